From an optimization exercise on the open Yosys and OpenROAD flow, aimed at small area, a short achievable clock period and few clock cycles per item; shortcuts taken in it are not production practice.
Function was checked by simulation only, so behaviour that the tests miss may differ from the original.
Order is by start time. A run may have started before the one above it ended, and the first run may already hold edits.
The series may have gaps, and a smaller design here may also do less where the tests do not look.
Power figures rest on the tool's default switching activity, not on a simulated workload.

==> flow/design.v <==
package swac_pkg;
	localparam int WINDOW_MAX_DEF = 8;
	localparam logic [9:0] HDR_END     = 10'd12;
	localparam logic [9:0] HDR_ACK     = 10'd8;
	localparam logic [9:0] PAYLOAD_MAX = 10'd500;
	localparam logic [1:0] KIND_DATA = 2'd0;
	localparam logic [1:0] KIND_END  = 2'd1;
	localparam logic [1:0] KIND_RECV = 2'd2;
	localparam logic [1:0] KIND_TICK = 2'd3;
	localparam logic [2:0] ACT_SEND   = 3'd0;
	localparam logic [2:0] ACT_END    = 3'd1;
	localparam logic [2:0] ACT_RESEND = 3'd2;
	localparam logic [2:0] ACT_ACK    = 3'd3;
	localparam logic [2:0] ACT_PIGGY  = 3'd4;
	localparam logic [2:0] ACT_DELIV  = 3'd5;
	localparam logic [2:0] ACT_FULL   = 3'd6;
	localparam logic [2:0] ACT_CLOSE  = 3'd7;
	localparam logic [1:0] REG_WINDOW  = 2'd0;
	localparam logic [1:0] REG_TICK    = 2'd1;
	localparam logic [1:0] REG_TIMEOUT = 2'd2;
	typedef struct packed {
		logic [2:0]  slot;
		logic [9:0]  len;
		logic [31:0] ackno;
		logic [31:0] seqno;
		logic [2:0]  action;
	} res_t;
	typedef struct packed {
		logic [31:0] seq;
		logic [31:0] ack;
		logic [9:0]  len;
	} slot_t;
endpackage
module swac_cell (
	input  logic            clk,
	input  logic            wr_en,
	input  logic            ack_en,
	input  logic [31:0]     ackn,
	input  logic [73:0]     wr_data,
	input  logic [31:0]     mark,
	output logic [73:0]     rd_data,
	output logic            due
);
	swac_pkg::slot_t slot_q;
	always_ff @(posedge clk) begin
		if (wr_en) begin
			slot_q <= wr_data;
		end else if (ack_en) begin
			slot_q.ack <= ackn;
		end
	end
	assign due     = (slot_q.seq <= mark);
	assign rd_data = slot_q;
endmodule
module sliding_window_arq_control #(
	parameter int WINDOW_MAX = swac_pkg::WINDOW_MAX_DEF
) (
	input  logic        clk,
	input  logic        arst_n,
	input  logic        s_tvalid,
	output logic        s_tready,
	input  logic [47:0] s_tdata,    
	input  logic [1:0]  s_tuser,    
	output logic        m_tvalid,
	input  logic        m_tready,
	output logic [79:0] m_tdata,    
	output logic [2:0]  m_tuser,    
	output logic        m_tlast,
	input  logic        cfg_valid,
	output logic        cfg_ready,
	input  logic [1:0]  cfg_index,
	input  logic [30:0] cfg_data
);
	localparam int IW = (WINDOW_MAX > 1) ? $clog2(WINDOW_MAX) : 1;
	localparam int OW = $clog2(WINDOW_MAX + 1);
	localparam logic [2:0] ST_IDLE   = 3'd0;
	localparam logic [2:0] ST_EXEC   = 3'd1;
	localparam logic [2:0] ST_SECOND = 3'd2;
	localparam logic [2:0] ST_POP    = 3'd3;
	localparam logic [2:0] ST_WALK   = 3'd4;
	localparam logic [2:0] ST_FLUSH  = 3'd5;
	logic [2:0]  state_q;
	logic [1:0]  kind_q;
	logic [9:0]  len_q;
	logic [31:0] ackn_q;
	logic [3:0]  window_q;
	logic [15:0] tick_q;
	logic [30:0] timeout_q;
	logic [IW-1:0] head_q, tail_q, walk_idx_q;
	logic [OW-1:0] occ_q, walk_cnt_q;
	logic [31:0] send_seq_q, expect_q, mark_q, countdown_q;
	logic        ended_q;
	swac_pkg::res_t        sec_q;
	swac_pkg::res_t        pend_q, out_q;
	logic        pend_v_q, out_v_q, out_last_q;
	logic [OW-1:0] size;
	logic [IW-1:0] tail_m1, head_nx, tail_nx, walk_nx, rd_idx;
	logic          space, out_free, push_ok, push_en, flush_en;
	swac_pkg::res_t          push_res;
	logic [9:0]    pay_len, deliv_len;
	logic [31:0]   cd_new;
	logic [WINDOW_MAX-1:0] wr_en, ack_en, due;
	logic [WINDOW_MAX*74-1:0] cell_rd;
	swac_pkg::slot_t         rd, wr_data;
	assign s_tready  = (state_q == ST_IDLE);
	assign cfg_ready = 1'b1;
	always_comb begin
		if (window_q == 4'd0) begin
			size = OW'(1);
		end else if (32'(window_q) > 32'(WINDOW_MAX)) begin
			size = OW'(WINDOW_MAX);
		end else begin
			size = OW'(window_q);
		end
	end
	assign head_nx = (32'(head_q) + 32'd1 >= 32'(size)) ? '0 : head_q + IW'(1);
	assign tail_nx = (32'(tail_q) + 32'd1 >= 32'(size)) ? '0 : tail_q + IW'(1);
	assign walk_nx = (32'(walk_idx_q) + 32'd1 >= 32'(size)) ? '0 : walk_idx_q + IW'(1);
	assign tail_m1 = (tail_q == '0) ? IW'(size - OW'(1)) : tail_q - IW'(1);
	assign space   = (occ_q < size);
	always_comb begin
		case (state_q)
			ST_WALK: rd_idx = walk_idx_q;
			ST_POP:  rd_idx = head_q;
			default: rd_idx = tail_m1;
		endcase
	end
	assign rd = cell_rd[32'(rd_idx)*74 +: 74];
	assign pay_len   = (len_q > swac_pkg::PAYLOAD_MAX) ? swac_pkg::PAYLOAD_MAX : len_q;
	assign deliv_len = (len_q >= swac_pkg::HDR_END) ? len_q - swac_pkg::HDR_END : 10'd0;
	assign cd_new    = (countdown_q > 32'(tick_q)) ? countdown_q - 32'(tick_q) : 32'd0;
	assign wr_data.seq = send_seq_q;
	assign wr_data.ack = expect_q;
	assign wr_data.len = pay_len + swac_pkg::HDR_END;
	assign out_free = !out_v_q || m_tready;
	assign push_ok  = !pend_v_q || out_free;
	assign flush_en = (state_q == ST_FLUSH) && pend_v_q && out_free;
	for (genvar g = 0; g < WINDOW_MAX; g++) begin : g_cell
		swac_cell u_cell (
			.clk     (clk),
			.wr_en   (wr_en[g]),
			.ack_en  (ack_en[g]),
			.ackn    (expect_q + 32'd1),
			.wr_data (wr_data),
			.mark    (mark_q),
			.rd_data (cell_rd[g*74 +: 74]),
			.due     (due[g])
		);
	end
	always_comb begin
		push_en  = 1'b0;
		push_res = '0;
		wr_en    = '0;
		ack_en   = '0;
		case (state_q)
			ST_EXEC: begin
				if (kind_q == swac_pkg::KIND_DATA || kind_q == swac_pkg::KIND_END) begin
					if (!space) begin
						push_en         = 1'b1;
						push_res.action = swac_pkg::ACT_FULL;
					end else if (kind_q == swac_pkg::KIND_DATA) begin
						if (len_q != 10'd0) begin
							push_en     = 1'b1;
							push_res.slot = 3'(tail_q);
							push_res.len = pay_len + swac_pkg::HDR_END;
							push_res.ackno = expect_q;
							push_res.seqno = send_seq_q;
							push_res.action = swac_pkg::ACT_SEND;
							wr_en[tail_q] = 1'b1;
						end
					end else begin
						push_en  = 1'b1;
						push_res.slot = 3'd0;
						push_res.len = swac_pkg::HDR_END;
						push_res.ackno = expect_q;
						push_res.seqno = send_seq_q;
						push_res.action = swac_pkg::ACT_END;
					end
				end else if (kind_q == swac_pkg::KIND_RECV) begin
					if (len_q == swac_pkg::HDR_END) begin
						push_en         = 1'b1;
						push_res.action = swac_pkg::ACT_DELIV;
					end else if (len_q != swac_pkg::HDR_ACK) begin
						push_en = 1'b1;
						if (occ_q == '0) begin
							push_res.slot = 3'd0;
							push_res.len = swac_pkg::HDR_ACK;
							push_res.ackno = expect_q + 32'd1;
							push_res.seqno = 32'd0;
							push_res.action = swac_pkg::ACT_ACK;
						end else begin
							push_res.slot = 3'(tail_m1);
							push_res.len = rd.len;
							push_res.ackno = expect_q + 32'd1;
							push_res.seqno = rd.seq;
							push_res.action = swac_pkg::ACT_PIGGY;
							ack_en[tail_m1] = 1'b1;
						end
					end
				end
			end
			ST_SECOND: begin
				push_en  = out_free;
				push_res = sec_q;
			end
			ST_WALK: begin
				if (push_ok && due[walk_idx_q]) begin
					push_en  = 1'b1;
					push_res.slot = 3'(walk_idx_q);
					push_res.len = rd.len;
					push_res.ackno = rd.ack;
					push_res.seqno = rd.seq;
					push_res.action = swac_pkg::ACT_RESEND;
				end
			end
			default: ;
		endcase
	end
	always_ff @(posedge clk or negedge arst_n) begin
		if (!arst_n) begin
			state_q     <= ST_IDLE;
			window_q    <= 4'd8;
			tick_q      <= 16'd10;
			timeout_q   <= 31'd200;
			head_q      <= '0;
			tail_q      <= '0;
			occ_q       <= '0;
			send_seq_q  <= 32'd1;
			expect_q    <= 32'd1;
			mark_q      <= 32'd0;
			countdown_q <= 32'd200;
			ended_q     <= 1'b0;
			walk_idx_q  <= '0;
			walk_cnt_q  <= '0;
		end else begin
			case (state_q)
				ST_IDLE: begin
					if (s_tvalid) begin
						state_q <= ST_EXEC;
					end
				end
				ST_EXEC: begin
					state_q <= ST_FLUSH;
					case (kind_q)
						swac_pkg::KIND_DATA: begin
							if (space) begin
								ended_q <= 1'b0;
								if (len_q != 10'd0) begin
									tail_q     <= tail_nx;
									occ_q      <= occ_q + OW'(1);
									send_seq_q <= send_seq_q + 32'd1;
								end
							end
						end
						swac_pkg::KIND_END: begin
							if (space) begin
								ended_q    <= 1'b1;
								send_seq_q <= send_seq_q + 32'd1;
							end
						end
						swac_pkg::KIND_RECV: begin
							if (len_q == swac_pkg::HDR_ACK) begin
								state_q <= ST_POP;
							end else if (len_q == swac_pkg::HDR_END) begin
								if (ended_q && occ_q == '0) begin
									sec_q.slot <= 3'd0;
									sec_q.len <= 10'd0;
									sec_q.ackno <= 32'd0;
									sec_q.seqno <= 32'd0;
									sec_q.action <= swac_pkg::ACT_CLOSE;
									state_q <= ST_SECOND;
								end
							end else begin
								expect_q <= expect_q + 32'd1;
								sec_q.slot <= 3'd0;
								sec_q.len <= deliv_len;
								sec_q.ackno <= 32'd0;
								sec_q.seqno <= 32'd0;
								sec_q.action <= swac_pkg::ACT_DELIV;
								state_q  <= ST_SECOND;
							end
						end
						default: begin
							countdown_q <= cd_new;
							if (cd_new == 32'd0 && occ_q != '0) begin
								walk_idx_q <= head_q;
								walk_cnt_q <= '0;
								state_q    <= ST_WALK;
							end
						end
					endcase
				end
				ST_SECOND: begin
					if (out_free) begin
						state_q <= ST_FLUSH;
					end
				end
				ST_POP: begin
					if (occ_q != '0 && rd.seq < ackn_q) begin
						head_q <= head_nx;
						occ_q  <= occ_q - OW'(1);
					end else begin
						state_q <= ST_IDLE;
					end
				end
				ST_WALK: begin
					if (push_ok) begin
						if (walk_cnt_q == occ_q - OW'(1)) begin
							mark_q      <= rd.seq;
							countdown_q <= 32'(timeout_q);
							state_q     <= ST_FLUSH;
						end else begin
							walk_idx_q <= walk_nx;
							walk_cnt_q <= walk_cnt_q + OW'(1);
						end
					end
				end
				ST_FLUSH: begin
					if (!pend_v_q || out_free) begin
						state_q <= ST_IDLE;
					end
				end
				default: state_q <= ST_IDLE;
			endcase
			if (cfg_valid) begin
				case (cfg_index)
					swac_pkg::REG_WINDOW: begin
						window_q <= cfg_data[3:0];
						head_q   <= '0;
						tail_q   <= '0;
						occ_q    <= '0;
					end
					swac_pkg::REG_TICK:    tick_q    <= cfg_data[15:0];
					swac_pkg::REG_TIMEOUT: timeout_q <= cfg_data;
					default: ;
				endcase
			end
		end
	end
	always_ff @(posedge clk) begin
		if (s_tvalid && s_tready) begin
			kind_q <= s_tuser;
			len_q  <= s_tdata[9:0];
			ackn_q <= s_tdata[41:10];
		end
	end
	always_ff @(posedge clk or negedge arst_n) begin
		if (!arst_n) begin
			pend_v_q <= 1'b0;
			out_v_q  <= 1'b0;
		end else begin
			if (push_en && pend_v_q) begin
				out_v_q <= 1'b1;
			end else if (flush_en) begin
				out_v_q <= 1'b1;
			end else if (m_tready) begin
				out_v_q <= 1'b0;
			end
			if (push_en) begin
				pend_v_q <= 1'b1;
			end else if (flush_en) begin
				pend_v_q <= 1'b0;
			end
		end
	end
	always_ff @(posedge clk) begin
		if ((push_en && pend_v_q) || flush_en) begin
			out_q      <= pend_q;
			out_last_q <= flush_en;
		end
		if (push_en) begin
			pend_q <= push_res;
		end
	end
	assign m_tvalid = out_v_q;
	assign m_tlast  = out_last_q;
	assign m_tuser  = out_q.action;
	assign m_tdata  = {3'd0, out_q.slot, out_q.len, out_q.ackno, out_q.seqno};
endmodule
==> flow/run.sh <==
#!/bin/bash
# synth_recipe.tcl (not shown) runs the flow's synth.tcl, then flattens the netlist and writes it again
# the make line also repeats each setting of config.mk as NAME=value (left out here)
make -C /OpenROAD-flow-scripts/flow DESIGN_CONFIG=/design/flow/config.mk WORK_HOME=/design/flow/orfs CLKGATE_MAP_FILE= SYNTH_SCRIPT=/design/flow/synth_recipe.tcl finish
==> flow/config.mk <==
export PLATFORM = sky130hd
export DESIGN_NAME = sliding_window_arq_control
export DESIGN_NICKNAME = sliding_window_arq_control
export VERILOG_FILES = /design/flow/design.v
export SDC_FILE = /design/flow/constraint.sdc
export NUM_CORES = 4
export LEC_CHECK = 0
export CAP_MARGIN = 20
export CORE_MARGIN = 2
export CORE_UTILIZATION = 40
export SLEW_MARGIN = 20
==> flow/constraint.sdc <==
create_clock -name core_clock -period 10.0 [get_ports {clk}]
set_input_delay 2.0000 -clock core_clock [delete_from_list [all_inputs] [get_ports {clk}]]
set_output_delay 2.0000 -clock core_clock [all_outputs]
set_load 0.01 [all_outputs]
==> out/results.env, run 1 <==
ANTENNA_FOUND_INITIAL=5
DRT_ITER0_DRC=3596
PLACEMENTROWS=133
POST_CTS_RESIZED=0
GPL.FINAL_WEIGHTED_CONGESTION=0.9010
VIAS_PER_CELL=5.655
POSTLAYOUTSETUPSLACKWORST_NS=2.425
CRITPATHMAXFANOUT=64
FIN_NETS=5324
SYNTH_COMMON_CELLS='sky130_fd_sc_hd__nand2_1 (870), sky130_fd_sc_hd__edfxtp_1 (808), sky130_fd_sc_hd__ha_1 (338), sky130_fd_sc_hd__nor2_1 (295), sky130_fd_sc_hd__clkbuf_1 (224)'
TOP_LEVEL_PORTS=175
POST-ROUTE-MIN-PERIOD_NS=7.575
SYN_INST=4833
CRITPATHCAPTURETYPE='register'
SYN-MEAN-INSTANCE-AREA_SQ_UM=10.94
LAYOUT-AREA-OVERHEAD-VS-SYNTH_PCT=13.96
SYNTH_AREA_SQ_MM=0.05288
WORSTHOLDPATHCELLS=0
GRT_MAX_DEGREE=135
POST-ROUTE-DRC-COUNT=0
CRITICAL_PATH_SLOWEST_STAGE_CELL='sky130_fd_sc_hd__a211oi_2'
SEQ_POWER_SHARE=0.303
MAX_SLEW_MARGIN=0.2425
SYNTHXORXNORAREAFRAC=0.05284
ROUTED_VIA_COUNT=38190
BUFFER_PORTS.INSERTED=164
DRV_SLEW=0
POSTROUTEWIRELENGTH_UM=159700
DRTPASS1ITERATIONS=8
CLKSINKCOUNT=1010
TOTAL_LEAKAGE_POWER_nW=24.48
WORST_R2R_PATH_DEPTH=25
YOSYS.AREA.TOP_TYPE='sky130_fd_sc_hd__edfxtp_1'
POSTCTSSETUPREPAIRBUFS=0
FMAX_MHz=132.0
MAXCAPVIOLCOUNT=0
FIN_SKEW_NS=0.04361
POST_CTS_HOLD_BUFFER_COUNT=0
OUTCOME='no timing/DRC/antenna violations'
SW_FRAC_OF_TOTAL=0.4240
YOSYS.CELL_COUNT.TOP_TYPE='sky130_fd_sc_hd__nand2_1'
TIMING.FINAL.CRIT_SHARE=0.7575
SYNTH_COMPOUND_GATE_AREA_SHARE=0.1108
WORST_EP_ARRIVAL_TIME_NS=8.23
REGTOREGSTARTPOINT='tail_q[0]$_DFF_PN0_'
YOSYS.AREA.TOP_TYPE_SHARE=0.4589
FLOORPLAN.INITIALDENSITY=0.4027
R2R_SETUP_SLACK_NS=2.42
TIMING.CRITICAL_PATH.REQUIRED_NS=10.66
NON_FILLER_INSTANCES=6753
POWER_PER_CELL_AREA_mW_PER_MM2=327.9
PLACED_CELLS=6536
CLKPWRFRAC=0.222
SYNTH-SEQ-AREA-SHARE=0.5547
FINAL-SETUP-VIOL-COUNT=0
STARTPOINT_TYPE='register'
CHIPHEIGHT_UM=367.6
CTS_BUFFER_DEPTH=3
YS.WARNINGS.COUNT=2
CLOCK_TREE.ROOT_CELL='sky130_fd_sc_hd__clkbuf_16'
DIE_W_UM=367.6
PRE_CTS_SLACK_NS=2.496
DESIGN.CORE.AREA_SQ_MM=0.1313
GRTUSAGETOTAL=0.2324
FP.DIEAREA_SQ_MM=0.1351
DPL_CELL_AREA_SQ_MM=0.05632
WHS_NS=0.4134
HOLD_PATH.STARTPOINT='pend_q[65]$_DFFE_PP_'
WORST_R2R_ENDPOINT='occ_q[1]$_DFF_PN0_'
STDCELL_AREA_SQ_MM=0.06026
FINALSETUPTNS_NS=0
SYNTH_COMB_AREA_LEADER='simple AND/OR/NAND/NOR gates'
TIGHTEST_SLEW_NS=1.127
FIRST_GLOBAL_VIAS=37620
YS_TOP_CELLS_BY_AREA='sky130_fd_sc_hd__edfxtp_1 (46%), sky130_fd_sc_hd__dfrtp_1 (9.0%), sky130_fd_sc_hd__ha_1 (8.0%)'
WORST_HOLD_PATH_TYPE='register to register'
INTERNAL_POWER_mW=11.38
DRT-WIRELENGTH-PER-CELL_UM=23.65
SYNTH_FA_HA_AREA_FRAC=0.08036
POWER.IR.VDD_WORST_uV=368.5
TIMING.CRITICAL_PATH.MODE_CELL='sky130_fd_sc_hd__ha_1'
CTSHTREEMAXLEVEL=3
TRITONCTS='built'
SYNTH_ASYNC_SR_FLOP_SHARE=0.2000
YOSYS-MUX-AREA-FRACTION=0.01363
HOLDPATHEND='out_q[65]$_DFFE_PP_'
SYNTH-EDFF-COUNT=808
CTS.CLK_SLEW.WORST_PATHS_NS=0.06
CRITPATHTOPFAMILY='compound AO/OA/AOI/OAI gates'
POWER.SWITCHING_mW=8.378
TIMING.FINAL.HOLD_VIOLATIONS=0
DP_HPWL_UM=100300
GLOBALROUTE.TOTALOVERFLOW=0
LAYOUT-DRIVE-GT1-SHARE=0.08924
YS_TYPES=91
RSZ_0062_RAISED_AFTER_GLOBAL_ROUTING='no'
ANT_NETS=0
SYNTH_SIMPLE_GATE_AREA_SHARE=0.1555
TRITONCTS.NUM_BUFFERS=114
SEQ_CELLS_POST_SYNTH=1010
WORST-SETUP-PATH-TYPE='register to register'
YS_DOMINANT_REG_CELL='sky130_fd_sc_hd__edfxtp_1'
WORSTPATHBUFFERINVERTERCOUNT=3
INSERTION_DELAY_NS=0.75
SLOWEST_DELAY_NS=0.87
WIRE_LENGTH_OF_THE_FIRST_GLOBAL_ROUTING_PASS_UM=238500
ANTENNA_CELLS=0
PWR-SHARE-COMB=0.474
==> registers in the layout, summed over array words and instances (netlist names), 32 cells and up <==
name and flops:
g_cell.u_cell.slot_q 592, expect_q 32, pend_q 80, out_q 80, ackn_q 32, send_seq_q 32
mark_q 32, countdown_q 32
==> how the worst max path moves through the flow <==
stage	from	end	slack (ns)	cells past startpoint
floorplan	m_tready	out_last_q$_DFFE_PP_	4.13	11
global placement	tail_q[0]$_DFF_PN0_	head_q[2]$_DFF_PN0_	2.53	25
detailed placement	tail_q[0]$_DFF_PN0_	occ_q[1]$_DFF_PN0_	2.50	25
CTS	tail_q[0]$_DFF_PN0_	occ_q[1]$_DFF_PN0_	2.47	25
global route	tail_q[0]$_DFF_PN0_	head_q[2]$_DFF_PN0_	2.01	24
finish	tail_q[0]$_DFF_PN0_	occ_q[1]$_DFF_PN0_	2.42	25
==> through the flow <==
step           utilization  power [mW]
4_1_cts             0.4589       19.82
3_5_place_dp        0.4289       15.38
6_report            0.4589       19.76
5_1_grt             0.4589       20.93
2_1_floorplan            -       12.05
3_3_place_gp        0.4289       15.28
==> worst reg2reg max path: stages (launching register included) <==
cell	delay, ns
sky130_fd_sc_hd__dfrtp_1	0.69
sky130_fd_sc_hd__inv_1	0.14
sky130_fd_sc_hd__ha_1	0.23
sky130_fd_sc_hd__ha_1	0.26
sky130_fd_sc_hd__nand2b_1	0.21
sky130_fd_sc_hd__o31ai_4	0.13
sky130_fd_sc_hd__ha_1	0.24
sky130_fd_sc_hd__inv_1	0.07
sky130_fd_sc_hd__a32oi_1	0.76
sky130_fd_sc_hd__and2_4	0.84
sky130_fd_sc_hd__buf_4	0.44
sky130_fd_sc_hd__nand2_1	0.08
sky130_fd_sc_hd__and3_1	0.18
sky130_fd_sc_hd__a311oi_1	0.27
sky130_fd_sc_hd__a31o_2	0.19
sky130_fd_sc_hd__ha_1	0.25
sky130_fd_sc_hd__a21o_1	0.16
sky130_fd_sc_hd__a21o_1	0.16
sky130_fd_sc_hd__a21oi_1	0.16
sky130_fd_sc_hd__o211ai_1	0.11
sky130_fd_sc_hd__o211ai_1	0.15
sky130_fd_sc_hd__o211ai_1	0.37
sky130_fd_sc_hd__a211oi_2	0.88
sky130_fd_sc_hd__nor2_1	0.08
sky130_fd_sc_hd__or3_1	0.33
sky130_fd_sc_hd__a21oi_1	0.15
==> final cells by class <==
cell class                 count  area, sq um
sequential                  1010        29330
multi-input combinational   3394        22080
clock inverter                55        705.7
clock buffer                 162         3224
fill                       11980        71040
inverter                     144        541.8
timing repair buffer         233         2173
tap                         1755         2196
==> cell usage in the layout (no fill, tap or decap), drive strengths merged, types with 27 or more instances in the layout <==
cell type,instances
clkinv,30
a31o,57
nor2,298
a31oi,27
a21o,95
a311oi,75
dfrtp,191
nand4,76
ha,338
a221o,27
nand2,871
xor2,134
buf,70
o21ai,186
xnor2,185
a22o,35
clkdlybuf4s50,163
clkbuf,162
nand3,223
nor3,74
edfxtp,808
nand2b,41
a21oi,178
and3,113
mux2,56
inv,152
nor2b,28
==> cells by family after synthesis <==
group / count (synthesis)
simple gates: 1820
flops: 1010
compound gates: 847
buf+inv: 431
fa+ha+maj: 339
xor+xnor: 319
mux: 65
other cells: 2
==> power groups by stage <==
stage | logic [mW] | clock network [mW] | registers [mW]
global placement | 9.22 | 0 | 6.07
CTS | 9.35 | 4.47 | 6.00
floorplan | 6.06 | 0 | 5.99
global route | 10.2 | 4.63 | 6.07
finish | 9.37 | 4.39 | 6.00
detailed placement | 9.31 | 0 | 6.07
==> metal layers <==
layer	up-vias	routed length [um]	GRT usage
met5	-	27	0
met4	4	4896	0.07889
met3	266	11330	0.03536
met2	1429	73960	0.3741
met1	18840	69480	0.3197
li1	17660	-	-
Testbench counts, summed over its fixed seeds: cycles 17,302, items 4,800.
==> inputs of run 2 (changes only) <==
==> flow/design.v (replaced) <==
package swac_pkg;
	localparam logic [9:0] HDR_END     = 10'd12;
	localparam logic [9:0] HDR_ACK     = 10'd8;
	localparam logic [9:0] PAYLOAD_MAX = 10'd500;
	localparam logic [1:0] KIND_DATA = 2'd0;
	localparam logic [1:0] KIND_END  = 2'd1;
	localparam logic [1:0] KIND_RECV = 2'd2;
	localparam logic [1:0] KIND_TICK = 2'd3;
	localparam logic [2:0] ACT_SEND   = 3'd0;
	localparam logic [2:0] ACT_END    = 3'd1;
	localparam logic [2:0] ACT_RESEND = 3'd2;
	localparam logic [2:0] ACT_ACK    = 3'd3;
	localparam logic [2:0] ACT_PIGGY  = 3'd4;
	localparam logic [2:0] ACT_DELIV  = 3'd5;
	localparam logic [2:0] ACT_FULL   = 3'd6;
	localparam logic [2:0] ACT_CLOSE  = 3'd7;
	localparam logic [1:0] REG_WINDOW  = 2'd0;
	localparam logic [1:0] REG_TICK    = 2'd1;
	localparam logic [1:0] REG_TIMEOUT = 2'd2;
endpackage
module swac_cell (
	input  logic        clk,
	input  logic        wr_en,
	input  logic        ack_en,
	input  logic [31:0] wr_seq,
	input  logic [31:0] wr_ack,
	input  logic [9:0]  wr_len,
	input  logic [31:0] cmp_x,
	input  logic        le_mode,
	output logic [31:0] seq,
	output logic [31:0] ack,
	output logic [9:0]  len,
	output logic        hit
);
	logic [32:0] diff;
	always_ff @(posedge clk) begin
		if (wr_en) begin
			seq <= wr_seq;
			len <= wr_len;
		end
		if (ack_en) begin
			ack <= wr_ack;
		end
	end
	assign diff = {1'b0, cmp_x} + {1'b0, ~seq} + 33'(le_mode);
	assign hit  = diff[32];
endmodule
module sliding_window_arq_control (
	input  logic        clk,
	input  logic        arst_n,
	input  logic        s_tvalid,
	output logic        s_tready,
	input  logic [47:0] s_tdata,    
	input  logic [1:0]  s_tuser,    
	output logic        m_tvalid,
	input  logic        m_tready,
	output logic [79:0] m_tdata,    
	output logic [2:0]  m_tuser,    
	output logic        m_tlast,
	input  logic        cfg_valid,
	output logic        cfg_ready,
	input  logic [1:0]  cfg_index,
	input  logic [30:0] cfg_data
);
	logic [3:0]  window_q;
	logic [15:0] tick_q;
	logic [30:0] timeout_q;
	logic [2:0]  head_q, tail_q;
	logic [7:0]  occ_q;             
	logic [31:0] send_seq_q, expect_q, mark_q, countdown_q;
	logic        ended_q;
	logic        in_v_q;
	logic [1:0]  in_kind_q;
	logic [9:0]  in_len_q;
	logic [31:0] in_ack_q;
	logic        sec_v_q, sec_close_q;
	logic [9:0]  sec_len_q;
	logic        walk_v_q;
	logic [7:0]  walk_q;
	logic        out_v_q, q2_v_q;
	logic [80:0] out_q, q2_q;       
	logic [31:0] c_seq [8];
	logic [31:0] c_ack [8];
	logic [9:0]  c_len [8];
	logic [7:0]  hit, wr_en, ack_en;
	logic [2:0] size_m1, tail_m1, tail_nx, rd_idx, pick;
	logic       empty, full, space;
	always_comb begin
		if (window_q == 4'd0)       size_m1 = 3'd0;
		else if (window_q[3])       size_m1 = 3'd7;
		else                        size_m1 = 3'(window_q - 4'd1);
	end
	assign tail_m1 = (tail_q == 3'd0) ? size_m1 : tail_q - 3'd1;
	assign tail_nx = (tail_q == size_m1) ? 3'd0 : tail_q + 3'd1;
	assign empty   = (occ_q == 8'd0);
	assign full    = !empty && (head_q == tail_q);
	assign space   = !full;
	logic is_data, is_end, is_recv, is_tick, is_ack, is_hdr;
	assign is_data = (in_kind_q == swac_pkg::KIND_DATA);
	assign is_end  = (in_kind_q == swac_pkg::KIND_END);
	assign is_recv = (in_kind_q == swac_pkg::KIND_RECV);
	assign is_tick = (in_kind_q == swac_pkg::KIND_TICK);
	assign is_ack  = is_recv && (in_len_q == swac_pkg::HDR_ACK);
	assign is_hdr  = is_recv && (in_len_q == swac_pkg::HDR_END);
	logic makes_word, room, fire;
	assign makes_word = is_end || is_recv && !is_ack || is_data && (full || in_len_q != 10'd0);
	assign room = !q2_v_q;
	always_comb begin
		if (!in_v_q)          fire = 1'b0;
		else if (makes_word)  fire = room && !sec_v_q && !walk_v_q;
		else                  fire = !walk_v_q;
	end
	assign s_tready = !in_v_q || fire;
	logic [31:0] rd_seq, rd_ack;
	logic [9:0]  rd_len;
	assign rd_idx = walk_v_q ? pick : tail_m1;
	assign rd_seq = c_seq[rd_idx];
	assign rd_ack = c_ack[rd_idx];
	assign rd_len = c_len[rd_idx];
	logic [31:0] cmp_x;
	assign cmp_x = is_tick ? mark_q : in_ack_q;
	logic [7:0] stop, stop_rot, keep_rot, keep, occ_pop;
	logic [2:0] first_stop;
	assign stop     = occ_q & ~hit;
	assign stop_rot = (8'(stop >> head_q)) | (8'(stop << (4'd8 - 4'(head_q))));
	always_comb begin
		keep_rot = 8'd0;
		for (int j = 7; j >= 0; j--) begin
			if (stop_rot[j]) keep_rot = 8'hFF << j;
		end
	end
	assign keep = (8'(keep_rot << head_q)) | (8'(keep_rot >> (4'd8 - 4'(head_q))));
	assign occ_pop = occ_q & keep;
	always_comb begin
		first_stop = 3'd0;
		for (int j = 7; j >= 0; j--) begin
			if (stop_rot[j]) first_stop = 3'(j);
		end
	end
	logic [7:0] walk_rot, walk_rest;
	logic [2:0] walk_first;
	assign walk_rot = (8'(walk_q >> head_q)) | (8'(walk_q << (4'd8 - 4'(head_q))));
	always_comb begin
		walk_first = 3'd0;
		for (int j = 7; j >= 0; j--) begin
			if (walk_rot[j]) walk_first = 3'(j);
		end
	end
	assign pick      = head_q + walk_first;
	assign walk_rest = walk_q & ~(8'd1 << pick);
	logic [32:0] cd_diff;
	logic        cd_zero;
	assign cd_diff = {1'b0, countdown_q} - {17'd0, tick_q};
	assign cd_zero = cd_diff[32] || (cd_diff[31:0] == 32'd0);
	logic [9:0] pay_len, deliv_len;
	assign pay_len   = ((in_len_q > swac_pkg::PAYLOAD_MAX) ? swac_pkg::PAYLOAD_MAX : in_len_q)
	                   + swac_pkg::HDR_END;
	assign deliv_len = (in_len_q >= swac_pkg::HDR_END) ? in_len_q - swac_pkg::HDR_END : 10'd0;
	logic [31:0] expect_p1;
	assign expect_p1 = expect_q + 32'd1;
	logic        push;
	logic [2:0]  w_act, w_slot;
	logic [31:0] w_seq, w_ack;
	logic [9:0]  w_len;
	logic        w_last;
	logic        do_push_slot, do_piggy;
	always_comb begin
		push   = 1'b0;
		w_act  = swac_pkg::ACT_FULL;
		w_slot = 3'd0;
		w_seq  = 32'd0;
		w_ack  = 32'd0;
		w_len  = 10'd0;
		w_last = 1'b1;
		do_push_slot = 1'b0;
		do_piggy     = 1'b0;
		if (sec_v_q) begin
			push  = room;
			w_act = sec_close_q ? swac_pkg::ACT_CLOSE : swac_pkg::ACT_DELIV;
			w_len = sec_len_q;
		end else if (walk_v_q) begin
			push   = room;
			w_act  = swac_pkg::ACT_RESEND;
			w_slot = pick;
			w_seq  = rd_seq;
			w_ack  = rd_ack;
			w_len  = rd_len;
			w_last = (walk_rest == 8'd0);
		end else if (fire && makes_word) begin
			push = 1'b1;
			if ((is_data || is_end) && full) begin
				w_act = swac_pkg::ACT_FULL;
			end else if (is_data) begin
				do_push_slot = 1'b1;
				w_act  = swac_pkg::ACT_SEND;
				w_slot = tail_q;
				w_seq  = send_seq_q;
				w_ack  = expect_q;
				w_len  = pay_len;
			end else if (is_end) begin
				w_act = swac_pkg::ACT_END;
				w_seq = send_seq_q;
				w_ack = expect_q;
				w_len = swac_pkg::HDR_END;
			end else if (is_hdr) begin
				w_act  = swac_pkg::ACT_DELIV;
				w_last = !(ended_q && empty);
			end else if (empty) begin
				w_act  = swac_pkg::ACT_ACK;
				w_ack  = expect_p1;
				w_len  = swac_pkg::HDR_ACK;
				w_last = 1'b0;
			end else begin
				do_piggy = 1'b1;
				w_act  = swac_pkg::ACT_PIGGY;
				w_slot = tail_m1;
				w_seq  = rd_seq;
				w_ack  = expect_p1;
				w_len  = rd_len;
				w_last = 1'b0;
			end
		end
	end
	for (genvar g = 0; g < 8; g++) begin : g_cell
		assign wr_en[g]  = do_push_slot && (tail_q == 3'(g));
		assign ack_en[g] = wr_en[g] || do_piggy && (tail_m1 == 3'(g));
		swac_cell u_cell (
			.clk     (clk),
			.wr_en   (wr_en[g]),
			.ack_en  (ack_en[g]),
			.wr_seq  (send_seq_q),
			.wr_ack  (do_piggy ? expect_p1 : expect_q),
			.wr_len  (pay_len),
			.cmp_x   (cmp_x),
			.le_mode (is_tick),
			.seq     (c_seq[g]),
			.ack     (c_ack[g]),
			.len     (c_len[g]),
			.hit     (hit[g])
		);
	end
	always_ff @(posedge clk or negedge arst_n) begin
		if (!arst_n) begin
			window_q    <= 4'd8;
			tick_q      <= 16'd10;
			timeout_q   <= 31'd200;
			head_q      <= 3'd0;
			tail_q      <= 3'd0;
			occ_q       <= 8'd0;
			send_seq_q  <= 32'd1;
			expect_q    <= 32'd1;
			mark_q      <= 32'd0;
			countdown_q <= 32'd200;
			ended_q     <= 1'b0;
			in_v_q      <= 1'b0;
			sec_v_q     <= 1'b0;
			walk_v_q    <= 1'b0;
		end else begin
			if (s_tvalid && s_tready) begin
				in_v_q <= 1'b1;
			end else if (fire) begin
				in_v_q <= 1'b0;
			end
			if (sec_v_q && room) begin
				sec_v_q <= 1'b0;
			end
			if (walk_v_q && !sec_v_q && room && walk_rest == 8'd0) begin
				walk_v_q <= 1'b0;
			end
			if (fire) begin
				case (in_kind_q)
					swac_pkg::KIND_DATA: begin
						if (space) begin
							ended_q <= 1'b0;
							if (in_len_q != 10'd0) begin
								tail_q     <= tail_nx;
								occ_q      <= occ_q | (8'd1 << tail_q);
								send_seq_q <= send_seq_q + 32'd1;
							end
						end
					end
					swac_pkg::KIND_END: begin
						if (space) begin
							ended_q    <= 1'b1;
							send_seq_q <= send_seq_q + 32'd1;
						end
					end
					swac_pkg::KIND_RECV: begin
						if (is_ack) begin
							occ_q <= occ_pop;
							if (occ_pop == 8'd0) begin
								head_q <= tail_q;
							end else begin
								head_q <= head_q + first_stop;
							end
						end else if (is_hdr) begin
							if (ended_q && empty) begin
								sec_v_q <= 1'b1;
							end
						end else begin
							expect_q <= expect_p1;
							sec_v_q  <= 1'b1;
						end
					end
					default: begin
						if (cd_zero && !empty) begin
							mark_q      <= rd_seq;
							countdown_q <= 32'(timeout_q);
							walk_v_q    <= ((occ_q & hit) != 8'd0);
						end else begin
							countdown_q <= cd_zero ? 32'd0 : cd_diff[31:0];
						end
					end
				endcase
			end
			if (cfg_valid) begin
				case (cfg_index)
					swac_pkg::REG_WINDOW: begin
						window_q <= cfg_data[3:0];
						head_q   <= 3'd0;
						tail_q   <= 3'd0;
						occ_q    <= 8'd0;
					end
					swac_pkg::REG_TICK:    tick_q    <= cfg_data[15:0];
					swac_pkg::REG_TIMEOUT: timeout_q <= cfg_data;
					default: ;
				endcase
			end
		end
	end
	always_ff @(posedge clk) begin
		if (s_tvalid && s_tready) begin
			in_kind_q <= s_tuser;
			in_len_q  <= s_tdata[9:0];
			in_ack_q  <= s_tdata[41:10];
		end
		if (fire && is_recv && !is_ack) begin
			sec_close_q <= is_hdr;
			sec_len_q   <= is_hdr ? 10'd0 : deliv_len;
		end
		if (fire && is_tick) begin
			walk_q <= occ_q & hit;
		end else if (walk_v_q && !sec_v_q && room) begin
			walk_q <= walk_rest;
		end
	end
	logic out_free;
	assign out_free = !out_v_q || m_tready;
	always_ff @(posedge clk or negedge arst_n) begin
		if (!arst_n) begin
			out_v_q <= 1'b0;
			q2_v_q  <= 1'b0;
		end else begin
			if (out_free) begin
				out_v_q <= q2_v_q || push;
			end
			if (q2_v_q) begin
				q2_v_q <= !out_free || push;
			end else begin
				q2_v_q <= push && !out_free;
			end
		end
	end
	logic [80:0] w_word;
	assign w_word = {w_last, w_slot, w_len, w_ack, w_seq, w_act};
	always_ff @(posedge clk) begin
		if (out_free) begin
			out_q <= q2_v_q ? q2_q : w_word;
		end
		if (push && (q2_v_q ? out_free : !out_free)) begin
			q2_q <= w_word;
		end
	end
	assign m_tvalid  = out_v_q;
	assign m_tuser   = out_q[2:0];
	assign m_tdata   = {3'd0, out_q[79:3]};
	assign m_tlast   = out_q[80];
	assign cfg_ready = 1'b1;
endmodule
==> run 2 against run 1 <==
  * Still clean
  * Non-clock buffer count grew 46
  * Synthesized cell count down 6.1%
  * Sequential share of layout area up 0.87 points
  * Clock skew increased by 0.015 ns
  * Maximum frequency up 2.6%
  * Final cell count fell by 3.2%
  * Critical path depth is 9 lower
  * Area after synthesis decreased by 2.0%
  * Utilization is 0.32 points higher
  * Cell area decreased by 1.1%
  * Largest power group is now sequential cells
==> out/results.env, run 2 <==
TIMING.FINAL.CRIT_SHARE=0.7384  # was 0.7575
POST-ROUTE-DRC-COUNT=0  # unchanged
NON_FILLER_INSTANCES=6534  # was 6753
POWER_PER_CELL_AREA_mW_PER_MM2=247.6  # was 327.9 mW/mm^2
CRITICAL_PATH_SLOWEST_STAGE_CELL='sky130_fd_sc_hd__nor4_1'  # was sky130_fd_sc_hd__a211oi_2
YOSYS.AREA.TOP_TYPE_SHARE=0.4734  # was 0.4589
FMAX_MHz=135.4  # was 132.0 MHz
BUFFER_PORTS.INSERTED=164  # unchanged
POST_CTS_RESIZED=0  # unchanged
LAYOUT_COMMONEST_CELL='sky130_fd_sc_hd__edfxtp_1'  # was sky130_fd_sc_hd__nand2_1
GPL.FINAL_WEIGHTED_CONGESTION=0.9549  # was 0.9010
POST-ROUTE-MIN-PERIOD_NS=7.384  # was 7.575 ns
MAXCAPVIOLCOUNT=0  # unchanged
MOST-COMMON-LAYOUT-CELLS='sky130_fd_sc_hd__edfxtp_1 (817), sky130_fd_sc_hd__nand2_1 (496), sky130_fd_sc_hd__a21oi_1 (351)'  # was sky130_fd_sc_hd__nand2_1 (863), sky130_fd_sc_hd__edfxtp_1 (808), sky130_fd_sc_hd__ha_1 (338)
TIMING.CRITICAL_PATH.REQUIRED_NS=10.68  # was 10.66 ns
POSTCTSSETUPREPAIRBUFS=0  # unchanged
UTILIZATION=0.4621  # was 0.4589
SYN-MEAN-INSTANCE-AREA_SQ_UM=11.41  # was 10.94 sq um
YOSYS.AREA.TOP_TYPE='sky130_fd_sc_hd__edfxtp_1'  # unchanged
DIE_W_UM=363.9  # was 367.6 um
ROUTED_VIA_COUNT=37840  # was 38.19k
WORST-SETUP-PATH-TYPE='register to register'  # unchanged
ANTENNA_FOUND_INITIAL=1  # was 5
DRTPASS1ITERATIONS=5  # was 8
RSZ_0062_RAISED_AFTER_GLOBAL_ROUTING='no'  # unchanged
GRT_MAX_DEGREE=118  # was 135
WORST_HOLD_PATH_TYPE='register to register'  # unchanged
MULTIINPUTGATEAREA_SQ_MM=0.02030  # was 0.02208 sq mm
SEQ_CELLS_POST_SYNTH=1016  # was 1010
WHS_NS=0.4697  # was 0.4134 ns
FLOORPLAN.INITIALDENSITY=0.4018  # was 0.4027
FINALPOWER_mW=14.76  # was 19.76 mW
POWER.IR.VDD_WORST_uV=194.5  # was 368.5 uV
MAX_SLEW_MARGIN=0.2569  # was 0.2425
LAYOUT-DRIVE-GT1-SHARE=0.1156  # was 0.08924
PLACED_CELLS=6323  # was 6536
SLOWEST_DELAY_NS=0.77  # was 0.87 ns
DESIGN.CORE.AREA_SQ_MM=0.1290  # was 0.1313 sq mm
ANT_NETS=0  # unchanged
CTSHTREEMAXLEVEL=3  # unchanged
ANTENNA_CELLS=0  # unchanged
CRITPATHTOPFAMILY='simple AND/OR/NAND/NOR gates'  # was compound AO/OA/AOI/OAI gates
WIRE_LENGTH_OF_THE_FIRST_GLOBAL_ROUTING_PASS_UM=246000  # was 238500 um
CTS_BUFFER_DEPTH=3  # unchanged
TRITONCTS.NUM_BUFFERS=111  # was 114
FINAL-SETUP-VIOL-COUNT=0  # unchanged
TOP_LEVEL_PORTS=175  # unchanged
YS_DOMINANT_REG_CELL='sky130_fd_sc_hd__edfxtp_1'  # unchanged
CRITPATHMAXFANOUT=19  # was 64
POSTROUTEWIRELENGTH_UM=168000  # was 159700 um
FINALSETUPTNS_NS=0  # unchanged
REGISTER_AREA_SQ_MM=0.02953  # was 0.02933 sq mm
CLKSINKCOUNT=1016  # was 1010
INSERTION_DELAY_NS=0.77  # was 0.75 ns
DRT-WIRELENGTH-PER-CELL_UM=25.71  # was 23.65 um
SYNTH-EDFF-COUNT=817  # was 808
CRIT_CHAIN='nand2_2 -> buf_4 -> mux2_2 -> ha_1 -> nand2_1 -> nor4_1 -> o31ai_1 -> a21oi_1 -> nor2_1 -> a32oi_1 -> mux2i_1 -> a211oi_1 -> nand4_1 -> nor2_1 -> mux2_2 -> a21oi_1'
TOTAL_LEAKAGE_POWER_nW=23.91  # was 24.48 nW
SYNTH_ASYNC_SR_FLOP_SHARE=0.1959  # was 0.2000
TIGHTEST_SLEW_NS=1.115  # was 1.127 ns
YS_TYPES=92  # was 91
DRT_ITER0_DRC=3806  # was 3596
SYN_INST=4540  # was 4833
POST_CTS_HOLD_BUFFER_COUNT=0  # unchanged
YS.WARNINGS.COUNT=5  # was 2
CRITPATHCAPTURETYPE='register'  # unchanged
FIRST_GLOBAL_VIAS=36820  # was 37.62k
VIAS_PER_CELL=5.792  # was 5.655
DP_HPWL_UM=108800  # was 100300 um
TRITONCTS='built'  # unchanged
FIN_SKEW_NS=0.05847  # was 0.04361 ns
GRTUSAGETOTAL=0.2508  # was 0.2324
SYNTH-SEQ-AREA-SHARE=0.5698  # was 0.5547
FILL_CELLS=11770  # was 11.98k
YOSYS.CELL_COUNT.TOP_TYPE='sky130_fd_sc_hd__edfxtp_1'  # was sky130_fd_sc_hd__nand2_1
WORST_EP_ARRIVAL_TIME_NS=8.07  # was 8.23 ns
BIGGESTREGSBYFLOPS='g_cell.u_cell.ack: 256 flops, g_cell.u_cell.seq: 256 flops'  # was g_cell.u_cell.slot_q: 592 flops, out_q: 80 flops, pend_q: 80 flops
SYNTH_AREA_SQ_MM=0.05182  # was 0.05288 sq mm
DRV_SLEW=0  # unchanged
CTS.CLK_SLEW.WORST_PATHS_NS=0.06  # about the same
PLACEMENTROWS=132  # was 133
CHIPHEIGHT_UM=363.9  # was 367.6 um
SYNTH_COMMON_CELLS='sky130_fd_sc_hd__edfxtp_1 (817), sky130_fd_sc_hd__nand2_1 (499), sky130_fd_sc_hd__a21oi_1 (351), sky130_fd_sc_hd__inv_1 (315), sky130_fd_sc_hd__nor2_1 (295)'  # was sky130_fd_sc_hd__nand2_1 (870), sky130_fd_sc_hd__edfxtp_1 (808), sky130_fd_sc_hd__ha_1 (338), sky130_fd_sc_hd__nor2_1 (295), sky130_fd_sc_hd__clkbuf_1 (224)
OUTCOME='no timing/DRC/antenna violations'  # unchanged
LAYOUT-AREA-OVERHEAD-VS-SYNTH_PCT=15.02  # was 13.96%
STARTPOINT_TYPE='register'  # unchanged
FP.DIEAREA_SQ_MM=0.1325  # was 0.1351 sq mm
WORSTPATHBUFFERINVERTERCOUNT=1  # was 3
TIMING.FINAL.HOLD_VIOLATIONS=0  # unchanged
GLOBALROUTE.TOTALOVERFLOW=0  # unchanged
CLOCK_TREE.ROOT_CELL='sky130_fd_sc_hd__clkbuf_16'  # unchanged
YS_TOP_CELLS_BY_AREA='sky130_fd_sc_hd__edfxtp_1 (47%), sky130_fd_sc_hd__dfrtp_1 (9.1%), sky130_fd_sc_hd__ha_1 (7.0%)'  # was sky130_fd_sc_hd__edfxtp_1 (46%), sky130_fd_sc_hd__dfrtp_1 (9.0%), sky130_fd_sc_hd__ha_1 (8.0%)
FIN_NETS=5076  # was 5324
==> run 2: cell count changes in the layout (fill, tap and decap cells not counted), sizes merged, moves of 78 or more <==
cell and change:
nand2 -372, a21oi +173, inv +166, nand3 -132, xnor2 -117, mux2 +93
xor2 -81, a21o -79, o21ai +79, and3 -78
==> run 2: final cells by class <==
cell class / count / share of cell area
flip-flops and latches: 1016 / 0.4955
multi-input cells: 2967 / 0.3406
clock buffers: 143 / 0.04996
repair buffers: 279 / 0.04270
well taps: 1742 / 0.03657
inverters: 319 / 0.02011
clock inverters: 68 / 0.01455
==> run 2: where the power goes <==
part,total [mW],internal [mW],switching (mW)
Clock,4.31,2.49,1.83
Combinational,5.16,1.72,3.44
Sequential,5.29,5.04,0.252
==> run 2: logic make-up (layout without fill, tap and decap cells) <==
| group | after synthesis | after routing | synth area share |
|---|---|---|---|
| buffers and inverters | 559 | 809 | 0.04351 |
| other | 2 | 4 | 0.0001449 |
| AO/OA/AOI/OAI | 1102 | 1102 | 0.1337 |
| flip-flops | 1016 | 1016 | 0.5698 |
| multiplexers | 224 | 224 | 0.05362 |
| adder cells (fa/ha/maj) | 294 | 294 | 0.07142 |
| AND/OR/NAND/NOR | 1222 | 1222 | 0.1074 |
| XOR/XNOR | 121 | 121 | 0.02045 |
==> run 2: final timing paths <==
path                       slack, ns                     endpoint                 startpoint  cells after the start
setup / recovery                2.62          head_q[1]$_DFF_PN0_     in_kind_q[1]$_DFFE_PP_                     16
hold / removal                  0.47  countdown_q[17]$_DFFE_PN0P_  timeout_q[17]$_DFFE_PN0P_                      1
setup reg to reg                2.62          head_q[1]$_DFF_PN0_     in_kind_q[1]$_DFFE_PP_                     16
hold reg to reg                 0.47  countdown_q[17]$_DFFE_PN0P_  timeout_q[17]$_DFFE_PN0P_                      1
max in group asynchronous       7.24          head_q[0]$_DFF_PN0_                     arst_n                      2
min in group asynchronous       1.32        mark_q[0]$_DFFE_PN0P_                     arst_n                      1
==> run 2: routing by layer <==
metal | up-vias | part of all wire | track usage
met4 | 2 | 0.035 | 0.08697
met3 | 291 | 0.078 | 0.04324
li1 | 17110 | - | -
met1 | 18850 | 0.43 | 0.3484
met5 | - | 0.000065 | 0
met2 | 1591 | 0.46 | 0.3962
==> run 2: through the flow <==
| stage | setup WS (ns) | instance area (sq um) |
|---|---|---|
| finish | 2.616 | 59610 |
| global route | 2.313 | 59610 |
| CTS | 2.752 | 59600 |
| global placement | 2.774 | 55750 |
| floorplan | 0.002287 | 51830 |
| detailed placement | 2.784 | 55760 |
Testbench counts for the RTL of run 2, summed over its fixed seeds: cycles 5,350, items 4,800.
==> inputs of run 3 (changes only) <==
==> flow/design.v (replaced) <==
package swac_pkg;
	localparam logic [9:0] HDR_END     = 10'd12;
	localparam logic [9:0] HDR_ACK     = 10'd8;
	localparam logic [9:0] PAYLOAD_MAX = 10'd500;
	localparam logic [1:0] KIND_DATA = 2'd0;
	localparam logic [1:0] KIND_END  = 2'd1;
	localparam logic [1:0] KIND_RECV = 2'd2;
	localparam logic [1:0] KIND_TICK = 2'd3;
	localparam logic [2:0] ACT_SEND   = 3'd0;
	localparam logic [2:0] ACT_END    = 3'd1;
	localparam logic [2:0] ACT_RESEND = 3'd2;
	localparam logic [2:0] ACT_ACK    = 3'd3;
	localparam logic [2:0] ACT_PIGGY  = 3'd4;
	localparam logic [2:0] ACT_DELIV  = 3'd5;
	localparam logic [2:0] ACT_FULL   = 3'd6;
	localparam logic [2:0] ACT_CLOSE  = 3'd7;
	localparam logic [1:0] REG_WINDOW  = 2'd0;
	localparam logic [1:0] REG_TICK    = 2'd1;
	localparam logic [1:0] REG_TIMEOUT = 2'd2;
endpackage
module swac_cell (
	input  logic        clk,
	input  logic        wr_en,
	input  logic        ack_en,
	input  logic [31:0] wr_seq,
	input  logic [31:0] wr_ack,
	input  logic [9:0]  wr_len,
	input  logic [31:0] cmp_x,
	input  logic        le_mode,
	output logic [31:0] seq,
	output logic [31:0] ack,
	output logic [9:0]  len,
	output logic        hit
);
	logic [31:0] g0, l0;
	logic [15:0] g1, l1;
	logic [7:0]  g2, l2;
	logic [3:0]  g3, l3;
	logic [1:0]  g4, l4;
	logic        gt, lt;
	assign g0 = cmp_x & ~seq;
	assign l0 = ~cmp_x & seq;
	for (genvar i = 0; i < 16; i++) begin : g_t1
		assign g1[i] = g0[2*i+1] | !l0[2*i+1] & g0[2*i];
		assign l1[i] = l0[2*i+1] | !g0[2*i+1] & l0[2*i];
	end
	for (genvar i = 0; i < 8; i++) begin : g_t2
		assign g2[i] = g1[2*i+1] | !l1[2*i+1] & g1[2*i];
		assign l2[i] = l1[2*i+1] | !g1[2*i+1] & l1[2*i];
	end
	for (genvar i = 0; i < 4; i++) begin : g_t3
		assign g3[i] = g2[2*i+1] | !l2[2*i+1] & g2[2*i];
		assign l3[i] = l2[2*i+1] | !g2[2*i+1] & l2[2*i];
	end
	for (genvar i = 0; i < 2; i++) begin : g_t4
		assign g4[i] = g3[2*i+1] | !l3[2*i+1] & g3[2*i];
		assign l4[i] = l3[2*i+1] | !g3[2*i+1] & l3[2*i];
	end
	assign gt = g4[1] | !l4[1] & g4[0];
	assign lt = l4[1] | !g4[1] & l4[0];
	always_ff @(posedge clk) begin
		if (wr_en) begin
			seq <= wr_seq;
			len <= wr_len;
		end
		if (ack_en) begin
			ack <= wr_ack;
		end
	end
	assign hit = le_mode ? !lt : gt;
endmodule
module sliding_window_arq_control (
	input  logic        clk,
	input  logic        arst_n,
	input  logic        s_tvalid,
	output logic        s_tready,
	input  logic [47:0] s_tdata,    
	input  logic [1:0]  s_tuser,    
	output logic        m_tvalid,
	input  logic        m_tready,
	output logic [79:0] m_tdata,    
	output logic [2:0]  m_tuser,    
	output logic        m_tlast,
	input  logic        cfg_valid,
	output logic        cfg_ready,
	input  logic [1:0]  cfg_index,
	input  logic [30:0] cfg_data
);
	logic [3:0]  window_q;
	logic [15:0] tick_q;
	logic [30:0] timeout_q;
	logic [2:0]  head_q, tail_q;
	logic [2:0]  ptr_q;             
	logic [7:0]  occ_q;             
	logic        full_q;
	logic [31:0] send_seq_q, expect_q, mark_q, countdown_q;
	logic        ended_q;
	logic        in_v_q;
	logic        in_data_q, in_end_q, in_recv_q, in_tick_q;
	logic        in_ack_q, in_hdr_q, in_word_q;
	logic [9:0]  in_len_q;
	logic [31:0] cmp_q;
	logic        sec_v_q, sec_close_q;
	logic [9:0]  sec_len_q;
	logic        walk_v_q;
	logic [7:0]  walk_q;
	logic        out_v_q, q2_v_q;
	logic [80:0] out_q, q2_q;       
	logic [31:0] c_seq [8];
	logic [31:0] c_ack [8];
	logic [9:0]  c_len [8];
	logic [7:0]  hit, wr_en, ack_en;
	function automatic [2:0] last_slot(input [3:0] w);
		if (w == 4'd0)   last_slot = 3'd0;
		else if (w[3])   last_slot = 3'd7;
		else             last_slot = w[2:0] - 3'd1;
	endfunction
	logic [2:0] size_m1, tail_m1, tail_nx, ptr_nx;
	logic       empty;
	assign size_m1 = last_slot(window_q);
	assign tail_m1 = (tail_q == 3'd0) ? size_m1 : tail_q - 3'd1;
	assign tail_nx = (tail_q == size_m1) ? 3'd0 : tail_q + 3'd1;
	assign ptr_nx  = (ptr_q == size_m1) ? 3'd0 : ptr_q + 3'd1;
	assign empty   = (occ_q == 8'd0);
	logic makes_word, room, fire;
	assign makes_word = in_word_q || in_data_q && full_q;
	assign room = !q2_v_q;
	always_comb begin
		if (!in_v_q || walk_v_q) fire = 1'b0;
		else if (makes_word)     fire = room && !sec_v_q;
		else                     fire = 1'b1;
	end
	assign s_tready = !in_v_q || fire;
	logic [31:0] rd_seq, rd_ack;
	logic [9:0]  rd_len;
	assign rd_seq = c_seq[ptr_q];
	assign rd_ack = c_ack[ptr_q];
	assign rd_len = c_len[ptr_q];
	logic [7:0] stop, ge_head, st_a, st_b, pre_a, pre_b, popped;
	logic       any_a, any_b;
	logic [2:0] first_a, first_b;
	assign stop = occ_q & ~hit;
	always_comb begin
		for (int i = 0; i < 8; i++) ge_head[i] = (3'(i) >= head_q);
	end
	assign st_a  = stop & ge_head;
	assign st_b  = stop & ~ge_head;
	assign any_a = (st_a != 8'd0);
	assign any_b = (st_b != 8'd0);
	always_comb begin
		pre_a[0] = 1'b0;
		pre_b[0] = 1'b0;
		for (int i = 1; i < 8; i++) begin
			pre_a[i] = pre_a[i-1] | st_a[i-1];
			pre_b[i] = pre_b[i-1] | st_b[i-1];
		end
		for (int i = 0; i < 8; i++) begin
			popped[i] = occ_q[i] && hit[i] && (ge_head[i] ? !pre_a[i] : !any_a && !pre_b[i]);
		end
		first_a = 3'd0;
		first_b = 3'd0;
		for (int i = 7; i >= 0; i--) begin
			if (st_a[i]) first_a = 3'(i);
			if (st_b[i]) first_b = 3'(i);
		end
	end
	logic [32:0] cd_diff;
	logic        cd_zero;
	assign cd_diff = {1'b0, countdown_q} - {17'd0, tick_q};
	assign cd_zero = cd_diff[32] || (cd_diff[31:0] == 32'd0);
	logic [9:0] pay_len, deliv_len;
	assign pay_len   = ((in_len_q > swac_pkg::PAYLOAD_MAX) ? swac_pkg::PAYLOAD_MAX : in_len_q)
	                   + swac_pkg::HDR_END;
	assign deliv_len = (in_len_q >= swac_pkg::HDR_END) ? in_len_q - swac_pkg::HDR_END : 10'd0;
	logic [31:0] expect_p1;
	assign expect_p1 = expect_q + 32'd1;
	logic        push, walk_due, walk_end;
	logic [7:0]  walk_rest;
	logic [2:0]  w_act, w_slot;
	logic [31:0] w_seq, w_ack;
	logic [9:0]  w_len;
	logic        w_last;
	logic        do_push_slot, do_piggy, walk_start;
	assign walk_due  = walk_q[ptr_q];
	assign walk_rest = walk_q & ~(8'd1 << ptr_q);
	assign walk_end  = (walk_rest == 8'd0);
	always_comb begin
		push   = 1'b0;
		w_act  = swac_pkg::ACT_FULL;
		w_slot = 3'd0;
		w_seq  = 32'd0;
		w_ack  = 32'd0;
		w_len  = 10'd0;
		w_last = 1'b1;
		do_push_slot = 1'b0;
		do_piggy     = 1'b0;
		if (sec_v_q) begin
			push  = room;
			w_act = sec_close_q ? swac_pkg::ACT_CLOSE : swac_pkg::ACT_DELIV;
			w_len = sec_len_q;
		end else if (walk_v_q) begin
			push   = room && walk_due;
			w_act  = swac_pkg::ACT_RESEND;
			w_slot = ptr_q;
			w_seq  = rd_seq;
			w_ack  = rd_ack;
			w_len  = rd_len;
			w_last = walk_end;
		end else if (fire && makes_word) begin
			push = 1'b1;
			if ((in_data_q || in_end_q) && full_q) begin
				w_act = swac_pkg::ACT_FULL;
			end else if (in_data_q) begin
				do_push_slot = 1'b1;
				w_act  = swac_pkg::ACT_SEND;
				w_slot = tail_q;
				w_seq  = send_seq_q;
				w_ack  = expect_q;
				w_len  = pay_len;
			end else if (in_end_q) begin
				w_act = swac_pkg::ACT_END;
				w_seq = send_seq_q;
				w_ack = expect_q;
				w_len = swac_pkg::HDR_END;
			end else if (in_hdr_q) begin
				w_act  = swac_pkg::ACT_DELIV;
				w_last = !(ended_q && empty);
			end else if (empty) begin
				w_act  = swac_pkg::ACT_ACK;
				w_ack  = expect_p1;
				w_len  = swac_pkg::HDR_ACK;
				w_last = 1'b0;
			end else begin
				do_piggy = 1'b1;
				w_act  = swac_pkg::ACT_PIGGY;
				w_slot = ptr_q;
				w_seq  = rd_seq;
				w_ack  = expect_p1;
				w_len  = rd_len;
				w_last = 1'b0;
			end
		end
	end
	assign walk_start = fire && in_tick_q && cd_zero && !empty;
	for (genvar g = 0; g < 8; g++) begin : g_cell
		assign wr_en[g]  = do_push_slot && (tail_q == 3'(g));
		assign ack_en[g] = wr_en[g] || do_piggy && (ptr_q == 3'(g));
		swac_cell u_cell (
			.clk     (clk),
			.wr_en   (wr_en[g]),
			.ack_en  (ack_en[g]),
			.wr_seq  (send_seq_q),
			.wr_ack  (do_piggy ? expect_p1 : expect_q),
			.wr_len  (pay_len),
			.cmp_x   (cmp_q),
			.le_mode (in_tick_q),
			.seq     (c_seq[g]),
			.ack     (c_ack[g]),
			.len     (c_len[g]),
			.hit     (hit[g])
		);
	end
	logic take;
	assign take = s_tvalid && s_tready;
	always_ff @(posedge clk or negedge arst_n) begin
		if (!arst_n) begin
			window_q    <= 4'd8;
			tick_q      <= 16'd10;
			timeout_q   <= 31'd200;
			head_q      <= 3'd0;
			tail_q      <= 3'd0;
			ptr_q       <= 3'd7;
			occ_q       <= 8'd0;
			full_q      <= 1'b0;
			send_seq_q  <= 32'd1;
			expect_q    <= 32'd1;
			mark_q      <= 32'd0;
			countdown_q <= 32'd200;
			ended_q     <= 1'b0;
			in_v_q      <= 1'b0;
			sec_v_q     <= 1'b0;
			walk_v_q    <= 1'b0;
		end else begin
			if (take) begin
				in_v_q <= 1'b1;
			end else if (fire) begin
				in_v_q <= 1'b0;
			end
			if (sec_v_q && room) begin
				sec_v_q <= 1'b0;
			end
			if (walk_v_q && !sec_v_q && (room || !walk_due)) begin
				if (walk_end) begin
					walk_v_q <= 1'b0;
					ptr_q    <= tail_m1;
				end else begin
					ptr_q    <= ptr_nx;
				end
			end
			if (fire) begin
				if (in_data_q) begin
					if (!full_q) begin
						ended_q <= 1'b0;
						if (in_len_q != 10'd0) begin
							tail_q     <= tail_nx;
							ptr_q      <= tail_q;
							occ_q      <= occ_q | (8'd1 << tail_q);
							full_q     <= (tail_nx == head_q);
							send_seq_q <= send_seq_q + 32'd1;
						end
					end
				end
				if (in_end_q) begin
					if (!full_q) begin
						ended_q    <= 1'b1;
						send_seq_q <= send_seq_q + 32'd1;
					end
				end
				if (in_recv_q) begin
					if (in_ack_q) begin
						occ_q  <= occ_q & ~popped;
						full_q <= full_q && !hit[head_q];
						if (any_a) begin
							head_q <= first_a;
						end else if (any_b) begin
							head_q <= first_b;
						end else begin
							head_q <= tail_q;
						end
					end else if (!in_hdr_q) begin
						expect_q <= expect_p1;
					end
					if (!in_ack_q && (!in_hdr_q || ended_q && empty)) begin
						sec_v_q <= 1'b1;
					end
				end
				if (in_tick_q) begin
					if (cd_zero && !empty) begin
						mark_q      <= rd_seq;
						countdown_q <= 32'(timeout_q);
						if ((occ_q & hit) != 8'd0) begin
							walk_v_q <= 1'b1;
							ptr_q    <= head_q;
						end
					end else begin
						countdown_q <= cd_zero ? 32'd0 : cd_diff[31:0];
					end
				end
			end
			if (cfg_valid) begin
				case (cfg_index)
					swac_pkg::REG_WINDOW: begin
						window_q <= cfg_data[3:0];
						head_q   <= 3'd0;
						tail_q   <= 3'd0;
						ptr_q    <= last_slot(cfg_data[3:0]);
						occ_q    <= 8'd0;
						full_q   <= 1'b0;
					end
					swac_pkg::REG_TICK:    tick_q    <= cfg_data[15:0];
					swac_pkg::REG_TIMEOUT: timeout_q <= cfg_data;
					default: ;
				endcase
			end
		end
	end
	logic [9:0] s_len;
	assign s_len = s_tdata[9:0];
	always_ff @(posedge clk) begin
		if (take) begin
			in_data_q <= (s_tuser == swac_pkg::KIND_DATA);
			in_end_q  <= (s_tuser == swac_pkg::KIND_END);
			in_recv_q <= (s_tuser == swac_pkg::KIND_RECV);
			in_tick_q <= (s_tuser == swac_pkg::KIND_TICK);
			in_ack_q  <= (s_len == swac_pkg::HDR_ACK);
			in_hdr_q  <= (s_len == swac_pkg::HDR_END);
			in_word_q <= (s_tuser == swac_pkg::KIND_END)
			          || (s_tuser == swac_pkg::KIND_RECV) && (s_len != swac_pkg::HDR_ACK)
			          || (s_tuser == swac_pkg::KIND_DATA) && (s_len != 10'd0);
			in_len_q  <= s_len;
			if (s_tuser == swac_pkg::KIND_TICK) begin
				cmp_q <= walk_start ? rd_seq : mark_q;
			end else begin
				cmp_q <= s_tdata[41:10];
			end
		end
		if (fire && in_recv_q && !in_ack_q) begin
			sec_close_q <= in_hdr_q;
			sec_len_q   <= in_hdr_q ? 10'd0 : deliv_len;
		end
		if (walk_start) begin
			walk_q <= occ_q & hit;
		end else if (walk_v_q && !sec_v_q && (room || !walk_due)) begin
			walk_q <= walk_rest;
		end
	end
	logic out_free;
	assign out_free = !out_v_q || m_tready;
	always_ff @(posedge clk or negedge arst_n) begin
		if (!arst_n) begin
			out_v_q <= 1'b0;
			q2_v_q  <= 1'b0;
		end else begin
			if (out_free) begin
				out_v_q <= q2_v_q || push;
				q2_v_q  <= 1'b0;
			end else if (push) begin
				q2_v_q  <= 1'b1;
			end
		end
	end
	logic [80:0] w_word;
	assign w_word = {w_last, w_slot, w_len, w_ack, w_seq, w_act};
	always_ff @(posedge clk) begin
		if (out_free) begin
			out_q <= q2_v_q ? q2_q : w_word;
		end
		if (push && !out_free) begin
			q2_q <= w_word;
		end
	end
	assign m_tvalid  = out_v_q;
	assign m_tuser   = out_q[2:0];
	assign m_tdata   = {3'd0, out_q[79:3]};
	assign m_tlast   = out_q[80];
	assign cfg_ready = 1'b1;
endmodule
==> run 3 against run 2 <==
  * Critical path type unchanged
  * Largest cell class unchanged
  * Register-to-register slack improved by 1.5 ns
  * Sequential power is 19% higher
  * Final cell count decreased by 5.7%
  * Power grew 14%
  * Setup slack better by 1.5 ns
  * Cell area shrank 1.9%
  * Utilization is 0.16 points higher
  * Combinational power increased by 15%
  * Maximum frequency increased by 25%
  * Clock skew is 0.033 ns higher
  * Routed wire length shrank 9.0%
  * First-iteration DRC count shrank 2.0%
==> out/results.env, run 3 <==
OUTCOME='no timing/DRC/antenna violations'  # unchanged
SYNTH_AREA_SQ_MM=0.05097  # was 0.05182 sq mm
STDCELL_AREA_SQ_MM=0.05845  # was 0.05961 sq mm
FINALSETUPTNS_NS=0  # unchanged
POST_CTS_RESIZED=0  # unchanged
YOSYS.AREA.TOP_TYPE_SHARE=0.4843  # was 0.4734
INSERTION_DELAY_NS=0.78  # was 0.77 ns
SYNTH_ASYNC_SR_FLOP_SHARE=0.1980  # was 0.1959
POSTLAYOUTSETUPSLACKWORST_NS=4.095  # was 2.616 ns
CTS_BUFFER_DEPTH=3  # unchanged
TIMING.FINAL.HOLD_VIOLATIONS=0  # unchanged
LAYOUT-AREA-OVERHEAD-VS-SYNTH_PCT=14.68  # was 15.02%
MAX_SLEW_MARGIN=0.2352  # was 0.2569
POWER_PER_CELL_AREA_mW_PER_MM2=288.5  # was 247.6 mW/mm^2
DPL_CELL_AREA_SQ_MM=0.05422  # was 0.05576 sq mm
ANTENNA_CELLS=0  # unchanged
WHS_NS=0.4639  # was 0.4697 ns
TIMING.FINAL.CRIT_SHARE=0.5905  # was 0.7384
DRTPASS1ITERATIONS=9  # was 5
RSZ_0062_RAISED_AFTER_GLOBAL_ROUTING='no'  # unchanged
SYN-MEAN-INSTANCE-AREA_SQ_UM=11.79  # was 11.41 sq um
YS.WARNINGS.COUNT=5  # unchanged
DESIGN.CORE.AREA_SQ_MM=0.1261  # was 0.1290 sq mm
REGTOREGSTARTPOINT='tick_q[2]$_DFFE_PN0P_'  # was in_kind_q[1]$_DFFE_PP_
FIRST_GLOBAL_VIAS=35680  # was 36.82k
ROUTED_VIA_COUNT=36570  # was 37.84k
SYNTH_COMMON_CELLS='sky130_fd_sc_hd__edfxtp_1 (822), sky130_fd_sc_hd__nand2_1 (474), sky130_fd_sc_hd__mux2_2 (264), sky130_fd_sc_hd__nor2_1 (249), sky130_fd_sc_hd__a21oi_1 (243)'  # was sky130_fd_sc_hd__edfxtp_1 (817), sky130_fd_sc_hd__nand2_1 (499), sky130_fd_sc_hd__a21oi_1 (351), sky130_fd_sc_hd__inv_1 (315), sky130_fd_sc_hd__nor2_1 (295)
YS_TYPES=103  # was 92
FIN_SKEW_NS=0.09181  # was 0.05847 ns
DRT-WIRELENGTH-PER-CELL_UM=24.80  # was 25.71 um
BIGGESTREGSBYFLOPS='g_cell.u_cell.ack: 256 flops, g_cell.u_cell.seq: 256 flops'  # unchanged
FINAL-SETUP-VIOL-COUNT=0  # unchanged
DIE_W_UM=361.0  # was 363.9 um
CLKSINKCOUNT=1025  # was 1016
MET3ROUTEDLENGTH_UM=10080  # was 13060 um
POSTCTSSETUPREPAIRBUFS=0  # unchanged
POST-ROUTE-MIN-PERIOD_NS=5.905  # was 7.384 ns
GRT_MAX_DEGREE=138  # was 118
FP.DIEAREA_SQ_MM=0.1303  # was 0.1325 sq mm
HIGHEST_LAYER='met5'  # unchanged
YOSYS.AREA.TOP_TYPE='sky130_fd_sc_hd__edfxtp_1'  # unchanged
R2R_SETUP_SLACK_NS=4.10  # was 2.62 ns
FIN_NETS=4537  # was 5076
WIRE_LENGTH_OF_THE_FIRST_GLOBAL_ROUTING_PASS_UM=227700  # was 246000 um
PLACEMENTROWS=130  # was 132
SYN_INST=4323  # was 4540
CLOCK_TREE.ROOT_CELL='sky130_fd_sc_hd__clkbuf_16'  # unchanged
ANT_NETS=0  # unchanged
TRITONCTS.NUM_BUFFERS=115  # was 111
WORST_HOLD_PATH_TYPE='register to register'  # unchanged
POWER.IR.VDD_WORST_uV=199.2  # was 194.5 uV
STARTPOINT_TYPE='register'  # unchanged
MAXCAPVIOLCOUNT=0  # unchanged
WORSTHOLDPATHCELLS=2  # was 1
CRITPATHCAPTURETYPE='register'  # unchanged
CRITPATHMAXFANOUT=54  # was 19
YS_DOMINANT_REG_CELL='sky130_fd_sc_hd__edfxtp_1'  # unchanged
LAYOUT-DRIVE-GT1-SHARE=0.1390  # was 0.1156
MOST-COMMON-LAYOUT-CELLS='sky130_fd_sc_hd__edfxtp_1 (822), sky130_fd_sc_hd__nand2_1 (473), sky130_fd_sc_hd__mux2_2 (264)'  # was sky130_fd_sc_hd__edfxtp_1 (817), sky130_fd_sc_hd__nand2_1 (496), sky130_fd_sc_hd__a21oi_1 (351)
TIGHTEST_SLEW_NS=1.147  # was 1.115 ns
ROUTEDLENGTHMET1_UM=66590  # was 72240 um
WORST_R2R_PATH_DEPTH=13  # was 16
DRV_SLEW=0  # unchanged
UTILIZATION=0.4637  # was 0.4621
FLOORPLAN.INITIALDENSITY=0.4043  # was 0.4018
PLACED_CELLS=5942  # was 6323
HOLDPATHEND='countdown_q[6]$_DFFE_PN1P_'  # was countdown_q[17]$_DFFE_PN0P_
WORST-SETUP-PATH-TYPE='register to register'  # unchanged
SEQ_CELLS_POST_SYNTH=1025  # was 1016
SYNTH-SEQ-AREA-SHARE=0.5843  # was 0.5698
TOP_LEVEL_PORTS=175  # unchanged
FINALPOWER_mW=16.87  # was 14.76 mW
POST_CTS_HOLD_BUFFER_COUNT=0  # unchanged
DP_HPWL_UM=96020  # was 108800 um
YS_TOP_CELLS_BY_AREA='sky130_fd_sc_hd__edfxtp_1 (48%), sky130_fd_sc_hd__dfrtp_1 (9.3%), sky130_fd_sc_hd__mux2_2 (5.8%)'  # was sky130_fd_sc_hd__edfxtp_1 (47%), sky130_fd_sc_hd__dfrtp_1 (9.1%), sky130_fd_sc_hd__ha_1 (7.0%)
ANTENNA_FOUND_INITIAL=5  # was 1
WORST_R2R_ENDPOINT='walk_q[2]$_DFFE_PP_'  # was head_q[1]$_DFF_PN0_
BUFFER_PORTS.INSERTED=164  # unchanged
HOLD_PATH.STARTPOINT='timeout_q[6]$_DFFE_PN1P_'  # was timeout_q[17]$_DFFE_PN0P_
SYNTH-EDFF-COUNT=822  # was 817
TRITONCTS='built'  # unchanged
VIAS_PER_CELL=5.937  # was 5.792
LAYOUT_COMMONEST_CELL='sky130_fd_sc_hd__edfxtp_1'  # unchanged
GLOBALROUTE.TOTALOVERFLOW=0  # unchanged
GPL.FINAL_WEIGHTED_CONGESTION=0.9176  # was 0.9549
MET2_WIRELENGTH_UM=71810  # was 76850 um
TIMING.CRITICAL_PATH.REQUIRED_NS=10.36  # was 10.68 ns
CHIPHEIGHT_UM=361.0  # was 363.9 um
PRE_CTS_SLACK_NS=4.214  # was 2.784 ns
CTS.CLK_SLEW.WORST_PATHS_NS=0.06  # about the same
WORST_EP_ARRIVAL_TIME_NS=6.26  # was 8.07 ns
NON_FILLER_INSTANCES=6160  # was 6534
FMAX_MHz=169.4  # was 135.4 MHz
POST-ROUTE-DRC-COUNT=0  # unchanged
CTSHTREEMAXLEVEL=3  # unchanged
POSTROUTEWIRELENGTH_UM=152800  # was 168000 um
YOSYS.CELL_COUNT.TOP_TYPE='sky130_fd_sc_hd__edfxtp_1'  # unchanged
DRT_ITER0_DRC=3730  # was 3806
TOTAL_LEAKAGE_POWER_nW=20.81  # was 23.91 nW
GRTUSAGETOTAL=0.2294  # was 0.2508
[run 3: cells by family after synthesis]
logic type	count (synthesis)	share of synthesized area
fa+ha+maj	119	0.02548
xor+xnor	121	0.02079
flops	1025	0.5843
other cells	2	0.0001473
buf+inv	403	0.03154
compound gates	1117	0.1505
simple gates	1207	0.1124
mux	329	0.07485
[run 3: how the worst max path moves through the flow]
| stage | startpoint | end | slack [ns] | cells after the start |
|---|---|---|---|---|
| final | tick_q[2]$_DFFE_PN0P_ | walk_q[2]$_DFFE_PP_ | 4.10 | 13 |
| after detailed placement | countdown_q[0]$_DFFE_PN0P_ | walk_q[1]$_DFFE_PP_ | 4.21 | 14 |
| after global placement | countdown_q[0]$_DFFE_PN0P_ | walk_q[1]$_DFFE_PP_ | 4.16 | 14 |
| after global routing | tick_q[2]$_DFFE_PN0P_ | walk_q[4]$_DFFE_PP_ | 3.62 | 13 |
| after CTS | tick_q[2]$_DFFE_PN0P_ | walk_q[1]$_DFFE_PP_ | 4.16 | 13 |
| after floorplan | m_tready | q2_q[0]$_DFFE_PP_ | 1.70 | 2 |
[run 3: cell type report]
class | count | area (sq um)
repair buffers | 216 | 2074
multi-input cells | 2897 | 19730
clock buffers | 135 | 3064
inverters | 155 | 581.8
fillers | 11380 | 67610
well taps | 1650 | 2064
clock inverters | 82 | 1149
flip-flops and latches | 1025 | 29790
[run 3: critical path, cell delays in order, from the launching register on]
cell                        delay [ns]
sky130_fd_sc_hd__dfrtp_1          0.35
sky130_fd_sc_hd__inv_1            0.05
sky130_fd_sc_hd__ha_1             0.35
sky130_fd_sc_hd__nor2b_1          0.17
sky130_fd_sc_hd__o31ai_1          0.47
sky130_fd_sc_hd__a2111oi_1        0.26
sky130_fd_sc_hd__o31ai_1          0.45
sky130_fd_sc_hd__nand2b_1         0.28
sky130_fd_sc_hd__or2_2            0.38
sky130_fd_sc_hd__nor3_1           0.73
sky130_fd_sc_hd__a31o_2           0.26
sky130_fd_sc_hd__buf_4            0.52
sky130_fd_sc_hd__nand3_1          0.54
sky130_fd_sc_hd__o21ai_1          0.66
[run 3: layer usage]
metal,vias up,global-route usage
li1,16590,-
met1,18260,0.3177
met2,1427,0.3733
met3,284,0.02905
met4,2,0.07638
met5,-,0
[run 3: power by group]
part           internal, mW  total (mW)  switching (mW)
sequential             5.63        6.30           0.671
clock                  2.76        4.64            1.88
combinational          2.26        5.93            3.67
Testbench counts for the RTL of run 3, summed over its fixed seeds: cycles 5,350, items 4,800.
==> inputs of run 4 (changes only) <==
--- a/flow/config.mk
+++ b/flow/config.mk
@@ -6,6 +6,8 @@
 export NUM_CORES = 4
 export LEC_CHECK = 0
+export ABC_CLOCK_PERIOD_IN_PS = 3500
 export CAP_MARGIN = 20
 export CORE_MARGIN = 2
 export CORE_UTILIZATION = 40
+export SETUP_SLACK_MARGIN = 5
 export SLEW_MARGIN = 20
==> run 4 against run 3 <==
  * Sequential cell count unchanged
  * Register-to-register slack better by 1.0 ns
  * Setup slack better by 1.0 ns
  * Critical path type unchanged
  * Sequential share of layout area about the same
  * Routed wire length up 0.64%
  * Largest cell class unchanged
  * Area after synthesis unchanged
  * First-iteration DRC count up 1.0%
  * Maximum frequency up 21%
  * Still clean
==> out/results.env, run 4 <==
FMAX_MHz=204.3  # was 169.4 MHz
SYNTH_COMMON_CELLS='sky130_fd_sc_hd__edfxtp_1 (822), sky130_fd_sc_hd__nand2_1 (474), sky130_fd_sc_hd__mux2_2 (264), sky130_fd_sc_hd__nor2_1 (249), sky130_fd_sc_hd__a21oi_1 (243)'  # unchanged
BIGGESTREGSBYFLOPS='g_cell.u_cell.ack: 256 flops, g_cell.u_cell.seq: 256 flops'  # unchanged
WORST-SETUP-PATH-TYPE='register to register'  # unchanged
TRITONCTS.NUM_BUFFERS=110  # was 115
YS_DOMINANT_REG_CELL='sky130_fd_sc_hd__edfxtp_1'  # unchanged
CTS_BUFFER_DEPTH=3  # unchanged
PLACEMENTROWS=130  # unchanged
TOP_LEVEL_PORTS=175  # unchanged
R2R_SETUP_SLACK_NS=5.10  # was 4.10 ns
YOSYS.AREA.TOP_TYPE_SHARE=0.4843  # unchanged
ANTENNA_CELLS=0  # unchanged
POST-ROUTE-MIN-PERIOD_NS=4.896  # was 5.905 ns
BUFFER_PORTS.INSERTED=164  # unchanged
TIMING.FINAL.HOLD_VIOLATIONS=0  # unchanged
TIGHTEST_SLEW_NS=1.060  # was 1.147 ns
SYNTH_COMB_AREA_LEADER='compound AO/OA/AOI/OAI gates'  # unchanged
MAXCAPVIOLCOUNT=0  # unchanged
SYN_INST=4323  # unchanged
CLOCK_TREE.ROOT_CELL='sky130_fd_sc_hd__clkbuf_16'  # unchanged
GRTUSAGETOTAL=0.2305  # was 0.2294
MOST-COMMON-LAYOUT-CELLS='sky130_fd_sc_hd__edfxtp_1 (822), sky130_fd_sc_hd__nand2_1 (473), sky130_fd_sc_hd__mux2_2 (264)'  # unchanged
SYNTH_AREA_SQ_MM=0.05097  # unchanged
RSZ_0062_RAISED_AFTER_GLOBAL_ROUTING='no'  # unchanged
UTILIZATION=0.4639  # was 0.4637
POWER_PER_CELL_AREA_mW_PER_MM2=285.2  # was 288.5 mW/mm^2
ROUTED_VIA_COUNT=36490  # was 36.57k
TIMING.FINAL.CRIT_SHARE=0.4896  # was 0.5905
DRV_SLEW=0  # unchanged
LAYOUT-AREA-OVERHEAD-VS-SYNTH_PCT=14.72  # was 14.68%
SYNTH_COMPOUND_GATE_AREA_SHARE=0.1505  # unchanged
SYNTH_SIMPLE_GATE_AREA_SHARE=0.1124  # unchanged
FP.DIEAREA_SQ_MM=0.1303  # unchanged
FIN_SKEW_NS=0.05649  # was 0.09181 ns
MAX_SLEW_MARGIN=0.2932  # was 0.2352
DP_HPWL_UM=96330  # was 96020 um
WIRE_LENGTH_OF_THE_FIRST_GLOBAL_ROUTING_PASS_UM=227500  # was 227700 um
SEQ_CELLS_POST_SYNTH=1025  # unchanged
DRTPASS1ITERATIONS=7  # was 9
WORSTHOLDPATHCELLS=2  # unchanged
HOLDPATHEND='countdown_q[6]$_DFFE_PN1P_'  # unchanged
FIN_NETS=4551  # was 4537
LAYOUT_COMMONEST_CELL='sky130_fd_sc_hd__edfxtp_1'  # unchanged
DESIGN.CORE.AREA_SQ_MM=0.1261  # unchanged
WORST_HOLD_PATH_TYPE='register to register'  # unchanged
DRT_ITER0_DRC=3768  # was 3730
TRITONCTS='built'  # unchanged
WORST_R2R_ENDPOINT='head_q[0]$_DFF_PN0_'  # was walk_q[2]$_DFFE_PP_
WORST_EP_ARRIVAL_TIME_NS=5.56  # was 6.26 ns
YOSYS.CELL_COUNT.TOP_TYPE='sky130_fd_sc_hd__edfxtp_1'  # unchanged
SYNTH_ASYNC_SR_FLOP_SHARE=0.1980  # unchanged
FINALSETUPTNS_NS=0  # unchanged
STARTPOINT_TYPE='register'  # unchanged
CLKSINKCOUNT=1025  # unchanged
POSTROUTEWIRELENGTH_UM=153800  # was 152800 um
STDCELL_AREA_SQ_MM=0.05847  # was 0.05845 sq mm
FILL_CELLS=11290  # was 11.38k
CRITPATHMAXFANOUT=19  # was 54
GPL.FINAL_WEIGHTED_CONGESTION=0.8882  # was 0.9176
REGTOREGSTARTPOINT='cmp_q[18]$_DFFE_PP_'  # was tick_q[2]$_DFFE_PN0P_
DPL_CELL_AREA_SQ_MM=0.05424  # was 0.05422 sq mm
TOTAL_LEAKAGE_POWER_nW=20.78  # was 20.81 nW
OUTCOME='no timing/DRC/antenna violations'  # unchanged
GLOBALROUTE.TOTALOVERFLOW=0  # unchanged
ANT_NETS=0  # unchanged
SYNTH_FA_HA_AREA_FRAC=0.02548  # unchanged
SYNTH-SEQ-AREA-SHARE=0.5843  # unchanged
POST-ROUTE-DRC-COUNT=0  # unchanged
DRT-WIRELENGTH-PER-CELL_UM=24.92  # was 24.80 um
VIAS_PER_CELL=5.915  # was 5.937
ANTENNA_FOUND_INITIAL=1  # was 5
CTS.CLK_SLEW.WORST_PATHS_NS=0.06  # about the same
YOSYS.AREA.TOP_TYPE='sky130_fd_sc_hd__edfxtp_1'  # unchanged
POST_CTS_HOLD_BUFFER_COUNT=0  # unchanged
FIRST_GLOBAL_VIAS=35340  # was 35.68k
YS.WARNINGS.COUNT=5  # unchanged
POWER.IR.VDD_WORST_uV=178.6  # was 199.2 uV
YOSYS-MUX-AREA-FRACTION=0.07485  # unchanged
SYN-MEAN-INSTANCE-AREA_SQ_UM=11.79  # unchanged
SYNTH-EDFF-COUNT=822  # unchanged
YS_TOP_CELLS_BY_AREA='sky130_fd_sc_hd__edfxtp_1 (48%), sky130_fd_sc_hd__dfrtp_1 (9.3%), sky130_fd_sc_hd__mux2_2 (5.8%)'  # unchanged
GRT_MAX_DEGREE=155  # was 138
HOLD_PATH.STARTPOINT='timeout_q[6]$_DFFE_PN1P_'  # unchanged
INSERTION_DELAY_NS=0.76  # was 0.78 ns
SYNTHXORXNORAREAFRAC=0.02079  # unchanged
CRITPATHCAPTURETYPE='register'  # unchanged
CHIPHEIGHT_UM=361.0  # unchanged
DIE_W_UM=361.0  # unchanged
YS_TYPES=103  # unchanged
WORST_R2R_PATH_DEPTH=12  # was 13
CTSHTREEMAXLEVEL=3  # unchanged
TIMING.CRITICAL_PATH.REQUIRED_NS=10.66  # was 10.36 ns
FLOORPLAN.INITIALDENSITY=0.4043  # unchanged
LAYOUT-DRIVE-GT1-SHARE=0.1403  # was 0.1390
FINAL-SETUP-VIOL-COUNT=0  # unchanged
## run 4: cell types whose count changed in the layout (fill, tap and decap cells not counted), moves of 3 or more
cell / change
sky130_fd_sc_hd__clkinv_4: -5
sky130_fd_sc_hd__clkbuf_16: -5
sky130_fd_sc_hd__clkinv_1: +5
sky130_fd_sc_hd__buf_12: +5
sky130_fd_sc_hd__buf_4: +9
sky130_fd_sc_hd__clkbuf_8: -8
sky130_fd_sc_hd__inv_6: -3
sky130_fd_sc_hd__clkbuf_1: +9
## run 4: worst max-delay path by stage
stage | startpoint | to | slack, ns | cells past startpoint
5_1_grt | cmp_q[5]$_DFFE_PP_ | occ_q[0]$_DFF_PN0_ | 5.00 | 12
6_report | cmp_q[18]$_DFFE_PP_ | head_q[0]$_DFF_PN0_ | 5.10 | 12
4_1_cts | tick_q[15]$_DFFE_PN0P_ | cmp_q[19]$_DFFE_PP_ | 5.02 | 15
3_5_place_dp | countdown_q[0]$_DFFE_PN0P_ | walk_q[0]$_DFFE_PP_ | 4.28 | 14
3_3_place_gp | countdown_q[0]$_DFFE_PN0P_ | walk_q[1]$_DFFE_PP_ | 4.16 | 14
2_1_floorplan | tick_q[0]$_DFFE_PN0P_ | cmp_q[22]$_DFFE_PP_ | 5.57 | 17
## run 4: cell type report
cell class / count / area [sq um] / area share
multi-input combinational: 2898 / 19830 / 0.3391
clock inverter: 77 / 1047 / 0.01791
tap: 1650 / 2064 / 0.03531
timing repair buffer: 234 / 2321 / 0.03969
inverter: 155 / 581.8 / 0.009950
sequential: 1025 / 29790 / 0.5095
clock buffer: 130 / 2838 / 0.04853
## run 4: cells by family (layout without fill, tap and decap cells)
family | count (synthesis) | after routing
simple gates | 1207 | 1208
buf+inv | 403 | 596
xor+xnor | 121 | 121
mux | 329 | 329
fa+ha+maj | 119 | 119
compound gates | 1117 | 1117
other cells | 2 | 4
flops | 1025 | 1025
## run 4: critical path, stage by stage (launching register included)
cell and delay, ns:
sky130_fd_sc_hd__edfxtp_1 0.79, sky130_fd_sc_hd__nor2_1 0.29, sky130_fd_sc_hd__a222oi_1 0.51, sky130_fd_sc_hd__o211ai_1 0.19
sky130_fd_sc_hd__a311oi_1 0.79, sky130_fd_sc_hd__nor4_1 0.10, sky130_fd_sc_hd__buf_4 0.20, sky130_fd_sc_hd__nor2_1 0.43
sky130_fd_sc_hd__o22ai_1 0.23, sky130_fd_sc_hd__a31o_1 0.26, sky130_fd_sc_hd__or3b_1 0.55, sky130_fd_sc_hd__a311o_1 0.39
sky130_fd_sc_hd__nand3_1 0.08
## run 4: power by group
group	internal [mW]	switching (mW)
Combinational	2.29	3.75
Sequential	5.63	0.637
Clock	2.56	1.81
## run 4: stage by stage
stage          worst slack (ns)  cells  hold slack (ns)  total power, mW
3_3_place_gp              4.163   5947           0.4589            12.21
4_1_cts                   5.018   6162           0.4714            16.70
3_5_place_dp              4.278   5947           0.4684            12.25
5_1_grt                   4.998   6169           0.4942            17.51
2_1_floorplan             5.572   4325           0.4495            9.961
6_report                  5.104   6169           0.4714            16.67
## run 4: repair_timing
action,4_1_cts,5_1_grt
setup endpoints to repair,98,59
resized for setup,14,12
setup buffers,7,5
cloned,1,1
pin swaps,0,2
## run 4: per-layer routing
| metal | track usage | part of all wire | up-vias |
|---|---|---|---|
| met1 | 0.3163 | 0.43 | 18280 |
| met2 | 0.3757 | 0.47 | 1315 |
| li1 | - | - | 16620 |
| met5 | 0 | 0 | - |
| met3 | 0.02929 | 0.062 | 282 |
| met4 | 0.08311 | 0.035 | 0 |
==> inputs of run 5 (changes only) <==
--- a/flow/design.v
+++ b/flow/design.v
@@ -87,24 +87,25 @@
 	input  logic [30:0] cfg_data
 );
-	logic [3:0]  window_q;
+	logic [2:0]  size_m1_q;         
 	logic [15:0] tick_q;
 	logic [30:0] timeout_q;
-	logic [2:0]  head_q, tail_q;
+	logic [2:0]  tail_q;
 	logic [2:0]  ptr_q;             
 	logic [7:0]  occ_q;             
-	logic        full_q;
-	logic [31:0] send_seq_q, expect_q, mark_q, countdown_q;
+	logic [31:0] send_seq_q, expect_q, mark_q;
+	logic [30:0] countdown_q;
 	logic        ended_q;
-	logic        in_v_q;
+	logic        in_v_q, in2_v_q;
 	logic        in_data_q, in_end_q, in_recv_q, in_tick_q;
-	logic        in_ack_q, in_hdr_q, in_word_q;
-	logic [9:0]  in_len_q;
-	logic [31:0] cmp_q;
+	logic        in_ack_q, in_hdr_q, in_zero_q, in_word_q;
+	logic [31:0] opd_q;
+	logic [7:0]  in2_flags_q;
+	logic [31:0] in2_opd_q;
 	logic        sec_v_q, sec_close_q;
 	logic [9:0]  sec_len_q;
 	logic        walk_v_q;
 	logic [7:0]  walk_q;
-	logic        out_v_q, q2_v_q;
-	logic [80:0] out_q, q2_q;       
+	logic        out_v_q;
+	logic [80:0] out_q;             
 	logic [31:0] c_seq [8];
 	logic [31:0] c_ack [8];
@@ -116,20 +117,30 @@
 		else             last_slot = w[2:0] - 3'd1;
 	endfunction
-	logic [2:0] size_m1, tail_m1, tail_nx, ptr_nx;
-	logic       empty;
-	assign size_m1 = last_slot(window_q);
-	assign tail_m1 = (tail_q == 3'd0) ? size_m1 : tail_q - 3'd1;
-	assign tail_nx = (tail_q == size_m1) ? 3'd0 : tail_q + 3'd1;
-	assign ptr_nx  = (ptr_q == size_m1) ? 3'd0 : ptr_q + 3'd1;
+	logic [2:0] tail_m1, tail_nx, ptr_nx, head;
+	logic [7:0] size_mask, ge_tail, occ_rot;
+	logic       empty, full;
+	always_comb begin
+		for (int i = 0; i < 8; i++) begin
+			size_mask[i] = (3'(i) <= size_m1_q);
+			ge_tail[i]   = (3'(i) >= tail_q);
+		end
+	end
+	assign tail_m1 = (tail_q == 3'd0) ? size_m1_q : tail_q - 3'd1;
+	assign tail_nx = (tail_q == size_m1_q) ? 3'd0 : tail_q + 3'd1;
+	assign ptr_nx  = (ptr_q == size_m1_q) ? 3'd0 : ptr_q + 3'd1;
 	assign empty   = (occ_q == 8'd0);
-	logic makes_word, room, fire;
-	assign makes_word = in_word_q || in_data_q && full_q;
-	assign room = !q2_v_q;
+	assign full    = (occ_q == size_mask);
+	assign occ_rot = (8'(occ_q >> tail_q)) | (8'(occ_q << (4'd8 - 4'(tail_q))));
 	always_comb begin
-		if (!in_v_q || walk_v_q) fire = 1'b0;
-		else if (makes_word)     fire = room && !sec_v_q;
-		else                     fire = 1'b1;
+		head = tail_q;
+		for (int j = 7; j >= 0; j--) begin
+			if (occ_rot[j]) head = tail_q + 3'(j);
+		end
 	end
-	assign s_tready = !in_v_q || fire;
+	logic makes_word, room, fire;
+	assign room = !out_v_q || m_tready;
+	assign fire = in_v_q && !walk_v_q && (!in_word_q || room && !sec_v_q);
+	assign s_tready = !in2_v_q;
+	assign makes_word = in_word_q && !(in_data_q && !full && in_zero_q);
 	logic [31:0] rd_seq, rd_ack;
 	logic [9:0]  rd_len;
@@ -137,15 +148,10 @@
 	assign rd_ack = c_ack[ptr_q];
 	assign rd_len = c_len[ptr_q];
-	logic [7:0] stop, ge_head, st_a, st_b, pre_a, pre_b, popped;
-	logic       any_a, any_b;
-	logic [2:0] first_a, first_b;
-	assign stop = occ_q & ~hit;
-	always_comb begin
-		for (int i = 0; i < 8; i++) ge_head[i] = (3'(i) >= head_q);
-	end
-	assign st_a  = stop & ge_head;
-	assign st_b  = stop & ~ge_head;
+	logic [7:0] stop, st_a, st_b, pre_a, pre_b, popped;
+	logic       any_a;
+	assign stop  = occ_q & ~hit;
+	assign st_a  = stop & ge_tail;
+	assign st_b  = stop & ~ge_tail;
 	assign any_a = (st_a != 8'd0);
-	assign any_b = (st_b != 8'd0);
 	always_comb begin
 		pre_a[0] = 1'b0;
@@ -156,21 +162,16 @@
 		end
 		for (int i = 0; i < 8; i++) begin
-			popped[i] = occ_q[i] && hit[i] && (ge_head[i] ? !pre_a[i] : !any_a && !pre_b[i]);
-		end
-		first_a = 3'd0;
-		first_b = 3'd0;
-		for (int i = 7; i >= 0; i--) begin
-			if (st_a[i]) first_a = 3'(i);
-			if (st_b[i]) first_b = 3'(i);
+			popped[i] = occ_q[i] && hit[i] && (ge_tail[i] ? !pre_a[i] : !any_a && !pre_b[i]);
 		end
 	end
-	logic [32:0] cd_diff;
+	logic [31:0] cd_diff;
 	logic        cd_zero;
-	assign cd_diff = {1'b0, countdown_q} - {17'd0, tick_q};
-	assign cd_zero = cd_diff[32] || (cd_diff[31:0] == 32'd0);
-	logic [9:0] pay_len, deliv_len;
-	assign pay_len   = ((in_len_q > swac_pkg::PAYLOAD_MAX) ? swac_pkg::PAYLOAD_MAX : in_len_q)
+	assign cd_diff = {1'b0, countdown_q} - {16'd0, tick_q};
+	assign cd_zero = cd_diff[31] || (cd_diff[30:0] == 31'd0);
+	logic [9:0] in_len, pay_len, deliv_len;
+	assign in_len    = opd_q[9:0];
+	assign pay_len   = ((in_len > swac_pkg::PAYLOAD_MAX) ? swac_pkg::PAYLOAD_MAX : in_len)
 	                   + swac_pkg::HDR_END;
-	assign deliv_len = (in_len_q >= swac_pkg::HDR_END) ? in_len_q - swac_pkg::HDR_END : 10'd0;
+	assign deliv_len = (in_len >= swac_pkg::HDR_END) ? in_len - swac_pkg::HDR_END : 10'd0;
 	logic [31:0] expect_p1;
 	assign expect_p1 = expect_q + 32'd1;
@@ -181,8 +182,9 @@
 	logic [9:0]  w_len;
 	logic        w_last;
-	logic        do_push_slot, do_piggy, walk_start;
+	logic        do_push_slot, do_piggy, walk_start, walk_step;
 	assign walk_due  = walk_q[ptr_q];
 	assign walk_rest = walk_q & ~(8'd1 << ptr_q);
 	assign walk_end  = (walk_rest == 8'd0);
+	assign walk_step = walk_v_q && !sec_v_q && (room || !walk_due);
 	always_comb begin
 		push   = 1'b0;
@@ -209,5 +211,5 @@
 		end else if (fire && makes_word) begin
 			push = 1'b1;
-			if ((in_data_q || in_end_q) && full_q) begin
+			if ((in_data_q || in_end_q) && full) begin
 				w_act = swac_pkg::ACT_FULL;
 			end else if (in_data_q) begin
@@ -253,5 +255,5 @@
 			.wr_ack  (do_piggy ? expect_p1 : expect_q),
 			.wr_len  (pay_len),
-			.cmp_x   (cmp_q),
+			.cmp_x   (opd_q),
 			.le_mode (in_tick_q),
 			.seq     (c_seq[g]),
@@ -265,30 +267,30 @@
 	always_ff @(posedge clk or negedge arst_n) begin
 		if (!arst_n) begin
-			window_q    <= 4'd8;
+			size_m1_q   <= 3'd7;
 			tick_q      <= 16'd10;
 			timeout_q   <= 31'd200;
-			head_q      <= 3'd0;
 			tail_q      <= 3'd0;
 			ptr_q       <= 3'd7;
 			occ_q       <= 8'd0;
-			full_q      <= 1'b0;
 			send_seq_q  <= 32'd1;
 			expect_q    <= 32'd1;
 			mark_q      <= 32'd0;
-			countdown_q <= 32'd200;
+			countdown_q <= 31'd200;
 			ended_q     <= 1'b0;
 			in_v_q      <= 1'b0;
+			in2_v_q     <= 1'b0;
 			sec_v_q     <= 1'b0;
 			walk_v_q    <= 1'b0;
 		end else begin
-			if (take) begin
-				in_v_q <= 1'b1;
-			end else if (fire) begin
-				in_v_q <= 1'b0;
+			if (fire || !in_v_q) begin
+				in_v_q  <= in2_v_q || take;
+				in2_v_q <= 1'b0;
+			end else if (take) begin
+				in2_v_q <= 1'b1;
 			end
 			if (sec_v_q && room) begin
 				sec_v_q <= 1'b0;
 			end
-			if (walk_v_q && !sec_v_q && (room || !walk_due)) begin
+			if (walk_step) begin
 				if (walk_end) begin
 					walk_v_q <= 1'b0;
@@ -300,11 +302,10 @@
 			if (fire) begin
 				if (in_data_q) begin
-					if (!full_q) begin
+					if (!full) begin
 						ended_q <= 1'b0;
-						if (in_len_q != 10'd0) begin
+						if (!in_zero_q) begin
 							tail_q     <= tail_nx;
 							ptr_q      <= tail_q;
 							occ_q      <= occ_q | (8'd1 << tail_q);
-							full_q     <= (tail_nx == head_q);
 							send_seq_q <= send_seq_q + 32'd1;
 						end
@@ -312,5 +313,5 @@
 				end
 				if (in_end_q) begin
-					if (!full_q) begin
+					if (!full) begin
 						ended_q    <= 1'b1;
 						send_seq_q <= send_seq_q + 32'd1;
@@ -319,13 +320,5 @@
 				if (in_recv_q) begin
 					if (in_ack_q) begin
-						occ_q  <= occ_q & ~popped;
-						full_q <= full_q && !hit[head_q];
-						if (any_a) begin
-							head_q <= first_a;
-						end else if (any_b) begin
-							head_q <= first_b;
-						end else begin
-							head_q <= tail_q;
-						end
+						occ_q <= occ_q & ~popped;
 					end else if (!in_hdr_q) begin
 						expect_q <= expect_p1;
@@ -338,11 +331,11 @@
 					if (cd_zero && !empty) begin
 						mark_q      <= rd_seq;
-						countdown_q <= 32'(timeout_q);
+						countdown_q <= timeout_q;
 						if ((occ_q & hit) != 8'd0) begin
 							walk_v_q <= 1'b1;
-							ptr_q    <= head_q;
+							ptr_q    <= head;
 						end
 					end else begin
-						countdown_q <= cd_zero ? 32'd0 : cd_diff[31:0];
+						countdown_q <= cd_zero ? 31'd0 : cd_diff[30:0];
 					end
 				end
@@ -351,10 +344,8 @@
 				case (cfg_index)
 					swac_pkg::REG_WINDOW: begin
-						window_q <= cfg_data[3:0];
-						head_q   <= 3'd0;
-						tail_q   <= 3'd0;
-						ptr_q    <= last_slot(cfg_data[3:0]);
-						occ_q    <= 8'd0;
-						full_q   <= 1'b0;
+						size_m1_q <= last_slot(cfg_data[3:0]);
+						tail_q    <= 3'd0;
+						ptr_q     <= last_slot(cfg_data[3:0]);
+						occ_q     <= 8'd0;
 					end
 					swac_pkg::REG_TICK:    tick_q    <= cfg_data[15:0];
@@ -366,22 +357,34 @@
 	end
 	logic [9:0] s_len;
+	logic       s_ack;
 	assign s_len = s_tdata[9:0];
+	assign s_ack = (s_tuser == swac_pkg::KIND_RECV) && (s_len == swac_pkg::HDR_ACK);
+	logic [7:0]  s_flags, nx_flags;
+	logic [31:0] s_opd, nx_opd;
+	assign s_flags = {
+		(s_tuser != swac_pkg::KIND_TICK) && !s_ack,
+		(s_len == 10'd0),
+		(s_len == swac_pkg::HDR_END),
+		(s_len == swac_pkg::HDR_ACK),
+		(s_tuser == swac_pkg::KIND_TICK),
+		(s_tuser == swac_pkg::KIND_RECV),
+		(s_tuser == swac_pkg::KIND_END),
+		(s_tuser == swac_pkg::KIND_DATA)
+	};
+	assign s_opd    = s_ack ? s_tdata[41:10] : {22'd0, s_len};
+	assign nx_flags = in2_v_q ? in2_flags_q : s_flags;
+	assign nx_opd   = in2_v_q ? in2_opd_q : s_opd;
 	always_ff @(posedge clk) begin
-		if (take) begin
-			in_data_q <= (s_tuser == swac_pkg::KIND_DATA);
-			in_end_q  <= (s_tuser == swac_pkg::KIND_END);
-			in_recv_q <= (s_tuser == swac_pkg::KIND_RECV);
-			in_tick_q <= (s_tuser == swac_pkg::KIND_TICK);
-			in_ack_q  <= (s_len == swac_pkg::HDR_ACK);
-			in_hdr_q  <= (s_len == swac_pkg::HDR_END);
-			in_word_q <= (s_tuser == swac_pkg::KIND_END)
-			          || (s_tuser == swac_pkg::KIND_RECV) && (s_len != swac_pkg::HDR_ACK)
-			          || (s_tuser == swac_pkg::KIND_DATA) && (s_len != 10'd0);
-			in_len_q  <= s_len;
-			if (s_tuser == swac_pkg::KIND_TICK) begin
-				cmp_q <= walk_start ? rd_seq : mark_q;
+		if (fire || !in_v_q) begin
+			{in_word_q, in_zero_q, in_hdr_q, in_ack_q,
+			 in_tick_q, in_recv_q, in_end_q, in_data_q} <= nx_flags;
+			if (nx_flags[3]) begin
+				opd_q <= walk_start ? rd_seq : mark_q;
 			end else begin
-				cmp_q <= s_tdata[41:10];
+				opd_q <= nx_opd;
 			end
+		end else if (take) begin
+			in2_flags_q <= s_flags;
+			in2_opd_q   <= s_opd;
 		end
 		if (fire && in_recv_q && !in_ack_q) begin
@@ -391,31 +394,18 @@
 		if (walk_start) begin
 			walk_q <= occ_q & hit;
-		end else if (walk_v_q && !sec_v_q && (room || !walk_due)) begin
+		end else if (walk_step) begin
 			walk_q <= walk_rest;
 		end
 	end
-	logic out_free;
-	assign out_free = !out_v_q || m_tready;
 	always_ff @(posedge clk or negedge arst_n) begin
 		if (!arst_n) begin
 			out_v_q <= 1'b0;
-			q2_v_q  <= 1'b0;
-		end else begin
-			if (out_free) begin
-				out_v_q <= q2_v_q || push;
-				q2_v_q  <= 1'b0;
-			end else if (push) begin
-				q2_v_q  <= 1'b1;
-			end
+		end else if (room) begin
+			out_v_q <= push;
 		end
 	end
-	logic [80:0] w_word;
-	assign w_word = {w_last, w_slot, w_len, w_ack, w_seq, w_act};
 	always_ff @(posedge clk) begin
-		if (out_free) begin
-			out_q <= q2_v_q ? q2_q : w_word;
-		end
-		if (push && !out_free) begin
-			q2_q <= w_word;
+		if (push) begin
+			out_q <= {w_last, w_slot, w_len, w_ack, w_seq, w_act};
 		end
 	end
==> run 5 against run 4 <==
  * Die area is 3.3% lower
  * Count of clock-buffer cells in the layout is 1 lower
  * Synthesized cell count is 1.0% lower
  * Register-to-register slack better by 0.27 ns
  * First-iteration DRC count hardly changed
  * Highest routed layer unchanged
==> out/results.env, run 5 <==
TIMING.FINAL.HOLD_VIOLATIONS=0  # unchanged
WORST_EP_ARRIVAL_TIME_NS=5.28  # was 5.56 ns
REGTOREGSTARTPOINT='tick_q[15]$_DFFE_PN0P_'  # was cmp_q[18]$_DFFE_PP_
CHIPHEIGHT_UM=355.0  # was 361.0 um
TRITONCTS.NUM_BUFFERS=104  # was 110
YS_TOP_CELLS_BY_AREA='sky130_fd_sc_hd__edfxtp_1 (47%), sky130_fd_sc_hd__dfrtp_1 (9.2%), sky130_fd_sc_hd__mux2_2 (4.7%)'  # was sky130_fd_sc_hd__edfxtp_1 (48%), sky130_fd_sc_hd__dfrtp_1 (9.3%), sky130_fd_sc_hd__mux2_2 (5.8%)
WORSTHOLDPATHCELLS=2  # unchanged
GRT_MAX_DEGREE=94  # was 155
MAXCAPVIOLCOUNT=0  # unchanged
LAYOUT_COMMONEST_CELL='sky130_fd_sc_hd__edfxtp_1'  # unchanged
POST-ROUTE-MIN-PERIOD_NS=4.918  # was 4.896 ns
TOP_LEVEL_PORTS=175  # unchanged
DIE_W_UM=355.0  # was 361.0 um
RSZ_0062_RAISED_AFTER_GLOBAL_ROUTING='no'  # unchanged
BIGGESTREGSBYFLOPS='g_cell.u_cell.ack: 256 flops, g_cell.u_cell.seq: 256 flops, out_q: 81 flops'  # was g_cell.u_cell.ack: 256 flops, g_cell.u_cell.seq: 256 flops
SYNTH_COMMON_CELLS='sky130_fd_sc_hd__edfxtp_1 (772), sky130_fd_sc_hd__nand2_1 (394), sky130_fd_sc_hd__nor2_1 (285), sky130_fd_sc_hd__o21ai_0 (249), sky130_fd_sc_hd__mux2_2 (205)'  # was sky130_fd_sc_hd__edfxtp_1 (822), sky130_fd_sc_hd__nand2_1 (474), sky130_fd_sc_hd__mux2_2 (264), sky130_fd_sc_hd__nor2_1 (249), sky130_fd_sc_hd__a21oi_1 (243)
GRTUSAGETOTAL=0.2333  # was 0.2305
FIN_NETS=4475  # was 4551
FINALSETUPTNS_NS=0  # unchanged
FINAL-SETUP-VIOL-COUNT=0  # unchanged
MOST-COMMON-LAYOUT-CELLS='sky130_fd_sc_hd__edfxtp_1 (772), sky130_fd_sc_hd__nand2_1 (389), sky130_fd_sc_hd__nor2_1 (281)'  # was sky130_fd_sc_hd__edfxtp_1 (822), sky130_fd_sc_hd__nand2_1 (473), sky130_fd_sc_hd__mux2_2 (264)
WORST_HOLD_PATH_TYPE='register to register'  # unchanged
PLACED_CELLS=5855  # was 5947
TIGHTEST_SLEW_NS=1.109  # was 1.060 ns
LAYOUT-DRIVE-GT1-SHARE=0.1272  # was 0.1403
MAX_SLEW_MARGIN=0.2604  # was 0.2932
TOTAL_LEAKAGE_POWER_nW=20.32  # was 20.78 nW
SYN_INST=4279  # was 4323
CTS_BUFFER_DEPTH=3  # unchanged
HOLDPATHEND='countdown_q[3]$_DFFE_PN1P_'  # was countdown_q[6]$_DFFE_PN1P_
YOSYS.AREA.TOP_TYPE_SHARE=0.4703  # was 0.4843
POST-ROUTE-DRC-COUNT=0  # unchanged
NON_FILLER_INSTANCES=6062  # was 6169
SYN-MEAN-INSTANCE-AREA_SQ_UM=11.52  # was 11.79 sq um
WORST_R2R_ENDPOINT='opd_q[27]$_DFFE_PN_'  # was head_q[0]$_DFF_PN0_
DRTPASS1ITERATIONS=7  # unchanged
STARTPOINT_TYPE='input port'  # was register
ANTENNA_FOUND_INITIAL=1  # unchanged
DRT_ITER0_DRC=3771  # was 3768
YOSYS.CELL_COUNT.TOP_TYPE='sky130_fd_sc_hd__edfxtp_1'  # unchanged
POSTROUTEWIRELENGTH_UM=151500  # was 153800 um
CRITPATHMAXFANOUT=44  # was 19
CTSHTREEMAXLEVEL=3  # unchanged
YS.WARNINGS.COUNT=5  # unchanged
YOSYS.AREA.TOP_TYPE='sky130_fd_sc_hd__edfxtp_1'  # unchanged
BUFFER_PORTS.INSERTED=164  # unchanged
VIAS_PER_CELL=6.016  # was 5.915
DRV_SLEW=0  # unchanged
SYNTH_AREA_SQ_MM=0.04929  # was 0.05097 sq mm
HOLD_PATH.STARTPOINT='countdown_q[3]$_DFFE_PN1P_'  # was timeout_q[6]$_DFFE_PN1P_
POWER_PER_CELL_AREA_mW_PER_MM2=304.0  # was 285.2 mW/mm^2
CTS.CLK_SLEW.WORST_PATHS_NS=0.06  # about the same
WORST-SETUP-PATH-TYPE='input port to register'  # was register to register
CLKSINKCOUNT=969  # was 1025
SYNTH_ASYNC_SR_FLOP_SHARE=0.2033  # was 0.1980
GLOBALROUTE.TOTALOVERFLOW=0  # unchanged
WORST_R2R_PATH_DEPTH=14  # was 12
SYNTH-SEQ-AREA-SHARE=0.5707  # was 0.5843
DRT-WIRELENGTH-PER-CELL_UM=25.00  # was 24.92 um
CRITPATHCAPTURETYPE='register'  # unchanged
ANT_NETS=0  # unchanged
YS_TYPES=104  # was 103
OUTCOME='no timing/DRC/antenna violations'  # unchanged
DESIGN.CORE.AREA_SQ_MM=0.1220  # was 0.1261 sq mm
INSERTION_DELAY_NS=0.72  # was 0.76 ns
FILL_CELLS=11060  # was 11.29k
FP.DIEAREA_SQ_MM=0.1261  # was 0.1303 sq mm
PLACEMENTROWS=128  # was 130
CLOCK_TREE.ROOT_CELL='sky130_fd_sc_hd__clkbuf_16'  # unchanged
FMAX_MHz=203.3  # was 204.3 MHz
FIRST_GLOBAL_VIAS=35470  # was 35.34k
TIMING.FINAL.CRIT_SHARE=0.4918  # was 0.4896
FIN_SKEW_NS=0.04634  # was 0.05649 ns
GPL.FINAL_WEIGHTED_CONGESTION=0.9078  # was 0.8882
SEQ_CELLS_POST_SYNTH=969  # was 1025
POST_CTS_HOLD_BUFFER_COUNT=0  # unchanged
POWER.IR.VDD_WORST_uV=365.3  # was 178.6 uV
TRITONCTS='built'  # unchanged
YS_DOMINANT_REG_CELL='sky130_fd_sc_hd__edfxtp_1'  # unchanged
R2R_SETUP_SLACK_NS=5.37  # was 5.10 ns
TIMING.CRITICAL_PATH.REQUIRED_NS=10.36  # was 10.66 ns
DP_HPWL_UM=94760  # was 96330 um
SYNTH-EDFF-COUNT=772  # was 822
LAYOUT-AREA-OVERHEAD-VS-SYNTH_PCT=14.69  # was 14.72%
FINALPOWER_mW=17.19  # was 16.67 mW
WIRE_LENGTH_OF_THE_FIRST_GLOBAL_ROUTING_PASS_UM=223600  # was 227500 um
FLOORPLAN.INITIALDENSITY=0.4039  # was 0.4043
ROUTED_VIA_COUNT=36470  # was 36.49k
==> run 5: cell types whose count changed after synthesis, sizes merged, moves of 18 or more <==
cell / previous run / this run
inv: 149 / 171
a22o: 8 / 48
buf: 44 / 64
maj3: 80 / 123
nand2: 474 / 394
nor2b: 84 / 66
a22oi: 46 / 92
mux2: 312 / 210
edfxtp: 822 / 772
and3: 24 / 51
a21oi: 243 / 187
nor2: 249 / 285
==> run 5: cell type report <==
| type | instances | area (sq um) | share of cell area |
|---|---|---|---|
| Inverter | 176 | 660.6 | 0.01169 |
| Tap cell | 1625 | 2033 | 0.03596 |
| Sequential cell | 969 | 28140 | 0.4977 |
| Antenna cell | 2 | 5.005 | 0.00008853 |
| Multi-Input combinational cell | 2870 | 19720 | 0.3488 |
| Clock inverter | 67 | 949.7 | 0.01680 |
| Timing Repair Buffer | 224 | 2175 | 0.03847 |
| Clock buffer | 129 | 2859 | 0.05057 |
==> run 5: logic make-up after synthesis <==
| kind of cell | after synthesis | share of synthesized area |
|---|---|---|
| simple gates | 1192 | 0.1172 |
| compound gates | 1152 | 0.1642 |
| flops | 969 | 0.5707 |
| buf+inv | 443 | 0.03539 |
| mux | 239 | 0.05551 |
| fa+ha+maj | 165 | 0.03602 |
| xor+xnor | 117 | 0.02079 |
| other cells | 2 | 0.0001524 |
==> run 5: report_power, final <==
group | internal, mW | switching [mW] | total [mW]
Clock | 2.60 | 1.66 | 4.25
Combinational | 2.41 | 4.43 | 6.83
Sequential | 5.35 | 0.751 | 6.10
==> run 5: layer usage <==
layer / global-route usage / wire [um] / up-vias
met5: 0 / 0 / -
met4: 0.1000 / 6352 / 0
met3: 0.03728 / 11500 / 340
met2: 0.3761 / 70460 / 1503
met1: 0.3122 / 63220 / 18190
li1: - / - / 16440
==> run 5: how the worst max path moves through the flow <==
stage                        start                                 end  slack, ns  depth (start not counted)
after floorplan           m_tready   g_cell[2].u_cell.ack[0]$_DFFE_PP_       4.67                          7
after global placement    m_tready          send_seq_q[29]$_DFFE_PN0P_       3.65                         10
after detailed placement  m_tready  g_cell[5].u_cell.ack[14]$_DFFE_PP_       3.59                         10
after CTS                 m_tready          send_seq_q[29]$_DFFE_PN0P_       5.01                         11
after global routing      m_tready  g_cell[1].u_cell.ack[25]$_DFFE_PP_       5.03                          9
final                     m_tready   g_cell[5].u_cell.ack[6]$_DFFE_PP_       5.08                         10
==> run 5: timing repair <==
action                     4_1_cts  5_1_grt
pin swaps                        1        1
resized for setup               13        7
setup endpoints to repair      143      238
cloned                           1        2
setup buffers                    2        4
==> run 5: per-stage QoR <==
stage               hold WS [ns]  area (sq um)  setup slack [ns]    util
global route              0.4999         56530             5.033  0.4632
finish                    0.4796         56530             5.082  0.4633
floorplan                 0.4497         49380             4.672       -
detailed placement        0.4704         52510             3.592  0.4303
CTS                       0.4802         56400             5.007  0.4622
global placement          0.4658         52500             3.653  0.4302
==> run 5: worst max-delay path: stages <==
cell and delay [ns]:
sky130_fd_sc_hd__clkdlybuf4s50_1 0.62, sky130_fd_sc_hd__nor2b_4 0.11, sky130_fd_sc_hd__o21ai_1 0.20, sky130_fd_sc_hd__and3b_2 0.37, sky130_fd_sc_hd__o211ai_1 0.13, sky130_fd_sc_hd__buf_4 0.22
sky130_fd_sc_hd__nor2_1 0.42, sky130_fd_sc_hd__and3_2 0.27, sky130_fd_sc_hd__buf_6 0.52, sky130_fd_sc_hd__a21o_4 0.37
Testbench counts for the RTL of run 5, summed over its fixed seeds: cycles 5,350, items 4,800.
==> inputs of run 6 (changes only) <==
==> flow/flow/run.sh (new file) <==
#!/bin/bash
# Standard layout, with timing repair aimed below the clock period: repair
# works until setup slack reaches the margin, so it keeps shortening paths
# the 10 ns constraint alone would leave as they are.
set -euo pipefail
export SETUP_SLACK_MARGIN=6.5
bash standard.sh > make.log 2>&1
==> flow/standard.sh (new file) <==
#!/bin/bash
# synth_recipe.tcl (not shown) runs the flow's synth.tcl, then flattens the netlist and writes it again
# the make line also repeats each setting of config.mk as NAME=value (left out here)
make -C /OpenROAD-flow-scripts/flow DESIGN_CONFIG=/design/flow/config.mk WORK_HOME=/design/flow/orfs CLKGATE_MAP_FILE= SYNTH_SCRIPT=/design/flow/synth_recipe.tcl "${@:-finish}"
--- a/flow/config.mk
+++ b/flow/config.mk
@@ -10,4 +10,3 @@
 export CORE_MARGIN = 2
 export CORE_UTILIZATION = 40
-export SETUP_SLACK_MARGIN = 5
 export SLEW_MARGIN = 20
removed: flow/run.sh
==> run 6 against run 5 <==
  * Sequential cell count is the same
  * Hold slack lost 0.0094 ns
  * Largest cell class unchanged
  * Setup slack gained 0.78 ns
  * Routed wire length grew 14%
  * Die area is the same
  * Still clean on timing, DRC and antenna
  * Count of clock-buffer cells in the layout shrank 8
==> out/results.env, run 6 <==
POWER.IR.VDD_WORST_uV=267.1  # was 365.3 uV
TIMING.CRITICAL_PATH.REQUIRED_NS=10.45  # was 10.36 ns
SYN_INST=4279  # unchanged
POST-ROUTE-DRC-COUNT=0  # unchanged
PRE_CTS_SLACK_NS=3.924  # was 3.592 ns
PLACED_CELLS=5852  # was 5855
STARTPOINT_TYPE='register'  # was input port
CLOCK_TREE.ROOT_CELL='sky130_fd_sc_hd__clkbuf_16'  # unchanged
FILL_CELLS=10510  # was 11.06k
YS.WARNINGS.COUNT=5  # unchanged
POST-ROUTE-MIN-PERIOD_NS=4.137  # was 4.918 ns
CTS.CLK_SLEW.WORST_PATHS_NS=0.07  # was 0.06 ns
ANTENNA_FOUND_INITIAL=9  # was 1
YOSYS.CELL_COUNT.TOP_TYPE='sky130_fd_sc_hd__edfxtp_1'  # unchanged
BUFFER_PORTS.INSERTED=164  # unchanged
TRITONCTS.NUM_BUFFERS=103  # was 104
MOST-COMMON-LAYOUT-CELLS='sky130_fd_sc_hd__edfxtp_1 (772), sky130_fd_sc_hd__nand2_1 (379), sky130_fd_sc_hd__nor2_1 (247)'  # was sky130_fd_sc_hd__edfxtp_1 (772), sky130_fd_sc_hd__nand2_1 (389), sky130_fd_sc_hd__nor2_1 (281)
WORST_EP_ARRIVAL_TIME_NS=4.59  # was 5.28 ns
DP_HPWL_UM=95200  # was 94760 um
SLOWEST_DELAY_NS=0.39  # was 0.62 ns
SEQ_CELLS_POST_SYNTH=969  # unchanged
LAYOUT_COMMONEST_CELL='sky130_fd_sc_hd__edfxtp_1'  # unchanged
YS_TYPES=104  # unchanged
YOSYS.AREA.TOP_TYPE_SHARE=0.4703  # unchanged
OUTCOME='no timing/DRC/antenna violations'  # unchanged
POSTLAYOUTSETUPSLACKWORST_NS=5.863  # was 5.082 ns
YS_DOMINANT_REG_CELL='sky130_fd_sc_hd__edfxtp_1'  # unchanged
ROUTED_VIA_COUNT=39330  # was 36.47k
FINALSETUPTNS_NS=0  # unchanged
LAYOUT-DRIVE-GT1-SHARE=0.2457  # was 0.1272
POST_CTS_HOLD_BUFFER_COUNT=0  # unchanged
GPL.FINAL_WEIGHTED_CONGESTION=0.9231  # was 0.9078
SYNTH-EDFF-COUNT=772  # unchanged
CRIT_CHAIN='ha_2 -> fa_2 -> nand2b_4 -> a21o_4 -> a211o_4 -> a31oi_4 -> o211ai_1 -> a211o_1 -> nor4_4 -> buf_4 -> a41oi_4 -> buf_12 -> buf_16 -> mux2_4 -> mux2_2'  # was clkdlybuf4s50_1 -> nor2b_4 -> o21ai_1 -> and3b_2 -> o211ai_1 -> buf_4 -> nor2_1 -> and3_2 -> buf_6 -> a21o_4
YOSYS.AREA.TOP_TYPE='sky130_fd_sc_hd__edfxtp_1'  # unchanged
GRT_MAX_DEGREE=87  # was 94
CRITPATHMAXFANOUT=7  # was 44
CLKSINKCOUNT=969  # unchanged
DRT-WIRELENGTH-PER-CELL_UM=27.08  # was 25.00 um
TIMING.FINAL.CRIT_SHARE=0.4137  # was 0.4918
DIE_W_UM=355.0  # unchanged
CTSHTREEMAXLEVEL=3  # unchanged
TRITONCTS='built'  # unchanged
GRTUSAGETOTAL=0.2587  # was 0.2333
LAYOUT-AREA-OVERHEAD-VS-SYNTH_PCT=26.58  # was 14.69%
NON_FILLER_INSTANCES=6394  # was 6062
TOP_LEVEL_PORTS=175  # unchanged
CHIPHEIGHT_UM=355.0  # unchanged
BIGGESTREGSBYFLOPS='g_cell.u_cell.ack: 256 flops, g_cell.u_cell.seq: 256 flops, out_q: 81 flops'  # unchanged
SYNTH-SEQ-AREA-SHARE=0.5707  # unchanged
TIMING.FINAL.HOLD_VIOLATIONS=0  # unchanged
FINAL-SETUP-VIOL-COUNT=0  # unchanged
RSZ_0062_RAISED_AFTER_GLOBAL_ROUTING='yes'  # was no
PLACEMENTROWS=128  # unchanged
TIGHTEST_SLEW_NS=1.057  # was 1.109 ns
MAX_SLEW_MARGIN=0.2932  # was 0.2604
DESIGN.CORE.AREA_SQ_MM=0.1220  # unchanged
POWER_PER_CELL_AREA_mW_PER_MM2=300.6  # was 304.0 mW/mm^2
FLOORPLAN.INITIALDENSITY=0.4039  # unchanged
FP.DIEAREA_SQ_MM=0.1261  # unchanged
SYN-MEAN-INSTANCE-AREA_SQ_UM=11.52  # unchanged
UTILIZATION=0.5113  # was 0.4633
ANT_NETS=0  # unchanged
WIRE_LENGTH_OF_THE_FIRST_GLOBAL_ROUTING_PASS_UM=244500  # was 223600 um
SYNTH_AREA_SQ_MM=0.04929  # unchanged
CRITPATHTOPFAMILY='compound AO/OA/AOI/OAI gates'  # was buffers and inverters
FINALPOWER_mW=18.75  # was 17.19 mW
YS_TOP_CELLS_BY_AREA='sky130_fd_sc_hd__edfxtp_1 (47%), sky130_fd_sc_hd__dfrtp_1 (9.2%), sky130_fd_sc_hd__mux2_2 (4.7%)'  # unchanged
VIAS_PER_CELL=6.150  # was 6.016
CRITICAL_PATH_SLOWEST_STAGE_CELL='sky130_fd_sc_hd__dfrtp_1'  # was sky130_fd_sc_hd__clkdlybuf4s50_1
WORST_HOLD_PATH_TYPE='register to register'  # unchanged
GLOBALROUTE.TOTALOVERFLOW=0  # unchanged
WORSTPATHBUFFERINVERTERCOUNT=3  # unchanged
SYNTH_COMMON_CELLS='sky130_fd_sc_hd__edfxtp_1 (772), sky130_fd_sc_hd__nand2_1 (394), sky130_fd_sc_hd__nor2_1 (285), sky130_fd_sc_hd__o21ai_0 (249), sky130_fd_sc_hd__mux2_2 (205)'  # unchanged
CTS_BUFFER_DEPTH=3  # unchanged
DRTPASS1ITERATIONS=8  # was 7
DRV_SLEW=0  # unchanged
DRT_ITER0_DRC=4899  # was 3771
MAXCAPVIOLCOUNT=0  # unchanged
CRITPATHCAPTURETYPE='register'  # unchanged
SYNTH_ASYNC_SR_FLOP_SHARE=0.2033  # unchanged
FIN_NETS=4807  # was 4475
WORST-SETUP-PATH-TYPE='register to register'  # was input port to register
FMAX_MHz=241.7  # was 203.3 MHz
FIRST_GLOBAL_VIAS=37580  # was 35.47k
POSTROUTEWIRELENGTH_UM=173200  # was 151500 um
INSERTION_DELAY_NS=0.76  # was 0.72 ns
TOTAL_LEAKAGE_POWER_nW=22.95  # was 20.32 nW
FIN_SKEW_NS=0.09413  # was 0.04634 ns
-- run 6: cell counts after synthesis --
No cell type changed its count.
-- run 6: final timing paths --
check | start | endpoint | slack (ns) | depth (start not counted)
max in group asynchronous | arst_n | expect_q[2]$_DFFE_PN0P_ | 7.24 | 2
setup / recovery | tick_q[0]$_DFFE_PN0P_ | opd_q[29]$_DFFE_PN_ | 5.86 | 15
hold / removal | countdown_q[6]$_DFFE_PN1P_ | countdown_q[6]$_DFFE_PN1P_ | 0.47 | 2
min in group asynchronous | arst_n | timeout_q[21]$_DFFE_PN0P_ | 1.31 | 1
setup reg to reg | tick_q[0]$_DFFE_PN0P_ | opd_q[29]$_DFFE_PN_ | 5.86 | 15
hold reg to reg | countdown_q[6]$_DFFE_PN1P_ | countdown_q[6]$_DFFE_PN1P_ | 0.47 | 2
-- run 6: worst reg2reg max path, delay by kind of cell (launching register included) --
kind | cells | cell delay [ns]
multiplexers | 2 | 0.57
flip-flops | 1 | 0.39
AO/OA/AOI/OAI | 6 | 1.36
buffers and inverters | 3 | 0.55
AND/OR/NAND/NOR | 2 | 0.41
adder cells (fa/ha/maj) | 2 | 0.55
-- run 6: final cells by class --
type                            instances  area, sq um  share of cell area
Timing Repair Buffer                  530         5881             0.09425
Sequential cell                       969        28150              0.4511
Inverter                              176        715.7             0.01147
Multi-Input combinational cell       2895        22000              0.3527
Clock buffer                          121         2675             0.04287
Clock inverter                         73        922.1             0.01478
Timing Repair inverter                  2        10.01           0.0001604
Antenna cell                            3        7.507           0.0001203
Tap cell                             1625         2033             0.03259
-- run 6: logic make-up after synthesis --
family,share of synthesized area
DFF,0.5707
and+or+nand+nor,0.1172
muxes,0.05551
buffers and inverters,0.03539
AOI/OAI and AO/OA,0.1642
other,0.0001524
xor gates and xnor gates,0.02079
adders and majority gates,0.03602
-- run 6: power breakdown --
part           switching [mW]  leakage (nW)  internal, mW
Sequential              0.591          9.64          5.34
Combinational            5.41          11.6          3.36
Clock                    1.75          1.72          2.31
Total                    7.75          23.0          11.0
-- run 6: per-layer routing --
metal | GRT usage | wire (um) | share of wire
met3 | 0.04379 | 16340 | 0.094
met5 | 0 | 46 | 0.00027
met1 | 0.3402 | 67930 | 0.39
met2 | 0.4152 | 78960 | 0.46
met4 | 0.1264 | 9872 | 0.057
-- run 6: through the flow --
step                      cell area, sq um  hold WS [ns]
final                                62390        0.4702
after global routing                 62390        0.5004
after CTS                            59950        0.4714
after detailed placement             52890        0.4698
after global placement               52890        0.4669
after floorplan                      49990        0.4497
-- run 6: repair_timing --
action                                  CTS  global route
pin swaps                                95            94
setup buffers                           173           115
gates cloned                             36            21
setup endpoints to repair              1389           847
resized for setup                       427           181
endpoints found under the hold margin     0             0
==> inputs of run 7 (changes only) <==
--- a/flow/design.v
+++ b/flow/design.v
@@ -118,10 +118,9 @@
 	endfunction
 	logic [2:0] tail_m1, tail_nx, ptr_nx, head;
-	logic [7:0] size_mask, ge_tail, occ_rot;
+	logic [7:0] size_mask, occ_rot;
 	logic       empty, full;
 	always_comb begin
 		for (int i = 0; i < 8; i++) begin
 			size_mask[i] = (3'(i) <= size_m1_q);
-			ge_tail[i]   = (3'(i) >= tail_q);
 		end
 	end
@@ -148,19 +147,13 @@
 	assign rd_ack = c_ack[ptr_q];
 	assign rd_len = c_len[ptr_q];
-	logic [7:0] stop, st_a, st_b, pre_a, pre_b, popped;
-	logic       any_a;
-	assign stop  = occ_q & ~hit;
-	assign st_a  = stop & ge_tail;
-	assign st_b  = stop & ~ge_tail;
-	assign any_a = (st_a != 8'd0);
+	logic [7:0] span [8];
+	logic [7:0] kept;
 	always_comb begin
-		pre_a[0] = 1'b0;
-		pre_b[0] = 1'b0;
-		for (int i = 1; i < 8; i++) begin
-			pre_a[i] = pre_a[i-1] | st_a[i-1];
-			pre_b[i] = pre_b[i-1] | st_b[i-1];
-		end
 		for (int i = 0; i < 8; i++) begin
-			popped[i] = occ_q[i] && hit[i] && (ge_tail[i] ? !pre_a[i] : !any_a && !pre_b[i]);
+			for (int j = 0; j < 8; j++) begin
+				if (3'(i) >= tail_q) span[i][j] = (3'(j) >= tail_q) && (j <= i);
+				else                 span[i][j] = (3'(j) >= tail_q) || (j <= i);
+			end
+			kept[i] = occ_q[i] && ((occ_q & span[i] & ~hit) != 8'd0);
 		end
 	end
@@ -320,5 +313,5 @@
 				if (in_recv_q) begin
 					if (in_ack_q) begin
-						occ_q <= occ_q & ~popped;
+						occ_q <= kept;
 					end else if (!in_hdr_q) begin
 						expect_q <= expect_p1;
==> flow/run.sh (new file) <==
#!/bin/bash
# synth_recipe.tcl (not shown) runs the flow's synth.tcl, then flattens the netlist and writes it again
# the make line also repeats each setting of config.mk as NAME=value (left out here)
make -C /OpenROAD-flow-scripts/flow DESIGN_CONFIG=/design/flow/config.mk WORK_HOME=/design/flow/orfs CLKGATE_MAP_FILE= SYNTH_SCRIPT=/design/flow/synth_recipe.tcl finish
--- a/flow/config.mk
+++ b/flow/config.mk
@@ -10,3 +10,4 @@
 export CORE_MARGIN = 2
 export CORE_UTILIZATION = 40
+export SETUP_SLACK_MARGIN = 5
 export SLEW_MARGIN = 20
removed: flow/flow/run.sh
removed: flow/standard.sh
==> run 7 against run 6 <==
  * Utilization is 5.3 points lower
  * Largest power group unchanged
  * Highest routed layer is now met4
  * Critical endpoint is now g_cell[0].u_cell.ack[6]$_DFFE_PP_
  * Routed wire length decreased by 11%
  * Non-clock buffer count down 308
  * Synthesized cell count shrank 1.5%
  * Largest cell class unchanged
  * Via count shrank 8.7%
  * Clock skew is 0.054 ns lower
  * Power decreased by 11%
  * Critical path depth down 4
  * Sequential cell count is the same
  * Cell area fell by 11%
==> out/results.env, run 7 <==
DRTPASS1ITERATIONS=9  # was 8
FIN_SKEW_NS=0.03980  # was 0.09413 ns
FIRST_GLOBAL_VIAS=34180  # was 37.58k
MOST-COMMON-LAYOUT-CELLS='sky130_fd_sc_hd__edfxtp_1 (772), sky130_fd_sc_hd__nand2_1 (394), sky130_fd_sc_hd__nor2_1 (245)'  # was sky130_fd_sc_hd__edfxtp_1 (772), sky130_fd_sc_hd__nand2_1 (379), sky130_fd_sc_hd__nor2_1 (247)
WORSTHOLDPATHCELLS=2  # unchanged
LAYOUT-AREA-OVERHEAD-VS-SYNTH_PCT=14.12  # was 26.58%
GRTUSAGETOTAL=0.2410  # was 0.2587
YOSYS.AREA.TOP_TYPE_SHARE=0.4744  # was 0.4703
YS.WARNINGS.COUNT=7  # was 5
POSTROUTEWIRELENGTH_UM=154400  # was 173200 um
DPL_CELL_AREA_SQ_MM=0.05206  # was 0.05289 sq mm
YOSYS.AREA.TOP_TYPE='sky130_fd_sc_hd__edfxtp_1'  # unchanged
CRITPATHMAXFANOUT=43  # was 7
RSZ_0062_RAISED_AFTER_GLOBAL_ROUTING='no'  # was yes
ROUTED_VIA_COUNT=35890  # was 39.33k
WORST_HOLD_PATH_TYPE='register to register'  # unchanged
FMAX_MHz=204.9  # was 241.7 MHz
OUTCOME='no timing/DRC/antenna violations'  # unchanged
YS_TYPES=94  # was 104
TIMING.FINAL.HOLD_VIOLATIONS=0  # unchanged
TOTAL_LEAKAGE_POWER_nW=20.04  # was 22.95 nW
SYNTH_AREA_SQ_MM=0.04886  # was 0.04929 sq mm
FINALSETUPTNS_NS=0  # unchanged
PLACEMENTROWS=128  # unchanged
DRT_ITER0_DRC=3899  # was 4899
YOSYS.CELL_COUNT.TOP_TYPE='sky130_fd_sc_hd__edfxtp_1'  # unchanged
CRITPATHCAPTURETYPE='register'  # unchanged
DIE_W_UM=353.5  # was 355.0 um
DP_HPWL_UM=97130  # was 95200 um
SYN_INST=4214  # was 4279
POSTLAYOUTSETUPSLACKWORST_NS=5.121  # was 5.863 ns
TIGHTEST_SLEW_NS=1.142  # was 1.057 ns
GLOBALROUTE.TOTALOVERFLOW=0  # unchanged
MAX_SLEW_MARGIN=0.2329  # was 0.2932
ANTENNA_FOUND_INITIAL=2  # was 9
POST-ROUTE-MIN-PERIOD_NS=4.879  # was 4.137 ns
FLOORPLAN.INITIALDENSITY=0.4020  # was 0.4039
FINAL-SETUP-VIOL-COUNT=0  # unchanged
INSERTION_DELAY_NS=0.71  # was 0.76 ns
TIMING.CRITICAL_PATH.REQUIRED_NS=10.34  # was 10.45 ns
WHS_NS=0.4689  # was 0.4702 ns
TRITONCTS='built'  # unchanged
SYNTH_COMMON_CELLS='sky130_fd_sc_hd__edfxtp_1 (772), sky130_fd_sc_hd__nand2_1 (397), sky130_fd_sc_hd__nor2_1 (254), sky130_fd_sc_hd__o21ai_0 (235), sky130_fd_sc_hd__clkbuf_1 (221)'  # was sky130_fd_sc_hd__edfxtp_1 (772), sky130_fd_sc_hd__nand2_1 (394), sky130_fd_sc_hd__nor2_1 (285), sky130_fd_sc_hd__o21ai_0 (249), sky130_fd_sc_hd__mux2_2 (205)
CTS_BUFFER_DEPTH=3  # unchanged
BUFFER_PORTS.INSERTED=164  # unchanged
STDCELL_AREA_SQ_MM=0.05576  # was 0.06239 sq mm
CLKSINKCOUNT=969  # unchanged
DRT-WIRELENGTH-PER-CELL_UM=25.77  # was 27.08 um
CTSHTREEMAXLEVEL=3  # unchanged
BIGGESTREGSBYFLOPS='g_cell.u_cell.ack: 256 flops, g_cell.u_cell.seq: 256 flops, out_q: 81 flops'  # unchanged
WIRE_LENGTH_OF_THE_FIRST_GLOBAL_ROUTING_PASS_UM=227800  # was 244500 um
GRT_MAX_DEGREE=92  # was 87
STARTPOINT_TYPE='input port'  # was register
CHIPHEIGHT_UM=353.5  # was 355.0 um
WORST_EP_ARRIVAL_TIME_NS=5.22  # was 4.59 ns
FINALPOWER_mW=16.70  # was 18.75 mW
GPL.FINAL_WEIGHTED_CONGESTION=0.9097  # was 0.9231
TRITONCTS.NUM_BUFFERS=101  # was 103
CLOCK_TREE.ROOT_CELL='sky130_fd_sc_hd__clkbuf_16'  # unchanged
PRE_CTS_SLACK_NS=3.631  # was 3.924 ns
WORST_R2R_PATH_DEPTH=9  # was 15
SYNTH-EDFF-COUNT=772  # unchanged
NON_FILLER_INSTANCES=5991  # was 6394
PLACED_CELLS=5793  # was 5852
SYNTH-SEQ-AREA-SHARE=0.5757  # was 0.5707
WORST-SETUP-PATH-TYPE='input port to register'  # was register to register
POWER.IR.VDD_WORST_uV=299.2  # was 267.1 uV
TOP_LEVEL_PORTS=175  # unchanged
UTILIZATION=0.4587  # was 0.5113
SYNTH_ASYNC_SR_FLOP_SHARE=0.2033  # unchanged
YS_DOMINANT_REG_CELL='sky130_fd_sc_hd__edfxtp_1'  # unchanged
CTS.CLK_SLEW.WORST_PATHS_NS=0.06  # was 0.07 ns
ANT_NETS=0  # unchanged
POST_CTS_HOLD_BUFFER_COUNT=0  # unchanged
POST-ROUTE-DRC-COUNT=0  # unchanged
YS_TOP_CELLS_BY_AREA='sky130_fd_sc_hd__edfxtp_1 (47%), sky130_fd_sc_hd__dfrtp_1 (9.3%), sky130_fd_sc_hd__mux2_2 (4.6%)'  # was sky130_fd_sc_hd__edfxtp_1 (47%), sky130_fd_sc_hd__dfrtp_1 (9.2%), sky130_fd_sc_hd__mux2_2 (4.7%)
SYN-MEAN-INSTANCE-AREA_SQ_UM=11.60  # was 11.52 sq um
SEQ_CELLS_POST_SYNTH=969  # unchanged
VIAS_PER_CELL=5.990  # was 6.150
ANTENNA_CELLS=0  # was 3
DRV_SLEW=0  # unchanged
TIMING.FINAL.CRIT_SHARE=0.4879  # was 0.4137
MAXCAPVIOLCOUNT=0  # unchanged
POWER_PER_CELL_AREA_mW_PER_MM2=299.4  # was 300.6 mW/mm^2
FIN_NETS=4413  # was 4807
LAYOUT-DRIVE-GT1-SHARE=0.1225  # was 0.2457
LAYOUT_COMMONEST_CELL='sky130_fd_sc_hd__edfxtp_1'  # unchanged
FP.DIEAREA_SQ_MM=0.1250  # was 0.1261 sq mm
DESIGN.CORE.AREA_SQ_MM=0.1216  # was 0.1220 sq mm
run 7: cell types whose count changed in the layout (fill, tap and decap cells not counted), sizes merged, moves of 33 or more:
cell	delta
nor2b	+36
maj3	-39
clkdlybuf4s50	+84
dlygate4sd2	-77
nand2b	+33
buf	-298
run 7: where the power goes:
| group | internal [mW] | switching [mW] | total, mW |
|---|---|---|---|
| sequential | 5.30 | 0.764 | 6.07 |
| clock | 2.35 | 1.65 | 4.00 |
| combinational | 2.28 | 4.35 | 6.62 |
| total | 9.93 | 6.76 | 16.7 |
run 7: critical path, cell delays in order:
cell	delay [ns]
sky130_fd_sc_hd__clkdlybuf4s50_1	0.61
sky130_fd_sc_hd__nor2b_1	0.17
sky130_fd_sc_hd__o21ai_1	0.17
sky130_fd_sc_hd__and3b_1	0.37
sky130_fd_sc_hd__o211ai_1	0.15
sky130_fd_sc_hd__buf_4	0.20
sky130_fd_sc_hd__nor2_4	0.27
sky130_fd_sc_hd__and2_2	0.22
sky130_fd_sc_hd__buf_8	0.40
sky130_fd_sc_hd__o21bai_4	0.23
sky130_fd_sc_hd__buf_6	0.40
run 7: layout make-up:
| type | count | area [sq um] |
|---|---|---|
| Inverter | 171 | 641.9 |
| Multi-Input combinational cell | 2814 | 19300 |
| Clock inverter | 67 | 823.3 |
| Fill cell | 11040 | 65800 |
| Sequential cell | 969 | 28140 |
| Timing Repair Buffer | 222 | 2110 |
| Tap cell | 1625 | 2033 |
| Clock buffer | 123 | 2711 |
run 7: cells by family after synthesis:
group,synth area share
xor+xnor,0.02169
compound gates,0.1606
simple gates,0.1183
other cells,0.0001537
mux,0.05895
buf+inv,0.03539
fa+ha+maj,0.02914
flops,0.5757
run 7: final timing paths:
kind | to | slack, ns | startpoint
setup / recovery | g_cell[0].u_cell.ack[6]$_DFFE_PP_ | 5.12 | m_tready
hold / removal | countdown_q[6]$_DFFE_PN1P_ | 0.47 | countdown_q[6]$_DFFE_PN1P_
setup reg to reg | opd_q[31]$_DFFE_PN_ | 5.15 | ptr_q[0]$_DFF_PN1_
hold reg to reg | countdown_q[6]$_DFFE_PN1P_ | 0.47 | countdown_q[6]$_DFFE_PN1P_
max in group asynchronous | tick_q[6]$_DFFE_PN0P_ | 7.22 | arst_n
min in group asynchronous | mark_q[12]$_DFFE_PN0P_ | 1.36 | arst_n
run 7: per-layer routing:
metal	routed length, um	vias to the layer above	GRT usage
met4	4659	0	0.07728
li1	-	16160	-
met3	12710	233	0.03582
met5	0	-	0
met2	69040	1616	0.3700
met1	68000	17880	0.3510
run 7: what timing repair did:
action,CTS,global route
setup endpoints to repair,144,100
gates resized for setup,9,9
pin swaps,1,0
hold endpoints to repair,0,0
setup buffers,4,2
gates cloned,1,1
Testbench counts for the RTL of run 7, summed over its fixed seeds: cycles 5,350, items 4,800.
==> inputs of run 8 (changes only) <==
--- a/flow/design.v
+++ b/flow/design.v
@@ -95,4 +95,5 @@
 	logic [31:0] send_seq_q, expect_q, mark_q;
 	logic [30:0] countdown_q;
+	logic        cd_zero_q;         
 	logic        ended_q;
 	logic        in_v_q, in2_v_q;
@@ -158,8 +159,11 @@
 		end
 	end
-	logic [31:0] cd_diff;
-	logic        cd_zero;
-	assign cd_diff = {1'b0, countdown_q} - {16'd0, tick_q};
-	assign cd_zero = cd_diff[31] || (cd_diff[30:0] == 31'd0);
+	logic [30:0] cd_diff;
+	logic        cd_le_tick, cd_le_2tick, to_le_tick, cd_zero;
+	assign cd_diff     = countdown_q - {15'd0, tick_q};
+	assign cd_le_tick  = (countdown_q <= {15'd0, tick_q});
+	assign cd_le_2tick = (countdown_q <= {14'd0, tick_q, 1'b0});
+	assign to_le_tick  = (timeout_q <= {15'd0, tick_q});
+	assign cd_zero     = cd_zero_q;
 	logic [9:0] in_len, pay_len, deliv_len;
 	assign in_len    = opd_q[9:0];
@@ -237,5 +241,5 @@
 		end
 	end
-	assign walk_start = fire && in_tick_q && cd_zero && !empty;
+	assign walk_start = in_v_q && !walk_v_q && in_tick_q && cd_zero && !empty;
 	for (genvar g = 0; g < 8; g++) begin : g_cell
 		assign wr_en[g]  = do_push_slot && (tail_q == 3'(g));
@@ -270,4 +274,5 @@
 			mark_q      <= 32'd0;
 			countdown_q <= 31'd200;
+			cd_zero_q   <= 1'b0;
 			ended_q     <= 1'b0;
 			in_v_q      <= 1'b0;
@@ -293,4 +298,5 @@
 				end
 			end
+			cd_zero_q <= cd_le_tick;
 			if (fire) begin
 				if (in_data_q) begin
@@ -325,4 +331,5 @@
 						mark_q      <= rd_seq;
 						countdown_q <= timeout_q;
+						cd_zero_q   <= to_le_tick;
 						if ((occ_q & hit) != 8'd0) begin
 							walk_v_q <= 1'b1;
@@ -330,5 +337,6 @@
 						end
 					end else begin
-						countdown_q <= cd_zero ? 31'd0 : cd_diff[30:0];
+						countdown_q <= cd_zero ? 31'd0 : cd_diff;
+						cd_zero_q   <= cd_zero || cd_le_2tick;
 					end
 				end
==> flow/flow/run.sh (new file) <==
#!/bin/bash
# Standard layout, with timing repair aimed below the clock period: repair
# works until setup slack reaches the margin, so it keeps shortening paths
# the 10 ns constraint alone would leave as they are.
set -euo pipefail
export SETUP_SLACK_MARGIN=6.5
bash standard.sh > make.log 2>&1
==> flow/standard.sh (new file) <==
#!/bin/bash
# synth_recipe.tcl (not shown) runs the flow's synth.tcl, then flattens the netlist and writes it again
# the make line also repeats each setting of config.mk as NAME=value (left out here)
make -C /OpenROAD-flow-scripts/flow DESIGN_CONFIG=/design/flow/config.mk WORK_HOME=/design/flow/orfs CLKGATE_MAP_FILE= SYNTH_SCRIPT=/design/flow/synth_recipe.tcl "${@:-finish}"
--- a/flow/config.mk
+++ b/flow/config.mk
@@ -10,4 +10,4 @@
 export CORE_MARGIN = 2
 export CORE_UTILIZATION = 40
-export SETUP_SLACK_MARGIN = 5
 export SLEW_MARGIN = 20
+export TNS_END_PERCENT = 5
removed: flow/run.sh
==> run 8 against run 7 <==
  * Still clean on timing, DRC and antenna
  * First-iteration DRC count rose by 11%
  * Synthesized cell count rose by 3.0%
  * Clock power fell by 5%
  * Sequential share of layout area fell by 3.7 points
  * Cell area rose by 8.1%
  * Routed wire length rose by 5.5%
  * Area after synthesis rose by 0.72%
  * Critical path type unchanged
  * Largest cell class unchanged
  * Largest power group unchanged
  * Highest routed layer is now met5
==> out/results.env, run 8 <==
POST-ROUTE-MIN-PERIOD_NS=3.698  # was 4.879 ns
DRT-WIRELENGTH-PER-CELL_UM=25.66  # was 25.77 um
WORST_R2R_ENDPOINT='occ_q[0]$_DFF_PN0_'  # was opd_q[31]$_DFFE_PN_
POWER.IR.VDD_WORST_uV=361.5  # was 299.2 uV
POSTROUTEWIRELENGTH_UM=162900  # was 154400 um
GRT_MAX_DEGREE=124  # was 92
INSERTION_DELAY_NS=0.72  # was 0.71 ns
TIMING.CRITICAL_PATH.REQUIRED_NS=10.38  # was 10.34 ns
DRV_SLEW=0  # unchanged
YOSYS.AREA.TOP_TYPE_SHARE=0.4711  # was 0.4744
SYN_INST=4339  # was 4214
SEQ_POWER_SHARE=0.327  # was 0.363
POWER_PER_CELL_AREA_mW_PER_MM2=303.7  # was 299.4 mW/mm^2
BIGGESTREGSBYFLOPS='g_cell.u_cell.ack: 256 flops, g_cell.u_cell.seq: 256 flops, out_q: 81 flops'  # unchanged
STARTPOINT_TYPE='input port'  # unchanged
INTERNAL_POWER_mW=10.75  # was 9.931 mW
DRT_ITER0_DRC=4328  # was 3899
YOSYS.CELL_COUNT.TOP_TYPE='sky130_fd_sc_hd__edfxtp_1'  # unchanged
CTSHTREEMAXLEVEL=3  # unchanged
FIRST_GLOBAL_VIAS=36710  # was 34.18k
SW_FRAC_OF_TOTAL=0.4128  # was 0.4052
CRIT_CHAIN='buf_4 -> nor2b_4 -> o21ai_2 -> and2_4 -> buf_4 -> o211ai_1 -> bufbuf_16 -> inv_2 -> nand2_4 -> nor4_4 -> buf_4 -> bufbuf_16'  # was clkdlybuf4s50_1 -> nor2b_1 -> o21ai_1 -> and3b_1 -> o211ai_1 -> buf_4 -> nor2_4 -> and2_2 -> buf_8 -> o21bai_4 -> buf_6
TIMING.CRITICAL_PATH.MODE_CELL='sky130_fd_sc_hd__buf_4'
TIMING.FINAL.CRIT_SHARE=0.3698  # was 0.4879
SYNTH_COMMON_CELLS='sky130_fd_sc_hd__edfxtp_1 (772), sky130_fd_sc_hd__nand2_1 (442), sky130_fd_sc_hd__o21ai_0 (318), sky130_fd_sc_hd__a21oi_1 (242), sky130_fd_sc_hd__nor2_1 (232)'  # was sky130_fd_sc_hd__edfxtp_1 (772), sky130_fd_sc_hd__nand2_1 (397), sky130_fd_sc_hd__nor2_1 (254), sky130_fd_sc_hd__o21ai_0 (235), sky130_fd_sc_hd__clkbuf_1 (221)
FIN_NETS=4795  # was 4413
SYNTH_AREA_SQ_MM=0.04921  # was 0.04886 sq mm
SYNTH-EDFF-COUNT=772  # unchanged
WORSTHOLDPATHCELLS=2  # unchanged
SLOWEST_DELAY_NS=0.32  # was 0.61 ns
ANT_NETS=0  # unchanged
POST_CTS_HOLD_BUFFER_COUNT=0  # unchanged
YS.WARNINGS.COUNT=7  # unchanged
CLKSINKCOUNT=970  # was 969
TIMING.FINAL.HOLD_VIOLATIONS=0  # unchanged
MAXCAPVIOLCOUNT=0  # unchanged
TRITONCTS='built'  # unchanged
VIAS_PER_CELL=6.068  # was 5.990
SEQ_CELLS_POST_SYNTH=970  # was 969
FP.DIEAREA_SQ_MM=0.1259  # was 0.1250 sq mm
REGTOREGSTARTPOINT='opd_q[23]$_DFFE_PN_'  # was ptr_q[0]$_DFF_PN1_
DIE_W_UM=354.8  # was 353.5 um
TIGHTEST_SLEW_NS=1.102  # was 1.142 ns
CRITPATHCAPTURETYPE='register'  # unchanged
CRITICAL_PATH_SLOWEST_STAGE_CELL='sky130_fd_sc_hd__bufbuf_16'  # was sky130_fd_sc_hd__clkdlybuf4s50_1
SYNTH-SEQ-AREA-SHARE=0.5722  # was 0.5757
GPL.FINAL_WEIGHTED_CONGESTION=0.9053  # was 0.9097
FLOORPLAN.INITIALDENSITY=0.4038  # was 0.4020
STDCELL_AREA_SQ_MM=0.06027  # was 0.05576 sq mm
LAYOUT-DRIVE-GT1-SHARE=0.2019  # was 0.1225
PLACEMENTROWS=128  # unchanged
CLOCK_TREE.ROOT_CELL='sky130_fd_sc_hd__clkbuf_16'  # unchanged
CHIPHEIGHT_UM=354.8  # was 353.5 um
WORST_R2R_PATH_DEPTH=15  # was 9
YS_DOMINANT_REG_CELL='sky130_fd_sc_hd__edfxtp_1'  # unchanged
YS_TOP_CELLS_BY_AREA='sky130_fd_sc_hd__edfxtp_1 (47%), sky130_fd_sc_hd__dfrtp_1 (9.3%), sky130_fd_sc_hd__mux2_2 (3.4%)'  # was sky130_fd_sc_hd__edfxtp_1 (47%), sky130_fd_sc_hd__dfrtp_1 (9.3%), sky130_fd_sc_hd__mux2_2 (4.6%)
ANTENNA_FOUND_INITIAL=3  # was 2
FMAX_MHz=270.4  # was 204.9 MHz
CRITPATHMAXFANOUT=11  # was 43
LAYOUT-AREA-OVERHEAD-VS-SYNTH_PCT=22.46  # was 14.12%
R2R_SETUP_SLACK_NS=6.33  # was 5.15 ns
HOLD_PATH.STARTPOINT='mark_q[7]$_DFFE_PN0P_'  # was countdown_q[6]$_DFFE_PN1P_
TRITONCTS.NUM_BUFFERS=101  # unchanged
DP_HPWL_UM=94670  # was 97130 um
CLKPWRFRAC=0.208  # was 0.240
FINALSETUPTNS_NS=0  # unchanged
WORST_EP_ARRIVAL_TIME_NS=4.08  # was 5.22 ns
DESIGN.CORE.AREA_SQ_MM=0.1219  # was 0.1216 sq mm
POWER.SWITCHING_mW=7.555  # was 6.764 mW
WIRE_LENGTH_OF_THE_FIRST_GLOBAL_ROUTING_PASS_UM=234300  # was 227800 um
PWR-SHARE-COMB=0.465  # was 0.397
MAX_SLEW_MARGIN=0.2638  # was 0.2329
BUFFER_PORTS.INSERTED=164  # unchanged
SYNTH_ASYNC_SR_FLOP_SHARE=0.2041  # was 0.2033
FIN_SKEW_NS=0.05123  # was 0.03980 ns
OUTCOME='no timing/DRC/antenna violations'  # unchanged
YS_TYPES=99  # was 94
WORST-SETUP-PATH-TYPE='input port to register'  # unchanged
CTS_BUFFER_DEPTH=3  # unchanged
FINAL-SETUP-VIOL-COUNT=0  # unchanged
LAYOUT_COMMONEST_CELL='sky130_fd_sc_hd__edfxtp_1'  # unchanged
TOP_LEVEL_PORTS=175  # unchanged
ROUTED_VIA_COUNT=38510  # was 35.89k
TOTAL_LEAKAGE_POWER_nW=21.45  # was 20.04 nW
RSZ_0062_RAISED_AFTER_GLOBAL_ROUTING='yes'  # was no
SYN-MEAN-INSTANCE-AREA_SQ_UM=11.34  # was 11.60 sq um
GLOBALROUTE.TOTALOVERFLOW=0  # unchanged
CTS.CLK_SLEW.WORST_PATHS_NS=0.06  # about the same
WORST_HOLD_PATH_TYPE='register to register'  # unchanged
DRTPASS1ITERATIONS=12  # was 9
POST-ROUTE-DRC-COUNT=0  # unchanged
MOST-COMMON-LAYOUT-CELLS='sky130_fd_sc_hd__edfxtp_1 (772), sky130_fd_sc_hd__nand2_1 (421), sky130_fd_sc_hd__o21ai_0 (279)'  # was sky130_fd_sc_hd__edfxtp_1 (772), sky130_fd_sc_hd__nand2_1 (394), sky130_fd_sc_hd__nor2_1 (245)
GRTUSAGETOTAL=0.2459  # was 0.2410
FINALPOWER_mW=18.30  # was 16.70 mW
DPL_CELL_AREA_SQ_MM=0.05239  # was 0.05206 sq mm
YOSYS.AREA.TOP_TYPE='sky130_fd_sc_hd__edfxtp_1'  # unchanged
HOLDPATHEND='mark_q[7]$_DFFE_PN0P_'  # was countdown_q[6]$_DFFE_PN1P_
## run 8: timing repair
| action | in CTS | in global routing |
|---|---|---|
| hold endpoints to repair | 0 | 0 |
| cloned | 19 | 9 |
| endpoints found under the setup margin | 1360 | 1167 |
| setup buffers | 117 | 97 |
| pin swaps | 19 | 104 |
| resized for setup | 198 | 308 |
## run 8: cells by family after synthesis
| family | count (synthesis) | synth area share |
|---|---|---|
| adders and majority gates | 147 | 0.03409 |
| muxes | 208 | 0.04709 |
| xor gates and xnor gates | 120 | 0.02136 |
| DFF | 970 | 0.5722 |
| AOI/OAI and AO/OA | 1312 | 0.1784 |
| and+or+nand+nor | 1145 | 0.1110 |
| buffers and inverters | 435 | 0.03575 |
| other | 2 | 0.0001526 |
## run 8: stage by stage
stage          instances    util  setup WS (ns)  hold slack [ns]
2_1_floorplan       4341       -          4.668           0.4457
3_3_place_gp        5911  0.4298          3.127           0.4605
3_5_place_dp        5911  0.4298          3.159           0.4627
4_1_cts             6238  0.4765          6.334           0.4776
5_1_grt             6344  0.4944          6.264           0.5110
6_report            6346  0.4945          6.302           0.4763
## run 8: layout make-up
type,instances,area [sq um]
inverter,162,665.6
clock buffer,137,2723
clock inverter,54,591.8
sequential,970,28170
timing repair buffer,448,4826
timing repair inverter,5,30.03
antenna,2,5.005
tap,1625,2033
fill,10660,61610
multi-input combinational,2943,21220
## run 8: power groups by stage
stage	logic (mW)	registers, mW	clock network (mW)
CTS	7.55	6.01	3.87
floorplan	4.46	5.90	0
global placement	6.56	6.31	0
detailed placement	6.64	6.32	0
finish	8.51	5.99	3.81
global route	9.05	6.06	4.02
## run 8: per-layer routing
layer | GRT usage | vias up | share of wire
met5 | 0 | - | 0.000074
met2 | 0.3975 | 1721 | 0.46
met4 | 0.1056 | 2 | 0.047
met1 | 0.3280 | 19240 | 0.41
met3 | 0.03943 | 413 | 0.082
li1 | - | 17130 | -
## run 8: worst max path at each step
stage                                                    end  slack (ns)             startpoint
after global routing      g_cell[3].u_cell.seq[15]$_DFFE_PP_        6.26               m_tready
final                     g_cell[3].u_cell.seq[11]$_DFFE_PP_        6.30               m_tready
after detailed placement  g_cell[2].u_cell.ack[16]$_DFFE_PP_        3.16               m_tready
after CTS                        countdown_q[27]$_DFFE_PN0P_        6.33  tick_q[1]$_DFFE_PN1P_
after floorplan            g_cell[3].u_cell.ack[0]$_DFFE_PP_        4.67               m_tready
after global placement    g_cell[2].u_cell.ack[16]$_DFFE_PP_        3.13               m_tready
## run 8: critical path, delay by kind of cell
family,cells,cell delay [ns]
buf+inv,6,1.16
simple gates,4,0.65
compound gates,2,0.27
Testbench counts for the RTL of run 8, summed over its fixed seeds: cycles 5,350, items 4,800.
==> inputs of run 9 (changes only) <==
--- a/flow/config.mk
+++ b/flow/config.mk
@@ -9,5 +9,6 @@
 export CAP_MARGIN = 20
 export CORE_MARGIN = 2
-export CORE_UTILIZATION = 40
+export CORE_UTILIZATION = 60
+export CTS_BUF_LIST = sky130_fd_sc_hd__clkbuf_8
 export SLEW_MARGIN = 20
 export TNS_END_PERCENT = 5
==> run 9 against run 8 <==
  * Area after synthesis is the same
  * Still clean on timing, DRC and antenna
  * Highest routed layer is now met4
  * Setup slack lost 0.046 ns
  * Register-to-register slack lost 0.07 ns
  * Non-clock buffer count is the same
  * Maximum frequency shrank 1.2%
  * Count of clock-buffer cells in the layout grew 42
  * Via count grew 2.1%
  * Combinational power shrank 2%
  * Utilization grew 22 points
==> out/results.env, run 9 <==
OUTCOME='no timing/DRC/antenna violations'  # unchanged
DIE_W_UM=290.4  # was 354.8 um
GLOBALROUTE.TOTALOVERFLOW=0  # unchanged
POSTROUTEWIRELENGTH_UM=165600  # was 162900 um
MOST-COMMON-LAYOUT-CELLS='sky130_fd_sc_hd__edfxtp_1 (772), sky130_fd_sc_hd__nand2_1 (428), sky130_fd_sc_hd__o21ai_0 (287)'  # was sky130_fd_sc_hd__edfxtp_1 (772), sky130_fd_sc_hd__nand2_1 (421), sky130_fd_sc_hd__o21ai_0 (279)
DPL_CELL_AREA_SQ_MM=0.05176  # was 0.05239 sq mm
GRT_MAX_DEGREE=92  # was 124
ANT_NETS=0  # unchanged
DRT-WIRELENGTH-PER-CELL_UM=28.14  # was 25.66 um
CLKPWRFRAC=0.192  # was 0.208
DRV_SLEW=0  # unchanged
PWR-SHARE-COMB=0.469  # was 0.465
POST-ROUTE-MIN-PERIOD_NS=3.745  # was 3.698 ns
GLOBALROUTE.BUSIESTLAYER='met2'  # unchanged
WORST_HOLD_PATH_TYPE='register to register'  # unchanged
GROUTE.LAYER.MET1.USAGE=0.4793  # was 0.3280
ROUTED_VIA_COUNT=39320  # was 38.51k
CHIPHEIGHT_UM=290.4  # was 354.8 um
YOSYS.AREA.TOP_TYPE='sky130_fd_sc_hd__edfxtp_1'  # unchanged
YS_TYPES=99  # unchanged
YOSYS.CELL_COUNT.TOP_TYPE='sky130_fd_sc_hd__edfxtp_1'  # unchanged
WORSTPATHBUFFERINVERTERCOUNT=1  # was 6
DP_HPWL_UM=98150  # was 94670 um
FIN_NETS=4845  # was 4795
TOTAL_LEAKAGE_POWER_nW=21.49  # was 21.45 nW
DRTPASS1ITERATIONS=11  # was 12
BIGGESTREGSBYFLOPS='g_cell.u_cell.ack: 256 flops, g_cell.u_cell.seq: 256 flops, out_q: 81 flops'  # unchanged
DRT_ITER0_DRC=4492  # was 4328
CTS_BUFFER_DEPTH=3  # unchanged
LAYOUT-AREA-OVERHEAD-VS-SYNTH_PCT=19.08  # was 22.46%
PLACED_CELLS=5369  # was 5911
SYNTH-SEQ-AREA-SHARE=0.5722  # unchanged
CRITPATHMAXFANOUT=6  # was 11
FP.DIEAREA_SQ_MM=0.08433  # was 0.1259 sq mm
STARTPOINT_TYPE='register'  # was input port
SYNTH_AREA_SQ_MM=0.04921  # unchanged
TIMING.CRITICAL_PATH.REQUIRED_NS=10.78  # was 10.38 ns
WIRE_LENGTH_OF_THE_FIRST_GLOBAL_ROUTING_PASS_UM=237900  # was 234300 um
SYNTH_ASYNC_SR_FLOP_SHARE=0.2041  # unchanged
TOP_LEVEL_PORTS=175  # unchanged
RSZ_0062_RAISED_AFTER_GLOBAL_ROUTING='yes'  # unchanged
SW_FRAC_OF_TOTAL=0.4294  # was 0.4128
CRITPATHCAPTURETYPE='register'  # unchanged
POST-ROUTE-DRC-COUNT=0  # unchanged
YS_TOP_CELLS_BY_AREA='sky130_fd_sc_hd__edfxtp_1 (47%), sky130_fd_sc_hd__dfrtp_1 (9.3%), sky130_fd_sc_hd__mux2_2 (3.4%)'  # unchanged
MAX_SLEW_MARGIN=0.2843  # was 0.2638
UTILIZATION=0.7183  # was 0.4945
YOSYS.AREA.TOP_TYPE_SHARE=0.4711  # unchanged
PLACEMENTROWS=105  # was 128
FIRST_GLOBAL_VIAS=37390  # was 36.71k
SYN_INST=4339  # unchanged
NON_FILLER_INSTANCES=5883  # was 6346
CTSHTREEMAXLEVEL=4  # was 3
POWER.IR.VDD_WORST_uV=238.5  # was 361.5 uV
POWER_PER_CELL_AREA_mW_PER_MM2=303.7  # about the same
YS.WARNINGS.COUNT=7  # unchanged
SYN-MEAN-INSTANCE-AREA_SQ_UM=11.34  # unchanged
CRITPATHTOPFAMILY='compound AO/OA/AOI/OAI gates'  # was buffers and inverters
TIMING.FINAL.HOLD_VIOLATIONS=0  # unchanged
SYNTH_COMMON_CELLS='sky130_fd_sc_hd__edfxtp_1 (772), sky130_fd_sc_hd__nand2_1 (442), sky130_fd_sc_hd__o21ai_0 (318), sky130_fd_sc_hd__a21oi_1 (242), sky130_fd_sc_hd__nor2_1 (232)'  # unchanged
SEQ_CELLS_POST_SYNTH=970  # unchanged
FMAX_MHz=267.0  # was 270.4 MHz
TIGHTEST_SLEW_NS=1.067  # was 1.102 ns
POWER.SWITCHING_mW=7.641  # was 7.555 mW
CLKSINKCOUNT=970  # unchanged
CLOCK_TREE.ROOT_CELL='sky130_fd_sc_hd__clkbuf_8'  # was sky130_fd_sc_hd__clkbuf_16
MAXCAPVIOLCOUNT=0  # unchanged
YS_DOMINANT_REG_CELL='sky130_fd_sc_hd__edfxtp_1'  # unchanged
CTS.CLK_SLEW.WORST_PATHS_NS=0.07  # was 0.06 ns
GPL.FINAL_WEIGHTED_CONGESTION=0.9786  # was 0.9053
ANTENNA_FOUND_INITIAL=2  # was 3
WORST_EP_ARRIVAL_TIME_NS=4.52  # was 4.08 ns
FLOORPLAN.INITIALDENSITY=0.6032  # was 0.4038
FINAL-SETUP-VIOL-COUNT=0  # unchanged
FIN_SKEW_NS=0.04547  # was 0.05123 ns
TIMING.FINAL.CRIT_SHARE=0.3745  # was 0.3698
SYNTH-EDFF-COUNT=772  # unchanged
WORST-SETUP-PATH-TYPE='register to register'  # was input port to register
WHS_NS=0.4769  # was 0.4763 ns
CRIT_CHAIN='buf_6 -> nor2_8 -> a21o_1 -> o2111ai_4 -> a221o_1 -> a311o_1 -> o211ai_1 -> a2bb2oi_2 -> nand2_2 -> o2bb2ai_4 -> or4b_4 -> a2111oi_4 -> nor3_1'  # was buf_4 -> nor2b_4 -> o21ai_2 -> and2_4 -> buf_4 -> o211ai_1 -> bufbuf_16 -> inv_2 -> nand2_4 -> nor4_4 -> buf_4 -> bufbuf_16
GR-USAGE-MET3=0.07479  # was 0.03943
TRITONCTS='built'  # unchanged
GRTUSAGETOTAL=0.3824  # was 0.2459
TRITONCTS.NUM_BUFFERS=159  # was 101
CRITICAL_PATH_SLOWEST_STAGE_CELL='sky130_fd_sc_hd__or4b_4'  # was sky130_fd_sc_hd__bufbuf_16
DESIGN.CORE.AREA_SQ_MM=0.08158  # was 0.1219 sq mm
BUFFER_PORTS.INSERTED=164  # unchanged
FINALSETUPTNS_NS=0  # unchanged
SEQ_POWER_SHARE=0.339  # was 0.327
INSERTION_DELAY_NS=0.87  # was 0.72 ns
LAYOUT_COMMONEST_CELL='sky130_fd_sc_hd__edfxtp_1'  # unchanged
INTERNAL_POWER_mW=10.15  # was 10.75 mW
GRT_UTIL_MET2=0.6028  # was 0.3975
STDCELL_AREA_SQ_MM=0.05860  # was 0.06027 sq mm
LAYOUT-DRIVE-GT1-SHARE=0.2017  # was 0.2019
SLOWEST_DELAY_NS=0.54  # was 0.32 ns
VIAS_PER_CELL=6.684  # was 6.068
[run 9: cell counts after synthesis]
No cell type changed its count.
[run 9: repair_timing]
action / 4_1_cts / 5_1_grt
setup buffers: 107 / 94
cloned: 16 / 4
hold buffers: 0 / 0
endpoints found under the setup margin: 1311 / 1109
resized for setup: 283 / 220
pin swaps: 38 / 64
[run 9: per-stage QoR]
step,power (mW),setup slack (ns)
after floorplan,10.36,4.668
after global placement,12.93,3.343
after detailed placement,13.03,3.338
after CTS,17.02,6.305
after global routing,18.48,6.185
final,17.80,6.255
[run 9: per-layer routing]
layer | vias up | share of wire
met5 | - | 0
met4 | 0 | 0.080
met3 | 579 | 0.095
met2 | 2227 | 0.46
met1 | 19260 | 0.36
li1 | 17260 | -
[run 9: power groups by stage]
stage               logic, mW  clock network [mW]  registers, mW
CTS                      7.56                3.44           6.03
floorplan                4.46                   0           5.90
detailed placement       6.73                   0           6.30
global placement         6.65                   0           6.28
global route             8.78                3.62           6.09
finish                   8.35                3.42           6.03
[run 9: cell families (layout without fill, tap and decap cells)]
logic type	count (synthesis)	count (layout)	share of synthesized area
simple gates	1145	1145	0.1110
mux	208	208	0.04709
fa+ha+maj	147	147	0.03409
flops	970	970	0.5722
other cells	2	7	0.0001526
xor+xnor	120	120	0.02136
compound gates	1312	1313	0.1784
buf+inv	435	903	0.03575
[run 9: final cells by class]
class	count	area, sq um
clock buffer	179	2464
clock inverter	111	639.4
timing repair buffer	448	4429
antenna	3	7.507
inverter	162	656.9
sequential	970	28180
multi-input combinational	2937	20870
fill	5874	22980
timing repair inverter	3	17.52
tap	1070	1339
[run 9: final timing paths]
kind	depth (start not counted)	to	start	slack (ns)
setup / recovery	13	ptr_q[0]$_DFF_PN1_	opd_q[16]$_DFFE_PN_	6.26
hold / removal	2	mark_q[18]$_DFFE_PN0P_	mark_q[18]$_DFFE_PN0P_	0.48
setup reg to reg	13	ptr_q[0]$_DFF_PN1_	opd_q[16]$_DFFE_PN_	6.26
hold reg to reg	2	mark_q[18]$_DFFE_PN0P_	mark_q[18]$_DFFE_PN0P_	0.48
max in group asynchronous	2	expect_q[7]$_DFFE_PN0P_	arst_n	7.46
min in group asynchronous	1	timeout_q[12]$_DFFE_PN0P_	arst_n	1.17
[run 9: worst reg2reg max path, stage by stage (launching register included)]
cell                        delay [ns]
sky130_fd_sc_hd__edfxtp_1         0.49
sky130_fd_sc_hd__buf_6            0.19
sky130_fd_sc_hd__nor2_8           0.14
sky130_fd_sc_hd__a21o_1           0.19
sky130_fd_sc_hd__o2111ai_4        0.15
sky130_fd_sc_hd__a221o_1          0.37
sky130_fd_sc_hd__a311o_1          0.42
sky130_fd_sc_hd__o211ai_1         0.15
sky130_fd_sc_hd__a2bb2oi_2        0.32
sky130_fd_sc_hd__nand2_2          0.16
sky130_fd_sc_hd__o2bb2ai_4        0.17
sky130_fd_sc_hd__or4b_4           0.54
sky130_fd_sc_hd__a2111oi_4        0.30
sky130_fd_sc_hd__nor3_1           0.08
==> inputs of run 10 (changes only) <==
--- a/flow/design.v
+++ b/flow/design.v
@@ -92,4 +92,5 @@
 	logic [2:0]  tail_q;
 	logic [2:0]  ptr_q;             
+	logic [7:0]  sel_q;             
 	logic [7:0]  occ_q;             
 	logic [31:0] send_seq_q, expect_q, mark_q;
@@ -145,7 +146,14 @@
 	logic [31:0] rd_seq, rd_ack;
 	logic [9:0]  rd_len;
-	assign rd_seq = c_seq[ptr_q];
-	assign rd_ack = c_ack[ptr_q];
-	assign rd_len = c_len[ptr_q];
+	always_comb begin
+		rd_seq = 32'd0;
+		rd_ack = 32'd0;
+		rd_len = 10'd0;
+		for (int i = 0; i < 8; i++) begin
+			rd_seq = rd_seq | {32{sel_q[i]}} & c_seq[i];
+			rd_ack = rd_ack | {32{sel_q[i]}} & c_ack[i];
+			rd_len = rd_len | {10{sel_q[i]}} & c_len[i];
+		end
+	end
 	logic [7:0] span [8];
 	logic [7:0] kept;
@@ -180,6 +188,6 @@
 	logic        w_last;
 	logic        do_push_slot, do_piggy, walk_start, walk_step;
-	assign walk_due  = walk_q[ptr_q];
-	assign walk_rest = walk_q & ~(8'd1 << ptr_q);
+	assign walk_due  = (walk_q & sel_q) != 8'd0;
+	assign walk_rest = walk_q & ~sel_q;
 	assign walk_end  = (walk_rest == 8'd0);
 	assign walk_step = walk_v_q && !sec_v_q && (room || !walk_due);
@@ -244,5 +252,5 @@
 	for (genvar g = 0; g < 8; g++) begin : g_cell
 		assign wr_en[g]  = do_push_slot && (tail_q == 3'(g));
-		assign ack_en[g] = wr_en[g] || do_piggy && (ptr_q == 3'(g));
+		assign ack_en[g] = wr_en[g] || do_piggy && sel_q[g];
 		swac_cell u_cell (
 			.clk     (clk),
@@ -269,4 +277,5 @@
 			tail_q      <= 3'd0;
 			ptr_q       <= 3'd7;
+			sel_q       <= 8'h80;
 			occ_q       <= 8'd0;
 			send_seq_q  <= 32'd1;
@@ -294,6 +303,8 @@
 					walk_v_q <= 1'b0;
 					ptr_q    <= tail_m1;
+					sel_q    <= 8'd1 << tail_m1;
 				end else begin
 					ptr_q    <= ptr_nx;
+					sel_q    <= 8'd1 << ptr_nx;
 				end
 			end
@@ -306,4 +317,5 @@
 							tail_q     <= tail_nx;
 							ptr_q      <= tail_q;
+							sel_q      <= 8'd1 << tail_q;
 							occ_q      <= occ_q | (8'd1 << tail_q);
 							send_seq_q <= send_seq_q + 32'd1;
@@ -335,4 +347,5 @@
 							walk_v_q <= 1'b1;
 							ptr_q    <= head;
+							sel_q    <= 8'd1 << head;
 						end
 					end else begin
@@ -348,4 +361,5 @@
 						tail_q    <= 3'd0;
 						ptr_q     <= last_slot(cfg_data[3:0]);
+						sel_q     <= 8'd1 << last_slot(cfg_data[3:0]);
 						occ_q     <= 8'd0;
 					end
==> run 10 against run 9 <==
  * Still clean on timing, DRC and antenna
  * Register-to-register slack worse by 0.12 ns
  * Critical path depth unchanged
  * Power fell by 2.9%
  * Setup slack got worse by 0.12 ns
  * Largest power group unchanged
==> out/results.env, run 10 <==
OUTCOME='no timing/DRC/antenna violations'  # unchanged
ANTENNA_FOUND_INITIAL=4  # was 2
SETUP.WORST_PATH.END='sel_q[7]$_DFF_PN1_'  # was ptr_q[0]$_DFF_PN1_
YOSYS.CELL_COUNT.TOP_TYPE='sky130_fd_sc_hd__edfxtp_1'  # unchanged
SYNTH_AREA_SQ_MM=0.04930  # was 0.04921 sq mm
FP.DIEAREA_SQ_MM=0.08447  # was 0.08433 sq mm
FIN_SKEW_NS=0.06621  # was 0.04547 ns
SYNTH-SEQ-AREA-SHARE=0.5752  # was 0.5722
POST-ROUTE-MIN-PERIOD_NS=3.866  # was 3.745 ns
TIMING.CRITICAL_PATH.FROM='opd_q[16]$_DFFE_PN_'  # unchanged
PLACEMENTROWS=105  # unchanged
INTERNAL_POWER_mW=10.11  # was 10.15 mW
SW_FRAC_OF_TOTAL=0.4148  # was 0.4294
GLOBALROUTE.TOTALOVERFLOW=0  # unchanged
TIMING.FINAL.CRIT_SHARE=0.3866  # was 0.3745
DRTPASS1ITERATIONS=6  # was 11
WIRE_LENGTH_OF_THE_FIRST_GLOBAL_ROUTING_PASS_UM=234300  # was 237900 um
TOP_LEVEL_PORTS=175  # unchanged
GRT_UTIL_MET2=0.5658  # was 0.6028
WORST-SETUP-PATH-TYPE='register to register'  # unchanged
TIGHTEST_SLEW_NS=1.107  # was 1.067 ns
R2R_SETUP_SLACK_NS=6.13  # was 6.26 ns
POST-ROUTE-DRC-COUNT=0  # unchanged
FINALSETUPTNS_NS=0  # unchanged
FIRST_GLOBAL_VIAS=37040  # was 37.39k
BIGGESTREGSBYFLOPS='g_cell.u_cell.ack: 256 flops, g_cell.u_cell.seq: 256 flops, out_q: 81 flops'  # unchanged
ANT_NETS=0  # unchanged
TRITONCTS='built'  # unchanged
SYNTH_COMB_AREA_LEADER='compound AO/OA/AOI/OAI gates'  # unchanged
FINAL-SETUP-VIOL-COUNT=0  # unchanged
VIAS_PER_CELL=6.754  # was 6.684
YS_TOP_CELLS_BY_AREA='sky130_fd_sc_hd__edfxtp_1 (47%), sky130_fd_sc_hd__dfrtp_1 (9.6%), sky130_fd_sc_hd__a22oi_1 (5.6%)'  # was sky130_fd_sc_hd__edfxtp_1 (47%), sky130_fd_sc_hd__dfrtp_1 (9.3%), sky130_fd_sc_hd__mux2_2 (3.4%)
SYN_INST=4292  # was 4339
WORST_R2R_PATH_DEPTH=13  # unchanged
DIE_W_UM=290.6  # was 290.4 um
GROUTE.LAYER.MET1.USAGE=0.5221  # was 0.4793
SYN-MEAN-INSTANCE-AREA_SQ_UM=11.49  # was 11.34 sq um
FIN_NETS=4768  # was 4845
POSTLAYOUTSETUPSLACKWORST_NS=6.134  # was 6.255 ns
TIMING.FINAL.HOLD_VIOLATIONS=0  # unchanged
SYNTH_SIMPLE_GATE_AREA_SHARE=0.1153  # was 0.1110
SYNTH_ASYNC_SR_FLOP_SHARE=0.2106  # was 0.2041
GRTUSAGETOTAL=0.3708  # was 0.3824
GPL.FINAL_WEIGHTED_CONGESTION=0.9155  # was 0.9786
MAX_SLEW_MARGIN=0.2591  # was 0.2843
INSERTION_DELAY_NS=0.87  # about the same
YS.WARNINGS.COUNT=7  # unchanged
DRT-WIRELENGTH-PER-CELL_UM=27.50  # was 28.14 um
SLOWEST_DELAY_NS=0.52  # was 0.54 ns
DRV_SLEW=0  # unchanged
MULTIINPUTGATEAREA_SQ_MM=0.02088  # was 0.02087 sq mm
CLKPWRFRAC=0.208  # was 0.192
REGISTER_AREA_SQ_MM=0.02840  # was 0.02818 sq mm
DESIGN.CORE.AREA_SQ_MM=0.08172  # was 0.08158 sq mm
SYNTH_COMMON_CELLS='sky130_fd_sc_hd__edfxtp_1 (772), sky130_fd_sc_hd__a22oi_1 (371), sky130_fd_sc_hd__nand2_1 (296), sky130_fd_sc_hd__o21ai_0 (277), sky130_fd_sc_hd__nor2_1 (223)'  # was sky130_fd_sc_hd__edfxtp_1 (772), sky130_fd_sc_hd__nand2_1 (442), sky130_fd_sc_hd__o21ai_0 (318), sky130_fd_sc_hd__a21oi_1 (242), sky130_fd_sc_hd__nor2_1 (232)
CTS.CLK_SLEW.WORST_PATHS_NS=0.06  # was 0.07 ns
LAYOUT-AREA-OVERHEAD-VS-SYNTH_PCT=18.81  # was 19.08%
POST_CTS_HOLD_BUFFER_COUNT=0  # unchanged
SEQ_CELLS_POST_SYNTH=978  # was 970
CHIPHEIGHT_UM=290.6  # was 290.4 um
WORST_R2R_ENDPOINT='sel_q[7]$_DFF_PN1_'  # was ptr_q[0]$_DFF_PN1_
TIMING.CRITICAL_PATH.MODE_CELL='sky130_fd_sc_hd__maj3_2'
DP_HPWL_UM=93480  # was 98150 um
SYNTH_COMPOUND_GATE_AREA_SHARE=0.1786  # was 0.1784
FLOORPLAN.INITIALDENSITY=0.6033  # was 0.6032
CRITICAL_PATH_SLOWEST_STAGE_CELL='sky130_fd_sc_hd__edfxtp_1'  # was sky130_fd_sc_hd__or4b_4
POWER.IR.VDD_WORST_uV=217.0  # was 238.5 uV
SYNTH_FA_HA_AREA_FRAC=0.04051  # was 0.03409
YS_DOMINANT_REG_CELL='sky130_fd_sc_hd__edfxtp_1'  # unchanged
STARTPOINT_TYPE='register'  # unchanged
WORST_EP_ARRIVAL_TIME_NS=4.62  # was 4.52 ns
YOSYS-MUX-AREA-FRACTION=0.03660  # was 0.04709
TOTAL_LEAKAGE_POWER_nW=21.53  # was 21.49 nW
CRITPATHMAXFANOUT=6  # unchanged
SYNTHXORXNORAREAFRAC=0.02132  # was 0.02136
POSTROUTEWIRELENGTH_UM=160200  # was 165600 um
POWER_PER_CELL_AREA_mW_PER_MM2=295.0  # was 303.7 mW/mm^2
TRITONCTS.NUM_BUFFERS=162  # was 159
BUFFER_PORTS.INSERTED=164  # unchanged
GLOBALROUTE.BUSIESTLAYER='met2'  # unchanged
MOST-COMMON-LAYOUT-CELLS='sky130_fd_sc_hd__edfxtp_1 (772), sky130_fd_sc_hd__a22oi_1 (368), sky130_fd_sc_hd__nand2_1 (287)'  # was sky130_fd_sc_hd__edfxtp_1 (772), sky130_fd_sc_hd__nand2_1 (428), sky130_fd_sc_hd__o21ai_0 (287)
YOSYS.AREA.TOP_TYPE_SHARE=0.4702  # was 0.4711
CLKSINKCOUNT=978  # was 970
PRE_CTS_SLACK_NS=3.021  # was 3.338 ns
YS_TYPES=102  # was 99
CRIT_CHAIN='nand3b_1 -> a22oi_2 -> maj3_2 -> maj3_2 -> a221o_1 -> a41oi_4 -> a21oi_2 -> o211a_1 -> or3_4 -> o21ai_4 -> buf_4 -> mux2i_1 -> o31a_1'  # was buf_6 -> nor2_8 -> a21o_1 -> o2111ai_4 -> a221o_1 -> a311o_1 -> o211ai_1 -> a2bb2oi_2 -> nand2_2 -> o2bb2ai_4 -> or4b_4 -> a2111oi_4 -> nor3_1
DRT_ITER0_DRC=4502  # was 4492
SEQ_POWER_SHARE=0.364  # was 0.339
POWER.SWITCHING_mW=7.169  # was 7.641 mW
PWR-SHARE-COMB=0.429  # was 0.469
REGTOREGSTARTPOINT='opd_q[16]$_DFFE_PN_'  # unchanged
MAXCAPVIOLCOUNT=0  # unchanged
GR-USAGE-MET3=0.06539  # was 0.07479
CTSHTREEMAXLEVEL=4  # unchanged
RSZ_0062_RAISED_AFTER_GLOBAL_ROUTING='yes'  # unchanged
ROUTED_VIA_COUNT=39340  # was 39.32k
YOSYS.AREA.TOP_TYPE='sky130_fd_sc_hd__edfxtp_1'  # unchanged
CLOCK_TREE.ROOT_CELL='sky130_fd_sc_hd__clkbuf_8'  # unchanged
LAYOUT_COMMONEST_CELL='sky130_fd_sc_hd__edfxtp_1'  # unchanged
GRT_MAX_DEGREE=70  # was 92
CRITPATHCAPTURETYPE='register'  # unchanged
FILL_CELLS=5823  # was 5874
LAYOUT-DRIVE-GT1-SHARE=0.1831  # was 0.2017
TIMING.CRITICAL_PATH.REQUIRED_NS=10.75  # was 10.78 ns
SYNTH-EDFF-COUNT=772  # unchanged
WORST_HOLD_PATH_TYPE='register to register'  # unchanged
CTS_BUFFER_DEPTH=3  # unchanged
FMAX_MHz=258.6  # was 267.0 MHz
run 10: cell count changes after synthesis, moves of 23 or more:
cell	change
sky130_fd_sc_hd__a22o_1	+23
sky130_fd_sc_hd__nand4_1	+61
sky130_fd_sc_hd__mux2_2	-45
sky130_fd_sc_hd__buf_2	-28
sky130_fd_sc_hd__a221oi_1	-40
sky130_fd_sc_hd__nand2_1	-146
sky130_fd_sc_hd__a222oi_1	-74
sky130_fd_sc_hd__maj3_1	+37
sky130_fd_sc_hd__o22ai_1	-34
sky130_fd_sc_hd__a22oi_1	+256
sky130_fd_sc_hd__a21oi_1	-31
sky130_fd_sc_hd__o21ai_0	-41
run 10: final cells by class:
class / count / share of cell area
well taps: 1070 / 0.02286
repair buffers: 393 / 0.06752
repair inverters: 3 / 0.0004059
diodes: 4 / 0.0001709
clock buffers: 183 / 0.04300
multi-input cells: 2911 / 0.3565
clock inverters: 123 / 0.01344
inverters: 160 / 0.01126
flip-flops and latches: 978 / 0.4849
run 10: cells by family after synthesis:
| logic type | after synthesis |
|---|---|
| multiplexers | 161 |
| flip-flops | 978 |
| AND/OR/NAND/NOR | 1125 |
| AO/OA/AOI/OAI | 1310 |
| buffers and inverters | 416 |
| adder cells (fa/ha/maj) | 180 |
| other | 2 |
| XOR/XNOR | 120 |
run 10: worst min-delay path by stage:
stage / from / to / slack (ns) / depth (start not counted)
after CTS: tick_q[3]$_DFFE_PN1P_ / tick_q[3]$_DFFE_PN1P_ / 0.48 / 2
final: tick_q[3]$_DFFE_PN1P_ / tick_q[3]$_DFFE_PN1P_ / 0.48 / 2
after global routing: tick_q[12]$_DFFE_PN0P_ / tick_q[12]$_DFFE_PN0P_ / 0.51 / 1
after global placement: tick_q[1]$_DFFE_PN1P_ / tick_q[1]$_DFFE_PN1P_ / 0.47 / 2
after detailed placement: tick_q[3]$_DFFE_PN1P_ / tick_q[3]$_DFFE_PN1P_ / 0.48 / 2
after floorplan: tick_q[1]$_DFFE_PN1P_ / tick_q[1]$_DFFE_PN1P_ / 0.46 / 2
run 10: timing repair:
item / in CTS / in global routing
setup buffers: 123 / 54
gates resized for setup: 255 / 156
pin swaps: 25 / 53
cloned: 19 / 2
endpoints found under the setup margin: 1388 / 1088
run 10: layer usage:
| metal | wire [um] | vias up |
|---|---|---|
| li1 | - | 17150 |
| met5 | 40 | - |
| met3 | 17440 | 470 |
| met4 | 7704 | 6 |
| met2 | 71470 | 2415 |
| met1 | 63550 | 19300 |
run 10: worst max-delay path: cells and delay by family (launching register included):
family | cells | cell delay, ns
AO/OA/AOI/OAI | 7 | 1.58
multiplexers | 1 | 0.22
flip-flops | 1 | 0.52
buffers and inverters | 1 | 0.16
AND/OR/NAND/NOR | 2 | 0.60
adder cells (fa/ha/maj) | 2 | 0.69
run 10: power groups by stage:
stage	logic (mW)	clock network [mW]	registers, mW
floorplan	4.04	0	5.92
global placement	5.75	0	6.51
detailed placement	5.82	0	6.52
CTS	6.74	3.62	6.25
global route	7.83	3.80	6.33
finish	7.41	3.59	6.28
run 10: per-stage QoR:
stage	cells	cell area, sq um	util	hold WS (ns)	power, mW
floorplan	4294	49430	-	0.4606	9.959
global placement	5317	51850	0.6345	0.4702	12.26
detailed placement	5317	51850	0.6345	0.4763	12.34
CTS	5765	57470	0.7033	0.4840	16.61
global route	5822	58570	0.7167	0.5104	17.96
finish	5825	58570	0.7168	0.4794	17.28
Testbench counts for the RTL of run 10, summed over its fixed seeds: cycles 5,350, items 4,800.
==> inputs of run 11 (changes only) <==
--- a/flow/flow/run.sh
+++ b/flow/flow/run.sh
@@ -4,4 +4,4 @@
 # the 10 ns constraint alone would leave as they are.
 set -euo pipefail
-export SETUP_SLACK_MARGIN=6.5
+export SETUP_SLACK_MARGIN=7
 bash standard.sh > make.log 2>&1
==> run 11 against run 10 <==
  * Critical path depth is 1 lower
  * Count of clock-buffer cells in the layout unchanged
  * Sequential cell count unchanged
  * Power is 3.5% higher
  * Sequential share of layout area shrank 1.3 points
  * Clock skew barely moved
  * Area after synthesis unchanged
  * Critical endpoint is now sel_q[1]$_DFF_PN0_
  * Largest power group unchanged
  * Highest routed layer unchanged
==> out/results.env, run 11 <==
FP.DIEAREA_SQ_MM=0.08447  # unchanged
DRT-WIRELENGTH-PER-CELL_UM=28.15  # was 27.50 um
SYNTH-SEQ-AREA-SHARE=0.5752  # unchanged
SYN_INST=4292  # unchanged
SYNTH-EDFF-COUNT=772  # unchanged
GLOBALROUTE.BUSIESTLAYER='met2'  # unchanged
TIGHTEST_SLEW_NS=1.045  # was 1.107 ns
CTSHTREEMAXLEVEL=4  # unchanged
DRT_ITER0_DRC=5042  # was 4502
SYNTH_COMMON_CELLS='sky130_fd_sc_hd__edfxtp_1 (772), sky130_fd_sc_hd__a22oi_1 (371), sky130_fd_sc_hd__nand2_1 (296), sky130_fd_sc_hd__o21ai_0 (277), sky130_fd_sc_hd__nor2_1 (223)'  # unchanged
FINALPOWER_mW=17.89  # was 17.28 mW
TOTAL_LEAKAGE_POWER_nW=22.28  # was 21.53 nW
REGTOREGSTARTPOINT='opd_q[16]$_DFFE_PN_'  # unchanged
SEQ_CELLS_POST_SYNTH=978  # unchanged
CRITPATHCAPTURETYPE='register'  # unchanged
VIAS_PER_CELL=6.795  # was 6.754
SLOWEST_DELAY_NS=0.52  # about the same
POWER_PER_CELL_AREA_mW_PER_MM2=297.2  # was 295.0 mW/mm^2
FMAX_MHz=258.8  # was 258.6 MHz
SYNTH_ASYNC_SR_FLOP_SHARE=0.2106  # unchanged
INSERTION_DELAY_NS=0.88  # was 0.87 ns
TIMING.CRITICAL_PATH.MODE_CELL='sky130_fd_sc_hd__maj3_2'  # unchanged
YOSYS.AREA.TOP_TYPE='sky130_fd_sc_hd__edfxtp_1'  # unchanged
GRTUSAGETOTAL=0.3754  # was 0.3708
GRT_MAX_DEGREE=70  # unchanged
POWER.IR.VDD_WORST_uV=216.7  # was 217.0 uV
FIN_NETS=4862  # was 4768
CRITICAL_PATH_SLOWEST_STAGE_CELL='sky130_fd_sc_hd__edfxtp_1'  # unchanged
DIE_W_UM=290.6  # unchanged
WORST-SETUP-PATH-TYPE='register to register'  # unchanged
FIRST_GLOBAL_VIAS=37400  # was 37.04k
SYN-MEAN-INSTANCE-AREA_SQ_UM=11.49  # unchanged
CTS.CLK_SLEW.WORST_PATHS_NS=0.06  # about the same
WORST_EP_ARRIVAL_TIME_NS=4.61  # was 4.62 ns
LAYOUT_COMMONEST_CELL='sky130_fd_sc_hd__edfxtp_1'  # unchanged
CTS_BUFFER_DEPTH=3  # unchanged
DRTPASS1ITERATIONS=9  # was 6
FIN_SKEW_NS=0.06614  # was 0.06621 ns
GRT_UTIL_MET2=0.5689  # was 0.5658
GR-USAGE-MET3=0.07579  # was 0.06539
LAYOUT-AREA-OVERHEAD-VS-SYNTH_PCT=22.08  # was 18.81%
TIMING.CRITICAL_PATH.REQUIRED_NS=10.75  # about the same
WORST_HOLD_PATH_TYPE='register to register'  # unchanged
PLACED_CELLS=5317  # unchanged
STARTPOINT_TYPE='register'  # unchanged
ANT_NETS=0  # unchanged
TRITONCTS.NUM_BUFFERS=162  # unchanged
BIGGESTREGSBYFLOPS='g_cell.u_cell.ack: 256 flops, g_cell.u_cell.seq: 256 flops, out_q: 81 flops'  # unchanged
WIRE_LENGTH_OF_THE_FIRST_GLOBAL_ROUTING_PASS_UM=236800  # was 234300 um
YS.WARNINGS.COUNT=7  # unchanged
POST-ROUTE-DRC-COUNT=0  # unchanged
RSZ_0062_RAISED_AFTER_GLOBAL_ROUTING='yes'  # unchanged
TIMING.FINAL.CRIT_SHARE=0.3864  # was 0.3866
WORSTPATHBUFFERINVERTERCOUNT=0  # was 1
YS_DOMINANT_REG_CELL='sky130_fd_sc_hd__edfxtp_1'  # unchanged
TRITONCTS='built'  # unchanged
BUFFER_PORTS.INSERTED=164  # unchanged
CLOCK_TREE.ROOT_CELL='sky130_fd_sc_hd__clkbuf_8'  # unchanged
FINAL-SETUP-VIOL-COUNT=0  # unchanged
DESIGN.CORE.AREA_SQ_MM=0.08172  # unchanged
FLOORPLAN.INITIALDENSITY=0.6033  # unchanged
YOSYS.AREA.TOP_TYPE_SHARE=0.4702  # unchanged
YOSYS.CELL_COUNT.TOP_TYPE='sky130_fd_sc_hd__edfxtp_1'  # unchanged
CHIPHEIGHT_UM=290.6  # unchanged
TIMING.FINAL.HOLD_VIOLATIONS=0  # unchanged
POST-ROUTE-MIN-PERIOD_NS=3.864  # was 3.866 ns
CRITPATHTOPFAMILY='compound AO/OA/AOI/OAI gates'  # unchanged
TIMING.CRITICAL_PATH.FROM='opd_q[16]$_DFFE_PN_'  # unchanged
MAXCAPVIOLCOUNT=0  # unchanged
MAX_SLEW_MARGIN=0.3012  # was 0.2591
YS_TOP_CELLS_BY_AREA='sky130_fd_sc_hd__edfxtp_1 (47%), sky130_fd_sc_hd__dfrtp_1 (9.6%), sky130_fd_sc_hd__a22oi_1 (5.6%)'  # unchanged
CRITPATHMAXFANOUT=6  # unchanged
GROUTE.LAYER.MET1.USAGE=0.5249  # was 0.5221
OUTCOME='no timing/DRC/antenna violations'  # unchanged
ROUTED_VIA_COUNT=40200  # was 39.34k
YS_TYPES=102  # unchanged
CRIT_CHAIN='nand3b_1 -> a22oi_2 -> maj3_2 -> maj3_2 -> a221o_1 -> a41oi_4 -> a21oi_2 -> o211a_1 -> or3_4 -> o21ai_4 -> mux2_4 -> a21oi_4'  # was nand3b_1 -> a22oi_2 -> maj3_2 -> maj3_2 -> a221o_1 -> a41oi_4 -> a21oi_2 -> o211a_1 -> or3_4 -> o21ai_4 -> buf_4 -> mux2i_1 -> o31a_1
GLOBALROUTE.TOTALOVERFLOW=0  # unchanged
PLACEMENTROWS=105  # unchanged
NON_FILLER_INSTANCES=5916  # was 5825
DP_HPWL_UM=93480  # unchanged
MOST-COMMON-LAYOUT-CELLS='sky130_fd_sc_hd__edfxtp_1 (772), sky130_fd_sc_hd__a22oi_1 (365), sky130_fd_sc_hd__nand2_1 (275)'  # was sky130_fd_sc_hd__edfxtp_1 (772), sky130_fd_sc_hd__a22oi_1 (368), sky130_fd_sc_hd__nand2_1 (287)
GPL.FINAL_WEIGHTED_CONGESTION=0.9155  # unchanged
POSTROUTEWIRELENGTH_UM=166500  # was 160200 um
LAYOUT-DRIVE-GT1-SHARE=0.2142  # was 0.1831
FINALSETUPTNS_NS=0  # unchanged
SYNTH_AREA_SQ_MM=0.04930  # unchanged
ANTENNA_FOUND_INITIAL=5  # was 4
DRV_SLEW=0  # unchanged
TOP_LEVEL_PORTS=175  # unchanged
CLKSINKCOUNT=978  # unchanged
HOLD_PATH.STARTPOINT='tick_q[3]$_DFFE_PN1P_'  # unchanged
==> run 11: layer usage <==
metal | vias up | part of all wire
met5 | - | 0.00014
met2 | 2605 | 0.44
met3 | 561 | 0.12
li1 | 17330 | -
met4 | 4 | 0.052
met1 | 19710 | 0.38
==> run 11: layout make-up <==
class | instances | area [sq um]
Sequential cell | 978 | 28410
Fill cell | 5582 | 21530
Multi-Input combinational cell | 2912 | 21400
Timing Repair Buffer | 485 | 5032
Clock buffer | 183 | 2519
Tap cell | 1070 | 1339
Clock inverter | 123 | 787.0
Inverter | 160 | 671.9
Timing Repair inverter | 4 | 31.28
Antenna cell | 1 | 2.502
==> run 11: final timing paths <==
path / depth (start not counted) / to / slack, ns
worst max-delay path: 12 / sel_q[1]$_DFF_PN0_ / 6.14
worst min-delay path: 2 / tick_q[3]$_DFFE_PN1P_ / 0.48
worst max register to register: 12 / sel_q[1]$_DFF_PN0_ / 6.14
worst min register to register: 2 / tick_q[3]$_DFFE_PN1P_ / 0.48
max in group asynchronous: 3 / sel_q[1]$_DFF_PN0_ / 6.98
min in group asynchronous: 1 / mark_q[25]$_DFFE_PN0P_ / 1.07
==> run 11: worst reg2reg max path, delay by kind of cell, from the launching register on <==
kind / cells / cell delay [ns]
AO/OA/AOI/OAI: 7 / 1.61
adder cells (fa/ha/maj): 2 / 0.69
flip-flops: 1 / 0.52
multiplexers: 1 / 0.35
AND/OR/NAND/NOR: 2 / 0.58
==> run 11: power by group <==
| part | switching [mW] | internal (mW) |
|---|---|---|
| Sequential | 0.787 | 5.48 |
| Combinational | 4.92 | 3.10 |
| Clock | 1.76 | 1.85 |
==> run 11: repair_timing <==
action	4_1_cts	5_1_grt
pin swaps	25	119
setup endpoints to repair	1570	1453
setup buffers	136	123
gates cloned	24	9
hold buffers	0	0
endpoints found under the hold margin	0	0
gates resized for setup	272	333
==> run 11: metrics by stage <==
step           setup slack, ns  cell area, sq um    util  hold slack (ns)
6_report                 6.136             60190  0.7365           0.4797
2_1_floorplan            5.422             49430       -           0.4606
3_5_place_dp             3.021             51850  0.6345           0.4763
4_1_cts                  6.235             57760  0.7069           0.4840
5_1_grt                  6.103             60190  0.7365           0.5104
3_3_place_gp             3.104             51850  0.6345           0.4702
==> run 11: kinds of logic after synthesis <==
group / after synthesis / synth area share
flip-flops: 978 / 0.5752
multiplexers: 161 / 0.03660
XOR/XNOR: 120 / 0.02132
AND/OR/NAND/NOR: 1125 / 0.1153
AO/OA/AOI/OAI: 1310 / 0.1786
buffers and inverters: 416 / 0.03228
other: 2 / 0.0001523
adder cells (fa/ha/maj): 180 / 0.04051
==> inputs of run 12 (changes only) <==
--- a/flow/design.v
+++ b/flow/design.v
@@ -92,5 +92,4 @@
 	logic [2:0]  tail_q;
 	logic [2:0]  ptr_q;             
-	logic [7:0]  sel_q;             
 	logic [7:0]  occ_q;             
 	logic [31:0] send_seq_q, expect_q, mark_q;
@@ -146,14 +145,7 @@
 	logic [31:0] rd_seq, rd_ack;
 	logic [9:0]  rd_len;
-	always_comb begin
-		rd_seq = 32'd0;
-		rd_ack = 32'd0;
-		rd_len = 10'd0;
-		for (int i = 0; i < 8; i++) begin
-			rd_seq = rd_seq | {32{sel_q[i]}} & c_seq[i];
-			rd_ack = rd_ack | {32{sel_q[i]}} & c_ack[i];
-			rd_len = rd_len | {10{sel_q[i]}} & c_len[i];
-		end
-	end
+	assign rd_seq = c_seq[ptr_q];
+	assign rd_ack = c_ack[ptr_q];
+	assign rd_len = c_len[ptr_q];
 	logic [7:0] span [8];
 	logic [7:0] kept;
@@ -188,6 +180,6 @@
 	logic        w_last;
 	logic        do_push_slot, do_piggy, walk_start, walk_step;
-	assign walk_due  = (walk_q & sel_q) != 8'd0;
-	assign walk_rest = walk_q & ~sel_q;
+	assign walk_due  = walk_q[ptr_q];
+	assign walk_rest = walk_q & ~(8'd1 << ptr_q);
 	assign walk_end  = (walk_rest == 8'd0);
 	assign walk_step = walk_v_q && !sec_v_q && (room || !walk_due);
@@ -252,5 +244,5 @@
 	for (genvar g = 0; g < 8; g++) begin : g_cell
 		assign wr_en[g]  = do_push_slot && (tail_q == 3'(g));
-		assign ack_en[g] = wr_en[g] || do_piggy && sel_q[g];
+		assign ack_en[g] = wr_en[g] || do_piggy && (ptr_q == 3'(g));
 		swac_cell u_cell (
 			.clk     (clk),
@@ -277,5 +269,4 @@
 			tail_q      <= 3'd0;
 			ptr_q       <= 3'd7;
-			sel_q       <= 8'h80;
 			occ_q       <= 8'd0;
 			send_seq_q  <= 32'd1;
@@ -303,8 +294,6 @@
 					walk_v_q <= 1'b0;
 					ptr_q    <= tail_m1;
-					sel_q    <= 8'd1 << tail_m1;
 				end else begin
 					ptr_q    <= ptr_nx;
-					sel_q    <= 8'd1 << ptr_nx;
 				end
 			end
@@ -317,5 +306,4 @@
 							tail_q     <= tail_nx;
 							ptr_q      <= tail_q;
-							sel_q      <= 8'd1 << tail_q;
 							occ_q      <= occ_q | (8'd1 << tail_q);
 							send_seq_q <= send_seq_q + 32'd1;
@@ -347,5 +335,4 @@
 							walk_v_q <= 1'b1;
 							ptr_q    <= head;
-							sel_q    <= 8'd1 << head;
 						end
 					end else begin
@@ -361,5 +348,4 @@
 						tail_q    <= 3'd0;
 						ptr_q     <= last_slot(cfg_data[3:0]);
-						sel_q     <= 8'd1 << last_slot(cfg_data[3:0]);
 						occ_q     <= 8'd0;
 					end
==> flow/flow/run.sh (replaced) <==
#!/bin/bash
# Standard layout with two changes to how it is made:
# - timing repair aims below the clock period (repair works until setup
#   slack reaches the margin, so it keeps shortening paths the 10 ns
#   constraint alone would leave as they are);
# - the port buffers are plain buf_4 cells, not the delay cells the default
#   port buffering picks.
set -euo pipefail
export SETUP_SLACK_MARGIN=6.5
export BUFFER_PORTS_ARGS="-buffer_cell sky130_fd_sc_hd__buf_4"
bash standard.sh > make.log 2>&1
==> run 12 against run 11 <==
  * Still clean on timing, DRC and antenna
  * Final cell count down 1.7%
  * Count of clock-buffer cells in the layout down 14
  * Maximum frequency up 1.3%
  * Sequential power down 4.0%
  * Routed wire length down 4.1%
  * Combinational power down 0.9%
  * Sequential cell count down 8
  * Clock power down 9.7%
  * Setup slack better by 0.048 ns
  * Critical path type unchanged
==> out/results.env, run 12 <==
OUTCOME='no timing/DRC/antenna violations'  # unchanged
LAYOUT_COMMONEST_CELL='sky130_fd_sc_hd__edfxtp_1'  # unchanged
ANTENNA_FOUND_INITIAL=3  # was 5
MET3ROUTEDLENGTH_UM=14750  # was 19800 um
ROUTED_VIA_COUNT=38680  # was 40.20k
FIN_NETS=4775  # was 4862
DRV_SLEW=0  # unchanged
FINALPOWER_mW=17.21  # was 17.89 mW
SYNTH_COMPOUND_GATE_AREA_SHARE=0.1784  # was 0.1786
YS.WARNINGS.COUNT=7  # unchanged
CLOCK_TREE.ROOT_CELL='sky130_fd_sc_hd__clkbuf_8'  # unchanged
SYNTH_ASYNC_SR_FLOP_SHARE=0.2041  # was 0.2106
SEQ_POWER_SHARE=0.349  # was 0.350
FILL_CELLS=6014  # was 5582
FP.DIEAREA_SQ_MM=0.08433  # was 0.08447 sq mm
TOP_LEVEL_PORTS=175  # unchanged
DRT-WIRELENGTH-PER-CELL_UM=27.48  # was 28.15 um
FINAL-SETUP-VIOL-COUNT=0  # unchanged
POSTROUTEWIRELENGTH_UM=159800  # was 166500 um
DIE_W_UM=290.4  # was 290.6 um
CHIPHEIGHT_UM=290.4  # was 290.6 um
CRIT_CHAIN='buf_6 -> nor2_8 -> a21o_1 -> o2111ai_4 -> a221o_1 -> a311o_1 -> o211ai_1 -> a2bb2oi_2 -> nand2_2 -> o2bb2ai_4 -> nor4b_4 -> nor2_1 -> o31ai_2'  # was nand3b_1 -> a22oi_2 -> maj3_2 -> maj3_2 -> a221o_1 -> a41oi_4 -> a21oi_2 -> o211a_1 -> or3_4 -> o21ai_4 -> mux2_4 -> a21oi_4
CLKPWRFRAC=0.189  # was 0.201
PLACEMENTROWS=105  # unchanged
LAYOUT-AREA-OVERHEAD-VS-SYNTH_PCT=15.79  # was 22.08%
INSERTION_DELAY_NS=0.83  # was 0.88 ns
YS_TYPES=99  # was 102
FIN_SKEW_NS=0.04172  # was 0.06614 ns
TIMING.CRITICAL_PATH.FROM='opd_q[16]$_DFFE_PN_'  # unchanged
POWER.IR.VDD_WORST_uV=259.9  # was 216.7 uV
PWR-SHARE-COMB=0.462  # was 0.448
POWER.SWITCHING_mW=7.378  # was 7.467 mW
TIMING.FINAL.HOLD_VIOLATIONS=0  # unchanged
SYNTHXORXNORAREAFRAC=0.02136  # was 0.02132
YOSYS.AREA.TOP_TYPE_SHARE=0.4711  # was 0.4702
MAX_SLEW_MARGIN=0.2183  # was 0.3012
SETUP.WORST_PATH.END='ptr_q[2]$_DFF_PN1_'  # was sel_q[1]$_DFF_PN0_
MOST-COMMON-LAYOUT-CELLS='sky130_fd_sc_hd__edfxtp_1 (772), sky130_fd_sc_hd__nand2_1 (430), sky130_fd_sc_hd__buf_4 (327)'  # was sky130_fd_sc_hd__edfxtp_1 (772), sky130_fd_sc_hd__a22oi_1 (365), sky130_fd_sc_hd__nand2_1 (275)
FINALSETUPTNS_NS=0  # unchanged
GRT_MAX_DEGREE=87  # was 70
HIGHEST_LAYER='met5'  # unchanged
WORST_R2R_ENDPOINT='ptr_q[2]$_DFF_PN1_'  # was sel_q[1]$_DFF_PN0_
WORST_PATH_DEPTH=13  # was 12
POST-ROUTE-DRC-COUNT=0  # unchanged
ROUTEDLENGTHMET1_UM=59330  # was 64070 um
POST_CTS_HOLD_BUFFER_COUNT=0  # unchanged
MAXCAPVIOLCOUNT=0  # unchanged
CRITPATHTOPFAMILY='compound AO/OA/AOI/OAI gates'  # unchanged
GRTUSAGETOTAL=0.3703  # was 0.3754
WORSTPATHBUFFERINVERTERCOUNT=1  # was 0
TRITONCTS.NUM_BUFFERS=157  # was 162
SYNTH_COMMON_CELLS='sky130_fd_sc_hd__edfxtp_1 (772), sky130_fd_sc_hd__nand2_1 (442), sky130_fd_sc_hd__o21ai_0 (318), sky130_fd_sc_hd__a21oi_1 (242), sky130_fd_sc_hd__nor2_1 (232)'  # was sky130_fd_sc_hd__edfxtp_1 (772), sky130_fd_sc_hd__a22oi_1 (371), sky130_fd_sc_hd__nand2_1 (296), sky130_fd_sc_hd__o21ai_0 (277), sky130_fd_sc_hd__nor2_1 (223)
TIGHTEST_SLEW_NS=1.170  # was 1.045 ns
TIMING.CRITICAL_PATH.REQUIRED_NS=10.68  # was 10.75 ns
GPL.FINAL_WEIGHTED_CONGESTION=0.9753  # was 0.9155
CLKSINKCOUNT=970  # was 978
YOSYS.AREA.TOP_TYPE='sky130_fd_sc_hd__edfxtp_1'  # unchanged
WORST_EP_ARRIVAL_TIME_NS=4.49  # was 4.61 ns
MET2_WIRELENGTH_UM=73630  # was 74060 um
FLOORPLAN.INITIALDENSITY=0.6032  # was 0.6033
POST-ROUTE-MIN-PERIOD_NS=3.816  # was 3.864 ns
VIAS_PER_CELL=6.652  # was 6.795
CTS.CLK_SLEW.WORST_PATHS_NS=0.06  # about the same
STARTPOINT_TYPE='register'  # unchanged
SYNTH-SEQ-AREA-SHARE=0.5722  # was 0.5752
DRTPASS1ITERATIONS=6  # was 9
GLOBALROUTE.TOTALOVERFLOW=0  # unchanged
CTS_BUFFER_DEPTH=3  # unchanged
SYNTH-EDFF-COUNT=772  # unchanged
SEQ_CELLS_POST_SYNTH=970  # was 978
CRITPATHCAPTURETYPE='register'  # unchanged
DESIGN.CORE.AREA_SQ_MM=0.08158  # was 0.08172 sq mm
SW_FRAC_OF_TOTAL=0.4287  # was 0.4174
RSZ_0062_RAISED_AFTER_GLOBAL_ROUTING='yes'  # unchanged
DP_HPWL_UM=96900  # was 93480 um
WORST_HOLD_PATH_TYPE='register to register'  # unchanged
WORST_R2R_PATH_DEPTH=13  # was 12
SLOWEST_DELAY_NS=0.47  # was 0.52 ns
CTSHTREEMAXLEVEL=4  # unchanged
INTERNAL_POWER_mW=9.834  # was 10.42 mW
YOSYS-MUX-AREA-FRACTION=0.04709  # was 0.03660
SYN_INST=4339  # was 4292
YOSYS.CELL_COUNT.TOP_TYPE='sky130_fd_sc_hd__edfxtp_1'  # unchanged
DRT_ITER0_DRC=4234  # was 5042
LAYOUT-DRIVE-GT1-SHARE=0.2107  # was 0.2142
TOTAL_LEAKAGE_POWER_nW=21.00  # was 22.28 nW
SYNTH_FA_HA_AREA_FRAC=0.03409  # was 0.04051
TIMING.FINAL.CRIT_SHARE=0.3816  # was 0.3864
SYNTH_AREA_SQ_MM=0.04921  # was 0.04930 sq mm
YS_TOP_CELLS_BY_AREA='sky130_fd_sc_hd__edfxtp_1 (47%), sky130_fd_sc_hd__dfrtp_1 (9.3%), sky130_fd_sc_hd__mux2_2 (3.4%)'  # was sky130_fd_sc_hd__edfxtp_1 (47%), sky130_fd_sc_hd__dfrtp_1 (9.6%), sky130_fd_sc_hd__a22oi_1 (5.6%)
BIGGESTREGSBYFLOPS='g_cell.u_cell.ack: 256 flops, g_cell.u_cell.seq: 256 flops, out_q: 81 flops'  # unchanged
SYNTH_COMB_AREA_LEADER='compound AO/OA/AOI/OAI gates'  # unchanged
FMAX_MHz=262.1  # was 258.8 MHz
POWER_PER_CELL_AREA_mW_PER_MM2=302.1  # was 297.2 mW/mm^2
WIRE_LENGTH_OF_THE_FIRST_GLOBAL_ROUTING_PASS_UM=232900  # was 236800 um
CRITPATHMAXFANOUT=8  # was 6
ANT_NETS=0  # unchanged
TRITONCTS='built'  # unchanged
CRITICAL_PATH_SLOWEST_STAGE_CELL='sky130_fd_sc_hd__edfxtp_1'  # unchanged
FIRST_GLOBAL_VIAS=37410  # was 37.40k
R2R_SETUP_SLACK_NS=6.18  # was 6.14 ns
BUFFER_PORTS.INSERTED=164  # unchanged
SYN-MEAN-INSTANCE-AREA_SQ_UM=11.34  # was 11.49 sq um
SYNTH_SIMPLE_GATE_AREA_SHARE=0.1110  # was 0.1153
WORST-SETUP-PATH-TYPE='register to register'  # unchanged
YS_DOMINANT_REG_CELL='sky130_fd_sc_hd__edfxtp_1'  # unchanged
REGTOREGSTARTPOINT='opd_q[16]$_DFFE_PN_'  # unchanged
## run 12: cell count changes in the layout (fill, tap and decap cells not counted), moves of 46 or more
cell / before / now
sky130_fd_sc_hd__a22oi_1: 365 / 112
sky130_fd_sc_hd__nand2_1: 275 / 430
sky130_fd_sc_hd__buf_4: 230 / 327
sky130_fd_sc_hd__clkdlybuf4s50_1: 94 / 0
sky130_fd_sc_hd__a222oi_1: 1 / 75
sky130_fd_sc_hd__nand4_1: 100 / 39
sky130_fd_sc_hd__o21ai_0: 238 / 298
sky130_fd_sc_hd__dlygate4sd2_1: 56 / 0
sky130_fd_sc_hd__a21oi_1: 179 / 230
sky130_fd_sc_hd__mux2_2: 102 / 148
## run 12: how the worst min path moves through the flow
stage,startpoint,endpoint,slack (ns),depth (start not counted)
2_1_floorplan,mark_q[10]$_DFFE_PN0P_,mark_q[10]$_DFFE_PN0P_,0.45,2
3_3_place_gp,mark_q[28]$_DFFE_PN0P_,mark_q[28]$_DFFE_PN0P_,0.46,2
3_5_place_dp,mark_q[10]$_DFFE_PN0P_,mark_q[10]$_DFFE_PN0P_,0.46,2
4_1_cts,mark_q[10]$_DFFE_PN0P_,mark_q[10]$_DFFE_PN0P_,0.48,2
5_1_grt,mark_q[20]$_DFFE_PN0P_,mark_q[20]$_DFFE_PN0P_,0.51,2
6_report,mark_q[25]$_DFFE_PN0P_,mark_q[25]$_DFFE_PN0P_,0.48,2
## run 12: area by class of cell
class                           instances  area, sq um  area share
Inverter                              162        658.1     0.01155
Multi-Input combinational cell       2937        20440      0.3586
Sequential cell                       970        28170      0.4943
Tap cell                             1070         1339     0.02349
Timing Repair inverter                  1        5.005  0.00008783
Clock buffer                          169         2326     0.04082
Antenna cell                            3        7.507   0.0001317
Timing Repair Buffer                  382         3427     0.06014
Clock inverter                        121        615.6     0.01080
## run 12: stage by stage
step,setup slack (ns),util,hold WS [ns],area (sq um),std cells
5_1_grt,6.165,0.6985,0.5108,56980,5815
2_1_floorplan,4.668,-,0.4457,49290,4341
6_report,6.184,0.6985,0.4819,56980,5815
3_3_place_gp,3.878,0.6292,0.4590,51330,5365
3_5_place_dp,3.855,0.6292,0.4627,51330,5365
4_1_cts,6.198,0.6815,0.4772,55600,5737
## run 12: power by group through the flow
stage	sequential [mW]	combinational, mW	clock, mW
6_report	6.01	7.95	3.25
3_3_place_gp	6.22	6.65	0
2_1_floorplan	5.90	4.46	0
5_1_grt	6.08	8.43	3.47
4_1_cts	6.02	7.29	3.30
3_5_place_dp	6.23	6.71	0
## run 12: cell families (layout without fill, tap and decap cells)
group / Yosys count / in the layout
muxes: 208 / 208
DFF: 970 / 970
buffers and inverters: 435 / 835
adders and majority gates: 147 / 147
AOI/OAI and AO/OA: 1312 / 1313
xor gates and xnor gates: 120 / 120
other: 2 / 7
and+or+nand+nor: 1145 / 1145
## run 12: worst reg2reg max path, stage by stage (launching register included)
cell	delay [ns]
sky130_fd_sc_hd__edfxtp_1	0.47
sky130_fd_sc_hd__buf_6	0.18
sky130_fd_sc_hd__nor2_8	0.15
sky130_fd_sc_hd__a21o_1	0.17
sky130_fd_sc_hd__o2111ai_4	0.15
sky130_fd_sc_hd__a221o_1	0.39
sky130_fd_sc_hd__a311o_1	0.41
sky130_fd_sc_hd__o211ai_1	0.15
sky130_fd_sc_hd__a2bb2oi_2	0.37
sky130_fd_sc_hd__nand2_2	0.16
sky130_fd_sc_hd__o2bb2ai_4	0.17
sky130_fd_sc_hd__nor4b_4	0.43
sky130_fd_sc_hd__nor2_1	0.10
sky130_fd_sc_hd__o31ai_2	0.38
## run 12: routing by layer
metal	global-route usage	up-vias
li1	-	17110
met1	0.4651	18940
met2	0.5851	2079
met3	0.06875	547
met4	0.2579	2
met5	0	-
## run 12: repair_timing
item	4_1_cts	5_1_grt
gates resized for setup	117	177
endpoints found under the setup margin	1144	916
cloned	8	6
pin swaps	16	53
setup buffers	74	69
Testbench counts for the RTL of run 12, summed over its fixed seeds: cycles 5,350, items 4,800.
==> inputs of run 13 (changes only) <==
--- a/flow/design.v
+++ b/flow/design.v
@@ -101,9 +101,10 @@
 	logic        in_ack_q, in_hdr_q, in_zero_q, in_word_q;
 	logic [31:0] opd_q;
+	logic [9:0]  in_len_q, in2_len_q;
 	logic [7:0]  in2_flags_q;
 	logic [31:0] in2_opd_q;
 	logic        sec_v_q, sec_close_q;
 	logic [9:0]  sec_len_q;
-	logic        walk_v_q;
+	logic        walk_v_q, walk_pend_q;
 	logic [7:0]  walk_q;
 	logic        out_v_q;
@@ -140,5 +141,7 @@
 	logic makes_word, room, fire;
 	assign room = !out_v_q || m_tready;
-	assign fire = in_v_q && !walk_v_q && (!in_word_q || room && !sec_v_q);
+	logic blocked;
+	assign blocked = walk_v_q || walk_pend_q && (walk_q != 8'd0);
+	assign fire = in_v_q && !blocked && (!in_word_q || room && !sec_v_q);
 	assign s_tready = !in2_v_q;
 	assign makes_word = in_word_q && !(in_data_q && !full && in_zero_q);
@@ -167,5 +170,5 @@
 	assign cd_zero     = cd_zero_q;
 	logic [9:0] in_len, pay_len, deliv_len;
-	assign in_len    = opd_q[9:0];
+	assign in_len    = in_len_q;
 	assign pay_len   = ((in_len > swac_pkg::PAYLOAD_MAX) ? swac_pkg::PAYLOAD_MAX : in_len)
 	                   + swac_pkg::HDR_END;
@@ -241,5 +244,5 @@
 		end
 	end
-	assign walk_start = in_v_q && !walk_v_q && in_tick_q && cd_zero && !empty;
+	assign walk_start = in_v_q && !blocked && in_tick_q && cd_zero && !empty;
 	for (genvar g = 0; g < 8; g++) begin : g_cell
 		assign wr_en[g]  = do_push_slot && (tail_q == 3'(g));
@@ -280,4 +283,5 @@
 			sec_v_q     <= 1'b0;
 			walk_v_q    <= 1'b0;
+			walk_pend_q <= 1'b0;
 		end else begin
 			if (fire || !in_v_q) begin
@@ -299,4 +303,11 @@
 			end
 			cd_zero_q <= cd_le_tick;
+			if (walk_pend_q) begin
+				walk_pend_q <= 1'b0;
+				if (walk_q != 8'd0) begin
+					walk_v_q <= 1'b1;
+					ptr_q    <= head;
+				end
+			end
 			if (fire) begin
 				if (in_data_q) begin
@@ -332,8 +343,5 @@
 						countdown_q <= timeout_q;
 						cd_zero_q   <= to_le_tick;
-						if ((occ_q & hit) != 8'd0) begin
-							walk_v_q <= 1'b1;
-							ptr_q    <= head;
-						end
+						walk_pend_q <= 1'b1;
 					end else begin
 						countdown_q <= cd_zero ? 31'd0 : cd_diff;
@@ -373,5 +381,5 @@
 		(s_tuser == swac_pkg::KIND_DATA)
 	};
-	assign s_opd    = s_ack ? s_tdata[41:10] : {22'd0, s_len};
+	assign s_opd    = s_tdata[41:10];
 	assign nx_flags = in2_v_q ? in2_flags_q : s_flags;
 	assign nx_opd   = in2_v_q ? in2_opd_q : s_opd;
@@ -380,4 +388,5 @@
 			{in_word_q, in_zero_q, in_hdr_q, in_ack_q,
 			 in_tick_q, in_recv_q, in_end_q, in_data_q} <= nx_flags;
+			in_len_q <= in2_v_q ? in2_len_q : s_len;
 			if (nx_flags[3]) begin
 				opd_q <= walk_start ? rd_seq : mark_q;
@@ -388,4 +397,5 @@
 			in2_flags_q <= s_flags;
 			in2_opd_q   <= s_opd;
+			in2_len_q   <= s_len;
 		end
 		if (fire && in_recv_q && !in_ack_q) begin
==> run 13 against run 12 <==
  * Synthesized cell count up 1.4%
  * Non-clock buffer count down 28
  * Final cell count up 0.88%
  * Highest routed layer unchanged
  * Critical path depth down 1
  * Register-to-register slack better by 0.16 ns
  * Power down 1.4%
  * Sequential power about the same
==> out/results.env, run 13 <==
FINAL-SETUP-VIOL-COUNT=0  # unchanged
TIGHTEST_SLEW_NS=1.016  # was 1.170 ns
TIMING.FINAL.HOLD_VIOLATIONS=0  # unchanged
YS_TYPES=95  # was 99
FIN_NETS=4821  # was 4775
OUTCOME='no timing/DRC/antenna violations'  # unchanged
ANTENNA_FOUND_INITIAL=3  # unchanged
VIAS_PER_CELL=6.670  # was 6.652
BIGGESTREGSBYFLOPS='g_cell.u_cell.ack: 256 flops, g_cell.u_cell.seq: 256 flops, out_q: 81 flops'  # unchanged
LAYOUT_COMMONEST_CELL='sky130_fd_sc_hd__edfxtp_1'  # unchanged
CRIT_CHAIN='buf_4 -> nor2b_4 -> o21ai_1 -> and2_4 -> o211ai_1 -> buf_4 -> a21o_2 -> buf_12 -> nor2_4 -> buf_4 -> clkbuf_16 -> a22o_1'  # was buf_6 -> nor2_8 -> a21o_1 -> o2111ai_4 -> a221o_1 -> a311o_1 -> o211ai_1 -> a2bb2oi_2 -> nand2_2 -> o2bb2ai_4 -> nor4b_4 -> nor2_1 -> o31ai_2
PWR-SHARE-COMB=0.444  # was 0.462
MULTIINPUTGATEAREA_SQ_MM=0.02023  # was 0.02044 sq mm
POST-ROUTE-DRC-COUNT=0  # unchanged
CLKPWRFRAC=0.203  # was 0.189
DRTPASS1ITERATIONS=10  # was 6
FLOORPLAN.INITIALDENSITY=0.6066  # was 0.6032
SYNTH_ASYNC_SR_FLOP_SHARE=0.2008  # was 0.2041
DIE_W_UM=292.1  # was 290.4 um
STARTPOINT_TYPE='input port'  # was register
YS_TOP_CELLS_BY_AREA='sky130_fd_sc_hd__edfxtp_1 (48%), sky130_fd_sc_hd__dfrtp_1 (9.2%), sky130_fd_sc_hd__nand2_1 (3.6%)'  # was sky130_fd_sc_hd__edfxtp_1 (47%), sky130_fd_sc_hd__dfrtp_1 (9.3%), sky130_fd_sc_hd__mux2_2 (3.4%)
FMAX_MHz=269.0  # was 262.1 MHz
YOSYS.AREA.TOP_TYPE='sky130_fd_sc_hd__edfxtp_1'  # unchanged
POWER_PER_CELL_AREA_mW_PER_MM2=295.6  # was 302.1 mW/mm^2
LAYOUT-AREA-OVERHEAD-VS-SYNTH_PCT=15.22  # was 15.79%
YOSYS.AREA.TOP_TYPE_SHARE=0.4775  # was 0.4711
FILL_CELLS=6044  # was 6014
MAXCAPVIOLCOUNT=0  # unchanged
SW_FRAC_OF_TOTAL=0.4199  # was 0.4287
SYN-MEAN-INSTANCE-AREA_SQ_UM=11.32  # was 11.34 sq um
TRITONCTS='built'  # unchanged
GRTUSAGETOTAL=0.3581  # was 0.3703
MAX_SLEW_MARGIN=0.3219  # was 0.2183
CHIPHEIGHT_UM=292.1  # was 290.4 um
BUFFER_PORTS.INSERTED=164  # unchanged
SYNTH-EDFF-COUNT=792  # was 772
TOP_LEVEL_PORTS=175  # unchanged
DPL_CELL_AREA_SQ_MM=0.05199  # was 0.05133 sq mm
CRITICAL_PATH_SLOWEST_STAGE_CELL='sky130_fd_sc_hd__buf_4'  # was sky130_fd_sc_hd__edfxtp_1
INSERTION_DELAY_NS=0.87  # was 0.83 ns
CTSHTREEMAXLEVEL=4  # unchanged
CRITPATHMAXFANOUT=23  # was 8
WORST_HOLD_PATH_TYPE='register to register'  # unchanged
TIMING.CRITICAL_PATH.REQUIRED_NS=10.57  # was 10.68 ns
POSTROUTEWIRELENGTH_UM=157000  # was 159800 um
GLOBALROUTE.TOTALOVERFLOW=0  # unchanged
DRT-WIRELENGTH-PER-CELL_UM=26.76  # was 27.48 um
SLOWEST_DELAY_NS=0.26  # was 0.47 ns
REGISTER_AREA_SQ_MM=0.02880  # was 0.02817 sq mm
DP_HPWL_UM=93470  # was 96900 um
PLACEMENTROWS=105  # unchanged
INTERNAL_POWER_mW=9.840  # was 9.834 mW
CTS.CLK_SLEW.WORST_PATHS_NS=0.06  # about the same
ANT_NETS=0  # unchanged
FIRST_GLOBAL_VIAS=37200  # was 37.41k
SYNTH_AREA_SQ_MM=0.04981  # was 0.04921 sq mm
CRITPATHCAPTURETYPE='register'  # unchanged
ROUTED_VIA_COUNT=39130  # was 38.68k
TIMING.FINAL.CRIT_SHARE=0.3718  # was 0.3816
GRT_MAX_DEGREE=101  # was 87
CTS_BUFFER_DEPTH=3  # unchanged
POWER.SWITCHING_mW=7.124  # was 7.378 mW
WIRE_LENGTH_OF_THE_FIRST_GLOBAL_ROUTING_PASS_UM=228700  # was 232900 um
WORST-SETUP-PATH-TYPE='input port to register'  # was register to register
WORST_EP_ARRIVAL_TIME_NS=4.29  # was 4.49 ns
TOTAL_LEAKAGE_POWER_nW=21.67  # was 21.00 nW
DRT_ITER0_DRC=5304  # was 4234
STDCELL_AREA_SQ_MM=0.05740  # was 0.05698 sq mm
LAYOUT-DRIVE-GT1-SHARE=0.1913  # was 0.2107
DRV_SLEW=0  # unchanged
DESIGN.CORE.AREA_SQ_MM=0.08211  # was 0.08158 sq mm
GPL.FINAL_WEIGHTED_CONGESTION=0.9485  # was 0.9753
FIN_SKEW_NS=0.04710  # was 0.04172 ns
SEQ_CELLS_POST_SYNTH=991  # was 970
SYNTH-SEQ-AREA-SHARE=0.5778  # was 0.5722
TRITONCTS.NUM_BUFFERS=164  # was 157
CLOCK_TREE.ROOT_CELL='sky130_fd_sc_hd__clkbuf_8'  # unchanged
FINALSETUPTNS_NS=0  # unchanged
YOSYS.CELL_COUNT.TOP_TYPE='sky130_fd_sc_hd__edfxtp_1'  # unchanged
SYN_INST=4399  # was 4339
RSZ_0062_RAISED_AFTER_GLOBAL_ROUTING='yes'  # unchanged
SYNTH_COMMON_CELLS='sky130_fd_sc_hd__edfxtp_1 (792), sky130_fd_sc_hd__nand2_1 (474), sky130_fd_sc_hd__o21ai_0 (290), sky130_fd_sc_hd__nor2_1 (244), sky130_fd_sc_hd__a21oi_1 (233)'  # was sky130_fd_sc_hd__edfxtp_1 (772), sky130_fd_sc_hd__nand2_1 (442), sky130_fd_sc_hd__o21ai_0 (318), sky130_fd_sc_hd__a21oi_1 (242), sky130_fd_sc_hd__nor2_1 (232)
POWER.IR.VDD_WORST_uV=214.3  # was 259.9 uV
WHS_NS=0.4762  # was 0.4819 ns
FP.DIEAREA_SQ_MM=0.08534  # was 0.08433 sq mm
MOST-COMMON-LAYOUT-CELLS='sky130_fd_sc_hd__edfxtp_1 (792), sky130_fd_sc_hd__nand2_1 (463), sky130_fd_sc_hd__buf_4 (306)'  # was sky130_fd_sc_hd__edfxtp_1 (772), sky130_fd_sc_hd__nand2_1 (430), sky130_fd_sc_hd__buf_4 (327)
SEQ_POWER_SHARE=0.353  # was 0.349
POST-ROUTE-MIN-PERIOD_NS=3.718  # was 3.816 ns
CLKSINKCOUNT=991  # was 970
TIMING.CRITICAL_PATH.MODE_CELL='sky130_fd_sc_hd__buf_4'
YS.WARNINGS.COUNT=7  # unchanged
YS_DOMINANT_REG_CELL='sky130_fd_sc_hd__edfxtp_1'  # unchanged
POST_CTS_HOLD_BUFFER_COUNT=0  # unchanged
[run 13: what timing repair did]
item | CTS | global route
cloned | 3 | 7
resized for setup | 101 | 127
pin swaps | 11 | 17
endpoints found under the setup margin | 1216 | 1039
setup buffers | 64 | 59
[run 13: power by group through the flow]
| stage | clock [mW] | combinational (mW) | sequential [mW] |
|---|---|---|---|
| after floorplan | 0 | 4.27 | 5.83 |
| after global placement | 0 | 6.14 | 6.26 |
| after detailed placement | 0 | 6.20 | 6.27 |
| after CTS | 3.48 | 6.82 | 6.06 |
| after global routing | 3.67 | 8.02 | 6.04 |
| final | 3.44 | 7.54 | 5.98 |
[run 13: critical path: cells and delay by family]
family | cells | cell delay, ns
compound gates | 4 | 0.74
buf+inv | 5 | 1.01
simple gates | 3 | 0.52
[run 13: final timing paths]
kind	start	endpoint	slack [ns]	cells past startpoint
setup / recovery	m_tready	out_q[31]$_SDFFCE_PP0P_	6.28	12
hold / removal	mark_q[2]$_DFFE_PN0P_	mark_q[2]$_DFFE_PN0P_	0.48	2
setup reg to reg	ptr_q[2]$_DFF_PN1_	out_q[76]$_DFFE_PP_	6.34	7
hold reg to reg	mark_q[2]$_DFFE_PN0P_	mark_q[2]$_DFFE_PN0P_	0.48	2
max in group asynchronous	arst_n	expect_q[19]$_DFFE_PN0P_	7.65	2
min in group asynchronous	arst_n	mark_q[18]$_DFFE_PN0P_	1.12	1
[run 13: area by class of cell]
| cell class | instances | share of cell area |
|---|---|---|
| flip-flops and latches | 991 | 0.5017 |
| multi-input cells | 2966 | 0.3525 |
| repair buffers | 354 | 0.05478 |
| clock buffers | 183 | 0.04388 |
| well taps | 1070 | 0.02333 |
| inverters | 180 | 0.01243 |
| clock inverters | 120 | 0.01125 |
| diodes | 2 | 0.00008720 |
[run 13: per-layer routing]
metal / share of wire / global-route usage / routed length (um)
met1: 0.40 / 0.4958 / 62150
met2: 0.44 / 0.5448 / 69800
met3: 0.12 / 0.08837 / 18760
met4: 0.040 / 0.1458 / 6256
met5: 0.000083 / 0 / 13
[run 13: cells by family (layout without fill, tap and decap cells)]
kind of cell / after synthesis / in the layout / synth area share
buffers and inverters: 447 / 837 / 0.03522
AO/OA/AOI/OAI: 1322 / 1324 / 0.1807
AND/OR/NAND/NOR: 1210 / 1211 / 0.1150
adder cells (fa/ha/maj): 129 / 129 / 0.02997
flip-flops: 991 / 991 / 0.5778
XOR/XNOR: 120 / 120 / 0.02110
other: 2 / 6 / 0.0001508
multiplexers: 178 / 178 / 0.03996
[run 13: through the flow]
stage                     cells  utilization  total power [mW]  worst slack (ns)
final                      5866       0.6990             16.96             6.282
after global routing       5865       0.6990             17.73             6.269
after CTS                  5798       0.6840             16.35             6.334
after detailed placement   5428       0.6331             12.47             4.209
after global placement     5428       0.6331             12.40             4.167
after floorplan            4401            -             10.11             5.052
Testbench counts for the RTL of run 13, summed over its fixed seeds: cycles 5,355, items 4,800.
==> inputs of run 14 (changes only) <==
--- a/flow/design.v
+++ b/flow/design.v
@@ -195,6 +195,4 @@
 		w_len  = 10'd0;
 		w_last = 1'b1;
-		do_push_slot = 1'b0;
-		do_piggy     = 1'b0;
 		if (sec_v_q) begin
 			push  = room;
@@ -209,10 +207,9 @@
 			w_len  = rd_len;
 			w_last = walk_end;
-		end else if (fire && makes_word) begin
-			push = 1'b1;
+		end else begin
+			push = fire && makes_word;
 			if ((in_data_q || in_end_q) && full) begin
 				w_act = swac_pkg::ACT_FULL;
 			end else if (in_data_q) begin
-				do_push_slot = 1'b1;
 				w_act  = swac_pkg::ACT_SEND;
 				w_slot = tail_q;
@@ -234,5 +231,4 @@
 				w_last = 1'b0;
 			end else begin
-				do_piggy = 1'b1;
 				w_act  = swac_pkg::ACT_PIGGY;
 				w_slot = ptr_q;
@@ -244,5 +240,9 @@
 		end
 	end
-	assign walk_start = in_v_q && !blocked && in_tick_q && cd_zero && !empty;
+	logic fire_nw;
+	assign fire_nw      = in_v_q && !blocked;
+	assign walk_start   = fire_nw && in_tick_q && cd_zero && !empty;
+	assign do_push_slot = fire && in_data_q && !full && !in_zero_q;
+	assign do_piggy     = fire && in_recv_q && !in_ack_q && !in_hdr_q && !empty;
 	for (genvar g = 0; g < 8; g++) begin : g_cell
 		assign wr_en[g]  = do_push_slot && (tail_q == 3'(g));
@@ -328,14 +328,17 @@
 					end
 				end
-				if (in_recv_q) begin
-					if (in_ack_q) begin
-						occ_q <= kept;
-					end else if (!in_hdr_q) begin
+				if (in_recv_q && !in_ack_q) begin
+					if (!in_hdr_q) begin
 						expect_q <= expect_p1;
 					end
-					if (!in_ack_q && (!in_hdr_q || ended_q && empty)) begin
+					if (!in_hdr_q || ended_q && empty) begin
 						sec_v_q <= 1'b1;
 					end
 				end
+			end
+			if (fire_nw) begin
+				if (in_recv_q && in_ack_q) begin
+					occ_q <= kept;
+				end
 				if (in_tick_q) begin
 					if (cd_zero && !empty) begin
==> run 14 against run 13 <==
  * Combinational power decreased by 0.7%
  * Critical path type is now register to output pin
  * Critical endpoint is now s_tready
  * Area after synthesis increased by 0.84%
  * Hold slack got worse by 0.0086 ns
  * Sequential power increased by 0.8%
  * Cell area increased by 0.63%
  * Critical path depth decreased by 10
==> out/results.env, run 14 <==
OUTCOME='no timing/DRC/antenna violations'  # unchanged
DPL_CELL_AREA_SQ_MM=0.05238  # was 0.05199 sq mm
TIMING.FINAL.HOLD_VIOLATIONS=0  # unchanged
SYN_INST=4312  # was 4399
SYNTH_FA_HA_AREA_FRAC=0.04085  # was 0.02997
DIE_W_UM=293.3  # was 292.1 um
POST-ROUTE-DRC-COUNT=0  # unchanged
STARTPOINT_TYPE='register'  # was input port
PLACEMENTROWS=106  # was 105
FINALSETUPTNS_NS=0  # unchanged
SEQ_CELLS_POST_SYNTH=991  # unchanged
LAYOUT-AREA-OVERHEAD-VS-SYNTH_PCT=14.99  # was 15.22%
FINALPOWER_mW=16.94  # was 16.96 mW
SYNTH_COMPOUND_GATE_AREA_SHARE=0.1552  # was 0.1807
WORST_PATH_DEPTH=2  # was 12
WORST_EP_ARRIVAL_TIME_NS=1.56  # was 4.29 ns
SYN-MEAN-INSTANCE-AREA_SQ_UM=11.65  # was 11.32 sq um
BUFFER_PORTS.INSERTED=164  # unchanged
TRITONCTS.NUM_BUFFERS=162  # was 164
POST_CTS_HOLD_BUFFER_COUNT=0  # unchanged
FIRST_GLOBAL_VIAS=36170  # was 37.20k
CLKSINKCOUNT=991  # unchanged
SLOWEST_DELAY_NS=0.43  # was 0.26 ns
FIN_NETS=4751  # was 4821
GRT_MAX_DEGREE=88  # was 101
CRITPATHTOPFAMILY='flip-flops'  # was buffers and inverters
YS_TYPES=103  # was 95
CHIPHEIGHT_UM=293.3  # was 292.1 um
LAYOUT-DRIVE-GT1-SHARE=0.2254  # was 0.1913
MAXCAPVIOLCOUNT=0  # unchanged
CTS.CLK_SLEW.WORST_PATHS_NS=0.06  # about the same
RSZ_0062_RAISED_AFTER_GLOBAL_ROUTING='yes'  # unchanged
SYNTHXORXNORAREAFRAC=0.02058  # was 0.02110
TRITONCTS='built'  # unchanged
WORST_R2R_PATH_DEPTH=11  # was 7
PLACED_CELLS=5343  # was 5428
YOSYS.CELL_COUNT.TOP_TYPE='sky130_fd_sc_hd__edfxtp_1'  # unchanged
SYNTH_COMB_AREA_LEADER='compound AO/OA/AOI/OAI gates'  # unchanged
POWER.IR.VDD_WORST_uV=331.5  # was 214.3 uV
WIRE_LENGTH_OF_THE_FIRST_GLOBAL_ROUTING_PASS_UM=223400  # was 228700 um
TIMING.FINAL.CRIT_SHARE=0.3565  # was 0.3718
CTS_BUFFER_DEPTH=3  # unchanged
DRTPASS1ITERATIONS=8  # was 10
POSTROUTEWIRELENGTH_UM=155300  # was 157000 um
DRT-WIRELENGTH-PER-CELL_UM=26.77  # was 26.76 um
SYNTH_SIMPLE_GATE_AREA_SHARE=0.1169  # was 0.1150
POWER_PER_CELL_AREA_mW_PER_MM2=293.3  # was 295.6 mW/mm^2
VIAS_PER_CELL=6.607  # was 6.670
YOSYS-MUX-AREA-FRACTION=0.05827  # was 0.03996
FMAX_MHz=280.5  # was 269.0 MHz
MOST-COMMON-LAYOUT-CELLS='sky130_fd_sc_hd__edfxtp_1 (792), sky130_fd_sc_hd__nand2_1 (433), sky130_fd_sc_hd__buf_4 (324)'  # was sky130_fd_sc_hd__edfxtp_1 (792), sky130_fd_sc_hd__nand2_1 (463), sky130_fd_sc_hd__buf_4 (306)
WORST_HOLD_PATH_TYPE='register to register'  # unchanged
FILL_CELLS=6181  # was 6044
CRITICAL_PATH_SLOWEST_STAGE_CELL='sky130_fd_sc_hd__dfrtp_2'  # was sky130_fd_sc_hd__buf_4
GPL.FINAL_WEIGHTED_CONGESTION=0.9423  # was 0.9485
YS_TOP_CELLS_BY_AREA='sky130_fd_sc_hd__edfxtp_1 (47%), sky130_fd_sc_hd__dfrtp_1 (9.1%), sky130_fd_sc_hd__mux2_2 (5.0%)'  # was sky130_fd_sc_hd__edfxtp_1 (48%), sky130_fd_sc_hd__dfrtp_1 (9.2%), sky130_fd_sc_hd__nand2_1 (3.6%)
STDCELL_AREA_SQ_MM=0.05776  # was 0.05740 sq mm
TIMING.CRITICAL_PATH.FROM='in2_v_q$_DFFE_PN0P_'  # was m_tready
SYNTH_AREA_SQ_MM=0.05023  # was 0.04981 sq mm
CTSHTREEMAXLEVEL=4  # unchanged
SYNTH_ASYNC_SR_FLOP_SHARE=0.2008  # unchanged
DP_HPWL_UM=91570  # was 93470 um
YS.WARNINGS.COUNT=7  # unchanged
SYNTH_COMMON_CELLS='sky130_fd_sc_hd__edfxtp_1 (792), sky130_fd_sc_hd__nand2_1 (439), sky130_fd_sc_hd__nor2_1 (254), sky130_fd_sc_hd__mux2_2 (223), sky130_fd_sc_hd__o21ai_0 (222)'  # was sky130_fd_sc_hd__edfxtp_1 (792), sky130_fd_sc_hd__nand2_1 (474), sky130_fd_sc_hd__o21ai_0 (290), sky130_fd_sc_hd__nor2_1 (244), sky130_fd_sc_hd__a21oi_1 (233)
ROUTED_VIA_COUNT=38310  # was 39.13k
CRIT_CHAIN='inv_6 -> buf_4'  # was buf_4 -> nor2b_4 -> o21ai_1 -> and2_4 -> o211ai_1 -> buf_4 -> a21o_2 -> buf_12 -> nor2_4 -> buf_4 -> clkbuf_16 -> a22o_1
FIN_SKEW_NS=0.04356  # was 0.04710 ns
REGTOREGSTARTPOINT='opd_q[5]$_DFFE_PN_'  # was ptr_q[2]$_DFF_PN1_
YOSYS.AREA.TOP_TYPE='sky130_fd_sc_hd__edfxtp_1'  # unchanged
ANT_NETS=0  # unchanged
BIGGESTREGSBYFLOPS='g_cell.u_cell.ack: 256 flops, g_cell.u_cell.seq: 256 flops, out_q: 81 flops'  # unchanged
WORST_R2R_ENDPOINT='occ_q[2]$_DFF_PN0_'  # was out_q[76]$_DFFE_PP_
INSERTION_DELAY_NS=0.88  # was 0.87 ns
YS_DOMINANT_REG_CELL='sky130_fd_sc_hd__edfxtp_1'  # unchanged
WORSTPATHBUFFERINVERTERCOUNT=2  # was 5
WORSTHOLDPATHCELLS=2  # unchanged
DESIGN.CORE.AREA_SQ_MM=0.08329  # was 0.08211 sq mm
ANTENNA_FOUND_INITIAL=6  # was 3
SYNTH-SEQ-AREA-SHARE=0.5730  # was 0.5778
DRV_SLEW=0  # unchanged
CLOCK_TREE.ROOT_CELL='sky130_fd_sc_hd__clkbuf_8'  # unchanged
R2R_SETUP_SLACK_NS=6.49  # was 6.34 ns
SETUP.WORST_PATH.END='s_tready'  # was out_q[31]$_SDFFCE_PP0P_
YOSYS.AREA.TOP_TYPE_SHARE=0.4735  # was 0.4775
TIMING.CRITICAL_PATH.REQUIRED_NS=8.00  # was 10.57 ns
TOP_LEVEL_PORTS=175  # unchanged
WHS_NS=0.4676  # was 0.4762 ns
TOTAL_LEAKAGE_POWER_nW=21.68  # was 21.67 nW
WORST-SETUP-PATH-TYPE='register to output pin'  # was input port to register
GRTUSAGETOTAL=0.3486  # was 0.3581
NON_FILLER_INSTANCES=5799  # was 5866
FINAL-SETUP-VIOL-COUNT=0  # unchanged
LAYOUT_COMMONEST_CELL='sky130_fd_sc_hd__edfxtp_1'  # unchanged
TIGHTEST_SLEW_NS=1.023  # was 1.016 ns
GLOBALROUTE.TOTALOVERFLOW=0  # unchanged
SYNTH-EDFF-COUNT=792  # unchanged
MAX_SLEW_MARGIN=0.3159  # was 0.3219
FLOORPLAN.INITIALDENSITY=0.6031  # was 0.6066
DRT_ITER0_DRC=4800  # was 5304
CRITPATHCAPTURETYPE='output pin'  # was register
POST-ROUTE-MIN-PERIOD_NS=3.565  # was 3.718 ns
CRITPATHMAXFANOUT=8  # was 23
FP.DIEAREA_SQ_MM=0.08605  # was 0.08534 sq mm
-- run 14: what timing repair did --
item	CTS	global route
pin swaps	7	31
hold endpoints to repair	0	0
cloned	10	7
resized for setup	27	195
endpoints found under the setup margin	1164	1051
setup buffers	10	131
-- run 14: logic make-up (layout without fill, tap and decap cells) --
| group | Yosys count | count (layout) |
|---|---|---|
| XOR/XNOR | 118 | 118 |
| multiplexers | 257 | 257 |
| flip-flops | 991 | 991 |
| AO/OA/AOI/OAI | 1117 | 1120 |
| AND/OR/NAND/NOR | 1209 | 1217 |
| other | 2 | 7 |
| adder cells (fa/ha/maj) | 183 | 183 |
| buffers and inverters | 435 | 826 |
-- run 14: worst min-delay path by stage --
| stage | endpoint | from | slack, ns |
|---|---|---|---|
| 2_1_floorplan | mark_q[0]$_DFFE_PN0P_ | mark_q[0]$_DFFE_PN0P_ | 0.44 |
| 3_3_place_gp | mark_q[8]$_DFFE_PN0P_ | mark_q[8]$_DFFE_PN0P_ | 0.45 |
| 3_5_place_dp | mark_q[20]$_DFFE_PN0P_ | mark_q[20]$_DFFE_PN0P_ | 0.45 |
| 4_1_cts | mark_q[20]$_DFFE_PN0P_ | mark_q[20]$_DFFE_PN0P_ | 0.47 |
| 5_1_grt | mark_q[2]$_DFFE_PN0P_ | mark_q[2]$_DFFE_PN0P_ | 0.49 |
| 6_report | mark_q[8]$_DFFE_PN0P_ | mark_q[8]$_DFFE_PN0P_ | 0.47 |
-- run 14: tightest hold or removal path: stages (launching register included) --
cell                      delay (ns)
sky130_fd_sc_hd__dfrtp_1        0.32
sky130_fd_sc_hd__nand2_1        0.04
sky130_fd_sc_hd__nand2_1        0.07
-- run 14: area by class of cell --
type                            count  area, sq um  share of cell area
Sequential cell                   991        28790              0.4985
Clock buffer                      186         2560             0.04432
Multi-Input combinational cell   2899        20680              0.3580
Antenna cell                        3        7.507           0.0001300
Tap cell                         1080         1351             0.02340
Inverter                          166        673.1             0.01165
Timing Repair Buffer              365         3142             0.05440
Clock inverter                    109        553.0            0.009575
-- run 14: power breakdown --
group	internal, mW	total (mW)	switching (mW)
registers	5.47	6.03	0.556
logic	2.77	7.49	4.72
clock network	1.74	3.42	1.68
total	9.98	16.9	6.96
-- run 14: stage by stage --
stage | util | setup slack (ns)
2_1_floorplan | - | 5.628
3_3_place_gp | 0.6286 | 4.526
3_5_place_dp | 0.6288 | 4.485
4_1_cts | 0.6694 | 6.006
5_1_grt | 0.6934 | 6.384
6_report | 0.6935 | 6.435
-- run 14: routing by layer --
layer,track usage,share of wire,up-vias
li1,-,-,17020
met1,0.4852,0.40,18790
met2,0.5289,0.45,2114
met3,0.08570,0.11,385
met4,0.1386,0.036,8
met5,0,0.00030,-
Testbench counts for the RTL of run 14, summed over its fixed seeds: cycles 5,355, items 4,800.
==> inputs of run 15 (changes only) <==
--- a/flow/config.mk
+++ b/flow/config.mk
@@ -9,5 +9,5 @@
 export CAP_MARGIN = 20
 export CORE_MARGIN = 2
-export CORE_UTILIZATION = 60
+export CORE_UTILIZATION = 70
 export CTS_BUF_LIST = sky130_fd_sc_hd__clkbuf_8
 export SLEW_MARGIN = 20
==> run 15 against run 14 <==
  * Die area decreased by 14%
  * Hold slack improved by 0.0026 ns
  * Cell area decreased by 0.44%
  * First-iteration DRC count increased by 33%
  * Setup slack got worse by 0.15 ns
  * Sequential cell count unchanged
  * Critical path type is now register to register
==> out/results.env, run 15 <==
OUTCOME='no timing/DRC/antenna violations'  # unchanged
FMAX_MHz=268.8  # was 280.5 MHz
WORST_HOLD_PATH_TYPE='register to register'  # unchanged
TIMING.FINAL.CRIT_SHARE=0.3720  # was 0.3565
POST_CTS_HOLD_BUFFER_COUNT=0  # unchanged
HOLD_PATH.STARTPOINT='mark_q[30]$_DFFE_PN0P_'  # was mark_q[8]$_DFFE_PN0P_
MAXCAPVIOLCOUNT=0  # unchanged
STARTPOINT_TYPE='register'  # unchanged
DRTPASS1ITERATIONS=10  # was 8
SYNTH-SEQ-AREA-SHARE=0.5730  # unchanged
FP.DIEAREA_SQ_MM=0.07391  # was 0.08605 sq mm
LAYOUT_COMMONEST_CELL='sky130_fd_sc_hd__edfxtp_1'  # unchanged
SYNTH_COMMON_CELLS='sky130_fd_sc_hd__edfxtp_1 (792), sky130_fd_sc_hd__nand2_1 (439), sky130_fd_sc_hd__nor2_1 (254), sky130_fd_sc_hd__mux2_2 (223), sky130_fd_sc_hd__o21ai_0 (222)'  # unchanged
MOST-COMMON-LAYOUT-CELLS='sky130_fd_sc_hd__edfxtp_1 (792), sky130_fd_sc_hd__nand2_1 (431), sky130_fd_sc_hd__buf_4 (320)'  # was sky130_fd_sc_hd__edfxtp_1 (792), sky130_fd_sc_hd__nand2_1 (433), sky130_fd_sc_hd__buf_4 (324)
SYNTH-EDFF-COUNT=792  # unchanged
TOP_LEVEL_PORTS=175  # unchanged
SEQ_CELLS_POST_SYNTH=991  # unchanged
DRT-WIRELENGTH-PER-CELL_UM=27.10  # was 26.77 um
PLACEMENTROWS=98  # was 106
CTSHTREEMAXLEVEL=4  # unchanged
POST-ROUTE-MIN-PERIOD_NS=3.720  # was 3.565 ns
DRV_SLEW=0  # unchanged
RSZ_0062_RAISED_AFTER_GLOBAL_ROUTING='yes'  # unchanged
CTS.CLK_SLEW.WORST_PATHS_NS=0.06  # about the same
VIAS_PER_CELL=6.957  # was 6.607
FINALSETUPTNS_NS=0  # unchanged
PLACED_CELLS=5208  # was 5343
CLKPWRFRAC=0.214  # was 0.202
CHIPHEIGHT_UM=271.9  # was 293.3 um
TOTAL_LEAKAGE_POWER_nW=21.66  # was 21.68 nW
POWER.SWITCHING_mW=6.976  # was 6.960 mW
SYNTH_ASYNC_SR_FLOP_SHARE=0.2008  # unchanged
LAYOUT-AREA-OVERHEAD-VS-SYNTH_PCT=14.48  # was 14.99%
TIMING.CRITICAL_PATH.FROM='size_m1_q[2]$_DFFE_PN1P_'  # was in2_v_q$_DFFE_PN0P_
INTERNAL_POWER_mW=10.15  # was 9.978 mW
FIN_NETS=4729  # was 4751
FLOORPLAN.INITIALDENSITY=0.7050  # was 0.6031
SYNTH_COMPOUND_GATE_AREA_SHARE=0.1552  # unchanged
YS.WARNINGS.COUNT=7  # unchanged
CLKSINKCOUNT=991  # unchanged
WORSTHOLDPATHCELLS=2  # unchanged
YOSYS.CELL_COUNT.TOP_TYPE='sky130_fd_sc_hd__edfxtp_1'  # unchanged
LAYOUT-DRIVE-GT1-SHARE=0.2213  # was 0.2254
SYNTH_FA_HA_AREA_FRAC=0.04085  # unchanged
PRE_CTS_SLACK_NS=4.657  # was 4.485 ns
TRITONCTS='built'  # unchanged
ANT_NETS=0  # unchanged
R2R_SETUP_SLACK_NS=6.28  # was 6.49 ns
WORST_R2R_ENDPOINT='out_q[15]$_SDFFCE_PP0P_'  # was occ_q[2]$_DFF_PN0_
REGISTER_AREA_SQ_MM=0.02880  # was 0.02879 sq mm
CLOCK_TREE.ROOT_CELL='sky130_fd_sc_hd__clkbuf_8'  # unchanged
TIMING.CRITICAL_PATH.REQUIRED_NS=10.46  # was 8.00 ns
ROUTED_VIA_COUNT=39280  # was 38.31k
WIRE_LENGTH_OF_THE_FIRST_GLOBAL_ROUTING_PASS_UM=221500  # was 223400 um
DRT_ITER0_DRC=6383  # was 4800
DESIGN.CORE.AREA_SQ_MM=0.07124  # was 0.08329 sq mm
SYNTH_AREA_SQ_MM=0.05023  # unchanged
GLOBALROUTE.TOTALOVERFLOW=0  # unchanged
POWER.IR.VDD_WORST_uV=340.8  # was 331.5 uV
CTS_BUFFER_DEPTH=3  # unchanged
WORST_EP_ARRIVAL_TIME_NS=4.18  # was 1.56 ns
TRITONCTS.NUM_BUFFERS=158  # was 162
POWER_PER_CELL_AREA_mW_PER_MM2=297.8  # was 293.3 mW/mm^2
WHS_NS=0.4702  # was 0.4676 ns
YS_TOP_CELLS_BY_AREA='sky130_fd_sc_hd__edfxtp_1 (47%), sky130_fd_sc_hd__dfrtp_1 (9.1%), sky130_fd_sc_hd__mux2_2 (5.0%)'  # unchanged
FILL_CELLS=4280  # was 6181
SW_FRAC_OF_TOTAL=0.4073  # was 0.4109
POSTLAYOUTSETUPSLACKWORST_NS=6.280  # was 6.435 ns
PWR-SHARE-COMB=0.434  # was 0.442
MAX_SLEW_MARGIN=0.2591  # was 0.3159
YOSYS.AREA.TOP_TYPE_SHARE=0.4735  # unchanged
POSTROUTEWIRELENGTH_UM=153000  # was 155300 um
ANTENNA_FOUND_INITIAL=4  # was 6
YS_TYPES=103  # unchanged
SYN_INST=4312  # unchanged
WORST_R2R_PATH_DEPTH=10  # was 11
CRITPATHMAXFANOUT=45  # was 8
POST-ROUTE-DRC-COUNT=0  # unchanged
GRT_MAX_DEGREE=97  # was 88
DP_HPWL_UM=89440  # was 91570 um
FIRST_GLOBAL_VIAS=37180  # was 36.17k
GPL.FINAL_WEIGHTED_CONGESTION=0.9557  # was 0.9423
TIMING.FINAL.HOLD_VIOLATIONS=0  # unchanged
WORST-SETUP-PATH-TYPE='register to register'  # was register to output pin
SYNTH_COMB_AREA_LEADER='compound AO/OA/AOI/OAI gates'  # unchanged
SYNTH_SIMPLE_GATE_AREA_SHARE=0.1169  # unchanged
YOSYS-MUX-AREA-FRACTION=0.05827  # unchanged
YOSYS.AREA.TOP_TYPE='sky130_fd_sc_hd__edfxtp_1'  # unchanged
REGTOREGSTARTPOINT='size_m1_q[2]$_DFFE_PN1P_'  # was opd_q[5]$_DFFE_PN_
BIGGESTREGSBYFLOPS='g_cell.u_cell.ack: 256 flops, g_cell.u_cell.seq: 256 flops, out_q: 81 flops'  # unchanged
YS_DOMINANT_REG_CELL='sky130_fd_sc_hd__edfxtp_1'  # unchanged
SYN-MEAN-INSTANCE-AREA_SQ_UM=11.65  # unchanged
TIGHTEST_SLEW_NS=1.111  # was 1.023 ns
MULTIINPUTGATEAREA_SQ_MM=0.02061  # was 0.02068 sq mm
BUFFER_PORTS.INSERTED=164  # unchanged
CRITPATHCAPTURETYPE='register'  # was output pin
SYNTHXORXNORAREAFRAC=0.02058  # unchanged
DIE_W_UM=271.9  # was 293.3 um
SETUP.WORST_PATH.END='out_q[15]$_SDFFCE_PP0P_'  # was s_tready
FINALPOWER_mW=17.13  # was 16.94 mW
NON_FILLER_INSTANCES=5646  # was 5799
SEQ_POWER_SHARE=0.352  # was 0.356
GRTUSAGETOTAL=0.3994  # was 0.3486
INSERTION_DELAY_NS=0.86  # was 0.88 ns
FINAL-SETUP-VIOL-COUNT=0  # unchanged
FIN_SKEW_NS=0.04425  # was 0.04356 ns
-- run 15: cell counts after synthesis --
No cell type changed its count.
-- run 15: logic make-up after synthesis --
family | Yosys count
xor gates and xnor gates | 118
other | 2
and+or+nand+nor | 1209
AOI/OAI and AO/OA | 1117
muxes | 257
buffers and inverters | 435
DFF | 991
adders and majority gates | 183
-- run 15: per-stage QoR --
stage	cell area [sq um]	utilization
2_1_floorplan	50410	-
3_3_place_gp	52160	0.7322
3_5_place_dp	52190	0.7326
4_1_cts	56210	0.7890
5_1_grt	57500	0.8071
6_report	57500	0.8071
-- run 15: cell type report --
class	instances	share of cell area
antenna	2	0.00008704
tap	950	0.02067
clock buffer	181	0.04332
timing repair buffer	349	0.05029
inverter	166	0.01145
multi-input combinational	2897	0.3584
clock inverter	110	0.01501
sequential	991	0.5008
-- run 15: power groups by stage --
stage	Clock (mW)	Sequential, mW	Combinational [mW]
global placement	0	6.24	6.10
finish	3.67	6.02	7.43
global route	3.85	6.08	7.81
detailed placement	0	6.28	6.25
CTS	3.68	6.10	6.65
floorplan	0	5.88	4.42
-- run 15: layer usage --
metal / global-route usage / wire length [um] / up-vias
li1: - / - / 16960
met4: 0.1858 / 7268 / 4
met2: 0.5973 / 67860 / 2932
met1: 0.5502 / 56380 / 18850
met3: 0.1087 / 21480 / 532
met5: 0 / 21 / -
-- run 15: what timing repair did --
item / CTS / global route
cloned: 9 / 3
pin swaps: 6 / 19
resized for setup: 66 / 113
endpoints found under the setup margin: 1118 / 1062
setup buffers: 42 / 90
-- run 15: critical path: stages (launching register included) --
cell and delay (ns):
sky130_fd_sc_hd__dfstp_2 0.62, sky130_fd_sc_hd__inv_1 0.10, sky130_fd_sc_hd__a211o_1 0.28, sky130_fd_sc_hd__a221o_1 0.40, sky130_fd_sc_hd__nor3_2 0.20, sky130_fd_sc_hd__buf_4 0.25
sky130_fd_sc_hd__nand2b_1 0.42, sky130_fd_sc_hd__o2111a_1 0.27, sky130_fd_sc_hd__a311oi_2 0.07, sky130_fd_sc_hd__a21oi_4 0.18, sky130_fd_sc_hd__clkbuf_8 0.45
-- run 15: worst min-delay path by stage --
stage,to,slack [ns]
after floorplan,mark_q[0]$_DFFE_PN0P_,0.44
after global placement,mark_q[1]$_DFFE_PN0P_,0.45
after detailed placement,mark_q[30]$_DFFE_PN0P_,0.45
after CTS,mark_q[30]$_DFFE_PN0P_,0.47
after global routing,mark_q[30]$_DFFE_PN0P_,0.50
final,mark_q[30]$_DFFE_PN0P_,0.47
==> inputs of run 16 (changes only) <==
--- a/flow/design.v
+++ b/flow/design.v
@@ -101,7 +101,7 @@
 	logic        in_ack_q, in_hdr_q, in_zero_q, in_word_q;
 	logic [31:0] opd_q;
-	logic [9:0]  in_len_q, in2_len_q;
+	logic [9:0]  in_len_q;
 	logic [7:0]  in2_flags_q;
-	logic [31:0] in2_opd_q;
+	logic [31:0] in2_opd_q;         
 	logic        sec_v_q, sec_close_q;
 	logic [9:0]  sec_len_q;
@@ -183,4 +183,5 @@
 	logic        w_last;
 	logic        do_push_slot, do_piggy, walk_start, walk_step;
+	logic        piggy_q;           
 	assign walk_due  = walk_q[ptr_q];
 	assign walk_rest = walk_q & ~(8'd1 << ptr_q);
@@ -247,5 +248,5 @@
 	for (genvar g = 0; g < 8; g++) begin : g_cell
 		assign wr_en[g]  = do_push_slot && (tail_q == 3'(g));
-		assign ack_en[g] = wr_en[g] || do_piggy && (ptr_q == 3'(g));
+		assign ack_en[g] = wr_en[g] || piggy_q && (ptr_q == 3'(g));
 		swac_cell u_cell (
 			.clk     (clk),
@@ -253,5 +254,5 @@
 			.ack_en  (ack_en[g]),
 			.wr_seq  (send_seq_q),
-			.wr_ack  (do_piggy ? expect_p1 : expect_q),
+			.wr_ack  (expect_q),
 			.wr_len  (pay_len),
 			.cmp_x   (opd_q),
@@ -281,8 +282,10 @@
 			in_v_q      <= 1'b0;
 			in2_v_q     <= 1'b0;
+			piggy_q     <= 1'b0;
 			sec_v_q     <= 1'b0;
 			walk_v_q    <= 1'b0;
 			walk_pend_q <= 1'b0;
 		end else begin
+			piggy_q <= do_piggy;
 			if (fire || !in_v_q) begin
 				in_v_q  <= in2_v_q || take;
@@ -391,5 +394,5 @@
 			{in_word_q, in_zero_q, in_hdr_q, in_ack_q,
 			 in_tick_q, in_recv_q, in_end_q, in_data_q} <= nx_flags;
-			in_len_q <= in2_v_q ? in2_len_q : s_len;
+			in_len_q <= in2_v_q ? in2_opd_q[9:0] : s_len;
 			if (nx_flags[3]) begin
 				opd_q <= walk_start ? rd_seq : mark_q;
@@ -399,6 +402,5 @@
 		end else if (take) begin
 			in2_flags_q <= s_flags;
-			in2_opd_q   <= s_opd;
-			in2_len_q   <= s_len;
+			in2_opd_q   <= s_ack ? s_opd : {22'd0, s_len};
 		end
 		if (fire && in_recv_q && !in_ack_q) begin
--- a/flow/config.mk
+++ b/flow/config.mk
@@ -9,5 +9,5 @@
 export CAP_MARGIN = 20
 export CORE_MARGIN = 2
-export CORE_UTILIZATION = 70
+export CORE_UTILIZATION = 60
 export CTS_BUF_LIST = sky130_fd_sc_hd__clkbuf_8
 export SLEW_MARGIN = 20
==> run 16 against run 15 <==
  * Non-clock buffer count grew 10
  * Critical path depth grew 2
  * Area after synthesis is 2.4% lower
  * First-iteration DRC count is 19% lower
  * Via count fell by 2.8%
  * Largest power group unchanged
  * Clock power fell by 5%
  * Sequential share of layout area rose by 0.47 points
  * Synthesized cell count decreased by 1.9%
  * Sequential cell count down 9
==> out/results.env, run 16 <==
WORST-SETUP-PATH-TYPE='register to register'  # unchanged
POWER.SWITCHING_mW=7.366  # was 6.976 mW
SYNTH-EDFF-COUNT=782  # was 792
SEQ_POWER_SHARE=0.348  # was 0.352
TIMING.CRITICAL_PATH.REQUIRED_NS=10.70  # was 10.46 ns
ANTENNA_FOUND_INITIAL=3  # was 4
BUFFER_PORTS.INSERTED=164  # unchanged
GRTUSAGETOTAL=0.3666  # was 0.3994
WORSTHOLDPATHCELLS=2  # unchanged
R2R_SETUP_SLACK_NS=6.35  # was 6.28 ns
TIMING.FINAL.HOLD_VIOLATIONS=0  # unchanged
ANT_NETS=0  # unchanged
FIN_SKEW_NS=0.04924  # was 0.04425 ns
TIMING.FINAL.CRIT_SHARE=0.3645  # was 0.3720
CHIPHEIGHT_UM=289.8  # was 271.9 um
TIMING.CRITICAL_PATH.MODE_CELL='sky130_fd_sc_hd__buf_4'
CLOCK_TREE.ROOT_CELL='sky130_fd_sc_hd__clkbuf_8'  # unchanged
YS_TOP_CELLS_BY_AREA='sky130_fd_sc_hd__edfxtp_1 (48%), sky130_fd_sc_hd__dfrtp_1 (9.4%), sky130_fd_sc_hd__mux2_2 (4.5%)'  # was sky130_fd_sc_hd__edfxtp_1 (47%), sky130_fd_sc_hd__dfrtp_1 (9.1%), sky130_fd_sc_hd__mux2_2 (5.0%)
UTILIZATION=0.6994  # was 0.8071
PWR-SHARE-COMB=0.455  # was 0.434
WHS_NS=0.4700  # was 0.4702 ns
SYNTH_AREA_SQ_MM=0.04901  # was 0.05023 sq mm
YS_TYPES=90  # was 103
CLKSINKCOUNT=982  # was 991
DRTPASS1ITERATIONS=11  # was 10
CTSHTREEMAXLEVEL=4  # unchanged
ROUTED_VIA_COUNT=38180  # was 39.28k
POSTROUTEWIRELENGTH_UM=155200  # was 153000 um
TOP_LEVEL_PORTS=175  # unchanged
FIRST_GLOBAL_VIAS=36260  # was 37.18k
STARTPOINT_TYPE='register'  # unchanged
FINAL-SETUP-VIOL-COUNT=0  # unchanged
YOSYS.AREA.TOP_TYPE='sky130_fd_sc_hd__edfxtp_1'  # unchanged
SW_FRAC_OF_TOTAL=0.4174  # was 0.4073
VIAS_PER_CELL=6.698  # was 6.957
WORST_R2R_ENDPOINT='occ_q[6]$_DFF_PN0_'  # was out_q[15]$_SDFFCE_PP0P_
POWER_PER_CELL_AREA_mW_PER_MM2=312.8  # was 297.8 mW/mm^2
SYN-MEAN-INSTANCE-AREA_SQ_UM=11.59  # was 11.65 sq um
HOLD_PATH.STARTPOINT='mark_q[12]$_DFFE_PN0P_'  # was mark_q[30]$_DFFE_PN0P_
LAYOUT_COMMONEST_CELL='sky130_fd_sc_hd__edfxtp_1'  # unchanged
OUTCOME='no timing/DRC/antenna violations'  # unchanged
CTS_BUFFER_DEPTH=3  # unchanged
CRITPATHCAPTURETYPE='register'  # unchanged
CRIT_CHAIN='buf_4 -> a21oi_1 -> o22ai_1 -> maj3_1 -> o21ai_0 -> o221ai_2 -> a31o_4 -> o2111ai_4 -> buf_4 -> a222oi_1 -> a31o_2 -> a31oi_1'  # was inv_1 -> a211o_1 -> a221o_1 -> nor3_2 -> buf_4 -> nand2b_1 -> o2111a_1 -> a311oi_2 -> a21oi_4 -> clkbuf_8
POST-ROUTE-MIN-PERIOD_NS=3.645  # was 3.720 ns
WORST_HOLD_PATH_TYPE='register to register'  # unchanged
MAXCAPVIOLCOUNT=0  # unchanged
DRV_SLEW=0  # unchanged
YOSYS.CELL_COUNT.TOP_TYPE='sky130_fd_sc_hd__edfxtp_1'  # unchanged
FINALSETUPTNS_NS=0  # unchanged
GRT_MAX_DEGREE=132  # was 97
TRITONCTS.NUM_BUFFERS=161  # was 158
YS_DOMINANT_REG_CELL='sky130_fd_sc_hd__edfxtp_1'  # unchanged
FMAX_MHz=274.3  # was 268.8 MHz
MOST-COMMON-LAYOUT-CELLS='sky130_fd_sc_hd__edfxtp_1 (782), sky130_fd_sc_hd__nand2_1 (421), sky130_fd_sc_hd__buf_4 (322)'  # was sky130_fd_sc_hd__edfxtp_1 (792), sky130_fd_sc_hd__nand2_1 (431), sky130_fd_sc_hd__buf_4 (320)
MAX_SLEW_MARGIN=0.1804  # was 0.2591
SYNTH_ASYNC_SR_FLOP_SHARE=0.2037  # was 0.2008
SLOWEST_DELAY_NS=0.60  # was 0.62 ns
YS.WARNINGS.COUNT=7  # unchanged
CLKPWRFRAC=0.197  # was 0.214
SYNTH-SEQ-AREA-SHARE=0.5817  # was 0.5730
FILL_CELLS=6010  # was 4280
CRITICAL_PATH_SLOWEST_STAGE_CELL='sky130_fd_sc_hd__o21ai_0'  # was sky130_fd_sc_hd__dfstp_2
WORST_R2R_PATH_DEPTH=12  # was 10
SEQ_CELLS_POST_SYNTH=982  # was 991
DRT_ITER0_DRC=5170  # was 6383
INSERTION_DELAY_NS=0.85  # was 0.86 ns
PLACEMENTROWS=104  # was 98
DESIGN.CORE.AREA_SQ_MM=0.08068  # was 0.07124 sq mm
HOLDPATHEND='mark_q[12]$_DFFE_PN0P_'  # was mark_q[30]$_DFFE_PN0P_
LAYOUT-DRIVE-GT1-SHARE=0.2089  # was 0.2213
DIE_W_UM=289.8  # was 271.9 um
REGTOREGSTARTPOINT='opd_q[28]$_DFFE_PN_'  # was size_m1_q[2]$_DFFE_PN1P_
POST_CTS_HOLD_BUFFER_COUNT=0  # unchanged
GPL.FINAL_WEIGHTED_CONGESTION=0.9510  # was 0.9557
RSZ_0062_RAISED_AFTER_GLOBAL_ROUTING='yes'  # unchanged
POST-ROUTE-DRC-COUNT=0  # unchanged
DRT-WIRELENGTH-PER-CELL_UM=27.23  # was 27.10 um
SYNTH_COMMON_CELLS='sky130_fd_sc_hd__edfxtp_1 (782), sky130_fd_sc_hd__nand2_1 (428), sky130_fd_sc_hd__o21ai_0 (270), sky130_fd_sc_hd__nor2_1 (243), sky130_fd_sc_hd__clkbuf_1 (207)'  # was sky130_fd_sc_hd__edfxtp_1 (792), sky130_fd_sc_hd__nand2_1 (439), sky130_fd_sc_hd__nor2_1 (254), sky130_fd_sc_hd__mux2_2 (223), sky130_fd_sc_hd__o21ai_0 (222)
BIGGESTREGSBYFLOPS='g_cell.u_cell.ack: 256 flops, g_cell.u_cell.seq: 256 flops, out_q: 81 flops'  # unchanged
CTS.CLK_SLEW.WORST_PATHS_NS=0.06  # about the same
FP.DIEAREA_SQ_MM=0.08398  # was 0.07391 sq mm
LAYOUT-AREA-OVERHEAD-VS-SYNTH_PCT=15.13  # was 14.48%
YOSYS.AREA.TOP_TYPE_SHARE=0.4792  # was 0.4735
TRITONCTS='built'  # unchanged
TIGHTEST_SLEW_NS=1.229  # was 1.111 ns
WORST_EP_ARRIVAL_TIME_NS=4.35  # was 4.18 ns
SYN_INST=4228  # was 4312
DP_HPWL_UM=90850  # was 89440 um
INTERNAL_POWER_mW=10.28  # was 10.15 mW
TOTAL_LEAKAGE_POWER_nW=21.25  # was 21.66 nW
WIRE_LENGTH_OF_THE_FIRST_GLOBAL_ROUTING_PASS_UM=226900  # was 221500 um
FLOORPLAN.INITIALDENSITY=0.6074  # was 0.7050
GLOBALROUTE.TOTALOVERFLOW=0  # unchanged
CRITPATHMAXFANOUT=8  # was 45
FIN_NETS=4663  # was 4729
POWER.IR.VDD_WORST_uV=437.3  # was 340.8 uV
run 16: critical path, delay by kind of cell (launching register included):
kind | cells | cell delay, ns
DFF | 1 | 0.52
buffers and inverters | 2 | 0.40
AOI/OAI and AO/OA | 9 | 2.20
adders and majority gates | 1 | 0.39
run 16: layout make-up:
class	instances	area (sq um)	area share
timing repair buffer	359	3097	0.05488
clock inverter	117	671.9	0.01191
tap	1060	1326	0.02351
antenna	3	7.507	0.0001331
clock buffer	185	2546	0.04513
multi-input combinational	2810	19520	0.3460
sequential	982	28520	0.5055
inverter	185	730.7	0.01295
run 16: cells by family (layout without fill, tap and decap cells):
kind of cell	count (synthesis)	after routing	share of synthesized area
AOI/OAI and AO/OA	1227	1228	0.1731
xor gates and xnor gates	86	86	0.01537
adders and majority gates	161	161	0.03692
buffers and inverters	439	846	0.03431
DFF	982	982	0.5817
muxes	218	218	0.05081
other	2	7	0.0001532
and+or+nand+nor	1113	1113	0.1076
run 16: worst max path at each step:
stage                             start                                end  cells past startpoint
floorplan                      m_tready  g_cell[3].u_cell.ack[0]$_DFFE_PP_                      7
global placement               m_tready         send_seq_q[30]$_DFFE_PN0P_                     11
global route        opd_q[12]$_DFFE_PN_                 occ_q[2]$_DFF_PN0_                     11
finish              opd_q[28]$_DFFE_PN_                 occ_q[6]$_DFF_PN0_                     12
CTS                 walk_q[1]$_DFFE_PP_                 opd_q[1]$_DFFE_PN_                     13
detailed placement             m_tready         send_seq_q[30]$_DFFE_PN0P_                     11
run 16: routing by layer:
metal / vias to the layer above / wire length, um / track usage
li1: 16760 / - / -
met1: 18660 / 61810 / 0.5186
met2: 2346 / 67990 / 0.5418
met3: 414 / 19220 / 0.09655
met4: 4 / 6198 / 0.1478
met5: - / 30 / 0
run 16: timing repair:
action                                  in CTS  in global routing
gates resized for setup                    123                 66
pin swaps                                   19                 21
endpoints found under the setup margin     699                437
setup buffers                               99                 30
gates cloned                                 3                  1
run 16: power groups by stage:
stage / clock, mW / sequential [mW] / combinational [mW]
floorplan: 0 / 6.01 / 4.54
global placement: 0 / 6.40 / 6.70
detailed placement: 0 / 6.43 / 6.77
CTS: 3.52 / 6.14 / 7.64
global route: 3.69 / 6.22 / 8.53
finish: 3.48 / 6.15 / 8.02
run 16: stage by stage:
stage          area [sq um]  std cells  worst slack (ns)  power (mW)
3_3_place_gp          51270       5261             4.721       13.10
3_5_place_dp          51300       5262             4.702       13.20
2_1_floorplan         49120       4230             4.991       10.55
6_report              56420       5701             6.355       17.65
4_1_cts               55900       5666             6.345       17.30
5_1_grt               56420       5699             6.283       18.45
Testbench counts for the RTL of run 16, summed over its fixed seeds: cycles 5,355, items 4,800.
==> inputs of run 17 (changes only) <==
--- a/flow/config.mk
+++ b/flow/config.mk
@@ -12,3 +12,3 @@
 export CTS_BUF_LIST = sky130_fd_sc_hd__clkbuf_8
 export SLEW_MARGIN = 20
-export TNS_END_PERCENT = 5
+export TNS_END_PERCENT = 20
==> run 17 against run 16 <==
  * Still clean on timing, DRC and antenna
  * Clock power about the same
  * Routed wire length fell by 1.1%
  * Register-to-register slack lost 0.07 ns
  * Sequential power hardly changed
  * Sequential cell count is the same
  * Combinational power hardly changed
  * Area after synthesis unchanged
  * Power shrank 0.40%
  * Largest power group unchanged
  * Maximum frequency fell by 2.0%
  * Critical endpoint is now occ_q[2]$_DFF_PN0_
  * Final cell count rose by 0.11%
==> out/results.env, run 17 <==
OUTCOME='no timing/DRC/antenna violations'  # unchanged
STARTPOINT_TYPE='register'  # unchanged
TOTAL_LEAKAGE_POWER_nW=21.28  # was 21.25 nW
HOLDPATHEND='mark_q[30]$_DFFE_PN0P_'  # was mark_q[12]$_DFFE_PN0P_
RSZ_0062_RAISED_AFTER_GLOBAL_ROUTING='yes'  # unchanged
NON_FILLER_INSTANCES=5707  # was 5701
DIE_W_UM=289.8  # unchanged
CRITPATHMAXFANOUT=6  # was 8
DRT-WIRELENGTH-PER-CELL_UM=26.91  # was 27.23 um
FIN_SKEW_NS=0.05137  # was 0.04924 ns
PWR-SHARE-COMB=0.455  # about the same
CTS_BUFFER_DEPTH=3  # unchanged
MOST-COMMON-LAYOUT-CELLS='sky130_fd_sc_hd__edfxtp_1 (782), sky130_fd_sc_hd__nand2_1 (422), sky130_fd_sc_hd__buf_4 (322)'  # was sky130_fd_sc_hd__edfxtp_1 (782), sky130_fd_sc_hd__nand2_1 (421), sky130_fd_sc_hd__buf_4 (322)
GR-USAGE-MET3=0.09207  # was 0.09655
BUFFER_PORTS.INSERTED=164  # unchanged
SYNTH_ASYNC_SR_FLOP_SHARE=0.2037  # unchanged
YOSYS.AREA.TOP_TYPE='sky130_fd_sc_hd__edfxtp_1'  # unchanged
GPL.FINAL_WEIGHTED_CONGESTION=1.002  # was 0.9510
MAXCAPVIOLCOUNT=0  # unchanged
POWER_PER_CELL_AREA_mW_PER_MM2=311.6  # was 312.8 mW/mm^2
SEQ_POWER_SHARE=0.349  # was 0.348
SYN-MEAN-INSTANCE-AREA_SQ_UM=11.59  # unchanged
YS_DOMINANT_REG_CELL='sky130_fd_sc_hd__edfxtp_1'  # unchanged
POSTROUTEWIRELENGTH_UM=153600  # was 155200 um
DPL_CELL_AREA_SQ_MM=0.05129  # was 0.05130 sq mm
YOSYS.AREA.TOP_TYPE_SHARE=0.4792  # unchanged
POWER.SWITCHING_mW=7.338  # was 7.366 mW
WORST_R2R_PATH_DEPTH=12  # unchanged
ANTENNA_FOUND_INITIAL=4  # was 3
LAYOUT-DRIVE-GT1-SHARE=0.2076  # was 0.2089
DESIGN.CORE.AREA_SQ_MM=0.08068  # unchanged
FP.DIEAREA_SQ_MM=0.08398  # unchanged
WORST_EP_ARRIVAL_TIME_NS=4.43  # was 4.35 ns
YS_TYPES=90  # unchanged
TIMING.FINAL.HOLD_VIOLATIONS=0  # unchanged
GROUTE.LAYER.MET1.USAGE=0.5140  # was 0.5186
WORST_R2R_ENDPOINT='occ_q[2]$_DFF_PN0_'  # was occ_q[6]$_DFF_PN0_
CRITICAL_PATH_SLOWEST_STAGE_CELL='sky130_fd_sc_hd__a311oi_2'  # was sky130_fd_sc_hd__o21ai_0
SEQ_CELLS_POST_SYNTH=982  # unchanged
CRIT_CHAIN='buf_6 -> buf_4 -> o21ai_0 -> a22oi_1 -> o221ai_1 -> a311oi_2 -> o211ai_1 -> a211o_2 -> and2_1 -> nor3_4 -> nand4_1 -> a41o_1'  # was buf_4 -> a21oi_1 -> o22ai_1 -> maj3_1 -> o21ai_0 -> o221ai_2 -> a31o_4 -> o2111ai_4 -> buf_4 -> a222oi_1 -> a31o_2 -> a31oi_1
CLKSINKCOUNT=982  # unchanged
GRT_UTIL_MET2=0.5472  # was 0.5418
YS.WARNINGS.COUNT=7  # unchanged
FMAX_MHz=268.9  # was 274.3 MHz
R2R_SETUP_SLACK_NS=6.28  # was 6.35 ns
HOLD_PATH.STARTPOINT='mark_q[30]$_DFFE_PN0P_'  # was mark_q[12]$_DFFE_PN0P_
WIRE_LENGTH_OF_THE_FIRST_GLOBAL_ROUTING_PASS_UM=225400  # was 226900 um
FINALSETUPTNS_NS=0  # unchanged
CRITPATHTOPFAMILY='compound AO/OA/AOI/OAI gates'  # unchanged
POST_CTS_HOLD_BUFFER_COUNT=0  # unchanged
DRTPASS1ITERATIONS=13  # was 11
DRT_ITER0_DRC=5351  # was 5170
CLOCK_TREE.ROOT_CELL='sky130_fd_sc_hd__clkbuf_8'  # unchanged
SYN_INST=4228  # unchanged
LAYOUT-AREA-OVERHEAD-VS-SYNTH_PCT=15.12  # was 15.13%
SYNTH_COMMON_CELLS='sky130_fd_sc_hd__edfxtp_1 (782), sky130_fd_sc_hd__nand2_1 (428), sky130_fd_sc_hd__o21ai_0 (270), sky130_fd_sc_hd__nor2_1 (243), sky130_fd_sc_hd__clkbuf_1 (207)'  # unchanged
SLOWEST_DELAY_NS=0.61  # was 0.60 ns
VIAS_PER_CELL=6.683  # was 6.698
SW_FRAC_OF_TOTAL=0.4174  # about the same
WORSTHOLDPATHCELLS=2  # unchanged
FIRST_GLOBAL_VIAS=36440  # was 36.26k
LAYOUT_COMMONEST_CELL='sky130_fd_sc_hd__edfxtp_1'  # unchanged
POWER.IR.VDD_WORST_uV=298.2  # was 437.3 uV
MAX_SLEW_MARGIN=0.3375  # was 0.1804
TIGHTEST_SLEW_NS=0.9938  # was 1.229 ns
PLACED_CELLS=5264  # was 5262
FINAL-SETUP-VIOL-COUNT=0  # unchanged
INSERTION_DELAY_NS=0.87  # was 0.85 ns
CTS.CLK_SLEW.WORST_PATHS_NS=0.07  # was 0.06 ns
CRITPATHCAPTURETYPE='register'  # unchanged
TOP_LEVEL_PORTS=175  # unchanged
TIMING.CRITICAL_PATH.REQUIRED_NS=10.71  # was 10.70 ns
CTSHTREEMAXLEVEL=4  # unchanged
WORSTPATHBUFFERINVERTERCOUNT=2  # unchanged
PRE_CTS_SLACK_NS=4.626  # was 4.702 ns
STDCELL_AREA_SQ_MM=0.05642  # about the same
TIMING.FINAL.CRIT_SHARE=0.3719  # was 0.3645
POST-ROUTE-DRC-COUNT=0  # unchanged
SYNTH_AREA_SQ_MM=0.04901  # unchanged
DP_HPWL_UM=91220  # was 90850 um
REGTOREGSTARTPOINT='opd_q[6]$_DFFE_PN_'  # was opd_q[28]$_DFFE_PN_
WORST_HOLD_PATH_TYPE='register to register'  # unchanged
GLOBALROUTE.BUSIESTLAYER='met2'  # unchanged
BIGGESTREGSBYFLOPS='g_cell.u_cell.ack: 256 flops, g_cell.u_cell.seq: 256 flops, out_q: 81 flops'  # unchanged
GRT_MAX_DEGREE=91  # was 132
DRV_SLEW=0  # unchanged
CHIPHEIGHT_UM=289.8  # unchanged
GRTUSAGETOTAL=0.3637  # was 0.3666
ANT_NETS=0  # unchanged
POST-ROUTE-MIN-PERIOD_NS=3.719  # was 3.645 ns
WORST-SETUP-PATH-TYPE='register to register'  # unchanged
INTERNAL_POWER_mW=10.24  # was 10.28 mW
WHS_NS=0.4661  # was 0.4700 ns
FLOORPLAN.INITIALDENSITY=0.6074  # unchanged
POSTLAYOUTSETUPSLACKWORST_NS=6.281  # was 6.355 ns
TRITONCTS='built'  # unchanged
PLACEMENTROWS=104  # unchanged
GLOBALROUTE.TOTALOVERFLOW=0  # unchanged
YS_TOP_CELLS_BY_AREA='sky130_fd_sc_hd__edfxtp_1 (48%), sky130_fd_sc_hd__dfrtp_1 (9.4%), sky130_fd_sc_hd__mux2_2 (4.5%)'  # unchanged
ROUTED_VIA_COUNT=38140  # was 38.18k
SYNTH-EDFF-COUNT=782  # unchanged
CLKPWRFRAC=0.196  # was 0.197
TRITONCTS.NUM_BUFFERS=160  # was 161
SYNTH-SEQ-AREA-SHARE=0.5817  # unchanged
FIN_NETS=4663  # unchanged
YOSYS.CELL_COUNT.TOP_TYPE='sky130_fd_sc_hd__edfxtp_1'  # unchanged
==> run 17: per-layer routing <==
| layer | vias to the layer above | wire length, um | part of all wire |
|---|---|---|---|
| met5 | - | 23 | 0.00015 |
| met4 | 4 | 5425 | 0.035 |
| met3 | 370 | 18610 | 0.12 |
| met2 | 2291 | 67700 | 0.44 |
| met1 | 18670 | 61840 | 0.40 |
| li1 | 16800 | - | - |
==> run 17: how the worst max path moves through the flow <==
stage / from / endpoint / slack (ns) / cells past startpoint
floorplan: m_tready / g_cell[3].u_cell.ack[0]$_DFFE_PP_ / 4.99 / 7
global placement: m_tready / send_seq_q[30]$_DFFE_PN0P_ / 4.67 / 11
detailed placement: m_tready / send_seq_q[30]$_DFFE_PN0P_ / 4.63 / 11
CTS: m_tready / g_cell[0].u_cell.ack[21]$_DFFE_PP_ / 6.35 / 10
global route: opd_q[6]$_DFFE_PN_ / occ_q[5]$_DFF_PN0_ / 6.15 / 11
finish: opd_q[6]$_DFFE_PN_ / occ_q[2]$_DFF_PN0_ / 6.28 / 12
==> run 17: cell type report <==
class / count / area (sq um)
sequential: 982 / 28520
fill: 6043 / 24260
multi-input combinational: 2810 / 19550
timing repair buffer: 360 / 3082
tap: 1060 / 1326
clock buffer: 185 / 2546
antenna: 9 / 22.52
clock inverter: 116 / 639.4
inverter: 185 / 728.2
==> run 17: worst reg2reg max path: stages (launching register included) <==
cell and delay (ns):
sky130_fd_sc_hd__edfxtp_1 0.45, sky130_fd_sc_hd__buf_6 0.16, sky130_fd_sc_hd__buf_4 0.14, sky130_fd_sc_hd__o21ai_0 0.09, sky130_fd_sc_hd__a22oi_1 0.36, sky130_fd_sc_hd__o221ai_1 0.23
sky130_fd_sc_hd__a311oi_2 0.61, sky130_fd_sc_hd__o211ai_1 0.19, sky130_fd_sc_hd__a211o_2 0.40, sky130_fd_sc_hd__and2_1 0.23, sky130_fd_sc_hd__nor3_4 0.32, sky130_fd_sc_hd__nand4_1 0.13
sky130_fd_sc_hd__a41o_1 0.25
==> run 17: per-stage QoR <==
| step | power, mW | utilization |
|---|---|---|
| floorplan | 10.55 | - |
| global placement | 13.08 | 0.6355 |
| detailed placement | 13.19 | 0.6358 |
| CTS | 17.24 | 0.6926 |
| global route | 18.36 | 0.6991 |
| finish | 17.58 | 0.6993 |
==> run 17: what timing repair did <==
action,in CTS,in global routing
pin swaps,27,19
setup buffers,99,29
gates cloned,4,1
resized for setup,122,70
setup endpoints to repair,689,415
==> run 17: power by group through the flow <==
stage | Clock (mW) | Combinational, mW | Sequential [mW]
floorplan | 0 | 4.54 | 6.01
global placement | 0 | 6.72 | 6.37
detailed placement | 0 | 6.80 | 6.39
CTS | 3.48 | 7.62 | 6.14
global route | 3.66 | 8.49 | 6.21
finish | 3.45 | 8.00 | 6.13
==> run 17: cells by family after synthesis <==
kind of cell	count (synthesis)	synth area share
other	2	0.0001532
and+or+nand+nor	1113	0.1076
muxes	218	0.05081
xor gates and xnor gates	86	0.01537
adders and majority gates	161	0.03692
DFF	982	0.5817
buffers and inverters	439	0.03431
AOI/OAI and AO/OA	1227	0.1731
==> inputs of run 18 (changes only) <==
--- a/flow/config.mk
+++ b/flow/config.mk
@@ -6,5 +6,5 @@
 export NUM_CORES = 4
 export LEC_CHECK = 0
-export ABC_CLOCK_PERIOD_IN_PS = 3500
+export ABC_CLOCK_PERIOD_IN_PS = 2500
 export CAP_MARGIN = 20
 export CORE_MARGIN = 2
@@ -12,3 +12,3 @@
 export CTS_BUF_LIST = sky130_fd_sc_hd__clkbuf_8
 export SLEW_MARGIN = 20
-export TNS_END_PERCENT = 20
+export TNS_END_PERCENT = 5
==> run 18 against run 17 <==
  * Sequential share of layout area is essentially flat
  * Sequential cell count did not move
  * Sequential power barely moved
  * Cell area hardly changed
  * Area after synthesis is the same
  * Global-route usage is 0.28 points higher
  * Die area unchanged
  * Critical endpoint is now occ_q[6]$_DFF_PN0_
==> out/results.env, run 18 <==
OUTCOME='no timing/DRC/antenna violations'  # unchanged
YOSYS.AREA.TOP_TYPE_SHARE=0.4792  # unchanged
CRITICAL_PATH_SLOWEST_STAGE_CELL='sky130_fd_sc_hd__o21ai_0'  # was sky130_fd_sc_hd__a311oi_2
WIRE_LENGTH_OF_THE_FIRST_GLOBAL_ROUTING_PASS_UM=226900  # was 225400 um
TOTAL_LEAKAGE_POWER_nW=21.25  # was 21.28 nW
DRTPASS1ITERATIONS=11  # was 13
SYNTH-SEQ-AREA-SHARE=0.5817  # unchanged
FIN_SKEW_NS=0.04924  # was 0.05137 ns
GRTUSAGETOTAL=0.3666  # was 0.3637
MOST-COMMON-LAYOUT-CELLS='sky130_fd_sc_hd__edfxtp_1 (782), sky130_fd_sc_hd__nand2_1 (421), sky130_fd_sc_hd__buf_4 (322)'  # was sky130_fd_sc_hd__edfxtp_1 (782), sky130_fd_sc_hd__nand2_1 (422), sky130_fd_sc_hd__buf_4 (322)
POWER.IR.VDD_WORST_uV=437.3  # was 298.2 uV
WORST_R2R_PATH_DEPTH=12  # unchanged
DP_HPWL_UM=90850  # was 91220 um
POST_CTS_HOLD_BUFFER_COUNT=0  # unchanged
FP.DIEAREA_SQ_MM=0.08398  # unchanged
INSERTION_DELAY_NS=0.85  # was 0.87 ns
CLKSINKCOUNT=982  # unchanged
VIAS_PER_CELL=6.698  # was 6.683
WORST_EP_ARRIVAL_TIME_NS=4.35  # was 4.43 ns
YOSYS-MUX-AREA-FRACTION=0.05081  # unchanged
MAX_SLEW_MARGIN=0.1804  # was 0.3375
UTILIZATION=0.6994  # was 0.6993
TIMING.FINAL.CRIT_SHARE=0.3645  # was 0.3719
CRITPATHCAPTURETYPE='register'  # unchanged
TRITONCTS='built'  # unchanged
FLOORPLAN.INITIALDENSITY=0.6074  # unchanged
CRIT_CHAIN='buf_4 -> a21oi_1 -> o22ai_1 -> maj3_1 -> o21ai_0 -> o221ai_2 -> a31o_4 -> o2111ai_4 -> buf_4 -> a222oi_1 -> a31o_2 -> a31oi_1'  # was buf_6 -> buf_4 -> o21ai_0 -> a22oi_1 -> o221ai_1 -> a311oi_2 -> o211ai_1 -> a211o_2 -> and2_1 -> nor3_4 -> nand4_1 -> a41o_1
LAYOUT-DRIVE-GT1-SHARE=0.2089  # was 0.2076
CRITPATHTOPFAMILY='compound AO/OA/AOI/OAI gates'  # unchanged
POST-ROUTE-DRC-COUNT=0  # unchanged
ROUTED_VIA_COUNT=38180  # was 38.14k
YS_TYPES=90  # unchanged
PLACEMENTROWS=104  # unchanged
BIGGESTREGSBYFLOPS='g_cell.u_cell.ack: 256 flops, g_cell.u_cell.seq: 256 flops, out_q: 81 flops'  # unchanged
CTS_BUFFER_DEPTH=3  # unchanged
TIGHTEST_SLEW_NS=1.229  # was 0.9938 ns
POWER_PER_CELL_AREA_mW_PER_MM2=312.8  # was 311.6 mW/mm^2
FIRST_GLOBAL_VIAS=36260  # was 36.44k
RSZ_0062_RAISED_AFTER_GLOBAL_ROUTING='yes'  # unchanged
REGISTER_AREA_SQ_MM=0.02852  # about the same
STARTPOINT_TYPE='register'  # unchanged
WORST_R2R_ENDPOINT='occ_q[6]$_DFF_PN0_'  # was occ_q[2]$_DFF_PN0_
DRV_SLEW=0  # unchanged
SYNTH-EDFF-COUNT=782  # unchanged
CTSHTREEMAXLEVEL=4  # unchanged
ANT_NETS=0  # unchanged
SYN_INST=4228  # unchanged
YS_TOP_CELLS_BY_AREA='sky130_fd_sc_hd__edfxtp_1 (48%), sky130_fd_sc_hd__dfrtp_1 (9.4%), sky130_fd_sc_hd__mux2_2 (4.5%)'  # unchanged
POST-ROUTE-MIN-PERIOD_NS=3.645  # was 3.719 ns
FIN_NETS=4663  # unchanged
LAYOUT-AREA-OVERHEAD-VS-SYNTH_PCT=15.13  # was 15.12%
YS_DOMINANT_REG_CELL='sky130_fd_sc_hd__edfxtp_1'  # unchanged
DRT-WIRELENGTH-PER-CELL_UM=27.23  # was 26.91 um
DRT_ITER0_DRC=5170  # was 5351
TIMING.CRITICAL_PATH.MODE_CELL='sky130_fd_sc_hd__buf_4'
MAXCAPVIOLCOUNT=0  # unchanged
WORSTPATHBUFFERINVERTERCOUNT=2  # unchanged
SYNTH_COMB_AREA_LEADER='compound AO/OA/AOI/OAI gates'  # unchanged
POSTLAYOUTSETUPSLACKWORST_NS=6.355  # was 6.281 ns
REGTOREGSTARTPOINT='opd_q[28]$_DFFE_PN_'  # was opd_q[6]$_DFFE_PN_
WHS_NS=0.4700  # was 0.4661 ns
GLOBALROUTE.TOTALOVERFLOW=0  # unchanged
TIMING.FINAL.HOLD_VIOLATIONS=0  # unchanged
SYNTH_COMMON_CELLS='sky130_fd_sc_hd__edfxtp_1 (782), sky130_fd_sc_hd__nand2_1 (428), sky130_fd_sc_hd__o21ai_0 (270), sky130_fd_sc_hd__nor2_1 (243), sky130_fd_sc_hd__clkbuf_1 (207)'  # unchanged
FINALSETUPTNS_NS=0  # unchanged
SYN-MEAN-INSTANCE-AREA_SQ_UM=11.59  # unchanged
YS.WARNINGS.COUNT=7  # unchanged
SYNTH_ASYNC_SR_FLOP_SHARE=0.2037  # unchanged
ANTENNA_FOUND_INITIAL=3  # was 4
POSTROUTEWIRELENGTH_UM=155200  # was 153600 um
TIMING.CRITICAL_PATH.REQUIRED_NS=10.70  # was 10.71 ns
PRE_CTS_SLACK_NS=4.702  # was 4.626 ns
CHIPHEIGHT_UM=289.8  # unchanged
FILL_CELLS=6010  # was 6043
FINAL-SETUP-VIOL-COUNT=0  # unchanged
WORST_PATH_DEPTH=12  # unchanged
GRT_MAX_DEGREE=132  # was 91
TRITONCTS.NUM_BUFFERS=161  # was 160
TIMING.CRITICAL_PATH.FROM='opd_q[28]$_DFFE_PN_'  # was opd_q[6]$_DFFE_PN_
CRITPATHMAXFANOUT=8  # was 6
FMAX_MHz=274.3  # was 268.9 MHz
WORST_HOLD_PATH_TYPE='register to register'  # unchanged
SYNTH_SIMPLE_GATE_AREA_SHARE=0.1076  # unchanged
WORST-SETUP-PATH-TYPE='register to register'  # unchanged
SYNTH_FA_HA_AREA_FRAC=0.03692  # unchanged
SYNTH_COMPOUND_GATE_AREA_SHARE=0.1731  # unchanged
DIE_W_UM=289.8  # unchanged
CTS.CLK_SLEW.WORST_PATHS_NS=0.06  # was 0.07 ns
YOSYS.AREA.TOP_TYPE='sky130_fd_sc_hd__edfxtp_1'  # unchanged
MULTIINPUTGATEAREA_SQ_MM=0.01952  # was 0.01955 sq mm
TOP_LEVEL_PORTS=175  # unchanged
DESIGN.CORE.AREA_SQ_MM=0.08068  # unchanged
CLOCK_TREE.ROOT_CELL='sky130_fd_sc_hd__clkbuf_8'  # unchanged
LAYOUT_COMMONEST_CELL='sky130_fd_sc_hd__edfxtp_1'  # unchanged
SYNTHXORXNORAREAFRAC=0.01537  # unchanged
YOSYS.CELL_COUNT.TOP_TYPE='sky130_fd_sc_hd__edfxtp_1'  # unchanged
GPL.FINAL_WEIGHTED_CONGESTION=0.9510  # was 1.002
BUFFER_PORTS.INSERTED=164  # unchanged
SYNTH_AREA_SQ_MM=0.04901  # unchanged
R2R_SETUP_SLACK_NS=6.35  # was 6.28 ns
SEQ_CELLS_POST_SYNTH=982  # unchanged
SETUP.WORST_PATH.END='occ_q[6]$_DFF_PN0_'  # was occ_q[2]$_DFF_PN0_
SLOWEST_DELAY_NS=0.60  # was 0.61 ns
==> run 18: changes by cell type in the layout (fill, tap and decap cells not counted), sizes merged <==
cell / delta
bufbuf: -1
clkinv: +18
clkbuf: +1
buf: -1
a31o: +1
and2: -1
clkinvlp: -1
diode: -6
inv: -17
bufinv: +1
==> run 18: layer usage <==
metal	global-route usage	up-vias	part of all wire
met4	0.1478	4	0.040
li1	-	16760	-
met3	0.09655	414	0.12
met1	0.5186	18660	0.40
met5	0	-	0.00019
met2	0.5418	2346	0.44
==> run 18: layout make-up <==
| class | count | share of cell area |
|---|---|---|
| diodes | 3 | 0.0001331 |
| clock inverters | 117 | 0.01191 |
| repair buffers | 359 | 0.05488 |
| inverters | 185 | 0.01295 |
| clock buffers | 185 | 0.04513 |
| multi-input cells | 2810 | 0.3460 |
| well taps | 1060 | 0.02351 |
| flip-flops and latches | 982 | 0.5055 |
==> run 18: cell families (layout without fill, tap and decap cells) <==
group | Yosys count | after routing
adders and majority gates | 161 | 161
xor gates and xnor gates | 86 | 86
buffers and inverters | 439 | 846
muxes | 218 | 218
other | 2 | 7
AOI/OAI and AO/OA | 1227 | 1228
DFF | 982 | 982
and+or+nand+nor | 1113 | 1113
==> run 18: how the worst min path moves through the flow <==
stage / start / endpoint / slack [ns] / cells after the start
6_report: mark_q[12]$_DFFE_PN0P_ / mark_q[12]$_DFFE_PN0P_ / 0.47 / 2
3_5_place_dp: mark_q[12]$_DFFE_PN0P_ / mark_q[12]$_DFFE_PN0P_ / 0.45 / 2
4_1_cts: mark_q[12]$_DFFE_PN0P_ / mark_q[12]$_DFFE_PN0P_ / 0.47 / 2
2_1_floorplan: mark_q[0]$_DFFE_PN0P_ / mark_q[0]$_DFFE_PN0P_ / 0.44 / 2
5_1_grt: mark_q[8]$_DFFE_PN0P_ / mark_q[8]$_DFFE_PN0P_ / 0.50 / 2
3_3_place_gp: mark_q[2]$_DFFE_PN0P_ / mark_q[2]$_DFFE_PN0P_ / 0.45 / 2
==> run 18: timing repair <==
item,CTS,global route
cloned,3,1
setup endpoints to repair,699,437
resized for setup,123,66
setup buffers,99,30
pin swaps,19,21
==> run 18: power by group <==
part           internal, mW  total [mW]  switching, mW
Combinational          2.91        8.02           5.11
Clock                  1.79        3.48           1.69
Sequential             5.58        6.15          0.568
Total                  10.3        17.6           7.37
==> run 18: through the flow <==
step	cells	cell area [sq um]	power, mW
3_3_place_gp	5261	51270	13.10
6_report	5701	56420	17.65
3_5_place_dp	5262	51300	13.20
2_1_floorplan	4230	49120	10.55
4_1_cts	5666	55900	17.30
5_1_grt	5699	56420	18.45
==> run 18: worst min-delay path, stage by stage (launching register included) <==
cell and delay, ns:
sky130_fd_sc_hd__dfrtp_1 0.32, sky130_fd_sc_hd__nand2_1 0.04, sky130_fd_sc_hd__nand2_1 0.07
==> inputs of run 19 (changes only) <==
--- a/flow/config.mk
+++ b/flow/config.mk
@@ -6,9 +6,11 @@
 export NUM_CORES = 4
 export LEC_CHECK = 0
-export ABC_CLOCK_PERIOD_IN_PS = 2500
+export ABC_CLOCK_PERIOD_IN_PS = 3500
 export CAP_MARGIN = 20
 export CORE_MARGIN = 2
 export CORE_UTILIZATION = 60
 export CTS_BUF_LIST = sky130_fd_sc_hd__clkbuf_8
+export CTS_CLUSTER_DIAMETER = 56
+export CTS_CLUSTER_SIZE = 12
 export SLEW_MARGIN = 20
 export TNS_END_PERCENT = 5
==> run 19 against run 18 <==
  * Highest routed layer unchanged
  * Cell area shrank 2.1%
  * Sequential power is essentially flat
  * Critical path depth is the same
  * Utilization shrank 1.4 points
  * Hold slack gained 0.0037 ns
  * Area after synthesis is the same
  * Global-route usage shrank 0.62 points
==> out/results.env, run 19 <==
TRITONCTS.NUM_BUFFERS=101  # was 161
CRIT_CHAIN='buf_4 -> nor2b_4 -> o21ai_2 -> nand2_4 -> nor3_4 -> nand4_1 -> buf_4 -> or3_4 -> nor2_4 -> and4_2 -> nand4_1 -> xnor2_1'  # was buf_4 -> a21oi_1 -> o22ai_1 -> maj3_1 -> o21ai_0 -> o221ai_2 -> a31o_4 -> o2111ai_4 -> buf_4 -> a222oi_1 -> a31o_2 -> a31oi_1
CRITICAL_PATH_SLOWEST_STAGE_CELL='sky130_fd_sc_hd__or3_4'  # was sky130_fd_sc_hd__o21ai_0
MAX_SLEW_MARGIN=0.1843  # was 0.1804
INSERTION_DELAY_NS=0.78  # was 0.85 ns
DIE_W_UM=289.8  # unchanged
SEQ_CELLS_POST_SYNTH=982  # unchanged
ANT_NETS=0  # unchanged
WORST_EP_ARRIVAL_TIME_NS=4.31  # was 4.35 ns
CTS.CLK_SLEW.WORST_PATHS_NS=0.08  # was 0.06 ns
SYNTH_COMB_AREA_LEADER='compound AO/OA/AOI/OAI gates'  # unchanged
ANTENNA_FOUND_INITIAL=2  # was 3
YOSYS.AREA.TOP_TYPE='sky130_fd_sc_hd__edfxtp_1'  # unchanged
TOP_LEVEL_PORTS=175  # unchanged
SYNTH-EDFF-COUNT=782  # unchanged
HOLDPATHEND='mark_q[12]$_DFFE_PN0P_'  # unchanged
R2R_SETUP_SLACK_NS=6.34  # was 6.35 ns
STARTPOINT_TYPE='input port'  # was register
REGTOREGSTARTPOINT='ptr_q[1]$_DFF_PN1_'  # was opd_q[28]$_DFFE_PN_
WORST_R2R_ENDPOINT='out_q[70]$_DFFE_PP_'  # was occ_q[6]$_DFF_PN0_
FILL_CELLS=6118  # was 6010
TRITONCTS='built'  # unchanged
VIAS_PER_CELL=6.741  # was 6.698
SYNTH_AREA_SQ_MM=0.04901  # unchanged
TIGHTEST_SLEW_NS=1.224  # was 1.229 ns
TIMING.FINAL.HOLD_VIOLATIONS=0  # unchanged
GRTUSAGETOTAL=0.3604  # was 0.3666
WORST-SETUP-PATH-TYPE='input port to register'  # was register to register
RSZ_0062_RAISED_AFTER_GLOBAL_ROUTING='yes'  # unchanged
DRTPASS1ITERATIONS=7  # was 11
GLOBALROUTE.TOTALOVERFLOW=0  # unchanged
HOLD_PATH.STARTPOINT='mark_q[12]$_DFFE_PN0P_'  # unchanged
YOSYS.CELL_COUNT.TOP_TYPE='sky130_fd_sc_hd__edfxtp_1'  # unchanged
BIGGESTREGSBYFLOPS='g_cell.u_cell.ack: 256 flops, g_cell.u_cell.seq: 256 flops, out_q: 81 flops'  # unchanged
WORSTHOLDPATHCELLS=2  # unchanged
YS_TYPES=90  # unchanged
WIRE_LENGTH_OF_THE_FIRST_GLOBAL_ROUTING_PASS_UM=223600  # was 226900 um
DRT_ITER0_DRC=5232  # was 5170
SYNTH_FA_HA_AREA_FRAC=0.03692  # unchanged
YS_DOMINANT_REG_CELL='sky130_fd_sc_hd__edfxtp_1'  # unchanged
CRITPATHMAXFANOUT=4  # was 8
UTILIZATION=0.6849  # was 0.6994
CTSHTREEMAXLEVEL=3  # was 4
SYNTH_ASYNC_SR_FLOP_SHARE=0.2037  # unchanged
CLKSINKCOUNT=982  # unchanged
DESIGN.CORE.AREA_SQ_MM=0.08068  # unchanged
FP.DIEAREA_SQ_MM=0.08398  # unchanged
TOTAL_LEAKAGE_POWER_nW=20.55  # was 21.25 nW
LAYOUT_COMMONEST_CELL='sky130_fd_sc_hd__edfxtp_1'  # unchanged
BUFFER_PORTS.INSERTED=164  # unchanged
SYN-MEAN-INSTANCE-AREA_SQ_UM=11.59  # unchanged
MAXCAPVIOLCOUNT=0  # unchanged
YS_TOP_CELLS_BY_AREA='sky130_fd_sc_hd__edfxtp_1 (48%), sky130_fd_sc_hd__dfrtp_1 (9.4%), sky130_fd_sc_hd__mux2_2 (4.5%)'  # unchanged
TIMING.CRITICAL_PATH.REQUIRED_NS=10.65  # was 10.70 ns
FINAL-SETUP-VIOL-COUNT=0  # unchanged
DRT-WIRELENGTH-PER-CELL_UM=27.47  # was 27.23 um
FINALSETUPTNS_NS=0  # unchanged
SYNTH-SEQ-AREA-SHARE=0.5817  # unchanged
CHIPHEIGHT_UM=289.8  # unchanged
POST-ROUTE-MIN-PERIOD_NS=3.665  # was 3.645 ns
YOSYS-MUX-AREA-FRACTION=0.05081  # unchanged
SLOWEST_DELAY_NS=0.40  # was 0.60 ns
FLOORPLAN.INITIALDENSITY=0.6074  # unchanged
POWER_PER_CELL_AREA_mW_PER_MM2=302.7  # was 312.8 mW/mm^2
OUTCOME='no timing/DRC/antenna violations'  # unchanged
LAYOUT-AREA-OVERHEAD-VS-SYNTH_PCT=12.75  # was 15.13%
SYNTH_SIMPLE_GATE_AREA_SHARE=0.1076  # unchanged
SYNTH_COMPOUND_GATE_AREA_SHARE=0.1731  # unchanged
CLOCK_TREE.ROOT_CELL='sky130_fd_sc_hd__clkbuf_8'  # unchanged
FIRST_GLOBAL_VIAS=35500  # was 36.26k
FIN_SKEW_NS=0.05262  # was 0.04924 ns
GPL.FINAL_WEIGHTED_CONGESTION=0.9510  # unchanged
YOSYS.AREA.TOP_TYPE_SHARE=0.4792  # unchanged
DRV_SLEW=0  # unchanged
POWER.IR.VDD_WORST_uV=450.6  # was 437.3 uV
POSTROUTEWIRELENGTH_UM=153300  # was 155200 um
CRITPATHCAPTURETYPE='register'  # unchanged
POST-ROUTE-DRC-COUNT=0  # unchanged
SYNTHXORXNORAREAFRAC=0.01537  # unchanged
WORST_R2R_PATH_DEPTH=8  # was 12
LAYOUT-DRIVE-GT1-SHARE=0.1970  # was 0.2089
WORST_HOLD_PATH_TYPE='register to register'  # unchanged
DP_HPWL_UM=90850  # unchanged
SYNTH_COMMON_CELLS='sky130_fd_sc_hd__edfxtp_1 (782), sky130_fd_sc_hd__nand2_1 (428), sky130_fd_sc_hd__o21ai_0 (270), sky130_fd_sc_hd__nor2_1 (243), sky130_fd_sc_hd__clkbuf_1 (207)'  # unchanged
SYN_INST=4228  # unchanged
MOST-COMMON-LAYOUT-CELLS='sky130_fd_sc_hd__edfxtp_1 (782), sky130_fd_sc_hd__nand2_1 (422), sky130_fd_sc_hd__buf_4 (314)'  # was sky130_fd_sc_hd__edfxtp_1 (782), sky130_fd_sc_hd__nand2_1 (421), sky130_fd_sc_hd__buf_4 (322)
GRT_MAX_DEGREE=132  # unchanged
FIN_NETS=4598  # was 4663
CTS_BUFFER_DEPTH=3  # unchanged
TIMING.FINAL.CRIT_SHARE=0.3665  # was 0.3645
PLACEMENTROWS=104  # unchanged
YS.WARNINGS.COUNT=7  # unchanged
ROUTED_VIA_COUNT=37610  # was 38.18k
FMAX_MHz=272.8  # was 274.3 MHz
-- run 19: cell types whose count changed in the layout (fill, tap and decap cells not counted), moves of 4 or more --
cell,delta
sky130_fd_sc_hd__inv_6,+6
sky130_fd_sc_hd__buf_8,+4
sky130_fd_sc_hd__clkbuf_8,-79
sky130_fd_sc_hd__buf_4,-8
sky130_fd_sc_hd__clkinv_1,-22
sky130_fd_sc_hd__inv_1,-10
sky130_fd_sc_hd__clkinv_2,-9
-- run 19: how the worst max path moves through the flow --
stage | start | to | slack [ns] | cells past startpoint
2_1_floorplan | m_tready | g_cell[3].u_cell.ack[0]$_DFFE_PP_ | 4.99 | 7
3_3_place_gp | m_tready | send_seq_q[30]$_DFFE_PN0P_ | 4.72 | 11
3_5_place_dp | m_tready | send_seq_q[30]$_DFFE_PN0P_ | 4.70 | 11
4_1_cts | occ_q[0]$_DFF_PN0_ | cd_zero_q$_DFF_PN0_ | 6.31 | 10
5_1_grt | opd_q[2]$_DFFE_PN_ | occ_q[0]$_DFF_PN0_ | 6.26 | 12
6_report | m_tready | send_seq_q[30]$_DFFE_PN0P_ | 6.33 | 12
-- run 19: routing by layer --
metal / vias to the layer above / track usage / part of all wire
met3: 359 / 0.08571 / 0.12
met2: 2227 / 0.5369 / 0.44
li1: 16570 / - / -
met1: 18450 / 0.5174 / 0.40
met4: 2 / 0.1332 / 0.037
met5: - / 0 / 0.00012
-- run 19: area by class of cell --
type	instances	area, sq um	area share
multi-input combinational	2810	19610	0.3548
antenna	3	7.507	0.0001359
timing repair inverter	1	7.507	0.0001359
clock buffer	107	1473	0.02665
clock inverter	79	538.0	0.009737
tap	1060	1326	0.02400
inverter	185	733.2	0.01327
sequential	982	28520	0.5162
timing repair buffer	353	3040	0.05502
-- run 19: what timing repair did --
action,4_1_cts,5_1_grt
setup buffers,89,35
cloned,4,1
endpoints found under the setup margin,697,522
hold buffers,0,0
resized for setup,109,98
pin swaps,13,17
-- run 19: logic make-up (layout without fill, tap and decap cells) --
group,after synthesis,count (layout)
adders and majority gates,161,161
xor gates and xnor gates,86,86
muxes,218,218
buffers and inverters,439,725
other,2,7
DFF,982,982
and+or+nand+nor,1113,1113
AOI/OAI and AO/OA,1227,1228
-- run 19: report_power, final --
part           switching, mW  internal, mW  total (mW)
Sequential             0.564          5.57        6.13
Clock                   1.46          1.14        2.60
Combinational           5.10          2.89        7.99
-- run 19: worst max-delay path: cells and delay by family --
kind	cells	cell delay (ns)
compound gates	1	0.19
xor+xnor	1	0.16
buf+inv	2	0.34
simple gates	8	1.61
-- run 19: stage by stage --
stage / hold WS [ns] / std cells / instance area, sq um / worst slack (ns) / power [mW]
CTS: 0.4743 / 5541 / 54580 / 6.306 / 16.37
floorplan: 0.4358 / 4230 / 49120 / 4.991 / 10.55
global route: 0.5035 / 5578 / 55250 / 6.264 / 17.50
detailed placement: 0.4540 / 5262 / 51300 / 4.702 / 13.20
finish: 0.4737 / 5580 / 55260 / 6.335 / 16.73
global placement: 0.4483 / 5261 / 51270 / 4.721 / 13.10
==> inputs of run 20 (changes only) <==
--- a/flow/flow/run.sh
+++ b/flow/flow/run.sh
@@ -7,5 +7,5 @@
 #   port buffering picks.
 set -euo pipefail
-export SETUP_SLACK_MARGIN=6.5
+export SETUP_SLACK_MARGIN=6.3
 export BUFFER_PORTS_ARGS="-buffer_cell sky130_fd_sc_hd__buf_4"
 bash standard.sh > make.log 2>&1
--- a/flow/config.mk
+++ b/flow/config.mk
@@ -11,6 +11,4 @@
 export CORE_UTILIZATION = 60
 export CTS_BUF_LIST = sky130_fd_sc_hd__clkbuf_8
-export CTS_CLUSTER_DIAMETER = 56
-export CTS_CLUSTER_SIZE = 12
 export SLEW_MARGIN = 20
 export TNS_END_PERCENT = 5
==> run 20 against run 19 <==
  * Still clean
  * Clock power up 34%
  * Power up 5.0%
  * Hold slack worse by 0.0034 ns
  * Register-to-register slack worse by 0.08 ns
  * Routed wire length about the same
  * Setup slack worse by 0.11 ns
  * Sequential share of layout area down 0.84 points
  * Cell area up 1.6%
  * Utilization up 1.1 points
  * Highest routed layer unchanged
==> out/results.env, run 20 <==
WORST-SETUP-PATH-TYPE='input port to register'  # unchanged
MOST-COMMON-LAYOUT-CELLS='sky130_fd_sc_hd__edfxtp_1 (782), sky130_fd_sc_hd__nand2_1 (422), sky130_fd_sc_hd__buf_4 (316)'  # was sky130_fd_sc_hd__edfxtp_1 (782), sky130_fd_sc_hd__nand2_1 (422), sky130_fd_sc_hd__buf_4 (314)
CRITPATHMAXFANOUT=43  # was 4
NON_FILLER_INSTANCES=5689  # was 5580
YOSYS.AREA.TOP_TYPE_SHARE=0.4792  # unchanged
PWR-SHARE-COMB=0.452  # was 0.478
CTSHTREEMAXLEVEL=4  # was 3
FINALSETUPTNS_NS=0  # unchanged
GRT_MAX_DEGREE=132  # unchanged
SW_FRAC_OF_TOTAL=0.4173  # was 0.4262
POWER_PER_CELL_AREA_mW_PER_MM2=312.7  # was 302.7 mW/mm^2
POSTROUTEWIRELENGTH_UM=153400  # was 153300 um
TRITONCTS='built'  # unchanged
FIN_SKEW_NS=0.05235  # was 0.05262 ns
DPL_CELL_AREA_SQ_MM=0.05130  # unchanged
BUFFER_PORTS.INSERTED=164  # unchanged
STDCELL_AREA_SQ_MM=0.05617  # was 0.05526 sq mm
CHIPHEIGHT_UM=289.8  # unchanged
SYN_INST=4228  # unchanged
SYNTH_ASYNC_SR_FLOP_SHARE=0.2037  # unchanged
FINAL-SETUP-VIOL-COUNT=0  # unchanged
SEQ_CELLS_POST_SYNTH=982  # unchanged
FILL_CELLS=6028  # was 6118
SEQ_POWER_SHARE=0.350  # was 0.367
FIN_NETS=4652  # was 4598
POWER.IR.VDD_WORST_uV=435.4  # was 450.6 uV
MAX_SLEW_MARGIN=0.1895  # was 0.1843
TIMING.FINAL.CRIT_SHARE=0.3779  # was 0.3665
SYNTH-SEQ-AREA-SHARE=0.5817  # unchanged
DIE_W_UM=289.8  # unchanged
FIRST_GLOBAL_VIAS=35880  # was 35.50k
YS.WARNINGS.COUNT=7  # unchanged
DRT_ITER0_DRC=5343  # was 5232
CTS.CLK_SLEW.WORST_PATHS_NS=0.06  # was 0.08 ns
WORST_HOLD_PATH_TYPE='register to register'  # unchanged
TRITONCTS.NUM_BUFFERS=161  # was 101
TOTAL_LEAKAGE_POWER_nW=21.16  # was 20.55 nW
MAXCAPVIOLCOUNT=0  # unchanged
SYN-MEAN-INSTANCE-AREA_SQ_UM=11.59  # unchanged
GPL.FINAL_WEIGHTED_CONGESTION=0.9510  # unchanged
BIGGESTREGSBYFLOPS='g_cell.u_cell.ack: 256 flops, g_cell.u_cell.seq: 256 flops, out_q: 81 flops'  # unchanged
FP.DIEAREA_SQ_MM=0.08398  # unchanged
INTERNAL_POWER_mW=10.23  # was 9.599 mW
GRTUSAGETOTAL=0.3609  # was 0.3604
WORST_EP_ARRIVAL_TIME_NS=4.24  # was 4.31 ns
STARTPOINT_TYPE='input port'  # unchanged
DESIGN.CORE.AREA_SQ_MM=0.08068  # unchanged
LAYOUT-DRIVE-GT1-SHARE=0.2034  # was 0.1970
POST-ROUTE-DRC-COUNT=0  # unchanged
TIMING.CRITICAL_PATH.REQUIRED_NS=10.46  # was 10.65 ns
CRITICAL_PATH_SLOWEST_STAGE_CELL='sky130_fd_sc_hd__a31o_4'  # was sky130_fd_sc_hd__or3_4
DRTPASS1ITERATIONS=8  # was 7
PLACED_CELLS=5262  # unchanged
POSTLAYOUTSETUPSLACKWORST_NS=6.221  # was 6.335 ns
FMAX_MHz=264.6  # was 272.8 MHz
LAYOUT_COMMONEST_CELL='sky130_fd_sc_hd__edfxtp_1'  # unchanged
SYNTH_COMMON_CELLS='sky130_fd_sc_hd__edfxtp_1 (782), sky130_fd_sc_hd__nand2_1 (428), sky130_fd_sc_hd__o21ai_0 (270), sky130_fd_sc_hd__nor2_1 (243), sky130_fd_sc_hd__clkbuf_1 (207)'  # unchanged
ROUTED_VIA_COUNT=38030  # was 37.61k
ANT_NETS=0  # unchanged
YOSYS.CELL_COUNT.TOP_TYPE='sky130_fd_sc_hd__edfxtp_1'  # unchanged
YOSYS.AREA.TOP_TYPE='sky130_fd_sc_hd__edfxtp_1'  # unchanged
SYNTH-EDFF-COUNT=782  # unchanged
YS_TYPES=90  # unchanged
CRIT_CHAIN='buf_4 -> nor2b_4 -> o21ai_2 -> nand2_2 -> nor2_4 -> nand2_4 -> nor2_4 -> buf_6 -> a31o_4'  # was buf_4 -> nor2b_4 -> o21ai_2 -> nand2_4 -> nor3_4 -> nand4_1 -> buf_4 -> or3_4 -> nor2_4 -> and4_2 -> nand4_1 -> xnor2_1
CRITPATHCAPTURETYPE='register'  # unchanged
CRITPATHTOPFAMILY='simple AND/OR/NAND/NOR gates'  # unchanged
WORSTPATHBUFFERINVERTERCOUNT=2  # unchanged
MULTIINPUTGATEAREA_SQ_MM=0.01945  # was 0.01961 sq mm
WIRE_LENGTH_OF_THE_FIRST_GLOBAL_ROUTING_PASS_UM=223800  # was 223600 um
GLOBALROUTE.TOTALOVERFLOW=0  # unchanged
YS_DOMINANT_REG_CELL='sky130_fd_sc_hd__edfxtp_1'  # unchanged
REGISTER_AREA_SQ_MM=0.02852  # about the same
VIAS_PER_CELL=6.685  # was 6.741
TIGHTEST_SLEW_NS=1.216  # was 1.224 ns
POST_CTS_HOLD_BUFFER_COUNT=0  # unchanged
TOP_LEVEL_PORTS=175  # unchanged
PLACEMENTROWS=104  # unchanged
YS_TOP_CELLS_BY_AREA='sky130_fd_sc_hd__edfxtp_1 (48%), sky130_fd_sc_hd__dfrtp_1 (9.4%), sky130_fd_sc_hd__mux2_2 (4.5%)'  # unchanged
SYNTH_AREA_SQ_MM=0.04901  # unchanged
CTS_BUFFER_DEPTH=3  # unchanged
TIMING.CRITICAL_PATH.MODE_CELL='sky130_fd_sc_hd__nor2_4'
SLOWEST_DELAY_NS=0.61  # was 0.40 ns
INSERTION_DELAY_NS=0.86  # was 0.78 ns
DP_HPWL_UM=90850  # unchanged
TIMING.FINAL.HOLD_VIOLATIONS=0  # unchanged
DRT-WIRELENGTH-PER-CELL_UM=26.96  # was 27.47 um
DRV_SLEW=0  # unchanged
POWER.SWITCHING_mW=7.329  # was 7.129 mW
OUTCOME='no timing/DRC/antenna violations'  # unchanged
FLOORPLAN.INITIALDENSITY=0.6074  # unchanged
POST-ROUTE-MIN-PERIOD_NS=3.779  # was 3.665 ns
LAYOUT-AREA-OVERHEAD-VS-SYNTH_PCT=14.61  # was 12.75%
CLOCK_TREE.ROOT_CELL='sky130_fd_sc_hd__clkbuf_8'  # unchanged
CLKPWRFRAC=0.198  # was 0.156
RSZ_0062_RAISED_AFTER_GLOBAL_ROUTING='yes'  # unchanged
ANTENNA_FOUND_INITIAL=5  # was 2
PRE_CTS_SLACK_NS=4.702  # unchanged
CLKSINKCOUNT=982  # unchanged
[run 20: per-layer routing]
layer  wire [um]  vias to the layer above  global-route usage
li1            -                    16720                   -
met1       61640                    18680              0.5139
met2       67610                     2249              0.5382
met3       18470                      374             0.09152
met4        5606                        6              0.1326
met5          43                        -                   0
[run 20: logic make-up (layout without fill, tap and decap cells)]
group	count (synthesis)	count (layout)	share of synthesized area
AOI/OAI and AO/OA	1227	1227	0.1731
xor gates and xnor gates	86	86	0.01537
DFF	982	982	0.5817
adders and majority gates	161	161	0.03692
and+or+nand+nor	1113	1113	0.1076
other	2	6	0.0001532
buffers and inverters	439	836	0.03431
muxes	218	218	0.05081
[run 20: stage by stage]
| stage | hold slack (ns) | power [mW] | util |
|---|---|---|---|
| floorplan | 0.4358 | 10.55 | - |
| global placement | 0.4483 | 13.10 | 0.6355 |
| detailed placement | 0.4540 | 13.20 | 0.6358 |
| CTS | 0.4691 | 17.08 | 0.6857 |
| global route | 0.4993 | 18.34 | 0.6962 |
| finish | 0.4703 | 17.56 | 0.6962 |
[run 20: cell type report]
class,count,area share
flip-flops and latches,982,0.5078
repair buffers,349,0.05215
well taps,1060,0.02361
clock inverters,117,0.01196
diodes,2,0.00008911
clock buffers,185,0.04533
multi-input cells,2809,0.3463
inverters,185,0.01276
[run 20: repair_timing]
item                                    4_1_cts  5_1_grt
cloned                                        2        0
endpoints found under the setup margin      368      360
gates resized for setup                      59       90
pin swaps                                     3       18
setup buffers                                62       58
[run 20: path summary, 6_finish.rpt]
kind / end / slack, ns / depth (start not counted) / startpoint
setup / recovery: g_cell[0].u_cell.ack[17]$_DFFE_PP_ / 6.22 / 9 / m_tready
hold / removal: mark_q[12]$_DFFE_PN0P_ / 0.47 / 2 / mark_q[12]$_DFFE_PN0P_
setup reg to reg: occ_q[6]$_DFF_PN0_ / 6.26 / 11 / opd_q[20]$_DFFE_PN_
hold reg to reg: mark_q[12]$_DFFE_PN0P_ / 0.47 / 2 / mark_q[12]$_DFFE_PN0P_
max in group asynchronous: in2_v_q$_DFFE_PN0P_ / 7.43 / 2 / arst_n
min in group asynchronous: mark_q[20]$_DFFE_PN0P_ / 1.17 / 1 / arst_n
[run 20: power by group through the flow]
stage	sequential [mW]	combinational, mW	clock, mW
after floorplan	6.01	4.54	0
after global placement	6.40	6.70	0
after detailed placement	6.43	6.77	0
after CTS	6.18	7.38	3.52
after global routing	6.22	8.43	3.69
final	6.15	7.93	3.48
[run 20: worst min-delay path: stages (launching register included)]
cell and delay [ns]:
sky130_fd_sc_hd__dfrtp_1 0.32, sky130_fd_sc_hd__nand2_1 0.04, sky130_fd_sc_hd__nand2_1 0.07
==> inputs of run 21 (changes only) <==
--- a/flow/design.v
+++ b/flow/design.v
@@ -244,5 +244,5 @@
 	assign fire_nw      = in_v_q && !blocked;
 	assign walk_start   = fire_nw && in_tick_q && cd_zero && !empty;
-	assign do_push_slot = fire && in_data_q && !full && !in_zero_q;
+	assign do_push_slot = in_v_q && in_data_q && !full && !in_zero_q;
 	assign do_piggy     = fire && in_recv_q && !in_ack_q && !in_hdr_q && !empty;
 	for (genvar g = 0; g < 8; g++) begin : g_cell
--- a/flow/flow/run.sh
+++ b/flow/flow/run.sh
@@ -7,5 +7,5 @@
 #   port buffering picks.
 set -euo pipefail
-export SETUP_SLACK_MARGIN=6.3
+export SETUP_SLACK_MARGIN=6.5
 export BUFFER_PORTS_ARGS="-buffer_cell sky130_fd_sc_hd__buf_4"
 bash standard.sh > make.log 2>&1
--- a/flow/config.mk
+++ b/flow/config.mk
@@ -11,4 +11,6 @@
 export CORE_UTILIZATION = 60
 export CTS_BUF_LIST = sky130_fd_sc_hd__clkbuf_8
+export CTS_CLUSTER_DIAMETER = 56
+export CTS_CLUSTER_SIZE = 12
 export SLEW_MARGIN = 20
 export TNS_END_PERCENT = 5
==> run 21 against run 20 <==
  * Area after synthesis rose by 1.6%
  * Setup slack improved by 0.24 ns
  * Count of clock-buffer cells in the layout is 73 lower
  * Die area grew 1.6%
  * Via count up 0.88%
  * Clock power decreased by 24%
  * Sequential share of layout area grew 0.10 points
  * Register-to-register slack improved by 0.20 ns
  * Final cell count increased by 0.14%
  * Largest cell class unchanged
  * Global-route usage fell by 0.54 points
  * Sequential power rose by 2%
  * Cell area shrank 0.17%
==> out/results.env, run 21 <==
OUTCOME='no timing/DRC/antenna violations'  # unchanged
MOST-COMMON-LAYOUT-CELLS='sky130_fd_sc_hd__edfxtp_1 (782), sky130_fd_sc_hd__nand2_1 (437), sky130_fd_sc_hd__buf_4 (328)'  # was sky130_fd_sc_hd__edfxtp_1 (782), sky130_fd_sc_hd__nand2_1 (422), sky130_fd_sc_hd__buf_4 (316)
SYNTH-SEQ-AREA-SHARE=0.5726  # was 0.5817
POSTROUTEWIRELENGTH_UM=155800  # was 153400 um
FINAL-SETUP-VIOL-COUNT=0  # unchanged
POWER.SWITCHING_mW=7.581  # was 7.329 mW
CRIT_CHAIN='buf_4 -> buf_4 -> nor2_4 -> a21oi_1 -> a2111oi_0 -> nor2_1 -> o221ai_1 -> a31oi_1 -> o22a_2 -> a211oi_4 -> nor4_4 -> and3_1 -> a211oi_1'  # was buf_4 -> nor2b_4 -> o21ai_2 -> nand2_2 -> nor2_4 -> nand2_4 -> nor2_4 -> buf_6 -> a31o_4
MULTIINPUTGATEAREA_SQ_MM=0.02038  # was 0.01945 sq mm
REGISTER_AREA_SQ_MM=0.02853  # was 0.02852 sq mm
WORSTHOLDPATHCELLS=2  # unchanged
FIN_SKEW_NS=0.06024  # was 0.05235 ns
YOSYS.AREA.TOP_TYPE='sky130_fd_sc_hd__edfxtp_1'  # unchanged
SLOWEST_DELAY_NS=0.50  # was 0.61 ns
RSZ_0062_RAISED_AFTER_GLOBAL_ROUTING='yes'  # unchanged
GLOBALROUTE.TOTALOVERFLOW=0  # unchanged
WORST_EP_ARRIVAL_TIME_NS=4.18  # was 4.24 ns
SYNTH_COMMON_CELLS='sky130_fd_sc_hd__edfxtp_1 (782), sky130_fd_sc_hd__nand2_1 (443), sky130_fd_sc_hd__o21ai_0 (274), sky130_fd_sc_hd__nor2_1 (239), sky130_fd_sc_hd__a21oi_1 (197)'  # was sky130_fd_sc_hd__edfxtp_1 (782), sky130_fd_sc_hd__nand2_1 (428), sky130_fd_sc_hd__o21ai_0 (270), sky130_fd_sc_hd__nor2_1 (243), sky130_fd_sc_hd__clkbuf_1 (207)
TIMING.CRITICAL_PATH.REQUIRED_NS=10.64  # was 10.46 ns
CRITPATHMAXFANOUT=7  # was 43
SYNTH_SIMPLE_GATE_AREA_SHARE=0.1131  # was 0.1076
GRTUSAGETOTAL=0.3555  # was 0.3609
POST-ROUTE-DRC-COUNT=0  # unchanged
CLOCK_TREE.ROOT_CELL='sky130_fd_sc_hd__clkbuf_8'  # unchanged
INSERTION_DELAY_NS=0.77  # was 0.86 ns
STDCELL_AREA_SQ_MM=0.05607  # was 0.05617 sq mm
POSTLAYOUTSETUPSLACKWORST_NS=6.459  # was 6.221 ns
FIRST_GLOBAL_VIAS=36140  # was 35.88k
CTSHTREEMAXLEVEL=3  # was 4
SYNTH-EDFF-COUNT=782  # unchanged
INTERNAL_POWER_mW=9.918  # was 10.23 mW
DRTPASS1ITERATIONS=7  # was 8
POWER_PER_CELL_AREA_mW_PER_MM2=312.1  # was 312.7 mW/mm^2
YS_TYPES=105  # was 90
SEQ_POWER_SHARE=0.359  # was 0.350
YS.WARNINGS.COUNT=7  # unchanged
WIRE_LENGTH_OF_THE_FIRST_GLOBAL_ROUTING_PASS_UM=227800  # was 223800 um
DESIGN.CORE.AREA_SQ_MM=0.08211  # was 0.08068 sq mm
POWER.IR.VDD_WORST_uV=305.9  # was 435.4 uV
FP.DIEAREA_SQ_MM=0.08529  # was 0.08398 sq mm
SEQ_CELLS_POST_SYNTH=982  # unchanged
WORST_HOLD_PATH_TYPE='register to register'  # unchanged
TOP_LEVEL_PORTS=175  # unchanged
STARTPOINT_TYPE='register'  # was input port
UTILIZATION=0.6829  # was 0.6962
DRV_SLEW=0  # unchanged
FILL_CELLS=6239  # was 6028
DRT_ITER0_DRC=4616  # was 5343
ANTENNA_FOUND_INITIAL=3  # was 5
WORST_R2R_PATH_DEPTH=13  # was 11
CHIPHEIGHT_UM=292.0  # was 289.8 um
DP_HPWL_UM=94310  # was 90850 um
LAYOUT_COMMONEST_CELL='sky130_fd_sc_hd__edfxtp_1'  # unchanged
MAX_SLEW_MARGIN=0.2333  # was 0.1895
MAXCAPVIOLCOUNT=0  # unchanged
SYNTH_ASYNC_SR_FLOP_SHARE=0.2037  # unchanged
SYNTH_AREA_SQ_MM=0.04978  # was 0.04901 sq mm
TIMING.CRITICAL_PATH.MODE_CELL='sky130_fd_sc_hd__buf_4'  # was sky130_fd_sc_hd__nor2_4
SYN-MEAN-INSTANCE-AREA_SQ_UM=11.52  # was 11.59 sq um
PLACEMENTROWS=105  # was 104
POST-ROUTE-MIN-PERIOD_NS=3.541  # was 3.779 ns
SYNTH_COMPOUND_GATE_AREA_SHARE=0.1796  # was 0.1731
CLKSINKCOUNT=982  # unchanged
YOSYS.CELL_COUNT.TOP_TYPE='sky130_fd_sc_hd__edfxtp_1'  # unchanged
PRE_CTS_SLACK_NS=5.049  # was 4.702 ns
LAYOUT-AREA-OVERHEAD-VS-SYNTH_PCT=12.63  # was 14.61%
FINALPOWER_mW=17.50  # was 17.56 mW
CTS_BUFFER_DEPTH=3  # unchanged
VIAS_PER_CELL=6.735  # was 6.685
TOTAL_LEAKAGE_POWER_nW=20.94  # was 21.16 nW
TIGHTEST_SLEW_NS=1.150  # was 1.216 ns
TRITONCTS.NUM_BUFFERS=101  # was 161
WORST-SETUP-PATH-TYPE='register to register'  # was input port to register
DPL_CELL_AREA_SQ_MM=0.05194  # was 0.05130 sq mm
SW_FRAC_OF_TOTAL=0.4332  # was 0.4173
SYN_INST=4321  # was 4228
YOSYS-MUX-AREA-FRACTION=0.04866  # was 0.05081
CRITPATHCAPTURETYPE='register'  # unchanged
YOSYS.AREA.TOP_TYPE_SHARE=0.4717  # was 0.4792
YS_DOMINANT_REG_CELL='sky130_fd_sc_hd__edfxtp_1'  # unchanged
FMAX_MHz=282.4  # was 264.6 MHz
GRT_MAX_DEGREE=138  # was 132
R2R_SETUP_SLACK_NS=6.46  # was 6.26 ns
FIN_NETS=4700  # was 4652
ANT_NETS=0  # unchanged
FINALSETUPTNS_NS=0  # unchanged
BUFFER_PORTS.INSERTED=164  # unchanged
FLOORPLAN.INITIALDENSITY=0.6063  # was 0.6074
CRITICAL_PATH_SLOWEST_STAGE_CELL='sky130_fd_sc_hd__a2111oi_0'  # was sky130_fd_sc_hd__a31o_4
TIMING.FINAL.CRIT_SHARE=0.3541  # was 0.3779
ROUTED_VIA_COUNT=38370  # was 38.03k
SYNTH_FA_HA_AREA_FRAC=0.03491  # was 0.03692
SYNTH_COMB_AREA_LEADER='compound AO/OA/AOI/OAI gates'  # unchanged
DRT-WIRELENGTH-PER-CELL_UM=27.35  # was 26.96 um
DIE_W_UM=292.0  # was 289.8 um
CLKPWRFRAC=0.151  # was 0.198
GPL.FINAL_WEIGHTED_CONGESTION=0.9446  # was 0.9510
PWR-SHARE-COMB=0.490  # was 0.452
LAYOUT-DRIVE-GT1-SHARE=0.1987  # was 0.2034
BIGGESTREGSBYFLOPS='g_cell.u_cell.ack: 256 flops, g_cell.u_cell.seq: 256 flops, out_q: 81 flops'  # unchanged
TIMING.FINAL.HOLD_VIOLATIONS=0  # unchanged
CTS.CLK_SLEW.WORST_PATHS_NS=0.08  # was 0.06 ns
SYNTHXORXNORAREAFRAC=0.01566  # was 0.01537
YS_TOP_CELLS_BY_AREA='sky130_fd_sc_hd__edfxtp_1 (47%), sky130_fd_sc_hd__dfrtp_1 (9.2%), sky130_fd_sc_hd__mux2_2 (4.3%)'  # was sky130_fd_sc_hd__edfxtp_1 (48%), sky130_fd_sc_hd__dfrtp_1 (9.4%), sky130_fd_sc_hd__mux2_2 (4.5%)
TRITONCTS='built'  # unchanged
## run 21: cell types whose count changed in the layout (fill, tap and decap cells not counted), sizes merged, moves of 19 or more
cell	before	now
clkbuf	188	116
clkinv	48	14
o21ai	272	294
o22ai	68	46
buf	344	364
nand3	60	79
## run 21: cell families after synthesis
| logic type | after synthesis |
|---|---|
| and+or+nand+nor | 1171 |
| xor gates and xnor gates | 89 |
| AOI/OAI and AO/OA | 1273 |
| adders and majority gates | 152 |
| other | 2 |
| buffers and inverters | 440 |
| DFF | 982 |
| muxes | 212 |
## run 21: worst max-delay path, delay by kind of cell (launching register included)
| family | cells | cell delay [ns] |
|---|---|---|
| AND/OR/NAND/NOR | 4 | 0.70 |
| AO/OA/AOI/OAI | 7 | 1.97 |
| buffers and inverters | 2 | 0.32 |
| flip-flops | 1 | 0.42 |
## run 21: final timing paths
check,start,to
setup / recovery,opd_q[0]$_DFFE_PN_,occ_q[6]$_DFF_PN0_
hold / removal,mark_q[15]$_DFFE_PN0P_,mark_q[15]$_DFFE_PN0P_
setup reg to reg,opd_q[0]$_DFFE_PN_,occ_q[6]$_DFF_PN0_
hold reg to reg,mark_q[15]$_DFFE_PN0P_,mark_q[15]$_DFFE_PN0P_
max in group asynchronous,arst_n,expect_q[5]$_DFFE_PN0P_
min in group asynchronous,arst_n,mark_q[20]$_DFFE_PN0P_
## run 21: metrics by stage
step	std cells	hold WS (ns)
detailed placement	5356	0.4538
global route	5696	0.4811
finish	5697	0.4718
global placement	5355	0.4484
CTS	5606	0.4735
floorplan	4323	0.4358
## run 21: final cells by class
type                    count  share of cell area
well taps                1070             0.02388
flip-flops and latches    982              0.5088
repair buffers            369             0.05436
clock buffers             112             0.02749
multi-input cells        2903              0.3635
diodes                      3           0.0001339
clock inverters            79            0.009417
inverters                 179             0.01241
## run 21: layer usage
layer / share of wire / global-route usage / wire (um)
met1: 0.40 / 0.4968 / 62930
met2: 0.45 / 0.5526 / 70420
met3: 0.097 / 0.05975 / 15090
met4: 0.047 / 0.1540 / 7350
met5: 0 / 0 / 0
## run 21: power by group through the flow
stage | logic, mW | clock network, mW | registers [mW]
global placement | 7.20 | 0 | 6.59
floorplan | 4.93 | 0 | 6.20
detailed placement | 7.25 | 0 | 6.60
global route | 9.09 | 2.83 | 6.36
finish | 8.57 | 2.65 | 6.28
CTS | 7.81 | 2.67 | 6.36
## run 21: what timing repair did
action | CTS | global route
setup buffers | 56 | 87
gates cloned | 3 | 1
pin swaps | 7 | 34
hold buffers | 0 | 0
gates resized for setup | 60 | 144
setup endpoints to repair | 825 | 795
Testbench counts for the RTL of run 21, summed over its fixed seeds: cycles 5,355, items 4,800.
==> inputs of run 22 (changes only) <==
--- a/flow/design.v
+++ b/flow/design.v
@@ -244,5 +244,5 @@
 	assign fire_nw      = in_v_q && !blocked;
 	assign walk_start   = fire_nw && in_tick_q && cd_zero && !empty;
-	assign do_push_slot = in_v_q && in_data_q && !full && !in_zero_q;
+	assign do_push_slot = fire && in_data_q && !full && !in_zero_q;
 	assign do_piggy     = fire && in_recv_q && !in_ack_q && !in_hdr_q && !empty;
 	for (genvar g = 0; g < 8; g++) begin : g_cell
--- a/flow/config.mk
+++ b/flow/config.mk
@@ -12,5 +12,5 @@
 export CTS_BUF_LIST = sky130_fd_sc_hd__clkbuf_8
 export CTS_CLUSTER_DIAMETER = 56
-export CTS_CLUSTER_SIZE = 12
+export CTS_CLUSTER_SIZE = 15
 export SLEW_MARGIN = 20
 export TNS_END_PERCENT = 5
==> run 22 against run 21 <==
  * Maximum frequency fell by 3.4%
  * Highest routed layer is now met5
  * Largest power group unchanged
  * Routed wire length shrank 1.7%
  * Combinational power shrank 7.1%
  * Still clean on timing, DRC and antenna
  * Area after synthesis is 1.6% lower
==> out/results.env, run 22 <==
OUTCOME='no timing/DRC/antenna violations'  # unchanged
POST-ROUTE-MIN-PERIOD_NS=3.665  # was 3.541 ns
SYNTH_FA_HA_AREA_FRAC=0.03692  # was 0.03491
FIN_SKEW_NS=0.05569  # was 0.06024 ns
SYNTH-SEQ-AREA-SHARE=0.5817  # was 0.5726
TIMING.FINAL.CRIT_SHARE=0.3665  # was 0.3541
PRE_CTS_SLACK_NS=4.702  # was 5.049 ns
SYNTH_AREA_SQ_MM=0.04901  # was 0.04978 sq mm
SEQ_CELLS_POST_SYNTH=982  # unchanged
MOST-COMMON-LAYOUT-CELLS='sky130_fd_sc_hd__edfxtp_1 (782), sky130_fd_sc_hd__nand2_1 (422), sky130_fd_sc_hd__buf_4 (311)'  # was sky130_fd_sc_hd__edfxtp_1 (782), sky130_fd_sc_hd__nand2_1 (437), sky130_fd_sc_hd__buf_4 (328)
TRITONCTS='built'  # unchanged
STDCELL_AREA_SQ_MM=0.05507  # was 0.05607 sq mm
FINALPOWER_mW=16.70  # was 17.50 mW
FP.DIEAREA_SQ_MM=0.08398  # was 0.08529 sq mm
YS_TYPES=90  # was 105
PLACEMENTROWS=104  # was 105
CTS.CLK_SLEW.WORST_PATHS_NS=0.09  # was 0.08 ns
BUFFER_PORTS.INSERTED=164  # unchanged
MAX_SLEW_MARGIN=0.2108  # was 0.2333
DRT-WIRELENGTH-PER-CELL_UM=27.55  # was 27.35 um
YOSYS.AREA.TOP_TYPE_SHARE=0.4792  # was 0.4717
YOSYS.AREA.TOP_TYPE='sky130_fd_sc_hd__edfxtp_1'  # unchanged
LAYOUT-AREA-OVERHEAD-VS-SYNTH_PCT=12.37  # was 12.63%
LAYOUT_COMMONEST_CELL='sky130_fd_sc_hd__edfxtp_1'  # unchanged
CLOCK_TREE.ROOT_CELL='sky130_fd_sc_hd__clkbuf_8'  # unchanged
YOSYS.CELL_COUNT.TOP_TYPE='sky130_fd_sc_hd__edfxtp_1'  # unchanged
YS_DOMINANT_REG_CELL='sky130_fd_sc_hd__edfxtp_1'  # unchanged
TIMING.CRITICAL_PATH.REQUIRED_NS=10.66  # was 10.64 ns
POSTROUTEWIRELENGTH_UM=153200  # was 155800 um
CLKSINKCOUNT=982  # unchanged
ANT_NETS=0  # unchanged
POSTLAYOUTSETUPSLACKWORST_NS=6.335  # was 6.459 ns
DRV_SLEW=0  # unchanged
DP_HPWL_UM=90850  # was 94310 um
SYNTH_ASYNC_SR_FLOP_SHARE=0.2037  # unchanged
TOP_LEVEL_PORTS=175  # unchanged
GLOBALROUTE.TOTALOVERFLOW=0  # unchanged
BIGGESTREGSBYFLOPS='g_cell.u_cell.ack: 256 flops, g_cell.u_cell.seq: 256 flops, out_q: 81 flops'  # unchanged
POST-ROUTE-DRC-COUNT=0  # unchanged
DRTPASS1ITERATIONS=9  # was 7
SYNTH_SIMPLE_GATE_AREA_SHARE=0.1076  # was 0.1131
GRT_MAX_DEGREE=132  # was 138
CTSHTREEMAXLEVEL=3  # unchanged
GPL.FINAL_WEIGHTED_CONGESTION=0.9510  # was 0.9446
ROUTED_VIA_COUNT=37660  # was 38.37k
SYNTH_COMMON_CELLS='sky130_fd_sc_hd__edfxtp_1 (782), sky130_fd_sc_hd__nand2_1 (428), sky130_fd_sc_hd__o21ai_0 (270), sky130_fd_sc_hd__nor2_1 (243), sky130_fd_sc_hd__clkbuf_1 (207)'  # was sky130_fd_sc_hd__edfxtp_1 (782), sky130_fd_sc_hd__nand2_1 (443), sky130_fd_sc_hd__o21ai_0 (274), sky130_fd_sc_hd__nor2_1 (239), sky130_fd_sc_hd__a21oi_1 (197)
DESIGN.CORE.AREA_SQ_MM=0.08068  # was 0.08211 sq mm
SYNTH-EDFF-COUNT=782  # unchanged
ANTENNA_FOUND_INITIAL=2  # was 3
LAYOUT-DRIVE-GT1-SHARE=0.1961  # was 0.1987
VIAS_PER_CELL=6.773  # was 6.735
DPL_CELL_AREA_SQ_MM=0.05130  # was 0.05194 sq mm
MULTIINPUTGATEAREA_SQ_MM=0.01952  # was 0.02038 sq mm
SYNTH_COMB_AREA_LEADER='compound AO/OA/AOI/OAI gates'  # unchanged
YS.WARNINGS.COUNT=7  # unchanged
CRITPATHMAXFANOUT=6  # was 7
DRT_ITER0_DRC=5227  # was 4616
SYNTHXORXNORAREAFRAC=0.01537  # was 0.01566
WORST_HOLD_PATH_TYPE='register to register'  # unchanged
STARTPOINT_TYPE='register'  # unchanged
FINAL-SETUP-VIOL-COUNT=0  # unchanged
INSERTION_DELAY_NS=0.78  # was 0.77 ns
YS_TOP_CELLS_BY_AREA='sky130_fd_sc_hd__edfxtp_1 (48%), sky130_fd_sc_hd__dfrtp_1 (9.4%), sky130_fd_sc_hd__mux2_2 (4.5%)'  # was sky130_fd_sc_hd__edfxtp_1 (47%), sky130_fd_sc_hd__dfrtp_1 (9.2%), sky130_fd_sc_hd__mux2_2 (4.3%)
CHIPHEIGHT_UM=289.8  # was 292.0 um
SYNTH_COMPOUND_GATE_AREA_SHARE=0.1731  # was 0.1796
POWER_PER_CELL_AREA_mW_PER_MM2=303.3  # was 312.1 mW/mm^2
TRITONCTS.NUM_BUFFERS=91  # was 101
FMAX_MHz=272.9  # was 282.4 MHz
FLOORPLAN.INITIALDENSITY=0.6074  # was 0.6063
TIMING.FINAL.HOLD_VIOLATIONS=0  # unchanged
DIE_W_UM=289.8  # was 292.0 um
GRTUSAGETOTAL=0.3603  # was 0.3555
WIRE_LENGTH_OF_THE_FIRST_GLOBAL_ROUTING_PASS_UM=223800  # was 227800 um
SYN_INST=4228  # was 4321
FIN_NETS=4582  # was 4700
YOSYS-MUX-AREA-FRACTION=0.05081  # was 0.04866
CRITPATHCAPTURETYPE='register'  # unchanged
MAXCAPVIOLCOUNT=0  # unchanged
SYN-MEAN-INSTANCE-AREA_SQ_UM=11.59  # was 11.52 sq um
TIGHTEST_SLEW_NS=1.184  # was 1.150 ns
FINALSETUPTNS_NS=0  # unchanged
FIRST_GLOBAL_VIAS=35560  # was 36.14k
REGISTER_AREA_SQ_MM=0.02852  # was 0.02853 sq mm
CTS_BUFFER_DEPTH=3  # unchanged
TOTAL_LEAKAGE_POWER_nW=20.44  # was 20.94 nW
FILL_CELLS=6140  # was 6239
WORST-SETUP-PATH-TYPE='register to register'  # unchanged
POWER.IR.VDD_WORST_uV=446.4  # was 305.9 uV
WORST_EP_ARRIVAL_TIME_NS=4.32  # was 4.18 ns
RSZ_0062_RAISED_AFTER_GLOBAL_ROUTING='yes'  # unchanged
-- run 22: changes by cell type in the layout (fill, tap and decap cells not counted), sizes merged, moves of 17 or more --
| cell | change |
|---|---|
| o22ai | +22 |
| clkbuf | -18 |
| nand3 | -19 |
| buf | -22 |
| and3 | -18 |
| nand2 | -17 |
| o21ai | -22 |
-- run 22: per-layer routing --
| layer | part of all wire | vias up | GRT usage |
|---|---|---|---|
| li1 | - | 16550 | - |
| met1 | 0.41 | 18570 | 0.5216 |
| met2 | 0.44 | 2164 | 0.5377 |
| met3 | 0.11 | 370 | 0.08093 |
| met4 | 0.038 | 2 | 0.1288 |
| met5 | 0.00012 | - | 0 |
-- run 22: what timing repair did --
| item | 4_1_cts | 5_1_grt |
|---|---|---|
| hold buffers | 0 | 0 |
| setup buffers | 90 | 29 |
| resized for setup | 118 | 67 |
| endpoints found under the setup margin | 697 | 442 |
| gates cloned | 3 | 1 |
| pin swaps | 19 | 21 |
-- run 22: cell type report --
type                            count  share of cell area
Inverter                          185             0.01325
Clock buffer                       94             0.02349
Timing Repair Buffer              348             0.05414
Antenna cell                        3           0.0001363
Multi-Input combinational cell   2810              0.3545
Tap cell                         1060             0.02408
Sequential cell                   982              0.5179
Clock inverter                     78             0.01245
-- run 22: worst paths after layout --
kind / to / startpoint / depth (start not counted) / slack, ns
min in group asynchronous: mark_q[22]$_DFFE_PN0P_ / arst_n / 1 / 1.23
hold reg to reg: mark_q[14]$_DFFE_PN0P_ / mark_q[14]$_DFFE_PN0P_ / 2 / 0.48
setup reg to reg: occ_q[0]$_DFF_PN0_ / opd_q[9]$_DFFE_PN_ / 12 / 6.34
hold / removal: mark_q[14]$_DFFE_PN0P_ / mark_q[14]$_DFFE_PN0P_ / 2 / 0.48
max in group asynchronous: expect_q[12]$_DFFE_PN0P_ / arst_n / 2 / 7.44
setup / recovery: occ_q[0]$_DFF_PN0_ / opd_q[9]$_DFFE_PN_ / 12 / 6.34
-- run 22: kinds of logic (layout without fill, tap and decap cells) --
group / after synthesis / after routing
other cells: 2 / 7
flops: 982 / 982
simple gates: 1113 / 1113
buf+inv: 439 / 705
fa+ha+maj: 161 / 161
compound gates: 1227 / 1228
mux: 218 / 218
xor+xnor: 86 / 86
-- run 22: through the flow --
step | instances | utilization | hold WS (ns)
after global routing | 5558 | 0.6825 | 0.5087
final | 5560 | 0.6826 | 0.4754
after detailed placement | 5262 | 0.6358 | 0.4540
after global placement | 5261 | 0.6355 | 0.4483
after CTS | 5527 | 0.6764 | 0.4770
after floorplan | 4230 | - | 0.4358
-- run 22: where the power goes --
part	internal, mW	switching, mW	leakage (nW)
combinational	2.87	5.08	9.68
sequential	5.57	0.566	9.66
clock	1.11	1.50	1.10
total	9.55	7.15	20.4
-- run 22: critical path, cell delays in order, from the launching register on --
cell and delay, ns:
sky130_fd_sc_hd__edfxtp_1 0.47, sky130_fd_sc_hd__clkinvlp_4 0.14, sky130_fd_sc_hd__buf_4 0.18, sky130_fd_sc_hd__a22oi_2 0.21, sky130_fd_sc_hd__maj3_2 0.22, sky130_fd_sc_hd__a21oi_2 0.09
sky130_fd_sc_hd__a311oi_4 0.48, sky130_fd_sc_hd__o211ai_1 0.16, sky130_fd_sc_hd__a221oi_2 0.49, sky130_fd_sc_hd__nor2_2 0.10, sky130_fd_sc_hd__a22o_1 0.22, sky130_fd_sc_hd__or4_4 0.54
sky130_fd_sc_hd__o31a_1 0.25
Testbench counts for the RTL of run 22, summed over its fixed seeds: cycles 5,355, items 4,800.
==> inputs of run 23 (changes only) <==
--- a/flow/design.v
+++ b/flow/design.v
@@ -244,5 +244,5 @@
 	assign fire_nw      = in_v_q && !blocked;
 	assign walk_start   = fire_nw && in_tick_q && cd_zero && !empty;
-	assign do_push_slot = fire && in_data_q && !full && !in_zero_q;
+	assign do_push_slot = in_v_q && in_data_q && !full && !in_zero_q;
 	assign do_piggy     = fire && in_recv_q && !in_ack_q && !in_hdr_q && !empty;
 	for (genvar g = 0; g < 8; g++) begin : g_cell
@@ -422,5 +422,5 @@
 	end
 	always_ff @(posedge clk) begin
-		if (push) begin
+		if (room) begin
 			out_q <= {w_last, w_slot, w_len, w_ack, w_seq, w_act};
 		end
--- a/flow/config.mk
+++ b/flow/config.mk
@@ -12,5 +12,5 @@
 export CTS_BUF_LIST = sky130_fd_sc_hd__clkbuf_8
 export CTS_CLUSTER_DIAMETER = 56
-export CTS_CLUSTER_SIZE = 15
+export CTS_CLUSTER_SIZE = 12
 export SLEW_MARGIN = 20
 export TNS_END_PERCENT = 5
==> run 23 against run 22 <==
  * Sequential share of layout area grew 0.12 points
  * Global-route usage shrank 0.20 points
  * Setup slack gained 0.10 ns
  * Largest power group unchanged
  * Synthesized cell count grew 0.35%
  * Largest cell class unchanged
  * Critical endpoint is now occ_q[6]$_DFF_PN0_
  * Hold slack is essentially flat
  * Combinational power shrank 7.3%
  * Count of clock-buffer cells in the layout grew 15
  * Non-clock buffer count shrank 16
  * Cell area shrank 0.24%
  * Still clean
  * Routed wire length grew 0.22%
  * Via count shrank 0.80%
  * Die area grew 0.57%
==> out/results.env, run 23 <==
WIRE_LENGTH_OF_THE_FIRST_GLOBAL_ROUTING_PASS_UM=226000  # was 223800 um
GPL.FINAL_WEIGHTED_CONGESTION=0.9426  # was 0.9510
POST-ROUTE-DRC-COUNT=0  # unchanged
LAYOUT-AREA-OVERHEAD-VS-SYNTH_PCT=11.45  # was 12.37%
DRT_ITER0_DRC=5151  # was 5227
SYNTH-SEQ-AREA-SHARE=0.5783  # was 0.5817
TRITONCTS.NUM_BUFFERS=102  # was 91
DP_HPWL_UM=93090  # was 90850 um
FINALPOWER_mW=16.10  # was 16.70 mW
GLOBALROUTE.TOTALOVERFLOW=0  # unchanged
POST-ROUTE-MIN-PERIOD_NS=3.564  # was 3.665 ns
WORST_HOLD_PATH_TYPE='register to register'  # unchanged
SYNTH_FA_HA_AREA_FRAC=0.04084  # was 0.03692
SYN-MEAN-INSTANCE-AREA_SQ_UM=11.62  # was 11.59 sq um
PLACEMENTROWS=105  # was 104
POWER_PER_CELL_AREA_mW_PER_MM2=293.1  # was 303.3 mW/mm^2
FIN_SKEW_NS=0.05339  # was 0.05569 ns
SYNTH_COMPOUND_GATE_AREA_SHARE=0.1692  # was 0.1731
CTS_BUFFER_DEPTH=3  # unchanged
TIGHTEST_SLEW_NS=1.125  # was 1.184 ns
POST_CTS_HOLD_BUFFER_COUNT=0  # unchanged
WORSTPATHBUFFERINVERTERCOUNT=0  # was 2
BUFFER_PORTS.INSERTED=164  # unchanged
SYNTH_COMB_AREA_LEADER='compound AO/OA/AOI/OAI gates'  # unchanged
DRV_SLEW=0  # unchanged
LAYOUT_COMMONEST_CELL='sky130_fd_sc_hd__edfxtp_1'  # unchanged
DESIGN.CORE.AREA_SQ_MM=0.08172  # was 0.08068 sq mm
SYNTH_SIMPLE_GATE_AREA_SHARE=0.1103  # was 0.1076
CRIT_CHAIN='nand2b_1 -> maj3_2 -> maj3_2 -> maj3_2 -> a311oi_2 -> o21ai_1 -> a31oi_2 -> a21boi_2 -> a2111oi_2 -> a31oi_1 -> o41a_1'  # was clkinvlp_4 -> buf_4 -> a22oi_2 -> maj3_2 -> a21oi_2 -> a311oi_4 -> o211ai_1 -> a221oi_2 -> nor2_2 -> a22o_1 -> or4_4 -> o31a_1
ANT_NETS=0  # unchanged
SYNTHXORXNORAREAFRAC=0.01528  # was 0.01537
MOST-COMMON-LAYOUT-CELLS='sky130_fd_sc_hd__edfxtp_1 (782), sky130_fd_sc_hd__nand2_1 (413), sky130_fd_sc_hd__buf_4 (301)'  # was sky130_fd_sc_hd__edfxtp_1 (782), sky130_fd_sc_hd__nand2_1 (422), sky130_fd_sc_hd__buf_4 (311)
OUTCOME='no timing/DRC/antenna violations'  # unchanged
TOTAL_LEAKAGE_POWER_nW=20.85  # was 20.44 nW
FIRST_GLOBAL_VIAS=35210  # was 35.56k
FP.DIEAREA_SQ_MM=0.08446  # was 0.08398 sq mm
GRTUSAGETOTAL=0.3583  # was 0.3603
LAYOUT-DRIVE-GT1-SHARE=0.1884  # was 0.1961
CRITICAL_PATH_SLOWEST_STAGE_CELL='sky130_fd_sc_hd__edfxtp_1'  # was sky130_fd_sc_hd__or4_4
CLOCK_TREE.ROOT_CELL='sky130_fd_sc_hd__clkbuf_8'  # unchanged
YOSYS.AREA.TOP_TYPE='sky130_fd_sc_hd__edfxtp_1'  # unchanged
HOLD_PATH.STARTPOINT='mark_q[21]$_DFFE_PN0P_'  # was mark_q[14]$_DFFE_PN0P_
FMAX_MHz=280.6  # was 272.9 MHz
TOP_LEVEL_PORTS=175  # unchanged
TIMING.CRITICAL_PATH.FROM='g_cell[2].u_cell.seq[20]$_DFFE_PP_'  # was opd_q[9]$_DFFE_PN_
CLKSINKCOUNT=982  # unchanged
DRT-WIRELENGTH-PER-CELL_UM=27.49  # was 27.55 um
TIMING.FINAL.CRIT_SHARE=0.3564  # was 0.3665
DIE_W_UM=290.6  # was 289.8 um
CRITPATHTOPFAMILY='compound AO/OA/AOI/OAI gates'  # unchanged
TIMING.FINAL.HOLD_VIOLATIONS=0  # unchanged
WORST-SETUP-PATH-TYPE='register to register'  # unchanged
SYNTH_COMMON_CELLS='sky130_fd_sc_hd__edfxtp_1 (782), sky130_fd_sc_hd__nand2_1 (416), sky130_fd_sc_hd__o21ai_0 (280), sky130_fd_sc_hd__nor2_1 (240), sky130_fd_sc_hd__clkbuf_1 (208)'  # was sky130_fd_sc_hd__edfxtp_1 (782), sky130_fd_sc_hd__nand2_1 (428), sky130_fd_sc_hd__o21ai_0 (270), sky130_fd_sc_hd__nor2_1 (243), sky130_fd_sc_hd__clkbuf_1 (207)
FINALSETUPTNS_NS=0  # unchanged
CTS.CLK_SLEW.WORST_PATHS_NS=0.09  # about the same
CRITPATHCAPTURETYPE='register'  # unchanged
YOSYS-MUX-AREA-FRACTION=0.05097  # was 0.05081
YS.WARNINGS.COUNT=7  # unchanged
MAXCAPVIOLCOUNT=0  # unchanged
RSZ_0062_RAISED_AFTER_GLOBAL_ROUTING='yes'  # unchanged
POWER.IR.VDD_WORST_uV=246.1  # was 446.4 uV
YOSYS.AREA.TOP_TYPE_SHARE=0.4764  # was 0.4792
SYNTH-EDFF-COUNT=782  # unchanged
STARTPOINT_TYPE='register'  # unchanged
FINAL-SETUP-VIOL-COUNT=0  # unchanged
FLOORPLAN.INITIALDENSITY=0.6032  # was 0.6074
ROUTED_VIA_COUNT=37350  # was 37.66k
CHIPHEIGHT_UM=290.6  # was 289.8 um
TIMING.CRITICAL_PATH.MODE_CELL='sky130_fd_sc_hd__maj3_2'
ANTENNA_FOUND_INITIAL=8  # was 2
TRITONCTS='built'  # unchanged
TIMING.CRITICAL_PATH.REQUIRED_NS=10.67  # was 10.66 ns
INSERTION_DELAY_NS=0.80  # was 0.78 ns
YS_DOMINANT_REG_CELL='sky130_fd_sc_hd__edfxtp_1'  # unchanged
WHS_NS=0.4752  # was 0.4754 ns
MAX_SLEW_MARGIN=0.2497  # was 0.2108
CTSHTREEMAXLEVEL=3  # unchanged
R2R_SETUP_SLACK_NS=6.44  # was 6.34 ns
BIGGESTREGSBYFLOPS='g_cell.u_cell.ack: 256 flops, g_cell.u_cell.seq: 256 flops, out_q: 81 flops'  # unchanged
YS_TYPES=102  # was 90
SYNTH_AREA_SQ_MM=0.04929  # was 0.04901 sq mm
GRT_MAX_DEGREE=141  # was 132
DRTPASS1ITERATIONS=7  # was 9
UTILIZATION=0.6723  # was 0.6826
SEQ_CELLS_POST_SYNTH=982  # unchanged
YS_TOP_CELLS_BY_AREA='sky130_fd_sc_hd__edfxtp_1 (48%), sky130_fd_sc_hd__dfrtp_1 (9.3%), sky130_fd_sc_hd__mux2_2 (4.5%)'  # was sky130_fd_sc_hd__edfxtp_1 (48%), sky130_fd_sc_hd__dfrtp_1 (9.4%), sky130_fd_sc_hd__mux2_2 (4.5%)
FIN_NETS=4591  # was 4582
REGTOREGSTARTPOINT='g_cell[2].u_cell.seq[20]$_DFFE_PP_'  # was opd_q[9]$_DFFE_PN_
YOSYS.CELL_COUNT.TOP_TYPE='sky130_fd_sc_hd__edfxtp_1'  # unchanged
SYNTH_ASYNC_SR_FLOP_SHARE=0.2037  # unchanged
CRITPATHMAXFANOUT=4  # was 6
PRE_CTS_SLACK_NS=5.335  # was 4.702 ns
SYN_INST=4243  # was 4228
SLOWEST_DELAY_NS=0.43  # was 0.54 ns
WORST_EP_ARRIVAL_TIME_NS=4.23  # was 4.32 ns
POSTLAYOUTSETUPSLACKWORST_NS=6.436  # was 6.335 ns
POSTROUTEWIRELENGTH_UM=153500  # was 153200 um
VIAS_PER_CELL=6.687  # was 6.773
run 23: report_power, final:
part	switching [mW]	internal, mW	leakage (nW)
clock network	1.48	1.11	1.18
registers	0.657	5.47	10.3
logic	4.73	2.65	9.39
total	6.87	9.23	20.8
run 23: timing repair:
item / 4_1_cts / 5_1_grt
endpoints found under the setup margin: 800 / 690
setup buffers: 71 / 34
gates cloned: 4 / 0
gates resized for setup: 86 / 64
pin swaps: 14 / 13
run 23: worst min-delay path: stages (launching register included):
cell	delay [ns]
sky130_fd_sc_hd__dfrtp_1	0.32
sky130_fd_sc_hd__nand2_1	0.04
sky130_fd_sc_hd__nand2_1	0.07
run 23: final timing paths:
kind                                                 to  depth (start not counted)
worst max register to register       occ_q[6]$_DFF_PN0_                         11
max in group asynchronous       expect_q[2]$_DFFE_PN0P_                          2
worst min-delay path             mark_q[21]$_DFFE_PN0P_                          2
worst min register to register   mark_q[21]$_DFFE_PN0P_                          2
worst max-delay path                 occ_q[6]$_DFF_PN0_                         11
min in group asynchronous         mark_q[6]$_DFFE_PN0P_                          1
run 23: stage by stage:
step | area (sq um) | std cells
after floorplan | 49340 | 4245
after global placement | 51460 | 5284
after detailed placement | 51460 | 5284
after CTS | 54430 | 5548
after global routing | 54930 | 5585
final | 54940 | 5586
run 23: cells by family after synthesis:
group | Yosys count
DFF | 982
and+or+nand+nor | 1130
other | 2
adders and majority gates | 179
muxes | 224
xor gates and xnor gates | 86
AOI/OAI and AO/OA | 1205
buffers and inverters | 435
run 23: final cells by class:
type | count | area (sq um)
well taps | 1070 | 1339
clock inverters | 80 | 480.5
clock buffers | 109 | 1500
repair buffers | 332 | 2728
inverters | 179 | 701.9
flip-flops and latches | 982 | 28520
fillers | 6312 | 26780
multi-input cells | 2830 | 19660
diodes | 4 | 10.01
run 23: routing by layer:
metal	vias to the layer above	GRT usage	wire, um
met5	-	0	0
met4	0	0.1077	5042
met3	333	0.06271	16830
met2	2124	0.5375	67360
met1	18340	0.5365	64310
li1	16560	-	-
Testbench counts for the RTL of run 23, summed over its fixed seeds: cycles 5,355, items 4,800.
==> inputs of run 24 (changes only) <==
--- a/flow/design.v
+++ b/flow/design.v
@@ -400,9 +400,10 @@
 				opd_q <= nx_opd;
 			end
-		end else if (take) begin
+		end
+		if (!in2_v_q) begin
 			in2_flags_q <= s_flags;
 			in2_opd_q   <= s_ack ? s_opd : {22'd0, s_len};
 		end
-		if (fire && in_recv_q && !in_ack_q) begin
+		if (!sec_v_q) begin
 			sec_close_q <= in_hdr_q;
 			sec_len_q   <= in_hdr_q ? 10'd0 : deliv_len;
==> run 24 against run 23 <==
  * Still clean
  * Non-clock buffer count rose by 20
  * Register-to-register slack got worse by 0.10 ns
  * Area after synthesis shrank 0.76%
  * Final cell count down 0.45%
  * Power down 0.12%
  * Maximum frequency is 2.9% lower
  * Combinational power is 0.5% higher
  * Count of clock-buffer cells in the layout is 3 lower
  * Hold slack worse by 0.0051 ns
  * Critical path type unchanged
  * Critical endpoint is now send_seq_q[31]$_DFFE_PN0P_
  * Highest routed layer is now met5
==> out/results.env, run 24 <==
BUFFER_PORTS.INSERTED=164  # unchanged
GPL.FINAL_WEIGHTED_CONGESTION=0.9316  # was 0.9426
WORST-SETUP-PATH-TYPE='register to register'  # unchanged
WHS_NS=0.4701  # was 0.4752 ns
RSZ_0062_RAISED_AFTER_GLOBAL_ROUTING='yes'  # unchanged
LAYOUT-AREA-OVERHEAD-VS-SYNTH_PCT=12.28  # was 11.45%
SYNTH_COMPOUND_GATE_AREA_SHARE=0.1614  # was 0.1692
DRV_SLEW=0  # unchanged
LAYOUT_COMMONEST_CELL='sky130_fd_sc_hd__edfxtp_1'  # unchanged
TRITONCTS='built'  # unchanged
SEQ_CELLS_POST_SYNTH=982  # unchanged
CRITPATHMAXFANOUT=8  # was 4
YOSYS.AREA.TOP_TYPE='sky130_fd_sc_hd__edfxtp_1'  # unchanged
WORST_EP_ARRIVAL_TIME_NS=4.36  # was 4.23 ns
GLOBALROUTE.TOTALOVERFLOW=0  # unchanged
TIGHTEST_SLEW_NS=1.212  # was 1.125 ns
DPL_CELL_AREA_SQ_MM=0.05125  # was 0.05146 sq mm
FMAX_MHz=272.5  # was 280.6 MHz
FIN_SKEW_NS=0.06090  # was 0.05339 ns
YOSYS.AREA.TOP_TYPE_SHARE=0.4752  # was 0.4764
FIRST_GLOBAL_VIAS=33950  # was 35.21k
TRITONCTS.NUM_BUFFERS=102  # unchanged
STDCELL_AREA_SQ_MM=0.05492  # was 0.05494 sq mm
FILL_CELLS=6105  # was 6312
SYNTH-SEQ-AREA-SHARE=0.5811  # was 0.5783
ANTENNA_FOUND_INITIAL=5  # was 8
YOSYS.CELL_COUNT.TOP_TYPE='sky130_fd_sc_hd__edfxtp_1'  # unchanged
CTSHTREEMAXLEVEL=3  # unchanged
DIE_W_UM=289.5  # was 290.6 um
MOST-COMMON-LAYOUT-CELLS='sky130_fd_sc_hd__edfxtp_1 (774), sky130_fd_sc_hd__nand2_1 (395), sky130_fd_sc_hd__buf_4 (325)'  # was sky130_fd_sc_hd__edfxtp_1 (782), sky130_fd_sc_hd__nand2_1 (413), sky130_fd_sc_hd__buf_4 (301)
TIMING.CRITICAL_PATH.REQUIRED_NS=10.69  # was 10.67 ns
CLKSINKCOUNT=982  # unchanged
CHIPHEIGHT_UM=289.5  # was 290.6 um
POWER_PER_CELL_AREA_mW_PER_MM2=292.8  # was 293.1 mW/mm^2
CRITPATHCAPTURETYPE='register'  # unchanged
POWER.IR.VDD_WORST_uV=317.8  # was 246.1 uV
SYN-MEAN-INSTANCE-AREA_SQ_UM=11.69  # was 11.62 sq um
FP.DIEAREA_SQ_MM=0.08382  # was 0.08446 sq mm
CLOCK_TREE.ROOT_CELL='sky130_fd_sc_hd__clkbuf_8'  # unchanged
YS_TOP_CELLS_BY_AREA='sky130_fd_sc_hd__edfxtp_1 (48%), sky130_fd_sc_hd__dfrtp_1 (9.4%), sky130_fd_sc_hd__mux2_2 (3.9%)'  # was sky130_fd_sc_hd__edfxtp_1 (48%), sky130_fd_sc_hd__dfrtp_1 (9.3%), sky130_fd_sc_hd__mux2_2 (4.5%)
POST-ROUTE-MIN-PERIOD_NS=3.669  # was 3.564 ns
YS_DOMINANT_REG_CELL='sky130_fd_sc_hd__edfxtp_1'  # unchanged
ANT_NETS=0  # unchanged
FIN_NETS=4575  # was 4591
POSTROUTEWIRELENGTH_UM=145400  # was 153500 um
TIMING.FINAL.CRIT_SHARE=0.3669  # was 0.3564
TOP_LEVEL_PORTS=175  # unchanged
DRT_ITER0_DRC=4412  # was 5151
FINAL-SETUP-VIOL-COUNT=0  # unchanged
FLOORPLAN.INITIALDENSITY=0.6063  # was 0.6032
SYNTH-EDFF-COUNT=774  # was 782
SYNTH_ASYNC_SR_FLOP_SHARE=0.2037  # unchanged
DRTPASS1ITERATIONS=8  # was 7
YS_TYPES=95  # was 102
MAXCAPVIOLCOUNT=0  # unchanged
GRT_MAX_DEGREE=107  # was 141
OUTCOME='no timing/DRC/antenna violations'  # unchanged
DRT-WIRELENGTH-PER-CELL_UM=26.15  # was 27.49 um
TOTAL_LEAKAGE_POWER_nW=21.03  # was 20.85 nW
MAX_SLEW_MARGIN=0.1913  # was 0.2497
INSERTION_DELAY_NS=0.78  # was 0.80 ns
WORST_HOLD_PATH_TYPE='register to register'  # unchanged
ROUTED_VIA_COUNT=36650  # was 37.35k
SYNTHXORXNORAREAFRAC=0.01594  # was 0.01528
FINALSETUPTNS_NS=0  # unchanged
POST-ROUTE-DRC-COUNT=0  # unchanged
SYNTH_COMMON_CELLS='sky130_fd_sc_hd__edfxtp_1 (774), sky130_fd_sc_hd__nand2_1 (399), sky130_fd_sc_hd__o21ai_0 (221), sky130_fd_sc_hd__nor2_1 (211), sky130_fd_sc_hd__clkbuf_1 (200)'  # was sky130_fd_sc_hd__edfxtp_1 (782), sky130_fd_sc_hd__nand2_1 (416), sky130_fd_sc_hd__o21ai_0 (280), sky130_fd_sc_hd__nor2_1 (240), sky130_fd_sc_hd__clkbuf_1 (208)
SYNTH_FA_HA_AREA_FRAC=0.03740  # was 0.04084
GRTUSAGETOTAL=0.3370  # was 0.3583
YOSYS-MUX-AREA-FRACTION=0.05277  # was 0.05097
SYNTH_COMB_AREA_LEADER='compound AO/OA/AOI/OAI gates'  # unchanged
PLACEMENTROWS=104  # was 105
SYNTH_AREA_SQ_MM=0.04892  # was 0.04929 sq mm
DESIGN.CORE.AREA_SQ_MM=0.08068  # was 0.08172 sq mm
SYNTH_SIMPLE_GATE_AREA_SHARE=0.1199  # was 0.1103
DP_HPWL_UM=87680  # was 93090 um
BIGGESTREGSBYFLOPS='g_cell.u_cell.ack: 256 flops, g_cell.u_cell.seq: 256 flops, out_q: 81 flops'  # unchanged
LAYOUT-DRIVE-GT1-SHARE=0.1856  # was 0.1884
TIMING.FINAL.HOLD_VIOLATIONS=0  # unchanged
WIRE_LENGTH_OF_THE_FIRST_GLOBAL_ROUTING_PASS_UM=211000  # was 226000 um
STARTPOINT_TYPE='register'  # unchanged
VIAS_PER_CELL=6.590  # was 6.687
YS.WARNINGS.COUNT=7  # unchanged
SYN_INST=4186  # was 4243
CTS_BUFFER_DEPTH=3  # unchanged
CTS.CLK_SLEW.WORST_PATHS_NS=0.08  # was 0.09 ns
-- run 24: routing by layer --
metal | vias up | GRT usage | wire length (um) | share of wire
met4 | 2 | 0.1249 | 5386 | 0.037
met5 | - | 0 | 12 | 0.000083
met3 | 321 | 0.04969 | 14130 | 0.097
met2 | 1880 | 0.5261 | 66190 | 0.46
met1 | 18060 | 0.4836 | 59720 | 0.41
li1 | 16390 | - | - | -
-- run 24: cell families (layout without fill, tap and decap cells) --
| group | Yosys count | after routing |
|---|---|---|
| multiplexers | 230 | 230 |
| adder cells (fa/ha/maj) | 163 | 163 |
| XOR/XNOR | 89 | 89 |
| other | 2 | 7 |
| AO/OA/AOI/OAI | 1133 | 1133 |
| flip-flops | 982 | 982 |
| AND/OR/NAND/NOR | 1188 | 1192 |
| buffers and inverters | 399 | 705 |
-- run 24: repair_timing --
item / in CTS / in global routing
setup endpoints to repair: 813 / 504
cloned: 5 / 1
hold buffers: 0 / 0
setup buffers: 15 / 107
gates resized for setup: 47 / 104
pin swaps: 7 / 23
-- run 24: layout make-up --
cell class / instances / area [sq um] / share of cell area
tap: 1060 / 1326 / 0.02415
inverter: 162 / 648.1 / 0.01180
clock buffer: 106 / 1459 / 0.02656
antenna: 3 / 7.507 / 0.0001367
clock inverter: 85 / 573.1 / 0.01043
timing repair buffer: 352 / 2882 / 0.05247
multi-input combinational: 2811 / 19590 / 0.3566
sequential: 982 / 28440 / 0.5178
-- run 24: critical path: stages, from the launching register on --
cell and delay [ns]:
sky130_fd_sc_hd__edfxtp_1 0.44, sky130_fd_sc_hd__or4_4 0.58, sky130_fd_sc_hd__o21ai_4 0.23, sky130_fd_sc_hd__and3_4 0.22, sky130_fd_sc_hd__buf_8 0.14, sky130_fd_sc_hd__nand2_4 0.07, sky130_fd_sc_hd__or3_4 0.49, sky130_fd_sc_hd__nor3_4 0.35
sky130_fd_sc_hd__and3_4 0.29, sky130_fd_sc_hd__nor3b_4 0.23, sky130_fd_sc_hd__buf_12 0.16, sky130_fd_sc_hd__and4_1 0.20, sky130_fd_sc_hd__xor2_1 0.17
-- run 24: stage by stage --
step	instances	utilization	total power, mW	setup WS (ns)
after CTS	5450	0.6649	15.49	6.316
after detailed placement	5239	0.6352	12.71	4.918
final	5561	0.6807	16.08	6.331
after floorplan	4188	-	10.29	5.588
after global routing	5561	0.6807	16.83	6.307
after global placement	5239	0.6352	12.61	4.944
-- run 24: worst paths after layout --
path	start	endpoint	slack [ns]	cells after the start
max	walk_q[1]$_DFFE_PP_	send_seq_q[31]$_DFFE_PN0P_	6.33	12
min	in2_flags_q[0]$_DFF_P_	in2_flags_q[0]$_DFF_P_	0.47	2
max reg2reg	walk_q[1]$_DFFE_PP_	send_seq_q[31]$_DFFE_PN0P_	6.33	12
min reg2reg	in2_flags_q[0]$_DFF_P_	in2_flags_q[0]$_DFF_P_	0.47	2
max in group asynchronous	arst_n	sec_v_q$_DFF_PN0_	7.30	2
min in group asynchronous	arst_n	mark_q[21]$_DFFE_PN0P_	1.22	1
-- run 24: where the power goes --
group / internal, mW / switching, mW
registers: 5.48 / 0.550
clock network: 1.14 / 1.49
logic: 2.71 / 4.70
total: 9.34 / 6.74
Testbench counts for the RTL of run 24, summed over its fixed seeds: cycles 5,355, items 4,800.
==> inputs of run 25 (changes only) <==
--- a/flow/config.mk
+++ b/flow/config.mk
@@ -9,5 +9,5 @@
 export CAP_MARGIN = 20
 export CORE_MARGIN = 2
-export CORE_UTILIZATION = 60
+export CORE_UTILIZATION = 50
 export CTS_BUF_LIST = sky130_fd_sc_hd__clkbuf_8
 export CTS_CLUSTER_DIAMETER = 56
==> run 25 against run 24 <==
  * Non-clock buffer count increased by 28
  * Setup slack gained 0.058 ns
  * Still clean on timing, DRC and antenna
  * Sequential power decreased by 0.7%
  * Largest power group unchanged
  * Count of clock-buffer cells in the layout rose by 15
  * Via count shrank 1.5%
  * Register-to-register slack better by 0.14 ns
  * Clock skew is 0.012 ns lower
  * Power increased by 2.0%
  * Synthesized cell count unchanged
  * Critical path depth stayed put
==> out/results.env, run 25 <==
CHIPHEIGHT_UM=316.8  # was 289.5 um
POWER.SWITCHING_mW=6.817  # was 6.740 mW
DRV_SLEW=0  # unchanged
FINALSETUPTNS_NS=0  # unchanged
CTSHTREEMAXLEVEL=3  # unchanged
LAYOUT_COMMONEST_CELL='sky130_fd_sc_hd__edfxtp_1'  # unchanged
STDCELL_AREA_SQ_MM=0.05569  # was 0.05492 sq mm
MAX_SLEW_MARGIN=0.3361  # was 0.1913
PLACEMENTROWS=114  # was 104
VIAS_PER_CELL=6.211  # was 6.590
DIE_W_UM=316.8  # was 289.5 um
NON_FILLER_INSTANCES=5815  # was 5561
MAXCAPVIOLCOUNT=0  # unchanged
MULTIINPUTGATEAREA_SQ_MM=0.01959  # about the same
FIN_SKEW_NS=0.04887  # was 0.06090 ns
YS.WARNINGS.COUNT=7  # unchanged
FIRST_GLOBAL_VIAS=33960  # was 33.95k
POSTLAYOUTSETUPSLACKWORST_NS=6.389  # was 6.331 ns
ROUTED_VIA_COUNT=36120  # was 36.65k
SYNTH-EDFF-COUNT=774  # unchanged
CRITPATHCAPTURETYPE='register'  # unchanged
YOSYS.AREA.TOP_TYPE='sky130_fd_sc_hd__edfxtp_1'  # unchanged
SYN-MEAN-INSTANCE-AREA_SQ_UM=11.69  # unchanged
SYN_INST=4186  # unchanged
FIN_NETS=4607  # was 4575
GLOBALROUTE.TOTALOVERFLOW=0  # unchanged
POWER_PER_CELL_AREA_mW_PER_MM2=294.7  # was 292.8 mW/mm^2
DPL_CELL_AREA_SQ_MM=0.05152  # was 0.05125 sq mm
DRT_ITER0_DRC=3772  # was 4412
ANTENNA_FOUND_INITIAL=3  # was 5
INTERNAL_POWER_mW=9.593  # was 9.343 mW
POWER.IR.VDD_WORST_uV=244.9  # was 317.8 uV
TIMING.FINAL.HOLD_VIOLATIONS=0  # unchanged
DRT-WIRELENGTH-PER-CELL_UM=25.60  # was 26.15 um
YOSYS.AREA.TOP_TYPE_SHARE=0.4752  # unchanged
CLKSINKCOUNT=982  # unchanged
TRITONCTS='built'  # unchanged
SEQ_POWER_SHARE=0.366  # was 0.375
PWR-SHARE-COMB=0.461  # about the same
LAYOUT-AREA-OVERHEAD-VS-SYNTH_PCT=13.85  # was 12.28%
TRITONCTS.NUM_BUFFERS=108  # was 102
CRITPATHMAXFANOUT=6  # was 8
CLOCK_TREE.ROOT_CELL='sky130_fd_sc_hd__clkbuf_8'  # unchanged
CTS.CLK_SLEW.WORST_PATHS_NS=0.08  # about the same
CLKPWRFRAC=0.173  # was 0.163
PLACED_CELLS=5458  # was 5239
SEQ_CELLS_POST_SYNTH=982  # unchanged
TIMING.CRITICAL_PATH.REQUIRED_NS=10.68  # was 10.69 ns
DRTPASS1ITERATIONS=8  # unchanged
FILL_CELLS=8169  # was 6105
YS_DOMINANT_REG_CELL='sky130_fd_sc_hd__edfxtp_1'  # unchanged
POST-ROUTE-DRC-COUNT=0  # unchanged
FP.DIEAREA_SQ_MM=0.1004  # was 0.08382 sq mm
FLOORPLAN.INITIALDENSITY=0.5051  # was 0.6063
CTS_BUFFER_DEPTH=3  # unchanged
RSZ_0062_RAISED_AFTER_GLOBAL_ROUTING='yes'  # unchanged
FMAX_MHz=276.9  # was 272.5 MHz
WORST_HOLD_PATH_TYPE='register to register'  # unchanged
TOTAL_LEAKAGE_POWER_nW=21.24  # was 21.03 nW
BUFFER_PORTS.INSERTED=164  # unchanged
YOSYS.CELL_COUNT.TOP_TYPE='sky130_fd_sc_hd__edfxtp_1'  # unchanged
FINAL-SETUP-VIOL-COUNT=0  # unchanged
PRE_CTS_SLACK_NS=4.742  # was 4.918 ns
WORST-SETUP-PATH-TYPE='input port to register'  # was register to register
MOST-COMMON-LAYOUT-CELLS='sky130_fd_sc_hd__edfxtp_1 (774), sky130_fd_sc_hd__nand2_1 (396), sky130_fd_sc_hd__buf_4 (346)'  # was sky130_fd_sc_hd__edfxtp_1 (774), sky130_fd_sc_hd__nand2_1 (395), sky130_fd_sc_hd__buf_4 (325)
SYNTH-SEQ-AREA-SHARE=0.5811  # unchanged
POST-ROUTE-MIN-PERIOD_NS=3.611  # was 3.669 ns
GRTUSAGETOTAL=0.2892  # was 0.3370
TIGHTEST_SLEW_NS=0.9929  # was 1.212 ns
SYNTH_COMMON_CELLS='sky130_fd_sc_hd__edfxtp_1 (774), sky130_fd_sc_hd__nand2_1 (399), sky130_fd_sc_hd__o21ai_0 (221), sky130_fd_sc_hd__nor2_1 (211), sky130_fd_sc_hd__clkbuf_1 (200)'  # unchanged
FINALPOWER_mW=16.41  # was 16.08 mW
ANT_NETS=0  # unchanged
INSERTION_DELAY_NS=0.80  # was 0.78 ns
GPL.FINAL_WEIGHTED_CONGESTION=0.8988  # was 0.9316
WIRE_LENGTH_OF_THE_FIRST_GLOBAL_ROUTING_PASS_UM=216800  # was 211000 um
TOP_LEVEL_PORTS=175  # unchanged
STARTPOINT_TYPE='input port'  # was register
GRT_MAX_DEGREE=94  # was 107
OUTCOME='no timing/DRC/antenna violations'  # unchanged
YS_TOP_CELLS_BY_AREA='sky130_fd_sc_hd__edfxtp_1 (48%), sky130_fd_sc_hd__dfrtp_1 (9.4%), sky130_fd_sc_hd__mux2_2 (3.9%)'  # unchanged
REGISTER_AREA_SQ_MM=0.02844  # about the same
BIGGESTREGSBYFLOPS='g_cell.u_cell.ack: 256 flops, g_cell.u_cell.seq: 256 flops, out_q: 81 flops'  # unchanged
TIMING.FINAL.CRIT_SHARE=0.3611  # was 0.3669
POSTROUTEWIRELENGTH_UM=148900  # was 145400 um
POST_CTS_HOLD_BUFFER_COUNT=0  # unchanged
YS_TYPES=95  # unchanged
DESIGN.CORE.AREA_SQ_MM=0.09685  # was 0.08068 sq mm
WORST_EP_ARRIVAL_TIME_NS=4.29  # was 4.36 ns
DP_HPWL_UM=90630  # was 87680 um
LAYOUT-DRIVE-GT1-SHARE=0.1968  # was 0.1856
SYNTH_AREA_SQ_MM=0.04892  # unchanged
SW_FRAC_OF_TOTAL=0.4154  # was 0.4191
SYNTH_ASYNC_SR_FLOP_SHARE=0.2037  # unchanged
-- run 25: cell count changes in the layout (fill, tap and decap cells not counted), sizes merged --
cell	before	now
and2	38	37
buf	349	377
bufbuf	1	0
bufinv	5	6
clkbuf	108	124
clkinv	11	18
diode	3	2
inv	216	206
nand2b	144	145
nor2	214	212
-- run 25: layer usage --
metal  up-vias  global-route usage  share of wire
li1      16460                   -              -
met1     18020              0.4100           0.43
met2      1386              0.4632           0.47
met3       254             0.04800          0.074
met4         0             0.07740          0.027
met5         -                   0              0
-- run 25: path summary, 6_finish.rpt --
path	startpoint	endpoint	slack, ns	cells past startpoint
setup / recovery	m_tready	send_seq_q[26]$_DFFE_PN0P_	6.39	12
hold / removal	in2_flags_q[7]$_DFF_P_	in2_flags_q[7]$_DFF_P_	0.46	1
setup reg to reg	occ_q[3]$_DFF_PN0_	g_cell[2].u_cell.ack[4]$_DFFE_PP_	6.47	11
hold reg to reg	in2_flags_q[7]$_DFF_P_	in2_flags_q[7]$_DFF_P_	0.46	1
max in group asynchronous	arst_n	tail_q[0]$_DFF_PN0_	7.22	2
min in group asynchronous	arst_n	mark_q[18]$_DFFE_PN0P_	1.28	1
-- run 25: layout make-up --
class,count,share of cell area
clock buffer,121,0.02990
antenna,2,0.00008987
multi-input combinational,2809,0.3518
timing repair buffer,380,0.05608
sequential,982,0.5108
clock inverter,83,0.01099
inverter,162,0.01168
tap,1276,0.02867
-- run 25: cells by family after synthesis --
family,Yosys count,share of synthesized area
DFF,982,0.5811
buffers and inverters,399,0.03133
AOI/OAI and AO/OA,1133,0.1614
xor gates and xnor gates,89,0.01594
and+or+nand+nor,1188,0.1199
adders and majority gates,163,0.03740
other,2,0.0001535
muxes,230,0.05277
-- run 25: critical path, stage by stage --
cell and delay (ns):
sky130_fd_sc_hd__buf_6 0.12, sky130_fd_sc_hd__nand2b_4 0.20, sky130_fd_sc_hd__a21bo_4 0.15, sky130_fd_sc_hd__nand2_4 0.07, sky130_fd_sc_hd__or3_4 0.49, sky130_fd_sc_hd__nor3_4 0.36
sky130_fd_sc_hd__and2_4 0.25, sky130_fd_sc_hd__nand3b_4 0.12, sky130_fd_sc_hd__nor2_4 0.12, sky130_fd_sc_hd__buf_12 0.14, sky130_fd_sc_hd__nand3_1 0.10, sky130_fd_sc_hd__xnor2_1 0.16
-- run 25: power groups by stage --
stage	sequential, mW	clock [mW]	combinational [mW]
global placement	6.26	0	6.45
global route	6.08	3.04	8.12
floorplan	5.94	0	4.35
CTS	6.17	2.90	6.74
detailed placement	6.28	0	6.48
finish	6.00	2.84	7.57
-- run 25: what timing repair did --
| action | CTS | global route |
|---|---|---|
| pin swaps | 6 | 29 |
| setup buffers | 18 | 129 |
| gates cloned | 2 | 2 |
| gates resized for setup | 39 | 120 |
| endpoints found under the setup margin | 832 | 575 |
-- run 25: per-stage QoR --
stage | util | hold slack, ns
floorplan | - | 0.4225
global placement | 0.5320 | 0.4444
detailed placement | 0.5320 | 0.4406
CTS | 0.5596 | 0.4644
global route | 0.5750 | 0.4888
finish | 0.5750 | 0.4601

## port drivers added, routing unchanged
In the flow no input, the clock included, has a driving cell. The finished layouts below were timed again as built, in two steps. Step 1 sets driving cells, clkbuf_16 on the clock port and buf_2 on the other inputs (assumed; they add their load-dependent delay and slew). Step 2, shift: input delay + t, output delay - t, t = (earliest + latest rising clock arrival at the registers) / 2. This alone moves slack from input paths to output paths. Slacks: no drivers / after step 1 / after step 2; pairs: no drivers / after step 1.
run | t (ns) | setup slack, ns | pins driven straight from the clock port
run 1 | 0.801 | 2.425 / 2.425 / 2.425 | 1
run 2 | 0.823 | 2.616 / 2.616 / 2.616 | 1
run 3 | 0.823 | 4.095 / 4.095 / 4.095 | 1
run 4 | 0.811 | 5.104 / 5.076 / 5.104 | 1
run 5 | 0.767 | 5.082 / 5.133 / 4.366 | 1
run 6 | 0.784 | 5.863 / 5.863 / 5.286 | 1
run 7 | 0.762 | 5.121 / 5.150 / 4.408 | 1
run 8 | 0.768 | 6.302 / 6.304 / 5.575 | 1
run 9 | 0.916 | 6.255 / 6.255 / 5.419 | 1
run 10 | 0.901 | 6.134 / 6.134 / 5.291 | 1
run 11 | 0.913 | 6.136 / 6.136 / 5.556 | 1
run 12 | 0.877 | 6.184 / 6.184 / 5.387 | 1
run 13 | 0.901 | 6.282 / 6.315 / 5.414 | 1
run 14 | 0.928 | 6.435 / 6.368 / 5.575 | 1
run 15 | 0.901 | 6.280 / 6.280 / 5.486 | 1
run 16 | 0.889 | 6.355 / 6.355 / 5.536 | 1
run 17 | 0.917 | 6.281 / 6.281 / 5.580 | 1
run 18 | 0.889 | 6.355 / 6.355 / 5.536 | 1
run 19 | 0.820 | 6.335 / 6.344 / 5.553 | 1
run 20 | 0.899 | 6.221 / 6.256 / 5.362 | 1
run 21 | 0.814 | 6.459 / 6.433 / 5.676 | 1
run 22 | 0.817 | 6.335 / 6.335 / 5.580 | 1
run 23 | 0.840 | 6.436 / 6.436 / 5.681 | 1
run 24 | 0.814 | 6.331 / 6.331 / 5.542 | 1
run 25 | 0.845 | 6.389 / 6.416 / 5.571 | 1
After both steps every run listed still meets setup and hold. The setup slack of run 13, which loses most, moves by +0.033 ns with the drivers and by -0.868 ns with both steps.
